This is an optimization exercise on Yosys and OpenROAD, whose aim is small area, a short achievable clock period and few clock cycles, not a production implementation. In this exercise RTL edits were held to simulation tests only and were not proved equivalent to the original. Order is by start time. A run may have started before the one above it ended, and the first run may already hold edits. Some runs may be left out. An edit can pass the tests and still lose a function that they never use. Power and IR drop assume default switching activity.

<file path="design/flow/design.v">
package m3c_pkg;
  localparam int DIM = 3;
  localparam int CELLS = DIM * DIM;
  localparam int ADDR_W = $clog2(CELLS);
  localparam int IDX_W = 2;
  localparam int VAL_W = 32;
  localparam int KIND_W = 2;
  localparam int OP_W = 3;
  localparam int STEP_W = $clog2(2 * DIM);
  localparam int QUEUE_DEPTH = 2;
  localparam int QPTR_W = $clog2(QUEUE_DEPTH);
  localparam int QCNT_W = $clog2(QUEUE_DEPTH + 1);
  localparam logic [KIND_W-1:0] KIND_LOAD_A = 2'd0;
  localparam logic [KIND_W-1:0] KIND_LOAD_B = 2'd1;
  localparam logic [KIND_W-1:0] KIND_COMPUTE = 2'd2;
  localparam logic [OP_W-1:0] OP_ADD = 3'd0;
  localparam logic [OP_W-1:0] OP_SUB = 3'd1;
  localparam logic [OP_W-1:0] OP_AB = 3'd2;
  localparam logic [OP_W-1:0] OP_BA = 3'd3;
  localparam logic [OP_W-1:0] OP_COMM = 3'd4;
  localparam logic [OP_W-1:0] OP_ANTI = 3'd5;
  typedef struct packed {
    logic [KIND_W-1:0]       kind;
    logic [IDX_W-1:0]        row;
    logic [IDX_W-1:0]        col;
    logic signed [VAL_W-1:0] value;
  } cmd_word_t;
  typedef struct packed {
    logic [IDX_W-1:0]        out_row;
    logic [IDX_W-1:0]        out_col;
    logic signed [VAL_W-1:0] out_value;
    logic                    last;
  } res_word_t;
  typedef struct packed {
    logic [KIND_W-1:0] kind;
    logic [ADDR_W-1:0] addr;
    logic [VAL_W-1:0]  value;
  } queue_entry_t;
endpackage
module m3c_ram #(
  parameter int WIDTH = 32,
  parameter int DEPTH = 9
) (
  input  logic                     clk,
  input  logic                     we,
  input  logic [$clog2(DEPTH)-1:0] waddr,
  input  logic [WIDTH-1:0]         wdata,
  input  logic [$clog2(DEPTH)-1:0] raddr,
  output logic [WIDTH-1:0]         rdata
);
  logic [WIDTH-1:0] mem [0:DEPTH-1];
  always_ff @(posedge clk) begin
    if (we) begin
      mem[waddr] <= wdata;
    end
    rdata <= mem[raddr];
  end
endmodule
module m3c_queue (
  input  logic                  clk,
  input  logic                  rst,
  input  logic                  push,
  input  m3c_pkg::queue_entry_t push_entry,
  output logic                  full,
  output logic                  valid,
  output m3c_pkg::queue_entry_t head,
  input  logic                  pop
);
  logic [m3c_pkg::KIND_W+m3c_pkg::ADDR_W+m3c_pkg::VAL_W-1:0] entries [0:m3c_pkg::QUEUE_DEPTH-1];
  logic [m3c_pkg::QPTR_W-1:0] wr_ptr;
  logic [m3c_pkg::QPTR_W-1:0] rd_ptr;
  logic [m3c_pkg::QCNT_W-1:0] count;
  assign full = (count == m3c_pkg::QCNT_W'(m3c_pkg::QUEUE_DEPTH));
  assign valid = (count != '0);
  assign head = entries[rd_ptr];
  always_ff @(posedge clk) begin
    if (push) begin
      entries[wr_ptr] <= push_entry;
    end
  end
  always_ff @(posedge clk) begin
    if (rst) begin
      wr_ptr <= '0;
      rd_ptr <= '0;
      count <= '0;
    end else begin
      if (push) begin
        wr_ptr <= (wr_ptr == m3c_pkg::QPTR_W'(m3c_pkg::QUEUE_DEPTH - 1)) ? '0 : wr_ptr + 1'b1;
      end
      if (pop) begin
        rd_ptr <= (rd_ptr == m3c_pkg::QPTR_W'(m3c_pkg::QUEUE_DEPTH - 1)) ? '0 : rd_ptr + 1'b1;
      end
      if (push && !pop) begin
        count <= count + 1'b1;
      end else if (pop && !push) begin
        count <= count - 1'b1;
      end
    end
  end
endmodule
module m3c_front (
  input  logic                  cmd_valid,
  output logic                  cmd_stall,
  input  m3c_pkg::cmd_word_t    cmd_data,
  input  logic                  q_full,
  output logic                  push,
  output m3c_pkg::queue_entry_t push_entry
);
  logic is_load;
  logic in_range;
  logic keep;
  always_comb begin
    is_load = (cmd_data.kind == m3c_pkg::KIND_LOAD_A) || (cmd_data.kind == m3c_pkg::KIND_LOAD_B);
    in_range = (int'(cmd_data.row) < m3c_pkg::DIM) && (int'(cmd_data.col) < m3c_pkg::DIM);
    keep = (is_load && in_range) || (cmd_data.kind == m3c_pkg::KIND_COMPUTE);
    cmd_stall = q_full;
    push = cmd_valid && !q_full && keep;
    push_entry.kind = cmd_data.kind;
    push_entry.addr = m3c_pkg::ADDR_W'(cmd_data.row) * m3c_pkg::ADDR_W'(m3c_pkg::DIM) + m3c_pkg::ADDR_W'(cmd_data.col);
    push_entry.value = cmd_data.value;
  end
endmodule
module m3c_back (
  input  logic                    clk,
  input  logic                    rst,
  input  logic [m3c_pkg::OP_W-1:0] operation,
  input  logic                    q_valid,
  input  m3c_pkg::queue_entry_t   q_head,
  output logic                    q_pop,
  output logic                    res_valid,
  input  logic                    res_stall,
  output m3c_pkg::res_word_t      res_data
);
  localparam logic [1:0] ST_IDLE = 2'd0;
  localparam logic [1:0] ST_START = 2'd1;
  localparam logic [1:0] ST_ISSUE = 2'd2;
  localparam logic [1:0] ST_DRAIN = 2'd3;
  typedef struct packed {
    logic valid;
    logic ew;
    logic sub;
    logic neg;
    logic first;
    logic fin;
  } stage_tag_t;
  logic [1:0]        state;
  logic [m3c_pkg::IDX_W-1:0]  row_i;
  logic [m3c_pkg::IDX_W-1:0]  col_j;
  logic [m3c_pkg::STEP_W-1:0] step;
  stage_tag_t        s1;
  stage_tag_t        s2;
  stage_tag_t        tag;
  logic [m3c_pkg::VAL_W-1:0]  prod;
  logic [m3c_pkg::VAL_W-1:0]  acc;
  logic [m3c_pkg::VAL_W-1:0]  acc_base;
  logic [m3c_pkg::VAL_W-1:0]  acc_sum;
  logic              ew;
  logic              second_pass;
  logic              pass_ba;
  logic [m3c_pkg::STEP_W-1:0] last_step;
  logic [m3c_pkg::STEP_W-1:0] k;
  logic [m3c_pkg::ADDR_W-1:0] addr_ij;
  logic [m3c_pkg::ADDR_W-1:0] addr_ik;
  logic [m3c_pkg::ADDR_W-1:0] addr_kj;
  logic [m3c_pkg::ADDR_W-1:0] a_raddr;
  logic [m3c_pkg::ADDR_W-1:0] b_raddr;
  logic [m3c_pkg::VAL_W-1:0]  a_rdata;
  logic [m3c_pkg::VAL_W-1:0]  b_rdata;
  logic              a_we;
  logic              b_we;
  logic              commit;
  logic              last_elem;
  always_comb begin
    ew = !((operation == m3c_pkg::OP_AB) || (operation == m3c_pkg::OP_BA) ||
           (operation == m3c_pkg::OP_COMM) || (operation == m3c_pkg::OP_ANTI));
    unique case (operation)
      m3c_pkg::OP_AB, m3c_pkg::OP_BA: last_step = m3c_pkg::STEP_W'(m3c_pkg::DIM - 1);
      m3c_pkg::OP_COMM, m3c_pkg::OP_ANTI: last_step = m3c_pkg::STEP_W'(2 * m3c_pkg::DIM - 1);
      default: last_step = '0;
    endcase
    second_pass = (int'(step) >= m3c_pkg::DIM);
    pass_ba = (operation == m3c_pkg::OP_BA) || second_pass;
    k = second_pass ? step - m3c_pkg::STEP_W'(m3c_pkg::DIM) : step;
    addr_ij = m3c_pkg::ADDR_W'(row_i) * m3c_pkg::ADDR_W'(m3c_pkg::DIM) + m3c_pkg::ADDR_W'(col_j);
    addr_ik = m3c_pkg::ADDR_W'(row_i) * m3c_pkg::ADDR_W'(m3c_pkg::DIM) + m3c_pkg::ADDR_W'(k);
    addr_kj = m3c_pkg::ADDR_W'(k) * m3c_pkg::ADDR_W'(m3c_pkg::DIM) + m3c_pkg::ADDR_W'(col_j);
    if (ew) begin
      a_raddr = addr_ij;
      b_raddr = addr_ij;
    end else if (pass_ba) begin
      a_raddr = addr_kj;
      b_raddr = addr_ik;
    end else begin
      a_raddr = addr_ik;
      b_raddr = addr_kj;
    end
    tag.valid = (state == ST_ISSUE);
    tag.ew = ew;
    tag.sub = (operation == m3c_pkg::OP_SUB);
    tag.neg = (operation == m3c_pkg::OP_COMM) && second_pass;
    tag.first = (step == '0);
    tag.fin = (step == last_step);
  end
  assign q_pop = (state == ST_IDLE) && q_valid;
  assign a_we = q_pop && (q_head.kind == m3c_pkg::KIND_LOAD_A);
  assign b_we = q_pop && (q_head.kind == m3c_pkg::KIND_LOAD_B);
  m3c_ram #(
    .WIDTH(m3c_pkg::VAL_W),
    .DEPTH(m3c_pkg::CELLS)
  ) u_a_store (
    .clk   (clk),
    .we    (a_we),
    .waddr (q_head.addr),
    .wdata (q_head.value),
    .raddr (a_raddr),
    .rdata (a_rdata)
  );
  m3c_ram #(
    .WIDTH(m3c_pkg::VAL_W),
    .DEPTH(m3c_pkg::CELLS)
  ) u_b_store (
    .clk   (clk),
    .we    (b_we),
    .waddr (q_head.addr),
    .wdata (q_head.value),
    .raddr (b_raddr),
    .rdata (b_rdata)
  );
  assign commit = s2.valid && s2.fin;
  assign last_elem = (row_i == m3c_pkg::IDX_W'(m3c_pkg::DIM - 1)) && (col_j == m3c_pkg::IDX_W'(m3c_pkg::DIM - 1));
  always_comb begin
    acc_base = s2.first ? '0 : acc;
    acc_sum = s2.neg ? acc_base - prod : acc_base + prod;
  end
  always_ff @(posedge clk) begin
    if (s1.valid) begin
      if (s1.ew) begin
        prod <= s1.sub ? a_rdata - b_rdata : a_rdata + b_rdata;
      end else begin
        prod <= a_rdata * b_rdata;
      end
    end
    if (s2.valid) begin
      acc <= acc_sum;
    end
    if (commit) begin
      res_data.out_row <= row_i;
      res_data.out_col <= col_j;
      res_data.out_value <= $signed(acc_sum);
      res_data.last <= last_elem;
    end
  end
  always_ff @(posedge clk) begin
    if (rst) begin
      state <= ST_IDLE;
      row_i <= '0;
      col_j <= '0;
      step <= '0;
      s1 <= '0;
      s2 <= '0;
      res_valid <= 1'b0;
    end else begin
      s1 <= tag;
      s2 <= s1;
      if (res_valid && !res_stall) begin
        res_valid <= 1'b0;
      end
      if (commit) begin
        res_valid <= 1'b1;
      end
      unique case (state)
        ST_IDLE: begin
          if (q_pop && (q_head.kind == m3c_pkg::KIND_COMPUTE)) begin
            row_i <= '0;
            col_j <= '0;
            state <= ST_START;
          end
        end
        ST_START: begin
          if (!res_valid || !res_stall) begin
            step <= '0;
            state <= ST_ISSUE;
          end
        end
        ST_ISSUE: begin
          if (step == last_step) begin
            state <= ST_DRAIN;
          end else begin
            step <= step + 1'b1;
          end
        end
        ST_DRAIN: begin
          if (commit) begin
            if (last_elem) begin
              state <= ST_IDLE;
            end else begin
              if (col_j == m3c_pkg::IDX_W'(m3c_pkg::DIM - 1)) begin
                col_j <= '0;
                row_i <= row_i + 1'b1;
              end else begin
                col_j <= col_j + 1'b1;
              end
              state <= ST_START;
            end
          end
        end
        default: state <= ST_IDLE;
      endcase
    end
  end
endmodule
module matrix3_add_mul_commutator_top (
  input  logic                    clk,
  input  logic                    rst,
  input  logic                    cfg_we,
  input  logic [m3c_pkg::OP_W-1:0] cfg_wdata,
  input  logic                    cmd_valid,
  output logic                    cmd_stall,
  input  m3c_pkg::cmd_word_t      cmd_data,
  output logic                    res_valid,
  input  logic                    res_stall,
  output m3c_pkg::res_word_t      res_data
);
  logic [m3c_pkg::OP_W-1:0] operation;
  logic            push;
  m3c_pkg::queue_entry_t    push_entry;
  logic            q_full;
  logic            q_valid;
  m3c_pkg::queue_entry_t    q_head;
  logic            q_pop;
  always_ff @(posedge clk) begin
    if (rst) begin
      operation <= m3c_pkg::OP_ADD;
    end else if (cfg_we) begin
      operation <= cfg_wdata;
    end
  end
  m3c_front u_front (
    .cmd_valid  (cmd_valid),
    .cmd_stall  (cmd_stall),
    .cmd_data   (cmd_data),
    .q_full     (q_full),
    .push       (push),
    .push_entry (push_entry)
  );
  m3c_queue u_queue (
    .clk        (clk),
    .rst        (rst),
    .push       (push),
    .push_entry (push_entry),
    .full       (q_full),
    .valid      (q_valid),
    .head       (q_head),
    .pop        (q_pop)
  );
  m3c_back u_back (
    .clk       (clk),
    .rst       (rst),
    .operation (operation),
    .q_valid   (q_valid),
    .q_head    (q_head),
    .q_pop     (q_pop),
    .res_valid (res_valid),
    .res_stall (res_stall),
    .res_data  (res_data)
  );
endmodule
</file>
<file path="design/flow/run.sh">
#!/bin/bash
# synth_recipe.tcl (not shown) runs the flow's synth.tcl, then flattens the netlist and writes it again
# the make line also repeats each setting of config.mk as NAME=value (left out here)
make -C /OpenROAD-flow-scripts/flow DESIGN_CONFIG=/design/flow/config.mk WORK_HOME=/design/flow/orfs CLKGATE_MAP_FILE= SYNTH_SCRIPT=/design/flow/synth_recipe.tcl finish
</file>
<file path="design/flow/constraint.sdc">
create_clock -name core_clock -period 9.0 [get_ports {clk}]
set_input_delay 1.8000 -clock core_clock [delete_from_list [all_inputs] [get_ports {clk}]]
set_output_delay 1.8000 -clock core_clock [all_outputs]
set_load 0.01 [all_outputs]
</file>
<file path="design/flow/config.mk">
export PLATFORM = sky130hd
export DESIGN_NAME = matrix3_add_mul_commutator_top
export DESIGN_NICKNAME = matrix3_add_mul_commutator_top
export VERILOG_FILES = /design/flow/design.v
export SDC_FILE = /design/flow/constraint.sdc
export NUM_CORES = 4
export LEC_CHECK = 0
export CAP_MARGIN = 20
export CORE_MARGIN = 2
export CORE_UTILIZATION = 40
export SLEW_MARGIN = 20
</file>
==> results.sh, run 1 <==
export IMPL_status="timing/DRC/antenna clean"
export IMPL_dp_hpwl_mm=87.9
export IMPL_core_um2=128000
export IMPL_numCtsBuffers=88
export IMPL_holdBufCountCts=0
export IMPL_cp_top_family="adder cells"
export IMPL_grt_overflow=0
export IMPL_required_ns=9.41
export IMPL_vias=30200
export IMPL_drc=0
export IMPL_htreeDepth=3
export IMPL_worst_pin_slew_ns=1.21
export IMPL_slowest_stage="dfxtp_1"
export IMPL_finalSetupTns_ns=0
export IMPL_maxCapViolCount=0
export IMPL_cts_setup_buffers=0
export IMPL_layout_commonest_cell="edfxtp_1"
export IMPL_ys_seq_area_share_pct=47.5
export IMPL_synth_warnings=5
export IMPL_antenna_found_initial=3
export IMPL_cts_clk_slew_worst_paths_ns=0.06
export IMPL_synthArstFlopShare_pct=0
export IMPL_rows=131
export IMPL_yosysUniqueCellTypes=87
export IMPL_syn_area_um2=51400
export IMPL_fillers=11500
export IMPL_wire_per_inst_um=22.0
export IMPL_initial_core_util_pct=40.3
export IMPL_cp_slowest_stage_delay_ns=0.89
export IMPL_synth_area_leaders="edfxtp_1 (44%), fa_1 (16%), mux4_2 (5.6%), ha_1 (5.1%), and2_1 (3.9%)"
export IMPL_cts_sinks=845
export IMPL_finalMaxSlewViolations=0
export IMPL_drt_total_wl_mm=127
export IMPL_cp_common_cell="fa_1"
export IMPL_fmax_mhz=130
export IMPL_cts_resized=0
export IMPL_via_per_inst=5.22
export IMPL_worst_path_buf_inv=3
export IMPL_layout_area_seq_um2=24500
export IMPL_drive_above_1_share_pct=10.1
export IMPL_critical_path_class="flop to flop"
export IMPL_synth_avg_cell_area_um2=13.0
export IMPL_hold_path_class="flop to flop"
export IMPL_syn_to_final_growth_pct=11.3
export IMPL_place_inst=5616
export IMPL_slew_headroom_pct=19.0
export IMPL_layout_min_cycle_time_ns=7.69
export IMPL_track_usage_pct=19.5
export IMPL_synth_nets=4643
export IMPL_die_y_um=363
export IMPL_post_route_util_pct=44.9
export IMPL_pin_count=85
export IMPL_cts_path_max_buffers=3
export IMPL_gp_congestion=0.927
export IMPL_hold_violations=0
export IMPL_synth_edf_count=753
export IMPL_grt_first_pass_wirelength_mm=193
export IMPL_grt_pass1_vias=31300
export IMPL_die_w_um=363
export IMPL_grt_max_degree=65
export IMPL_firstDrtPassIters=5
export IMPL_critPathCaptureType="flop"
export IMPL_cp_max_fo=20
export IMPL_synth_top_area_share_pct=44.0
export IMPL_rsz0062_at_grt="no"
export IMPL_clock_root_buffer="clkbuf_16"
export IMPL_portBuffers=84
export IMPL_whs_ns=0.437
export IMPL_ant_nets=0
export IMPL_final_cell_count_no_fill=5782
export IMPL_tritoncts="done"
export IMPL_finalCritPeriodShare_pct=85.4
export IMPL_multiInputGateArea_um2=24800
export IMPL_yosys_area_top_type="edfxtp_1"
export IMPL_skew_ns=0.0533
export IMPL_netlist_instances=3971
export IMPL_ys_ff_latch=845
export IMPL_clk_latency_ns=0.69
export IMPL_synth_top_flop_cell="edfxtp_1"
export IMPL_final_cell_mix="edfxtp_1 (753), inv_1 (444), fa_1 (416)"
export IMPL_critPathArrivalTime_ns=8.10
export IMPL_nNetsFinal=4716
export IMPL_path_cells="buf_4, and2_1, fa_1, inv_1, fa_1, fa_1, fa_1, inv_1, ha_1, ha_1, fa_1, fa_1, ha_1, a21o_1, a22o_1, a211oi_1, a21oi_1, a31oi_1, o211ai_1, a31oi_1, xnor2_1, mux2i_1"
export IMPL_dieArea_um2=131000
export IMPL_setup_viol=0
export IMPL_start_kind="flop"
export IMPL_drt_iter0_drc=2228
[final cells by class]
class | instances | area share, %
Antenna cell | 2 | 0.00874
Sequential cell | 845 | 42.7
Multi-Input combinational cell | 2505 | 43.3
Clock inverter | 50 | 0.867
Tap cell | 1662 | 3.63
Timing Repair Buffer | 159 | 2.45
Inverter | 445 | 2.92
Clock buffer | 114 | 4.12
[synthesized netlist by cell type (22+ instances only)]
cell      count
edfxtp_1    753
inv_1       444
fa_1        416
nand2_1     330
and2_1      320
ha_1        210
nor2_1      168
xnor2_1     162
a21oi_1     160
clkbuf_1    134
mux4_2      128
dfxtp_1      92
mux2i_1      79
nor2b_1      50
o21ai_0      50
o21ai_1      42
xor2_1       42
mux2_2       36
a21o_1       35
nor3_1       35
nand3_1      23
o21a_1       22
[worst reg2reg max path, cell delays in order (launching register included)]
cell	delay [ns]
dfxtp_1	0.89
buf_4	0.34
and2_1	0.18
fa_1	0.39
inv_1	0.08
fa_1	0.43
fa_1	0.48
fa_1	0.54
inv_1	0.04
ha_1	0.27
ha_1	0.29
fa_1	0.50
fa_1	0.41
ha_1	0.37
a21o_1	0.22
a22o_1	0.22
a211oi_1	0.55
a21oi_1	0.21
a31oi_1	0.44
o211ai_1	0.16
a31oi_1	0.23
xnor2_1	0.14
mux2i_1	0.09
[registers in the layout (all words and copies together) (netlist names), named ones only]
register / count
u_back.prod: 32
u_back.res_data: 37
u_back.step: 3
u_back.state: 2
u_back.row_i: 2
u_queue.count: 2
u_back.s1: 6
u_back.col_j: 2
u_queue.wr_ptr: 1
operation: 3
u_back.u_b_store.mem: 288
u_back.u_a_store.rdata: 32
u_back.u_a_store.mem: 288
u_queue.entries: 76
u_back.acc: 32
u_back.res_valid: 1
u_back.u_b_store.rdata: 32
u_back.s2: 4
u_queue.rd_ptr: 1
[final timing paths]
path,slack [ns],startpoint,end,depth (start not counted)
hold / removal,0.44,u_back.s1[1],u_back.s2[1],1
setup / recovery,1.31,u_back.u_b_store.rdata[2],u_back.prod[31],22
setup reg to reg,1.31,u_back.u_b_store.rdata[2],u_back.prod[31],22
hold reg to reg,0.44,u_back.s1[1],u_back.s2[1],1
[metrics by stage]
stage	worst slack (ns)	instance area, um2
5_1_grt	0.986	57300
3_5_place_dp	1.38	54400
3_3_place_gp	1.46	54400
4_1_cts	1.39	57300
2_1_floorplan	1.85	51400
6_report	1.31	57300
[routing by layer]
metal  up-vias  wire, um  global-route usage, %
met5         -        14                      0
met4         2      3140                   5.09
met3       175      6840                   3.16
met2       745     62500                   33.1
met1     15500     54500                   25.9
li1      13800         -                      -
[cell families (layout without fill, tap and decap cells)]
logic type               after synthesis  after routing  synth area share (%)
AND/OR/NAND/NOR                     1007           1007                  9.86
AO/OA/AOI/OAI                        422            422                  5.13
flip-flops                           845            845                  47.5
buffers and inverters                621            768                  4.68
XOR/XNOR                             205            205                  3.51
other                                  0              2                     0
multiplexers                         245            245                  7.97
adder cells (fa/ha/maj)              626            626                  21.3
Testbench counts, summed over its fixed seeds: cycles 14,301.
Power of run 1 is left out: the tool's default activity adds up to more than one toggle a clock period on the data nets, which glitch-free logic cannot reach.
==> inputs of run 2 (changes only) <==
==> design/flow/design.v (replaced) <==
package m3c_pkg;
  localparam int DIM = 3;
  localparam int CELLS = DIM * DIM;
  localparam int ADDR_W = $clog2(CELLS);
  localparam int IDX_W = 2;
  localparam int VAL_W = 32;
  localparam int KIND_W = 2;
  localparam int OP_W = 3;
  localparam int STEP_W = $clog2(2 * DIM);
  localparam int QUEUE_DEPTH = 2;
  localparam int QPTR_W = $clog2(QUEUE_DEPTH);
  localparam int QCNT_W = $clog2(QUEUE_DEPTH + 1);
  localparam logic [KIND_W-1:0] KIND_LOAD_A = 2'd0;
  localparam logic [KIND_W-1:0] KIND_LOAD_B = 2'd1;
  localparam logic [KIND_W-1:0] KIND_COMPUTE = 2'd2;
  localparam logic [OP_W-1:0] OP_ADD = 3'd0;
  localparam logic [OP_W-1:0] OP_SUB = 3'd1;
  localparam logic [OP_W-1:0] OP_AB = 3'd2;
  localparam logic [OP_W-1:0] OP_BA = 3'd3;
  localparam logic [OP_W-1:0] OP_COMM = 3'd4;
  localparam logic [OP_W-1:0] OP_ANTI = 3'd5;
  typedef struct packed {
    logic [KIND_W-1:0]       kind;
    logic [IDX_W-1:0]        row;
    logic [IDX_W-1:0]        col;
    logic signed [VAL_W-1:0] value;
  } cmd_word_t;
  typedef struct packed {
    logic [IDX_W-1:0]        out_row;
    logic [IDX_W-1:0]        out_col;
    logic signed [VAL_W-1:0] out_value;
    logic                    last;
  } res_word_t;
  typedef struct packed {
    logic [KIND_W-1:0] kind;
    logic [ADDR_W-1:0] addr;
    logic [VAL_W-1:0]  value;
  } queue_entry_t;
endpackage
module m3c_mac (
  input  logic [31:0] x,
  input  logic [31:0] y,
  input  logic        neg,
  input  logic [31:0] as,
  input  logic [31:0] ac,
  output logic [31:0] s,
  output logic [31:0] c
);
  wire one0 = y[0] ^ 1'b0;
  wire two0 = (y[1] & ~y[0] & ~1'b0) | (~y[1] & y[0] & 1'b0);
  wire sg0 = y[1] ^ neg;
  wire p0_0 = (one0 & x[0]) ^ sg0;
  wire p0_1 = ((one0 & x[1]) | (two0 & x[0])) ^ sg0;
  wire p0_2 = ((one0 & x[2]) | (two0 & x[1])) ^ sg0;
  wire p0_3 = ((one0 & x[3]) | (two0 & x[2])) ^ sg0;
  wire p0_4 = ((one0 & x[4]) | (two0 & x[3])) ^ sg0;
  wire p0_5 = ((one0 & x[5]) | (two0 & x[4])) ^ sg0;
  wire p0_6 = ((one0 & x[6]) | (two0 & x[5])) ^ sg0;
  wire p0_7 = ((one0 & x[7]) | (two0 & x[6])) ^ sg0;
  wire p0_8 = ((one0 & x[8]) | (two0 & x[7])) ^ sg0;
  wire p0_9 = ((one0 & x[9]) | (two0 & x[8])) ^ sg0;
  wire p0_10 = ((one0 & x[10]) | (two0 & x[9])) ^ sg0;
  wire p0_11 = ((one0 & x[11]) | (two0 & x[10])) ^ sg0;
  wire p0_12 = ((one0 & x[12]) | (two0 & x[11])) ^ sg0;
  wire p0_13 = ((one0 & x[13]) | (two0 & x[12])) ^ sg0;
  wire p0_14 = ((one0 & x[14]) | (two0 & x[13])) ^ sg0;
  wire p0_15 = ((one0 & x[15]) | (two0 & x[14])) ^ sg0;
  wire p0_16 = ((one0 & x[16]) | (two0 & x[15])) ^ sg0;
  wire p0_17 = ((one0 & x[17]) | (two0 & x[16])) ^ sg0;
  wire p0_18 = ((one0 & x[18]) | (two0 & x[17])) ^ sg0;
  wire p0_19 = ((one0 & x[19]) | (two0 & x[18])) ^ sg0;
  wire p0_20 = ((one0 & x[20]) | (two0 & x[19])) ^ sg0;
  wire p0_21 = ((one0 & x[21]) | (two0 & x[20])) ^ sg0;
  wire p0_22 = ((one0 & x[22]) | (two0 & x[21])) ^ sg0;
  wire p0_23 = ((one0 & x[23]) | (two0 & x[22])) ^ sg0;
  wire p0_24 = ((one0 & x[24]) | (two0 & x[23])) ^ sg0;
  wire p0_25 = ((one0 & x[25]) | (two0 & x[24])) ^ sg0;
  wire p0_26 = ((one0 & x[26]) | (two0 & x[25])) ^ sg0;
  wire p0_27 = ((one0 & x[27]) | (two0 & x[26])) ^ sg0;
  wire p0_28 = ((one0 & x[28]) | (two0 & x[27])) ^ sg0;
  wire p0_29 = ((one0 & x[29]) | (two0 & x[28])) ^ sg0;
  wire p0_30 = ((one0 & x[30]) | (two0 & x[29])) ^ sg0;
  wire p0_31 = ((one0 & x[31]) | (two0 & x[30])) ^ sg0;
  wire one1 = y[2] ^ y[1];
  wire two1 = (y[3] & ~y[2] & ~y[1]) | (~y[3] & y[2] & y[1]);
  wire sg1 = y[3] ^ neg;
  wire p1_0 = (one1 & x[0]) ^ sg1;
  wire p1_1 = ((one1 & x[1]) | (two1 & x[0])) ^ sg1;
  wire p1_2 = ((one1 & x[2]) | (two1 & x[1])) ^ sg1;
  wire p1_3 = ((one1 & x[3]) | (two1 & x[2])) ^ sg1;
  wire p1_4 = ((one1 & x[4]) | (two1 & x[3])) ^ sg1;
  wire p1_5 = ((one1 & x[5]) | (two1 & x[4])) ^ sg1;
  wire p1_6 = ((one1 & x[6]) | (two1 & x[5])) ^ sg1;
  wire p1_7 = ((one1 & x[7]) | (two1 & x[6])) ^ sg1;
  wire p1_8 = ((one1 & x[8]) | (two1 & x[7])) ^ sg1;
  wire p1_9 = ((one1 & x[9]) | (two1 & x[8])) ^ sg1;
  wire p1_10 = ((one1 & x[10]) | (two1 & x[9])) ^ sg1;
  wire p1_11 = ((one1 & x[11]) | (two1 & x[10])) ^ sg1;
  wire p1_12 = ((one1 & x[12]) | (two1 & x[11])) ^ sg1;
  wire p1_13 = ((one1 & x[13]) | (two1 & x[12])) ^ sg1;
  wire p1_14 = ((one1 & x[14]) | (two1 & x[13])) ^ sg1;
  wire p1_15 = ((one1 & x[15]) | (two1 & x[14])) ^ sg1;
  wire p1_16 = ((one1 & x[16]) | (two1 & x[15])) ^ sg1;
  wire p1_17 = ((one1 & x[17]) | (two1 & x[16])) ^ sg1;
  wire p1_18 = ((one1 & x[18]) | (two1 & x[17])) ^ sg1;
  wire p1_19 = ((one1 & x[19]) | (two1 & x[18])) ^ sg1;
  wire p1_20 = ((one1 & x[20]) | (two1 & x[19])) ^ sg1;
  wire p1_21 = ((one1 & x[21]) | (two1 & x[20])) ^ sg1;
  wire p1_22 = ((one1 & x[22]) | (two1 & x[21])) ^ sg1;
  wire p1_23 = ((one1 & x[23]) | (two1 & x[22])) ^ sg1;
  wire p1_24 = ((one1 & x[24]) | (two1 & x[23])) ^ sg1;
  wire p1_25 = ((one1 & x[25]) | (two1 & x[24])) ^ sg1;
  wire p1_26 = ((one1 & x[26]) | (two1 & x[25])) ^ sg1;
  wire p1_27 = ((one1 & x[27]) | (two1 & x[26])) ^ sg1;
  wire p1_28 = ((one1 & x[28]) | (two1 & x[27])) ^ sg1;
  wire p1_29 = ((one1 & x[29]) | (two1 & x[28])) ^ sg1;
  wire one2 = y[4] ^ y[3];
  wire two2 = (y[5] & ~y[4] & ~y[3]) | (~y[5] & y[4] & y[3]);
  wire sg2 = y[5] ^ neg;
  wire p2_0 = (one2 & x[0]) ^ sg2;
  wire p2_1 = ((one2 & x[1]) | (two2 & x[0])) ^ sg2;
  wire p2_2 = ((one2 & x[2]) | (two2 & x[1])) ^ sg2;
  wire p2_3 = ((one2 & x[3]) | (two2 & x[2])) ^ sg2;
  wire p2_4 = ((one2 & x[4]) | (two2 & x[3])) ^ sg2;
  wire p2_5 = ((one2 & x[5]) | (two2 & x[4])) ^ sg2;
  wire p2_6 = ((one2 & x[6]) | (two2 & x[5])) ^ sg2;
  wire p2_7 = ((one2 & x[7]) | (two2 & x[6])) ^ sg2;
  wire p2_8 = ((one2 & x[8]) | (two2 & x[7])) ^ sg2;
  wire p2_9 = ((one2 & x[9]) | (two2 & x[8])) ^ sg2;
  wire p2_10 = ((one2 & x[10]) | (two2 & x[9])) ^ sg2;
  wire p2_11 = ((one2 & x[11]) | (two2 & x[10])) ^ sg2;
  wire p2_12 = ((one2 & x[12]) | (two2 & x[11])) ^ sg2;
  wire p2_13 = ((one2 & x[13]) | (two2 & x[12])) ^ sg2;
  wire p2_14 = ((one2 & x[14]) | (two2 & x[13])) ^ sg2;
  wire p2_15 = ((one2 & x[15]) | (two2 & x[14])) ^ sg2;
  wire p2_16 = ((one2 & x[16]) | (two2 & x[15])) ^ sg2;
  wire p2_17 = ((one2 & x[17]) | (two2 & x[16])) ^ sg2;
  wire p2_18 = ((one2 & x[18]) | (two2 & x[17])) ^ sg2;
  wire p2_19 = ((one2 & x[19]) | (two2 & x[18])) ^ sg2;
  wire p2_20 = ((one2 & x[20]) | (two2 & x[19])) ^ sg2;
  wire p2_21 = ((one2 & x[21]) | (two2 & x[20])) ^ sg2;
  wire p2_22 = ((one2 & x[22]) | (two2 & x[21])) ^ sg2;
  wire p2_23 = ((one2 & x[23]) | (two2 & x[22])) ^ sg2;
  wire p2_24 = ((one2 & x[24]) | (two2 & x[23])) ^ sg2;
  wire p2_25 = ((one2 & x[25]) | (two2 & x[24])) ^ sg2;
  wire p2_26 = ((one2 & x[26]) | (two2 & x[25])) ^ sg2;
  wire p2_27 = ((one2 & x[27]) | (two2 & x[26])) ^ sg2;
  wire one3 = y[6] ^ y[5];
  wire two3 = (y[7] & ~y[6] & ~y[5]) | (~y[7] & y[6] & y[5]);
  wire sg3 = y[7] ^ neg;
  wire p3_0 = (one3 & x[0]) ^ sg3;
  wire p3_1 = ((one3 & x[1]) | (two3 & x[0])) ^ sg3;
  wire p3_2 = ((one3 & x[2]) | (two3 & x[1])) ^ sg3;
  wire p3_3 = ((one3 & x[3]) | (two3 & x[2])) ^ sg3;
  wire p3_4 = ((one3 & x[4]) | (two3 & x[3])) ^ sg3;
  wire p3_5 = ((one3 & x[5]) | (two3 & x[4])) ^ sg3;
  wire p3_6 = ((one3 & x[6]) | (two3 & x[5])) ^ sg3;
  wire p3_7 = ((one3 & x[7]) | (two3 & x[6])) ^ sg3;
  wire p3_8 = ((one3 & x[8]) | (two3 & x[7])) ^ sg3;
  wire p3_9 = ((one3 & x[9]) | (two3 & x[8])) ^ sg3;
  wire p3_10 = ((one3 & x[10]) | (two3 & x[9])) ^ sg3;
  wire p3_11 = ((one3 & x[11]) | (two3 & x[10])) ^ sg3;
  wire p3_12 = ((one3 & x[12]) | (two3 & x[11])) ^ sg3;
  wire p3_13 = ((one3 & x[13]) | (two3 & x[12])) ^ sg3;
  wire p3_14 = ((one3 & x[14]) | (two3 & x[13])) ^ sg3;
  wire p3_15 = ((one3 & x[15]) | (two3 & x[14])) ^ sg3;
  wire p3_16 = ((one3 & x[16]) | (two3 & x[15])) ^ sg3;
  wire p3_17 = ((one3 & x[17]) | (two3 & x[16])) ^ sg3;
  wire p3_18 = ((one3 & x[18]) | (two3 & x[17])) ^ sg3;
  wire p3_19 = ((one3 & x[19]) | (two3 & x[18])) ^ sg3;
  wire p3_20 = ((one3 & x[20]) | (two3 & x[19])) ^ sg3;
  wire p3_21 = ((one3 & x[21]) | (two3 & x[20])) ^ sg3;
  wire p3_22 = ((one3 & x[22]) | (two3 & x[21])) ^ sg3;
  wire p3_23 = ((one3 & x[23]) | (two3 & x[22])) ^ sg3;
  wire p3_24 = ((one3 & x[24]) | (two3 & x[23])) ^ sg3;
  wire p3_25 = ((one3 & x[25]) | (two3 & x[24])) ^ sg3;
  wire one4 = y[8] ^ y[7];
  wire two4 = (y[9] & ~y[8] & ~y[7]) | (~y[9] & y[8] & y[7]);
  wire sg4 = y[9] ^ neg;
  wire p4_0 = (one4 & x[0]) ^ sg4;
  wire p4_1 = ((one4 & x[1]) | (two4 & x[0])) ^ sg4;
  wire p4_2 = ((one4 & x[2]) | (two4 & x[1])) ^ sg4;
  wire p4_3 = ((one4 & x[3]) | (two4 & x[2])) ^ sg4;
  wire p4_4 = ((one4 & x[4]) | (two4 & x[3])) ^ sg4;
  wire p4_5 = ((one4 & x[5]) | (two4 & x[4])) ^ sg4;
  wire p4_6 = ((one4 & x[6]) | (two4 & x[5])) ^ sg4;
  wire p4_7 = ((one4 & x[7]) | (two4 & x[6])) ^ sg4;
  wire p4_8 = ((one4 & x[8]) | (two4 & x[7])) ^ sg4;
  wire p4_9 = ((one4 & x[9]) | (two4 & x[8])) ^ sg4;
  wire p4_10 = ((one4 & x[10]) | (two4 & x[9])) ^ sg4;
  wire p4_11 = ((one4 & x[11]) | (two4 & x[10])) ^ sg4;
  wire p4_12 = ((one4 & x[12]) | (two4 & x[11])) ^ sg4;
  wire p4_13 = ((one4 & x[13]) | (two4 & x[12])) ^ sg4;
  wire p4_14 = ((one4 & x[14]) | (two4 & x[13])) ^ sg4;
  wire p4_15 = ((one4 & x[15]) | (two4 & x[14])) ^ sg4;
  wire p4_16 = ((one4 & x[16]) | (two4 & x[15])) ^ sg4;
  wire p4_17 = ((one4 & x[17]) | (two4 & x[16])) ^ sg4;
  wire p4_18 = ((one4 & x[18]) | (two4 & x[17])) ^ sg4;
  wire p4_19 = ((one4 & x[19]) | (two4 & x[18])) ^ sg4;
  wire p4_20 = ((one4 & x[20]) | (two4 & x[19])) ^ sg4;
  wire p4_21 = ((one4 & x[21]) | (two4 & x[20])) ^ sg4;
  wire p4_22 = ((one4 & x[22]) | (two4 & x[21])) ^ sg4;
  wire p4_23 = ((one4 & x[23]) | (two4 & x[22])) ^ sg4;
  wire one5 = y[10] ^ y[9];
  wire two5 = (y[11] & ~y[10] & ~y[9]) | (~y[11] & y[10] & y[9]);
  wire sg5 = y[11] ^ neg;
  wire p5_0 = (one5 & x[0]) ^ sg5;
  wire p5_1 = ((one5 & x[1]) | (two5 & x[0])) ^ sg5;
  wire p5_2 = ((one5 & x[2]) | (two5 & x[1])) ^ sg5;
  wire p5_3 = ((one5 & x[3]) | (two5 & x[2])) ^ sg5;
  wire p5_4 = ((one5 & x[4]) | (two5 & x[3])) ^ sg5;
  wire p5_5 = ((one5 & x[5]) | (two5 & x[4])) ^ sg5;
  wire p5_6 = ((one5 & x[6]) | (two5 & x[5])) ^ sg5;
  wire p5_7 = ((one5 & x[7]) | (two5 & x[6])) ^ sg5;
  wire p5_8 = ((one5 & x[8]) | (two5 & x[7])) ^ sg5;
  wire p5_9 = ((one5 & x[9]) | (two5 & x[8])) ^ sg5;
  wire p5_10 = ((one5 & x[10]) | (two5 & x[9])) ^ sg5;
  wire p5_11 = ((one5 & x[11]) | (two5 & x[10])) ^ sg5;
  wire p5_12 = ((one5 & x[12]) | (two5 & x[11])) ^ sg5;
  wire p5_13 = ((one5 & x[13]) | (two5 & x[12])) ^ sg5;
  wire p5_14 = ((one5 & x[14]) | (two5 & x[13])) ^ sg5;
  wire p5_15 = ((one5 & x[15]) | (two5 & x[14])) ^ sg5;
  wire p5_16 = ((one5 & x[16]) | (two5 & x[15])) ^ sg5;
  wire p5_17 = ((one5 & x[17]) | (two5 & x[16])) ^ sg5;
  wire p5_18 = ((one5 & x[18]) | (two5 & x[17])) ^ sg5;
  wire p5_19 = ((one5 & x[19]) | (two5 & x[18])) ^ sg5;
  wire p5_20 = ((one5 & x[20]) | (two5 & x[19])) ^ sg5;
  wire p5_21 = ((one5 & x[21]) | (two5 & x[20])) ^ sg5;
  wire one6 = y[12] ^ y[11];
  wire two6 = (y[13] & ~y[12] & ~y[11]) | (~y[13] & y[12] & y[11]);
  wire sg6 = y[13] ^ neg;
  wire p6_0 = (one6 & x[0]) ^ sg6;
  wire p6_1 = ((one6 & x[1]) | (two6 & x[0])) ^ sg6;
  wire p6_2 = ((one6 & x[2]) | (two6 & x[1])) ^ sg6;
  wire p6_3 = ((one6 & x[3]) | (two6 & x[2])) ^ sg6;
  wire p6_4 = ((one6 & x[4]) | (two6 & x[3])) ^ sg6;
  wire p6_5 = ((one6 & x[5]) | (two6 & x[4])) ^ sg6;
  wire p6_6 = ((one6 & x[6]) | (two6 & x[5])) ^ sg6;
  wire p6_7 = ((one6 & x[7]) | (two6 & x[6])) ^ sg6;
  wire p6_8 = ((one6 & x[8]) | (two6 & x[7])) ^ sg6;
  wire p6_9 = ((one6 & x[9]) | (two6 & x[8])) ^ sg6;
  wire p6_10 = ((one6 & x[10]) | (two6 & x[9])) ^ sg6;
  wire p6_11 = ((one6 & x[11]) | (two6 & x[10])) ^ sg6;
  wire p6_12 = ((one6 & x[12]) | (two6 & x[11])) ^ sg6;
  wire p6_13 = ((one6 & x[13]) | (two6 & x[12])) ^ sg6;
  wire p6_14 = ((one6 & x[14]) | (two6 & x[13])) ^ sg6;
  wire p6_15 = ((one6 & x[15]) | (two6 & x[14])) ^ sg6;
  wire p6_16 = ((one6 & x[16]) | (two6 & x[15])) ^ sg6;
  wire p6_17 = ((one6 & x[17]) | (two6 & x[16])) ^ sg6;
  wire p6_18 = ((one6 & x[18]) | (two6 & x[17])) ^ sg6;
  wire p6_19 = ((one6 & x[19]) | (two6 & x[18])) ^ sg6;
  wire one7 = y[14] ^ y[13];
  wire two7 = (y[15] & ~y[14] & ~y[13]) | (~y[15] & y[14] & y[13]);
  wire sg7 = y[15] ^ neg;
  wire p7_0 = (one7 & x[0]) ^ sg7;
  wire p7_1 = ((one7 & x[1]) | (two7 & x[0])) ^ sg7;
  wire p7_2 = ((one7 & x[2]) | (two7 & x[1])) ^ sg7;
  wire p7_3 = ((one7 & x[3]) | (two7 & x[2])) ^ sg7;
  wire p7_4 = ((one7 & x[4]) | (two7 & x[3])) ^ sg7;
  wire p7_5 = ((one7 & x[5]) | (two7 & x[4])) ^ sg7;
  wire p7_6 = ((one7 & x[6]) | (two7 & x[5])) ^ sg7;
  wire p7_7 = ((one7 & x[7]) | (two7 & x[6])) ^ sg7;
  wire p7_8 = ((one7 & x[8]) | (two7 & x[7])) ^ sg7;
  wire p7_9 = ((one7 & x[9]) | (two7 & x[8])) ^ sg7;
  wire p7_10 = ((one7 & x[10]) | (two7 & x[9])) ^ sg7;
  wire p7_11 = ((one7 & x[11]) | (two7 & x[10])) ^ sg7;
  wire p7_12 = ((one7 & x[12]) | (two7 & x[11])) ^ sg7;
  wire p7_13 = ((one7 & x[13]) | (two7 & x[12])) ^ sg7;
  wire p7_14 = ((one7 & x[14]) | (two7 & x[13])) ^ sg7;
  wire p7_15 = ((one7 & x[15]) | (two7 & x[14])) ^ sg7;
  wire p7_16 = ((one7 & x[16]) | (two7 & x[15])) ^ sg7;
  wire p7_17 = ((one7 & x[17]) | (two7 & x[16])) ^ sg7;
  wire one8 = y[16] ^ y[15];
  wire two8 = (y[17] & ~y[16] & ~y[15]) | (~y[17] & y[16] & y[15]);
  wire sg8 = y[17] ^ neg;
  wire p8_0 = (one8 & x[0]) ^ sg8;
  wire p8_1 = ((one8 & x[1]) | (two8 & x[0])) ^ sg8;
  wire p8_2 = ((one8 & x[2]) | (two8 & x[1])) ^ sg8;
  wire p8_3 = ((one8 & x[3]) | (two8 & x[2])) ^ sg8;
  wire p8_4 = ((one8 & x[4]) | (two8 & x[3])) ^ sg8;
  wire p8_5 = ((one8 & x[5]) | (two8 & x[4])) ^ sg8;
  wire p8_6 = ((one8 & x[6]) | (two8 & x[5])) ^ sg8;
  wire p8_7 = ((one8 & x[7]) | (two8 & x[6])) ^ sg8;
  wire p8_8 = ((one8 & x[8]) | (two8 & x[7])) ^ sg8;
  wire p8_9 = ((one8 & x[9]) | (two8 & x[8])) ^ sg8;
  wire p8_10 = ((one8 & x[10]) | (two8 & x[9])) ^ sg8;
  wire p8_11 = ((one8 & x[11]) | (two8 & x[10])) ^ sg8;
  wire p8_12 = ((one8 & x[12]) | (two8 & x[11])) ^ sg8;
  wire p8_13 = ((one8 & x[13]) | (two8 & x[12])) ^ sg8;
  wire p8_14 = ((one8 & x[14]) | (two8 & x[13])) ^ sg8;
  wire p8_15 = ((one8 & x[15]) | (two8 & x[14])) ^ sg8;
  wire one9 = y[18] ^ y[17];
  wire two9 = (y[19] & ~y[18] & ~y[17]) | (~y[19] & y[18] & y[17]);
  wire sg9 = y[19] ^ neg;
  wire p9_0 = (one9 & x[0]) ^ sg9;
  wire p9_1 = ((one9 & x[1]) | (two9 & x[0])) ^ sg9;
  wire p9_2 = ((one9 & x[2]) | (two9 & x[1])) ^ sg9;
  wire p9_3 = ((one9 & x[3]) | (two9 & x[2])) ^ sg9;
  wire p9_4 = ((one9 & x[4]) | (two9 & x[3])) ^ sg9;
  wire p9_5 = ((one9 & x[5]) | (two9 & x[4])) ^ sg9;
  wire p9_6 = ((one9 & x[6]) | (two9 & x[5])) ^ sg9;
  wire p9_7 = ((one9 & x[7]) | (two9 & x[6])) ^ sg9;
  wire p9_8 = ((one9 & x[8]) | (two9 & x[7])) ^ sg9;
  wire p9_9 = ((one9 & x[9]) | (two9 & x[8])) ^ sg9;
  wire p9_10 = ((one9 & x[10]) | (two9 & x[9])) ^ sg9;
  wire p9_11 = ((one9 & x[11]) | (two9 & x[10])) ^ sg9;
  wire p9_12 = ((one9 & x[12]) | (two9 & x[11])) ^ sg9;
  wire p9_13 = ((one9 & x[13]) | (two9 & x[12])) ^ sg9;
  wire one10 = y[20] ^ y[19];
  wire two10 = (y[21] & ~y[20] & ~y[19]) | (~y[21] & y[20] & y[19]);
  wire sg10 = y[21] ^ neg;
  wire p10_0 = (one10 & x[0]) ^ sg10;
  wire p10_1 = ((one10 & x[1]) | (two10 & x[0])) ^ sg10;
  wire p10_2 = ((one10 & x[2]) | (two10 & x[1])) ^ sg10;
  wire p10_3 = ((one10 & x[3]) | (two10 & x[2])) ^ sg10;
  wire p10_4 = ((one10 & x[4]) | (two10 & x[3])) ^ sg10;
  wire p10_5 = ((one10 & x[5]) | (two10 & x[4])) ^ sg10;
  wire p10_6 = ((one10 & x[6]) | (two10 & x[5])) ^ sg10;
  wire p10_7 = ((one10 & x[7]) | (two10 & x[6])) ^ sg10;
  wire p10_8 = ((one10 & x[8]) | (two10 & x[7])) ^ sg10;
  wire p10_9 = ((one10 & x[9]) | (two10 & x[8])) ^ sg10;
  wire p10_10 = ((one10 & x[10]) | (two10 & x[9])) ^ sg10;
  wire p10_11 = ((one10 & x[11]) | (two10 & x[10])) ^ sg10;
  wire one11 = y[22] ^ y[21];
  wire two11 = (y[23] & ~y[22] & ~y[21]) | (~y[23] & y[22] & y[21]);
  wire sg11 = y[23] ^ neg;
  wire p11_0 = (one11 & x[0]) ^ sg11;
  wire p11_1 = ((one11 & x[1]) | (two11 & x[0])) ^ sg11;
  wire p11_2 = ((one11 & x[2]) | (two11 & x[1])) ^ sg11;
  wire p11_3 = ((one11 & x[3]) | (two11 & x[2])) ^ sg11;
  wire p11_4 = ((one11 & x[4]) | (two11 & x[3])) ^ sg11;
  wire p11_5 = ((one11 & x[5]) | (two11 & x[4])) ^ sg11;
  wire p11_6 = ((one11 & x[6]) | (two11 & x[5])) ^ sg11;
  wire p11_7 = ((one11 & x[7]) | (two11 & x[6])) ^ sg11;
  wire p11_8 = ((one11 & x[8]) | (two11 & x[7])) ^ sg11;
  wire p11_9 = ((one11 & x[9]) | (two11 & x[8])) ^ sg11;
  wire one12 = y[24] ^ y[23];
  wire two12 = (y[25] & ~y[24] & ~y[23]) | (~y[25] & y[24] & y[23]);
  wire sg12 = y[25] ^ neg;
  wire p12_0 = (one12 & x[0]) ^ sg12;
  wire p12_1 = ((one12 & x[1]) | (two12 & x[0])) ^ sg12;
  wire p12_2 = ((one12 & x[2]) | (two12 & x[1])) ^ sg12;
  wire p12_3 = ((one12 & x[3]) | (two12 & x[2])) ^ sg12;
  wire p12_4 = ((one12 & x[4]) | (two12 & x[3])) ^ sg12;
  wire p12_5 = ((one12 & x[5]) | (two12 & x[4])) ^ sg12;
  wire p12_6 = ((one12 & x[6]) | (two12 & x[5])) ^ sg12;
  wire p12_7 = ((one12 & x[7]) | (two12 & x[6])) ^ sg12;
  wire one13 = y[26] ^ y[25];
  wire two13 = (y[27] & ~y[26] & ~y[25]) | (~y[27] & y[26] & y[25]);
  wire sg13 = y[27] ^ neg;
  wire p13_0 = (one13 & x[0]) ^ sg13;
  wire p13_1 = ((one13 & x[1]) | (two13 & x[0])) ^ sg13;
  wire p13_2 = ((one13 & x[2]) | (two13 & x[1])) ^ sg13;
  wire p13_3 = ((one13 & x[3]) | (two13 & x[2])) ^ sg13;
  wire p13_4 = ((one13 & x[4]) | (two13 & x[3])) ^ sg13;
  wire p13_5 = ((one13 & x[5]) | (two13 & x[4])) ^ sg13;
  wire one14 = y[28] ^ y[27];
  wire two14 = (y[29] & ~y[28] & ~y[27]) | (~y[29] & y[28] & y[27]);
  wire sg14 = y[29] ^ neg;
  wire p14_0 = (one14 & x[0]) ^ sg14;
  wire p14_1 = ((one14 & x[1]) | (two14 & x[0])) ^ sg14;
  wire p14_2 = ((one14 & x[2]) | (two14 & x[1])) ^ sg14;
  wire p14_3 = ((one14 & x[3]) | (two14 & x[2])) ^ sg14;
  wire one15 = y[30] ^ y[29];
  wire two15 = (y[31] & ~y[30] & ~y[29]) | (~y[31] & y[30] & y[29]);
  wire sg15 = y[31] ^ neg;
  wire p15_0 = (one15 & x[0]) ^ sg15;
  wire p15_1 = ((one15 & x[1]) | (two15 & x[0])) ^ sg15;
  wire s1 = p0_20 ^ p1_18;
  wire c2 = p0_20 & p1_18;
  wire s3 = p0_21 ^ p1_19;
  wire c4 = p0_21 & p1_19;
  wire s5 = p0_22 ^ p1_20 ^ p2_18;
  wire c6 = (p0_22 & p1_20) | (p2_18 & (p0_22 ^ p1_20));
  wire s7 = p3_16 ^ p4_14;
  wire c8 = p3_16 & p4_14;
  wire s9 = p0_23 ^ p1_21 ^ p2_19;
  wire c10 = (p0_23 & p1_21) | (p2_19 & (p0_23 ^ p1_21));
  wire s11 = p3_17 ^ p4_15;
  wire c12 = p3_17 & p4_15;
  wire s13 = p0_24 ^ p1_22 ^ p2_20;
  wire c14 = (p0_24 & p1_22) | (p2_20 & (p0_24 ^ p1_22));
  wire s15 = p3_18 ^ p4_16 ^ p5_14;
  wire c16 = (p3_18 & p4_16) | (p5_14 & (p3_18 ^ p4_16));
  wire s17 = p6_12 ^ p7_10;
  wire c18 = p6_12 & p7_10;
  wire s19 = p0_25 ^ p1_23 ^ p2_21;
  wire c20 = (p0_25 & p1_23) | (p2_21 & (p0_25 ^ p1_23));
  wire s21 = p3_19 ^ p4_17 ^ p5_15;
  wire c22 = (p3_19 & p4_17) | (p5_15 & (p3_19 ^ p4_17));
  wire s23 = p6_13 ^ p7_11;
  wire c24 = p6_13 & p7_11;
  wire s25 = p0_26 ^ p1_24 ^ p2_22;
  wire c26 = (p0_26 & p1_24) | (p2_22 & (p0_26 ^ p1_24));
  wire s27 = p3_20 ^ p4_18 ^ p5_16;
  wire c28 = (p3_20 & p4_18) | (p5_16 & (p3_20 ^ p4_18));
  wire s29 = p6_14 ^ p7_12 ^ p8_10;
  wire c30 = (p6_14 & p7_12) | (p8_10 & (p6_14 ^ p7_12));
  wire s31 = p9_8 ^ p10_6;
  wire c32 = p9_8 & p10_6;
  wire s33 = p0_27 ^ p1_25 ^ p2_23;
  wire c34 = (p0_27 & p1_25) | (p2_23 & (p0_27 ^ p1_25));
  wire s35 = p3_21 ^ p4_19 ^ p5_17;
  wire c36 = (p3_21 & p4_19) | (p5_17 & (p3_21 ^ p4_19));
  wire s37 = p6_15 ^ p7_13 ^ p8_11;
  wire c38 = (p6_15 & p7_13) | (p8_11 & (p6_15 ^ p7_13));
  wire s39 = p9_9 ^ p10_7;
  wire c40 = p9_9 & p10_7;
  wire s41 = p0_28 ^ p1_26 ^ p2_24;
  wire c42 = (p0_28 & p1_26) | (p2_24 & (p0_28 ^ p1_26));
  wire s43 = p3_22 ^ p4_20 ^ p5_18;
  wire c44 = (p3_22 & p4_20) | (p5_18 & (p3_22 ^ p4_20));
  wire s45 = p6_16 ^ p7_14 ^ p8_12;
  wire c46 = (p6_16 & p7_14) | (p8_12 & (p6_16 ^ p7_14));
  wire s47 = p9_10 ^ p10_8 ^ p11_6;
  wire c48 = (p9_10 & p10_8) | (p11_6 & (p9_10 ^ p10_8));
  wire s49 = p12_4 ^ p13_2;
  wire c50 = p12_4 & p13_2;
  wire s51 = p0_29 ^ p1_27 ^ p2_25;
  wire c52 = (p0_29 & p1_27) | (p2_25 & (p0_29 ^ p1_27));
  wire s53 = p3_23 ^ p4_21 ^ p5_19;
  wire c54 = (p3_23 & p4_21) | (p5_19 & (p3_23 ^ p4_21));
  wire s55 = p6_17 ^ p7_15 ^ p8_13;
  wire c56 = (p6_17 & p7_15) | (p8_13 & (p6_17 ^ p7_15));
  wire s57 = p9_11 ^ p10_9 ^ p11_7;
  wire c58 = (p9_11 & p10_9) | (p11_7 & (p9_11 ^ p10_9));
  wire s59 = p12_5 ^ p13_3;
  wire c60 = p12_5 & p13_3;
  wire s61 = p0_30 ^ p1_28 ^ p2_26;
  wire c62 = (p0_30 & p1_28) | (p2_26 & (p0_30 ^ p1_28));
  wire s63 = p3_24 ^ p4_22 ^ p5_20;
  wire c64 = (p3_24 & p4_22) | (p5_20 & (p3_24 ^ p4_22));
  wire s65 = p6_18 ^ p7_16 ^ p8_14;
  wire c66 = (p6_18 & p7_16) | (p8_14 & (p6_18 ^ p7_16));
  wire s67 = p9_12 ^ p10_10 ^ p11_8;
  wire c68 = (p9_12 & p10_10) | (p11_8 & (p9_12 ^ p10_10));
  wire s69 = p12_6 ^ p13_4 ^ p14_2;
  wire c70 = (p12_6 & p13_4) | (p14_2 & (p12_6 ^ p13_4));
  wire s71 = p15_0 ^ sg15;
  wire c72 = p15_0 & sg15;
  wire s73 = p0_31 ^ p1_29 ^ p2_27;
  wire s74 = p3_25 ^ p4_23 ^ p5_21;
  wire s75 = p6_19 ^ p7_17 ^ p8_15;
  wire s76 = p9_13 ^ p10_11 ^ p11_9;
  wire s77 = p12_7 ^ p13_5 ^ p14_3;
  wire s78 = p15_1 ^ as[31];
  wire s79 = p0_12 ^ p1_10;
  wire c80 = p0_12 & p1_10;
  wire s81 = p0_13 ^ p1_11;
  wire c82 = p0_13 & p1_11;
  wire s83 = p0_14 ^ p1_12 ^ p2_10;
  wire c84 = (p0_14 & p1_12) | (p2_10 & (p0_14 ^ p1_12));
  wire s85 = p3_8 ^ p4_6;
  wire c86 = p3_8 & p4_6;
  wire s87 = p0_15 ^ p1_13 ^ p2_11;
  wire c88 = (p0_15 & p1_13) | (p2_11 & (p0_15 ^ p1_13));
  wire s89 = p3_9 ^ p4_7;
  wire c90 = p3_9 & p4_7;
  wire s91 = p0_16 ^ p1_14 ^ p2_12;
  wire c92 = (p0_16 & p1_14) | (p2_12 & (p0_16 ^ p1_14));
  wire s93 = p3_10 ^ p4_8 ^ p5_6;
  wire c94 = (p3_10 & p4_8) | (p5_6 & (p3_10 ^ p4_8));
  wire s95 = p6_4 ^ p7_2;
  wire c96 = p6_4 & p7_2;
  wire s97 = p0_17 ^ p1_15 ^ p2_13;
  wire c98 = (p0_17 & p1_15) | (p2_13 & (p0_17 ^ p1_15));
  wire s99 = p3_11 ^ p4_9 ^ p5_7;
  wire c100 = (p3_11 & p4_9) | (p5_7 & (p3_11 ^ p4_9));
  wire s101 = p6_5 ^ p7_3;
  wire c102 = p6_5 & p7_3;
  wire s103 = p0_18 ^ p1_16 ^ p2_14;
  wire c104 = (p0_18 & p1_16) | (p2_14 & (p0_18 ^ p1_16));
  wire s105 = p3_12 ^ p4_10 ^ p5_8;
  wire c106 = (p3_12 & p4_10) | (p5_8 & (p3_12 ^ p4_10));
  wire s107 = p6_6 ^ p7_4 ^ p8_2;
  wire c108 = (p6_6 & p7_4) | (p8_2 & (p6_6 ^ p7_4));
  wire s109 = p9_0 ^ sg9;
  wire c110 = p9_0 & sg9;
  wire s111 = p0_19 ^ p1_17 ^ p2_15;
  wire c112 = (p0_19 & p1_17) | (p2_15 & (p0_19 ^ p1_17));
  wire s113 = p3_13 ^ p4_11 ^ p5_9;
  wire c114 = (p3_13 & p4_11) | (p5_9 & (p3_13 ^ p4_11));
  wire s115 = p6_7 ^ p7_5 ^ p8_3;
  wire c116 = (p6_7 & p7_5) | (p8_3 & (p6_7 ^ p7_5));
  wire s117 = p9_1 ^ as[19];
  wire c118 = p9_1 & as[19];
  wire s119 = p2_16 ^ p3_14 ^ p4_12;
  wire c120 = (p2_16 & p3_14) | (p4_12 & (p2_16 ^ p3_14));
  wire s121 = p5_10 ^ p6_8 ^ p7_6;
  wire c122 = (p5_10 & p6_8) | (p7_6 & (p5_10 ^ p6_8));
  wire s123 = p8_4 ^ p9_2 ^ p10_0;
  wire c124 = (p8_4 & p9_2) | (p10_0 & (p8_4 ^ p9_2));
  wire s125 = sg10 ^ as[20] ^ ac[20];
  wire c126 = (sg10 & as[20]) | (ac[20] & (sg10 ^ as[20]));
  wire s127 = p2_17 ^ p3_15 ^ p4_13;
  wire c128 = (p2_17 & p3_15) | (p4_13 & (p2_17 ^ p3_15));
  wire s129 = p5_11 ^ p6_9 ^ p7_7;
  wire c130 = (p5_11 & p6_9) | (p7_7 & (p5_11 ^ p6_9));
  wire s131 = p8_5 ^ p9_3 ^ p10_1;
  wire c132 = (p8_5 & p9_3) | (p10_1 & (p8_5 ^ p9_3));
  wire s133 = as[21] ^ ac[21] ^ s3;
  wire c134 = (as[21] & ac[21]) | (s3 & (as[21] ^ ac[21]));
  wire s135 = p5_12 ^ p6_10 ^ p7_8;
  wire c136 = (p5_12 & p6_10) | (p7_8 & (p5_12 ^ p6_10));
  wire s137 = p8_6 ^ p9_4 ^ p10_2;
  wire c138 = (p8_6 & p9_4) | (p10_2 & (p8_6 ^ p9_4));
  wire s139 = p11_0 ^ sg11 ^ as[22];
  wire c140 = (p11_0 & sg11) | (as[22] & (p11_0 ^ sg11));
  wire s141 = ac[22] ^ s5 ^ s7;
  wire c142 = (ac[22] & s5) | (s7 & (ac[22] ^ s5));
  wire s143 = p5_13 ^ p6_11 ^ p7_9;
  wire c144 = (p5_13 & p6_11) | (p7_9 & (p5_13 ^ p6_11));
  wire s145 = p8_7 ^ p9_5 ^ p10_3;
  wire c146 = (p8_7 & p9_5) | (p10_3 & (p8_7 ^ p9_5));
  wire s147 = p11_1 ^ as[23] ^ ac[23];
  wire c148 = (p11_1 & as[23]) | (ac[23] & (p11_1 ^ as[23]));
  wire s149 = s9 ^ s11 ^ c6;
  wire c150 = (s9 & s11) | (c6 & (s9 ^ s11));
  wire s151 = p8_8 ^ p9_6 ^ p10_4;
  wire c152 = (p8_8 & p9_6) | (p10_4 & (p8_8 ^ p9_6));
  wire s153 = p11_2 ^ p12_0 ^ sg12;
  wire c154 = (p11_2 & p12_0) | (sg12 & (p11_2 ^ p12_0));
  wire s155 = as[24] ^ ac[24] ^ s13;
  wire c156 = (as[24] & ac[24]) | (s13 & (as[24] ^ ac[24]));
  wire s157 = s15 ^ s17 ^ c10;
  wire c158 = (s15 & s17) | (c10 & (s15 ^ s17));
  wire s159 = p8_9 ^ p9_7 ^ p10_5;
  wire c160 = (p8_9 & p9_7) | (p10_5 & (p8_9 ^ p9_7));
  wire s161 = p11_3 ^ p12_1 ^ as[25];
  wire c162 = (p11_3 & p12_1) | (as[25] & (p11_3 ^ p12_1));
  wire s163 = ac[25] ^ s19 ^ s21;
  wire c164 = (ac[25] & s19) | (s21 & (ac[25] ^ s19));
  wire s165 = s23 ^ c14 ^ c16;
  wire c166 = (s23 & c14) | (c16 & (s23 ^ c14));
  wire s167 = p11_4 ^ p12_2 ^ p13_0;
  wire c168 = (p11_4 & p12_2) | (p13_0 & (p11_4 ^ p12_2));
  wire s169 = sg13 ^ as[26] ^ ac[26];
  wire c170 = (sg13 & as[26]) | (ac[26] & (sg13 ^ as[26]));
  wire s171 = s25 ^ s27 ^ s29;
  wire c172 = (s25 & s27) | (s29 & (s25 ^ s27));
  wire s173 = s31 ^ c20 ^ c22;
  wire c174 = (s31 & c20) | (c22 & (s31 ^ c20));
  wire s175 = p11_5 ^ p12_3 ^ p13_1;
  wire c176 = (p11_5 & p12_3) | (p13_1 & (p11_5 ^ p12_3));
  wire s177 = as[27] ^ ac[27] ^ s33;
  wire c178 = (as[27] & ac[27]) | (s33 & (as[27] ^ ac[27]));
  wire s179 = s35 ^ s37 ^ s39;
  wire c180 = (s35 & s37) | (s39 & (s35 ^ s37));
  wire s181 = c26 ^ c28 ^ c30;
  wire c182 = (c26 & c28) | (c30 & (c26 ^ c28));
  wire s183 = p14_0 ^ sg14 ^ as[28];
  wire c184 = (p14_0 & sg14) | (as[28] & (p14_0 ^ sg14));
  wire s185 = ac[28] ^ s41 ^ s43;
  wire c186 = (ac[28] & s41) | (s43 & (ac[28] ^ s41));
  wire s187 = s45 ^ s47 ^ s49;
  wire c188 = (s45 & s47) | (s49 & (s45 ^ s47));
  wire s189 = c34 ^ c36 ^ c38;
  wire c190 = (c34 & c36) | (c38 & (c34 ^ c36));
  wire s191 = p14_1 ^ as[29] ^ ac[29];
  wire c192 = (p14_1 & as[29]) | (ac[29] & (p14_1 ^ as[29]));
  wire s193 = s51 ^ s53 ^ s55;
  wire c194 = (s51 & s53) | (s55 & (s51 ^ s53));
  wire s195 = s57 ^ s59 ^ c42;
  wire c196 = (s57 & s59) | (c42 & (s57 ^ s59));
  wire s197 = c44 ^ c46 ^ c48;
  wire c198 = (c44 & c46) | (c48 & (c44 ^ c46));
  wire s199 = as[30] ^ ac[30] ^ s61;
  wire c200 = (as[30] & ac[30]) | (s61 & (as[30] ^ ac[30]));
  wire s201 = s63 ^ s65 ^ s67;
  wire c202 = (s63 & s65) | (s67 & (s63 ^ s65));
  wire s203 = s69 ^ s71 ^ c52;
  wire c204 = (s69 & s71) | (c52 & (s69 ^ s71));
  wire s205 = c54 ^ c56 ^ c58;
  wire c206 = (c54 & c56) | (c58 & (c54 ^ c56));
  wire s207 = ac[31] ^ s73 ^ s74;
  wire s208 = s75 ^ s76 ^ s77;
  wire s209 = s78 ^ c62 ^ c64;
  wire s210 = c66 ^ c68 ^ c70;
  wire s211 = p0_6 ^ p1_4;
  wire c212 = p0_6 & p1_4;
  wire s213 = p0_7 ^ p1_5;
  wire c214 = p0_7 & p1_5;
  wire s215 = p0_8 ^ p1_6 ^ p2_4;
  wire c216 = (p0_8 & p1_6) | (p2_4 & (p0_8 ^ p1_6));
  wire s217 = p3_2 ^ p4_0;
  wire c218 = p3_2 & p4_0;
  wire s219 = p0_9 ^ p1_7 ^ p2_5;
  wire c220 = (p0_9 & p1_7) | (p2_5 & (p0_9 ^ p1_7));
  wire s221 = p3_3 ^ p4_1;
  wire c222 = p3_3 & p4_1;
  wire s223 = p0_10 ^ p1_8 ^ p2_6;
  wire c224 = (p0_10 & p1_8) | (p2_6 & (p0_10 ^ p1_8));
  wire s225 = p3_4 ^ p4_2 ^ p5_0;
  wire c226 = (p3_4 & p4_2) | (p5_0 & (p3_4 ^ p4_2));
  wire s227 = sg5 ^ as[10];
  wire c228 = sg5 & as[10];
  wire s229 = p0_11 ^ p1_9 ^ p2_7;
  wire c230 = (p0_11 & p1_9) | (p2_7 & (p0_11 ^ p1_9));
  wire s231 = p3_5 ^ p4_3 ^ p5_1;
  wire c232 = (p3_5 & p4_3) | (p5_1 & (p3_5 ^ p4_3));
  wire s233 = as[11] ^ ac[11];
  wire c234 = as[11] & ac[11];
  wire s235 = p2_8 ^ p3_6 ^ p4_4;
  wire c236 = (p2_8 & p3_6) | (p4_4 & (p2_8 ^ p3_6));
  wire s237 = p5_2 ^ p6_0 ^ sg6;
  wire c238 = (p5_2 & p6_0) | (sg6 & (p5_2 ^ p6_0));
  wire s239 = as[12] ^ ac[12] ^ s79;
  wire c240 = (as[12] & ac[12]) | (s79 & (as[12] ^ ac[12]));
  wire s241 = p2_9 ^ p3_7 ^ p4_5;
  wire c242 = (p2_9 & p3_7) | (p4_5 & (p2_9 ^ p3_7));
  wire s243 = p5_3 ^ p6_1 ^ as[13];
  wire c244 = (p5_3 & p6_1) | (as[13] & (p5_3 ^ p6_1));
  wire s245 = ac[13] ^ s81 ^ c80;
  wire c246 = (ac[13] & s81) | (c80 & (ac[13] ^ s81));
  wire s247 = p5_4 ^ p6_2 ^ p7_0;
  wire c248 = (p5_4 & p6_2) | (p7_0 & (p5_4 ^ p6_2));
  wire s249 = sg7 ^ as[14] ^ ac[14];
  wire c250 = (sg7 & as[14]) | (ac[14] & (sg7 ^ as[14]));
  wire s251 = s83 ^ s85 ^ c82;
  wire c252 = (s83 & s85) | (c82 & (s83 ^ s85));
  wire s253 = p5_5 ^ p6_3 ^ p7_1;
  wire c254 = (p5_5 & p6_3) | (p7_1 & (p5_5 ^ p6_3));
  wire s255 = as[15] ^ ac[15] ^ s87;
  wire c256 = (as[15] & ac[15]) | (s87 & (as[15] ^ ac[15]));
  wire s257 = s89 ^ c84 ^ c86;
  wire c258 = (s89 & c84) | (c86 & (s89 ^ c84));
  wire s259 = p8_0 ^ sg8 ^ as[16];
  wire c260 = (p8_0 & sg8) | (as[16] & (p8_0 ^ sg8));
  wire s261 = ac[16] ^ s91 ^ s93;
  wire c262 = (ac[16] & s91) | (s93 & (ac[16] ^ s91));
  wire s263 = s95 ^ c88 ^ c90;
  wire c264 = (s95 & c88) | (c90 & (s95 ^ c88));
  wire s265 = p8_1 ^ as[17] ^ ac[17];
  wire c266 = (p8_1 & as[17]) | (ac[17] & (p8_1 ^ as[17]));
  wire s267 = s97 ^ s99 ^ s101;
  wire c268 = (s97 & s99) | (s101 & (s97 ^ s99));
  wire s269 = c92 ^ c94 ^ c96;
  wire c270 = (c92 & c94) | (c96 & (c92 ^ c94));
  wire s271 = as[18] ^ ac[18] ^ s103;
  wire c272 = (as[18] & ac[18]) | (s103 & (as[18] ^ ac[18]));
  wire s273 = s105 ^ s107 ^ s109;
  wire c274 = (s105 & s107) | (s109 & (s105 ^ s107));
  wire s275 = c98 ^ c100 ^ c102;
  wire c276 = (c98 & c100) | (c102 & (c98 ^ c100));
  wire s277 = ac[19] ^ s111 ^ s113;
  wire c278 = (ac[19] & s111) | (s113 & (ac[19] ^ s111));
  wire s279 = s115 ^ s117 ^ c104;
  wire c280 = (s115 & s117) | (c104 & (s115 ^ s117));
  wire s281 = c106 ^ c108 ^ c110;
  wire c282 = (c106 & c108) | (c110 & (c106 ^ c108));
  wire s283 = s1 ^ s119 ^ s121;
  wire c284 = (s1 & s119) | (s121 & (s1 ^ s119));
  wire s285 = s123 ^ s125 ^ c112;
  wire c286 = (s123 & s125) | (c112 & (s123 ^ s125));
  wire s287 = c114 ^ c116 ^ c118;
  wire c288 = (c114 & c116) | (c118 & (c114 ^ c116));
  wire s289 = c2 ^ s127 ^ s129;
  wire c290 = (c2 & s127) | (s129 & (c2 ^ s127));
  wire s291 = s131 ^ s133 ^ c120;
  wire c292 = (s131 & s133) | (c120 & (s131 ^ s133));
  wire s293 = c122 ^ c124 ^ c126;
  wire c294 = (c122 & c124) | (c126 & (c122 ^ c124));
  wire s295 = c4 ^ s135 ^ s137;
  wire c296 = (c4 & s135) | (s137 & (c4 ^ s135));
  wire s297 = s139 ^ s141 ^ c128;
  wire c298 = (s139 & s141) | (c128 & (s139 ^ s141));
  wire s299 = c130 ^ c132 ^ c134;
  wire c300 = (c130 & c132) | (c134 & (c130 ^ c132));
  wire s301 = c8 ^ s143 ^ s145;
  wire c302 = (c8 & s143) | (s145 & (c8 ^ s143));
  wire s303 = s147 ^ s149 ^ c136;
  wire c304 = (s147 & s149) | (c136 & (s147 ^ s149));
  wire s305 = c138 ^ c140 ^ c142;
  wire c306 = (c138 & c140) | (c142 & (c138 ^ c140));
  wire s307 = c12 ^ s151 ^ s153;
  wire c308 = (c12 & s151) | (s153 & (c12 ^ s151));
  wire s309 = s155 ^ s157 ^ c144;
  wire c310 = (s155 & s157) | (c144 & (s155 ^ s157));
  wire s311 = c146 ^ c148 ^ c150;
  wire c312 = (c146 & c148) | (c150 & (c146 ^ c148));
  wire s313 = c18 ^ s159 ^ s161;
  wire c314 = (c18 & s159) | (s161 & (c18 ^ s159));
  wire s315 = s163 ^ s165 ^ c152;
  wire c316 = (s163 & s165) | (c152 & (s163 ^ s165));
  wire s317 = c154 ^ c156 ^ c158;
  wire c318 = (c154 & c156) | (c158 & (c154 ^ c156));
  wire s319 = c24 ^ s167 ^ s169;
  wire c320 = (c24 & s167) | (s169 & (c24 ^ s167));
  wire s321 = s171 ^ s173 ^ c160;
  wire c322 = (s171 & s173) | (c160 & (s171 ^ s173));
  wire s323 = c162 ^ c164 ^ c166;
  wire c324 = (c162 & c164) | (c166 & (c162 ^ c164));
  wire s325 = c32 ^ s175 ^ s177;
  wire c326 = (c32 & s175) | (s177 & (c32 ^ s175));
  wire s327 = s179 ^ s181 ^ c168;
  wire c328 = (s179 & s181) | (c168 & (s179 ^ s181));
  wire s329 = c170 ^ c172 ^ c174;
  wire c330 = (c170 & c172) | (c174 & (c170 ^ c172));
  wire s331 = c40 ^ s183 ^ s185;
  wire c332 = (c40 & s183) | (s185 & (c40 ^ s183));
  wire s333 = s187 ^ s189 ^ c176;
  wire c334 = (s187 & s189) | (c176 & (s187 ^ s189));
  wire s335 = c178 ^ c180 ^ c182;
  wire c336 = (c178 & c180) | (c182 & (c178 ^ c180));
  wire s337 = c50 ^ s191 ^ s193;
  wire c338 = (c50 & s191) | (s193 & (c50 ^ s191));
  wire s339 = s195 ^ s197 ^ c184;
  wire c340 = (s195 & s197) | (c184 & (s195 ^ s197));
  wire s341 = c186 ^ c188 ^ c190;
  wire c342 = (c186 & c188) | (c190 & (c186 ^ c188));
  wire s343 = c60 ^ s199 ^ s201;
  wire c344 = (c60 & s199) | (s201 & (c60 ^ s199));
  wire s345 = s203 ^ s205 ^ c192;
  wire c346 = (s203 & s205) | (c192 & (s203 ^ s205));
  wire s347 = c194 ^ c196 ^ c198;
  wire c348 = (c194 & c196) | (c198 & (c194 ^ c196));
  wire s349 = c72 ^ s207 ^ s208;
  wire s350 = s209 ^ s210 ^ c200;
  wire s351 = c202 ^ c204 ^ c206;
  wire s352 = p0_2 ^ p1_0;
  wire c353 = p0_2 & p1_0;
  wire s354 = p0_3 ^ p1_1;
  wire c355 = p0_3 & p1_1;
  wire s356 = p0_4 ^ p1_2 ^ p2_0;
  wire c357 = (p0_4 & p1_2) | (p2_0 & (p0_4 ^ p1_2));
  wire s358 = sg2 ^ as[4];
  wire c359 = sg2 & as[4];
  wire s360 = p0_5 ^ p1_3 ^ p2_1;
  wire c361 = (p0_5 & p1_3) | (p2_1 & (p0_5 ^ p1_3));
  wire s362 = as[5] ^ ac[5];
  wire c363 = as[5] & ac[5];
  wire s364 = p2_2 ^ p3_0 ^ sg3;
  wire c365 = (p2_2 & p3_0) | (sg3 & (p2_2 ^ p3_0));
  wire s366 = as[6] ^ ac[6] ^ s211;
  wire c367 = (as[6] & ac[6]) | (s211 & (as[6] ^ ac[6]));
  wire s368 = p2_3 ^ p3_1 ^ as[7];
  wire c369 = (p2_3 & p3_1) | (as[7] & (p2_3 ^ p3_1));
  wire s370 = ac[7] ^ s213 ^ c212;
  wire c371 = (ac[7] & s213) | (c212 & (ac[7] ^ s213));
  wire s372 = sg4 ^ as[8] ^ ac[8];
  wire c373 = (sg4 & as[8]) | (ac[8] & (sg4 ^ as[8]));
  wire s374 = s215 ^ s217 ^ c214;
  wire c375 = (s215 & s217) | (c214 & (s215 ^ s217));
  wire s376 = as[9] ^ ac[9] ^ s219;
  wire c377 = (as[9] & ac[9]) | (s219 & (as[9] ^ ac[9]));
  wire s378 = s221 ^ c216 ^ c218;
  wire c379 = (s221 & c216) | (c218 & (s221 ^ c216));
  wire s380 = ac[10] ^ s223 ^ s225;
  wire c381 = (ac[10] & s223) | (s225 & (ac[10] ^ s223));
  wire s382 = s227 ^ c220 ^ c222;
  wire c383 = (s227 & c220) | (c222 & (s227 ^ c220));
  wire s384 = s229 ^ s231 ^ s233;
  wire c385 = (s229 & s231) | (s233 & (s229 ^ s231));
  wire s386 = c224 ^ c226 ^ c228;
  wire c387 = (c224 & c226) | (c228 & (c224 ^ c226));
  wire s388 = s235 ^ s237 ^ s239;
  wire c389 = (s235 & s237) | (s239 & (s235 ^ s237));
  wire s390 = c230 ^ c232 ^ c234;
  wire c391 = (c230 & c232) | (c234 & (c230 ^ c232));
  wire s392 = s241 ^ s243 ^ s245;
  wire c393 = (s241 & s243) | (s245 & (s241 ^ s243));
  wire s394 = c236 ^ c238 ^ c240;
  wire c395 = (c236 & c238) | (c240 & (c236 ^ c238));
  wire s396 = s247 ^ s249 ^ s251;
  wire c397 = (s247 & s249) | (s251 & (s247 ^ s249));
  wire s398 = c242 ^ c244 ^ c246;
  wire c399 = (c242 & c244) | (c246 & (c242 ^ c244));
  wire s400 = s253 ^ s255 ^ s257;
  wire c401 = (s253 & s255) | (s257 & (s253 ^ s255));
  wire s402 = c248 ^ c250 ^ c252;
  wire c403 = (c248 & c250) | (c252 & (c248 ^ c250));
  wire s404 = s259 ^ s261 ^ s263;
  wire c405 = (s259 & s261) | (s263 & (s259 ^ s261));
  wire s406 = c254 ^ c256 ^ c258;
  wire c407 = (c254 & c256) | (c258 & (c254 ^ c256));
  wire s408 = s265 ^ s267 ^ s269;
  wire c409 = (s265 & s267) | (s269 & (s265 ^ s267));
  wire s410 = c260 ^ c262 ^ c264;
  wire c411 = (c260 & c262) | (c264 & (c260 ^ c262));
  wire s412 = s271 ^ s273 ^ s275;
  wire c413 = (s271 & s273) | (s275 & (s271 ^ s273));
  wire s414 = c266 ^ c268 ^ c270;
  wire c415 = (c266 & c268) | (c270 & (c266 ^ c268));
  wire s416 = s277 ^ s279 ^ s281;
  wire c417 = (s277 & s279) | (s281 & (s277 ^ s279));
  wire s418 = c272 ^ c274 ^ c276;
  wire c419 = (c272 & c274) | (c276 & (c272 ^ c274));
  wire s420 = s283 ^ s285 ^ s287;
  wire c421 = (s283 & s285) | (s287 & (s283 ^ s285));
  wire s422 = c278 ^ c280 ^ c282;
  wire c423 = (c278 & c280) | (c282 & (c278 ^ c280));
  wire s424 = s289 ^ s291 ^ s293;
  wire c425 = (s289 & s291) | (s293 & (s289 ^ s291));
  wire s426 = c284 ^ c286 ^ c288;
  wire c427 = (c284 & c286) | (c288 & (c284 ^ c286));
  wire s428 = s295 ^ s297 ^ s299;
  wire c429 = (s295 & s297) | (s299 & (s295 ^ s297));
  wire s430 = c290 ^ c292 ^ c294;
  wire c431 = (c290 & c292) | (c294 & (c290 ^ c292));
  wire s432 = s301 ^ s303 ^ s305;
  wire c433 = (s301 & s303) | (s305 & (s301 ^ s303));
  wire s434 = c296 ^ c298 ^ c300;
  wire c435 = (c296 & c298) | (c300 & (c296 ^ c298));
  wire s436 = s307 ^ s309 ^ s311;
  wire c437 = (s307 & s309) | (s311 & (s307 ^ s309));
  wire s438 = c302 ^ c304 ^ c306;
  wire c439 = (c302 & c304) | (c306 & (c302 ^ c304));
  wire s440 = s313 ^ s315 ^ s317;
  wire c441 = (s313 & s315) | (s317 & (s313 ^ s315));
  wire s442 = c308 ^ c310 ^ c312;
  wire c443 = (c308 & c310) | (c312 & (c308 ^ c310));
  wire s444 = s319 ^ s321 ^ s323;
  wire c445 = (s319 & s321) | (s323 & (s319 ^ s321));
  wire s446 = c314 ^ c316 ^ c318;
  wire c447 = (c314 & c316) | (c318 & (c314 ^ c316));
  wire s448 = s325 ^ s327 ^ s329;
  wire c449 = (s325 & s327) | (s329 & (s325 ^ s327));
  wire s450 = c320 ^ c322 ^ c324;
  wire c451 = (c320 & c322) | (c324 & (c320 ^ c322));
  wire s452 = s331 ^ s333 ^ s335;
  wire c453 = (s331 & s333) | (s335 & (s331 ^ s333));
  wire s454 = c326 ^ c328 ^ c330;
  wire c455 = (c326 & c328) | (c330 & (c326 ^ c328));
  wire s456 = s337 ^ s339 ^ s341;
  wire c457 = (s337 & s339) | (s341 & (s337 ^ s339));
  wire s458 = c332 ^ c334 ^ c336;
  wire c459 = (c332 & c334) | (c336 & (c332 ^ c334));
  wire s460 = s343 ^ s345 ^ s347;
  wire c461 = (s343 & s345) | (s347 & (s343 ^ s345));
  wire s462 = c338 ^ c340 ^ c342;
  wire c463 = (c338 & c340) | (c342 & (c338 ^ c340));
  wire s464 = s349 ^ s350 ^ s351;
  wire s465 = c344 ^ c346 ^ c348;
  wire s466 = p0_0 ^ sg0;
  wire c467 = p0_0 & sg0;
  wire s468 = p0_1 ^ as[1];
  wire c469 = p0_1 & as[1];
  wire s470 = sg1 ^ as[2] ^ ac[2];
  wire c471 = (sg1 & as[2]) | (ac[2] & (sg1 ^ as[2]));
  wire s472 = as[3] ^ ac[3] ^ s354;
  wire c473 = (as[3] & ac[3]) | (s354 & (as[3] ^ ac[3]));
  wire s474 = ac[4] ^ s356 ^ s358;
  wire c475 = (ac[4] & s356) | (s358 & (ac[4] ^ s356));
  wire s476 = s360 ^ s362 ^ c357;
  wire c477 = (s360 & s362) | (c357 & (s360 ^ s362));
  wire s478 = s364 ^ s366 ^ c361;
  wire c479 = (s364 & s366) | (c361 & (s364 ^ s366));
  wire s480 = s368 ^ s370 ^ c365;
  wire c481 = (s368 & s370) | (c365 & (s368 ^ s370));
  wire s482 = s372 ^ s374 ^ c369;
  wire c483 = (s372 & s374) | (c369 & (s372 ^ s374));
  wire s484 = s376 ^ s378 ^ c373;
  wire c485 = (s376 & s378) | (c373 & (s376 ^ s378));
  wire s486 = s380 ^ s382 ^ c377;
  wire c487 = (s380 & s382) | (c377 & (s380 ^ s382));
  wire s488 = s384 ^ s386 ^ c381;
  wire c489 = (s384 & s386) | (c381 & (s384 ^ s386));
  wire s490 = s388 ^ s390 ^ c385;
  wire c491 = (s388 & s390) | (c385 & (s388 ^ s390));
  wire s492 = s392 ^ s394 ^ c389;
  wire c493 = (s392 & s394) | (c389 & (s392 ^ s394));
  wire s494 = s396 ^ s398 ^ c393;
  wire c495 = (s396 & s398) | (c393 & (s396 ^ s398));
  wire s496 = s400 ^ s402 ^ c397;
  wire c497 = (s400 & s402) | (c397 & (s400 ^ s402));
  wire s498 = s404 ^ s406 ^ c401;
  wire c499 = (s404 & s406) | (c401 & (s404 ^ s406));
  wire s500 = s408 ^ s410 ^ c405;
  wire c501 = (s408 & s410) | (c405 & (s408 ^ s410));
  wire s502 = s412 ^ s414 ^ c409;
  wire c503 = (s412 & s414) | (c409 & (s412 ^ s414));
  wire s504 = s416 ^ s418 ^ c413;
  wire c505 = (s416 & s418) | (c413 & (s416 ^ s418));
  wire s506 = s420 ^ s422 ^ c417;
  wire c507 = (s420 & s422) | (c417 & (s420 ^ s422));
  wire s508 = s424 ^ s426 ^ c421;
  wire c509 = (s424 & s426) | (c421 & (s424 ^ s426));
  wire s510 = s428 ^ s430 ^ c425;
  wire c511 = (s428 & s430) | (c425 & (s428 ^ s430));
  wire s512 = s432 ^ s434 ^ c429;
  wire c513 = (s432 & s434) | (c429 & (s432 ^ s434));
  wire s514 = s436 ^ s438 ^ c433;
  wire c515 = (s436 & s438) | (c433 & (s436 ^ s438));
  wire s516 = s440 ^ s442 ^ c437;
  wire c517 = (s440 & s442) | (c437 & (s440 ^ s442));
  wire s518 = s444 ^ s446 ^ c441;
  wire c519 = (s444 & s446) | (c441 & (s444 ^ s446));
  wire s520 = s448 ^ s450 ^ c445;
  wire c521 = (s448 & s450) | (c445 & (s448 ^ s450));
  wire s522 = s452 ^ s454 ^ c449;
  wire c523 = (s452 & s454) | (c449 & (s452 ^ s454));
  wire s524 = s456 ^ s458 ^ c453;
  wire c525 = (s456 & s458) | (c453 & (s456 ^ s458));
  wire s526 = s460 ^ s462 ^ c457;
  wire c527 = (s460 & s462) | (c457 & (s460 ^ s462));
  wire s528 = s464 ^ s465 ^ c461;
  wire s529 = as[0] ^ ac[0];
  wire c530 = as[0] & ac[0];
  wire s531 = ac[1] ^ s468 ^ c467;
  wire c532 = (ac[1] & s468) | (c467 & (ac[1] ^ s468));
  wire s533 = s352 ^ s470 ^ c469;
  wire c534 = (s352 & s470) | (c469 & (s352 ^ s470));
  wire s535 = c353 ^ s472 ^ c471;
  wire c536 = (c353 & s472) | (c471 & (c353 ^ s472));
  wire s537 = c355 ^ s474 ^ c473;
  wire c538 = (c355 & s474) | (c473 & (c355 ^ s474));
  wire s539 = c359 ^ s476 ^ c475;
  wire c540 = (c359 & s476) | (c475 & (c359 ^ s476));
  wire s541 = c363 ^ s478 ^ c477;
  wire c542 = (c363 & s478) | (c477 & (c363 ^ s478));
  wire s543 = c367 ^ s480 ^ c479;
  wire c544 = (c367 & s480) | (c479 & (c367 ^ s480));
  wire s545 = c371 ^ s482 ^ c481;
  wire c546 = (c371 & s482) | (c481 & (c371 ^ s482));
  wire s547 = c375 ^ s484 ^ c483;
  wire c548 = (c375 & s484) | (c483 & (c375 ^ s484));
  wire s549 = c379 ^ s486 ^ c485;
  wire c550 = (c379 & s486) | (c485 & (c379 ^ s486));
  wire s551 = c383 ^ s488 ^ c487;
  wire c552 = (c383 & s488) | (c487 & (c383 ^ s488));
  wire s553 = c387 ^ s490 ^ c489;
  wire c554 = (c387 & s490) | (c489 & (c387 ^ s490));
  wire s555 = c391 ^ s492 ^ c491;
  wire c556 = (c391 & s492) | (c491 & (c391 ^ s492));
  wire s557 = c395 ^ s494 ^ c493;
  wire c558 = (c395 & s494) | (c493 & (c395 ^ s494));
  wire s559 = c399 ^ s496 ^ c495;
  wire c560 = (c399 & s496) | (c495 & (c399 ^ s496));
  wire s561 = c403 ^ s498 ^ c497;
  wire c562 = (c403 & s498) | (c497 & (c403 ^ s498));
  wire s563 = c407 ^ s500 ^ c499;
  wire c564 = (c407 & s500) | (c499 & (c407 ^ s500));
  wire s565 = c411 ^ s502 ^ c501;
  wire c566 = (c411 & s502) | (c501 & (c411 ^ s502));
  wire s567 = c415 ^ s504 ^ c503;
  wire c568 = (c415 & s504) | (c503 & (c415 ^ s504));
  wire s569 = c419 ^ s506 ^ c505;
  wire c570 = (c419 & s506) | (c505 & (c419 ^ s506));
  wire s571 = c423 ^ s508 ^ c507;
  wire c572 = (c423 & s508) | (c507 & (c423 ^ s508));
  wire s573 = c427 ^ s510 ^ c509;
  wire c574 = (c427 & s510) | (c509 & (c427 ^ s510));
  wire s575 = c431 ^ s512 ^ c511;
  wire c576 = (c431 & s512) | (c511 & (c431 ^ s512));
  wire s577 = c435 ^ s514 ^ c513;
  wire c578 = (c435 & s514) | (c513 & (c435 ^ s514));
  wire s579 = c439 ^ s516 ^ c515;
  wire c580 = (c439 & s516) | (c515 & (c439 ^ s516));
  wire s581 = c443 ^ s518 ^ c517;
  wire c582 = (c443 & s518) | (c517 & (c443 ^ s518));
  wire s583 = c447 ^ s520 ^ c519;
  wire c584 = (c447 & s520) | (c519 & (c447 ^ s520));
  wire s585 = c451 ^ s522 ^ c521;
  wire c586 = (c451 & s522) | (c521 & (c451 ^ s522));
  wire s587 = c455 ^ s524 ^ c523;
  wire c588 = (c455 & s524) | (c523 & (c455 ^ s524));
  wire s589 = c459 ^ s526 ^ c525;
  wire c590 = (c459 & s526) | (c525 & (c459 ^ s526));
  wire s591 = c463 ^ s528 ^ c527;
  assign s[0] = s466;
  assign c[0] = s529;
  assign s[1] = s531;
  assign c[1] = c530;
  assign s[2] = s533;
  assign c[2] = c532;
  assign s[3] = s535;
  assign c[3] = c534;
  assign s[4] = s537;
  assign c[4] = c536;
  assign s[5] = s539;
  assign c[5] = c538;
  assign s[6] = s541;
  assign c[6] = c540;
  assign s[7] = s543;
  assign c[7] = c542;
  assign s[8] = s545;
  assign c[8] = c544;
  assign s[9] = s547;
  assign c[9] = c546;
  assign s[10] = s549;
  assign c[10] = c548;
  assign s[11] = s551;
  assign c[11] = c550;
  assign s[12] = s553;
  assign c[12] = c552;
  assign s[13] = s555;
  assign c[13] = c554;
  assign s[14] = s557;
  assign c[14] = c556;
  assign s[15] = s559;
  assign c[15] = c558;
  assign s[16] = s561;
  assign c[16] = c560;
  assign s[17] = s563;
  assign c[17] = c562;
  assign s[18] = s565;
  assign c[18] = c564;
  assign s[19] = s567;
  assign c[19] = c566;
  assign s[20] = s569;
  assign c[20] = c568;
  assign s[21] = s571;
  assign c[21] = c570;
  assign s[22] = s573;
  assign c[22] = c572;
  assign s[23] = s575;
  assign c[23] = c574;
  assign s[24] = s577;
  assign c[24] = c576;
  assign s[25] = s579;
  assign c[25] = c578;
  assign s[26] = s581;
  assign c[26] = c580;
  assign s[27] = s583;
  assign c[27] = c582;
  assign s[28] = s585;
  assign c[28] = c584;
  assign s[29] = s587;
  assign c[29] = c586;
  assign s[30] = s589;
  assign c[30] = c588;
  assign s[31] = s591;
  assign c[31] = c590;
endmodule
module matrix3_add_mul_commutator_top (
  input  logic                     clk,
  input  logic                     rst,
  input  logic                     cfg_we,
  input  logic [m3c_pkg::OP_W-1:0] cfg_wdata,
  input  logic                     cmd_valid,
  output logic                     cmd_stall,
  input  m3c_pkg::cmd_word_t       cmd_data,
  output logic                     res_valid,
  input  logic                     res_stall,
  output m3c_pkg::res_word_t       res_data
);
  logic [2:0] operation;
  always_ff @(posedge clk) begin
    if (rst) operation <= 3'd0;
    else if (cfg_we) operation <= cfg_wdata;
  end
  logic op_ab, op_ba, op_comm, op_anti, op_dual, op_ew, op_sub;
  assign op_ab = (operation == 3'd2);
  assign op_ba = (operation == 3'd3);
  assign op_comm = (operation == 3'd4);
  assign op_anti = (operation == 3'd5);
  assign op_dual = op_comm | op_anti;
  assign op_ew = !(op_ab | op_ba | op_dual);
  assign op_sub = (operation == 3'd1);
  logic [1:0] ph;
  logic [1:0] ph_next;
  assign ph_next = (ph == 2'd2) ? 2'd0 : ph + 2'd1;
  always_ff @(posedge clk) begin
    if (rst) ph <= 2'd0;
    else ph <= ph_next;
  end
  logic       act;
  logic [1:0] si, sj;
  logic [2:0] sq;
  logic [3:0] cur;
  assign cur = {si, 2'b00} - {2'b00, si} + {2'b00, sj};   
  logic        ib_valid;
  logic [1:0]  ib_kind, ib_row, ib_col;
  logic [31:0] ib_val;
  function automatic logic [3:0] last_use(input logic mb, input logic [1:0] x,
                                          input logic [1:0] y, input logic ew, input logic ab,
                                          input logic ba);
    logic [3:0] row_end, col_end;
    row_end = {x, 1'b0, 1'b0} - {2'b00, x} + 4'd2;   
    col_end = 4'd6 + {2'b00, y};
    if (ew) last_use = row_end - 4'd2 + {2'b00, y};
    else if (ab) last_use = mb ? col_end : row_end;
    else if (ba) last_use = mb ? row_end : col_end;
    else last_use = (x == 2'd2) ? 4'd8 : col_end;
  endfunction
  logic is_drop_ib, is_load_ib, is_comp_ib;
  assign is_comp_ib = (ib_kind == 2'd2);
  assign is_load_ib = !ib_kind[1] && (ib_row != 2'd3) && (ib_col != 2'd3);
  assign is_drop_ib = !is_comp_ib && !is_load_ib;
  logic haz_ib, load_ok, comp_ok, consume;
  logic seq_free;
  assign haz_ib = act && (cur <= last_use(ib_kind[0], ib_row, ib_col, op_ew, op_ab, op_ba));
  assign load_ok = is_load_ib && (ib_col == ph) && !haz_ib;
  assign comp_ok = is_comp_ib && seq_free;
  assign consume = ib_valid && (is_drop_ib || load_ok || comp_ok);
  logic start;
  assign start = ib_valid && comp_ok;
  logic acc_new;
  assign acc_new = cmd_valid && !cmd_stall;
  logic [1:0] w_kind, w_row, w_col;
  logic       w_comp, w_load, w_drop, w_haz, w_pred, ib_keep;
  always_comb begin
    w_kind = acc_new ? cmd_data.kind : ib_kind;
    w_row = acc_new ? cmd_data.row : ib_row;
    w_col = acc_new ? cmd_data.col : ib_col;
    w_comp = (w_kind == 2'd2);
    w_load = !w_kind[1] && (w_row != 2'd3) && (w_col != 2'd3);
    w_drop = !w_comp && !w_load;
    w_haz = start || (act && (cur <= last_use(w_kind[0], w_row, w_col, op_ew, op_ab, op_ba)));
    w_pred = w_drop || (w_load && (w_col == ph_next) && !w_haz) || (w_comp && !act && !start);
    ib_keep = ib_valid && !consume;
  end
  always_ff @(posedge clk) begin
    if (rst) begin
      ib_valid <= 1'b0;
      cmd_stall <= 1'b0;
    end else begin
      ib_valid <= acc_new || ib_keep;
      cmd_stall <= (acc_new || ib_keep) && !w_pred;
    end
  end
  always_ff @(posedge clk) begin
    if (acc_new) begin
      ib_kind <= cmd_data.kind;
      ib_row <= cmd_data.row;
      ib_col <= cmd_data.col;
      ib_val <= cmd_data.value;
    end
  end
  logic [31:0] ra [0:8];
  logic [31:0] rb [0:8];
  logic        wa [0:2];
  logic        wb [0:2];
  always_comb begin
    for (int r = 0; r < 3; r++) begin
      wa[r] = ib_valid && load_ok && !ib_kind[0] && (ib_row == 2'(r));
      wb[r] = ib_valid && load_ok && ib_kind[0] && (ib_row == 2'(r));
    end
  end
  always_ff @(posedge clk) begin
    for (int r = 0; r < 3; r++) begin
      ra[3*r] <= ra[3*r+1];
      ra[3*r+1] <= ra[3*r+2];
      ra[3*r+2] <= wa[r] ? ib_val : ra[3*r];
      rb[3*r] <= rb[3*r+1];
      rb[3*r+1] <= rb[3*r+2];
      rb[3*r+2] <= wb[r] ? ib_val : rb[3*r];
    end
  end
  logic       diag, first_t, last_t, last_e, tab, tba, tea, teb, tneg;
  logic [1:0] k;
  logic [2:0] qq;
  logic [1:0] xr, xc, yr, yc;
  always_comb begin
    diag = (si == sj);
    last_e = (si == 2'd2) && (sj == 2'd2);
    first_t = (sq == 3'd0);
    tab = 1'b0; tba = 1'b0; tea = 1'b0; teb = 1'b0;
    k = 2'd0;
    last_t = 1'b0;
    qq = 3'd0;
    if (op_ew) begin
      tea = (sq == 3'd0);
      teb = (sq != 3'd0);
      last_t = (sq == 3'd1);
    end else if (op_ab) begin
      tab = 1'b1;
      k = sq[1:0];
      last_t = (sq == 3'd2);
    end else if (op_ba) begin
      tba = 1'b1;
      k = sq[1:0];
      last_t = (sq == 3'd2);
    end else if (op_comm && diag) begin
      tab = !sq[1];
      tba = sq[1];
      k = sq[0] ? ((si == 2'd0) ? 2'd2 : si - 2'd1) : ((si == 2'd2) ? 2'd0 : si + 2'd1);
      last_t = (sq == 3'd3);
    end else begin
      tab = (sq < 3'd3);
      tba = (sq >= 3'd3);
      qq = (sq >= 3'd3) ? sq - 3'd3 : sq;
      k = qq[1:0];
      last_t = (sq == 3'd5);
    end
    tneg = (op_sub && teb) || (op_comm && tba);
    if (tab) begin
      xr = si; xc = k; yr = k; yc = sj;
    end else if (tba) begin
      xr = k; xc = sj; yr = si; yc = k;
    end else begin
      xr = si; xc = sj; yr = si; yc = sj;
    end
  end
  function automatic logic [1:0] slot(input logic [1:0] c, input logic [1:0] p);
    logic [2:0] d;
    d = {1'b0, c} + 3'd3 - {1'b0, p};
    slot = (d >= 3'd3) ? 2'(d - 3'd3) : d[1:0];
  endfunction
  logic [31:0] xa, yb;
  logic [1:0]  xs, ys;
  always_comb begin
    xs = slot(xc, ph);
    ys = slot(yc, ph);
    xa = '0;
    yb = '0;
    case ({xr, xs})
      4'b0000: xa = ra[0];
      4'b0001: xa = ra[1];
      4'b0010: xa = ra[2];
      4'b0100: xa = ra[3];
      4'b0101: xa = ra[4];
      4'b0110: xa = ra[5];
      4'b1000: xa = ra[6];
      4'b1001: xa = ra[7];
      4'b1010: xa = ra[8];
      default: xa = '0;
    endcase
    case ({yr, ys})
      4'b0000: yb = rb[0];
      4'b0001: yb = rb[1];
      4'b0010: yb = rb[2];
      4'b0100: yb = rb[3];
      4'b0101: yb = rb[4];
      4'b0110: yb = rb[5];
      4'b1000: yb = rb[6];
      4'b1001: yb = rb[7];
      4'b1010: yb = rb[8];
      default: yb = '0;
    endcase
  end
  logic ok_first, adv;
  logic [31:0] mx, my;
  logic        mneg, mfirst, mlast;
  logic [1:0]  mi, mj;
  logic        pend;
  logic [1:0]  pi, pj;
  logic [31:0] acc_s, acc_c;
  assign ok_first = !(res_valid && res_stall && (mlast || pend));
  assign adv = act && (!first_t || ok_first);
  assign seq_free = !act || (adv && last_t && last_e);
  always_ff @(posedge clk) begin
    if (rst) begin
      act <= 1'b0;
      si <= 2'd0;
      sj <= 2'd0;
      sq <= 3'd0;
    end else begin
      if (adv) begin
        if (last_t) begin
          sq <= 3'd0;
          if (last_e) begin
            act <= 1'b0;
            si <= 2'd0;
            sj <= 2'd0;
          end else if (sj == 2'd2) begin
            sj <= 2'd0;
            si <= si + 2'd1;
          end else begin
            sj <= sj + 2'd1;
          end
        end else begin
          sq <= sq + 3'd1;
        end
      end
      if (start) begin
        act <= 1'b1;
        si <= 2'd0;
        sj <= 2'd0;
        sq <= 3'd0;
      end
    end
  end
  always_ff @(posedge clk) begin
    if (rst) begin
      mlast <= 1'b0;
      mfirst <= 1'b0;
    end else begin
      mlast <= adv && last_t;
      mfirst <= adv && first_t;
    end
    mx <= adv ? (teb ? 32'd1 : xa) : 32'd0;
    my <= adv ? (tea ? 32'd1 : yb) : 32'd0;
    mneg <= adv && tneg;
    mi <= si;
    mj <= sj;
  end
  logic [31:0] ns, nc;
  m3c_mac u_mac (
    .x   (mx),
    .y   (my),
    .neg (mneg),
    .as  (mfirst ? 32'd0 : acc_s),
    .ac  (mfirst ? 32'd0 : acc_c),
    .s   (ns),
    .c   (nc)
  );
  always_ff @(posedge clk) begin
    acc_s <= ns;
    acc_c <= nc;
  end
  logic out_ready;
  assign out_ready = !res_valid || !res_stall;
  always_ff @(posedge clk) begin
    if (rst) begin
      pend <= 1'b0;
      res_valid <= 1'b0;
    end else begin
      if (mlast) pend <= 1'b1;
      else if (out_ready) pend <= 1'b0;
      if (pend && out_ready) res_valid <= 1'b1;
      else if (!res_stall) res_valid <= 1'b0;
    end
    if (mlast) begin
      pi <= mi;
      pj <= mj;
    end
    if (pend && out_ready) begin
      res_data.out_row <= pi;
      res_data.out_col <= pj;
      res_data.out_value <= acc_s + acc_c;
      res_data.last <= (pi == 2'd2) && (pj == 2'd2);
    end
  end
endmodule
==> run 2 against run 1 <==
Against the previous run: non-clock buffer count grew 3; register-to-register slack gained 0.99 ns; area after synthesis shrank 17%; cell count shrank 4.6%; sequential share of layout area shrank 7.2 points; clock skew shrank 0.0039 ns; core utilization grew 0.17 points; maximum frequency grew 15%; first-iteration DRC count grew 13%; critical path type unchanged; largest cell class unchanged.
==> results.sh, run 2 <==
export IMPL_r2r_start="si[1]"
export IMPL_dp_worst_setup_slack_ns=2.41
export IMPL_synth_area_leaders="dfxtp_1 (34%), fa_1 (12%), mux2_2 (6.7%), edfxtp_1 (5.1%), xnor2_1 (4.8%)"
export IMPL_crit_start="si[1]"
export IMPL_timing_rr_end="my[9]"
export IMPL_whs_ns=0.313
export IMPL_place_inst=5363
export IMPL_synth_commonest_cells="dfxtp_1 (734), a21oi_1 (297), fa_1 (255)"
export IMPL_antenna_cells=0
export IMPL_syn_area_um2=42700
export IMPL_grt_overflow=0
export IMPL_reg_top3="ra (288), rb (288), res_data (37)"
export IMPL_core_um2=106000
export IMPL_fin_area_um2=47700
export IMPL_post_dp_cell_area_um2=44800
export IMPL_layout_min_cycle_time_ns=6.70
export IMPL_drt_iter0_drc=2524
export IMPL_yosys_area_share_simple_pct=7.36
export IMPL_drt_total_wl_mm=123
export IMPL_final_cell_count_no_fill=5514
export IMPL_htreeDepth=3
export IMPL_final_cell_mix="dfxtp_1 (720), a21oi_1 (297), fa_1 (255)"
export IMPL_reg2reg_setup_slack_ns=2.30
export IMPL_ys_seq_area_share_pct=39.5
export IMPL_cts_path_max_buffers=3
export IMPL_cp_depth=20
export IMPL_synth_compound_area_share_pct=16.1
export IMPL_ys_ff_latch=807
export IMPL_yosys_area_top_type="dfxtp_1"
export IMPL_syn_to_final_growth_pct=11.5
export IMPL_synth_comb_area_leader="compound AO/OA/AOI/OAI gates"
export IMPL_synth_top_flop_cell="dfxtp_1"
export IMPL_rows=119
export IMPL_grt_max_degree=64
export IMPL_yosysUniqueCellTypes=85
export IMPL_critPathCaptureType="flop"
export IMPL_setup_slack_ns=2.30
export IMPL_synth_xor_area_share_pct=8.13
export IMPL_synth_nets=4535
export IMPL_synth_warnings=5
export IMPL_finalMaxSlewViolations=0
export IMPL_synthArstFlopShare_pct=0
export IMPL_initial_core_util_pct=40.4
export IMPL_portBuffers=84
export IMPL_die_w_um=331
export IMPL_ff2ff_path_depth=20
export IMPL_cp_max_fo=19
export IMPL_finalCritPeriodShare_pct=74.5
export IMPL_grt_pass1_vias=30700
export IMPL_grt_first_pass_wirelength_mm=188
export IMPL_clock_root_buffer="clkbuf_16"
export IMPL_cts_clk_slew_worst_paths_ns=0.08
export IMPL_pin_count=85
export IMPL_ant_nets=0
export IMPL_required_ns=9.58
export IMPL_antenna_found_initial=3
export IMPL_dp_hpwl_mm=82.8
export IMPL_dieArea_um2=110000
export IMPL_fmax_mhz=149
export IMPL_cts_setup_buffers=0
export IMPL_critical_path_class="flop to flop"
export IMPL_crit_path_end="my[9]"
export IMPL_vias=30600
export IMPL_synth_edf_count=73
export IMPL_via_per_inst=5.56
export IMPL_cts_resized=0
export IMPL_setup_viol=0
export IMPL_maxCapViolCount=0
export IMPL_gp_congestion=0.865
export IMPL_rsz0062_at_grt="no"
export IMPL_start_kind="flop"
export IMPL_hold_path_class="flop to flop"
export IMPL_post_route_util_pct=45.1
export IMPL_clk_latency_ns=0.68
export IMPL_skew_ns=0.0494
export IMPL_synthAdderAreaFrac_pct=16.0
export IMPL_holdBufCountCts=0
export IMPL_critPathArrivalTime_ns=7.28
export IMPL_cp_slowest_stage_delay_ns=0.77
export IMPL_track_usage_pct=22.3
export IMPL_cp_top_family="simple AND/OR/NAND/NOR gates"
export IMPL_slew_headroom_pct=24.7
export IMPL_drc=0
export IMPL_finalSetupTns_ns=0
export IMPL_layout_commonest_cell="dfxtp_1"
export IMPL_synth_top_area_share_pct=34.4
export IMPL_wire_per_inst_um=22.3
export IMPL_nNetsFinal=4457
export IMPL_p_per_area_nw_per_um2=192
export IMPL_hold_violations=0
export IMPL_peakVddDrop_uv=167
export IMPL_yosysMostFrequentCell="dfxtp_1"
export IMPL_worst_path_buf_inv=4
export IMPL_synth_avg_cell_area_um2=10.3
export IMPL_firstDrtPassIters=9
export IMPL_netlist_instances=4134
export IMPL_p_leak_nw=18.1
export IMPL_drive_above_1_share_pct=13.1
export IMPL_tritoncts="done"
export IMPL_p_total_mw=9.14
export IMPL_path_cells="inv_1, ha_1, and2_1, nand3_1, a31oi_1, nor2_1, a21oi_1, ha_1, inv_1, fa_1, inv_1, ha_1, nor3b_1, o21a_1, nand2_1, nor2b_1, buf_4, a22o_1, a221oi_1, a31oi_1"
export IMPL_slowest_stage="nand2_1"
export IMPL_cts_sinks=807
export IMPL_numCtsBuffers=82
export IMPL_synthMuxAreaShare_pct=7.71
export IMPL_worst_pin_slew_ns=1.12
export IMPL_status="timing/DRC/antenna clean"
export IMPL_die_y_um=331
==> run 2: cell types whose count changed in the layout (fill, tap and decap cells not counted), moves of 79 or more <==
cell      previous run  this run
edfxtp_1           753        73
dfxtp_1             88       720
and2_1             320        16
a22oi_1              0       234
mux2_2              36       254
inv_1              444       244
fa_1               416       255
a21oi_1            160       297
mux4_2             128         0
xor2_1              42       158
ha_1               210       100
nand2_1            330       237
a221oi_1             1        80
==> run 2: per-layer routing <==
metal  part of all wire, %  wire length, um  global-route usage [%]  vias to the layer above
met5                     0                0                       0                        -
met4                   2.1             2520                    5.67                        0
met3                   5.6             6840                    2.75                      154
met2                    48            58400                    37.5                     1020
met1                    45            54900                    30.3                    15200
li1                      -                -                       -                    14200
==> run 2: cell type report <==
class,count,area (um2)
Clock inverter,31,405
Inverter,246,923
Clock buffer,120,2410
Multi-Input combinational cell,2757,23800
Tap cell,1391,1740
Fill cell,9944,58100
Sequential cell,807,16900
Timing Repair Buffer,162,1430
==> run 2: logic make-up (layout without fill, tap and decap cells) <==
logic type / after synthesis / in the layout
AO/OA/AOI/OAI: 1032 / 1032
XOR/XNOR: 397 / 397
adder cells (fa/ha/maj): 402 / 402
buffers and inverters: 570 / 559
flip-flops: 807 / 807
multiplexers: 297 / 297
AND/OR/NAND/NOR: 629 / 629
==> run 2: worst register-to-register path: cells and delay by family (launching register included) <==
kind                       cells  cell delay (ns)
buffers and inverters          4             0.65
and+or+nand+nor                6             2.42
adders and majority gates      4             1.27
DFF                            1             0.50
AOI/OAI and AO/OA              6             1.79
==> run 2: worst min-delay path by stage <==
stage          startpoint        end  slack (ns)  cells after the start
5_1_grt         ra[4][14]  ra[3][14]        0.32                      0
4_1_cts         ra[4][14]  ra[3][14]        0.30                      0
3_3_place_gp    rb[7][13]  rb[6][13]        0.33                      0
3_5_place_dp    ra[1][26]  ra[0][26]        0.33                      0
6_report        ra[4][14]  ra[3][14]        0.31                      0
2_1_floorplan   rb[1][29]  rb[0][29]        0.32                      0
==> run 2: report_power, final <==
group          switching, mW  total (mW)  internal, mW
Combinational          0.824        1.35         0.529
Sequential             0.252        4.28          4.03
Clock                   1.50        3.50          2.00
Total                   2.58        9.14          6.56
Testbench counts for the RTL of run 2, summed over its fixed seeds: cycles 8,909.
==> inputs of run 3 (changes only) <==
--- a/design/flow/design.v
+++ b/design/flow/design.v
@@ -40,6 +40,7 @@
 module m3c_mac (
   input  logic [31:0] x,
-  input  logic [31:0] y,
-  input  logic        neg,
+  input  logic [15:0] one,
+  input  logic [15:0] two,
+  input  logic [15:0] sg,
   input  logic [31:0] as,
   input  logic [31:0] ac,
@@ -47,324 +48,276 @@
   output logic [31:0] c
 );
-  wire one0 = y[0] ^ 1'b0;
-  wire two0 = (y[1] & ~y[0] & ~1'b0) | (~y[1] & y[0] & 1'b0);
-  wire sg0 = y[1] ^ neg;
-  wire p0_0 = (one0 & x[0]) ^ sg0;
-  wire p0_1 = ((one0 & x[1]) | (two0 & x[0])) ^ sg0;
-  wire p0_2 = ((one0 & x[2]) | (two0 & x[1])) ^ sg0;
-  wire p0_3 = ((one0 & x[3]) | (two0 & x[2])) ^ sg0;
-  wire p0_4 = ((one0 & x[4]) | (two0 & x[3])) ^ sg0;
-  wire p0_5 = ((one0 & x[5]) | (two0 & x[4])) ^ sg0;
-  wire p0_6 = ((one0 & x[6]) | (two0 & x[5])) ^ sg0;
-  wire p0_7 = ((one0 & x[7]) | (two0 & x[6])) ^ sg0;
-  wire p0_8 = ((one0 & x[8]) | (two0 & x[7])) ^ sg0;
-  wire p0_9 = ((one0 & x[9]) | (two0 & x[8])) ^ sg0;
-  wire p0_10 = ((one0 & x[10]) | (two0 & x[9])) ^ sg0;
-  wire p0_11 = ((one0 & x[11]) | (two0 & x[10])) ^ sg0;
-  wire p0_12 = ((one0 & x[12]) | (two0 & x[11])) ^ sg0;
-  wire p0_13 = ((one0 & x[13]) | (two0 & x[12])) ^ sg0;
-  wire p0_14 = ((one0 & x[14]) | (two0 & x[13])) ^ sg0;
-  wire p0_15 = ((one0 & x[15]) | (two0 & x[14])) ^ sg0;
-  wire p0_16 = ((one0 & x[16]) | (two0 & x[15])) ^ sg0;
-  wire p0_17 = ((one0 & x[17]) | (two0 & x[16])) ^ sg0;
-  wire p0_18 = ((one0 & x[18]) | (two0 & x[17])) ^ sg0;
-  wire p0_19 = ((one0 & x[19]) | (two0 & x[18])) ^ sg0;
-  wire p0_20 = ((one0 & x[20]) | (two0 & x[19])) ^ sg0;
-  wire p0_21 = ((one0 & x[21]) | (two0 & x[20])) ^ sg0;
-  wire p0_22 = ((one0 & x[22]) | (two0 & x[21])) ^ sg0;
-  wire p0_23 = ((one0 & x[23]) | (two0 & x[22])) ^ sg0;
-  wire p0_24 = ((one0 & x[24]) | (two0 & x[23])) ^ sg0;
-  wire p0_25 = ((one0 & x[25]) | (two0 & x[24])) ^ sg0;
-  wire p0_26 = ((one0 & x[26]) | (two0 & x[25])) ^ sg0;
-  wire p0_27 = ((one0 & x[27]) | (two0 & x[26])) ^ sg0;
-  wire p0_28 = ((one0 & x[28]) | (two0 & x[27])) ^ sg0;
-  wire p0_29 = ((one0 & x[29]) | (two0 & x[28])) ^ sg0;
-  wire p0_30 = ((one0 & x[30]) | (two0 & x[29])) ^ sg0;
-  wire p0_31 = ((one0 & x[31]) | (two0 & x[30])) ^ sg0;
-  wire one1 = y[2] ^ y[1];
-  wire two1 = (y[3] & ~y[2] & ~y[1]) | (~y[3] & y[2] & y[1]);
-  wire sg1 = y[3] ^ neg;
-  wire p1_0 = (one1 & x[0]) ^ sg1;
-  wire p1_1 = ((one1 & x[1]) | (two1 & x[0])) ^ sg1;
-  wire p1_2 = ((one1 & x[2]) | (two1 & x[1])) ^ sg1;
-  wire p1_3 = ((one1 & x[3]) | (two1 & x[2])) ^ sg1;
-  wire p1_4 = ((one1 & x[4]) | (two1 & x[3])) ^ sg1;
-  wire p1_5 = ((one1 & x[5]) | (two1 & x[4])) ^ sg1;
-  wire p1_6 = ((one1 & x[6]) | (two1 & x[5])) ^ sg1;
-  wire p1_7 = ((one1 & x[7]) | (two1 & x[6])) ^ sg1;
-  wire p1_8 = ((one1 & x[8]) | (two1 & x[7])) ^ sg1;
-  wire p1_9 = ((one1 & x[9]) | (two1 & x[8])) ^ sg1;
-  wire p1_10 = ((one1 & x[10]) | (two1 & x[9])) ^ sg1;
-  wire p1_11 = ((one1 & x[11]) | (two1 & x[10])) ^ sg1;
-  wire p1_12 = ((one1 & x[12]) | (two1 & x[11])) ^ sg1;
-  wire p1_13 = ((one1 & x[13]) | (two1 & x[12])) ^ sg1;
-  wire p1_14 = ((one1 & x[14]) | (two1 & x[13])) ^ sg1;
-  wire p1_15 = ((one1 & x[15]) | (two1 & x[14])) ^ sg1;
-  wire p1_16 = ((one1 & x[16]) | (two1 & x[15])) ^ sg1;
-  wire p1_17 = ((one1 & x[17]) | (two1 & x[16])) ^ sg1;
-  wire p1_18 = ((one1 & x[18]) | (two1 & x[17])) ^ sg1;
-  wire p1_19 = ((one1 & x[19]) | (two1 & x[18])) ^ sg1;
-  wire p1_20 = ((one1 & x[20]) | (two1 & x[19])) ^ sg1;
-  wire p1_21 = ((one1 & x[21]) | (two1 & x[20])) ^ sg1;
-  wire p1_22 = ((one1 & x[22]) | (two1 & x[21])) ^ sg1;
-  wire p1_23 = ((one1 & x[23]) | (two1 & x[22])) ^ sg1;
-  wire p1_24 = ((one1 & x[24]) | (two1 & x[23])) ^ sg1;
-  wire p1_25 = ((one1 & x[25]) | (two1 & x[24])) ^ sg1;
-  wire p1_26 = ((one1 & x[26]) | (two1 & x[25])) ^ sg1;
-  wire p1_27 = ((one1 & x[27]) | (two1 & x[26])) ^ sg1;
-  wire p1_28 = ((one1 & x[28]) | (two1 & x[27])) ^ sg1;
-  wire p1_29 = ((one1 & x[29]) | (two1 & x[28])) ^ sg1;
-  wire one2 = y[4] ^ y[3];
-  wire two2 = (y[5] & ~y[4] & ~y[3]) | (~y[5] & y[4] & y[3]);
-  wire sg2 = y[5] ^ neg;
-  wire p2_0 = (one2 & x[0]) ^ sg2;
-  wire p2_1 = ((one2 & x[1]) | (two2 & x[0])) ^ sg2;
-  wire p2_2 = ((one2 & x[2]) | (two2 & x[1])) ^ sg2;
-  wire p2_3 = ((one2 & x[3]) | (two2 & x[2])) ^ sg2;
-  wire p2_4 = ((one2 & x[4]) | (two2 & x[3])) ^ sg2;
-  wire p2_5 = ((one2 & x[5]) | (two2 & x[4])) ^ sg2;
-  wire p2_6 = ((one2 & x[6]) | (two2 & x[5])) ^ sg2;
-  wire p2_7 = ((one2 & x[7]) | (two2 & x[6])) ^ sg2;
-  wire p2_8 = ((one2 & x[8]) | (two2 & x[7])) ^ sg2;
-  wire p2_9 = ((one2 & x[9]) | (two2 & x[8])) ^ sg2;
-  wire p2_10 = ((one2 & x[10]) | (two2 & x[9])) ^ sg2;
-  wire p2_11 = ((one2 & x[11]) | (two2 & x[10])) ^ sg2;
-  wire p2_12 = ((one2 & x[12]) | (two2 & x[11])) ^ sg2;
-  wire p2_13 = ((one2 & x[13]) | (two2 & x[12])) ^ sg2;
-  wire p2_14 = ((one2 & x[14]) | (two2 & x[13])) ^ sg2;
-  wire p2_15 = ((one2 & x[15]) | (two2 & x[14])) ^ sg2;
-  wire p2_16 = ((one2 & x[16]) | (two2 & x[15])) ^ sg2;
-  wire p2_17 = ((one2 & x[17]) | (two2 & x[16])) ^ sg2;
-  wire p2_18 = ((one2 & x[18]) | (two2 & x[17])) ^ sg2;
-  wire p2_19 = ((one2 & x[19]) | (two2 & x[18])) ^ sg2;
-  wire p2_20 = ((one2 & x[20]) | (two2 & x[19])) ^ sg2;
-  wire p2_21 = ((one2 & x[21]) | (two2 & x[20])) ^ sg2;
-  wire p2_22 = ((one2 & x[22]) | (two2 & x[21])) ^ sg2;
-  wire p2_23 = ((one2 & x[23]) | (two2 & x[22])) ^ sg2;
-  wire p2_24 = ((one2 & x[24]) | (two2 & x[23])) ^ sg2;
-  wire p2_25 = ((one2 & x[25]) | (two2 & x[24])) ^ sg2;
-  wire p2_26 = ((one2 & x[26]) | (two2 & x[25])) ^ sg2;
-  wire p2_27 = ((one2 & x[27]) | (two2 & x[26])) ^ sg2;
-  wire one3 = y[6] ^ y[5];
-  wire two3 = (y[7] & ~y[6] & ~y[5]) | (~y[7] & y[6] & y[5]);
-  wire sg3 = y[7] ^ neg;
-  wire p3_0 = (one3 & x[0]) ^ sg3;
-  wire p3_1 = ((one3 & x[1]) | (two3 & x[0])) ^ sg3;
-  wire p3_2 = ((one3 & x[2]) | (two3 & x[1])) ^ sg3;
-  wire p3_3 = ((one3 & x[3]) | (two3 & x[2])) ^ sg3;
-  wire p3_4 = ((one3 & x[4]) | (two3 & x[3])) ^ sg3;
-  wire p3_5 = ((one3 & x[5]) | (two3 & x[4])) ^ sg3;
-  wire p3_6 = ((one3 & x[6]) | (two3 & x[5])) ^ sg3;
-  wire p3_7 = ((one3 & x[7]) | (two3 & x[6])) ^ sg3;
-  wire p3_8 = ((one3 & x[8]) | (two3 & x[7])) ^ sg3;
-  wire p3_9 = ((one3 & x[9]) | (two3 & x[8])) ^ sg3;
-  wire p3_10 = ((one3 & x[10]) | (two3 & x[9])) ^ sg3;
-  wire p3_11 = ((one3 & x[11]) | (two3 & x[10])) ^ sg3;
-  wire p3_12 = ((one3 & x[12]) | (two3 & x[11])) ^ sg3;
-  wire p3_13 = ((one3 & x[13]) | (two3 & x[12])) ^ sg3;
-  wire p3_14 = ((one3 & x[14]) | (two3 & x[13])) ^ sg3;
-  wire p3_15 = ((one3 & x[15]) | (two3 & x[14])) ^ sg3;
-  wire p3_16 = ((one3 & x[16]) | (two3 & x[15])) ^ sg3;
-  wire p3_17 = ((one3 & x[17]) | (two3 & x[16])) ^ sg3;
-  wire p3_18 = ((one3 & x[18]) | (two3 & x[17])) ^ sg3;
-  wire p3_19 = ((one3 & x[19]) | (two3 & x[18])) ^ sg3;
-  wire p3_20 = ((one3 & x[20]) | (two3 & x[19])) ^ sg3;
-  wire p3_21 = ((one3 & x[21]) | (two3 & x[20])) ^ sg3;
-  wire p3_22 = ((one3 & x[22]) | (two3 & x[21])) ^ sg3;
-  wire p3_23 = ((one3 & x[23]) | (two3 & x[22])) ^ sg3;
-  wire p3_24 = ((one3 & x[24]) | (two3 & x[23])) ^ sg3;
-  wire p3_25 = ((one3 & x[25]) | (two3 & x[24])) ^ sg3;
-  wire one4 = y[8] ^ y[7];
-  wire two4 = (y[9] & ~y[8] & ~y[7]) | (~y[9] & y[8] & y[7]);
-  wire sg4 = y[9] ^ neg;
-  wire p4_0 = (one4 & x[0]) ^ sg4;
-  wire p4_1 = ((one4 & x[1]) | (two4 & x[0])) ^ sg4;
-  wire p4_2 = ((one4 & x[2]) | (two4 & x[1])) ^ sg4;
-  wire p4_3 = ((one4 & x[3]) | (two4 & x[2])) ^ sg4;
-  wire p4_4 = ((one4 & x[4]) | (two4 & x[3])) ^ sg4;
-  wire p4_5 = ((one4 & x[5]) | (two4 & x[4])) ^ sg4;
-  wire p4_6 = ((one4 & x[6]) | (two4 & x[5])) ^ sg4;
-  wire p4_7 = ((one4 & x[7]) | (two4 & x[6])) ^ sg4;
-  wire p4_8 = ((one4 & x[8]) | (two4 & x[7])) ^ sg4;
-  wire p4_9 = ((one4 & x[9]) | (two4 & x[8])) ^ sg4;
-  wire p4_10 = ((one4 & x[10]) | (two4 & x[9])) ^ sg4;
-  wire p4_11 = ((one4 & x[11]) | (two4 & x[10])) ^ sg4;
-  wire p4_12 = ((one4 & x[12]) | (two4 & x[11])) ^ sg4;
-  wire p4_13 = ((one4 & x[13]) | (two4 & x[12])) ^ sg4;
-  wire p4_14 = ((one4 & x[14]) | (two4 & x[13])) ^ sg4;
-  wire p4_15 = ((one4 & x[15]) | (two4 & x[14])) ^ sg4;
-  wire p4_16 = ((one4 & x[16]) | (two4 & x[15])) ^ sg4;
-  wire p4_17 = ((one4 & x[17]) | (two4 & x[16])) ^ sg4;
-  wire p4_18 = ((one4 & x[18]) | (two4 & x[17])) ^ sg4;
-  wire p4_19 = ((one4 & x[19]) | (two4 & x[18])) ^ sg4;
-  wire p4_20 = ((one4 & x[20]) | (two4 & x[19])) ^ sg4;
-  wire p4_21 = ((one4 & x[21]) | (two4 & x[20])) ^ sg4;
-  wire p4_22 = ((one4 & x[22]) | (two4 & x[21])) ^ sg4;
-  wire p4_23 = ((one4 & x[23]) | (two4 & x[22])) ^ sg4;
-  wire one5 = y[10] ^ y[9];
-  wire two5 = (y[11] & ~y[10] & ~y[9]) | (~y[11] & y[10] & y[9]);
-  wire sg5 = y[11] ^ neg;
-  wire p5_0 = (one5 & x[0]) ^ sg5;
-  wire p5_1 = ((one5 & x[1]) | (two5 & x[0])) ^ sg5;
-  wire p5_2 = ((one5 & x[2]) | (two5 & x[1])) ^ sg5;
-  wire p5_3 = ((one5 & x[3]) | (two5 & x[2])) ^ sg5;
-  wire p5_4 = ((one5 & x[4]) | (two5 & x[3])) ^ sg5;
-  wire p5_5 = ((one5 & x[5]) | (two5 & x[4])) ^ sg5;
-  wire p5_6 = ((one5 & x[6]) | (two5 & x[5])) ^ sg5;
-  wire p5_7 = ((one5 & x[7]) | (two5 & x[6])) ^ sg5;
-  wire p5_8 = ((one5 & x[8]) | (two5 & x[7])) ^ sg5;
-  wire p5_9 = ((one5 & x[9]) | (two5 & x[8])) ^ sg5;
-  wire p5_10 = ((one5 & x[10]) | (two5 & x[9])) ^ sg5;
-  wire p5_11 = ((one5 & x[11]) | (two5 & x[10])) ^ sg5;
-  wire p5_12 = ((one5 & x[12]) | (two5 & x[11])) ^ sg5;
-  wire p5_13 = ((one5 & x[13]) | (two5 & x[12])) ^ sg5;
-  wire p5_14 = ((one5 & x[14]) | (two5 & x[13])) ^ sg5;
-  wire p5_15 = ((one5 & x[15]) | (two5 & x[14])) ^ sg5;
-  wire p5_16 = ((one5 & x[16]) | (two5 & x[15])) ^ sg5;
-  wire p5_17 = ((one5 & x[17]) | (two5 & x[16])) ^ sg5;
-  wire p5_18 = ((one5 & x[18]) | (two5 & x[17])) ^ sg5;
-  wire p5_19 = ((one5 & x[19]) | (two5 & x[18])) ^ sg5;
-  wire p5_20 = ((one5 & x[20]) | (two5 & x[19])) ^ sg5;
-  wire p5_21 = ((one5 & x[21]) | (two5 & x[20])) ^ sg5;
-  wire one6 = y[12] ^ y[11];
-  wire two6 = (y[13] & ~y[12] & ~y[11]) | (~y[13] & y[12] & y[11]);
-  wire sg6 = y[13] ^ neg;
-  wire p6_0 = (one6 & x[0]) ^ sg6;
-  wire p6_1 = ((one6 & x[1]) | (two6 & x[0])) ^ sg6;
-  wire p6_2 = ((one6 & x[2]) | (two6 & x[1])) ^ sg6;
-  wire p6_3 = ((one6 & x[3]) | (two6 & x[2])) ^ sg6;
-  wire p6_4 = ((one6 & x[4]) | (two6 & x[3])) ^ sg6;
-  wire p6_5 = ((one6 & x[5]) | (two6 & x[4])) ^ sg6;
-  wire p6_6 = ((one6 & x[6]) | (two6 & x[5])) ^ sg6;
-  wire p6_7 = ((one6 & x[7]) | (two6 & x[6])) ^ sg6;
-  wire p6_8 = ((one6 & x[8]) | (two6 & x[7])) ^ sg6;
-  wire p6_9 = ((one6 & x[9]) | (two6 & x[8])) ^ sg6;
-  wire p6_10 = ((one6 & x[10]) | (two6 & x[9])) ^ sg6;
-  wire p6_11 = ((one6 & x[11]) | (two6 & x[10])) ^ sg6;
-  wire p6_12 = ((one6 & x[12]) | (two6 & x[11])) ^ sg6;
-  wire p6_13 = ((one6 & x[13]) | (two6 & x[12])) ^ sg6;
-  wire p6_14 = ((one6 & x[14]) | (two6 & x[13])) ^ sg6;
-  wire p6_15 = ((one6 & x[15]) | (two6 & x[14])) ^ sg6;
-  wire p6_16 = ((one6 & x[16]) | (two6 & x[15])) ^ sg6;
-  wire p6_17 = ((one6 & x[17]) | (two6 & x[16])) ^ sg6;
-  wire p6_18 = ((one6 & x[18]) | (two6 & x[17])) ^ sg6;
-  wire p6_19 = ((one6 & x[19]) | (two6 & x[18])) ^ sg6;
-  wire one7 = y[14] ^ y[13];
-  wire two7 = (y[15] & ~y[14] & ~y[13]) | (~y[15] & y[14] & y[13]);
-  wire sg7 = y[15] ^ neg;
-  wire p7_0 = (one7 & x[0]) ^ sg7;
-  wire p7_1 = ((one7 & x[1]) | (two7 & x[0])) ^ sg7;
-  wire p7_2 = ((one7 & x[2]) | (two7 & x[1])) ^ sg7;
-  wire p7_3 = ((one7 & x[3]) | (two7 & x[2])) ^ sg7;
-  wire p7_4 = ((one7 & x[4]) | (two7 & x[3])) ^ sg7;
-  wire p7_5 = ((one7 & x[5]) | (two7 & x[4])) ^ sg7;
-  wire p7_6 = ((one7 & x[6]) | (two7 & x[5])) ^ sg7;
-  wire p7_7 = ((one7 & x[7]) | (two7 & x[6])) ^ sg7;
-  wire p7_8 = ((one7 & x[8]) | (two7 & x[7])) ^ sg7;
-  wire p7_9 = ((one7 & x[9]) | (two7 & x[8])) ^ sg7;
-  wire p7_10 = ((one7 & x[10]) | (two7 & x[9])) ^ sg7;
-  wire p7_11 = ((one7 & x[11]) | (two7 & x[10])) ^ sg7;
-  wire p7_12 = ((one7 & x[12]) | (two7 & x[11])) ^ sg7;
-  wire p7_13 = ((one7 & x[13]) | (two7 & x[12])) ^ sg7;
-  wire p7_14 = ((one7 & x[14]) | (two7 & x[13])) ^ sg7;
-  wire p7_15 = ((one7 & x[15]) | (two7 & x[14])) ^ sg7;
-  wire p7_16 = ((one7 & x[16]) | (two7 & x[15])) ^ sg7;
-  wire p7_17 = ((one7 & x[17]) | (two7 & x[16])) ^ sg7;
-  wire one8 = y[16] ^ y[15];
-  wire two8 = (y[17] & ~y[16] & ~y[15]) | (~y[17] & y[16] & y[15]);
-  wire sg8 = y[17] ^ neg;
-  wire p8_0 = (one8 & x[0]) ^ sg8;
-  wire p8_1 = ((one8 & x[1]) | (two8 & x[0])) ^ sg8;
-  wire p8_2 = ((one8 & x[2]) | (two8 & x[1])) ^ sg8;
-  wire p8_3 = ((one8 & x[3]) | (two8 & x[2])) ^ sg8;
-  wire p8_4 = ((one8 & x[4]) | (two8 & x[3])) ^ sg8;
-  wire p8_5 = ((one8 & x[5]) | (two8 & x[4])) ^ sg8;
-  wire p8_6 = ((one8 & x[6]) | (two8 & x[5])) ^ sg8;
-  wire p8_7 = ((one8 & x[7]) | (two8 & x[6])) ^ sg8;
-  wire p8_8 = ((one8 & x[8]) | (two8 & x[7])) ^ sg8;
-  wire p8_9 = ((one8 & x[9]) | (two8 & x[8])) ^ sg8;
-  wire p8_10 = ((one8 & x[10]) | (two8 & x[9])) ^ sg8;
-  wire p8_11 = ((one8 & x[11]) | (two8 & x[10])) ^ sg8;
-  wire p8_12 = ((one8 & x[12]) | (two8 & x[11])) ^ sg8;
-  wire p8_13 = ((one8 & x[13]) | (two8 & x[12])) ^ sg8;
-  wire p8_14 = ((one8 & x[14]) | (two8 & x[13])) ^ sg8;
-  wire p8_15 = ((one8 & x[15]) | (two8 & x[14])) ^ sg8;
-  wire one9 = y[18] ^ y[17];
-  wire two9 = (y[19] & ~y[18] & ~y[17]) | (~y[19] & y[18] & y[17]);
-  wire sg9 = y[19] ^ neg;
-  wire p9_0 = (one9 & x[0]) ^ sg9;
-  wire p9_1 = ((one9 & x[1]) | (two9 & x[0])) ^ sg9;
-  wire p9_2 = ((one9 & x[2]) | (two9 & x[1])) ^ sg9;
-  wire p9_3 = ((one9 & x[3]) | (two9 & x[2])) ^ sg9;
-  wire p9_4 = ((one9 & x[4]) | (two9 & x[3])) ^ sg9;
-  wire p9_5 = ((one9 & x[5]) | (two9 & x[4])) ^ sg9;
-  wire p9_6 = ((one9 & x[6]) | (two9 & x[5])) ^ sg9;
-  wire p9_7 = ((one9 & x[7]) | (two9 & x[6])) ^ sg9;
-  wire p9_8 = ((one9 & x[8]) | (two9 & x[7])) ^ sg9;
-  wire p9_9 = ((one9 & x[9]) | (two9 & x[8])) ^ sg9;
-  wire p9_10 = ((one9 & x[10]) | (two9 & x[9])) ^ sg9;
-  wire p9_11 = ((one9 & x[11]) | (two9 & x[10])) ^ sg9;
-  wire p9_12 = ((one9 & x[12]) | (two9 & x[11])) ^ sg9;
-  wire p9_13 = ((one9 & x[13]) | (two9 & x[12])) ^ sg9;
-  wire one10 = y[20] ^ y[19];
-  wire two10 = (y[21] & ~y[20] & ~y[19]) | (~y[21] & y[20] & y[19]);
-  wire sg10 = y[21] ^ neg;
-  wire p10_0 = (one10 & x[0]) ^ sg10;
-  wire p10_1 = ((one10 & x[1]) | (two10 & x[0])) ^ sg10;
-  wire p10_2 = ((one10 & x[2]) | (two10 & x[1])) ^ sg10;
-  wire p10_3 = ((one10 & x[3]) | (two10 & x[2])) ^ sg10;
-  wire p10_4 = ((one10 & x[4]) | (two10 & x[3])) ^ sg10;
-  wire p10_5 = ((one10 & x[5]) | (two10 & x[4])) ^ sg10;
-  wire p10_6 = ((one10 & x[6]) | (two10 & x[5])) ^ sg10;
-  wire p10_7 = ((one10 & x[7]) | (two10 & x[6])) ^ sg10;
-  wire p10_8 = ((one10 & x[8]) | (two10 & x[7])) ^ sg10;
-  wire p10_9 = ((one10 & x[9]) | (two10 & x[8])) ^ sg10;
-  wire p10_10 = ((one10 & x[10]) | (two10 & x[9])) ^ sg10;
-  wire p10_11 = ((one10 & x[11]) | (two10 & x[10])) ^ sg10;
-  wire one11 = y[22] ^ y[21];
-  wire two11 = (y[23] & ~y[22] & ~y[21]) | (~y[23] & y[22] & y[21]);
-  wire sg11 = y[23] ^ neg;
-  wire p11_0 = (one11 & x[0]) ^ sg11;
-  wire p11_1 = ((one11 & x[1]) | (two11 & x[0])) ^ sg11;
-  wire p11_2 = ((one11 & x[2]) | (two11 & x[1])) ^ sg11;
-  wire p11_3 = ((one11 & x[3]) | (two11 & x[2])) ^ sg11;
-  wire p11_4 = ((one11 & x[4]) | (two11 & x[3])) ^ sg11;
-  wire p11_5 = ((one11 & x[5]) | (two11 & x[4])) ^ sg11;
-  wire p11_6 = ((one11 & x[6]) | (two11 & x[5])) ^ sg11;
-  wire p11_7 = ((one11 & x[7]) | (two11 & x[6])) ^ sg11;
-  wire p11_8 = ((one11 & x[8]) | (two11 & x[7])) ^ sg11;
-  wire p11_9 = ((one11 & x[9]) | (two11 & x[8])) ^ sg11;
-  wire one12 = y[24] ^ y[23];
-  wire two12 = (y[25] & ~y[24] & ~y[23]) | (~y[25] & y[24] & y[23]);
-  wire sg12 = y[25] ^ neg;
-  wire p12_0 = (one12 & x[0]) ^ sg12;
-  wire p12_1 = ((one12 & x[1]) | (two12 & x[0])) ^ sg12;
-  wire p12_2 = ((one12 & x[2]) | (two12 & x[1])) ^ sg12;
-  wire p12_3 = ((one12 & x[3]) | (two12 & x[2])) ^ sg12;
-  wire p12_4 = ((one12 & x[4]) | (two12 & x[3])) ^ sg12;
-  wire p12_5 = ((one12 & x[5]) | (two12 & x[4])) ^ sg12;
-  wire p12_6 = ((one12 & x[6]) | (two12 & x[5])) ^ sg12;
-  wire p12_7 = ((one12 & x[7]) | (two12 & x[6])) ^ sg12;
-  wire one13 = y[26] ^ y[25];
-  wire two13 = (y[27] & ~y[26] & ~y[25]) | (~y[27] & y[26] & y[25]);
-  wire sg13 = y[27] ^ neg;
-  wire p13_0 = (one13 & x[0]) ^ sg13;
-  wire p13_1 = ((one13 & x[1]) | (two13 & x[0])) ^ sg13;
-  wire p13_2 = ((one13 & x[2]) | (two13 & x[1])) ^ sg13;
-  wire p13_3 = ((one13 & x[3]) | (two13 & x[2])) ^ sg13;
-  wire p13_4 = ((one13 & x[4]) | (two13 & x[3])) ^ sg13;
-  wire p13_5 = ((one13 & x[5]) | (two13 & x[4])) ^ sg13;
-  wire one14 = y[28] ^ y[27];
-  wire two14 = (y[29] & ~y[28] & ~y[27]) | (~y[29] & y[28] & y[27]);
-  wire sg14 = y[29] ^ neg;
-  wire p14_0 = (one14 & x[0]) ^ sg14;
-  wire p14_1 = ((one14 & x[1]) | (two14 & x[0])) ^ sg14;
-  wire p14_2 = ((one14 & x[2]) | (two14 & x[1])) ^ sg14;
-  wire p14_3 = ((one14 & x[3]) | (two14 & x[2])) ^ sg14;
-  wire one15 = y[30] ^ y[29];
-  wire two15 = (y[31] & ~y[30] & ~y[29]) | (~y[31] & y[30] & y[29]);
-  wire sg15 = y[31] ^ neg;
-  wire p15_0 = (one15 & x[0]) ^ sg15;
-  wire p15_1 = ((one15 & x[1]) | (two15 & x[0])) ^ sg15;
+  wire p0_0 = (one[0] & x[0]) ^ sg[0];
+  wire p0_1 = ((one[0] & x[1]) | (two[0] & x[0])) ^ sg[0];
+  wire p0_2 = ((one[0] & x[2]) | (two[0] & x[1])) ^ sg[0];
+  wire p0_3 = ((one[0] & x[3]) | (two[0] & x[2])) ^ sg[0];
+  wire p0_4 = ((one[0] & x[4]) | (two[0] & x[3])) ^ sg[0];
+  wire p0_5 = ((one[0] & x[5]) | (two[0] & x[4])) ^ sg[0];
+  wire p0_6 = ((one[0] & x[6]) | (two[0] & x[5])) ^ sg[0];
+  wire p0_7 = ((one[0] & x[7]) | (two[0] & x[6])) ^ sg[0];
+  wire p0_8 = ((one[0] & x[8]) | (two[0] & x[7])) ^ sg[0];
+  wire p0_9 = ((one[0] & x[9]) | (two[0] & x[8])) ^ sg[0];
+  wire p0_10 = ((one[0] & x[10]) | (two[0] & x[9])) ^ sg[0];
+  wire p0_11 = ((one[0] & x[11]) | (two[0] & x[10])) ^ sg[0];
+  wire p0_12 = ((one[0] & x[12]) | (two[0] & x[11])) ^ sg[0];
+  wire p0_13 = ((one[0] & x[13]) | (two[0] & x[12])) ^ sg[0];
+  wire p0_14 = ((one[0] & x[14]) | (two[0] & x[13])) ^ sg[0];
+  wire p0_15 = ((one[0] & x[15]) | (two[0] & x[14])) ^ sg[0];
+  wire p0_16 = ((one[0] & x[16]) | (two[0] & x[15])) ^ sg[0];
+  wire p0_17 = ((one[0] & x[17]) | (two[0] & x[16])) ^ sg[0];
+  wire p0_18 = ((one[0] & x[18]) | (two[0] & x[17])) ^ sg[0];
+  wire p0_19 = ((one[0] & x[19]) | (two[0] & x[18])) ^ sg[0];
+  wire p0_20 = ((one[0] & x[20]) | (two[0] & x[19])) ^ sg[0];
+  wire p0_21 = ((one[0] & x[21]) | (two[0] & x[20])) ^ sg[0];
+  wire p0_22 = ((one[0] & x[22]) | (two[0] & x[21])) ^ sg[0];
+  wire p0_23 = ((one[0] & x[23]) | (two[0] & x[22])) ^ sg[0];
+  wire p0_24 = ((one[0] & x[24]) | (two[0] & x[23])) ^ sg[0];
+  wire p0_25 = ((one[0] & x[25]) | (two[0] & x[24])) ^ sg[0];
+  wire p0_26 = ((one[0] & x[26]) | (two[0] & x[25])) ^ sg[0];
+  wire p0_27 = ((one[0] & x[27]) | (two[0] & x[26])) ^ sg[0];
+  wire p0_28 = ((one[0] & x[28]) | (two[0] & x[27])) ^ sg[0];
+  wire p0_29 = ((one[0] & x[29]) | (two[0] & x[28])) ^ sg[0];
+  wire p0_30 = ((one[0] & x[30]) | (two[0] & x[29])) ^ sg[0];
+  wire p0_31 = ((one[0] & x[31]) | (two[0] & x[30])) ^ sg[0];
+  wire p1_0 = (one[1] & x[0]) ^ sg[1];
+  wire p1_1 = ((one[1] & x[1]) | (two[1] & x[0])) ^ sg[1];
+  wire p1_2 = ((one[1] & x[2]) | (two[1] & x[1])) ^ sg[1];
+  wire p1_3 = ((one[1] & x[3]) | (two[1] & x[2])) ^ sg[1];
+  wire p1_4 = ((one[1] & x[4]) | (two[1] & x[3])) ^ sg[1];
+  wire p1_5 = ((one[1] & x[5]) | (two[1] & x[4])) ^ sg[1];
+  wire p1_6 = ((one[1] & x[6]) | (two[1] & x[5])) ^ sg[1];
+  wire p1_7 = ((one[1] & x[7]) | (two[1] & x[6])) ^ sg[1];
+  wire p1_8 = ((one[1] & x[8]) | (two[1] & x[7])) ^ sg[1];
+  wire p1_9 = ((one[1] & x[9]) | (two[1] & x[8])) ^ sg[1];
+  wire p1_10 = ((one[1] & x[10]) | (two[1] & x[9])) ^ sg[1];
+  wire p1_11 = ((one[1] & x[11]) | (two[1] & x[10])) ^ sg[1];
+  wire p1_12 = ((one[1] & x[12]) | (two[1] & x[11])) ^ sg[1];
+  wire p1_13 = ((one[1] & x[13]) | (two[1] & x[12])) ^ sg[1];
+  wire p1_14 = ((one[1] & x[14]) | (two[1] & x[13])) ^ sg[1];
+  wire p1_15 = ((one[1] & x[15]) | (two[1] & x[14])) ^ sg[1];
+  wire p1_16 = ((one[1] & x[16]) | (two[1] & x[15])) ^ sg[1];
+  wire p1_17 = ((one[1] & x[17]) | (two[1] & x[16])) ^ sg[1];
+  wire p1_18 = ((one[1] & x[18]) | (two[1] & x[17])) ^ sg[1];
+  wire p1_19 = ((one[1] & x[19]) | (two[1] & x[18])) ^ sg[1];
+  wire p1_20 = ((one[1] & x[20]) | (two[1] & x[19])) ^ sg[1];
+  wire p1_21 = ((one[1] & x[21]) | (two[1] & x[20])) ^ sg[1];
+  wire p1_22 = ((one[1] & x[22]) | (two[1] & x[21])) ^ sg[1];
+  wire p1_23 = ((one[1] & x[23]) | (two[1] & x[22])) ^ sg[1];
+  wire p1_24 = ((one[1] & x[24]) | (two[1] & x[23])) ^ sg[1];
+  wire p1_25 = ((one[1] & x[25]) | (two[1] & x[24])) ^ sg[1];
+  wire p1_26 = ((one[1] & x[26]) | (two[1] & x[25])) ^ sg[1];
+  wire p1_27 = ((one[1] & x[27]) | (two[1] & x[26])) ^ sg[1];
+  wire p1_28 = ((one[1] & x[28]) | (two[1] & x[27])) ^ sg[1];
+  wire p1_29 = ((one[1] & x[29]) | (two[1] & x[28])) ^ sg[1];
+  wire p2_0 = (one[2] & x[0]) ^ sg[2];
+  wire p2_1 = ((one[2] & x[1]) | (two[2] & x[0])) ^ sg[2];
+  wire p2_2 = ((one[2] & x[2]) | (two[2] & x[1])) ^ sg[2];
+  wire p2_3 = ((one[2] & x[3]) | (two[2] & x[2])) ^ sg[2];
+  wire p2_4 = ((one[2] & x[4]) | (two[2] & x[3])) ^ sg[2];
+  wire p2_5 = ((one[2] & x[5]) | (two[2] & x[4])) ^ sg[2];
+  wire p2_6 = ((one[2] & x[6]) | (two[2] & x[5])) ^ sg[2];
+  wire p2_7 = ((one[2] & x[7]) | (two[2] & x[6])) ^ sg[2];
+  wire p2_8 = ((one[2] & x[8]) | (two[2] & x[7])) ^ sg[2];
+  wire p2_9 = ((one[2] & x[9]) | (two[2] & x[8])) ^ sg[2];
+  wire p2_10 = ((one[2] & x[10]) | (two[2] & x[9])) ^ sg[2];
+  wire p2_11 = ((one[2] & x[11]) | (two[2] & x[10])) ^ sg[2];
+  wire p2_12 = ((one[2] & x[12]) | (two[2] & x[11])) ^ sg[2];
+  wire p2_13 = ((one[2] & x[13]) | (two[2] & x[12])) ^ sg[2];
+  wire p2_14 = ((one[2] & x[14]) | (two[2] & x[13])) ^ sg[2];
+  wire p2_15 = ((one[2] & x[15]) | (two[2] & x[14])) ^ sg[2];
+  wire p2_16 = ((one[2] & x[16]) | (two[2] & x[15])) ^ sg[2];
+  wire p2_17 = ((one[2] & x[17]) | (two[2] & x[16])) ^ sg[2];
+  wire p2_18 = ((one[2] & x[18]) | (two[2] & x[17])) ^ sg[2];
+  wire p2_19 = ((one[2] & x[19]) | (two[2] & x[18])) ^ sg[2];
+  wire p2_20 = ((one[2] & x[20]) | (two[2] & x[19])) ^ sg[2];
+  wire p2_21 = ((one[2] & x[21]) | (two[2] & x[20])) ^ sg[2];
+  wire p2_22 = ((one[2] & x[22]) | (two[2] & x[21])) ^ sg[2];
+  wire p2_23 = ((one[2] & x[23]) | (two[2] & x[22])) ^ sg[2];
+  wire p2_24 = ((one[2] & x[24]) | (two[2] & x[23])) ^ sg[2];
+  wire p2_25 = ((one[2] & x[25]) | (two[2] & x[24])) ^ sg[2];
+  wire p2_26 = ((one[2] & x[26]) | (two[2] & x[25])) ^ sg[2];
+  wire p2_27 = ((one[2] & x[27]) | (two[2] & x[26])) ^ sg[2];
+  wire p3_0 = (one[3] & x[0]) ^ sg[3];
+  wire p3_1 = ((one[3] & x[1]) | (two[3] & x[0])) ^ sg[3];
+  wire p3_2 = ((one[3] & x[2]) | (two[3] & x[1])) ^ sg[3];
+  wire p3_3 = ((one[3] & x[3]) | (two[3] & x[2])) ^ sg[3];
+  wire p3_4 = ((one[3] & x[4]) | (two[3] & x[3])) ^ sg[3];
+  wire p3_5 = ((one[3] & x[5]) | (two[3] & x[4])) ^ sg[3];
+  wire p3_6 = ((one[3] & x[6]) | (two[3] & x[5])) ^ sg[3];
+  wire p3_7 = ((one[3] & x[7]) | (two[3] & x[6])) ^ sg[3];
+  wire p3_8 = ((one[3] & x[8]) | (two[3] & x[7])) ^ sg[3];
+  wire p3_9 = ((one[3] & x[9]) | (two[3] & x[8])) ^ sg[3];
+  wire p3_10 = ((one[3] & x[10]) | (two[3] & x[9])) ^ sg[3];
+  wire p3_11 = ((one[3] & x[11]) | (two[3] & x[10])) ^ sg[3];
+  wire p3_12 = ((one[3] & x[12]) | (two[3] & x[11])) ^ sg[3];
+  wire p3_13 = ((one[3] & x[13]) | (two[3] & x[12])) ^ sg[3];
+  wire p3_14 = ((one[3] & x[14]) | (two[3] & x[13])) ^ sg[3];
+  wire p3_15 = ((one[3] & x[15]) | (two[3] & x[14])) ^ sg[3];
+  wire p3_16 = ((one[3] & x[16]) | (two[3] & x[15])) ^ sg[3];
+  wire p3_17 = ((one[3] & x[17]) | (two[3] & x[16])) ^ sg[3];
+  wire p3_18 = ((one[3] & x[18]) | (two[3] & x[17])) ^ sg[3];
+  wire p3_19 = ((one[3] & x[19]) | (two[3] & x[18])) ^ sg[3];
+  wire p3_20 = ((one[3] & x[20]) | (two[3] & x[19])) ^ sg[3];
+  wire p3_21 = ((one[3] & x[21]) | (two[3] & x[20])) ^ sg[3];
+  wire p3_22 = ((one[3] & x[22]) | (two[3] & x[21])) ^ sg[3];
+  wire p3_23 = ((one[3] & x[23]) | (two[3] & x[22])) ^ sg[3];
+  wire p3_24 = ((one[3] & x[24]) | (two[3] & x[23])) ^ sg[3];
+  wire p3_25 = ((one[3] & x[25]) | (two[3] & x[24])) ^ sg[3];
+  wire p4_0 = (one[4] & x[0]) ^ sg[4];
+  wire p4_1 = ((one[4] & x[1]) | (two[4] & x[0])) ^ sg[4];
+  wire p4_2 = ((one[4] & x[2]) | (two[4] & x[1])) ^ sg[4];
+  wire p4_3 = ((one[4] & x[3]) | (two[4] & x[2])) ^ sg[4];
+  wire p4_4 = ((one[4] & x[4]) | (two[4] & x[3])) ^ sg[4];
+  wire p4_5 = ((one[4] & x[5]) | (two[4] & x[4])) ^ sg[4];
+  wire p4_6 = ((one[4] & x[6]) | (two[4] & x[5])) ^ sg[4];
+  wire p4_7 = ((one[4] & x[7]) | (two[4] & x[6])) ^ sg[4];
+  wire p4_8 = ((one[4] & x[8]) | (two[4] & x[7])) ^ sg[4];
+  wire p4_9 = ((one[4] & x[9]) | (two[4] & x[8])) ^ sg[4];
+  wire p4_10 = ((one[4] & x[10]) | (two[4] & x[9])) ^ sg[4];
+  wire p4_11 = ((one[4] & x[11]) | (two[4] & x[10])) ^ sg[4];
+  wire p4_12 = ((one[4] & x[12]) | (two[4] & x[11])) ^ sg[4];
+  wire p4_13 = ((one[4] & x[13]) | (two[4] & x[12])) ^ sg[4];
+  wire p4_14 = ((one[4] & x[14]) | (two[4] & x[13])) ^ sg[4];
+  wire p4_15 = ((one[4] & x[15]) | (two[4] & x[14])) ^ sg[4];
+  wire p4_16 = ((one[4] & x[16]) | (two[4] & x[15])) ^ sg[4];
+  wire p4_17 = ((one[4] & x[17]) | (two[4] & x[16])) ^ sg[4];
+  wire p4_18 = ((one[4] & x[18]) | (two[4] & x[17])) ^ sg[4];
+  wire p4_19 = ((one[4] & x[19]) | (two[4] & x[18])) ^ sg[4];
+  wire p4_20 = ((one[4] & x[20]) | (two[4] & x[19])) ^ sg[4];
+  wire p4_21 = ((one[4] & x[21]) | (two[4] & x[20])) ^ sg[4];
+  wire p4_22 = ((one[4] & x[22]) | (two[4] & x[21])) ^ sg[4];
+  wire p4_23 = ((one[4] & x[23]) | (two[4] & x[22])) ^ sg[4];
+  wire p5_0 = (one[5] & x[0]) ^ sg[5];
+  wire p5_1 = ((one[5] & x[1]) | (two[5] & x[0])) ^ sg[5];
+  wire p5_2 = ((one[5] & x[2]) | (two[5] & x[1])) ^ sg[5];
+  wire p5_3 = ((one[5] & x[3]) | (two[5] & x[2])) ^ sg[5];
+  wire p5_4 = ((one[5] & x[4]) | (two[5] & x[3])) ^ sg[5];
+  wire p5_5 = ((one[5] & x[5]) | (two[5] & x[4])) ^ sg[5];
+  wire p5_6 = ((one[5] & x[6]) | (two[5] & x[5])) ^ sg[5];
+  wire p5_7 = ((one[5] & x[7]) | (two[5] & x[6])) ^ sg[5];
+  wire p5_8 = ((one[5] & x[8]) | (two[5] & x[7])) ^ sg[5];
+  wire p5_9 = ((one[5] & x[9]) | (two[5] & x[8])) ^ sg[5];
+  wire p5_10 = ((one[5] & x[10]) | (two[5] & x[9])) ^ sg[5];
+  wire p5_11 = ((one[5] & x[11]) | (two[5] & x[10])) ^ sg[5];
+  wire p5_12 = ((one[5] & x[12]) | (two[5] & x[11])) ^ sg[5];
+  wire p5_13 = ((one[5] & x[13]) | (two[5] & x[12])) ^ sg[5];
+  wire p5_14 = ((one[5] & x[14]) | (two[5] & x[13])) ^ sg[5];
+  wire p5_15 = ((one[5] & x[15]) | (two[5] & x[14])) ^ sg[5];
+  wire p5_16 = ((one[5] & x[16]) | (two[5] & x[15])) ^ sg[5];
+  wire p5_17 = ((one[5] & x[17]) | (two[5] & x[16])) ^ sg[5];
+  wire p5_18 = ((one[5] & x[18]) | (two[5] & x[17])) ^ sg[5];
+  wire p5_19 = ((one[5] & x[19]) | (two[5] & x[18])) ^ sg[5];
+  wire p5_20 = ((one[5] & x[20]) | (two[5] & x[19])) ^ sg[5];
+  wire p5_21 = ((one[5] & x[21]) | (two[5] & x[20])) ^ sg[5];
+  wire p6_0 = (one[6] & x[0]) ^ sg[6];
+  wire p6_1 = ((one[6] & x[1]) | (two[6] & x[0])) ^ sg[6];
+  wire p6_2 = ((one[6] & x[2]) | (two[6] & x[1])) ^ sg[6];
+  wire p6_3 = ((one[6] & x[3]) | (two[6] & x[2])) ^ sg[6];
+  wire p6_4 = ((one[6] & x[4]) | (two[6] & x[3])) ^ sg[6];
+  wire p6_5 = ((one[6] & x[5]) | (two[6] & x[4])) ^ sg[6];
+  wire p6_6 = ((one[6] & x[6]) | (two[6] & x[5])) ^ sg[6];
+  wire p6_7 = ((one[6] & x[7]) | (two[6] & x[6])) ^ sg[6];
+  wire p6_8 = ((one[6] & x[8]) | (two[6] & x[7])) ^ sg[6];
+  wire p6_9 = ((one[6] & x[9]) | (two[6] & x[8])) ^ sg[6];
+  wire p6_10 = ((one[6] & x[10]) | (two[6] & x[9])) ^ sg[6];
+  wire p6_11 = ((one[6] & x[11]) | (two[6] & x[10])) ^ sg[6];
+  wire p6_12 = ((one[6] & x[12]) | (two[6] & x[11])) ^ sg[6];
+  wire p6_13 = ((one[6] & x[13]) | (two[6] & x[12])) ^ sg[6];
+  wire p6_14 = ((one[6] & x[14]) | (two[6] & x[13])) ^ sg[6];
+  wire p6_15 = ((one[6] & x[15]) | (two[6] & x[14])) ^ sg[6];
+  wire p6_16 = ((one[6] & x[16]) | (two[6] & x[15])) ^ sg[6];
+  wire p6_17 = ((one[6] & x[17]) | (two[6] & x[16])) ^ sg[6];
+  wire p6_18 = ((one[6] & x[18]) | (two[6] & x[17])) ^ sg[6];
+  wire p6_19 = ((one[6] & x[19]) | (two[6] & x[18])) ^ sg[6];
+  wire p7_0 = (one[7] & x[0]) ^ sg[7];
+  wire p7_1 = ((one[7] & x[1]) | (two[7] & x[0])) ^ sg[7];
+  wire p7_2 = ((one[7] & x[2]) | (two[7] & x[1])) ^ sg[7];
+  wire p7_3 = ((one[7] & x[3]) | (two[7] & x[2])) ^ sg[7];
+  wire p7_4 = ((one[7] & x[4]) | (two[7] & x[3])) ^ sg[7];
+  wire p7_5 = ((one[7] & x[5]) | (two[7] & x[4])) ^ sg[7];
+  wire p7_6 = ((one[7] & x[6]) | (two[7] & x[5])) ^ sg[7];
+  wire p7_7 = ((one[7] & x[7]) | (two[7] & x[6])) ^ sg[7];
+  wire p7_8 = ((one[7] & x[8]) | (two[7] & x[7])) ^ sg[7];
+  wire p7_9 = ((one[7] & x[9]) | (two[7] & x[8])) ^ sg[7];
+  wire p7_10 = ((one[7] & x[10]) | (two[7] & x[9])) ^ sg[7];
+  wire p7_11 = ((one[7] & x[11]) | (two[7] & x[10])) ^ sg[7];
+  wire p7_12 = ((one[7] & x[12]) | (two[7] & x[11])) ^ sg[7];
+  wire p7_13 = ((one[7] & x[13]) | (two[7] & x[12])) ^ sg[7];
+  wire p7_14 = ((one[7] & x[14]) | (two[7] & x[13])) ^ sg[7];
+  wire p7_15 = ((one[7] & x[15]) | (two[7] & x[14])) ^ sg[7];
+  wire p7_16 = ((one[7] & x[16]) | (two[7] & x[15])) ^ sg[7];
+  wire p7_17 = ((one[7] & x[17]) | (two[7] & x[16])) ^ sg[7];
+  wire p8_0 = (one[8] & x[0]) ^ sg[8];
+  wire p8_1 = ((one[8] & x[1]) | (two[8] & x[0])) ^ sg[8];
+  wire p8_2 = ((one[8] & x[2]) | (two[8] & x[1])) ^ sg[8];
+  wire p8_3 = ((one[8] & x[3]) | (two[8] & x[2])) ^ sg[8];
+  wire p8_4 = ((one[8] & x[4]) | (two[8] & x[3])) ^ sg[8];
+  wire p8_5 = ((one[8] & x[5]) | (two[8] & x[4])) ^ sg[8];
+  wire p8_6 = ((one[8] & x[6]) | (two[8] & x[5])) ^ sg[8];
+  wire p8_7 = ((one[8] & x[7]) | (two[8] & x[6])) ^ sg[8];
+  wire p8_8 = ((one[8] & x[8]) | (two[8] & x[7])) ^ sg[8];
+  wire p8_9 = ((one[8] & x[9]) | (two[8] & x[8])) ^ sg[8];
+  wire p8_10 = ((one[8] & x[10]) | (two[8] & x[9])) ^ sg[8];
+  wire p8_11 = ((one[8] & x[11]) | (two[8] & x[10])) ^ sg[8];
+  wire p8_12 = ((one[8] & x[12]) | (two[8] & x[11])) ^ sg[8];
+  wire p8_13 = ((one[8] & x[13]) | (two[8] & x[12])) ^ sg[8];
+  wire p8_14 = ((one[8] & x[14]) | (two[8] & x[13])) ^ sg[8];
+  wire p8_15 = ((one[8] & x[15]) | (two[8] & x[14])) ^ sg[8];
+  wire p9_0 = (one[9] & x[0]) ^ sg[9];
+  wire p9_1 = ((one[9] & x[1]) | (two[9] & x[0])) ^ sg[9];
+  wire p9_2 = ((one[9] & x[2]) | (two[9] & x[1])) ^ sg[9];
+  wire p9_3 = ((one[9] & x[3]) | (two[9] & x[2])) ^ sg[9];
+  wire p9_4 = ((one[9] & x[4]) | (two[9] & x[3])) ^ sg[9];
+  wire p9_5 = ((one[9] & x[5]) | (two[9] & x[4])) ^ sg[9];
+  wire p9_6 = ((one[9] & x[6]) | (two[9] & x[5])) ^ sg[9];
+  wire p9_7 = ((one[9] & x[7]) | (two[9] & x[6])) ^ sg[9];
+  wire p9_8 = ((one[9] & x[8]) | (two[9] & x[7])) ^ sg[9];
+  wire p9_9 = ((one[9] & x[9]) | (two[9] & x[8])) ^ sg[9];
+  wire p9_10 = ((one[9] & x[10]) | (two[9] & x[9])) ^ sg[9];
+  wire p9_11 = ((one[9] & x[11]) | (two[9] & x[10])) ^ sg[9];
+  wire p9_12 = ((one[9] & x[12]) | (two[9] & x[11])) ^ sg[9];
+  wire p9_13 = ((one[9] & x[13]) | (two[9] & x[12])) ^ sg[9];
+  wire p10_0 = (one[10] & x[0]) ^ sg[10];
+  wire p10_1 = ((one[10] & x[1]) | (two[10] & x[0])) ^ sg[10];
+  wire p10_2 = ((one[10] & x[2]) | (two[10] & x[1])) ^ sg[10];
+  wire p10_3 = ((one[10] & x[3]) | (two[10] & x[2])) ^ sg[10];
+  wire p10_4 = ((one[10] & x[4]) | (two[10] & x[3])) ^ sg[10];
+  wire p10_5 = ((one[10] & x[5]) | (two[10] & x[4])) ^ sg[10];
+  wire p10_6 = ((one[10] & x[6]) | (two[10] & x[5])) ^ sg[10];
+  wire p10_7 = ((one[10] & x[7]) | (two[10] & x[6])) ^ sg[10];
+  wire p10_8 = ((one[10] & x[8]) | (two[10] & x[7])) ^ sg[10];
+  wire p10_9 = ((one[10] & x[9]) | (two[10] & x[8])) ^ sg[10];
+  wire p10_10 = ((one[10] & x[10]) | (two[10] & x[9])) ^ sg[10];
+  wire p10_11 = ((one[10] & x[11]) | (two[10] & x[10])) ^ sg[10];
+  wire p11_0 = (one[11] & x[0]) ^ sg[11];
+  wire p11_1 = ((one[11] & x[1]) | (two[11] & x[0])) ^ sg[11];
+  wire p11_2 = ((one[11] & x[2]) | (two[11] & x[1])) ^ sg[11];
+  wire p11_3 = ((one[11] & x[3]) | (two[11] & x[2])) ^ sg[11];
+  wire p11_4 = ((one[11] & x[4]) | (two[11] & x[3])) ^ sg[11];
+  wire p11_5 = ((one[11] & x[5]) | (two[11] & x[4])) ^ sg[11];
+  wire p11_6 = ((one[11] & x[6]) | (two[11] & x[5])) ^ sg[11];
+  wire p11_7 = ((one[11] & x[7]) | (two[11] & x[6])) ^ sg[11];
+  wire p11_8 = ((one[11] & x[8]) | (two[11] & x[7])) ^ sg[11];
+  wire p11_9 = ((one[11] & x[9]) | (two[11] & x[8])) ^ sg[11];
+  wire p12_0 = (one[12] & x[0]) ^ sg[12];
+  wire p12_1 = ((one[12] & x[1]) | (two[12] & x[0])) ^ sg[12];
+  wire p12_2 = ((one[12] & x[2]) | (two[12] & x[1])) ^ sg[12];
+  wire p12_3 = ((one[12] & x[3]) | (two[12] & x[2])) ^ sg[12];
+  wire p12_4 = ((one[12] & x[4]) | (two[12] & x[3])) ^ sg[12];
+  wire p12_5 = ((one[12] & x[5]) | (two[12] & x[4])) ^ sg[12];
+  wire p12_6 = ((one[12] & x[6]) | (two[12] & x[5])) ^ sg[12];
+  wire p12_7 = ((one[12] & x[7]) | (two[12] & x[6])) ^ sg[12];
+  wire p13_0 = (one[13] & x[0]) ^ sg[13];
+  wire p13_1 = ((one[13] & x[1]) | (two[13] & x[0])) ^ sg[13];
+  wire p13_2 = ((one[13] & x[2]) | (two[13] & x[1])) ^ sg[13];
+  wire p13_3 = ((one[13] & x[3]) | (two[13] & x[2])) ^ sg[13];
+  wire p13_4 = ((one[13] & x[4]) | (two[13] & x[3])) ^ sg[13];
+  wire p13_5 = ((one[13] & x[5]) | (two[13] & x[4])) ^ sg[13];
+  wire p14_0 = (one[14] & x[0]) ^ sg[14];
+  wire p14_1 = ((one[14] & x[1]) | (two[14] & x[0])) ^ sg[14];
+  wire p14_2 = ((one[14] & x[2]) | (two[14] & x[1])) ^ sg[14];
+  wire p14_3 = ((one[14] & x[3]) | (two[14] & x[2])) ^ sg[14];
+  wire p15_0 = (one[15] & x[0]) ^ sg[15];
+  wire p15_1 = ((one[15] & x[1]) | (two[15] & x[0])) ^ sg[15];
   wire s1 = p0_20 ^ p1_18;
   wire c2 = p0_20 & p1_18;
@@ -437,6 +390,6 @@
   wire s69 = p12_6 ^ p13_4 ^ p14_2;
   wire c70 = (p12_6 & p13_4) | (p14_2 & (p12_6 ^ p13_4));
-  wire s71 = p15_0 ^ sg15;
-  wire c72 = p15_0 & sg15;
+  wire s71 = p15_0 ^ sg[15];
+  wire c72 = p15_0 & sg[15];
   wire s73 = p0_31 ^ p1_29 ^ p2_27;
   wire s74 = p3_25 ^ p4_23 ^ p5_21;
@@ -475,6 +428,6 @@
   wire s107 = p6_6 ^ p7_4 ^ p8_2;
   wire c108 = (p6_6 & p7_4) | (p8_2 & (p6_6 ^ p7_4));
-  wire s109 = p9_0 ^ sg9;
-  wire c110 = p9_0 & sg9;
+  wire s109 = p9_0 ^ sg[9];
+  wire c110 = p9_0 & sg[9];
   wire s111 = p0_19 ^ p1_17 ^ p2_15;
   wire c112 = (p0_19 & p1_17) | (p2_15 & (p0_19 ^ p1_17));
@@ -491,6 +444,6 @@
   wire s123 = p8_4 ^ p9_2 ^ p10_0;
   wire c124 = (p8_4 & p9_2) | (p10_0 & (p8_4 ^ p9_2));
-  wire s125 = sg10 ^ as[20] ^ ac[20];
-  wire c126 = (sg10 & as[20]) | (ac[20] & (sg10 ^ as[20]));
+  wire s125 = sg[10] ^ as[20] ^ ac[20];
+  wire c126 = (sg[10] & as[20]) | (ac[20] & (sg[10] ^ as[20]));
   wire s127 = p2_17 ^ p3_15 ^ p4_13;
   wire c128 = (p2_17 & p3_15) | (p4_13 & (p2_17 ^ p3_15));
@@ -505,6 +458,6 @@
   wire s137 = p8_6 ^ p9_4 ^ p10_2;
   wire c138 = (p8_6 & p9_4) | (p10_2 & (p8_6 ^ p9_4));
-  wire s139 = p11_0 ^ sg11 ^ as[22];
-  wire c140 = (p11_0 & sg11) | (as[22] & (p11_0 ^ sg11));
+  wire s139 = p11_0 ^ sg[11] ^ as[22];
+  wire c140 = (p11_0 & sg[11]) | (as[22] & (p11_0 ^ sg[11]));
   wire s141 = ac[22] ^ s5 ^ s7;
   wire c142 = (ac[22] & s5) | (s7 & (ac[22] ^ s5));
@@ -519,6 +472,6 @@
   wire s151 = p8_8 ^ p9_6 ^ p10_4;
   wire c152 = (p8_8 & p9_6) | (p10_4 & (p8_8 ^ p9_6));
-  wire s153 = p11_2 ^ p12_0 ^ sg12;
-  wire c154 = (p11_2 & p12_0) | (sg12 & (p11_2 ^ p12_0));
+  wire s153 = p11_2 ^ p12_0 ^ sg[12];
+  wire c154 = (p11_2 & p12_0) | (sg[12] & (p11_2 ^ p12_0));
   wire s155 = as[24] ^ ac[24] ^ s13;
   wire c156 = (as[24] & ac[24]) | (s13 & (as[24] ^ ac[24]));
@@ -535,6 +488,6 @@
   wire s167 = p11_4 ^ p12_2 ^ p13_0;
   wire c168 = (p11_4 & p12_2) | (p13_0 & (p11_4 ^ p12_2));
-  wire s169 = sg13 ^ as[26] ^ ac[26];
-  wire c170 = (sg13 & as[26]) | (ac[26] & (sg13 ^ as[26]));
+  wire s169 = sg[13] ^ as[26] ^ ac[26];
+  wire c170 = (sg[13] & as[26]) | (ac[26] & (sg[13] ^ as[26]));
   wire s171 = s25 ^ s27 ^ s29;
   wire c172 = (s25 & s27) | (s29 & (s25 ^ s27));
@@ -549,6 +502,6 @@
   wire s181 = c26 ^ c28 ^ c30;
   wire c182 = (c26 & c28) | (c30 & (c26 ^ c28));
-  wire s183 = p14_0 ^ sg14 ^ as[28];
-  wire c184 = (p14_0 & sg14) | (as[28] & (p14_0 ^ sg14));
+  wire s183 = p14_0 ^ sg[14] ^ as[28];
+  wire c184 = (p14_0 & sg[14]) | (as[28] & (p14_0 ^ sg[14]));
   wire s185 = ac[28] ^ s41 ^ s43;
   wire c186 = (ac[28] & s41) | (s43 & (ac[28] ^ s41));
@@ -593,6 +546,6 @@
   wire s225 = p3_4 ^ p4_2 ^ p5_0;
   wire c226 = (p3_4 & p4_2) | (p5_0 & (p3_4 ^ p4_2));
-  wire s227 = sg5 ^ as[10];
-  wire c228 = sg5 & as[10];
+  wire s227 = sg[5] ^ as[10];
+  wire c228 = sg[5] & as[10];
   wire s229 = p0_11 ^ p1_9 ^ p2_7;
   wire c230 = (p0_11 & p1_9) | (p2_7 & (p0_11 ^ p1_9));
@@ -603,6 +556,6 @@
   wire s235 = p2_8 ^ p3_6 ^ p4_4;
   wire c236 = (p2_8 & p3_6) | (p4_4 & (p2_8 ^ p3_6));
-  wire s237 = p5_2 ^ p6_0 ^ sg6;
-  wire c238 = (p5_2 & p6_0) | (sg6 & (p5_2 ^ p6_0));
+  wire s237 = p5_2 ^ p6_0 ^ sg[6];
+  wire c238 = (p5_2 & p6_0) | (sg[6] & (p5_2 ^ p6_0));
   wire s239 = as[12] ^ ac[12] ^ s79;
   wire c240 = (as[12] & ac[12]) | (s79 & (as[12] ^ ac[12]));
@@ -615,6 +568,6 @@
   wire s247 = p5_4 ^ p6_2 ^ p7_0;
   wire c248 = (p5_4 & p6_2) | (p7_0 & (p5_4 ^ p6_2));
-  wire s249 = sg7 ^ as[14] ^ ac[14];
-  wire c250 = (sg7 & as[14]) | (ac[14] & (sg7 ^ as[14]));
+  wire s249 = sg[7] ^ as[14] ^ ac[14];
+  wire c250 = (sg[7] & as[14]) | (ac[14] & (sg[7] ^ as[14]));
   wire s251 = s83 ^ s85 ^ c82;
   wire c252 = (s83 & s85) | (c82 & (s83 ^ s85));
@@ -625,6 +578,6 @@
   wire s257 = s89 ^ c84 ^ c86;
   wire c258 = (s89 & c84) | (c86 & (s89 ^ c84));
-  wire s259 = p8_0 ^ sg8 ^ as[16];
-  wire c260 = (p8_0 & sg8) | (as[16] & (p8_0 ^ sg8));
+  wire s259 = p8_0 ^ sg[8] ^ as[16];
+  wire c260 = (p8_0 & sg[8]) | (as[16] & (p8_0 ^ sg[8]));
   wire s261 = ac[16] ^ s91 ^ s93;
   wire c262 = (ac[16] & s91) | (s93 & (ac[16] ^ s91));
@@ -724,12 +677,12 @@
   wire s356 = p0_4 ^ p1_2 ^ p2_0;
   wire c357 = (p0_4 & p1_2) | (p2_0 & (p0_4 ^ p1_2));
-  wire s358 = sg2 ^ as[4];
-  wire c359 = sg2 & as[4];
+  wire s358 = sg[2] ^ as[4];
+  wire c359 = sg[2] & as[4];
   wire s360 = p0_5 ^ p1_3 ^ p2_1;
   wire c361 = (p0_5 & p1_3) | (p2_1 & (p0_5 ^ p1_3));
   wire s362 = as[5] ^ ac[5];
   wire c363 = as[5] & ac[5];
-  wire s364 = p2_2 ^ p3_0 ^ sg3;
-  wire c365 = (p2_2 & p3_0) | (sg3 & (p2_2 ^ p3_0));
+  wire s364 = p2_2 ^ p3_0 ^ sg[3];
+  wire c365 = (p2_2 & p3_0) | (sg[3] & (p2_2 ^ p3_0));
   wire s366 = as[6] ^ ac[6] ^ s211;
   wire c367 = (as[6] & ac[6]) | (s211 & (as[6] ^ ac[6]));
@@ -738,6 +691,6 @@
   wire s370 = ac[7] ^ s213 ^ c212;
   wire c371 = (ac[7] & s213) | (c212 & (ac[7] ^ s213));
-  wire s372 = sg4 ^ as[8] ^ ac[8];
-  wire c373 = (sg4 & as[8]) | (ac[8] & (sg4 ^ as[8]));
+  wire s372 = sg[4] ^ as[8] ^ ac[8];
+  wire c373 = (sg[4] & as[8]) | (ac[8] & (sg[4] ^ as[8]));
   wire s374 = s215 ^ s217 ^ c214;
   wire c375 = (s215 & s217) | (c214 & (s215 ^ s217));
@@ -832,10 +785,10 @@
   wire s464 = s349 ^ s350 ^ s351;
   wire s465 = c344 ^ c346 ^ c348;
-  wire s466 = p0_0 ^ sg0;
-  wire c467 = p0_0 & sg0;
+  wire s466 = p0_0 ^ sg[0];
+  wire c467 = p0_0 & sg[0];
   wire s468 = p0_1 ^ as[1];
   wire c469 = p0_1 & as[1];
-  wire s470 = sg1 ^ as[2] ^ ac[2];
-  wire c471 = (sg1 & as[2]) | (ac[2] & (sg1 ^ as[2]));
+  wire s470 = sg[1] ^ as[2] ^ ac[2];
+  wire c471 = (sg[1] & as[2]) | (ac[2] & (sg[1] ^ as[2]));
   wire s472 = as[3] ^ ac[3] ^ s354;
   wire c473 = (as[3] & ac[3]) | (s354 & (as[3] ^ ac[3]));
@@ -1040,11 +993,10 @@
     else if (cfg_we) operation <= cfg_wdata;
   end
-  logic op_ab, op_ba, op_comm, op_anti, op_dual, op_ew, op_sub;
+  logic op_ab, op_ba, op_comm, op_dual, op_ew, op_sub;
   assign op_ab = (operation == 3'd2);
   assign op_ba = (operation == 3'd3);
   assign op_comm = (operation == 3'd4);
-  assign op_anti = (operation == 3'd5);
-  assign op_dual = op_comm | op_anti;
-  assign op_ew = !(op_ab | op_ba | op_dual);
+  assign op_dual = (operation == 3'd4) || (operation == 3'd5);
+  assign op_ew = !(op_ab || op_ba || op_dual);
   assign op_sub = (operation == 3'd1);
   logic [1:0] ph;
@@ -1060,12 +1012,9 @@
   logic [3:0] cur;
   assign cur = {si, 2'b00} - {2'b00, si} + {2'b00, sj};   
-  logic        ib_valid;
-  logic [1:0]  ib_kind, ib_row, ib_col;
-  logic [31:0] ib_val;
   function automatic logic [3:0] last_use(input logic mb, input logic [1:0] x,
                                           input logic [1:0] y, input logic ew, input logic ab,
                                           input logic ba);
     logic [3:0] row_end, col_end;
-    row_end = {x, 1'b0, 1'b0} - {2'b00, x} + 4'd2;   
+    row_end = {x, 2'b00} - {2'b00, x} + 4'd2;   
     col_end = 4'd6 + {2'b00, y};
     if (ew) last_use = row_end - 4'd2 + {2'b00, y};
@@ -1074,31 +1023,42 @@
     else last_use = (x == 2'd2) ? 4'd8 : col_end;
   endfunction
-  logic is_drop_ib, is_load_ib, is_comp_ib;
+  logic        ib_valid;
+  logic [1:0]  ib_kind, ib_row, ib_col;
+  logic [31:0] ib_val;
+  logic is_load_ib, is_comp_ib, is_drop_ib;
   assign is_comp_ib = (ib_kind == 2'd2);
   assign is_load_ib = !ib_kind[1] && (ib_row != 2'd3) && (ib_col != 2'd3);
   assign is_drop_ib = !is_comp_ib && !is_load_ib;
-  logic haz_ib, load_ok, comp_ok, consume;
-  logic seq_free;
+  logic haz_ib, load_ok, comp_ok, consume, start, seq_free;
   assign haz_ib = act && (cur <= last_use(ib_kind[0], ib_row, ib_col, op_ew, op_ab, op_ba));
   assign load_ok = is_load_ib && (ib_col == ph) && !haz_ib;
   assign comp_ok = is_comp_ib && seq_free;
   assign consume = ib_valid && (is_drop_ib || load_ok || comp_ok);
-  logic start;
   assign start = ib_valid && comp_ok;
   logic acc_new;
   assign acc_new = cmd_valid && !cmd_stall;
-  logic [1:0] w_kind, w_row, w_col;
-  logic       w_comp, w_load, w_drop, w_haz, w_pred, ib_keep;
+  logic [17:0] okv;
   always_comb begin
-    w_kind = acc_new ? cmd_data.kind : ib_kind;
-    w_row = acc_new ? cmd_data.row : ib_row;
-    w_col = acc_new ? cmd_data.col : ib_col;
-    w_comp = (w_kind == 2'd2);
-    w_load = !w_kind[1] && (w_row != 2'd3) && (w_col != 2'd3);
-    w_drop = !w_comp && !w_load;
-    w_haz = start || (act && (cur <= last_use(w_kind[0], w_row, w_col, op_ew, op_ab, op_ba)));
-    w_pred = w_drop || (w_load && (w_col == ph_next) && !w_haz) || (w_comp && !act && !start);
-    ib_keep = ib_valid && !consume;
+    for (int m = 0; m < 2; m++)
+      for (int r = 0; r < 3; r++)
+        for (int c = 0; c < 3; c++)
+          okv[m*9 + r*3 + c] = (ph_next == 2'(c)) && !start &&
+              !(act && (cur <= last_use(1'(m), 2'(r), 2'(c), op_ew, op_ab, op_ba)));
   end
+  function automatic logic pred_word(input logic [1:0] kind, input logic [1:0] row,
+                                     input logic [1:0] col, input logic [17:0] ok,
+                                     input logic comp_free);
+    logic [4:0] idx;
+    if (kind == 2'd2) pred_word = comp_free;
+    else if (kind[1] || (row == 2'd3) || (col == 2'd3)) pred_word = 1'b1;
+    else begin
+      idx = {3'b000, kind[0]} * 5'd9 + {3'b000, row} * 5'd3 + {3'b000, col};
+      pred_word = ok[idx];
+    end
+  endfunction
+  logic pred_new, pred_old, ib_keep;
+  assign pred_new = pred_word(cmd_data.kind, cmd_data.row, cmd_data.col, okv, !act && !start);
+  assign pred_old = pred_word(ib_kind, ib_row, ib_col, okv, !act && !start);
+  assign ib_keep = ib_valid && !consume;
   always_ff @(posedge clk) begin
     if (rst) begin
@@ -1107,5 +1067,5 @@
     end else begin
       ib_valid <= acc_new || ib_keep;
-      cmd_stall <= (acc_new || ib_keep) && !w_pred;
+      cmd_stall <= acc_new ? !pred_new : (ib_keep && !pred_old);
     end
   end
@@ -1120,6 +1080,5 @@
   logic [31:0] ra [0:8];
   logic [31:0] rb [0:8];
-  logic        wa [0:2];
-  logic        wb [0:2];
+  logic [2:0]  wa, wb;
   always_comb begin
     for (int r = 0; r < 3; r++) begin
@@ -1138,96 +1097,113 @@
     end
   end
-  logic       diag, first_t, last_t, last_e, tab, tba, tea, teb, tneg;
-  logic [1:0] k;
-  logic [2:0] qq;
-  logic [1:0] xr, xc, yr, yc;
-  always_comb begin
-    diag = (si == sj);
-    last_e = (si == 2'd2) && (sj == 2'd2);
-    first_t = (sq == 3'd0);
+  typedef struct packed {
+    logic [8:0] xsel;    
+    logic [8:0] ysel;    
+    logic       xone;    
+    logic       yone;    
+    logic       neg;
+    logic       first;
+    logic       last;    
+    logic       laste;   
+  } term_t;
+  function automatic logic [1:0] slot(input logic [1:0] c, input logic [1:0] p);
+    logic [2:0] d;
+    d = {1'b0, c} + 3'd3 - {1'b0, p};
+    slot = (d >= 3'd3) ? 2'(d - 3'd3) : d[1:0];
+  endfunction
+  function automatic term_t decode(input logic [1:0] i, input logic [1:0] j, input logic [2:0] q,
+                                   input logic [1:0] p, input logic ew, input logic ab,
+                                   input logic ba, input logic comm, input logic sub);
+    term_t t;
+    logic tab, tba, tea, teb;
+    logic [1:0] k, xr, xc, yr, yc;
+    logic [2:0] qq;
+    logic [3:0] xi, yi;
     tab = 1'b0; tba = 1'b0; tea = 1'b0; teb = 1'b0;
     k = 2'd0;
-    last_t = 1'b0;
     qq = 3'd0;
-    if (op_ew) begin
-      tea = (sq == 3'd0);
-      teb = (sq != 3'd0);
-      last_t = (sq == 3'd1);
-    end else if (op_ab) begin
+    t.last = 1'b0;
+    if (ew) begin
+      tea = (q == 3'd0);
+      teb = (q != 3'd0);
+      t.last = (q == 3'd1);
+    end else if (ab) begin
       tab = 1'b1;
-      k = sq[1:0];
-      last_t = (sq == 3'd2);
-    end else if (op_ba) begin
+      k = q[1:0];
+      t.last = (q == 3'd2);
+    end else if (ba) begin
       tba = 1'b1;
-      k = sq[1:0];
-      last_t = (sq == 3'd2);
-    end else if (op_comm && diag) begin
-      tab = !sq[1];
-      tba = sq[1];
-      k = sq[0] ? ((si == 2'd0) ? 2'd2 : si - 2'd1) : ((si == 2'd2) ? 2'd0 : si + 2'd1);
-      last_t = (sq == 3'd3);
+      k = q[1:0];
+      t.last = (q == 3'd2);
+    end else if (comm && (i == j)) begin
+      tab = !q[1];
+      tba = q[1];
+      k = q[0] ? ((i == 2'd0) ? 2'd2 : i - 2'd1) : ((i == 2'd2) ? 2'd0 : i + 2'd1);
+      t.last = (q == 3'd3);
     end else begin
-      tab = (sq < 3'd3);
-      tba = (sq >= 3'd3);
-      qq = (sq >= 3'd3) ? sq - 3'd3 : sq;
+      tab = (q < 3'd3);
+      tba = (q >= 3'd3);
+      qq = (q >= 3'd3) ? q - 3'd3 : q;
       k = qq[1:0];
-      last_t = (sq == 3'd5);
+      t.last = (q == 3'd5);
     end
-    tneg = (op_sub && teb) || (op_comm && tba);
+    t.neg = (sub && teb) || (comm && tba);
     if (tab) begin
-      xr = si; xc = k; yr = k; yc = sj;
+      xr = i; xc = k; yr = k; yc = j;
     end else if (tba) begin
-      xr = k; xc = sj; yr = si; yc = k;
+      xr = k; xc = j; yr = i; yc = k;
     end else begin
-      xr = si; xc = sj; yr = si; yc = sj;
+      xr = i; xc = j; yr = i; yc = j;
     end
-  end
-  function automatic logic [1:0] slot(input logic [1:0] c, input logic [1:0] p);
-    logic [2:0] d;
-    d = {1'b0, c} + 3'd3 - {1'b0, p};
-    slot = (d >= 3'd3) ? 2'(d - 3'd3) : d[1:0];
+    xi = {xr, 2'b00} - {2'b00, xr} + {2'b00, slot(xc, p)};
+    yi = {yr, 2'b00} - {2'b00, yr} + {2'b00, slot(yc, p)};
+    for (int e = 0; e < 9; e++) begin
+      t.xsel[e] = (xi == 4'(e)) && !teb;
+      t.ysel[e] = (yi == 4'(e)) && !tea;
+    end
+    t.xone = teb;
+    t.yone = tea;
+    t.first = (q == 3'd0);
+    t.laste = (i == 2'd2) && (j == 2'd2);
+    decode = t;
   endfunction
-  logic [31:0] xa, yb;
-  logic [1:0]  xs, ys;
-  always_comb begin
-    xs = slot(xc, ph);
-    ys = slot(yc, ph);
-    xa = '0;
-    yb = '0;
-    case ({xr, xs})
-      4'b0000: xa = ra[0];
-      4'b0001: xa = ra[1];
-      4'b0010: xa = ra[2];
-      4'b0100: xa = ra[3];
-      4'b0101: xa = ra[4];
-      4'b0110: xa = ra[5];
-      4'b1000: xa = ra[6];
-      4'b1001: xa = ra[7];
-      4'b1010: xa = ra[8];
-      default: xa = '0;
-    endcase
-    case ({yr, ys})
-      4'b0000: yb = rb[0];
-      4'b0001: yb = rb[1];
-      4'b0010: yb = rb[2];
-      4'b0100: yb = rb[3];
-      4'b0101: yb = rb[4];
-      4'b0110: yb = rb[5];
-      4'b1000: yb = rb[6];
-      4'b1001: yb = rb[7];
-      4'b1010: yb = rb[8];
-      default: yb = '0;
-    endcase
-  end
+  term_t tc;   
   logic ok_first, adv;
-  logic [31:0] mx, my;
-  logic        mneg, mfirst, mlast;
-  logic [1:0]  mi, mj;
-  logic        pend;
-  logic [1:0]  pi, pj;
-  logic [31:0] acc_s, acc_c;
+  logic mfirst, mlast;
+  logic [1:0] mi, mj;
+  logic pend;
+  logic [1:0] pi, pj;
   assign ok_first = !(res_valid && res_stall && (mlast || pend));
-  assign adv = act && (!first_t || ok_first);
-  assign seq_free = !act || (adv && last_t && last_e);
+  assign adv = act && (!tc.first || ok_first);
+  assign seq_free = !act || (adv && tc.last && tc.laste);
+  logic       n_act;
+  logic [1:0] n_i, n_j;
+  logic [2:0] n_q;
+  logic [1:0] s_i, s_j;
+  logic [2:0] s_q;
+  always_comb begin
+    s_i = si; s_j = sj; s_q = sq + 3'd1;
+    if (tc.last) begin
+      s_q = 3'd0;
+      if (sj == 2'd2) begin
+        s_j = 2'd0;
+        s_i = si + 2'd1;
+      end else begin
+        s_j = sj + 2'd1;
+      end
+    end
+    n_act = act; n_i = si; n_j = sj; n_q = sq;
+    if (adv) begin
+      n_i = s_i; n_j = s_j; n_q = s_q;
+      if (tc.last && tc.laste) begin
+        n_act = 1'b0;
+        n_i = 2'd0; n_j = 2'd0; n_q = 3'd0;
+      end
+    end
+    if (start) begin
+      n_act = 1'b1;
+      n_i = 2'd0; n_j = 2'd0; n_q = 3'd0;
+    end
+  end
   always_ff @(posedge clk) begin
     if (rst) begin
@@ -1237,28 +1213,33 @@
       sq <= 3'd0;
     end else begin
-      if (adv) begin
-        if (last_t) begin
-          sq <= 3'd0;
-          if (last_e) begin
-            act <= 1'b0;
-            si <= 2'd0;
-            sj <= 2'd0;
-          end else if (sj == 2'd2) begin
-            sj <= 2'd0;
-            si <= si + 2'd1;
-          end else begin
-            sj <= sj + 2'd1;
-          end
-        end else begin
-          sq <= sq + 3'd1;
-        end
-      end
-      if (start) begin
-        act <= 1'b1;
-        si <= 2'd0;
-        sj <= 2'd0;
-        sq <= 3'd0;
-      end
+      act <= n_act;
+      si <= n_i;
+      sj <= n_j;
+      sq <= n_q;
+    end
+    tc <= decode(n_i, n_j, n_q, ph_next, op_ew, op_ab, op_ba, op_comm, op_sub);
+  end
+  logic [31:0] xa, yb, yv;
+  always_comb begin
+    xa = '0;
+    yb = '0;
+    for (int e = 0; e < 9; e++) begin
+      xa = xa | (ra[e] & {32{tc.xsel[e]}});
+      yb = yb | (rb[e] & {32{tc.ysel[e]}});
     end
+    yv = yb | {31'd0, tc.yone};
+  end
+  logic [31:0] mx;
+  logic [15:0] mone, mtwo, msg;
+  always_ff @(posedge clk) begin
+    for (int r = 0; r < 16; r++) begin
+      mone[r] <= adv && (yv[2*r] ^ ((r == 0) ? 1'b0 : yv[2*r-1]));
+      mtwo[r] <= adv && ((yv[2*r+1] && !yv[2*r] && !((r == 0) ? 1'b0 : yv[2*r-1])) ||
+                         (!yv[2*r+1] && yv[2*r] && ((r == 0) ? 1'b0 : yv[2*r-1])));
+      msg[r] <= adv && (yv[2*r+1] ^ tc.neg);
+    end
+    mx <= (xa | {31'd0, tc.xone});
+    mi <= si;
+    mj <= sj;
   end
   always_ff @(posedge clk) begin
@@ -1267,18 +1248,14 @@
       mfirst <= 1'b0;
     end else begin
-      mlast <= adv && last_t;
-      mfirst <= adv && first_t;
+      mlast <= adv && tc.last;
+      mfirst <= adv && tc.first;
     end
-    mx <= adv ? (teb ? 32'd1 : xa) : 32'd0;
-    my <= adv ? (tea ? 32'd1 : yb) : 32'd0;
-    mneg <= adv && tneg;
-    mi <= si;
-    mj <= sj;
   end
-  logic [31:0] ns, nc;
+  logic [31:0] acc_s, acc_c, ns, nc;
   m3c_mac u_mac (
     .x   (mx),
-    .y   (my),
-    .neg (mneg),
+    .one (mone),
+    .two (mtwo),
+    .sg  (msg),
     .as  (mfirst ? 32'd0 : acc_s),
     .ac  (mfirst ? 32'd0 : acc_c),
==> run 3 against run 2 <==
Against the previous run: combinational power decreased by about 10%; routed wire length fell by 13%; synthesized cell count fell by 13%; clock skew down 0.0074 ns; sequential power shrank 3%; power fell by 0.72%; maximum frequency shrank 13%; global-route usage down 1.7 points; first-iteration DRC count decreased by 4.1%; worst setup slack got worse by 1.0 ns; sequential share of layout area grew 3.3 points; critical path type is now primary input to flop.
==> results.sh, run 3 <==
export IMPL_timing_rr_end="tc[14]"
export IMPL_slew_headroom_pct=23.7
export IMPL_layout_area_seq_um2=17700
export IMPL_p_total_mw=9.07
export IMPL_critPathCaptureType="flop"
export IMPL_yosys_area_top_type="dfxtp_1"
export IMPL_layout_commonest_cell="dfxtp_1"
export IMPL_core_um2=100000
export IMPL_yosys_area_share_simple_pct=6.07
export IMPL_synthAdderAreaFrac_pct=16.8
export IMPL_synth_comb_area_leader="adder cells"
export IMPL_numCtsBuffers=87
export IMPL_r2r_start="act"
export IMPL_min_to="rb[1][22]"
export IMPL_wl_met2_mm=49.2
export IMPL_drt_total_wl_mm=106
export IMPL_finalCritPeriodShare_pct=85.6
export IMPL_ys_ff_latch=846
export IMPL_worstHoldPathCells=0
export IMPL_fmax_mhz=130
export IMPL_grt_overflow=0
export IMPL_synth_area_leaders="dfxtp_1 (38%), fa_1 (13%), a22oi_1 (6.6%), edfxtp_1 (5.9%), mux2_2 (5.4%)"
export IMPL_tritoncts="done"
export IMPL_clk_latency_ns=0.69
export IMPL_yosysUniqueCellTypes=80
export IMPL_wl_met3_mm=6.47
export IMPL_maxCapViolCount=0
export IMPL_yosysMostFrequentCell="dfxtp_1"
export IMPL_drt_iter0_drc=2420
export IMPL_cts_resized=0
export IMPL_dp_hpwl_mm=70.2
export IMPL_critPathArrivalTime_ns=8.32
export IMPL_via_per_inst=5.43
export IMPL_wl_met1_mm=48.3
export IMPL_final_cell_mix="dfxtp_1 (762), a22oi_1 (356), inv_1 (272)"
export IMPL_synth_nets=4035
export IMPL_skew_ns=0.0420
export IMPL_synth_top_area_share_pct=37.9
export IMPL_syn_area_um2=40500
export IMPL_netlist_instances=3602
export IMPL_cp_max_fo=14
export IMPL_ys_seq_area_share_pct=43.7
export IMPL_peakVddDrop_uv=144
export IMPL_critical_path_class="primary input to flop"
export IMPL_pin_count=85
export IMPL_hold_violations=0
export IMPL_fillers=9279
export IMPL_antenna_cells=0
export IMPL_hold_path_class="flop to flop"
export IMPL_grt_first_pass_wirelength_mm=167
export IMPL_multiInputGateArea_um2=20900
export IMPL_syn_to_final_growth_pct=12.9
export IMPL_synth_edf_count=79
export IMPL_cts_sinks=846
export IMPL_ant_nets=0
export IMPL_synth_compound_area_share_pct=14.5
export IMPL_drive_above_1_share_pct=12.1
export IMPL_synth_top_flop_cell="dfxtp_1"
export IMPL_synthArstFlopShare_pct=0
export IMPL_layout_min_cycle_time_ns=7.71
export IMPL_worst_pin_slew_ns=1.15
export IMPL_reg2reg_setup_slack_ns=2.47
export IMPL_hold_start="rb[2][22]"
export IMPL_p_leak_nw=17.6
export IMPL_required_ns=9.61
export IMPL_gp_congestion=0.887
export IMPL_portBuffers=84
export IMPL_finalSetupTns_ns=0
export IMPL_cts_clk_slew_worst_paths_ns=0.06
export IMPL_p_per_area_nw_per_um2=198
export IMPL_start_kind="primary input"
export IMPL_antenna_found_initial=1
export IMPL_wire_per_inst_um=21.1
export IMPL_firstDrtPassIters=7
export IMPL_cts_path_max_buffers=3
export IMPL_htreeDepth=3
export IMPL_drc=0
export IMPL_cts_setup_buffers=0
export IMPL_status="timing/DRC/antenna clean"
export IMPL_synth_commonest_cells="dfxtp_1 (767), a22oi_1 (356), inv_1 (273)"
export IMPL_track_usage_pct=20.6
export IMPL_reg_top3="ra (288), rb (288), res_data (37)"
export IMPL_ff2ff_path_depth=21
export IMPL_synth_avg_cell_area_um2=11.3
export IMPL_nNetsFinal=4047
export IMPL_setup_viol=0
export IMPL_synth_warnings=3
export IMPL_synth_xor_area_share_pct=8.12
export IMPL_holdBufCountCts=0
export IMPL_finalMaxSlewViolations=0
export IMPL_clock_root_buffer="clkbuf_16"
export IMPL_initial_core_util_pct=40.4
export IMPL_grt_pass1_vias=28300
export IMPL_die_w_um=322
export IMPL_grt_max_degree=52
export IMPL_vias=27400
export IMPL_rsz0062_at_grt="no"
export IMPL_die_y_um=322
export IMPL_dieArea_um2=104000
export IMPL_rows=116
export IMPL_synthMuxAreaShare_pct=5.99
export IMPL_top_layer="met5"
[run 3: changes by cell type in the layout (fill, tap and decap cells not counted), moves of 67 or more]
cell / previous run / this run
xnor2_1: 233 / 151
a21oi_1: 297 / 86
a22oi_1: 234 / 356
nand2_1: 237 / 88
o21ai_0: 111 / 44
nand3_1: 21 / 88
[run 3: metrics by stage]
stage	worst slack, ns	util [%]	hold slack, ns	area (um2)	std cells
after floorplan	2.18	-	0.329	40500	3602
after global placement	0.791	42.6	0.332	42700	4876
after detailed placement	0.647	42.6	0.336	42800	4880
after global routing	0.787	45.6	0.320	45800	5046
after CTS	1.38	45.6	0.314	45800	5044
final	1.29	45.6	0.326	45800	5046
[run 3: cell families (layout without fill, tap and decap cells)]
logic type,count (synthesis),count (layout)
adders and majority gates,387,387
DFF,846,846
xor gates and xnor gates,375,375
and+or+nand+nor,486,486
buffers and inverters,513,600
muxes,214,214
AOI/OAI and AO/OA,781,781
[run 3: area by class of cell]
cell class              count  area share, %
clock inverters            30          0.738
clock buffers             134           5.82
repair buffers            163           3.11
inverters                 273           2.24
multi-input cells        2243           45.6
well taps                1357           3.71
flip-flops and latches    846           38.7
[run 3: metal layers]
metal | vias to the layer above | GRT usage [%]
met2 | 890 | 33.5
met1 | 13600 | 28.3
met5 | - | 0
li1 | 12700 | -
met4 | 2 | 5.69
met3 | 167 | 3.44
[run 3: critical path, stage by stage]
cell and delay, ns:
clkdlybuf4s50_1 0.52, o2111a_2 0.27, or4_4 0.53, a31o_1 0.39, a221oi_4 0.62, mux2i_1 0.48, a21o_1 0.47, nor2_1 0.10
a21oi_1 0.15, ha_1 0.16, inv_1 0.05, fa_1 0.53, inv_1 0.06, ha_1 0.18, nor2b_1 0.22, a21oi_1 0.11
a21oi_1 0.25, ha_1 0.29, nor2_1 0.15, nand2_1 0.09, xnor2_1 0.20, a221oi_4 0.48, and3b_1 0.22
[run 3: power breakdown]
group / switching (mW) / leakage (nW) / internal [mW]
Sequential: 0.144 / 6.95 / 4.00
Combinational: 0.772 / 9.22 / 0.442
Clock: 1.58 / 1.47 / 2.13
[run 3: worst max-delay path by stage]
stage / startpoint / end / slack (ns)
3_5_place_dp: res_stall / tc[14] / 0.65
5_1_grt: res_stall / tc[14] / 0.79
4_1_cts: res_stall / tc[14] / 1.38
6_report: res_stall / tc[14] / 1.29
2_1_floorplan: res_stall / tc[14] / 2.18
3_3_place_gp: res_stall / tc[14] / 0.79
Testbench counts for the RTL of run 3, summed over its fixed seeds: cycles 8,909.
==> run 4: too many edits to list; what changed since run 3 <==
design/flow/design.v: 1292 -> 1424 lines; modules unchanged: 0
  m3c_mul: new, 784 lines, shown in part
  m3c_acc: new, 263 lines
  matrix3_add_mul_commutator_top: edited, 315 -> 338 lines
  removed: m3c_mac
==> module m3c_mul as of run 4, first 35 of 784 lines <==
module m3c_mul (
  input  logic [31:0] x,
  input  logic [15:0] one,
  input  logic [15:0] two,
  input  logic [15:0] sg,
  output logic [31:0] r0,
  output logic [31:0] r1,
  output logic [31:0] r2
);
  wire p0_0 = (one[0] & x[0]) ^ sg[0];
  wire p0_1 = ((one[0] & x[1]) | (two[0] & x[0])) ^ sg[0];
  wire p0_2 = ((one[0] & x[2]) | (two[0] & x[1])) ^ sg[0];
  wire p0_3 = ((one[0] & x[3]) | (two[0] & x[2])) ^ sg[0];
  wire p0_4 = ((one[0] & x[4]) | (two[0] & x[3])) ^ sg[0];
  wire p0_5 = ((one[0] & x[5]) | (two[0] & x[4])) ^ sg[0];
  wire p0_6 = ((one[0] & x[6]) | (two[0] & x[5])) ^ sg[0];
  wire p0_7 = ((one[0] & x[7]) | (two[0] & x[6])) ^ sg[0];
  wire p0_8 = ((one[0] & x[8]) | (two[0] & x[7])) ^ sg[0];
  wire p0_9 = ((one[0] & x[9]) | (two[0] & x[8])) ^ sg[0];
  wire p0_10 = ((one[0] & x[10]) | (two[0] & x[9])) ^ sg[0];
  wire p0_11 = ((one[0] & x[11]) | (two[0] & x[10])) ^ sg[0];
  wire p0_12 = ((one[0] & x[12]) | (two[0] & x[11])) ^ sg[0];
  wire p0_13 = ((one[0] & x[13]) | (two[0] & x[12])) ^ sg[0];
  wire p0_14 = ((one[0] & x[14]) | (two[0] & x[13])) ^ sg[0];
  wire p0_15 = ((one[0] & x[15]) | (two[0] & x[14])) ^ sg[0];
  wire p0_16 = ((one[0] & x[16]) | (two[0] & x[15])) ^ sg[0];
  wire p0_17 = ((one[0] & x[17]) | (two[0] & x[16])) ^ sg[0];
  wire p0_18 = ((one[0] & x[18]) | (two[0] & x[17])) ^ sg[0];
  wire p0_19 = ((one[0] & x[19]) | (two[0] & x[18])) ^ sg[0];
  wire p0_20 = ((one[0] & x[20]) | (two[0] & x[19])) ^ sg[0];
  wire p0_21 = ((one[0] & x[21]) | (two[0] & x[20])) ^ sg[0];
  wire p0_22 = ((one[0] & x[22]) | (two[0] & x[21])) ^ sg[0];
  wire p0_23 = ((one[0] & x[23]) | (two[0] & x[22])) ^ sg[0];
  wire p0_24 = ((one[0] & x[24]) | (two[0] & x[23])) ^ sg[0];
  wire p0_25 = ((one[0] & x[25]) | (two[0] & x[24])) ^ sg[0];
==> module m3c_acc as of run 4 <==
module m3c_acc (
  input  logic [31:0] r0,
  input  logic [31:0] r1,
  input  logic [31:0] r2,
  input  logic [31:0] as,
  input  logic [31:0] ac,
  output logic [31:0] s,
  output logic [31:0] c
);
  wire as1 = r0[0] ^ r1[0];
  wire ac2 = r0[0] & r1[0];
  wire as3 = r0[1] ^ r1[1] ^ r2[1];
  wire ac4 = (r0[1] & r1[1]) | (r2[1] & (r0[1] ^ r1[1]));
  wire as5 = r0[2] ^ r1[2] ^ r2[2];
  wire ac6 = (r0[2] & r1[2]) | (r2[2] & (r0[2] ^ r1[2]));
  wire as7 = r0[3] ^ r1[3] ^ r2[3];
  wire ac8 = (r0[3] & r1[3]) | (r2[3] & (r0[3] ^ r1[3]));
  wire as9 = r0[4] ^ r1[4] ^ r2[4];
  wire ac10 = (r0[4] & r1[4]) | (r2[4] & (r0[4] ^ r1[4]));
  wire as11 = r0[5] ^ r1[5] ^ r2[5];
  wire ac12 = (r0[5] & r1[5]) | (r2[5] & (r0[5] ^ r1[5]));
  wire as13 = r0[6] ^ r1[6] ^ r2[6];
  wire ac14 = (r0[6] & r1[6]) | (r2[6] & (r0[6] ^ r1[6]));
  wire as15 = r0[7] ^ r1[7] ^ r2[7];
  wire ac16 = (r0[7] & r1[7]) | (r2[7] & (r0[7] ^ r1[7]));
  wire as17 = r0[8] ^ r1[8] ^ r2[8];
  wire ac18 = (r0[8] & r1[8]) | (r2[8] & (r0[8] ^ r1[8]));
  wire as19 = r0[9] ^ r1[9] ^ r2[9];
  wire ac20 = (r0[9] & r1[9]) | (r2[9] & (r0[9] ^ r1[9]));
  wire as21 = r0[10] ^ r1[10] ^ r2[10];
  wire ac22 = (r0[10] & r1[10]) | (r2[10] & (r0[10] ^ r1[10]));
  wire as23 = r0[11] ^ r1[11] ^ r2[11];
  wire ac24 = (r0[11] & r1[11]) | (r2[11] & (r0[11] ^ r1[11]));
  wire as25 = r0[12] ^ r1[12] ^ r2[12];
  wire ac26 = (r0[12] & r1[12]) | (r2[12] & (r0[12] ^ r1[12]));
  wire as27 = r0[13] ^ r1[13] ^ r2[13];
  wire ac28 = (r0[13] & r1[13]) | (r2[13] & (r0[13] ^ r1[13]));
  wire as29 = r0[14] ^ r1[14] ^ r2[14];
  wire ac30 = (r0[14] & r1[14]) | (r2[14] & (r0[14] ^ r1[14]));
  wire as31 = r0[15] ^ r1[15] ^ r2[15];
  wire ac32 = (r0[15] & r1[15]) | (r2[15] & (r0[15] ^ r1[15]));
  wire as33 = r0[16] ^ r1[16] ^ r2[16];
  wire ac34 = (r0[16] & r1[16]) | (r2[16] & (r0[16] ^ r1[16]));
  wire as35 = r0[17] ^ r1[17] ^ r2[17];
  wire ac36 = (r0[17] & r1[17]) | (r2[17] & (r0[17] ^ r1[17]));
  wire as37 = r0[18] ^ r1[18] ^ r2[18];
  wire ac38 = (r0[18] & r1[18]) | (r2[18] & (r0[18] ^ r1[18]));
  wire as39 = r0[19] ^ r1[19] ^ r2[19];
  wire ac40 = (r0[19] & r1[19]) | (r2[19] & (r0[19] ^ r1[19]));
  wire as41 = r0[20] ^ r1[20] ^ r2[20];
  wire ac42 = (r0[20] & r1[20]) | (r2[20] & (r0[20] ^ r1[20]));
  wire as43 = r0[21] ^ r1[21] ^ r2[21];
  wire ac44 = (r0[21] & r1[21]) | (r2[21] & (r0[21] ^ r1[21]));
  wire as45 = r0[22] ^ r1[22] ^ r2[22];
  wire ac46 = (r0[22] & r1[22]) | (r2[22] & (r0[22] ^ r1[22]));
  wire as47 = r0[23] ^ r1[23] ^ r2[23];
  wire ac48 = (r0[23] & r1[23]) | (r2[23] & (r0[23] ^ r1[23]));
  wire as49 = r0[24] ^ r1[24] ^ r2[24];
  wire ac50 = (r0[24] & r1[24]) | (r2[24] & (r0[24] ^ r1[24]));
  wire as51 = r0[25] ^ r1[25] ^ r2[25];
  wire ac52 = (r0[25] & r1[25]) | (r2[25] & (r0[25] ^ r1[25]));
  wire as53 = r0[26] ^ r1[26] ^ r2[26];
  wire ac54 = (r0[26] & r1[26]) | (r2[26] & (r0[26] ^ r1[26]));
  wire as55 = r0[27] ^ r1[27] ^ r2[27];
  wire ac56 = (r0[27] & r1[27]) | (r2[27] & (r0[27] ^ r1[27]));
  wire as57 = r0[28] ^ r1[28] ^ r2[28];
  wire ac58 = (r0[28] & r1[28]) | (r2[28] & (r0[28] ^ r1[28]));
  wire as59 = r0[29] ^ r1[29] ^ r2[29];
  wire ac60 = (r0[29] & r1[29]) | (r2[29] & (r0[29] ^ r1[29]));
  wire as61 = r0[30] ^ r1[30] ^ r2[30];
  wire ac62 = (r0[30] & r1[30]) | (r2[30] & (r0[30] ^ r1[30]));
  wire as63 = r0[31] ^ r1[31] ^ r2[31];
  wire as64 = r2[0] ^ as[0];
  wire ac65 = r2[0] & as[0];
  wire as66 = as[1] ^ ac[1] ^ as3;
  wire ac67 = (as[1] & ac[1]) | (as3 & (as[1] ^ ac[1]));
  wire as68 = as[2] ^ ac[2] ^ as5;
  wire ac69 = (as[2] & ac[2]) | (as5 & (as[2] ^ ac[2]));
  wire as70 = as[3] ^ ac[3] ^ as7;
  wire ac71 = (as[3] & ac[3]) | (as7 & (as[3] ^ ac[3]));
  wire as72 = as[4] ^ ac[4] ^ as9;
  wire ac73 = (as[4] & ac[4]) | (as9 & (as[4] ^ ac[4]));
  wire as74 = as[5] ^ ac[5] ^ as11;
  wire ac75 = (as[5] & ac[5]) | (as11 & (as[5] ^ ac[5]));
  wire as76 = as[6] ^ ac[6] ^ as13;
  wire ac77 = (as[6] & ac[6]) | (as13 & (as[6] ^ ac[6]));
  wire as78 = as[7] ^ ac[7] ^ as15;
  wire ac79 = (as[7] & ac[7]) | (as15 & (as[7] ^ ac[7]));
  wire as80 = as[8] ^ ac[8] ^ as17;
  wire ac81 = (as[8] & ac[8]) | (as17 & (as[8] ^ ac[8]));
  wire as82 = as[9] ^ ac[9] ^ as19;
  wire ac83 = (as[9] & ac[9]) | (as19 & (as[9] ^ ac[9]));
  wire as84 = as[10] ^ ac[10] ^ as21;
  wire ac85 = (as[10] & ac[10]) | (as21 & (as[10] ^ ac[10]));
  wire as86 = as[11] ^ ac[11] ^ as23;
  wire ac87 = (as[11] & ac[11]) | (as23 & (as[11] ^ ac[11]));
  wire as88 = as[12] ^ ac[12] ^ as25;
  wire ac89 = (as[12] & ac[12]) | (as25 & (as[12] ^ ac[12]));
  wire as90 = as[13] ^ ac[13] ^ as27;
  wire ac91 = (as[13] & ac[13]) | (as27 & (as[13] ^ ac[13]));
  wire as92 = as[14] ^ ac[14] ^ as29;
  wire ac93 = (as[14] & ac[14]) | (as29 & (as[14] ^ ac[14]));
  wire as94 = as[15] ^ ac[15] ^ as31;
  wire ac95 = (as[15] & ac[15]) | (as31 & (as[15] ^ ac[15]));
  wire as96 = as[16] ^ ac[16] ^ as33;
  wire ac97 = (as[16] & ac[16]) | (as33 & (as[16] ^ ac[16]));
  wire as98 = as[17] ^ ac[17] ^ as35;
  wire ac99 = (as[17] & ac[17]) | (as35 & (as[17] ^ ac[17]));
  wire as100 = as[18] ^ ac[18] ^ as37;
  wire ac101 = (as[18] & ac[18]) | (as37 & (as[18] ^ ac[18]));
  wire as102 = as[19] ^ ac[19] ^ as39;
  wire ac103 = (as[19] & ac[19]) | (as39 & (as[19] ^ ac[19]));
  wire as104 = as[20] ^ ac[20] ^ as41;
  wire ac105 = (as[20] & ac[20]) | (as41 & (as[20] ^ ac[20]));
  wire as106 = as[21] ^ ac[21] ^ as43;
  wire ac107 = (as[21] & ac[21]) | (as43 & (as[21] ^ ac[21]));
  wire as108 = as[22] ^ ac[22] ^ as45;
  wire ac109 = (as[22] & ac[22]) | (as45 & (as[22] ^ ac[22]));
  wire as110 = as[23] ^ ac[23] ^ as47;
  wire ac111 = (as[23] & ac[23]) | (as47 & (as[23] ^ ac[23]));
  wire as112 = as[24] ^ ac[24] ^ as49;
  wire ac113 = (as[24] & ac[24]) | (as49 & (as[24] ^ ac[24]));
  wire as114 = as[25] ^ ac[25] ^ as51;
  wire ac115 = (as[25] & ac[25]) | (as51 & (as[25] ^ ac[25]));
  wire as116 = as[26] ^ ac[26] ^ as53;
  wire ac117 = (as[26] & ac[26]) | (as53 & (as[26] ^ ac[26]));
  wire as118 = as[27] ^ ac[27] ^ as55;
  wire ac119 = (as[27] & ac[27]) | (as55 & (as[27] ^ ac[27]));
  wire as120 = as[28] ^ ac[28] ^ as57;
  wire ac121 = (as[28] & ac[28]) | (as57 & (as[28] ^ ac[28]));
  wire as122 = as[29] ^ ac[29] ^ as59;
  wire ac123 = (as[29] & ac[29]) | (as59 & (as[29] ^ ac[29]));
  wire as124 = as[30] ^ ac[30] ^ as61;
  wire ac125 = (as[30] & ac[30]) | (as61 & (as[30] ^ ac[30]));
  wire as126 = as[31] ^ ac[31] ^ as63;
  wire as127 = ac[0] ^ as1;
  wire ac128 = ac[0] & as1;
  wire as129 = ac2 ^ as66 ^ ac65;
  wire ac130 = (ac2 & as66) | (ac65 & (ac2 ^ as66));
  wire as131 = ac4 ^ as68 ^ ac67;
  wire ac132 = (ac4 & as68) | (ac67 & (ac4 ^ as68));
  wire as133 = ac6 ^ as70 ^ ac69;
  wire ac134 = (ac6 & as70) | (ac69 & (ac6 ^ as70));
  wire as135 = ac8 ^ as72 ^ ac71;
  wire ac136 = (ac8 & as72) | (ac71 & (ac8 ^ as72));
  wire as137 = ac10 ^ as74 ^ ac73;
  wire ac138 = (ac10 & as74) | (ac73 & (ac10 ^ as74));
  wire as139 = ac12 ^ as76 ^ ac75;
  wire ac140 = (ac12 & as76) | (ac75 & (ac12 ^ as76));
  wire as141 = ac14 ^ as78 ^ ac77;
  wire ac142 = (ac14 & as78) | (ac77 & (ac14 ^ as78));
  wire as143 = ac16 ^ as80 ^ ac79;
  wire ac144 = (ac16 & as80) | (ac79 & (ac16 ^ as80));
  wire as145 = ac18 ^ as82 ^ ac81;
  wire ac146 = (ac18 & as82) | (ac81 & (ac18 ^ as82));
  wire as147 = ac20 ^ as84 ^ ac83;
  wire ac148 = (ac20 & as84) | (ac83 & (ac20 ^ as84));
  wire as149 = ac22 ^ as86 ^ ac85;
  wire ac150 = (ac22 & as86) | (ac85 & (ac22 ^ as86));
  wire as151 = ac24 ^ as88 ^ ac87;
  wire ac152 = (ac24 & as88) | (ac87 & (ac24 ^ as88));
  wire as153 = ac26 ^ as90 ^ ac89;
  wire ac154 = (ac26 & as90) | (ac89 & (ac26 ^ as90));
  wire as155 = ac28 ^ as92 ^ ac91;
  wire ac156 = (ac28 & as92) | (ac91 & (ac28 ^ as92));
  wire as157 = ac30 ^ as94 ^ ac93;
  wire ac158 = (ac30 & as94) | (ac93 & (ac30 ^ as94));
  wire as159 = ac32 ^ as96 ^ ac95;
  wire ac160 = (ac32 & as96) | (ac95 & (ac32 ^ as96));
  wire as161 = ac34 ^ as98 ^ ac97;
  wire ac162 = (ac34 & as98) | (ac97 & (ac34 ^ as98));
  wire as163 = ac36 ^ as100 ^ ac99;
  wire ac164 = (ac36 & as100) | (ac99 & (ac36 ^ as100));
  wire as165 = ac38 ^ as102 ^ ac101;
  wire ac166 = (ac38 & as102) | (ac101 & (ac38 ^ as102));
  wire as167 = ac40 ^ as104 ^ ac103;
  wire ac168 = (ac40 & as104) | (ac103 & (ac40 ^ as104));
  wire as169 = ac42 ^ as106 ^ ac105;
  wire ac170 = (ac42 & as106) | (ac105 & (ac42 ^ as106));
  wire as171 = ac44 ^ as108 ^ ac107;
  wire ac172 = (ac44 & as108) | (ac107 & (ac44 ^ as108));
  wire as173 = ac46 ^ as110 ^ ac109;
  wire ac174 = (ac46 & as110) | (ac109 & (ac46 ^ as110));
  wire as175 = ac48 ^ as112 ^ ac111;
  wire ac176 = (ac48 & as112) | (ac111 & (ac48 ^ as112));
  wire as177 = ac50 ^ as114 ^ ac113;
  wire ac178 = (ac50 & as114) | (ac113 & (ac50 ^ as114));
  wire as179 = ac52 ^ as116 ^ ac115;
  wire ac180 = (ac52 & as116) | (ac115 & (ac52 ^ as116));
  wire as181 = ac54 ^ as118 ^ ac117;
  wire ac182 = (ac54 & as118) | (ac117 & (ac54 ^ as118));
  wire as183 = ac56 ^ as120 ^ ac119;
  wire ac184 = (ac56 & as120) | (ac119 & (ac56 ^ as120));
  wire as185 = ac58 ^ as122 ^ ac121;
  wire ac186 = (ac58 & as122) | (ac121 & (ac58 ^ as122));
  wire as187 = ac60 ^ as124 ^ ac123;
  wire ac188 = (ac60 & as124) | (ac123 & (ac60 ^ as124));
  wire as189 = ac62 ^ as126 ^ ac125;
  assign s[0] = as64;
  assign c[0] = as127;
  assign s[1] = as129;
  assign c[1] = ac128;
  assign s[2] = as131;
  assign c[2] = ac130;
  assign s[3] = as133;
  assign c[3] = ac132;
  assign s[4] = as135;
  assign c[4] = ac134;
  assign s[5] = as137;
  assign c[5] = ac136;
  assign s[6] = as139;
  assign c[6] = ac138;
  assign s[7] = as141;
  assign c[7] = ac140;
  assign s[8] = as143;
  assign c[8] = ac142;
  assign s[9] = as145;
  assign c[9] = ac144;
  assign s[10] = as147;
  assign c[10] = ac146;
  assign s[11] = as149;
  assign c[11] = ac148;
  assign s[12] = as151;
  assign c[12] = ac150;
  assign s[13] = as153;
  assign c[13] = ac152;
  assign s[14] = as155;
  assign c[14] = ac154;
  assign s[15] = as157;
  assign c[15] = ac156;
  assign s[16] = as159;
  assign c[16] = ac158;
  assign s[17] = as161;
  assign c[17] = ac160;
  assign s[18] = as163;
  assign c[18] = ac162;
  assign s[19] = as165;
  assign c[19] = ac164;
  assign s[20] = as167;
  assign c[20] = ac166;
  assign s[21] = as169;
  assign c[21] = ac168;
  assign s[22] = as171;
  assign c[22] = ac170;
  assign s[23] = as173;
  assign c[23] = ac172;
  assign s[24] = as175;
  assign c[24] = ac174;
  assign s[25] = as177;
  assign c[25] = ac176;
  assign s[26] = as179;
  assign c[26] = ac178;
  assign s[27] = as181;
  assign c[27] = ac180;
  assign s[28] = as183;
  assign c[28] = ac182;
  assign s[29] = as185;
  assign c[29] = ac184;
  assign s[30] = as187;
  assign c[30] = ac186;
  assign s[31] = as189;
  assign c[31] = ac188;
endmodule
==> module matrix3_add_mul_commutator_top, changes in run 4 <==
@@ -192,11 +192,11 @@
   endfunction
   term_t tc;   
-  logic ok_first, adv;
-  logic mfirst, mlast;
-  logic [1:0] mi, mj;
+  logic adv;
+  logic m1first, m1last, m2first, m2last;
+  logic [1:0] m1i, m1j, m2i, m2j;
   logic pend;
   logic [1:0] pi, pj;
-  assign ok_first = !(res_valid && res_stall && (mlast || pend));
-  assign adv = act && (!tc.first || ok_first);
+  logic sk_valid;
+  assign adv = act && (!tc.first || !(sk_valid || (pend && res_valid)));
   assign seq_free = !act || (adv && tc.last && tc.laste);
   logic       n_act;
@@ -263,26 +263,46 @@
     end
     mx <= (xa | {31'd0, tc.xone});
-    mi <= si;
-    mj <= sj;
+    m1i <= si;
+    m1j <= sj;
+    m2i <= m1i;
+    m2j <= m1j;
   end
   always_ff @(posedge clk) begin
     if (rst) begin
-      mlast <= 1'b0;
-      mfirst <= 1'b0;
+      m1last <= 1'b0;
+      m1first <= 1'b0;
+      m2last <= 1'b0;
+      m2first <= 1'b0;
     end else begin
-      mlast <= adv && tc.last;
-      mfirst <= adv && tc.first;
+      m1last <= adv && tc.last;
+      m1first <= adv && tc.first;
+      m2last <= m1last;
+      m2first <= m1first;
     end
   end
-  logic [31:0] acc_s, acc_c, ns, nc;
-  m3c_mac u_mac (
+  logic [31:0] pr0, pr1, pr2, qr0, qr1, qr2;
+  m3c_mul u_mul (
     .x   (mx),
     .one (mone),
     .two (mtwo),
     .sg  (msg),
-    .as  (mfirst ? 32'd0 : acc_s),
-    .ac  (mfirst ? 32'd0 : acc_c),
-    .s   (ns),
-    .c   (nc)
+    .r0  (pr0),
+    .r1  (pr1),
+    .r2  (pr2)
+  );
+  always_ff @(posedge clk) begin
+    qr0 <= pr0;
+    qr1 <= pr1;
+    qr2 <= pr2;
+  end
+  logic [31:0] acc_s, acc_c, ns, nc;
+  m3c_acc u_acc (
+    .r0 (qr0),
+    .r1 (qr1),
+    .r2 (qr2),
+    .as (m2first ? 32'd0 : acc_s),
+    .ac (m2first ? 32'd0 : acc_c),
+    .s  (ns),
+    .c  (nc)
   );
   always_ff @(posedge clk) begin
@@ -291,25 +311,28 @@
   end
   logic out_ready;
+  m3c_pkg::res_word_t rw, sk;
   assign out_ready = !res_valid || !res_stall;
+  assign rw = {pi, pj, acc_s + acc_c, (pi == 2'd2) && (pj == 2'd2)};
   always_ff @(posedge clk) begin
     if (rst) begin
       pend <= 1'b0;
       res_valid <= 1'b0;
+      sk_valid <= 1'b0;
     end else begin
-      if (mlast) pend <= 1'b1;
-      else if (out_ready) pend <= 1'b0;
-      if (pend && out_ready) res_valid <= 1'b1;
-      else if (!res_stall) res_valid <= 1'b0;
-    end
-    if (mlast) begin
-      pi <= mi;
-      pj <= mj;
-    end
-    if (pend && out_ready) begin
-      res_data.out_row <= pi;
-      res_data.out_col <= pj;
-      res_data.out_value <= acc_s + acc_c;
-      res_data.last <= (pi == 2'd2) && (pj == 2'd2);
+      if (m2last) pend <= 1'b1;
+      else if (out_ready || !sk_valid) pend <= 1'b0;
+      if (out_ready) begin
+        res_valid <= sk_valid || pend;
+        sk_valid <= sk_valid && pend;
+      end else begin
+        sk_valid <= sk_valid || pend;
+      end
+    end
+    if (m2last) begin
+      pi <= m2i;
+      pj <= m2j;
     end
+    if (out_ready) res_data <= sk_valid ? sk : rw;
+    if (pend && (sk_valid == out_ready)) sk <= rw;
   end
 endmodule
==> run 4 against run 3 <==
Against the previous run: synthesized cell count is 5.1% higher; global-route usage down 1.1 points; critical path depth increased by 2; register-to-register slack worse by 0.13 ns; critical endpoint is now tc[17].
==> results.sh, run 4 <==
export IMPL_holdBufCountCts=0
export IMPL_p_per_area_nw_per_um2=213
export IMPL_cts_clk_slew_worst_paths_ns=0.06
export IMPL_synth_nets=4220
export IMPL_skew_ns=0.0579
export IMPL_critPathArrivalTime_ns=7.28
export IMPL_post_route_util_pct=45.9
export IMPL_worst_pin_slew_ns=1.27
export IMPL_synth_commonest_cells="dfxtp_1 (865), a22oi_1 (355), xnor2_1 (277)"
export IMPL_drive_above_1_share_pct=13.7
export IMPL_grt_max_degree=63
export IMPL_track_usage_pct=19.5
export IMPL_worstHoldPathCells=0
export IMPL_cp_max_fo=54
export IMPL_hold_path_class="flop to flop"
export IMPL_portBuffers=84
export IMPL_rsz0062_at_grt="no"
export IMPL_required_ns=9.62
export IMPL_start_kind="flop"
export IMPL_ys_ff_latch=981
export IMPL_r2r_start="act"
export IMPL_ys_seq_area_share_pct=47.1
export IMPL_setup_viol=0
export IMPL_firstDrtPassIters=6
export IMPL_drt_iter0_drc=2630
export IMPL_p_leak_nw=20.0
export IMPL_timing_rr_end="tc[17]"
export IMPL_cts_path_max_buffers=3
export IMPL_synth_area_leaders="dfxtp_1 (39%), fa_1 (12%), edfxtp_1 (7.9%), a22oi_1 (6.0%), mux2_2 (5.8%)"
export IMPL_synthArstFlopShare_pct=0
export IMPL_final_cell_mix="dfxtp_1 (852), a22oi_1 (355), xnor2_1 (277)"
export IMPL_min_to="ra[4][28]"
export IMPL_status="timing/DRC/antenna clean"
export IMPL_finalSetupTns_ns=0
export IMPL_reg_top3="ra (288), rb (288)"
export IMPL_clk_latency_ns=0.71
export IMPL_yosysUniqueCellTypes=98
export IMPL_nNetsFinal=4248
export IMPL_synth_edf_count=116
export IMPL_cts_setup_buffers=0
export IMPL_cts_sinks=981
export IMPL_hold_start="ra[5][28]"
export IMPL_netlist_instances=3787
export IMPL_rows=121
export IMPL_hold_violations=0
export IMPL_numCtsBuffers=98
export IMPL_synth_avg_cell_area_um2=11.7
export IMPL_antenna_found_initial=0
export IMPL_htreeDepth=3
export IMPL_finalCritPeriodShare_pct=74.0
export IMPL_clock_root_buffer="clkbuf_16"
export IMPL_dieArea_um2=113000
export IMPL_drt_total_wl_mm=110
export IMPL_pin_count=85
export IMPL_yosys_area_top_type="dfxtp_1"
export IMPL_syn_area_um2=44200
export IMPL_ff2ff_path_depth=25
export IMPL_peakVddDrop_uv=179
export IMPL_yosysMostFrequentCell="dfxtp_1"
export IMPL_layout_commonest_cell="dfxtp_1"
export IMPL_ant_nets=0
export IMPL_synth_warnings=3
export IMPL_maxCapViolCount=0
export IMPL_fmax_mhz=150
export IMPL_dp_hpwl_mm=70.9
export IMPL_p_total_mw=10.7
export IMPL_cts_resized=0
export IMPL_grt_pass1_vias=29700
export IMPL_reg2reg_setup_slack_ns=2.34
export IMPL_fin_area_um2=50100
export IMPL_wire_per_inst_um=20.5
export IMPL_slew_headroom_pct=15.2
export IMPL_critical_path_class="flop to flop"
export IMPL_gp_congestion=0.886
export IMPL_drc=0
export IMPL_vias=29000
export IMPL_critPathCaptureType="flop"
export IMPL_die_w_um=336
export IMPL_initial_core_util_pct=40.5
export IMPL_core_um2=109000
export IMPL_layout_min_cycle_time_ns=6.66
export IMPL_via_per_inst=5.40
export IMPL_grt_first_pass_wirelength_mm=173
export IMPL_synth_top_flop_cell="dfxtp_1"
export IMPL_tritoncts="done"
export IMPL_whs_ns=0.312
export IMPL_die_y_um=336
export IMPL_synth_top_area_share_pct=39.2
export IMPL_post_dp_cell_area_um2=46600
export IMPL_finalMaxSlewViolations=0
export IMPL_syn_to_final_growth_pct=13.4
export IMPL_grt_overflow=0
[run 4: cell types whose count changed after synthesis, moves of 32 or more]
cell      before  now
nor2b_1       55   22
xor2_1       223   89
dfxtp_1      767  865
mux2_2       195  227
xnor2_1      151  277
edfxtp_1      79  116
[run 4: report_power, final]
group          leakage (nW)  switching [mW]  internal (mW)
clock                  1.72            1.78           2.55
sequential             8.14           0.241           4.77
combinational          10.1           0.776          0.578
[run 4: through the flow]
step,worst slack [ns],cells
5_1_grt,1.78,5371
2_1_floorplan,3.98,3787
3_3_place_gp,2.54,5188
3_5_place_dp,2.38,5188
4_1_cts,2.35,5368
6_report,2.34,5373
[run 4: cell type report]
cell class | count | area [um2]
fill | 9980 | 59100
tap | 1476 | 1850
inverter | 275 | 1030
multi-input combinational | 2289 | 21400
timing repair buffer | 170 | 1480
clock buffer | 140 | 2920
antenna | 2 | 5.00
clock inverter | 40 | 581
sequential | 981 | 20800
[run 4: worst max path at each step]
stage | slack [ns] | startpoint | end | cells past startpoint
final | 2.34 | act | tc[17] | 25
after global routing | 1.78 | act | tc[17] | 25
after CTS | 2.35 | act | tc[17] | 25
after detailed placement | 2.38 | act | tc[17] | 25
after global placement | 2.54 | act | tc[17] | 25
after floorplan | 3.98 | tc[2] | tc[17] | 26
[run 4: logic make-up after synthesis]
family,count (synthesis),synth area share [%]
compound gates,782,13.5
mux,249,6.46
buf+inv,517,4.46
simple gates,501,5.77
fa+ha+maj,387,15.3
flops,981,47.1
xor+xnor,370,7.42
[run 4: per-layer routing]
layer | track usage (%) | vias up | wire length, um
met3 | 2.87 | 210 | 6380
met5 | 0 | - | 0
li1 | - | 13400 | -
met4 | 6.85 | 0 | 3100
met1 | 27.1 | 14500 | 50800
met2 | 31.0 | 933 | 49800
[run 4: critical path: stages (launching register included)]
cell      delay [ns]
dfxtp_1         0.88
a21boi_4        0.33
nand2_2         0.57
and2_1          0.43
o22ai_2         0.28
inv_1           0.13
ha_1            0.25
nand2b_1        0.18
a21o_1          0.21
nand4_1         0.19
and2_1          0.18
nand2_1         0.05
o21ai_0         0.08
ha_1            0.17
inv_1           0.05
fa_1            0.51
inv_1           0.06
ha_1            0.18
nand3b_1        0.18
a21o_1          0.20
ha_1            0.18
fa_1            0.51
nor3b_1         0.33
nor2b_1         0.22
nand2_1         0.06
o21ai_0         0.16
Testbench counts for the RTL of run 4, summed over its fixed seeds: cycles 8,917.
==> inputs of run 5 (changes only) <==
--- a/design/flow/design.v
+++ b/design/flow/design.v
@@ -1117,8 +1117,7 @@
   end
   logic       act;
-  logic [1:0] si, sj;
-  logic [2:0] sq;
+  logic [2:0] ei, ej, kk;
+  logic       half, eb;
   logic [3:0] cur;
-  assign cur = {si, 2'b00} - {2'b00, si} + {2'b00, sj};   
   function automatic logic [3:0] last_use(input logic mb, input logic [1:0] x,
                                           input logic [1:0] y, input logic ew, input logic ab,
@@ -1206,76 +1205,16 @@
     end
   end
-  typedef struct packed {
-    logic [8:0] xsel;    
-    logic [8:0] ysel;    
-    logic       xone;    
-    logic       yone;    
-    logic       neg;
-    logic       first;
-    logic       last;    
-    logic       laste;   
-  } term_t;
-  function automatic logic [1:0] slot(input logic [1:0] c, input logic [1:0] p);
-    logic [2:0] d;
-    d = {1'b0, c} + 3'd3 - {1'b0, p};
-    slot = (d >= 3'd3) ? 2'(d - 3'd3) : d[1:0];
+  function automatic logic [2:0] rotl(input logic [2:0] v);
+    rotl = {v[1:0], v[2]};
   endfunction
-  function automatic term_t decode(input logic [1:0] i, input logic [1:0] j, input logic [2:0] q,
-                                   input logic [1:0] p, input logic ew, input logic ab,
-                                   input logic ba, input logic comm, input logic sub);
-    term_t t;
-    logic tab, tba, tea, teb;
-    logic [1:0] k, xr, xc, yr, yc;
-    logic [2:0] qq;
-    logic [3:0] xi, yi;
-    tab = 1'b0; tba = 1'b0; tea = 1'b0; teb = 1'b0;
-    k = 2'd0;
-    qq = 3'd0;
-    t.last = 1'b0;
-    if (ew) begin
-      tea = (q == 3'd0);
-      teb = (q != 3'd0);
-      t.last = (q == 3'd1);
-    end else if (ab) begin
-      tab = 1'b1;
-      k = q[1:0];
-      t.last = (q == 3'd2);
-    end else if (ba) begin
-      tba = 1'b1;
-      k = q[1:0];
-      t.last = (q == 3'd2);
-    end else if (comm && (i == j)) begin
-      tab = !q[1];
-      tba = q[1];
-      k = q[0] ? ((i == 2'd0) ? 2'd2 : i - 2'd1) : ((i == 2'd2) ? 2'd0 : i + 2'd1);
-      t.last = (q == 3'd3);
-    end else begin
-      tab = (q < 3'd3);
-      tba = (q >= 3'd3);
-      qq = (q >= 3'd3) ? q - 3'd3 : q;
-      k = qq[1:0];
-      t.last = (q == 3'd5);
-    end
-    t.neg = (sub && teb) || (comm && tba);
-    if (tab) begin
-      xr = i; xc = k; yr = k; yc = j;
-    end else if (tba) begin
-      xr = k; xc = j; yr = i; yc = k;
-    end else begin
-      xr = i; xc = j; yr = i; yc = j;
-    end
-    xi = {xr, 2'b00} - {2'b00, xr} + {2'b00, slot(xc, p)};
-    yi = {yr, 2'b00} - {2'b00, yr} + {2'b00, slot(yc, p)};
-    for (int e = 0; e < 9; e++) begin
-      t.xsel[e] = (xi == 4'(e)) && !teb;
-      t.ysel[e] = (yi == 4'(e)) && !tea;
-    end
-    t.xone = teb;
-    t.yone = tea;
-    t.first = (q == 3'd0);
-    t.laste = (i == 2'd2) && (j == 2'd2);
-    decode = t;
+  function automatic logic [2:0] rotr(input logic [2:0] v);
+    rotr = {v[0], v[2:1]};
   endfunction
-  term_t tc;   
+  typedef struct packed {
+    logic [2:0] xr, xs, yr, ys;
+    logic       xone, yone, neg, first, last, laste, lastk;
+    logic [2:0] kstart;
+  } term_t;
+  term_t tc;
   logic adv;
   logic m1first, m1last, m2first, m2last;
@@ -1286,31 +1225,35 @@
   assign adv = act && (!tc.first || !(sk_valid || (pend && res_valid)));
   assign seq_free = !act || (adv && tc.last && tc.laste);
-  logic       n_act;
-  logic [1:0] n_i, n_j;
-  logic [2:0] n_q;
-  logic [1:0] s_i, s_j;
-  logic [2:0] s_q;
+  logic       n_act, n_half, n_eb;
+  logic [2:0] n_ei, n_ej, n_kk;
+  logic [3:0] n_cur;
   always_comb begin
-    s_i = si; s_j = sj; s_q = sq + 3'd1;
-    if (tc.last) begin
-      s_q = 3'd0;
-      if (sj == 2'd2) begin
-        s_j = 2'd0;
-        s_i = si + 2'd1;
-      end else begin
-        s_j = sj + 2'd1;
-      end
-    end
-    n_act = act; n_i = si; n_j = sj; n_q = sq;
+    n_act = act; n_ei = ei; n_ej = ej; n_kk = kk; n_half = half; n_eb = eb; n_cur = cur;
     if (adv) begin
-      n_i = s_i; n_j = s_j; n_q = s_q;
-      if (tc.last && tc.laste) begin
-        n_act = 1'b0;
-        n_i = 2'd0; n_j = 2'd0; n_q = 3'd0;
+      if (tc.last) begin
+        n_ej = rotl(ej);
+        n_ei = ej[2] ? rotl(ei) : ei;
+        n_cur = cur + 4'd1;
+        n_half = 1'b0;
+        n_eb = 1'b0;
+        n_kk = (op_comm && |(n_ei & n_ej)) ? rotl(n_ei) : 3'b001;
+        if (tc.laste) n_act = 1'b0;
+      end else if (op_ew) begin
+        n_eb = 1'b1;
+      end else if (tc.lastk) begin
+        n_half = 1'b1;
+        n_kk = tc.kstart;
+      end else begin
+        n_kk = rotl(kk);
       end
     end
     if (start) begin
       n_act = 1'b1;
-      n_i = 2'd0; n_j = 2'd0; n_q = 3'd0;
+      n_ei = 3'b001;
+      n_ej = 3'b001;
+      n_cur = 4'd0;
+      n_half = 1'b0;
+      n_eb = 1'b0;
+      n_kk = op_comm ? 3'b010 : 3'b001;
     end
   end
@@ -1318,14 +1261,60 @@
     if (rst) begin
       act <= 1'b0;
-      si <= 2'd0;
-      sj <= 2'd0;
-      sq <= 3'd0;
+      ei <= 3'b001;
+      ej <= 3'b001;
+      kk <= 3'b001;
+      half <= 1'b0;
+      eb <= 1'b0;
+      cur <= 4'd0;
     end else begin
       act <= n_act;
-      si <= n_i;
-      sj <= n_j;
-      sq <= n_q;
+      ei <= n_ei;
+      ej <= n_ej;
+      kk <= n_kk;
+      half <= n_half;
+      eb <= n_eb;
+      cur <= n_cur;
+    end
+  end
+  function automatic logic [2:0] slot(input logic [2:0] c, input logic [1:0] p);
+    slot = (p == 2'd0) ? c : ((p == 2'd1) ? rotr(c) : rotl(c));
+  endfunction
+  logic       d_first, d_last, d_laste, d_tab, d_tba, d_diag;
+  logic [2:0] d_kstart, d_klast;
+  always_comb begin
+    d_diag = |(n_ei & n_ej);
+    d_kstart = (op_comm && d_diag) ? rotl(n_ei) : 3'b001;
+    d_klast = (op_comm && d_diag) ? rotr(n_ei) : 3'b100;
+    d_first = op_ew ? !n_eb : (!n_half && (n_kk == d_kstart));
+    d_last = op_ew ? n_eb : (op_dual ? (n_half && (n_kk == d_klast)) : (n_kk == d_klast));
+    d_laste = n_ei[2] && n_ej[2];
+    d_tab = op_ab || (op_dual && !n_half);
+    d_tba = op_ba || (op_dual && n_half);
+  end
+  always_ff @(posedge clk) begin
+    tc.first <= d_first;
+    tc.last <= d_last;
+    tc.laste <= d_laste;
+    tc.lastk <= (n_kk == d_klast);
+    tc.kstart <= d_kstart;
+    tc.neg <= (op_sub && op_ew && n_eb) || (op_comm && n_half);
+    tc.xone <= op_ew && n_eb;
+    tc.yone <= op_ew && !n_eb;
+    if (op_ew) begin
+      tc.xr <= n_eb ? 3'b000 : n_ei;
+      tc.xs <= slot(n_ej, ph_next);
+      tc.yr <= n_eb ? n_ei : 3'b000;
+      tc.ys <= slot(n_ej, ph_next);
+    end else if (d_tab) begin
+      tc.xr <= n_ei;
+      tc.xs <= slot(n_kk, ph_next);
+      tc.yr <= n_kk;
+      tc.ys <= slot(n_ej, ph_next);
+    end else begin
+      tc.xr <= n_kk;
+      tc.xs <= slot(n_ej, ph_next);
+      tc.yr <= n_ei;
+      tc.ys <= slot(n_kk, ph_next);
     end
-    tc <= decode(n_i, n_j, n_q, ph_next, op_ew, op_ab, op_ba, op_comm, op_sub);
   end
   logic [31:0] xa, yb, yv;
@@ -1333,8 +1322,9 @@
     xa = '0;
     yb = '0;
-    for (int e = 0; e < 9; e++) begin
-      xa = xa | (ra[e] & {32{tc.xsel[e]}});
-      yb = yb | (rb[e] & {32{tc.ysel[e]}});
-    end
+    for (int r = 0; r < 3; r++)
+      for (int c = 0; c < 3; c++) begin
+        xa = xa | (ra[3*r+c] & {32{tc.xr[r] && tc.xs[c]}});
+        yb = yb | (rb[3*r+c] & {32{tc.yr[r] && tc.ys[c]}});
+      end
     yv = yb | {31'd0, tc.yone};
   end
@@ -1349,6 +1339,6 @@
     end
     mx <= (xa | {31'd0, tc.xone});
-    m1i <= si;
-    m1j <= sj;
+    m1i <= {ei[2], ei[1]};
+    m1j <= {ej[2], ej[1]};
     m2i <= m1i;
     m2j <= m1j;
==> run 5 against run 4 <==
Against the previous run: hold slack improved by 0.0089 ns; area after synthesis rose by 0.47%; clock power fell by 3%; cell count rose by 0.20%; global-route usage fell by 0.24 points; via count fell by 1.7%; critical path depth fell by 10; routed wire length fell by 0.74%; maximum frequency rose by 36%; die area rose by 0.46%; non-clock buffer count fell by 17; final area fell by 0.59%; largest power group unchanged; highest routed layer is now met5.
==> results.sh, run 5 <==
export IMPL_p_leak_nw=19.6
export IMPL_grt_overflow=0
export IMPL_syn_to_final_growth_pct=12.2
export IMPL_cp_common_cell="ha_1"
export IMPL_peakVddDrop_uv=166
export IMPL_grt_max_degree=63
export IMPL_clk_latency_ns=0.68
export IMPL_slowest_stage="nand2_2"
export IMPL_cts_clk_slew_worst_paths_ns=0.07
export IMPL_slew_headroom_pct=22.9
export IMPL_die_y_um=337
export IMPL_synth_comb_area_leader="adder cells"
export IMPL_drc=0
export IMPL_synthMuxAreaShare_pct=6.71
export IMPL_cts_path_max_buffers=3
export IMPL_critPathCaptureType="flop"
export IMPL_pin_count=85
export IMPL_synth_commonest_cells="dfxtp_1 (871), a22oi_1 (365), xnor2_1 (281)"
export IMPL_path_cells="inv_1, ha_1, ha_1, inv_1, ha_1, fa_1, xor2_1, a21oi_1, ha_1, o21a_1, o21ai_0, a2111oi_2, and3_1, nand2_2, mux2_2"
export IMPL_via_per_inst=5.30
export IMPL_hold_start="ra[1][24]"
export IMPL_layout_commonest_cell="dfxtp_1"
export IMPL_yosys_area_top_type="dfxtp_1"
export IMPL_p_per_area_nw_per_um2=209
export IMPL_vias=28500
export IMPL_whs_ns=0.321
export IMPL_numCtsBuffers=98
export IMPL_track_usage_pct=19.3
export IMPL_tritoncts="done"
export IMPL_ys_ff_latch=987
export IMPL_cts_setup_buffers=0
export IMPL_synthArstFlopShare_pct=0
export IMPL_grt_pass1_vias=29100
export IMPL_drive_above_1_share_pct=12.7
export IMPL_timing_rr_end="rb[5][12]"
export IMPL_hold_violations=0
export IMPL_critical_path_class="flop to flop"
export IMPL_htreeDepth=3
export IMPL_synth_avg_cell_area_um2=11.6
export IMPL_synth_top_area_share_pct=39.3
export IMPL_die_w_um=337
export IMPL_worst_pin_slew_ns=1.16
export IMPL_firstDrtPassIters=6
export IMPL_ant_nets=0
export IMPL_reg_top3="ra (288), rb (288)"
export IMPL_cp_max_fo=32
export IMPL_synth_edf_count=116
export IMPL_skew_ns=0.0464
export IMPL_dieArea_um2=114000
export IMPL_synth_top_flop_cell="dfxtp_1"
export IMPL_synthAdderAreaFrac_pct=14.5
export IMPL_holdBufCountCts=0
export IMPL_rsz0062_at_grt="no"
export IMPL_status="timing/DRC/antenna clean"
export IMPL_critPathArrivalTime_ns=5.45
export IMPL_cts_resized=0
export IMPL_maxCapViolCount=0
export IMPL_wire_per_inst_um=20.3
export IMPL_min_to="ra[0][24]"
export IMPL_synth_xor_area_share_pct=7.28
export IMPL_layout_area_seq_um2=20900
export IMPL_yosys_area_share_simple_pct=6.02
export IMPL_finalMaxSlewViolations=0
export IMPL_setup_viol=0
export IMPL_yosysMostFrequentCell="dfxtp_1"
export IMPL_layout_min_cycle_time_ns=4.89
export IMPL_ff2ff_path_depth=15
export IMPL_start_kind="flop"
export IMPL_multiInputGateArea_um2=21300
export IMPL_gp_congestion=0.856
export IMPL_syn_area_um2=44400
export IMPL_grt_first_pass_wirelength_mm=171
export IMPL_cts_sinks=987
export IMPL_clock_root_buffer="clkbuf_16"
export IMPL_core_um2=110000
export IMPL_finalSetupTns_ns=0
export IMPL_nNetsFinal=4223
export IMPL_portBuffers=84
export IMPL_rows=122
export IMPL_cp_slowest_stage_delay_ns=0.64
export IMPL_synth_area_leaders="dfxtp_1 (39%), fa_1 (11%), edfxtp_1 (7.8%), a22oi_1 (6.2%), mux2_2 (5.7%)"
export IMPL_drt_iter0_drc=2302
export IMPL_yosysUniqueCellTypes=88
export IMPL_final_cell_mix="dfxtp_1 (867), a22oi_1 (365), xnor2_1 (281)"
export IMPL_required_ns=9.56
export IMPL_ys_seq_area_share_pct=47.1
export IMPL_dp_hpwl_mm=72.2
export IMPL_drt_total_wl_mm=109
export IMPL_synth_compound_area_share_pct=13.5
export IMPL_finalCritPeriodShare_pct=54.3
export IMPL_r2r_start="ib_row[0]"
export IMPL_hold_path_class="flop to flop"
export IMPL_antenna_found_initial=1
export IMPL_fmax_mhz=205
export IMPL_netlist_instances=3826
export IMPL_fillers=10100
export IMPL_worstHoldPathCells=0
export IMPL_synth_nets=4236
export IMPL_synth_warnings=3
export IMPL_reg2reg_setup_slack_ns=4.11
export IMPL_initial_core_util_pct=40.2
## run 5: through the flow
step                      instance area, um2  setup slack [ns]  utilization, %  total power, mW  std cells
final                                  49800              4.11            45.1             10.4       5384
after global routing                   49800              3.82            45.1             10.9       5382
after CTS                              49800              4.10            45.1             10.5       5379
after detailed placement               46400              3.51            42.1             6.31       5198
after global placement                 46400              3.51            42.1             6.29       5197
after floorplan                        44400              4.28               -             5.83       3826
## run 5: cells by family after synthesis
group | count (synthesis)
XOR/XNOR | 369
adder cells (fa/ha/maj) | 364
AND/OR/NAND/NOR | 522
AO/OA/AOI/OAI | 793
buffers and inverters | 528
multiplexers | 263
flip-flops | 987
## run 5: final cells by class
cell class	instances	area share [%]
tap	1488	3.74
clock buffer	138	5.67
inverter	262	1.97
antenna	2	0.0100
sequential	987	42.0
timing repair buffer	153	2.72
clock inverter	43	1.06
multi-input combinational	2311	42.8
## run 5: power breakdown
group,switching [mW],internal (mW)
logic,0.714,0.546
clock network,1.78,2.41
registers,0.182,4.78
total,2.67,7.74
## run 5: layer usage
metal | GRT usage [%] | vias to the layer above | wire [um]
met5 | 0 | - | 12
met4 | 6.52 | 2 | 3070
met3 | 3.68 | 173 | 7010
met2 | 30.4 | 942 | 49400
met1 | 26.5 | 14000 | 49800
li1 | - | 13400 | -
## run 5: worst max-delay path, delay by kind of cell, from the launching register on
| family | cells | cell delay, ns |
|---|---|---|
| adder cells (fa/ha/maj) | 5 | 1.54 |
| AND/OR/NAND/NOR | 2 | 0.96 |
| AO/OA/AOI/OAI | 4 | 0.84 |
| multiplexers | 1 | 0.54 |
| flip-flops | 1 | 0.48 |
| XOR/XNOR | 1 | 0.19 |
| buffers and inverters | 2 | 0.18 |
## run 5: worst max-delay path by stage
stage	from	end	slack [ns]	depth (start not counted)
4_1_cts	ib_row[0]	rb[8][23]	4.10	15
5_1_grt	ib_row[0]	rb[8][23]	3.82	15
6_report	ib_row[0]	rb[5][12]	4.11	15
2_1_floorplan	cmd_data[34]	cmd_stall	4.28	11
3_5_place_dp	cmd_data[34]	cmd_stall	3.51	12
3_3_place_gp	cmd_data[34]	cmd_stall	3.51	12
Testbench counts for the RTL of run 5, summed over its fixed seeds: cycles 8,917.
==> inputs of run 6 (changes only) <==
--- a/design/flow/design.v
+++ b/design/flow/design.v
@@ -1134,46 +1134,40 @@
   logic [1:0]  ib_kind, ib_row, ib_col;
   logic [31:0] ib_val;
-  logic is_load_ib, is_comp_ib, is_drop_ib;
+  logic is_load_ib, is_comp_ib;
   assign is_comp_ib = (ib_kind == 2'd2);
   assign is_load_ib = !ib_kind[1] && (ib_row != 2'd3) && (ib_col != 2'd3);
-  assign is_drop_ib = !is_comp_ib && !is_load_ib;
-  logic haz_ib, load_ok, comp_ok, consume, start, seq_free;
-  assign haz_ib = act && (cur <= last_use(ib_kind[0], ib_row, ib_col, op_ew, op_ab, op_ba));
-  assign load_ok = is_load_ib && (ib_col == ph) && !haz_ib;
-  assign comp_ok = is_comp_ib && seq_free;
-  assign consume = ib_valid && (is_drop_ib || load_ok || comp_ok);
-  assign start = ib_valid && comp_ok;
+  logic ib_go, consume, start, seq_free;
+  assign consume = ib_go;
+  assign start = ib_go && is_comp_ib;
   logic acc_new;
   assign acc_new = cmd_valid && !cmd_stall;
-  logic [17:0] okv;
+  logic comp_next;
+  logic [63:0] predv;
+  assign comp_next = !start && seq_free;
   always_comb begin
-    for (int m = 0; m < 2; m++)
-      for (int r = 0; r < 3; r++)
-        for (int c = 0; c < 3; c++)
-          okv[m*9 + r*3 + c] = (ph_next == 2'(c)) && !start &&
-              !(act && (cur <= last_use(1'(m), 2'(r), 2'(c), op_ew, op_ab, op_ba)));
+    for (int kd = 0; kd < 4; kd++)
+      for (int r = 0; r < 4; r++)
+        for (int c = 0; c < 4; c++) begin
+          if (kd == 2) predv[kd*16 + r*4 + c] = comp_next;
+          else if (kd == 3 || r == 3 || c == 3) predv[kd*16 + r*4 + c] = 1'b1;
+          else predv[kd*16 + r*4 + c] = (ph_next == 2'(c)) && !start &&
+              !(act && (cur <= last_use(1'(kd), 2'(r), 2'(c), op_ew, op_ab, op_ba)));
+        end
   end
-  function automatic logic pred_word(input logic [1:0] kind, input logic [1:0] row,
-                                     input logic [1:0] col, input logic [17:0] ok,
-                                     input logic comp_free);
-    logic [4:0] idx;
-    if (kind == 2'd2) pred_word = comp_free;
-    else if (kind[1] || (row == 2'd3) || (col == 2'd3)) pred_word = 1'b1;
-    else begin
-      idx = {3'b000, kind[0]} * 5'd9 + {3'b000, row} * 5'd3 + {3'b000, col};
-      pred_word = ok[idx];
-    end
-  endfunction
-  logic pred_new, pred_old, ib_keep;
-  assign pred_new = pred_word(cmd_data.kind, cmd_data.row, cmd_data.col, okv, !act && !start);
-  assign pred_old = pred_word(ib_kind, ib_row, ib_col, okv, !act && !start);
+  logic pred_new, pred_old, ib_keep, w_valid, w_pred;
+  assign pred_new = predv[{cmd_data.kind, cmd_data.row, cmd_data.col}];
+  assign pred_old = predv[{ib_kind, ib_row, ib_col}];
   assign ib_keep = ib_valid && !consume;
+  assign w_valid = acc_new || ib_keep;
+  assign w_pred = acc_new ? pred_new : pred_old;
   always_ff @(posedge clk) begin
     if (rst) begin
       ib_valid <= 1'b0;
+      ib_go <= 1'b0;
       cmd_stall <= 1'b0;
     end else begin
-      ib_valid <= acc_new || ib_keep;
-      cmd_stall <= acc_new ? !pred_new : (ib_keep && !pred_old);
+      ib_valid <= w_valid;
+      ib_go <= w_valid && w_pred;
+      cmd_stall <= w_valid && !w_pred;
     end
   end
@@ -1191,6 +1185,6 @@
   always_comb begin
     for (int r = 0; r < 3; r++) begin
-      wa[r] = ib_valid && load_ok && !ib_kind[0] && (ib_row == 2'(r));
-      wb[r] = ib_valid && load_ok && ib_kind[0] && (ib_row == 2'(r));
+      wa[r] = ib_go && is_load_ib && !ib_kind[0] && (ib_row == 2'(r));
+      wb[r] = ib_go && is_load_ib && ib_kind[0] && (ib_row == 2'(r));
     end
   end
--- a/design/flow/config.mk
+++ b/design/flow/config.mk
@@ -6,4 +6,5 @@
 export NUM_CORES = 4
 export LEC_CHECK = 0
+export ABC_CLOCK_PERIOD_IN_PS = 3500
 export CAP_MARGIN = 20
 export CORE_MARGIN = 2
==> run 6 against run 5 <==
Against the previous run: sequential power up 5.0%; hold slack better by 0.0040 ns; worst setup slack improved by 0.060 ns; core utilization rose by 0.43 points; flip-flop and latch count rose by 1; die area shrank 2.4%; sequential share of layout area up 0.87 points; routed wire length fell by 0.34%.
==> results.sh, run 6 <==
export IMPL_rsz0062_at_grt="no"
export IMPL_crit_start="msg[7]"
export IMPL_p_per_area_nw_per_um2=221
export IMPL_die_w_um=333
export IMPL_p_leak_nw=19.2
export IMPL_portBuffers=84
export IMPL_holdBufCountCts=0
export IMPL_finalSetupTns_ns=0
export IMPL_finalMaxSlewViolations=0
export IMPL_hold_start="rb[2][12]"
export IMPL_grt_first_pass_wirelength_mm=169
export IMPL_hold_path_class="flop to flop"
export IMPL_p_sw_share_pct=26.4
export IMPL_hold_violations=0
export IMPL_start_kind="flop"
export IMPL_netlist_instances=3722
export IMPL_via_per_inst=5.39
export IMPL_ant_nets=0
export IMPL_fillers=9920
export IMPL_p_clk_share_pct=39.3
export IMPL_critPathCaptureType="flop"
export IMPL_switchingPower_mw=2.85
export IMPL_syn_area_um2=43300
export IMPL_layout_area_seq_um2=20900
export IMPL_synth_area_leaders="dfxtp_1 (40%), fa_1 (11%), edfxtp_1 (8.0%), mux2_2 (5.7%), xnor2_1 (5.7%)"
export IMPL_drt_iter0_drc=2503
export IMPL_drive_above_1_share_pct=12.9
export IMPL_yosysMostFrequentCell="dfxtp_1"
export IMPL_setup_viol=0
export IMPL_dp_hpwl_mm=71.4
export IMPL_finalCritPeriodShare_pct=53.7
export IMPL_synth_top_area_share_pct=40.3
export IMPL_final_cell_mix="dfxtp_1 (867), a22oi_1 (322), xnor2_1 (283)"
export IMPL_layout_min_cycle_time_ns=4.83
export IMPL_status="timing/DRC/antenna clean"
export IMPL_syn_to_final_growth_pct=12.7
export IMPL_synth_commonest_cells="dfxtp_1 (872), a22oi_1 (322), xnor2_1 (283)"
export IMPL_yosys_area_top_type="dfxtp_1"
export IMPL_cts_resized=0
export IMPL_nNetsFinal=4097
export IMPL_rows=120
export IMPL_numCtsBuffers=102
export IMPL_drt_total_wl_mm=109
export IMPL_initial_core_util_pct=40.4
export IMPL_synth_edf_count=116
export IMPL_ys_seq_area_share_pct=48.3
export IMPL_skew_ns=0.0703
export IMPL_cp_top_family="adder cells"
export IMPL_synthArstFlopShare_pct=0
export IMPL_r2r_start="msg[7]"
export IMPL_clock_root_buffer="clkbuf_16"
export IMPL_antenna_cells=0
export IMPL_peakVddDrop_uv=172
export IMPL_dieArea_um2=111000
export IMPL_core_um2=107000
export IMPL_synth_top_flop_cell="dfxtp_1"
export IMPL_slowest_stage="dfxtp_1"
export IMPL_firstDrtPassIters=9
export IMPL_worst_pin_slew_ns=1.10
export IMPL_vias=28000
export IMPL_clk_latency_ns=0.72
export IMPL_drc=0
export IMPL_dp_worst_setup_slack_ns=3.65
export IMPL_grt_pass1_vias=28400
export IMPL_cts_sinks=988
export IMPL_cp_slowest_stage_delay_ns=0.90
export IMPL_wire_per_inst_um=21.0
export IMPL_setup_slack_ns=4.17
export IMPL_ys_ff_latch=988
export IMPL_critPathArrivalTime_ns=5.44
export IMPL_htreeDepth=3
export IMPL_p_seq_share_pct=48.2
export IMPL_slew_headroom_pct=26.7
export IMPL_cp_max_fo=16
export IMPL_grt_overflow=0
export IMPL_antenna_found_initial=1
export IMPL_critical_path_class="flop to flop"
export IMPL_cts_clk_slew_worst_paths_ns=0.06
export IMPL_worst_path_buf_inv=2
export IMPL_maxCapViolCount=0
export IMPL_synth_nets=4103
export IMPL_path_cells="inv_1, xnor2_1, fa_1, fa_1, fa_1, inv_1, fa_1, xnor2_1, xnor2_1, xnor2_1, xnor2_1, xnor2_1, xnor2_1, xnor2_1"
export IMPL_die_y_um=333
export IMPL_combPwrFrac_pct=12.5
export IMPL_grt_max_degree=63
export IMPL_reg_top3="ra (288), rb (288)"
export IMPL_multiInputGateArea_um2=20400
export IMPL_cts_path_max_buffers=3
export IMPL_tritoncts="done"
export IMPL_gp_congestion=0.884
export IMPL_required_ns=9.61
export IMPL_synth_avg_cell_area_um2=11.6
export IMPL_track_usage_pct=19.4
export IMPL_cp_common_cell="xnor2_1"
export IMPL_yosysUniqueCellTypes=89
export IMPL_synth_warnings=3
export IMPL_p_int_mw=7.95
export IMPL_cts_setup_buffers=0
export IMPL_fmax_mhz=207
export IMPL_layout_commonest_cell="dfxtp_1"
export IMPL_pin_count=85
==> run 6: changes by cell type after synthesis, sizes merged, moves of 24 or more <==
cell   previous run  this run
ha              112        88
a22oi           365       322
nand3            80        48
o21ai            60        35
nand2           121       168
==> run 6: worst paths after layout <==
check	endpoint	slack [ns]	cells past startpoint
setup / recovery	qr1[31]	4.17	14
setup reg to reg	qr1[31]	4.17	14
hold reg to reg	rb[1][12]	0.32	0
hold / removal	rb[1][12]	0.32	0
==> run 6: kinds of logic (layout without fill, tap and decap cells) <==
family | after synthesis | after routing | share of synthesized area [%]
compound gates | 750 | 750 | 13.5
xor+xnor | 365 | 365 | 7.38
fa+ha+maj | 335 | 335 | 14.0
buf+inv | 520 | 591 | 4.58
flops | 988 | 988 | 48.3
mux | 245 | 245 | 6.32
simple gates | 519 | 519 | 5.94
==> run 6: power groups by stage <==
stage | logic, mW | clock network [mW] | registers (mW)
floorplan | 0.886 | 0 | 5.22
global placement | 1.34 | 0 | 5.29
detailed placement | 1.36 | 0 | 5.29
CTS | 1.37 | 4.34 | 5.20
global route | 1.51 | 4.51 | 5.26
finish | 1.35 | 4.24 | 5.21
==> run 6: stage by stage <==
| stage | power [mW] | cells | utilization (%) | hold slack (ns) | area (um2) |
|---|---|---|---|---|---|
| 2_1_floorplan | 6.11 | 3722 | - | 0.310 | 43300 |
| 3_3_place_gp | 6.62 | 5011 | 42.4 | 0.312 | 45400 |
| 3_5_place_dp | 6.65 | 5012 | 42.4 | 0.312 | 45400 |
| 4_1_cts | 10.9 | 5193 | 45.5 | 0.318 | 48800 |
| 5_1_grt | 11.3 | 5196 | 45.6 | 0.331 | 48800 |
| 6_report | 10.8 | 5196 | 45.6 | 0.325 | 48800 |
==> run 6: layout make-up <==
type | count | share of cell area (%)
Inverter | 263 | 2.02
Clock inverter | 37 | 0.909
Clock buffer | 144 | 6.07
Multi-Input combinational cell | 2214 | 41.8
Tap cell | 1403 | 3.59
Sequential cell | 988 | 42.9
Timing Repair Buffer | 147 | 2.67
==> run 6: routing by layer <==
metal | wire length, um | global-route usage [%]
met1 | 50100 | 26.6
met2 | 50000 | 31.3
met3 | 6170 | 3.15
met4 | 2710 | 5.97
met5 | 0 | 0
Testbench counts for the RTL of run 6, summed over its fixed seeds: cycles 8,938.
==> inputs of run 7 (changes only) <==
--- a/design/flow/config.mk
+++ b/design/flow/config.mk
@@ -10,3 +10,4 @@
 export CORE_MARGIN = 2
 export CORE_UTILIZATION = 40
+export SETUP_SLACK_MARGIN = 5
 export SLEW_MARGIN = 20
==> run 7 against run 6 <==
Against the previous run: still clean; count of clock-buffer cells in the layout is 5 higher; combinational power is essentially flat; global-route usage rose by 0.11 points; flip-flop and latch count stayed put; register-to-register slack better by 0.82 ns; maximum frequency is 20% higher; final area rose by 1.5%; power increased by 1.8%; clock power rose by 4%; via count up 0.48%; synthesized cell count is the same.
==> results.sh, run 7 <==
export IMPL_syn_to_final_growth_pct=14.5
export IMPL_cts_sinks=988
export IMPL_path_cells="a22oi_1, xnor2_1, ha_1, inv_1, fa_1, fa_1, inv_1, fa_2, xnor2_2, xnor2_1, xnor2_1, xnor2_1, xnor2_1, xnor2_1, xnor2_1"
export IMPL_drive_above_1_share_pct=14.6
export IMPL_synth_top_flop_cell="dfxtp_1"
export IMPL_cp_slowest_stage_delay_ns=0.66
export IMPL_drt_total_wl_mm=110
export IMPL_dp_worst_setup_slack_ns=3.61
export IMPL_layout_area_seq_um2=21000
export IMPL_synth_commonest_cells="dfxtp_1 (872), a22oi_1 (322), xnor2_1 (283)"
export IMPL_cts_clk_slew_worst_paths_ns=0.06
export IMPL_cp_common_cell="xnor2_1"
export IMPL_initial_core_util_pct=40.4
export IMPL_hold_path_class="flop to flop"
export IMPL_fmax_mhz=249
export IMPL_drt_iter0_drc=2521
export IMPL_dp_hpwl_mm=71.7
export IMPL_setup_slack_ns=4.99
export IMPL_required_ns=9.55
export IMPL_firstDrtPassIters=7
export IMPL_synth_edf_count=116
export IMPL_pin_count=85
export IMPL_critPathCaptureType="flop"
export IMPL_synth_area_leaders="dfxtp_1 (40%), fa_1 (11%), edfxtp_1 (8.0%), mux2_2 (5.7%), xnor2_1 (5.7%)"
export IMPL_numCtsBuffers=100
export IMPL_drc=0
export IMPL_die_y_um=333
export IMPL_p_per_area_nw_per_um2=222
export IMPL_dieArea_um2=111000
export IMPL_portBuffers=84
export IMPL_synth_nets=4103
export IMPL_netlist_instances=3722
export IMPL_fillers=9841
export IMPL_rsz0062_at_grt="yes"
export IMPL_gp_congestion=0.880
export IMPL_synthArstFlopShare_pct=0
export IMPL_ant_nets=0
export IMPL_critical_path_class="flop to flop"
export IMPL_die_w_um=333
export IMPL_cp_max_fo=21
export IMPL_yosys_area_top_type="dfxtp_1"
export IMPL_core_um2=107000
export IMPL_ys_ff_latch=988
export IMPL_via_per_inst=5.38
export IMPL_antenna_cells=0
export IMPL_slew_headroom_pct=27.6
export IMPL_critPathArrivalTime_ns=4.57
export IMPL_start_kind="flop"
export IMPL_peakVddDrop_uv=168
export IMPL_synth_top_area_share_pct=40.3
export IMPL_clock_root_buffer="clkbuf_16"
export IMPL_grt_first_pass_wirelength_mm=170
export IMPL_track_usage_pct=19.5
export IMPL_status="timing/DRC/antenna clean"
export IMPL_grt_overflow=0
export IMPL_wire_per_inst_um=21.0
export IMPL_setup_viol=0
export IMPL_grt_pass1_vias=28200
export IMPL_skew_ns=0.0421
export IMPL_maxCapViolCount=0
export IMPL_vias=28100
export IMPL_cp_top_family="adder cells"
export IMPL_final_cell_mix="dfxtp_1 (835), a22oi_1 (315), xnor2_1 (281)"
export IMPL_slowest_stage="dfxtp_2"
export IMPL_layout_commonest_cell="dfxtp_1"
export IMPL_ys_seq_area_share_pct=48.3
export IMPL_grt_max_degree=63
export IMPL_finalMaxSlewViolations=0
export IMPL_cts_path_max_buffers=3
export IMPL_clk_latency_ns=0.70
export IMPL_finalCritPeriodShare_pct=44.6
export IMPL_nNetsFinal=4116
export IMPL_multiInputGateArea_um2=20500
export IMPL_synth_warnings=3
export IMPL_antenna_found_initial=1
export IMPL_htreeDepth=3
export IMPL_finalSetupTns_ns=0
export IMPL_rows=120
export IMPL_synth_avg_cell_area_um2=11.6
export IMPL_yosysUniqueCellTypes=89
export IMPL_yosysMostFrequentCell="dfxtp_1"
export IMPL_p_leak_nw=19.5
export IMPL_syn_area_um2=43300
export IMPL_worst_path_buf_inv=2
export IMPL_layout_min_cycle_time_ns=4.01
export IMPL_hold_violations=0
export IMPL_reg_top3="ra (288), rb (288)"
export IMPL_worst_pin_slew_ns=1.08
export IMPL_tritoncts="done"
-- run 7: what timing repair did --
action / CTS / global route
endpoints found under the setup margin: 13 / 3
gates resized for setup: 89 / 16
cloned: 1 / 1
hold buffers: 0 / 0
pin swaps: 11 / 12
setup buffers: 16 / 7
-- run 7: kinds of logic after synthesis --
family,after synthesis,synth area share (%)
xor gates and xnor gates,365,7.38
and+or+nand+nor,519,5.94
AOI/OAI and AO/OA,750,13.5
buffers and inverters,520,4.58
DFF,988,48.3
muxes,245,6.32
adders and majority gates,335,14.0
-- run 7: layout make-up --
type / instances / area share (%)
tap: 1403 / 3.54
clock inverter: 41 / 1.20
sequential: 988 / 42.4
clock buffer: 149 / 6.08
timing repair buffer: 168 / 3.39
multi-input combinational: 2214 / 41.4
inverter: 263 / 1.99
-- run 7: stage by stage --
step	std cells	util, %	power (mW)	area, um2	hold slack [ns]
global placement	5009	42.4	6.63	45400	0.312
floorplan	3722	-	6.11	43400	0.310
detailed placement	5009	42.4	6.65	45400	0.312
CTS	5216	46.1	11.1	49400	0.326
finish	5226	46.3	11.0	49600	0.325
global route	5226	46.3	11.5	49600	0.334
-- run 7: power breakdown --
group	total [mW]	internal, mW	switching (mW)
combinational	1.37	0.595	0.773
sequential	5.20	4.93	0.267
clock	4.43	2.61	1.82
total	11.0	8.13	2.86
-- run 7: worst register-to-register path, cell delays in order (launching register included) --
cell and delay, ns:
dfxtp_2 0.66, a22oi_1 0.16, xnor2_1 0.17, ha_1 0.30
inv_1 0.06, fa_1 0.50, fa_1 0.55, inv_1 0.06
fa_2 0.35, xnor2_2 0.15, xnor2_1 0.14, xnor2_1 0.22
xnor2_1 0.16, xnor2_1 0.16, xnor2_1 0.15, xnor2_1 0.09
-- run 7: routing by layer --
layer | global-route usage [%] | up-vias | wire length [um]
met5 | 0 | - | 0
met4 | 6.25 | 0 | 3090
met3 | 3.01 | 190 | 6040
met2 | 31.5 | 855 | 50800
met1 | 26.8 | 14000 | 49900
li1 | - | 13100 | -
-- run 7: final timing paths --
check | start | end | slack (ns) | depth (start not counted)
worst min register to register | m1i[0] | m2i[0] | 0.32 | 0
worst max-delay path | mx[11] | qr1[31] | 4.99 | 15
worst max register to register | mx[11] | qr1[31] | 4.99 | 15
worst min-delay path | m1i[0] | m2i[0] | 0.32 | 0
==> inputs of run 8 (changes only) <==
--- a/design/flow/design.v
+++ b/design/flow/design.v
@@ -45,5 +45,6 @@
   output logic [31:0] r0,
   output logic [31:0] r1,
-  output logic [31:0] r2
+  output logic [31:0] r2,
+  output logic [31:0] r3
 );
   wire p0_0 = (one[0] & x[0]) ^ sg[0];
@@ -670,155 +671,132 @@
   wire ms350 = ms251 ^ ms252 ^ ms253;
   wire ms351 = mc246 ^ mc248 ^ mc250;
-  wire ms352 = p0_4 ^ p1_2;
-  wire mc353 = p0_4 & p1_2;
-  wire ms354 = p0_5 ^ p1_3;
-  wire mc355 = p0_5 & p1_3;
-  wire ms356 = p2_2 ^ p3_0 ^ sg[3];
-  wire mc357 = (p2_2 & p3_0) | (sg[3] & (p2_2 ^ p3_0));
-  wire ms358 = p2_3 ^ p3_1 ^ ms256;
-  wire mc359 = (p2_3 & p3_1) | (ms256 & (p2_3 ^ p3_1));
-  wire ms360 = sg[4] ^ ms258 ^ ms260;
-  wire mc361 = (sg[4] & ms258) | (ms260 & (sg[4] ^ ms258));
-  wire ms362 = ms262 ^ ms264 ^ mc259;
-  wire mc363 = (ms262 & ms264) | (mc259 & (ms262 ^ ms264));
-  wire ms364 = ms266 ^ ms268 ^ mc263;
-  wire mc365 = (ms266 & ms268) | (mc263 & (ms266 ^ ms268));
-  wire ms366 = ms270 ^ ms272 ^ mc267;
-  wire mc367 = (ms270 & ms272) | (mc267 & (ms270 ^ ms272));
-  wire ms368 = ms274 ^ ms276 ^ mc271;
-  wire mc369 = (ms274 & ms276) | (mc271 & (ms274 ^ ms276));
-  wire ms370 = ms278 ^ ms280 ^ mc275;
-  wire mc371 = (ms278 & ms280) | (mc275 & (ms278 ^ ms280));
-  wire ms372 = ms282 ^ ms284 ^ mc279;
-  wire mc373 = (ms282 & ms284) | (mc279 & (ms282 ^ ms284));
-  wire ms374 = ms286 ^ ms288 ^ mc283;
-  wire mc375 = (ms286 & ms288) | (mc283 & (ms286 ^ ms288));
-  wire ms376 = ms290 ^ ms292 ^ mc287;
-  wire mc377 = (ms290 & ms292) | (mc287 & (ms290 ^ ms292));
-  wire ms378 = ms294 ^ ms296 ^ mc291;
-  wire mc379 = (ms294 & ms296) | (mc291 & (ms294 ^ ms296));
-  wire ms380 = ms298 ^ ms300 ^ mc295;
-  wire mc381 = (ms298 & ms300) | (mc295 & (ms298 ^ ms300));
-  wire ms382 = ms302 ^ ms304 ^ mc299;
-  wire mc383 = (ms302 & ms304) | (mc299 & (ms302 ^ ms304));
-  wire ms384 = ms306 ^ ms308 ^ mc303;
-  wire mc385 = (ms306 & ms308) | (mc303 & (ms306 ^ ms308));
-  wire ms386 = ms310 ^ ms312 ^ mc307;
-  wire mc387 = (ms310 & ms312) | (mc307 & (ms310 ^ ms312));
-  wire ms388 = ms314 ^ ms316 ^ mc311;
-  wire mc389 = (ms314 & ms316) | (mc311 & (ms314 ^ ms316));
-  wire ms390 = ms318 ^ ms320 ^ mc315;
-  wire mc391 = (ms318 & ms320) | (mc315 & (ms318 ^ ms320));
-  wire ms392 = ms322 ^ ms324 ^ mc319;
-  wire mc393 = (ms322 & ms324) | (mc319 & (ms322 ^ ms324));
-  wire ms394 = ms326 ^ ms328 ^ mc323;
-  wire mc395 = (ms326 & ms328) | (mc323 & (ms326 ^ ms328));
-  wire ms396 = ms330 ^ ms332 ^ mc327;
-  wire mc397 = (ms330 & ms332) | (mc327 & (ms330 ^ ms332));
-  wire ms398 = ms334 ^ ms336 ^ mc331;
-  wire mc399 = (ms334 & ms336) | (mc331 & (ms334 ^ ms336));
-  wire ms400 = ms338 ^ ms340 ^ mc335;
-  wire mc401 = (ms338 & ms340) | (mc335 & (ms338 ^ ms340));
-  wire ms402 = ms342 ^ ms344 ^ mc339;
-  wire mc403 = (ms342 & ms344) | (mc339 & (ms342 ^ ms344));
-  wire ms404 = ms346 ^ ms348 ^ mc343;
-  wire mc405 = (ms346 & ms348) | (mc343 & (ms346 ^ ms348));
-  wire ms406 = ms350 ^ ms351 ^ mc347;
   assign r0[0] = p0_0;
   assign r1[0] = sg[0];
   assign r2[0] = 1'b0;
+  assign r3[0] = 1'b0;
   assign r0[1] = p0_1;
   assign r1[1] = 1'b0;
   assign r2[1] = 1'b0;
+  assign r3[1] = 1'b0;
   assign r0[2] = p0_2;
   assign r1[2] = p1_0;
   assign r2[2] = sg[1];
+  assign r3[2] = 1'b0;
   assign r0[3] = p0_3;
   assign r1[3] = p1_1;
   assign r2[3] = 1'b0;
-  assign r0[4] = p2_0;
-  assign r1[4] = sg[2];
-  assign r2[4] = ms352;
-  assign r0[5] = p2_1;
-  assign r1[5] = ms354;
-  assign r2[5] = mc353;
-  assign r0[6] = ms254;
-  assign r1[6] = ms356;
-  assign r2[6] = mc355;
-  assign r0[7] = mc255;
-  assign r1[7] = ms358;
-  assign r2[7] = mc357;
-  assign r0[8] = mc257;
-  assign r1[8] = ms360;
-  assign r2[8] = mc359;
-  assign r0[9] = mc261;
-  assign r1[9] = ms362;
-  assign r2[9] = mc361;
-  assign r0[10] = mc265;
-  assign r1[10] = ms364;
-  assign r2[10] = mc363;
-  assign r0[11] = mc269;
-  assign r1[11] = ms366;
-  assign r2[11] = mc365;
-  assign r0[12] = mc273;
-  assign r1[12] = ms368;
-  assign r2[12] = mc367;
-  assign r0[13] = mc277;
-  assign r1[13] = ms370;
-  assign r2[13] = mc369;
-  assign r0[14] = mc281;
-  assign r1[14] = ms372;
-  assign r2[14] = mc371;
-  assign r0[15] = mc285;
-  assign r1[15] = ms374;
-  assign r2[15] = mc373;
-  assign r0[16] = mc289;
-  assign r1[16] = ms376;
-  assign r2[16] = mc375;
-  assign r0[17] = mc293;
-  assign r1[17] = ms378;
-  assign r2[17] = mc377;
-  assign r0[18] = mc297;
-  assign r1[18] = ms380;
-  assign r2[18] = mc379;
-  assign r0[19] = mc301;
-  assign r1[19] = ms382;
-  assign r2[19] = mc381;
-  assign r0[20] = mc305;
-  assign r1[20] = ms384;
-  assign r2[20] = mc383;
-  assign r0[21] = mc309;
-  assign r1[21] = ms386;
-  assign r2[21] = mc385;
-  assign r0[22] = mc313;
-  assign r1[22] = ms388;
-  assign r2[22] = mc387;
-  assign r0[23] = mc317;
-  assign r1[23] = ms390;
-  assign r2[23] = mc389;
-  assign r0[24] = mc321;
-  assign r1[24] = ms392;
-  assign r2[24] = mc391;
-  assign r0[25] = mc325;
-  assign r1[25] = ms394;
-  assign r2[25] = mc393;
-  assign r0[26] = mc329;
-  assign r1[26] = ms396;
-  assign r2[26] = mc395;
-  assign r0[27] = mc333;
-  assign r1[27] = ms398;
-  assign r2[27] = mc397;
-  assign r0[28] = mc337;
-  assign r1[28] = ms400;
-  assign r2[28] = mc399;
-  assign r0[29] = mc341;
-  assign r1[29] = ms402;
-  assign r2[29] = mc401;
-  assign r0[30] = mc345;
-  assign r1[30] = ms404;
-  assign r2[30] = mc403;
-  assign r0[31] = mc349;
-  assign r1[31] = ms406;
-  assign r2[31] = mc405;
+  assign r3[3] = 1'b0;
+  assign r0[4] = p0_4;
+  assign r1[4] = p1_2;
+  assign r2[4] = p2_0;
+  assign r3[4] = sg[2];
+  assign r0[5] = p0_5;
+  assign r1[5] = p1_3;
+  assign r2[5] = p2_1;
+  assign r3[5] = 1'b0;
+  assign r0[6] = p2_2;
+  assign r1[6] = p3_0;
+  assign r2[6] = sg[3];
+  assign r3[6] = ms254;
+  assign r0[7] = p2_3;
+  assign r1[7] = p3_1;
+  assign r2[7] = ms256;
+  assign r3[7] = mc255;
+  assign r0[8] = sg[4];
+  assign r1[8] = ms258;
+  assign r2[8] = ms260;
+  assign r3[8] = mc257;
+  assign r0[9] = ms262;
+  assign r1[9] = ms264;
+  assign r2[9] = mc259;
+  assign r3[9] = mc261;
+  assign r0[10] = ms266;
+  assign r1[10] = ms268;
+  assign r2[10] = mc263;
+  assign r3[10] = mc265;
+  assign r0[11] = ms270;
+  assign r1[11] = ms272;
+  assign r2[11] = mc267;
+  assign r3[11] = mc269;
+  assign r0[12] = ms274;
+  assign r1[12] = ms276;
+  assign r2[12] = mc271;
+  assign r3[12] = mc273;
+  assign r0[13] = ms278;
+  assign r1[13] = ms280;
+  assign r2[13] = mc275;
+  assign r3[13] = mc277;
+  assign r0[14] = ms282;
+  assign r1[14] = ms284;
+  assign r2[14] = mc279;
+  assign r3[14] = mc281;
+  assign r0[15] = ms286;
+  assign r1[15] = ms288;
+  assign r2[15] = mc283;
+  assign r3[15] = mc285;
+  assign r0[16] = ms290;
+  assign r1[16] = ms292;
+  assign r2[16] = mc287;
+  assign r3[16] = mc289;
+  assign r0[17] = ms294;
+  assign r1[17] = ms296;
+  assign r2[17] = mc291;
+  assign r3[17] = mc293;
+  assign r0[18] = ms298;
+  assign r1[18] = ms300;
+  assign r2[18] = mc295;
+  assign r3[18] = mc297;
+  assign r0[19] = ms302;
+  assign r1[19] = ms304;
+  assign r2[19] = mc299;
+  assign r3[19] = mc301;
+  assign r0[20] = ms306;
+  assign r1[20] = ms308;
+  assign r2[20] = mc303;
+  assign r3[20] = mc305;
+  assign r0[21] = ms310;
+  assign r1[21] = ms312;
+  assign r2[21] = mc307;
+  assign r3[21] = mc309;
+  assign r0[22] = ms314;
+  assign r1[22] = ms316;
+  assign r2[22] = mc311;
+  assign r3[22] = mc313;
+  assign r0[23] = ms318;
+  assign r1[23] = ms320;
+  assign r2[23] = mc315;
+  assign r3[23] = mc317;
+  assign r0[24] = ms322;
+  assign r1[24] = ms324;
+  assign r2[24] = mc319;
+  assign r3[24] = mc321;
+  assign r0[25] = ms326;
+  assign r1[25] = ms328;
+  assign r2[25] = mc323;
+  assign r3[25] = mc325;
+  assign r0[26] = ms330;
+  assign r1[26] = ms332;
+  assign r2[26] = mc327;
+  assign r3[26] = mc329;
+  assign r0[27] = ms334;
+  assign r1[27] = ms336;
+  assign r2[27] = mc331;
+  assign r3[27] = mc333;
+  assign r0[28] = ms338;
+  assign r1[28] = ms340;
+  assign r2[28] = mc335;
+  assign r3[28] = mc337;
+  assign r0[29] = ms342;
+  assign r1[29] = ms344;
+  assign r2[29] = mc339;
+  assign r3[29] = mc341;
+  assign r0[30] = ms346;
+  assign r1[30] = ms348;
+  assign r2[30] = mc343;
+  assign r3[30] = mc345;
+  assign r0[31] = ms350;
+  assign r1[31] = ms351;
+  assign r2[31] = mc347;
+  assign r3[31] = mc349;
 endmodule
 module m3c_acc (
@@ -826,4 +804,5 @@
   input  logic [31:0] r1,
   input  logic [31:0] r2,
+  input  logic [31:0] r3,
   input  logic [31:0] as,
   input  logic [31:0] ac,
@@ -831,257 +810,318 @@
   output logic [31:0] c
 );
-  wire as1 = r0[0] ^ r1[0];
-  wire ac2 = r0[0] & r1[0];
+  wire as1 = r0[0] ^ r1[0] ^ r2[0];
+  wire ac2 = (r0[0] & r1[0]) | (r2[0] & (r0[0] ^ r1[0]));
   wire as3 = r0[1] ^ r1[1] ^ r2[1];
   wire ac4 = (r0[1] & r1[1]) | (r2[1] & (r0[1] ^ r1[1]));
-  wire as5 = r0[2] ^ r1[2] ^ r2[2];
-  wire ac6 = (r0[2] & r1[2]) | (r2[2] & (r0[2] ^ r1[2]));
-  wire as7 = r0[3] ^ r1[3] ^ r2[3];
-  wire ac8 = (r0[3] & r1[3]) | (r2[3] & (r0[3] ^ r1[3]));
-  wire as9 = r0[4] ^ r1[4] ^ r2[4];
-  wire ac10 = (r0[4] & r1[4]) | (r2[4] & (r0[4] ^ r1[4]));
-  wire as11 = r0[5] ^ r1[5] ^ r2[5];
-  wire ac12 = (r0[5] & r1[5]) | (r2[5] & (r0[5] ^ r1[5]));
-  wire as13 = r0[6] ^ r1[6] ^ r2[6];
-  wire ac14 = (r0[6] & r1[6]) | (r2[6] & (r0[6] ^ r1[6]));
-  wire as15 = r0[7] ^ r1[7] ^ r2[7];
-  wire ac16 = (r0[7] & r1[7]) | (r2[7] & (r0[7] ^ r1[7]));
-  wire as17 = r0[8] ^ r1[8] ^ r2[8];
-  wire ac18 = (r0[8] & r1[8]) | (r2[8] & (r0[8] ^ r1[8]));
-  wire as19 = r0[9] ^ r1[9] ^ r2[9];
-  wire ac20 = (r0[9] & r1[9]) | (r2[9] & (r0[9] ^ r1[9]));
-  wire as21 = r0[10] ^ r1[10] ^ r2[10];
-  wire ac22 = (r0[10] & r1[10]) | (r2[10] & (r0[10] ^ r1[10]));
-  wire as23 = r0[11] ^ r1[11] ^ r2[11];
-  wire ac24 = (r0[11] & r1[11]) | (r2[11] & (r0[11] ^ r1[11]));
-  wire as25 = r0[12] ^ r1[12] ^ r2[12];
-  wire ac26 = (r0[12] & r1[12]) | (r2[12] & (r0[12] ^ r1[12]));
-  wire as27 = r0[13] ^ r1[13] ^ r2[13];
-  wire ac28 = (r0[13] & r1[13]) | (r2[13] & (r0[13] ^ r1[13]));
-  wire as29 = r0[14] ^ r1[14] ^ r2[14];
-  wire ac30 = (r0[14] & r1[14]) | (r2[14] & (r0[14] ^ r1[14]));
-  wire as31 = r0[15] ^ r1[15] ^ r2[15];
-  wire ac32 = (r0[15] & r1[15]) | (r2[15] & (r0[15] ^ r1[15]));
-  wire as33 = r0[16] ^ r1[16] ^ r2[16];
-  wire ac34 = (r0[16] & r1[16]) | (r2[16] & (r0[16] ^ r1[16]));
-  wire as35 = r0[17] ^ r1[17] ^ r2[17];
-  wire ac36 = (r0[17] & r1[17]) | (r2[17] & (r0[17] ^ r1[17]));
-  wire as37 = r0[18] ^ r1[18] ^ r2[18];
-  wire ac38 = (r0[18] & r1[18]) | (r2[18] & (r0[18] ^ r1[18]));
-  wire as39 = r0[19] ^ r1[19] ^ r2[19];
-  wire ac40 = (r0[19] & r1[19]) | (r2[19] & (r0[19] ^ r1[19]));
-  wire as41 = r0[20] ^ r1[20] ^ r2[20];
-  wire ac42 = (r0[20] & r1[20]) | (r2[20] & (r0[20] ^ r1[20]));
-  wire as43 = r0[21] ^ r1[21] ^ r2[21];
-  wire ac44 = (r0[21] & r1[21]) | (r2[21] & (r0[21] ^ r1[21]));
-  wire as45 = r0[22] ^ r1[22] ^ r2[22];
-  wire ac46 = (r0[22] & r1[22]) | (r2[22] & (r0[22] ^ r1[22]));
-  wire as47 = r0[23] ^ r1[23] ^ r2[23];
-  wire ac48 = (r0[23] & r1[23]) | (r2[23] & (r0[23] ^ r1[23]));
-  wire as49 = r0[24] ^ r1[24] ^ r2[24];
-  wire ac50 = (r0[24] & r1[24]) | (r2[24] & (r0[24] ^ r1[24]));
-  wire as51 = r0[25] ^ r1[25] ^ r2[25];
-  wire ac52 = (r0[25] & r1[25]) | (r2[25] & (r0[25] ^ r1[25]));
-  wire as53 = r0[26] ^ r1[26] ^ r2[26];
-  wire ac54 = (r0[26] & r1[26]) | (r2[26] & (r0[26] ^ r1[26]));
-  wire as55 = r0[27] ^ r1[27] ^ r2[27];
-  wire ac56 = (r0[27] & r1[27]) | (r2[27] & (r0[27] ^ r1[27]));
-  wire as57 = r0[28] ^ r1[28] ^ r2[28];
-  wire ac58 = (r0[28] & r1[28]) | (r2[28] & (r0[28] ^ r1[28]));
-  wire as59 = r0[29] ^ r1[29] ^ r2[29];
-  wire ac60 = (r0[29] & r1[29]) | (r2[29] & (r0[29] ^ r1[29]));
-  wire as61 = r0[30] ^ r1[30] ^ r2[30];
-  wire ac62 = (r0[30] & r1[30]) | (r2[30] & (r0[30] ^ r1[30]));
-  wire as63 = r0[31] ^ r1[31] ^ r2[31];
-  wire as64 = r2[0] ^ as[0];
-  wire ac65 = r2[0] & as[0];
-  wire as66 = as[1] ^ ac[1] ^ as3;
-  wire ac67 = (as[1] & ac[1]) | (as3 & (as[1] ^ ac[1]));
-  wire as68 = as[2] ^ ac[2] ^ as5;
-  wire ac69 = (as[2] & ac[2]) | (as5 & (as[2] ^ ac[2]));
-  wire as70 = as[3] ^ ac[3] ^ as7;
-  wire ac71 = (as[3] & ac[3]) | (as7 & (as[3] ^ ac[3]));
-  wire as72 = as[4] ^ ac[4] ^ as9;
-  wire ac73 = (as[4] & ac[4]) | (as9 & (as[4] ^ ac[4]));
-  wire as74 = as[5] ^ ac[5] ^ as11;
-  wire ac75 = (as[5] & ac[5]) | (as11 & (as[5] ^ ac[5]));
-  wire as76 = as[6] ^ ac[6] ^ as13;
-  wire ac77 = (as[6] & ac[6]) | (as13 & (as[6] ^ ac[6]));
-  wire as78 = as[7] ^ ac[7] ^ as15;
-  wire ac79 = (as[7] & ac[7]) | (as15 & (as[7] ^ ac[7]));
-  wire as80 = as[8] ^ ac[8] ^ as17;
-  wire ac81 = (as[8] & ac[8]) | (as17 & (as[8] ^ ac[8]));
-  wire as82 = as[9] ^ ac[9] ^ as19;
-  wire ac83 = (as[9] & ac[9]) | (as19 & (as[9] ^ ac[9]));
-  wire as84 = as[10] ^ ac[10] ^ as21;
-  wire ac85 = (as[10] & ac[10]) | (as21 & (as[10] ^ ac[10]));
-  wire as86 = as[11] ^ ac[11] ^ as23;
-  wire ac87 = (as[11] & ac[11]) | (as23 & (as[11] ^ ac[11]));
-  wire as88 = as[12] ^ ac[12] ^ as25;
-  wire ac89 = (as[12] & ac[12]) | (as25 & (as[12] ^ ac[12]));
-  wire as90 = as[13] ^ ac[13] ^ as27;
-  wire ac91 = (as[13] & ac[13]) | (as27 & (as[13] ^ ac[13]));
-  wire as92 = as[14] ^ ac[14] ^ as29;
-  wire ac93 = (as[14] & ac[14]) | (as29 & (as[14] ^ ac[14]));
-  wire as94 = as[15] ^ ac[15] ^ as31;
-  wire ac95 = (as[15] & ac[15]) | (as31 & (as[15] ^ ac[15]));
-  wire as96 = as[16] ^ ac[16] ^ as33;
-  wire ac97 = (as[16] & ac[16]) | (as33 & (as[16] ^ ac[16]));
-  wire as98 = as[17] ^ ac[17] ^ as35;
-  wire ac99 = (as[17] & ac[17]) | (as35 & (as[17] ^ ac[17]));
-  wire as100 = as[18] ^ ac[18] ^ as37;
-  wire ac101 = (as[18] & ac[18]) | (as37 & (as[18] ^ ac[18]));
-  wire as102 = as[19] ^ ac[19] ^ as39;
-  wire ac103 = (as[19] & ac[19]) | (as39 & (as[19] ^ ac[19]));
-  wire as104 = as[20] ^ ac[20] ^ as41;
-  wire ac105 = (as[20] & ac[20]) | (as41 & (as[20] ^ ac[20]));
-  wire as106 = as[21] ^ ac[21] ^ as43;
-  wire ac107 = (as[21] & ac[21]) | (as43 & (as[21] ^ ac[21]));
-  wire as108 = as[22] ^ ac[22] ^ as45;
-  wire ac109 = (as[22] & ac[22]) | (as45 & (as[22] ^ ac[22]));
-  wire as110 = as[23] ^ ac[23] ^ as47;
-  wire ac111 = (as[23] & ac[23]) | (as47 & (as[23] ^ ac[23]));
-  wire as112 = as[24] ^ ac[24] ^ as49;
-  wire ac113 = (as[24] & ac[24]) | (as49 & (as[24] ^ ac[24]));
-  wire as114 = as[25] ^ ac[25] ^ as51;
-  wire ac115 = (as[25] & ac[25]) | (as51 & (as[25] ^ ac[25]));
-  wire as116 = as[26] ^ ac[26] ^ as53;
-  wire ac117 = (as[26] & ac[26]) | (as53 & (as[26] ^ ac[26]));
-  wire as118 = as[27] ^ ac[27] ^ as55;
-  wire ac119 = (as[27] & ac[27]) | (as55 & (as[27] ^ ac[27]));
-  wire as120 = as[28] ^ ac[28] ^ as57;
-  wire ac121 = (as[28] & ac[28]) | (as57 & (as[28] ^ ac[28]));
-  wire as122 = as[29] ^ ac[29] ^ as59;
-  wire ac123 = (as[29] & ac[29]) | (as59 & (as[29] ^ ac[29]));
-  wire as124 = as[30] ^ ac[30] ^ as61;
-  wire ac125 = (as[30] & ac[30]) | (as61 & (as[30] ^ ac[30]));
-  wire as126 = as[31] ^ ac[31] ^ as63;
-  wire as127 = ac[0] ^ as1;
-  wire ac128 = ac[0] & as1;
-  wire as129 = ac2 ^ as66 ^ ac65;
-  wire ac130 = (ac2 & as66) | (ac65 & (ac2 ^ as66));
-  wire as131 = ac4 ^ as68 ^ ac67;
-  wire ac132 = (ac4 & as68) | (ac67 & (ac4 ^ as68));
-  wire as133 = ac6 ^ as70 ^ ac69;
-  wire ac134 = (ac6 & as70) | (ac69 & (ac6 ^ as70));
-  wire as135 = ac8 ^ as72 ^ ac71;
-  wire ac136 = (ac8 & as72) | (ac71 & (ac8 ^ as72));
-  wire as137 = ac10 ^ as74 ^ ac73;
-  wire ac138 = (ac10 & as74) | (ac73 & (ac10 ^ as74));
-  wire as139 = ac12 ^ as76 ^ ac75;
-  wire ac140 = (ac12 & as76) | (ac75 & (ac12 ^ as76));
-  wire as141 = ac14 ^ as78 ^ ac77;
-  wire ac142 = (ac14 & as78) | (ac77 & (ac14 ^ as78));
-  wire as143 = ac16 ^ as80 ^ ac79;
-  wire ac144 = (ac16 & as80) | (ac79 & (ac16 ^ as80));
-  wire as145 = ac18 ^ as82 ^ ac81;
-  wire ac146 = (ac18 & as82) | (ac81 & (ac18 ^ as82));
-  wire as147 = ac20 ^ as84 ^ ac83;
-  wire ac148 = (ac20 & as84) | (ac83 & (ac20 ^ as84));
-  wire as149 = ac22 ^ as86 ^ ac85;
-  wire ac150 = (ac22 & as86) | (ac85 & (ac22 ^ as86));
-  wire as151 = ac24 ^ as88 ^ ac87;
-  wire ac152 = (ac24 & as88) | (ac87 & (ac24 ^ as88));
-  wire as153 = ac26 ^ as90 ^ ac89;
-  wire ac154 = (ac26 & as90) | (ac89 & (ac26 ^ as90));
-  wire as155 = ac28 ^ as92 ^ ac91;
-  wire ac156 = (ac28 & as92) | (ac91 & (ac28 ^ as92));
-  wire as157 = ac30 ^ as94 ^ ac93;
-  wire ac158 = (ac30 & as94) | (ac93 & (ac30 ^ as94));
-  wire as159 = ac32 ^ as96 ^ ac95;
-  wire ac160 = (ac32 & as96) | (ac95 & (ac32 ^ as96));
-  wire as161 = ac34 ^ as98 ^ ac97;
-  wire ac162 = (ac34 & as98) | (ac97 & (ac34 ^ as98));
-  wire as163 = ac36 ^ as100 ^ ac99;
-  wire ac164 = (ac36 & as100) | (ac99 & (ac36 ^ as100));
-  wire as165 = ac38 ^ as102 ^ ac101;
-  wire ac166 = (ac38 & as102) | (ac101 & (ac38 ^ as102));
-  wire as167 = ac40 ^ as104 ^ ac103;
-  wire ac168 = (ac40 & as104) | (ac103 & (ac40 ^ as104));
-  wire as169 = ac42 ^ as106 ^ ac105;
-  wire ac170 = (ac42 & as106) | (ac105 & (ac42 ^ as106));
-  wire as171 = ac44 ^ as108 ^ ac107;
-  wire ac172 = (ac44 & as108) | (ac107 & (ac44 ^ as108));
-  wire as173 = ac46 ^ as110 ^ ac109;
-  wire ac174 = (ac46 & as110) | (ac109 & (ac46 ^ as110));
-  wire as175 = ac48 ^ as112 ^ ac111;
-  wire ac176 = (ac48 & as112) | (ac111 & (ac48 ^ as112));
-  wire as177 = ac50 ^ as114 ^ ac113;
-  wire ac178 = (ac50 & as114) | (ac113 & (ac50 ^ as114));
-  wire as179 = ac52 ^ as116 ^ ac115;
-  wire ac180 = (ac52 & as116) | (ac115 & (ac52 ^ as116));
-  wire as181 = ac54 ^ as118 ^ ac117;
-  wire ac182 = (ac54 & as118) | (ac117 & (ac54 ^ as118));
-  wire as183 = ac56 ^ as120 ^ ac119;
-  wire ac184 = (ac56 & as120) | (ac119 & (ac56 ^ as120));
-  wire as185 = ac58 ^ as122 ^ ac121;
-  wire ac186 = (ac58 & as122) | (ac121 & (ac58 ^ as122));
-  wire as187 = ac60 ^ as124 ^ ac123;
-  wire ac188 = (ac60 & as124) | (ac123 & (ac60 ^ as124));
-  wire as189 = ac62 ^ as126 ^ ac125;
-  assign s[0] = as64;
-  assign c[0] = as127;
-  assign s[1] = as129;
-  assign c[1] = ac128;
-  assign s[2] = as131;
-  assign c[2] = ac130;
-  assign s[3] = as133;
-  assign c[3] = ac132;
-  assign s[4] = as135;
-  assign c[4] = ac134;
-  assign s[5] = as137;
-  assign c[5] = ac136;
-  assign s[6] = as139;
-  assign c[6] = ac138;
-  assign s[7] = as141;
-  assign c[7] = ac140;
-  assign s[8] = as143;
-  assign c[8] = ac142;
-  assign s[9] = as145;
-  assign c[9] = ac144;
-  assign s[10] = as147;
-  assign c[10] = ac146;
-  assign s[11] = as149;
-  assign c[11] = ac148;
-  assign s[12] = as151;
-  assign c[12] = ac150;
-  assign s[13] = as153;
-  assign c[13] = ac152;
-  assign s[14] = as155;
-  assign c[14] = ac154;
-  assign s[15] = as157;
-  assign c[15] = ac156;
-  assign s[16] = as159;
-  assign c[16] = ac158;
-  assign s[17] = as161;
-  assign c[17] = ac160;
-  assign s[18] = as163;
-  assign c[18] = ac162;
-  assign s[19] = as165;
-  assign c[19] = ac164;
-  assign s[20] = as167;
-  assign c[20] = ac166;
-  assign s[21] = as169;
-  assign c[21] = ac168;
-  assign s[22] = as171;
-  assign c[22] = ac170;
-  assign s[23] = as173;
-  assign c[23] = ac172;
-  assign s[24] = as175;
-  assign c[24] = ac174;
-  assign s[25] = as177;
-  assign c[25] = ac176;
-  assign s[26] = as179;
-  assign c[26] = ac178;
-  assign s[27] = as181;
-  assign c[27] = ac180;
-  assign s[28] = as183;
-  assign c[28] = ac182;
-  assign s[29] = as185;
-  assign c[29] = ac184;
-  assign s[30] = as187;
-  assign c[30] = ac186;
-  assign s[31] = as189;
-  assign c[31] = ac188;
+  wire as5 = r3[1] ^ as[1];
+  wire ac6 = r3[1] & as[1];
+  wire as7 = r0[2] ^ r1[2] ^ r2[2];
+  wire ac8 = (r0[2] & r1[2]) | (r2[2] & (r0[2] ^ r1[2]));
+  wire as9 = r3[2] ^ as[2] ^ ac[2];
+  wire ac10 = (r3[2] & as[2]) | (ac[2] & (r3[2] ^ as[2]));
+  wire as11 = r0[3] ^ r1[3] ^ r2[3];
+  wire ac12 = (r0[3] & r1[3]) | (r2[3] & (r0[3] ^ r1[3]));
+  wire as13 = r3[3] ^ as[3] ^ ac[3];
+  wire ac14 = (r3[3] & as[3]) | (ac[3] & (r3[3] ^ as[3]));
+  wire as15 = r0[4] ^ r1[4] ^ r2[4];
+  wire ac16 = (r0[4] & r1[4]) | (r2[4] & (r0[4] ^ r1[4]));
+  wire as17 = r3[4] ^ as[4] ^ ac[4];
+  wire ac18 = (r3[4] & as[4]) | (ac[4] & (r3[4] ^ as[4]));
+  wire as19 = r0[5] ^ r1[5] ^ r2[5];
+  wire ac20 = (r0[5] & r1[5]) | (r2[5] & (r0[5] ^ r1[5]));
+  wire as21 = r3[5] ^ as[5] ^ ac[5];
+  wire ac22 = (r3[5] & as[5]) | (ac[5] & (r3[5] ^ as[5]));
+  wire as23 = r0[6] ^ r1[6] ^ r2[6];
+  wire ac24 = (r0[6] & r1[6]) | (r2[6] & (r0[6] ^ r1[6]));
+  wire as25 = r3[6] ^ as[6] ^ ac[6];
+  wire ac26 = (r3[6] & as[6]) | (ac[6] & (r3[6] ^ as[6]));
+  wire as27 = r0[7] ^ r1[7] ^ r2[7];
+  wire ac28 = (r0[7] & r1[7]) | (r2[7] & (r0[7] ^ r1[7]));
+  wire as29 = r3[7] ^ as[7] ^ ac[7];
+  wire ac30 = (r3[7] & as[7]) | (ac[7] & (r3[7] ^ as[7]));
+  wire as31 = r0[8] ^ r1[8] ^ r2[8];
+  wire ac32 = (r0[8] & r1[8]) | (r2[8] & (r0[8] ^ r1[8]));
+  wire as33 = r3[8] ^ as[8] ^ ac[8];
+  wire ac34 = (r3[8] & as[8]) | (ac[8] & (r3[8] ^ as[8]));
+  wire as35 = r0[9] ^ r1[9] ^ r2[9];
+  wire ac36 = (r0[9] & r1[9]) | (r2[9] & (r0[9] ^ r1[9]));
+  wire as37 = r3[9] ^ as[9] ^ ac[9];
+  wire ac38 = (r3[9] & as[9]) | (ac[9] & (r3[9] ^ as[9]));
+  wire as39 = r0[10] ^ r1[10] ^ r2[10];
+  wire ac40 = (r0[10] & r1[10]) | (r2[10] & (r0[10] ^ r1[10]));
+  wire as41 = r3[10] ^ as[10] ^ ac[10];
+  wire ac42 = (r3[10] & as[10]) | (ac[10] & (r3[10] ^ as[10]));
+  wire as43 = r0[11] ^ r1[11] ^ r2[11];
+  wire ac44 = (r0[11] & r1[11]) | (r2[11] & (r0[11] ^ r1[11]));
+  wire as45 = r3[11] ^ as[11] ^ ac[11];
+  wire ac46 = (r3[11] & as[11]) | (ac[11] & (r3[11] ^ as[11]));
+  wire as47 = r0[12] ^ r1[12] ^ r2[12];
+  wire ac48 = (r0[12] & r1[12]) | (r2[12] & (r0[12] ^ r1[12]));
+  wire as49 = r3[12] ^ as[12] ^ ac[12];
+  wire ac50 = (r3[12] & as[12]) | (ac[12] & (r3[12] ^ as[12]));
+  wire as51 = r0[13] ^ r1[13] ^ r2[13];
+  wire ac52 = (r0[13] & r1[13]) | (r2[13] & (r0[13] ^ r1[13]));
+  wire as53 = r3[13] ^ as[13] ^ ac[13];
+  wire ac54 = (r3[13] & as[13]) | (ac[13] & (r3[13] ^ as[13]));
+  wire as55 = r0[14] ^ r1[14] ^ r2[14];
+  wire ac56 = (r0[14] & r1[14]) | (r2[14] & (r0[14] ^ r1[14]));
+  wire as57 = r3[14] ^ as[14] ^ ac[14];
+  wire ac58 = (r3[14] & as[14]) | (ac[14] & (r3[14] ^ as[14]));
+  wire as59 = r0[15] ^ r1[15] ^ r2[15];
+  wire ac60 = (r0[15] & r1[15]) | (r2[15] & (r0[15] ^ r1[15]));
+  wire as61 = r3[15] ^ as[15] ^ ac[15];
+  wire ac62 = (r3[15] & as[15]) | (ac[15] & (r3[15] ^ as[15]));
+  wire as63 = r0[16] ^ r1[16] ^ r2[16];
+  wire ac64 = (r0[16] & r1[16]) | (r2[16] & (r0[16] ^ r1[16]));
+  wire as65 = r3[16] ^ as[16] ^ ac[16];
+  wire ac66 = (r3[16] & as[16]) | (ac[16] & (r3[16] ^ as[16]));
+  wire as67 = r0[17] ^ r1[17] ^ r2[17];
+  wire ac68 = (r0[17] & r1[17]) | (r2[17] & (r0[17] ^ r1[17]));
+  wire as69 = r3[17] ^ as[17] ^ ac[17];
+  wire ac70 = (r3[17] & as[17]) | (ac[17] & (r3[17] ^ as[17]));
+  wire as71 = r0[18] ^ r1[18] ^ r2[18];
+  wire ac72 = (r0[18] & r1[18]) | (r2[18] & (r0[18] ^ r1[18]));
+  wire as73 = r3[18] ^ as[18] ^ ac[18];
+  wire ac74 = (r3[18] & as[18]) | (ac[18] & (r3[18] ^ as[18]));
+  wire as75 = r0[19] ^ r1[19] ^ r2[19];
+  wire ac76 = (r0[19] & r1[19]) | (r2[19] & (r0[19] ^ r1[19]));
+  wire as77 = r3[19] ^ as[19] ^ ac[19];
+  wire ac78 = (r3[19] & as[19]) | (ac[19] & (r3[19] ^ as[19]));
+  wire as79 = r0[20] ^ r1[20] ^ r2[20];
+  wire ac80 = (r0[20] & r1[20]) | (r2[20] & (r0[20] ^ r1[20]));
+  wire as81 = r3[20] ^ as[20] ^ ac[20];
+  wire ac82 = (r3[20] & as[20]) | (ac[20] & (r3[20] ^ as[20]));
+  wire as83 = r0[21] ^ r1[21] ^ r2[21];
+  wire ac84 = (r0[21] & r1[21]) | (r2[21] & (r0[21] ^ r1[21]));
+  wire as85 = r3[21] ^ as[21] ^ ac[21];
+  wire ac86 = (r3[21] & as[21]) | (ac[21] & (r3[21] ^ as[21]));
+  wire as87 = r0[22] ^ r1[22] ^ r2[22];
+  wire ac88 = (r0[22] & r1[22]) | (r2[22] & (r0[22] ^ r1[22]));
+  wire as89 = r3[22] ^ as[22] ^ ac[22];
+  wire ac90 = (r3[22] & as[22]) | (ac[22] & (r3[22] ^ as[22]));
+  wire as91 = r0[23] ^ r1[23] ^ r2[23];
+  wire ac92 = (r0[23] & r1[23]) | (r2[23] & (r0[23] ^ r1[23]));
+  wire as93 = r3[23] ^ as[23] ^ ac[23];
+  wire ac94 = (r3[23] & as[23]) | (ac[23] & (r3[23] ^ as[23]));
+  wire as95 = r0[24] ^ r1[24] ^ r2[24];
+  wire ac96 = (r0[24] & r1[24]) | (r2[24] & (r0[24] ^ r1[24]));
+  wire as97 = r3[24] ^ as[24] ^ ac[24];
+  wire ac98 = (r3[24] & as[24]) | (ac[24] & (r3[24] ^ as[24]));
+  wire as99 = r0[25] ^ r1[25] ^ r2[25];
+  wire ac100 = (r0[25] & r1[25]) | (r2[25] & (r0[25] ^ r1[25]));
+  wire as101 = r3[25] ^ as[25] ^ ac[25];
+  wire ac102 = (r3[25] & as[25]) | (ac[25] & (r3[25] ^ as[25]));
+  wire as103 = r0[26] ^ r1[26] ^ r2[26];
+  wire ac104 = (r0[26] & r1[26]) | (r2[26] & (r0[26] ^ r1[26]));
+  wire as105 = r3[26] ^ as[26] ^ ac[26];
+  wire ac106 = (r3[26] & as[26]) | (ac[26] & (r3[26] ^ as[26]));
+  wire as107 = r0[27] ^ r1[27] ^ r2[27];
+  wire ac108 = (r0[27] & r1[27]) | (r2[27] & (r0[27] ^ r1[27]));
+  wire as109 = r3[27] ^ as[27] ^ ac[27];
+  wire ac110 = (r3[27] & as[27]) | (ac[27] & (r3[27] ^ as[27]));
+  wire as111 = r0[28] ^ r1[28] ^ r2[28];
+  wire ac112 = (r0[28] & r1[28]) | (r2[28] & (r0[28] ^ r1[28]));
+  wire as113 = r3[28] ^ as[28] ^ ac[28];
+  wire ac114 = (r3[28] & as[28]) | (ac[28] & (r3[28] ^ as[28]));
+  wire as115 = r0[29] ^ r1[29] ^ r2[29];
+  wire ac116 = (r0[29] & r1[29]) | (r2[29] & (r0[29] ^ r1[29]));
+  wire as117 = r3[29] ^ as[29] ^ ac[29];
+  wire ac118 = (r3[29] & as[29]) | (ac[29] & (r3[29] ^ as[29]));
+  wire as119 = r0[30] ^ r1[30] ^ r2[30];
+  wire ac120 = (r0[30] & r1[30]) | (r2[30] & (r0[30] ^ r1[30]));
+  wire as121 = r3[30] ^ as[30] ^ ac[30];
+  wire ac122 = (r3[30] & as[30]) | (ac[30] & (r3[30] ^ as[30]));
+  wire as123 = r0[31] ^ r1[31] ^ r2[31];
+  wire as124 = r3[31] ^ as[31] ^ ac[31];
+  wire as125 = r3[0] ^ as[0];
+  wire ac126 = r3[0] & as[0];
+  wire as127 = ac[1] ^ as3 ^ as5;
+  wire ac128 = (ac[1] & as3) | (as5 & (ac[1] ^ as3));
+  wire as129 = as7 ^ as9 ^ ac4;
+  wire ac130 = (as7 & as9) | (ac4 & (as7 ^ as9));
+  wire as131 = as11 ^ as13 ^ ac8;
+  wire ac132 = (as11 & as13) | (ac8 & (as11 ^ as13));
+  wire as133 = as15 ^ as17 ^ ac12;
+  wire ac134 = (as15 & as17) | (ac12 & (as15 ^ as17));
+  wire as135 = as19 ^ as21 ^ ac16;
+  wire ac136 = (as19 & as21) | (ac16 & (as19 ^ as21));
+  wire as137 = as23 ^ as25 ^ ac20;
+  wire ac138 = (as23 & as25) | (ac20 & (as23 ^ as25));
+  wire as139 = as27 ^ as29 ^ ac24;
+  wire ac140 = (as27 & as29) | (ac24 & (as27 ^ as29));
+  wire as141 = as31 ^ as33 ^ ac28;
+  wire ac142 = (as31 & as33) | (ac28 & (as31 ^ as33));
+  wire as143 = as35 ^ as37 ^ ac32;
+  wire ac144 = (as35 & as37) | (ac32 & (as35 ^ as37));
+  wire as145 = as39 ^ as41 ^ ac36;
+  wire ac146 = (as39 & as41) | (ac36 & (as39 ^ as41));
+  wire as147 = as43 ^ as45 ^ ac40;
+  wire ac148 = (as43 & as45) | (ac40 & (as43 ^ as45));
+  wire as149 = as47 ^ as49 ^ ac44;
+  wire ac150 = (as47 & as49) | (ac44 & (as47 ^ as49));
+  wire as151 = as51 ^ as53 ^ ac48;
+  wire ac152 = (as51 & as53) | (ac48 & (as51 ^ as53));
+  wire as153 = as55 ^ as57 ^ ac52;
+  wire ac154 = (as55 & as57) | (ac52 & (as55 ^ as57));
+  wire as155 = as59 ^ as61 ^ ac56;
+  wire ac156 = (as59 & as61) | (ac56 & (as59 ^ as61));
+  wire as157 = as63 ^ as65 ^ ac60;
+  wire ac158 = (as63 & as65) | (ac60 & (as63 ^ as65));
+  wire as159 = as67 ^ as69 ^ ac64;
+  wire ac160 = (as67 & as69) | (ac64 & (as67 ^ as69));
+  wire as161 = as71 ^ as73 ^ ac68;
+  wire ac162 = (as71 & as73) | (ac68 & (as71 ^ as73));
+  wire as163 = as75 ^ as77 ^ ac72;
+  wire ac164 = (as75 & as77) | (ac72 & (as75 ^ as77));
+  wire as165 = as79 ^ as81 ^ ac76;
+  wire ac166 = (as79 & as81) | (ac76 & (as79 ^ as81));
+  wire as167 = as83 ^ as85 ^ ac80;
+  wire ac168 = (as83 & as85) | (ac80 & (as83 ^ as85));
+  wire as169 = as87 ^ as89 ^ ac84;
+  wire ac170 = (as87 & as89) | (ac84 & (as87 ^ as89));
+  wire as171 = as91 ^ as93 ^ ac88;
+  wire ac172 = (as91 & as93) | (ac88 & (as91 ^ as93));
+  wire as173 = as95 ^ as97 ^ ac92;
+  wire ac174 = (as95 & as97) | (ac92 & (as95 ^ as97));
+  wire as175 = as99 ^ as101 ^ ac96;
+  wire ac176 = (as99 & as101) | (ac96 & (as99 ^ as101));
+  wire as177 = as103 ^ as105 ^ ac100;
+  wire ac178 = (as103 & as105) | (ac100 & (as103 ^ as105));
+  wire as179 = as107 ^ as109 ^ ac104;
+  wire ac180 = (as107 & as109) | (ac104 & (as107 ^ as109));
+  wire as181 = as111 ^ as113 ^ ac108;
+  wire ac182 = (as111 & as113) | (ac108 & (as111 ^ as113));
+  wire as183 = as115 ^ as117 ^ ac112;
+  wire ac184 = (as115 & as117) | (ac112 & (as115 ^ as117));
+  wire as185 = as119 ^ as121 ^ ac116;
+  wire ac186 = (as119 & as121) | (ac116 & (as119 ^ as121));
+  wire as187 = as123 ^ as124 ^ ac120;
+  wire as188 = ac[0] ^ as1;
+  wire ac189 = ac[0] & as1;
+  wire as190 = ac2 ^ as127 ^ ac126;
+  wire ac191 = (ac2 & as127) | (ac126 & (ac2 ^ as127));
+  wire as192 = ac6 ^ as129 ^ ac128;
+  wire ac193 = (ac6 & as129) | (ac128 & (ac6 ^ as129));
+  wire as194 = ac10 ^ as131 ^ ac130;
+  wire ac195 = (ac10 & as131) | (ac130 & (ac10 ^ as131));
+  wire as196 = ac14 ^ as133 ^ ac132;
+  wire ac197 = (ac14 & as133) | (ac132 & (ac14 ^ as133));
+  wire as198 = ac18 ^ as135 ^ ac134;
+  wire ac199 = (ac18 & as135) | (ac134 & (ac18 ^ as135));
+  wire as200 = ac22 ^ as137 ^ ac136;
+  wire ac201 = (ac22 & as137) | (ac136 & (ac22 ^ as137));
+  wire as202 = ac26 ^ as139 ^ ac138;
+  wire ac203 = (ac26 & as139) | (ac138 & (ac26 ^ as139));
+  wire as204 = ac30 ^ as141 ^ ac140;
+  wire ac205 = (ac30 & as141) | (ac140 & (ac30 ^ as141));
+  wire as206 = ac34 ^ as143 ^ ac142;
+  wire ac207 = (ac34 & as143) | (ac142 & (ac34 ^ as143));
+  wire as208 = ac38 ^ as145 ^ ac144;
+  wire ac209 = (ac38 & as145) | (ac144 & (ac38 ^ as145));
+  wire as210 = ac42 ^ as147 ^ ac146;
+  wire ac211 = (ac42 & as147) | (ac146 & (ac42 ^ as147));
+  wire as212 = ac46 ^ as149 ^ ac148;
+  wire ac213 = (ac46 & as149) | (ac148 & (ac46 ^ as149));
+  wire as214 = ac50 ^ as151 ^ ac150;
+  wire ac215 = (ac50 & as151) | (ac150 & (ac50 ^ as151));
+  wire as216 = ac54 ^ as153 ^ ac152;
+  wire ac217 = (ac54 & as153) | (ac152 & (ac54 ^ as153));
+  wire as218 = ac58 ^ as155 ^ ac154;
+  wire ac219 = (ac58 & as155) | (ac154 & (ac58 ^ as155));
+  wire as220 = ac62 ^ as157 ^ ac156;
+  wire ac221 = (ac62 & as157) | (ac156 & (ac62 ^ as157));
+  wire as222 = ac66 ^ as159 ^ ac158;
+  wire ac223 = (ac66 & as159) | (ac158 & (ac66 ^ as159));
+  wire as224 = ac70 ^ as161 ^ ac160;
+  wire ac225 = (ac70 & as161) | (ac160 & (ac70 ^ as161));
+  wire as226 = ac74 ^ as163 ^ ac162;
+  wire ac227 = (ac74 & as163) | (ac162 & (ac74 ^ as163));
+  wire as228 = ac78 ^ as165 ^ ac164;
+  wire ac229 = (ac78 & as165) | (ac164 & (ac78 ^ as165));
+  wire as230 = ac82 ^ as167 ^ ac166;
+  wire ac231 = (ac82 & as167) | (ac166 & (ac82 ^ as167));
+  wire as232 = ac86 ^ as169 ^ ac168;
+  wire ac233 = (ac86 & as169) | (ac168 & (ac86 ^ as169));
+  wire as234 = ac90 ^ as171 ^ ac170;
+  wire ac235 = (ac90 & as171) | (ac170 & (ac90 ^ as171));
+  wire as236 = ac94 ^ as173 ^ ac172;
+  wire ac237 = (ac94 & as173) | (ac172 & (ac94 ^ as173));
+  wire as238 = ac98 ^ as175 ^ ac174;
+  wire ac239 = (ac98 & as175) | (ac174 & (ac98 ^ as175));
+  wire as240 = ac102 ^ as177 ^ ac176;
+  wire ac241 = (ac102 & as177) | (ac176 & (ac102 ^ as177));
+  wire as242 = ac106 ^ as179 ^ ac178;
+  wire ac243 = (ac106 & as179) | (ac178 & (ac106 ^ as179));
+  wire as244 = ac110 ^ as181 ^ ac180;
+  wire ac245 = (ac110 & as181) | (ac180 & (ac110 ^ as181));
+  wire as246 = ac114 ^ as183 ^ ac182;
+  wire ac247 = (ac114 & as183) | (ac182 & (ac114 ^ as183));
+  wire as248 = ac118 ^ as185 ^ ac184;
+  wire ac249 = (ac118 & as185) | (ac184 & (ac118 ^ as185));
+  wire as250 = ac122 ^ as187 ^ ac186;
+  assign s[0] = as125;
+  assign c[0] = as188;
+  assign s[1] = as190;
+  assign c[1] = ac189;
+  assign s[2] = as192;
+  assign c[2] = ac191;
+  assign s[3] = as194;
+  assign c[3] = ac193;
+  assign s[4] = as196;
+  assign c[4] = ac195;
+  assign s[5] = as198;
+  assign c[5] = ac197;
+  assign s[6] = as200;
+  assign c[6] = ac199;
+  assign s[7] = as202;
+  assign c[7] = ac201;
+  assign s[8] = as204;
+  assign c[8] = ac203;
+  assign s[9] = as206;
+  assign c[9] = ac205;
+  assign s[10] = as208;
+  assign c[10] = ac207;
+  assign s[11] = as210;
+  assign c[11] = ac209;
+  assign s[12] = as212;
+  assign c[12] = ac211;
+  assign s[13] = as214;
+  assign c[13] = ac213;
+  assign s[14] = as216;
+  assign c[14] = ac215;
+  assign s[15] = as218;
+  assign c[15] = ac217;
+  assign s[16] = as220;
+  assign c[16] = ac219;
+  assign s[17] = as222;
+  assign c[17] = ac221;
+  assign s[18] = as224;
+  assign c[18] = ac223;
+  assign s[19] = as226;
+  assign c[19] = ac225;
+  assign s[20] = as228;
+  assign c[20] = ac227;
+  assign s[21] = as230;
+  assign c[21] = ac229;
+  assign s[22] = as232;
+  assign c[22] = ac231;
+  assign s[23] = as234;
+  assign c[23] = ac233;
+  assign s[24] = as236;
+  assign c[24] = ac235;
+  assign s[25] = as238;
+  assign c[25] = ac237;
+  assign s[26] = as240;
+  assign c[26] = ac239;
+  assign s[27] = as242;
+  assign c[27] = ac241;
+  assign s[28] = as244;
+  assign c[28] = ac243;
+  assign s[29] = as246;
+  assign c[29] = ac245;
+  assign s[30] = as248;
+  assign c[30] = ac247;
+  assign s[31] = as250;
+  assign c[31] = ac249;
 endmodule
 module matrix3_add_mul_commutator_top (
@@ -1140,6 +1180,4 @@
   assign consume = ib_go;
   assign start = ib_go && is_comp_ib;
-  logic acc_new;
-  assign acc_new = cmd_valid && !cmd_stall;
   logic comp_next;
   logic [63:0] predv;
@@ -1155,10 +1193,9 @@
         end
   end
-  logic pred_new, pred_old, ib_keep, w_valid, w_pred;
+  logic pred_new, pred_old, w_valid, w_pred;
   assign pred_new = predv[{cmd_data.kind, cmd_data.row, cmd_data.col}];
   assign pred_old = predv[{ib_kind, ib_row, ib_col}];
-  assign ib_keep = ib_valid && !consume;
-  assign w_valid = acc_new || ib_keep;
-  assign w_pred = acc_new ? pred_new : pred_old;
+  assign w_valid = cmd_stall ? ib_valid : cmd_valid;
+  assign w_pred = cmd_stall ? pred_old : pred_new;
   always_ff @(posedge clk) begin
     if (rst) begin
@@ -1173,5 +1210,5 @@
   end
   always_ff @(posedge clk) begin
-    if (acc_new) begin
+    if (!cmd_stall) begin
       ib_kind <= cmd_data.kind;
       ib_row <= cmd_data.row;
@@ -1351,5 +1388,5 @@
     end
   end
-  logic [31:0] pr0, pr1, pr2, qr0, qr1, qr2;
+  logic [31:0] pr0, pr1, pr2, pr3, qr0, qr1, qr2, qr3;
   m3c_mul u_mul (
     .x   (mx),
@@ -1359,5 +1396,6 @@
     .r0  (pr0),
     .r1  (pr1),
-    .r2  (pr2)
+    .r2  (pr2),
+    .r3  (pr3)
   );
   always_ff @(posedge clk) begin
@@ -1365,4 +1403,5 @@
     qr1 <= pr1;
     qr2 <= pr2;
+    qr3 <= pr3;
   end
   logic [31:0] acc_s, acc_c, ns, nc;
@@ -1371,4 +1410,5 @@
     .r1 (qr1),
     .r2 (qr2),
+    .r3 (qr3),
     .as (m2first ? 32'd0 : acc_s),
     .ac (m2first ? 32'd0 : acc_c),
@@ -1404,5 +1444,5 @@
     end
     if (out_ready) res_data <= sk_valid ? sk : rw;
-    if (pend && (sk_valid == out_ready)) sk <= rw;
+    if (pend && (res_stall ? (res_valid && !sk_valid) : sk_valid)) sk <= rw;
   end
 endmodule
==> run 8 against run 7 <==
Against the previous run: still clean; count of clock-buffer cells in the layout increased by 1; final area increased by 0.21%; die area increased by 1.9%; hold slack got worse by 0.0078 ns; core utilization decreased by 0.73 points; sequential share of layout area increased by 0.80 points; combinational power decreased by 4%; flip-flop and latch count increased by 27; critical path depth decreased by 14.
==> results.sh, run 8 <==
export IMPL_status="timing/DRC/antenna clean"
export IMPL_die_w_um=336
export IMPL_p_leak_nw=19.5
export IMPL_synth_comb_area_leader="adder cells"
export IMPL_initial_core_util_pct=40.5
export IMPL_numCtsBuffers=101
export IMPL_cp_top_family="flip-flops"
export IMPL_layout_min_cycle_time_ns=3.81
export IMPL_cp_max_fo=13
export IMPL_maxCapViolCount=0
export IMPL_pin_count=85
export IMPL_grt_max_degree=63
export IMPL_slowest_stage="dfxtp_1"
export IMPL_core_um2=109000
export IMPL_clk_latency_ns=0.69
export IMPL_synth_edf_count=116
export IMPL_drive_above_1_share_pct=12.8
export IMPL_syn_to_final_growth_pct=12.6
export IMPL_via_per_inst=5.30
export IMPL_syn_area_um2=44200
export IMPL_peakVddDrop_uv=194
export IMPL_setup_slack_ns=5.19
export IMPL_reg2reg_setup_slack_ns=5.30
export IMPL_start_kind="flop"
export IMPL_clock_root_buffer="clkbuf_16"
export IMPL_grt_first_pass_wirelength_mm=172
export IMPL_yosysMostFrequentCell="dfxtp_1"
export IMPL_ff2ff_path_depth=13
export IMPL_drc=0
export IMPL_hold_violations=0
export IMPL_finalSetupTns_ns=0
export IMPL_finalMaxSlewViolations=0
export IMPL_holdBufCountCts=0
export IMPL_path_cells="clkdlybuf4s50_1"
export IMPL_cts_setup_buffers=0
export IMPL_firstDrtPassIters=7
export IMPL_rsz0062_at_grt="no"
export IMPL_synth_warnings=3
export IMPL_layout_commonest_cell="dfxtp_1"
export IMPL_dp_worst_setup_slack_ns=4.75
export IMPL_final_cell_mix="dfxtp_1 (892), a22oi_1 (364), inv_1 (307)"
export IMPL_cts_path_max_buffers=3
export IMPL_dieArea_um2=113000
export IMPL_critical_path_class="flop to primary output"
export IMPL_gp_congestion=0.881
export IMPL_yosysUniqueCellTypes=91
export IMPL_yosys_area_top_type="dfxtp_1"
export IMPL_dp_hpwl_mm=71.6
export IMPL_cts_clk_slew_worst_paths_ns=0.06
export IMPL_rows=121
export IMPL_slew_headroom_pct=11.8
export IMPL_ys_seq_area_share_pct=48.6
export IMPL_drt_iter0_drc=2302
export IMPL_synth_avg_cell_area_um2=11.7
export IMPL_wire_per_inst_um=20.9
export IMPL_tritoncts="done"
export IMPL_synth_area_leaders="dfxtp_1 (41%), fa_1 (11%), edfxtp_1 (7.9%), a22oi_1 (6.2%), mux2_2 (5.5%)"
export IMPL_htreeDepth=3
export IMPL_die_y_um=336
export IMPL_track_usage_pct=19.6
export IMPL_synth_top_area_share_pct=40.8
export IMPL_yosys_area_share_simple_pct=5.30
export IMPL_worst_path_buf_inv=1
export IMPL_synthMuxAreaShare_pct=6.78
export IMPL_netlist_instances=3776
export IMPL_grt_pass1_vias=28900
export IMPL_grt_overflow=0
export IMPL_p_per_area_nw_per_um2=218
export IMPL_cp_depth=1
export IMPL_synthAdderAreaFrac_pct=13.8
export IMPL_crit_start="cmd_stall"
export IMPL_worst_pin_slew_ns=1.32
export IMPL_synth_commonest_cells="dfxtp_1 (899), a22oi_1 (364), inv_1 (308)"
export IMPL_synth_compound_area_share_pct=13.2
export IMPL_fmax_mhz=262
export IMPL_critPathArrivalTime_ns=2.01
export IMPL_antenna_found_initial=0
export IMPL_critPathCaptureType="primary output"
export IMPL_required_ns=7.20
export IMPL_fillers=10100
export IMPL_crit_path_end="cmd_stall"
export IMPL_finalCritPeriodShare_pct=42.4
export IMPL_setup_viol=0
export IMPL_cp_slowest_stage_delay_ns=0.68
export IMPL_nNetsFinal=4144
export IMPL_reg_top3="ra (288), rb (288)"
export IMPL_cts_resized=0
export IMPL_synth_nets=4159
export IMPL_hold_path_class="flop to flop"
export IMPL_ys_ff_latch=1015
export IMPL_synth_top_flop_cell="dfxtp_1"
export IMPL_antenna_cells=0
export IMPL_cts_sinks=1015
export IMPL_drt_total_wl_mm=112
export IMPL_ant_nets=0
export IMPL_timing_rr_end="ib_go"
export IMPL_synth_xor_area_share_pct=7.30
export IMPL_portBuffers=84
export IMPL_skew_ns=0.0382
export IMPL_vias=28200
export IMPL_r2r_start="operation[1]"
export IMPL_synthArstFlopShare_pct=0
[run 8: stage by stage]
| stage | instance area (um2) | utilization [%] | hold slack [ns] | std cells | total power [mW] |
|---|---|---|---|---|---|
| after global placement | 46300 | 42.4 | 0.311 | 5132 | 6.68 |
| after global routing | 49700 | 45.5 | 0.318 | 5325 | 11.3 |
| after floorplan | 44200 | - | 0.310 | 3776 | 6.15 |
| after CTS | 49700 | 45.5 | 0.319 | 5324 | 11.0 |
| final | 49700 | 45.5 | 0.317 | 5325 | 10.8 |
| after detailed placement | 46300 | 42.4 | 0.314 | 5133 | 6.69 |
[run 8: worst min-delay path by stage]
stage               startpoint  slack, ns      to  cells after the start
finish                  m1i[1]       0.32  m2i[1]                      0
global route            m1i[1]       0.32  m2i[1]                      0
CTS                     m1i[1]       0.32  m2i[1]                      0
detailed placement      m1i[0]       0.31  m2i[0]                      0
global placement        m1i[0]       0.31  m2i[0]                      0
floorplan               m1i[0]       0.31  m2i[0]                      0
[run 8: power breakdown]
group	switching, mW	internal (mW)
Combinational	0.742	0.578
Sequential	0.262	5.01
Clock	1.81	2.43
[run 8: layout make-up]
| cell class | instances | area (um2) | share of cell area [%] |
|---|---|---|---|
| Multi-Input combinational cell | 2188 | 20500 | 41.3 |
| Clock inverter | 41 | 457 | 0.919 |
| Inverter | 310 | 1160 | 2.34 |
| Tap cell | 1476 | 1850 | 3.72 |
| Clock buffer | 150 | 2950 | 5.93 |
| Sequential cell | 1015 | 21500 | 43.2 |
| Timing Repair Buffer | 145 | 1300 | 2.61 |
[run 8: cells by family (layout without fill, tap and decap cells)]
kind of cell / count (synthesis) / count (layout)
AOI/OAI and AO/OA: 748 / 748
xor gates and xnor gates: 367 / 367
adders and majority gates: 337 / 337
buffers and inverters: 573 / 646
DFF: 1015 / 1015
muxes: 268 / 268
and+or+nand+nor: 468 / 468
[run 8: routing by layer]
layer,GRT usage [%],routed length [um]
met3,3.00,6650
met4,6.09,3010
met2,31.6,51000
met1,27.0,50900
met5,0,0
Testbench counts for the RTL of run 8, summed over its fixed seeds: cycles 8,938.
==> inputs of run 9 (changes only) <==
==> design/flow/flow/run.sh (new file) <==
#!/bin/bash
# The standard layout, with timing repair aimed at a shorter period than the constraint's
# (the constraint itself is unchanged) and port buffers of a stronger cell.
set -euo pipefail
bash standard.sh SETUP_SLACK_MARGIN=6 "BUFFER_PORTS_ARGS=-buffer_cell sky130_fd_sc_hd__buf_4" finish > orfs_make.log 2>&1
==> design/flow/standard.sh (new file) <==
#!/bin/bash
# synth_recipe.tcl (not shown) runs the flow's synth.tcl, then flattens the netlist and writes it again
# the make line also repeats each setting of config.mk as NAME=value (left out here)
make -C /OpenROAD-flow-scripts/flow DESIGN_CONFIG=/design/flow/config.mk WORK_HOME=/design/flow/orfs CLKGATE_MAP_FILE= SYNTH_SCRIPT=/design/flow/synth_recipe.tcl "${@:-finish}"
removed: design/flow/run.sh
==> run 9 against run 8 <==
Against the previous run: still clean on timing, DRC and antenna; sequential share of layout area shrank 0.95 points; area after synthesis is the same; hold slack gained 0.0077 ns; non-clock buffer count grew 49; count of clock-buffer cells in the layout grew 3; final area grew 2.9%; register-to-register slack gained 0.68 ns; global-route usage grew 0.50 points; power grew 1.6%; combinational power grew 5%; critical path depth is the same.
==> results.sh, run 9 <==
export IMPL_cp_max_fo=1
export IMPL_yosysMostFrequentCell="dfxtp_1"
export IMPL_critical_path_class="flop to primary output"
export IMPL_via_per_inst=5.29
export IMPL_layout_commonest_cell="dfxtp_1"
export IMPL_peakVddDrop_uv=189
export IMPL_synth_top_area_share_pct=40.8
export IMPL_synth_top_flop_cell="dfxtp_1"
export IMPL_core_um2=109000
export IMPL_clk_latency_ns=0.71
export IMPL_layout_min_cycle_time_ns=3.05
export IMPL_ant_nets=0
export IMPL_status="timing/DRC/antenna clean"
export IMPL_antenna_found_initial=1
export IMPL_gp_congestion=0.874
export IMPL_finalMaxSlewViolations=0
export IMPL_grt_first_pass_wirelength_mm=176
export IMPL_fmax_mhz=328
export IMPL_netlist_instances=3776
export IMPL_synth_avg_cell_area_um2=11.7
export IMPL_synthArstFlopShare_pct=0
export IMPL_critPathCaptureType="primary output"
export IMPL_numCtsBuffers=102
export IMPL_final_cell_mix="dfxtp_1 (846), a22oi_1 (342), inv_1 (300)"
export IMPL_reg_top3="ra (288), rb (288)"
export IMPL_drc=0
export IMPL_syn_area_um2=44200
export IMPL_dp_hpwl_mm=71.7
export IMPL_dieArea_um2=113000
export IMPL_p_per_area_nw_per_um2=215
export IMPL_finalSetupTns_ns=0
export IMPL_vias=28500
export IMPL_whs_ns=0.325
export IMPL_rsz0062_at_grt="yes"
export IMPL_synth_nets=4159
export IMPL_setup_viol=0
export IMPL_skew_ns=0.0540
export IMPL_slew_headroom_pct=24.7
export IMPL_firstDrtPassIters=8
export IMPL_rows=121
export IMPL_die_y_um=336
export IMPL_fin_area_um2=51100
export IMPL_hold_path_class="flop to flop"
export IMPL_dp_worst_setup_slack_ns=4.91
export IMPL_drive_above_1_share_pct=19.3
export IMPL_critPathArrivalTime_ns=1.25
export IMPL_cts_clk_slew_worst_paths_ns=0.05
export IMPL_p_total_mw=11.0
export IMPL_syn_to_final_growth_pct=15.8
export IMPL_start_kind="flop"
export IMPL_cp_top_family="flip-flops"
export IMPL_post_dp_cell_area_um2=46100
export IMPL_portBuffers=84
export IMPL_drt_total_wl_mm=114
export IMPL_initial_core_util_pct=40.5
export IMPL_synth_warnings=3
export IMPL_drt_iter0_drc=2347
export IMPL_cp_slowest_stage_delay_ns=0.42
export IMPL_finalCritPeriodShare_pct=33.9
export IMPL_pin_count=85
export IMPL_htreeDepth=3
export IMPL_ys_seq_area_share_pct=48.6
export IMPL_synth_area_leaders="dfxtp_1 (41%), fa_1 (11%), edfxtp_1 (7.9%), a22oi_1 (6.2%), mux2_2 (5.5%)"
export IMPL_cts_path_max_buffers=3
export IMPL_post_route_util_pct=46.8
export IMPL_worst_pin_slew_ns=1.13
export IMPL_nNetsFinal=4196
export IMPL_setup_slack_ns=5.95
export IMPL_path_cells="buf_6"
export IMPL_grt_pass1_vias=29200
export IMPL_worst_path_buf_inv=1
export IMPL_clock_root_buffer="clkbuf_16"
export IMPL_wire_per_inst_um=21.1
export IMPL_grt_max_degree=63
export IMPL_cts_sinks=1015
export IMPL_final_cell_count_no_fill=5378
export IMPL_tritoncts="done"
export IMPL_required_ns=7.20
export IMPL_grt_overflow=0
export IMPL_ys_ff_latch=1015
export IMPL_slowest_stage="edfxtp_1"
export IMPL_synth_edf_count=116
export IMPL_holdBufCountCts=0
export IMPL_yosysUniqueCellTypes=91
export IMPL_yosys_area_top_type="dfxtp_1"
export IMPL_fillers=9907
export IMPL_hold_violations=0
export IMPL_place_inst=5129
export IMPL_reg2reg_setup_slack_ns=5.98
export IMPL_track_usage_pct=20.1
export IMPL_die_w_um=336
export IMPL_maxCapViolCount=0
export IMPL_synth_commonest_cells="dfxtp_1 (899), a22oi_1 (364), inv_1 (308)"
export IMPL_p_leak_nw=20.1
## run 9: cell counts after synthesis
Identical to the previous run, type by type.
## run 9: path summary, 6_finish.rpt
path | end | startpoint | cells after the start
worst max-delay path | res_data[32] | res_data[32] | 1
worst min-delay path | m2j[0] | m1j[0] | 0
worst max register to register | qr0[29] | mone[4] | 8
worst min register to register | m2j[0] | m1j[0] | 0
## run 9: layer usage
metal	wire length (um)	up-vias	GRT usage [%]
met4	2840	0	5.93
met2	53400	937	33.1
met3	6480	197	2.92
met1	50900	14100	27.3
li1	-	13200	-
met5	0	-	0
## run 9: power by group
group	leakage [nW]	total (mW)	switching, mW	internal [mW]
logic	9.93	1.39	0.771	0.618
clock network	1.71	4.34	1.84	2.49
registers	8.50	5.29	0.278	5.01
total	20.1	11.0	2.89	8.12
## run 9: layout make-up
type / count / area (um2) / area share [%]
Inverter: 310 / 1170 / 2.29
Sequential cell: 1015 / 21600 / 42.3
Timing Repair inverter: 1 / 5.00 / 0.00979
Timing Repair Buffer: 194 / 2030 / 3.97
Multi-Input combinational cell: 2189 / 21000 / 41.0
Clock buffer: 153 / 2980 / 5.84
Clock inverter: 39 / 513 / 1.00
Antenna cell: 1 / 2.50 / 0.00489
Tap cell: 1476 / 1850 / 3.61
## run 9: cells by family (layout without fill, tap and decap cells)
group / count (synthesis) / in the layout / share of synthesized area, %
AO/OA/AOI/OAI: 748 / 748 / 13.2
XOR/XNOR: 367 / 367 / 7.30
adder cells (fa/ha/maj): 337 / 337 / 13.8
buffers and inverters: 573 / 697 / 4.97
flip-flops: 1015 / 1015 / 48.6
multiplexers: 268 / 268 / 6.78
other: 0 / 1 / 0
AND/OR/NAND/NOR: 468 / 469 / 5.30
## run 9: what timing repair did
action	in CTS	in global routing
endpoints found under the setup margin	132	87
resized for setup	155	79
pin swaps	23	27
cloned	11	0
setup buffers	23	21
==> inputs of run 10 (changes only) <==
--- a/design/flow/design.v
+++ b/design/flow/design.v
@@ -1181,4 +1181,5 @@
   assign start = ib_go && is_comp_ib;
   logic comp_next;
+  logic [17:0] rel;   
   logic [63:0] predv;
   assign comp_next = !start && seq_free;
@@ -1189,6 +1190,5 @@
           if (kd == 2) predv[kd*16 + r*4 + c] = comp_next;
           else if (kd == 3 || r == 3 || c == 3) predv[kd*16 + r*4 + c] = 1'b1;
-          else predv[kd*16 + r*4 + c] = (ph_next == 2'(c)) && !start &&
-              !(act && (cur <= last_use(1'(kd), 2'(r), 2'(c), op_ew, op_ab, op_ba)));
+          else predv[kd*16 + r*4 + c] = (ph_next == 2'(c)) && !start && rel[kd*9 + r*3 + c];
         end
   end
@@ -1196,6 +1196,7 @@
   assign pred_new = predv[{cmd_data.kind, cmd_data.row, cmd_data.col}];
   assign pred_old = predv[{ib_kind, ib_row, ib_col}];
-  assign w_valid = cmd_stall ? ib_valid : cmd_valid;
-  assign w_pred = cmd_stall ? pred_old : pred_new;
+  logic stall_q;   
+  assign w_valid = stall_q ? ib_valid : cmd_valid;
+  assign w_pred = stall_q ? pred_old : pred_new;
   always_ff @(posedge clk) begin
     if (rst) begin
@@ -1203,12 +1204,14 @@
       ib_go <= 1'b0;
       cmd_stall <= 1'b0;
+      stall_q <= 1'b0;
     end else begin
       ib_valid <= w_valid;
       ib_go <= w_valid && w_pred;
       cmd_stall <= w_valid && !w_pred;
+      stall_q <= w_valid && !w_pred;
     end
   end
   always_ff @(posedge clk) begin
-    if (!cmd_stall) begin
+    if (!stall_q) begin
       ib_kind <= cmd_data.kind;
       ib_row <= cmd_data.row;
@@ -1254,5 +1257,6 @@
   logic [1:0] pi, pj;
   logic sk_valid;
-  assign adv = act && (!tc.first || !(sk_valid || (pend && res_valid)));
+  logic rv;   
+  assign adv = act && (!tc.first || !(sk_valid || (pend && rv)));
   assign seq_free = !act || (adv && tc.last && tc.laste);
   logic       n_act, n_half, n_eb;
@@ -1290,4 +1294,11 @@
   end
   always_ff @(posedge clk) begin
+    for (int m = 0; m < 2; m++)
+      for (int r = 0; r < 3; r++)
+        for (int c = 0; c < 3; c++)
+          rel[m*9 + r*3 + c] <= !n_act ||
+              (n_cur > last_use(1'(m), 2'(r), 2'(c), op_ew, op_ab, op_ba));
+  end
+  always_ff @(posedge clk) begin
     if (rst) begin
       act <= 1'b0;
@@ -1422,5 +1433,5 @@
   logic out_ready;
   m3c_pkg::res_word_t rw, sk;
-  assign out_ready = !res_valid || !res_stall;
+  assign out_ready = !rv || !res_stall;
   assign rw = {pi, pj, acc_s + acc_c, (pi == 2'd2) && (pj == 2'd2)};
   always_ff @(posedge clk) begin
@@ -1428,4 +1439,5 @@
       pend <= 1'b0;
       res_valid <= 1'b0;
+      rv <= 1'b0;
       sk_valid <= 1'b0;
     end else begin
@@ -1434,4 +1446,5 @@
       if (out_ready) begin
         res_valid <= sk_valid || pend;
+        rv <= sk_valid || pend;
         sk_valid <= sk_valid && pend;
       end else begin
@@ -1444,5 +1457,5 @@
     end
     if (out_ready) res_data <= sk_valid ? sk : rw;
-    if (pend && (res_stall ? (res_valid && !sk_valid) : sk_valid)) sk <= rw;
+    if (pend && (res_stall ? (rv && !sk_valid) : sk_valid)) sk <= rw;
   end
 endmodule
==> run 10 against run 9 <==
Against the previous run: still clean; hold slack got worse by 0.024 ns; flip-flop and latch count is 17 higher; die area rose by 0.70%; global-route usage up 0.26 points; count of clock-buffer cells in the layout is 1 higher; critical path depth up 9; cell count is 1.7% higher; clock skew is 0.015 ns higher; first-iteration DRC count rose by 4.2%; critical path type is now flop to flop; critical endpoint is now qr0[26]; largest power group unchanged.
==> results.sh, run 10 <==
export IMPL_status="timing/DRC/antenna clean"
export IMPL_peakVddDrop_uv=168
export IMPL_syn_area_um2=44500
export IMPL_drc=0
export IMPL_hold_path_class="flop to flop"
export IMPL_synth_commonest_cells="dfxtp_1 (916), a22oi_1 (367), inv_1 (314)"
export IMPL_synth_top_area_share_pct=41.2
export IMPL_synthMuxAreaShare_pct=6.41
export IMPL_vias=29100
export IMPL_clock_root_buffer="clkbuf_16"
export IMPL_drive_above_1_share_pct=18.9
export IMPL_rsz0062_at_grt="yes"
export IMPL_portBuffers=84
export IMPL_synth_warnings=3
export IMPL_nNetsFinal=4274
export IMPL_cts_sinks=1032
export IMPL_fillers=10100
export IMPL_final_cell_count_no_fill=5472
export IMPL_crit_start="mone[1]"
export IMPL_dp_worst_setup_slack_ns=4.94
export IMPL_core_um2=111000
export IMPL_slowest_stage="fa_1"
export IMPL_finalMaxSlewViolations=0
export IMPL_ff2ff_path_depth=10
export IMPL_synth_comb_area_leader="adder cells"
export IMPL_dieArea_um2=114000
export IMPL_dp_hpwl_mm=70.7
export IMPL_cp_max_fo=7
export IMPL_synth_avg_cell_area_um2=11.6
export IMPL_p_total_mw=11.2
export IMPL_worst_pin_slew_ns=1.10
export IMPL_die_w_um=337
export IMPL_final_cell_mix="dfxtp_1 (859), a22oi_1 (345), inv_1 (310)"
export IMPL_timing_rr_end="qr0[26]"
export IMPL_ant_nets=0
export IMPL_grt_max_degree=63
export IMPL_skew_ns=0.0687
export IMPL_place_inst=5204
export IMPL_fmax_mhz=327
export IMPL_critPathCaptureType="flop"
export IMPL_synth_area_leaders="dfxtp_1 (41%), fa_1 (11%), edfxtp_1 (7.8%), a22oi_1 (6.2%), mux2_2 (5.4%)"
export IMPL_worst_path_buf_inv=4
export IMPL_synthArstFlopShare_pct=0
export IMPL_holdBufCountCts=0
export IMPL_initial_core_util_pct=40.2
export IMPL_synth_xor_area_share_pct=7.23
export IMPL_hold_violations=0
export IMPL_critPathArrivalTime_ns=3.70
export IMPL_worstHoldPathCells=0
export IMPL_synthAdderAreaFrac_pct=13.7
export IMPL_start_kind="flop"
export IMPL_maxCapViolCount=0
export IMPL_rows=122
export IMPL_numCtsBuffers=106
export IMPL_drt_total_wl_mm=116
export IMPL_layout_commonest_cell="dfxtp_1"
export IMPL_path_cells="buf_12, a22oi_2, xor2_1, fa_1, inv_1, fa_1, inv_1, fa_1, inv_1, fa_2"
export IMPL_cp_top_family="adder cells"
export IMPL_reg_top3="ra (288), rb (288)"
export IMPL_synth_top_flop_cell="dfxtp_1"
export IMPL_synth_nets=4226
export IMPL_finalCritPeriodShare_pct=34.0
export IMPL_finalSetupTns_ns=0
export IMPL_cp_depth=10
export IMPL_syn_to_final_growth_pct=16.2
export IMPL_antenna_found_initial=3
export IMPL_yosysUniqueCellTypes=85
export IMPL_cp_slowest_stage_delay_ns=0.53
export IMPL_grt_first_pass_wirelength_mm=179
export IMPL_ys_seq_area_share_pct=49.1
export IMPL_critical_path_class="flop to flop"
export IMPL_gp_congestion=0.857
export IMPL_firstDrtPassIters=8
export IMPL_antenna_cells=0
export IMPL_track_usage_pct=20.3
export IMPL_tritoncts="done"
export IMPL_cts_path_max_buffers=3
export IMPL_yosysMostFrequentCell="dfxtp_1"
export IMPL_netlist_instances=3843
export IMPL_clk_latency_ns=0.73
export IMPL_cts_clk_slew_worst_paths_ns=0.06
export IMPL_wire_per_inst_um=21.1
export IMPL_yosys_area_top_type="dfxtp_1"
export IMPL_yosys_area_share_simple_pct=5.89
export IMPL_p_per_area_nw_per_um2=217
export IMPL_setup_slack_ns=5.94
export IMPL_grt_pass1_vias=29800
export IMPL_slew_headroom_pct=26.4
export IMPL_pin_count=85
export IMPL_grt_overflow=0
export IMPL_die_y_um=337
export IMPL_synth_compound_area_share_pct=12.7
export IMPL_ys_ff_latch=1032
export IMPL_htreeDepth=3
export IMPL_wl_met3_mm=7.42
export IMPL_reg2reg_setup_slack_ns=5.94
export IMPL_drt_iter0_drc=2445
export IMPL_setup_viol=0
export IMPL_crit_path_end="qr0[26]"
export IMPL_via_per_inst=5.32
export IMPL_layout_min_cycle_time_ns=3.06
export IMPL_r2r_start="mone[1]"
export IMPL_synth_edf_count=116
export IMPL_wl_met1_mm=51.0
export IMPL_wl_met2_mm=53.7
export IMPL_required_ns=9.64
export IMPL_top_layer="met5"
export IMPL_p_leak_nw=20.6
run 10: changes by cell type after synthesis, moves of 7 or more:
cell      change
nand2_1      +48
dfxtp_1      +17
clkbuf_1     +16
mux2_1       -13
o21ai_0      +13
buf_2        -10
a221oi_1      +9
nor2_1        +7
xnor2_1       +7
run 10: area by class of cell:
cell class | count | area [um2] | share of cell area, %
flip-flops and latches | 1032 | 22000 | 42.6
multi-input cells | 2230 | 20900 | 40.4
clock buffers | 154 | 3100 | 6.00
repair buffers | 206 | 2080 | 4.04
well taps | 1488 | 1860 | 3.60
inverters | 314 | 1190 | 2.30
clock inverters | 47 | 563 | 1.09
repair inverters | 1 | 7.51 | 0.0145
run 10: worst reg2reg max path: cells and delay by family, from the launching register on:
family,cells,cell delay (ns)
buffers and inverters,4,0.29
adders and majority gates,4,2.00
AOI/OAI and AO/OA,1,0.19
DFF,1,0.36
xor gates and xnor gates,1,0.13
run 10: worst min-delay path by stage:
stage	startpoint	to
after CTS	ra[4][14]	ra[3][14]
after detailed placement	m1j[1]	m2j[1]
after global placement	m1i[0]	m2i[0]
after global routing	ra[4][14]	ra[3][14]
final	ra[4][14]	ra[3][14]
after floorplan	m1i[0]	m2i[0]
run 10: repair_timing:
item / 4_1_cts / 5_1_grt
resized for setup: 163 / 66
endpoints found under the setup margin: 155 / 71
pin swaps: 33 / 26
cloned: 10 / 0
setup buffers: 37 / 19
run 10: per-stage QoR:
stage	instance area, um2	utilization (%)	hold slack (ns)
after detailed placement	46400	42.0	0.312
final	51700	46.7	0.300
after floorplan	44600	-	0.310
after global routing	51700	46.7	0.328
after CTS	51200	46.3	0.311
after global placement	46400	42.0	0.310
run 10: layer usage:
layer	track usage [%]	vias to the layer above
met2	33.0	1042
met1	27.5	14400
li1	-	13400
met3	3.43	229
met4	6.87	2
met5	0	-
run 10: kinds of logic after synthesis:
group	Yosys count
buffers and inverters	582
AND/OR/NAND/NOR	535
flip-flops	1032
adder cells (fa/ha/maj)	337
AO/OA/AOI/OAI	738
multiplexers	252
XOR/XNOR	367
run 10: where the power goes:
part | switching (mW) | leakage, nW | internal (mW)
logic | 0.771 | 10.2 | 0.596
clock network | 1.91 | 1.79 | 2.60
registers | 0.281 | 8.65 | 5.08
total | 2.96 | 20.6 | 8.27
Testbench counts for the RTL of run 10, summed over its fixed seeds: cycles 8,938.
==> inputs of run 11 (changes only) <==
==> design/flow/flow/run.sh (replaced) <==
#!/bin/bash
# The standard layout, with timing repair aimed at a shorter period than the constraint's
# (the constraint itself is unchanged) and port buffers of a stronger cell.
set -euo pipefail
bash standard.sh SETUP_SLACK_MARGIN=7 "BUFFER_PORTS_ARGS=-buffer_cell sky130_fd_sc_hd__buf_4" finish > orfs_make.log 2>&1
--- a/design/flow/config.mk
+++ b/design/flow/config.mk
@@ -9,5 +9,5 @@
 export CAP_MARGIN = 20
 export CORE_MARGIN = 2
-export CORE_UTILIZATION = 40
+export CORE_UTILIZATION = 50
 export SETUP_SLACK_MARGIN = 5
 export SLEW_MARGIN = 20
==> run 11 against run 10 <==
Against the previous run: routed wire length grew 26%; clock power fell by 2%; global-route usage increased by 9.9 points; die area shrank 20%; flip-flop and latch count did not move; combinational power up 45%; area after synthesis did not move; clock skew is 0.034 ns lower; largest power group unchanged.
==> results.sh, run 11 <==
export IMPL_yosysUniqueCellTypes=85
export IMPL_finalMaxSlewViolations=0
export IMPL_via_per_inst=5.86
export IMPL_nNetsFinal=4615
export IMPL_grt_first_pass_wirelength_mm=208
export IMPL_required_ns=9.64
export IMPL_vias=32100
export IMPL_synth_avg_cell_area_um2=11.6
export IMPL_p_total_mw=11.9
export IMPL_drt_total_wl_mm=146
export IMPL_rows=109
export IMPL_start_kind="flop"
export IMPL_tritoncts="done"
export IMPL_synthArstFlopShare_pct=0
export IMPL_yosys_area_share_simple_pct=5.89
export IMPL_rsz0062_at_grt="yes"
export IMPL_drt_iter0_drc=3130
export IMPL_drive_above_1_share_pct=39.5
export IMPL_hold_path_class="flop to flop"
export IMPL_grt_overflow=0
export IMPL_reg_top3="ra (288), rb (288)"
export IMPL_p_per_area_nw_per_um2=198
export IMPL_worstHoldPathCells=0
export IMPL_firstDrtPassIters=7
export IMPL_ant_nets=0
export IMPL_peakVddDrop_uv=181
export IMPL_synthAdderAreaFrac_pct=13.7
export IMPL_dp_hpwl_mm=79.6
export IMPL_clk_latency_ns=0.72
export IMPL_yosys_area_top_type="dfxtp_1"
export IMPL_synth_comb_area_leader="adder cells"
export IMPL_ys_ff_latch=1032
export IMPL_maxCapViolCount=0
export IMPL_hold_violations=0
export IMPL_layout_commonest_cell="dfxtp_1"
export IMPL_drc=0
export IMPL_initial_core_util_pct=50.4
export IMPL_wire_per_inst_um=26.5
export IMPL_timing_rr_end="qr0[27]"
export IMPL_die_w_um=302
export IMPL_syn_area_um2=44500
export IMPL_finalCritPeriodShare_pct=33.7
export IMPL_critPathArrivalTime_ns=3.68
export IMPL_final_cell_mix="dfxtp_1 (814), a22oi_1 (256), buf_4 (243)"
export IMPL_critical_path_class="flop to flop"
export IMPL_dieArea_um2=91300
export IMPL_worst_pin_slew_ns=1.27
export IMPL_portBuffers=84
export IMPL_cts_clk_slew_worst_paths_ns=0.06
export IMPL_synth_compound_area_share_pct=12.7
export IMPL_cts_sinks=1032
export IMPL_syn_to_final_growth_pct=34.7
export IMPL_grt_max_degree=55
export IMPL_synth_top_area_share_pct=41.2
export IMPL_track_usage_pct=30.3
export IMPL_critPathCaptureType="flop"
export IMPL_grt_pass1_vias=33300
export IMPL_skew_ns=0.0349
export IMPL_cp_max_fo=6
export IMPL_pin_count=85
export IMPL_dp_worst_setup_slack_ns=4.99
export IMPL_status="timing/DRC/antenna clean"
export IMPL_finalSetupTns_ns=0
export IMPL_yosysMostFrequentCell="dfxtp_1"
export IMPL_setup_viol=0
export IMPL_reg2reg_setup_slack_ns=5.96
export IMPL_synth_warnings=3
export IMPL_hold_start="m1j[0]"
export IMPL_fmax_mhz=329
export IMPL_layout_min_cycle_time_ns=3.04
export IMPL_antenna_found_initial=1
export IMPL_ff2ff_path_depth=7
export IMPL_post_route_util_pct=67.9
export IMPL_synthMuxAreaShare_pct=6.41
export IMPL_ys_seq_area_share_pct=49.1
export IMPL_gp_congestion=0.862
export IMPL_slew_headroom_pct=14.9
export IMPL_synth_edf_count=116
export IMPL_die_y_um=302
export IMPL_synth_commonest_cells="dfxtp_1 (916), a22oi_1 (367), inv_1 (314)"
export IMPL_r2r_start="mx[26]"
export IMPL_antenna_cells=0
export IMPL_synth_xor_area_share_pct=7.23
export IMPL_p_leak_nw=23.5
export IMPL_htreeDepth=3
export IMPL_clock_root_buffer="clkbuf_16"
export IMPL_setup_slack_ns=5.96
export IMPL_netlist_instances=3843
export IMPL_cts_path_max_buffers=3
export IMPL_synth_top_flop_cell="dfxtp_1"
export IMPL_synth_area_leaders="dfxtp_1 (41%), fa_1 (11%), edfxtp_1 (7.8%), a22oi_1 (6.2%), mux2_2 (5.4%)"
export IMPL_synth_nets=4226
export IMPL_fillers=6252
export IMPL_numCtsBuffers=104
export IMPL_core_um2=88200
export IMPL_min_to="m2j[0]"
-- run 11: metal layers --
metal,track usage [%],wire length [um],up-vias
met5,0,0,-
met1,39.0,58800,16400
met4,12.4,7010,0
met2,51.0,70500,1316
met3,4.55,9300,347
li1,-,-,14100
-- run 11: report_power, final --
group          leakage, nW  internal, mW  total, mW  switching [mW]
Sequential            8.67          5.09       5.47           0.381
Clock                 1.75          2.54       4.43            1.89
Combinational         13.1         0.971       1.98            1.01
Total                 23.5          8.60       11.9            3.27
-- run 11: worst max-delay path: stages, from the launching register on --
cell and delay [ns]:
dfxtp_4 0.38, a22oi_1 0.25, xor2_1 0.28, fa_1 0.51
fa_2 0.48, fa_2 0.54, inv_2 0.04, fa_2 0.51
-- run 11: logic make-up after synthesis --
group,count (synthesis)
flops,1032
compound gates,738
buf+inv,582
simple gates,535
xor+xnor,367
fa+ha+maj,337
mux,252
-- run 11: through the flow --
step / instance area, um2 / cells / hold WS [ns]
floorplan: 46700 / 3843 / 0.310
global placement: 47400 / 4886 / 0.311
detailed placement: 47400 / 4886 / 0.312
CTS: 57000 / 5346 / 0.336
global route: 59900 / 5483 / 0.339
finish: 59900 / 5483 / 0.334
-- run 11: how the worst max path moves through the flow --
stage,end,start,cells after the start
after floorplan,sk[0],res_stall,4
after global placement,sk[16],res_stall,5
after detailed placement,sk[21],res_stall,5
after CTS,res_data[7],res_data[7],1
after global routing,qr0[27],mx[26],7
final,qr0[27],mx[26],7
-- run 11: repair_timing --
| action | CTS | global route |
|---|---|---|
| setup buffers | 222 | 119 |
| setup endpoints to repair | 586 | 556 |
| cloned | 46 | 18 |
| pin swaps | 217 | 235 |
| hold buffers | 0 | 0 |
| gates resized for setup | 742 | 342 |
-- run 11: layout make-up --
| cell class | instances | area [um2] | share of cell area [%] |
|---|---|---|---|
| multi-input combinational | 2237 | 24700 | 41.3 |
| sequential | 1032 | 22100 | 36.9 |
| timing repair buffer | 542 | 6870 | 11.5 |
| clock buffer | 154 | 3110 | 5.19 |
| tap | 1165 | 1460 | 2.43 |
| inverter | 314 | 1210 | 2.01 |
| clock inverter | 38 | 429 | 0.717 |
| timing repair inverter | 1 | 7.51 | 0.0125 |
==> inputs of run 12 (changes only) <==
--- a/design/flow/design.v
+++ b/design/flow/design.v
@@ -1258,5 +1258,10 @@
   logic sk_valid;
   logic rv;   
-  assign adv = act && (!tc.first || !(sk_valid || (pend && rv)));
+  logic cfg_d;
+  always_ff @(posedge clk) begin
+    if (rst) cfg_d <= 1'b0;
+    else cfg_d <= cfg_we;
+  end
+  assign adv = (act || start) && !cfg_d && (!tc.first || !(sk_valid || (pend && rv)));
   assign seq_free = !act || (adv && tc.last && tc.laste);
   logic       n_act, n_half, n_eb;
@@ -1283,6 +1288,6 @@
       end
     end
-    if (start) begin
-      n_act = 1'b1;
+    if (start) n_act = 1'b1;
+    if ((!act && !(start && adv)) || (adv && tc.last && tc.laste)) begin
       n_ei = 3'b001;
       n_ej = 3'b001;
==> design/flow/flow/run.sh (replaced) <==
#!/bin/bash
# The standard layout, with timing repair aimed at a shorter period than the constraint's
# (the constraint itself is unchanged) and port buffers of a stronger cell.
set -euo pipefail
bash standard.sh SETUP_SLACK_MARGIN=6 "BUFFER_PORTS_ARGS=-buffer_cell sky130_fd_sc_hd__buf_4" finish > orfs_make.log 2>&1
--- a/design/flow/config.mk
+++ b/design/flow/config.mk
@@ -9,5 +9,5 @@
 export CAP_MARGIN = 20
 export CORE_MARGIN = 2
-export CORE_UTILIZATION = 50
+export CORE_UTILIZATION = 40
 export SETUP_SLACK_MARGIN = 5
 export SLEW_MARGIN = 20
==> run 12 against run 11 <==
Against the previous run: worst setup slack lost 0.018 ns; clock power up 4%; sequential power down 2%; die area up 24%; count of clock-buffer cells in the layout down 15; sequential share of layout area up 5.2 points; routed wire length is 22% lower; critical path depth increased by 3; critical path type unchanged; critical endpoint is now qr0[26]; largest cell class is now sequential cells.
==> results.sh, run 12 <==
export IMPL_layout_commonest_cell="dfxtp_1"
export IMPL_wire_per_inst_um=20.7
export IMPL_timing_rr_end="qr0[26]"
export IMPL_path_cells="buf_12, a22oi_2, xor2_1, fa_1, inv_1, fa_1, inv_1, fa_1, inv_1, fa_2"
export IMPL_reg2reg_setup_slack_ns=5.95
export IMPL_critPathCaptureType="flop"
export IMPL_synth_edf_count=116
export IMPL_peakVddDrop_uv=141
export IMPL_dieArea_um2=113000
export IMPL_ant_nets=0
export IMPL_met3_usage_pct=3.59
export IMPL_yosysMostFrequentCell="dfxtp_1"
export IMPL_finalMaxSlewViolations=0
export IMPL_critical_path_class="flop to flop"
export IMPL_synth_warnings=3
export IMPL_rsz0062_at_grt="yes"
export IMPL_grt_pass1_vias=29600
export IMPL_gp_congestion=0.830
export IMPL_rows=122
export IMPL_synth_top_area_share_pct=41.4
export IMPL_cp_max_fo=6
export IMPL_netlist_instances=3804
export IMPL_layout_area_seq_um2=22000
export IMPL_min_to="m2j[1]"
export IMPL_die_y_um=337
export IMPL_via_per_inst=5.27
export IMPL_required_ns=9.60
export IMPL_r2r_start="mtwo[2]"
export IMPL_htreeDepth=3
export IMPL_drt_total_wl_mm=114
export IMPL_numCtsBuffers=105
export IMPL_initial_core_util_pct=40.2
export IMPL_post_route_util_pct=47.4
export IMPL_multiInputGateArea_um2=21000
export IMPL_clock_root_buffer="clkbuf_16"
export IMPL_syn_area_um2=44300
export IMPL_cp_slowest_stage_delay_ns=0.54
export IMPL_p_leak_nw=20.8
export IMPL_track_usage_pct=19.9
export IMPL_grt_overflow=0
export IMPL_yosysUniqueCellTypes=73
export IMPL_layout_min_cycle_time_ns=3.05
export IMPL_finalCritPeriodShare_pct=33.9
export IMPL_hold_path_class="flop to flop"
export IMPL_ff2ff_path_depth=10
export IMPL_drt_iter0_drc=2443
export IMPL_use_met2_pct=32.4
export IMPL_skew_ns=0.0736
export IMPL_tritoncts="done"
export IMPL_antenna_cells=0
export IMPL_synth_commonest_cells="dfxtp_1 (917), a22oi_1 (357), inv_1 (309)"
export IMPL_ys_seq_area_share_pct=49.3
export IMPL_synth_area_leaders="dfxtp_1 (41%), fa_1 (11%), edfxtp_1 (7.9%), a22oi_1 (6.0%), mux2_2 (5.8%)"
export IMPL_fmax_mhz=327
export IMPL_synth_nets=4187
export IMPL_slowest_stage="fa_1"
export IMPL_reg_top3="ra (288), rb (288)"
export IMPL_critPathArrivalTime_ns=3.65
export IMPL_hold_violations=0
export IMPL_ys_ff_latch=1033
export IMPL_firstDrtPassIters=6
export IMPL_cts_path_max_buffers=3
export IMPL_core_um2=110000
export IMPL_pin_count=85
export IMPL_setup_viol=0
export IMPL_drc=0
export IMPL_dp_hpwl_mm=69.4
export IMPL_clk_latency_ns=0.72
export IMPL_syn_to_final_growth_pct=17.9
export IMPL_nNetsFinal=4280
export IMPL_drive_above_1_share_pct=21.1
export IMPL_antenna_found_initial=1
export IMPL_gr_max_usage_layer="met2"
export IMPL_final_cell_mix="dfxtp_1 (861), a22oi_1 (328), inv_1 (303)"
export IMPL_p_total_mw=11.4
export IMPL_worst_pin_slew_ns=1.12
export IMPL_worstHoldPathCells=0
export IMPL_grt_max_degree=63
export IMPL_grt_first_pass_wirelength_mm=175
export IMPL_hold_start="m1j[1]"
export IMPL_cts_sinks=1033
export IMPL_synth_avg_cell_area_um2=11.6
export IMPL_finalSetupTns_ns=0
export IMPL_fillers=9981
export IMPL_status="timing/DRC/antenna clean"
export IMPL_synthArstFlopShare_pct=0
export IMPL_worst_path_buf_inv=4
export IMPL_cp_top_family="adder cells"
export IMPL_yosys_area_top_type="dfxtp_1"
export IMPL_die_w_um=337
export IMPL_grt_use_met1_pct=27.0
export IMPL_start_kind="flop"
export IMPL_portBuffers=84
export IMPL_synth_top_flop_cell="dfxtp_1"
export IMPL_vias=28900
export IMPL_p_per_area_nw_per_um2=217
export IMPL_slew_headroom_pct=25.5
export IMPL_cts_clk_slew_worst_paths_ns=0.06
export IMPL_holdBufCountCts=0
export IMPL_maxCapViolCount=0
run 12: changes by cell type after synthesis, moves of 10 or more:
cell	previous run	this run
nand2_1	153	133
mux2_2	212	227
a22oi_1	367	357
a221oi_1	45	59
run 12: how the worst max path moves through the flow:
stage / start / end / slack [ns] / depth (start not counted)
floorplan: res_stall / sk[0] / 5.51 / 4
global placement: res_stall / sk[17] / 4.88 / 5
detailed placement: res_stall / sk[19] / 4.85 / 5
CTS: mx[22] / qr0[26] / 5.89 / 9
global route: mtwo[2] / qr0[26] / 5.89 / 10
finish: mtwo[2] / qr0[26] / 5.95 / 10
run 12: kinds of logic (layout without fill, tap and decap cells):
group / after synthesis / count (layout) / share of synthesized area [%]
and+or+nand+nor: 514 / 514 / 5.75
DFF: 1033 / 1033 / 49.3
AOI/OAI and AO/OA: 724 / 724 / 12.5
xor gates and xnor gates: 363 / 363 / 7.18
muxes: 261 / 261 / 6.65
buffers and inverters: 572 / 756 / 4.87
adders and majority gates: 337 / 337 / 13.7
run 12: area by class of cell:
class                           instances  area share [%]
Sequential cell                      1033            42.1
Multi-Input combinational cell       2199            40.1
Clock buffer                          139            5.68
Timing Repair Buffer                  247            4.79
Tap cell                             1488            3.56
Inverter                              310            2.24
Clock inverter                         59            1.49
Timing Repair inverter                  1         0.00958
run 12: power by group:
part           total (mW)  internal [mW]  leakage, nW  switching (mW)
clock network        4.61           2.68         1.82            1.93
logic                1.39          0.628         10.3           0.759
registers            5.36           5.09         8.66           0.274
total                11.4           8.40         20.8            2.96
run 12: per-stage QoR:
stage / cell area [um2] / hold WS, ns / worst slack [ns] / cells
global route: 52200 / 0.333 / 5.89 / 5476
CTS: 51600 / 0.326 / 5.89 / 5438
floorplan: 44500 / 0.310 / 5.51 / 3804
global placement: 46400 / 0.311 / 4.88 / 5178
finish: 52200 / 0.325 / 5.95 / 5476
detailed placement: 46400 / 0.312 / 4.85 / 5181
run 12: routing by layer:
metal  vias to the layer above  share of wire [%]
li1                      13300                  -
met1                     14300                 44
met2                       957                 47
met3                       220                6.2
met4                         2                2.7
met5                         -              0.011
run 12: timing repair:
action,CTS,global route
cloned,12,0
gates resized for setup,206,78
setup buffers,47,34
endpoints found under the setup margin,160,92
pin swaps,38,45
Testbench counts for the RTL of run 12, summed over its fixed seeds: cycles 8,901.
==> inputs of run 13 (changes only) <==
--- a/design/flow/config.mk
+++ b/design/flow/config.mk
@@ -9,5 +9,5 @@
 export CAP_MARGIN = 20
 export CORE_MARGIN = 2
-export CORE_UTILIZATION = 40
+export CORE_UTILIZATION = 55
 export SETUP_SLACK_MARGIN = 5
 export SLEW_MARGIN = 20
==> run 13 against run 12 <==
Against the previous run: first-iteration DRC count shrank 3.3%; critical path type is now flop to primary output; still clean; hold slack lost 0.0035 ns; combinational power is essentially flat; via count grew 2.3%; power shrank 1.2%; maximum frequency grew 0.42%; final area shrank 1.9%; sequential share of layout area grew 0.82 points; synthesized cell count is the same.
==> results.sh, run 13 <==
export IMPL_r2r_start="mtwo[4]"
export IMPL_p_per_area_nw_per_um2=219
export IMPL_hold_violations=0
export IMPL_rsz0062_at_grt="yes"
export IMPL_cp_top_family="flip-flops"
export IMPL_finalMaxSlewViolations=0
export IMPL_layout_min_cycle_time_ns=3.04
export IMPL_die_y_um=288
export IMPL_min_to="ra[7][12]"
export IMPL_ys_seq_area_share_pct=49.3
export IMPL_ant_nets=0
export IMPL_status="timing/DRC/antenna clean"
export IMPL_synthArstFlopShare_pct=0
export IMPL_syn_to_final_growth_pct=15.7
export IMPL_syn_area_um2=44300
export IMPL_nNetsFinal=4254
export IMPL_post_route_util_pct=63.9
export IMPL_critical_path_class="flop to primary output"
export IMPL_cp_slowest_stage_delay_ns=0.41
export IMPL_fmax_mhz=329
export IMPL_slowest_stage="edfxtp_1"
export IMPL_vias=29500
export IMPL_synth_warnings=3
export IMPL_skew_ns=0.0415
export IMPL_gp_congestion=0.869
export IMPL_cts_sinks=1033
export IMPL_clock_root_buffer="clkbuf_16"
export IMPL_clk_latency_ns=0.69
export IMPL_finalCritPeriodShare_pct=33.8
export IMPL_grt_pass1_vias=31200
export IMPL_portBuffers=84
export IMPL_grt_first_pass_wirelength_mm=188
export IMPL_cts_path_max_buffers=3
export IMPL_antenna_found_initial=2
export IMPL_numCtsBuffers=102
export IMPL_critPathArrivalTime_ns=1.24
export IMPL_netlist_instances=3804
export IMPL_timing_rr_end="qr0[29]"
export IMPL_hold_start="ra[8][12]"
export IMPL_peakVddDrop_uv=192
export IMPL_synth_top_area_share_pct=41.4
export IMPL_setup_viol=0
export IMPL_grt_max_degree=63
export IMPL_drc=0
export IMPL_whs_ns=0.321
export IMPL_drt_total_wl_mm=124
export IMPL_reg2reg_setup_slack_ns=5.97
export IMPL_dp_hpwl_mm=77.5
export IMPL_fin_area_um2=51200
export IMPL_track_usage_pct=29.8
export IMPL_p_leak_nw=20.6
export IMPL_dp_worst_setup_slack_ns=4.99
export IMPL_via_per_inst=5.89
export IMPL_finalSetupTns_ns=0
export IMPL_cp_max_fo=1
export IMPL_yosysUniqueCellTypes=73
export IMPL_post_dp_cell_area_um2=45900
export IMPL_required_ns=7.20
export IMPL_ff2ff_path_depth=8
export IMPL_path_cells="buf_6"
export IMPL_maxCapViolCount=0
export IMPL_holdBufCountCts=0
export IMPL_wire_per_inst_um=24.7
export IMPL_initial_core_util_pct=55.3
export IMPL_firstDrtPassIters=8
export IMPL_dieArea_um2=82800
export IMPL_place_inst=4752
export IMPL_cts_clk_slew_worst_paths_ns=0.06
export IMPL_rows=104
export IMPL_die_w_um=288
export IMPL_layout_commonest_cell="dfxtp_1"
export IMPL_htreeDepth=3
export IMPL_final_cell_mix="dfxtp_1 (859), a22oi_1 (333), inv_1 (302)"
export IMPL_reg_top3="ra (288), rb (288)"
export IMPL_synth_area_leaders="dfxtp_1 (41%), fa_1 (11%), edfxtp_1 (7.9%), a22oi_1 (6.0%), mux2_2 (5.8%)"
export IMPL_tritoncts="done"
export IMPL_slew_headroom_pct=24.7
export IMPL_drt_iter0_drc=2363
export IMPL_drive_above_1_share_pct=19.8
export IMPL_hold_path_class="flop to flop"
export IMPL_crit_start="res_data[25]"
export IMPL_synth_edf_count=116
export IMPL_final_cell_count_no_fill=5016
export IMPL_yosys_area_top_type="dfxtp_1"
export IMPL_critPathCaptureType="primary output"
export IMPL_worstHoldPathCells=0
export IMPL_worst_path_buf_inv=1
export IMPL_start_kind="flop"
export IMPL_yosysMostFrequentCell="dfxtp_1"
export IMPL_synth_avg_cell_area_um2=11.6
export IMPL_worst_pin_slew_ns=1.13
export IMPL_core_um2=80200
export IMPL_synth_top_flop_cell="dfxtp_1"
export IMPL_synth_commonest_cells="dfxtp_1 (917), a22oi_1 (357), inv_1 (309)"
export IMPL_setup_slack_ns=5.96
export IMPL_synth_nets=4187
export IMPL_antenna_cells=0
export IMPL_pin_count=85
export IMPL_fillers=6200
export IMPL_ys_ff_latch=1033
export IMPL_p_total_mw=11.2
export IMPL_grt_overflow=0
run 13: cell counts after synthesis:
Identical to the previous run, type by type.
run 13: how the worst max path moves through the flow:
stage	end	slack, ns	cells after the start
3_5_place_dp	sk[19]	4.99	5
3_3_place_gp	sk[14]	5.10	5
2_1_floorplan	sk[0]	5.51	4
5_1_grt	qr0[29]	5.88	8
4_1_cts	res_data[25]	5.92	1
6_report	res_data[25]	5.96	1
run 13: cell type report:
type                            count  area (um2)  share of cell area [%]
Clock buffer                      143        2940                    5.74
Clock inverter                     46         588                    1.15
Timing Repair inverter              1        5.00                 0.00977
Tap cell                         1060        1330                    2.59
Inverter                          310        1170                    2.29
Timing Repair Buffer              222        2330                    4.54
Sequential cell                  1033       22000                    42.9
Multi-Input combinational cell   2201       20900                    40.8
run 13: logic make-up (layout without fill, tap and decap cells):
kind of cell,after synthesis,in the layout,synth area share (%)
and+or+nand+nor,514,516,5.75
buffers and inverters,572,722,4.87
adders and majority gates,337,337,13.7
AOI/OAI and AO/OA,724,724,12.5
muxes,261,261,6.65
DFF,1033,1033,49.3
xor gates and xnor gates,363,363,7.18
run 13: routing by layer:
| metal | track usage (%) | vias to the layer above | wire [um] |
|---|---|---|---|
| met5 | 0 | - | 27 |
| met4 | 12.5 | 4 | 4770 |
| met3 | 5.00 | 240 | 7980 |
| met2 | 49.7 | 1105 | 59600 |
| met1 | 38.6 | 14900 | 51800 |
| li1 | - | 13300 | - |
run 13: power by group:
part | switching, mW | internal (mW) | total [mW] | leakage (nW)
sequential | 0.335 | 5.10 | 5.43 | 8.65
clock | 1.83 | 2.55 | 4.38 | 1.72
combinational | 0.784 | 0.625 | 1.41 | 10.2
run 13: what timing repair did:
item | CTS | global route
resized for setup | 174 | 93
endpoints found under the setup margin | 153 | 126
cloned | 9 | 4
setup buffers | 22 | 38
pin swaps | 31 | 35
==> inputs of run 14 (changes only) <==
==> design/flow/flow/run.sh (replaced) <==
#!/bin/bash
# The standard layout, with timing repair aimed at a shorter period than the constraint's
# (the constraint itself is unchanged), port buffers of a stronger cell, and a clock tree with
# larger sink clusters and no dummy loads.
set -euo pipefail
bash standard.sh SETUP_SLACK_MARGIN=6 "BUFFER_PORTS_ARGS=-buffer_cell sky130_fd_sc_hd__buf_4" \
  "CTS_ARGS=-sink_clustering_enable -repair_clock_nets -dont_use_dummy_load -sink_clustering_size 20 -sink_clustering_max_diameter 120" \
  finish > orfs_make.log 2>&1
--- a/design/flow/config.mk
+++ b/design/flow/config.mk
@@ -9,5 +9,5 @@
 export CAP_MARGIN = 20
 export CORE_MARGIN = 2
-export CORE_UTILIZATION = 55
+export CORE_UTILIZATION = 40
 export SETUP_SLACK_MARGIN = 5
 export SLEW_MARGIN = 20
==> run 14 against run 13 <==
Against the previous run: core utilization fell by 19 points; area after synthesis unchanged; count of clock-buffer cells in the layout down 85; synthesized cell count unchanged; cell count grew 6.0%; worst setup slack worse by 0.041 ns; die area rose by 37%; hold slack got worse by 0.016 ns; critical path type is now flop to flop.
==> results.sh, run 14 <==
export IMPL_hold_start="ra[7][0]"
export IMPL_layout_min_cycle_time_ns=3.08
export IMPL_grt_use_met1_pct=27.0
export IMPL_setup_slack_ns=5.92
export IMPL_worst_path_buf_inv=3
export IMPL_place_inst=5181
export IMPL_antenna_found_initial=0
export IMPL_yosysUniqueCellTypes=73
export IMPL_cp_common_cell="fa_1"
export IMPL_die_w_um=337
export IMPL_fillers=10200
export IMPL_ys_seq_area_share_pct=49.3
export IMPL_dieArea_um2=113000
export IMPL_status="timing/DRC/antenna clean"
export IMPL_path_cells="buf_12, buf_4, a22oi_2, xor2_2, fa_1, fa_2, fa_1, inv_1, fa_1"
export IMPL_slowest_stage="fa_2"
export IMPL_gr_max_usage_layer="met2"
export IMPL_crit_start="mtwo[5]"
export IMPL_clock_root_buffer="clkbuf_16"
export IMPL_netlist_instances=3804
export IMPL_pin_count=85
export IMPL_cp_slowest_stage_delay_ns=0.55
export IMPL_final_cell_mix="dfxtp_1 (858), a22oi_1 (333), inv_1 (301)"
export IMPL_use_met2_pct=31.9
export IMPL_syn_to_final_growth_pct=12.2
export IMPL_synth_comb_area_leader="adder cells"
export IMPL_ant_nets=0
export IMPL_synth_warnings=3
export IMPL_start_kind="flop"
export IMPL_reg_top3="ra (288), rb (288)"
export IMPL_synthMuxAreaShare_pct=6.65
export IMPL_synth_area_leaders="dfxtp_1 (41%), fa_1 (11%), edfxtp_1 (7.9%), a22oi_1 (6.0%), mux2_2 (5.8%)"
export IMPL_cts_sinks=1033
export IMPL_layout_commonest_cell="dfxtp_1"
export IMPL_cp_top_family="adder cells"
export IMPL_cts_clk_slew_worst_paths_ns=0.09
export IMPL_finalSetupTns_ns=0
export IMPL_htreeDepth=2
export IMPL_clk_latency_ns=0.69
export IMPL_cp_max_fo=5
export IMPL_synthArstFlopShare_pct=0
export IMPL_firstDrtPassIters=7
export IMPL_synth_top_area_share_pct=41.4
export IMPL_maxCapViolCount=0
export IMPL_grt_first_pass_wirelength_mm=172
export IMPL_track_usage_pct=19.6
export IMPL_wire_per_inst_um=21.0
export IMPL_synth_top_flop_cell="dfxtp_1"
export IMPL_holdBufCountCts=0
export IMPL_portBuffers=84
export IMPL_synth_commonest_cells="dfxtp_1 (917), a22oi_1 (357), inv_1 (309)"
export IMPL_post_route_util_pct=45.1
export IMPL_initial_core_util_pct=40.2
export IMPL_rows=122
export IMPL_ys_ff_latch=1033
export IMPL_reg2reg_setup_slack_ns=5.92
export IMPL_via_per_inst=5.31
export IMPL_nNetsFinal=4216
export IMPL_critical_path_class="flop to flop"
export IMPL_tritoncts="done"
export IMPL_hold_violations=0
export IMPL_dp_worst_setup_slack_ns=4.85
export IMPL_slew_headroom_pct=19.8
export IMPL_critPathArrivalTime_ns=3.59
export IMPL_cts_path_max_buffers=3
export IMPL_yosys_area_top_type="dfxtp_1"
export IMPL_drive_above_1_share_pct=18.4
export IMPL_synth_nets=4187
export IMPL_drc=0
export IMPL_r2r_start="mtwo[5]"
export IMPL_grt_pass1_vias=28700
export IMPL_rsz0062_at_grt="yes"
export IMPL_skew_ns=0.0824
export IMPL_drt_iter0_drc=2501
export IMPL_p_per_area_nw_per_um2=187
export IMPL_synth_avg_cell_area_um2=11.6
export IMPL_grt_max_degree=63
export IMPL_synth_edf_count=116
export IMPL_drt_total_wl_mm=112
export IMPL_synth_compound_area_share_pct=12.5
export IMPL_setup_viol=0
export IMPL_finalCritPeriodShare_pct=34.3
export IMPL_synthAdderAreaFrac_pct=13.7
export IMPL_numCtsBuffers=58
export IMPL_yosysMostFrequentCell="dfxtp_1"
export IMPL_p_leak_nw=19.5
export IMPL_met3_usage_pct=3.11
export IMPL_dp_hpwl_mm=69.4
export IMPL_gp_congestion=0.830
export IMPL_grt_overflow=0
export IMPL_syn_area_um2=44300
export IMPL_vias=28300
export IMPL_yosys_area_share_simple_pct=5.75
export IMPL_worst_pin_slew_ns=1.20
export IMPL_required_ns=9.50
export IMPL_p_total_mw=9.31
export IMPL_core_um2=110000
export IMPL_final_cell_count_no_fill=5319
export IMPL_finalMaxSlewViolations=0
export IMPL_critPathCaptureType="flop"
export IMPL_die_y_um=337
export IMPL_antenna_cells=0
export IMPL_fmax_mhz=324
export IMPL_peakVddDrop_uv=156
export IMPL_synth_xor_area_share_pct=7.18
export IMPL_hold_path_class="flop to flop"
run 14: worst paths after layout:
path	cells after the start	end
worst max-delay path	9	qr0[28]
worst min-delay path	0	ra[6][0]
worst max register to register	9	qr0[28]
worst min register to register	0	ra[6][0]
run 14: final cells by class:
class                           instances  area (um2)  share of cell area, %
Tap cell                             1488        1860                   3.74
Timing Repair Buffer                  230        2320                   4.66
Multi-Input combinational cell       2199       20900                   42.1
Sequential cell                      1033       22000                   44.2
Timing Repair inverter                  1        5.00                 0.0101
Inverter                              310        1170                   2.36
Clock buffer                           58        1450                   2.92
run 14: metrics by stage:
stage	hold WS, ns	instance area [um2]
5_1_grt	0.309	49700
3_5_place_dp	0.312	46400
4_1_cts	0.306	49200
2_1_floorplan	0.310	44500
6_report	0.305	49700
3_3_place_gp	0.311	46400
run 14: report_power, final:
part	total, mW	internal, mW	switching, mW
Combinational	1.37	0.617	0.754
Clock	2.59	1.14	1.45
Sequential	5.35	5.08	0.269
run 14: kinds of logic (layout without fill, tap and decap cells):
group,after synthesis,in the layout
DFF,1033,1033
adders and majority gates,337,337
AOI/OAI and AO/OA,724,724
muxes,261,261
xor gates and xnor gates,363,363
buffers and inverters,572,599
and+or+nand+nor,514,514
run 14: repair_timing:
| action | in CTS | in global routing |
|---|---|---|
| setup buffers | 54 | 10 |
| gates resized for setup | 177 | 97 |
| setup endpoints to repair | 151 | 79 |
| gates cloned | 12 | 0 |
| pin swaps | 33 | 33 |
run 14: worst register-to-register path: stages (launching register included):
cell and delay [ns]:
dfxtp_4 0.36, buf_12 0.13, buf_4 0.13, a22oi_2 0.19, xor2_2 0.17, fa_1 0.47, fa_2 0.55, fa_1 0.42
inv_1 0.08, fa_1 0.39
run 14: per-layer routing:
layer,vias up,routed length (um)
met1,14100,50800
met2,842,51600
met5,-,0
li1,13100,-
met3,162,6710
met4,0,2500
==> inputs of run 15 (changes only) <==
--- a/design/flow/flow/run.sh
+++ b/design/flow/flow/run.sh
@@ -5,4 +5,4 @@
 set -euo pipefail
 bash standard.sh SETUP_SLACK_MARGIN=6 "BUFFER_PORTS_ARGS=-buffer_cell sky130_fd_sc_hd__buf_4" \
-  "CTS_ARGS=-sink_clustering_enable -repair_clock_nets -dont_use_dummy_load -sink_clustering_size 20 -sink_clustering_max_diameter 120" \
+  "CTS_ARGS=-sink_clustering_enable -repair_clock_nets -dont_use_dummy_load -sink_clustering_size 25 -sink_clustering_max_diameter 150" \
   finish > orfs_make.log 2>&1
--- a/design/flow/config.mk
+++ b/design/flow/config.mk
@@ -9,5 +9,5 @@
 export CAP_MARGIN = 20
 export CORE_MARGIN = 2
-export CORE_UTILIZATION = 40
+export CORE_UTILIZATION = 55
 export SETUP_SLACK_MARGIN = 5
 export SLEW_MARGIN = 20
==> run 15 against run 14 <==
Against the previous run: die area shrank 27%; synthesized cell count is the same; clock power shrank 11%; worst setup slack gained 0.049 ns; power shrank 2.5%; area after synthesis is the same; cell count shrank 8.7%; non-clock buffer count shrank 24; largest cell class unchanged; highest routed layer unchanged.
==> results.sh, run 15 <==
export IMPL_status="timing/DRC/antenna clean"
export IMPL_track_usage_pct=29.2
export IMPL_wire_per_inst_um=25.0
export IMPL_switchingPower_mw=2.47
export IMPL_drt_iter0_drc=2352
export IMPL_finalCritPeriodShare_pct=33.7
export IMPL_ys_ff_latch=1033
export IMPL_p_per_area_nw_per_um2=187
export IMPL_die_w_um=288
export IMPL_synth_top_area_share_pct=41.4
export IMPL_netlist_instances=3804
export IMPL_p_clk_share_pct=25.4
export IMPL_firstDrtPassIters=8
export IMPL_ff2ff_path_depth=8
export IMPL_clock_root_buffer="clkbuf_16"
export IMPL_tritoncts="done"
export IMPL_synth_area_leaders="dfxtp_1 (41%), fa_1 (11%), edfxtp_1 (7.9%), a22oi_1 (6.0%), mux2_2 (5.8%)"
export IMPL_p_int_mw=6.61
export IMPL_cp_max_fo=6
export IMPL_cts_path_max_buffers=3
export IMPL_yosysUniqueCellTypes=73
export IMPL_layout_commonest_cell="dfxtp_1"
export IMPL_start_kind="flop"
export IMPL_peakVddDrop_uv=168
export IMPL_min_to="m2j[0]"
export IMPL_drive_above_1_share_pct=17.2
export IMPL_grt_overflow=0
export IMPL_gp_congestion=0.869
export IMPL_grt_pass1_vias=30400
export IMPL_worst_pin_slew_ns=1.20
export IMPL_cp_slowest_stage_delay_ns=0.60
export IMPL_syn_to_final_growth_pct=9.69
export IMPL_p_leak_nw=19.3
export IMPL_antenna_found_initial=0
export IMPL_cp_top_family="adder cells"
export IMPL_path_cells="buf_12, a22oi_2, xor2_2, fa_1, fa_1, fa_1, inv_2, fa_2"
export IMPL_portBuffers=84
export IMPL_vias=28800
export IMPL_combPwrFrac_pct=15.0
export IMPL_yosysMostFrequentCell="dfxtp_1"
export IMPL_post_dp_cell_area_um2=45900
export IMPL_final_cell_count_no_fill=4857
export IMPL_skew_ns=0.0714
export IMPL_hold_path_class="flop to flop"
export IMPL_clk_latency_ns=0.64
export IMPL_critPathCaptureType="flop"
export IMPL_grt_max_degree=63
export IMPL_initial_core_util_pct=55.3
export IMPL_finalMaxSlewViolations=0
export IMPL_setup_viol=0
export IMPL_hold_start="m1j[0]"
export IMPL_numCtsBuffers=47
export IMPL_ant_nets=0
export IMPL_reg_top3="ra (288), rb (288)"
export IMPL_via_per_inst=5.92
export IMPL_synth_top_flop_cell="dfxtp_1"
export IMPL_synth_warnings=3
export IMPL_slew_headroom_pct=20.2
export IMPL_ys_seq_area_share_pct=49.3
export IMPL_reg2reg_setup_slack_ns=5.97
export IMPL_critPathArrivalTime_ns=3.59
export IMPL_die_y_um=288
export IMPL_whs_ns=0.329
export IMPL_synth_edf_count=116
export IMPL_required_ns=9.55
export IMPL_syn_area_um2=44300
export IMPL_dieArea_um2=82800
export IMPL_drc=0
export IMPL_fin_area_um2=48600
export IMPL_antenna_cells=0
export IMPL_cts_clk_slew_worst_paths_ns=0.11
export IMPL_rows=104
export IMPL_worst_path_buf_inv=2
export IMPL_nNetsFinal=4182
export IMPL_yosys_area_top_type="dfxtp_1"
export IMPL_hold_violations=0
export IMPL_place_inst=4752
export IMPL_worstHoldPathCells=0
export IMPL_finalSetupTns_ns=0
export IMPL_timing_rr_end="qr0[29]"
export IMPL_final_cell_mix="dfxtp_1 (854), a22oi_1 (335), inv_1 (303)"
export IMPL_synthArstFlopShare_pct=0
export IMPL_synth_avg_cell_area_um2=11.6
export IMPL_rsz0062_at_grt="yes"
export IMPL_synth_nets=4187
export IMPL_layout_min_cycle_time_ns=3.03
export IMPL_fillers=6481
export IMPL_maxCapViolCount=0
export IMPL_drt_total_wl_mm=121
export IMPL_critical_path_class="flop to flop"
export IMPL_cp_common_cell="fa_1"
export IMPL_grt_first_pass_wirelength_mm=184
export IMPL_htreeDepth=2
export IMPL_p_sw_share_pct=27.2
export IMPL_r2r_start="mtwo[2]"
export IMPL_dp_hpwl_mm=77.5
export IMPL_slowest_stage="fa_1"
export IMPL_cts_sinks=1033
export IMPL_synth_commonest_cells="dfxtp_1 (917), a22oi_1 (357), inv_1 (309)"
export IMPL_fmax_mhz=330
export IMPL_core_um2=80200
export IMPL_p_seq_share_pct=59.6
export IMPL_pin_count=85
## run 15: cell types whose count changed in the layout (fill, tap and decap cells not counted), moves of 3 or more
| cell | change |
|---|---|
| buf_4 | -10 |
| buf_6 | -10 |
| clkbuf_16 | -9 |
| ha_1 | +6 |
| buf_2 | -4 |
| dfxtp_1 | -4 |
| dfxtp_4 | +4 |
| a21oi_1 | +3 |
| bufbuf_16 | -3 |
| ha_2 | -3 |
| ha_4 | -3 |
## run 15: layout make-up
cell class,count,area (um2),share of cell area [%]
Clock buffer,47,1180,2.42
Inverter,310,1170,2.40
Multi-Input combinational cell,2200,20800,42.9
Sequential cell,1033,22000,45.3
Tap cell,1060,1330,2.73
Timing Repair Buffer,206,2090,4.30
Timing Repair inverter,1,5.00,0.0103
## run 15: cell families (layout without fill, tap and decap cells)
logic type | count (synthesis) | in the layout | synth area share, %
DFF | 1033 | 1033 | 49.3
AOI/OAI and AO/OA | 724 | 724 | 12.5
buffers and inverters | 572 | 564 | 4.87
and+or+nand+nor | 514 | 515 | 5.75
xor gates and xnor gates | 363 | 363 | 7.18
adders and majority gates | 337 | 337 | 13.7
muxes | 261 | 261 | 6.65
## run 15: how the worst max path moves through the flow
stage	startpoint	end	depth (start not counted)
after floorplan	res_stall	sk[0]	4
after detailed placement	res_stall	sk[19]	5
final	mtwo[2]	qr0[29]	8
after CTS	mtwo[2]	qr0[29]	8
after global placement	res_stall	sk[14]	5
after global routing	mtwo[4]	qr0[29]	8
## run 15: stage by stage
step	total power, mW	utilization [%]	setup slack, ns
6_report	9.08	60.6	5.97
5_1_grt	9.49	60.6	5.89
4_1_cts	9.12	59.9	5.90
3_5_place_dp	6.80	57.2	4.99
3_3_place_gp	6.75	57.2	5.10
2_1_floorplan	6.21	-	5.51
## run 15: what timing repair did
action / in CTS / in global routing
hold endpoints to repair: 0 / 0
pin swaps: 29 / 27
resized for setup: 152 / 86
setup buffers: 20 / 24
hold buffers: 0 / 0
endpoints found under the setup margin: 123 / 104
gates cloned: 9 / 3
## run 15: routing by layer
metal  up-vias  global-route usage (%)  share of wire, %
met3       214                    4.52               6.3
met5         -                       0                 0
met2       990                    49.1                48
met1     14500                    38.3                42
met4         0                    10.9               4.0
li1      13100                       -                 -
## run 15: power groups by stage
stage	clock (mW)	sequential, mW	combinational (mW)
3_5_place_dp	0	5.51	1.29
6_report	2.30	5.41	1.36
3_3_place_gp	0	5.49	1.26
5_1_grt	2.53	5.45	1.52
2_1_floorplan	0	5.37	0.839
4_1_cts	2.38	5.41	1.34
==> inputs of run 16 (changes only) <==
--- a/design/flow/config.mk
+++ b/design/flow/config.mk
@@ -9,5 +9,5 @@
 export CAP_MARGIN = 20
 export CORE_MARGIN = 2
-export CORE_UTILIZATION = 55
+export CORE_UTILIZATION = 40
 export SETUP_SLACK_MARGIN = 5
 export SLEW_MARGIN = 20
==> run 16 against run 15 <==
Against the previous run: routed wire length decreased by 8.3%; die area increased by 37%; critical path type unchanged; sequential share of layout area decreased by 0.68 points; register-to-register slack about the same; cell count increased by 9.0%; count of clock-buffer cells in the layout unchanged; non-clock buffer count increased by 11; core utilization decreased by 16 points; critical path depth unchanged; synthesized cell count unchanged.
==> results.sh, run 16 <==
export IMPL_tritoncts="done"
export IMPL_die_w_um=337
export IMPL_yosysUniqueCellTypes=73
export IMPL_ff2ff_path_depth=8
export IMPL_grt_first_pass_wirelength_mm=172
export IMPL_critPathArrivalTime_ns=3.55
export IMPL_synth_area_leaders="dfxtp_1 (41%), fa_1 (11%), edfxtp_1 (7.9%), a22oi_1 (6.0%), mux2_2 (5.8%)"
export IMPL_antenna_found_initial=0
export IMPL_synth_warnings=3
export IMPL_yosys_area_top_type="dfxtp_1"
export IMPL_reg2reg_setup_slack_ns=5.96
export IMPL_setup_viol=0
export IMPL_synth_top_flop_cell="dfxtp_1"
export IMPL_vias=28200
export IMPL_numCtsBuffers=47
export IMPL_drt_total_wl_mm=111
export IMPL_p_leak_nw=19.3
export IMPL_syn_to_final_growth_pct=11.3
export IMPL_synth_nets=4187
export IMPL_grt_overflow=0
export IMPL_layout_commonest_cell="dfxtp_1"
export IMPL_p_per_area_nw_per_um2=183
export IMPL_peakVddDrop_uv=165
export IMPL_finalMaxSlewViolations=0
export IMPL_cts_path_max_buffers=3
export IMPL_min_to="ra[3][19]"
export IMPL_synth_xor_area_share_pct=7.18
export IMPL_hold_path_class="flop to flop"
export IMPL_worst_path_buf_inv=2
export IMPL_synth_commonest_cells="dfxtp_1 (917), a22oi_1 (357), inv_1 (309)"
export IMPL_ys_seq_area_share_pct=49.3
export IMPL_drive_above_1_share_pct=17.7
export IMPL_critPathCaptureType="flop"
export IMPL_final_cell_mix="dfxtp_1 (856), a22oi_1 (333), inv_1 (303)"
export IMPL_wire_per_inst_um=21.0
export IMPL_start_kind="flop"
export IMPL_critical_path_class="flop to flop"
export IMPL_yosys_area_share_simple_pct=5.75
export IMPL_cp_slowest_stage_delay_ns=0.52
export IMPL_die_y_um=337
export IMPL_cp_common_cell="fa_1"
export IMPL_grt_max_degree=63
export IMPL_required_ns=9.51
export IMPL_timing_rr_end="qr0[30]"
export IMPL_nNetsFinal=4193
export IMPL_pin_count=85
export IMPL_cp_max_fo=6
export IMPL_rsz0062_at_grt="yes"
export IMPL_worst_pin_slew_ns=1.11
export IMPL_rows=122
export IMPL_path_cells="buf_12, a22oi_2, xor2_1, fa_1, fa_1, fa_1, inv_2, fa_1"
export IMPL_synthArstFlopShare_pct=0
export IMPL_ys_ff_latch=1033
export IMPL_grt_pass1_vias=28600
export IMPL_p_total_mw=9.04
export IMPL_yosysMostFrequentCell="dfxtp_1"
export IMPL_synth_comb_area_leader="adder cells"
export IMPL_hold_violations=0
export IMPL_clock_root_buffer="clkbuf_16"
export IMPL_layout_min_cycle_time_ns=3.04
export IMPL_cp_top_family="adder cells"
export IMPL_dieArea_um2=113000
export IMPL_synth_compound_area_share_pct=12.5
export IMPL_core_um2=110000
export IMPL_initial_core_util_pct=40.2
export IMPL_cts_clk_slew_worst_paths_ns=0.10
export IMPL_status="timing/DRC/antenna clean"
export IMPL_synth_avg_cell_area_um2=11.6
export IMPL_slew_headroom_pct=26.2
export IMPL_syn_area_um2=44300
export IMPL_clk_latency_ns=0.67
export IMPL_firstDrtPassIters=8
export IMPL_skew_ns=0.0656
export IMPL_dp_hpwl_mm=69.4
export IMPL_drt_iter0_drc=2350
export IMPL_synth_top_area_share_pct=41.4
export IMPL_synth_edf_count=116
export IMPL_portBuffers=84
export IMPL_synthMuxAreaShare_pct=6.65
export IMPL_maxCapViolCount=0
export IMPL_reg_top3="ra (288), rb (288)"
export IMPL_finalCritPeriodShare_pct=33.7
export IMPL_slowest_stage="fa_1"
export IMPL_hold_start="ra[4][19]"
export IMPL_track_usage_pct=19.5
export IMPL_finalSetupTns_ns=0
export IMPL_htreeDepth=2
export IMPL_fmax_mhz=329
export IMPL_synthAdderAreaFrac_pct=13.7
export IMPL_antenna_cells=0
export IMPL_drc=0
export IMPL_netlist_instances=3804
export IMPL_ant_nets=0
export IMPL_cts_sinks=1033
export IMPL_gp_congestion=0.830
export IMPL_worstHoldPathCells=0
export IMPL_via_per_inst=5.33
export IMPL_r2r_start="mtwo[3]"
-- run 16: layer usage --
layer	track usage [%]	part of all wire (%)	vias up
met1	27.0	45	14100
met3	2.76	6.1	153
met4	4.45	2.1	0
met5	0	0	-
met2	32.3	47	874
li1	-	-	13100
-- run 16: layout make-up --
class / instances / area (um2)
multi-input combinational: 2200 / 20900
sequential: 1033 / 22000
inverter: 310 / 1170
timing repair buffer: 217 / 2190
tap: 1488 / 1860
timing repair inverter: 1 / 7.51
fill: 10300 / 60900
clock buffer: 47 / 1180
-- run 16: worst register-to-register path: stages (launching register included) --
cell and delay [ns]:
dfxtp_4 0.36, buf_12 0.14, a22oi_2 0.18, xor2_1 0.20, fa_1 0.47, fa_1 0.51, fa_1 0.52, inv_2 0.05
fa_1 0.44
-- run 16: logic make-up after synthesis --
kind of cell / Yosys count
xor+xnor: 363
mux: 261
buf+inv: 572
flops: 1033
compound gates: 724
simple gates: 514
fa+ha+maj: 337
-- run 16: worst max path at each step --
stage                   start      endpoint  slack, ns  cells after the start
floorplan           res_stall         sk[0]       5.51                      4
global placement    res_stall        sk[17]       4.88                      5
detailed placement  res_stall        sk[19]       4.85                      5
CTS                  acc_c[1]  res_data[32]       5.90                     11
global route          mtwo[3]       qr0[30]       5.87                      8
finish                mtwo[3]       qr0[30]       5.96                      8
-- run 16: timing repair --
| item | CTS | global route |
|---|---|---|
| hold buffers | 0 | 0 |
| setup endpoints to repair | 145 | 73 |
| pin swaps | 30 | 36 |
| setup buffers | 31 | 20 |
| gates resized for setup | 175 | 86 |
| cloned | 13 | 0 |
-- run 16: per-stage QoR --
| step | setup WS, ns | hold WS (ns) | utilization [%] | area [um2] | cells |
|---|---|---|---|---|---|
| after floorplan | 5.51 | 0.310 | - | 44500 | 3804 |
| after global placement | 4.88 | 0.311 | 42.1 | 46400 | 5178 |
| after detailed placement | 4.85 | 0.312 | 42.1 | 46400 | 5181 |
| after CTS | 5.90 | 0.327 | 44.3 | 48800 | 5272 |
| after global routing | 5.87 | 0.338 | 44.7 | 49300 | 5296 |
| final | 5.96 | 0.319 | 44.7 | 49300 | 5296 |
-- run 16: where the power goes --
part	leakage [nW]	switching [mW]	internal [mW]
Clock	0.579	1.40	0.937
Combinational	10.1	0.750	0.598
Sequential	8.66	0.267	5.08
Total	19.3	2.42	6.62
==> inputs of run 17 (changes only) <==
--- a/design/flow/flow/run.sh
+++ b/design/flow/flow/run.sh
@@ -4,5 +4,5 @@
 # larger sink clusters and no dummy loads.
 set -euo pipefail
-bash standard.sh SETUP_SLACK_MARGIN=6 "BUFFER_PORTS_ARGS=-buffer_cell sky130_fd_sc_hd__buf_4" \
+bash standard.sh SETUP_SLACK_MARGIN=6 TNS_END_PERCENT=10 "BUFFER_PORTS_ARGS=-buffer_cell sky130_fd_sc_hd__buf_4" \
   "CTS_ARGS=-sink_clustering_enable -repair_clock_nets -dont_use_dummy_load -sink_clustering_size 25 -sink_clustering_max_diameter 150" \
   finish > orfs_make.log 2>&1
--- a/design/flow/config.mk
+++ b/design/flow/config.mk
@@ -9,5 +9,5 @@
 export CAP_MARGIN = 20
 export CORE_MARGIN = 2
-export CORE_UTILIZATION = 40
+export CORE_UTILIZATION = 55
 export SETUP_SLACK_MARGIN = 5
 export SLEW_MARGIN = 20
==> run 17 against run 16 <==
Against the previous run: final area down 2.5%; largest cell class unchanged; register-to-register slack worse by 0.05 ns; via count up 2.3%; sequential power up 0.9%; count of clock-buffer cells in the layout unchanged; first-iteration DRC count up 7.4%; area after synthesis unchanged; flip-flop and latch count unchanged; routed wire length up 8.4%; combinational power about the same; non-clock buffer count down 25.
==> results.sh, run 17 <==
export IMPL_synth_edf_count=116
export IMPL_cts_sinks=1033
export IMPL_worst_path_buf_inv=4
export IMPL_ys_seq_area_share_pct=49.3
export IMPL_required_ns=9.50
export IMPL_final_cell_count_no_fill=4842
export IMPL_hold_violations=0
export IMPL_pin_count=85
export IMPL_drive_above_1_share_pct=15.9
export IMPL_p_clk_share_pct=25.6
export IMPL_nNetsFinal=4167
export IMPL_antenna_cells=0
export IMPL_p_total_mw=9.04
export IMPL_dp_hpwl_mm=77.2
export IMPL_portBuffers=84
export IMPL_synth_nets=4187
export IMPL_wire_per_inst_um=24.9
export IMPL_dieArea_um2=82800
export IMPL_layout_min_cycle_time_ns=3.08
export IMPL_finalMaxSlewViolations=0
export IMPL_die_w_um=288
export IMPL_finalSetupTns_ns=0
export IMPL_rsz0062_at_grt="yes"
export IMPL_final_cell_mix="dfxtp_1 (867), a22oi_1 (344), inv_1 (302)"
export IMPL_drc=0
export IMPL_numCtsBuffers=47
export IMPL_drt_iter0_drc=2525
export IMPL_r2r_start="mtwo[2]"
export IMPL_reg_top3="ra (288), rb (288)"
export IMPL_grt_first_pass_wirelength_mm=182
export IMPL_p_int_mw=6.58
export IMPL_timing_rr_end="qr0[26]"
export IMPL_synth_area_leaders="dfxtp_1 (41%), fa_1 (11%), edfxtp_1 (7.9%), a22oi_1 (6.0%), mux2_2 (5.8%)"
export IMPL_ff2ff_path_depth=10
export IMPL_p_seq_share_pct=59.8
export IMPL_grt_max_degree=63
export IMPL_holdBufCountCts=0
export IMPL_worstHoldPathCells=0
export IMPL_maxCapViolCount=0
export IMPL_synth_top_flop_cell="dfxtp_1"
export IMPL_place_inst=4747
export IMPL_synthArstFlopShare_pct=0
export IMPL_drt_total_wl_mm=121
export IMPL_min_to="rb[1][23]"
export IMPL_yosys_area_top_type="dfxtp_1"
export IMPL_p_per_area_nw_per_um2=188
export IMPL_htreeDepth=2
export IMPL_core_um2=80200
export IMPL_ant_nets=0
export IMPL_ys_ff_latch=1033
export IMPL_fmax_mhz=324
export IMPL_netlist_instances=3804
export IMPL_antenna_found_initial=1
export IMPL_synth_top_area_share_pct=41.4
export IMPL_critPathArrivalTime_ns=3.58
export IMPL_critPathCaptureType="flop"
export IMPL_finalCritPeriodShare_pct=34.2
export IMPL_synth_avg_cell_area_um2=11.6
export IMPL_synth_warnings=3
export IMPL_setup_viol=0
export IMPL_grt_overflow=0
export IMPL_grt_pass1_vias=30000
export IMPL_reg2reg_setup_slack_ns=5.92
export IMPL_cp_common_cell="fa_1"
export IMPL_synth_commonest_cells="dfxtp_1 (917), a22oi_1 (357), inv_1 (309)"
export IMPL_vias=28900
export IMPL_switchingPower_mw=2.46
export IMPL_cp_slowest_stage_delay_ns=0.51
export IMPL_cp_top_family="adder cells"
export IMPL_yosysUniqueCellTypes=73
export IMPL_layout_commonest_cell="dfxtp_1"
export IMPL_slowest_stage="fa_1"
export IMPL_rows=104
export IMPL_slew_headroom_pct=24.0
export IMPL_critical_path_class="flop to flop"
export IMPL_p_leak_nw=19.1
export IMPL_gp_congestion=0.904
export IMPL_via_per_inst=5.97
export IMPL_combPwrFrac_pct=14.6
export IMPL_worst_pin_slew_ns=1.14
export IMPL_cts_clk_slew_worst_paths_ns=0.10
export IMPL_path_cells="buf_12, a22oi_2, xor2_2, fa_1, inv_1, fa_1, inv_2, fa_1, inv_2, fa_1"
export IMPL_tritoncts="done"
export IMPL_track_usage_pct=28.8
export IMPL_clock_root_buffer="clkbuf_16"
export IMPL_skew_ns=0.0639
export IMPL_clk_latency_ns=0.65
export IMPL_yosysMostFrequentCell="dfxtp_1"
export IMPL_cts_path_max_buffers=3
export IMPL_cp_max_fo=8
export IMPL_p_sw_share_pct=27.2
export IMPL_peakVddDrop_uv=167
export IMPL_hold_start="rb[2][23]"
export IMPL_syn_to_final_growth_pct=8.54
export IMPL_start_kind="flop"
export IMPL_syn_area_um2=44300
export IMPL_firstDrtPassIters=6
export IMPL_status="timing/DRC/antenna clean"
export IMPL_hold_path_class="flop to flop"
export IMPL_initial_core_util_pct=55.3
export IMPL_die_y_um=288
-- run 17: power by group through the flow --
stage / logic [mW] / registers (mW) / clock network (mW)
2_1_floorplan: 0.833 / 5.37 / 0
3_3_place_gp: 1.27 / 5.49 / 0
3_5_place_dp: 1.29 / 5.51 / 0
4_1_cts: 1.30 / 5.40 / 2.38
5_1_grt: 1.48 / 5.44 / 2.54
6_report: 1.32 / 5.40 / 2.31
-- run 17: worst max-delay path by stage --
stage / startpoint / to / slack [ns] / depth (start not counted)
5_1_grt: mtwo[2] / qr0[26] / 5.86 / 10
6_report: mtwo[2] / qr0[26] / 5.92 / 10
2_1_floorplan: res_stall / sk[0] / 5.51 / 4
4_1_cts: cmd_stall / cmd_stall / 5.70 / 1
3_5_place_dp: res_stall / sk[21] / 4.98 / 5
3_3_place_gp: res_stall / sk[20] / 5.09 / 5
-- run 17: metrics by stage --
step	hold WS (ns)	setup WS, ns	area [um2]	util [%]
3_5_place_dp	0.320	4.98	45800	57.1
5_1_grt	0.306	5.86	48100	60.0
3_3_place_gp	0.311	5.09	45800	57.1
4_1_cts	0.306	5.70	47400	59.2
2_1_floorplan	0.310	5.51	44300	-
6_report	0.302	5.92	48100	60.0
-- run 17: repair_timing --
item / in CTS / in global routing
setup endpoints to repair: 134 / 115
resized for setup: 88 / 82
setup buffers: 15 / 22
pin swaps: 12 / 23
cloned: 3 / 5
endpoints found under the hold margin: 0 / 0
-- run 17: area by class of cell --
type	instances	area (um2)
fill	6554	32100
tap	1060	1330
inverter	310	1170
multi-input combinational	2199	20700
timing repair inverter	1	5.00
clock buffer	47	1180
sequential	1033	22000
timing repair buffer	192	1770
-- run 17: worst reg2reg max path: stages (launching register included) --
cell     delay (ns)
dfxtp_4        0.36
buf_12         0.14
a22oi_2        0.24
xor2_2         0.12
fa_1           0.51
inv_1          0.05
fa_1           0.49
inv_2          0.04
fa_1           0.50
inv_2          0.04
fa_1           0.43
-- run 17: metal layers --
metal  GRT usage (%)  vias up  share of wire, %
li1                -    13000                 -
met1            37.6    14500                42
met2            47.8     1104                48
met3            3.74      267               6.1
met4            13.5        0               4.7
met5               0        -                 0
-- run 17: cell families (layout without fill, tap and decap cells) --
| family | count (synthesis) | in the layout | share of synthesized area, % |
|---|---|---|---|
| AO/OA/AOI/OAI | 724 | 724 | 12.5 |
| XOR/XNOR | 363 | 363 | 7.18 |
| flip-flops | 1033 | 1033 | 49.3 |
| multiplexers | 261 | 261 | 6.65 |
| adder cells (fa/ha/maj) | 337 | 337 | 13.7 |
| buffers and inverters | 572 | 550 | 4.87 |
| AND/OR/NAND/NOR | 514 | 514 | 5.75 |
==> inputs of run 18 (changes only) <==
==> design/flow/flow/run.sh (replaced) <==
#!/bin/bash
# The standard layout, with timing repair aimed at a shorter period than the constraint's
# (the constraint itself is unchanged), port buffers of a stronger cell, and a clock tree with
# larger sink clusters and no dummy loads.
set -euo pipefail
bash standard.sh SETUP_SLACK_MARGIN=6 "BUFFER_PORTS_ARGS=-buffer_cell sky130_fd_sc_hd__buf_4" \
  "CTS_ARGS=-sink_clustering_enable -repair_clock_nets -dont_use_dummy_load -sink_clustering_size 25 -sink_clustering_max_diameter 150" \
  finish > orfs_make.log 2>&1
--- a/design/flow/config.mk
+++ b/design/flow/config.mk
@@ -9,5 +9,5 @@
 export CAP_MARGIN = 20
 export CORE_MARGIN = 2
-export CORE_UTILIZATION = 55
+export CORE_UTILIZATION = 65
 export SETUP_SLACK_MARGIN = 5
 export SLEW_MARGIN = 20
==> run 18 against run 17 <==
Against the previous run: sequential share of layout area down 0.22 points; cell count decreased by 3.5%; maximum frequency is 1.1% higher; area after synthesis is the same; largest power group unchanged.
==> results.sh, run 18 <==
export IMPL_yosys_area_top_type="dfxtp_1"
export IMPL_die_w_um=265
export IMPL_ys_seq_area_share_pct=49.3
export IMPL_grt_use_met1_pct=43.5
export IMPL_drc=0
export IMPL_synth_area_leaders="dfxtp_1 (41%), fa_1 (11%), edfxtp_1 (7.9%), a22oi_1 (6.0%), mux2_2 (5.8%)"
export IMPL_reg_top3="ra (288), rb (288)"
export IMPL_holdBufCountCts=0
export IMPL_numCtsBuffers=47
export IMPL_synthArstFlopShare_pct=0
export IMPL_gp_congestion=0.912
export IMPL_layout_min_cycle_time_ns=3.05
export IMPL_rsz0062_at_grt="yes"
export IMPL_status="timing/DRC/antenna clean"
export IMPL_finalMaxSlewViolations=0
export IMPL_syn_area_um2=44300
export IMPL_yosysMostFrequentCell="dfxtp_1"
export IMPL_final_cell_count_no_fill=4672
export IMPL_post_route_util_pct=71.8
export IMPL_skew_ns=0.0617
export IMPL_nNetsFinal=4183
export IMPL_hold_path_class="flop to flop"
export IMPL_synth_warnings=3
export IMPL_yosysUniqueCellTypes=73
export IMPL_pin_count=85
export IMPL_cp_max_fo=13
export IMPL_vias=29600
export IMPL_required_ns=9.47
export IMPL_syn_to_final_growth_pct=9.05
export IMPL_core_um2=67300
export IMPL_dieArea_um2=70300
export IMPL_synth_avg_cell_area_um2=11.6
export IMPL_final_cell_mix="dfxtp_1 (863), a22oi_1 (335), inv_1 (301)"
export IMPL_netlist_instances=3804
export IMPL_slowest_stage="fa_1"
export IMPL_synth_top_flop_cell="dfxtp_1"
export IMPL_met3_usage_pct=4.99
export IMPL_cp_common_cell="fa_1"
export IMPL_gr_max_usage_layer="met2"
export IMPL_drt_total_wl_mm=117
export IMPL_track_usage_pct=33.1
export IMPL_hold_violations=0
export IMPL_setup_viol=0
export IMPL_grt_first_pass_wirelength_mm=180
export IMPL_rows=95
export IMPL_cts_path_max_buffers=3
export IMPL_htreeDepth=2
export IMPL_place_inst=4565
export IMPL_p_total_mw=9.04
export IMPL_use_met2_pct=54.3
export IMPL_critical_path_class="flop to flop"
export IMPL_via_per_inst=6.33
export IMPL_whs_ns=0.312
export IMPL_setup_slack_ns=5.95
export IMPL_peakVddDrop_uv=205
export IMPL_synth_commonest_cells="dfxtp_1 (917), a22oi_1 (357), inv_1 (309)"
export IMPL_fin_area_um2=48300
export IMPL_die_y_um=265
export IMPL_critPathCaptureType="flop"
export IMPL_cp_top_family="adder cells"
export IMPL_path_cells="buf_12, a22oi_2, xor2_1, fa_1, fa_1, fa_1, inv_2, fa_1"
export IMPL_slew_headroom_pct=24.4
export IMPL_maxCapViolCount=0
export IMPL_p_leak_nw=19.3
export IMPL_grt_pass1_vias=30900
export IMPL_initial_core_util_pct=65.8
export IMPL_synth_nets=4187
export IMPL_antenna_found_initial=0
export IMPL_dp_hpwl_mm=74.7
export IMPL_finalCritPeriodShare_pct=33.9
export IMPL_drive_above_1_share_pct=17.3
export IMPL_start_kind="flop"
export IMPL_wire_per_inst_um=25.0
export IMPL_worst_pin_slew_ns=1.13
export IMPL_fmax_mhz=328
export IMPL_cp_slowest_stage_delay_ns=0.54
export IMPL_synth_top_area_share_pct=41.4
export IMPL_cts_clk_slew_worst_paths_ns=0.09
export IMPL_p_per_area_nw_per_um2=187
export IMPL_ys_ff_latch=1033
export IMPL_worst_path_buf_inv=2
export IMPL_drt_iter0_drc=2806
export IMPL_synth_edf_count=116
export IMPL_portBuffers=84
export IMPL_ant_nets=0
export IMPL_critPathArrivalTime_ns=3.52
export IMPL_dp_worst_setup_slack_ns=5.00
export IMPL_grt_overflow=0
export IMPL_clk_latency_ns=0.64
export IMPL_cts_sinks=1033
export IMPL_post_dp_cell_area_um2=45600
export IMPL_layout_commonest_cell="dfxtp_1"
export IMPL_finalSetupTns_ns=0
export IMPL_firstDrtPassIters=9
export IMPL_tritoncts="done"
export IMPL_clock_root_buffer="clkbuf_16"
export IMPL_grt_max_degree=63
-- run 18: cell counts after synthesis --
Identical to the previous run, type by type.
-- run 18: final timing paths --
check,start,to,slack (ns),depth (start not counted)
min,ra[2][4],ra[1][4],0.31,0
max reg2reg,mone[3],qr0[29],5.95,8
max,mone[3],qr0[29],5.95,8
min reg2reg,ra[2][4],ra[1][4],0.31,0
-- run 18: cells by family after synthesis --
logic type                 after synthesis  synth area share [%]
DFF                                   1033                  49.3
and+or+nand+nor                        514                  5.75
adders and majority gates              337                  13.7
xor gates and xnor gates               363                  7.18
muxes                                  261                  6.65
AOI/OAI and AO/OA                      724                  12.5
buffers and inverters                  572                  4.87
-- run 18: power by group --
| part | switching, mW | total, mW | internal [mW] |
|---|---|---|---|
| Sequential | 0.318 | 5.40 | 5.09 |
| Clock | 1.36 | 2.30 | 0.936 |
| Combinational | 0.765 | 1.34 | 0.575 |
| Total | 2.44 | 9.04 | 6.60 |
-- run 18: layout make-up --
type	count	area (um2)
Tap cell	873	1090
Sequential cell	1033	22000
Multi-Input combinational cell	2200	20900
Antenna cell	1	2.50
Timing Repair Buffer	207	2040
Timing Repair inverter	1	5.00
Inverter	310	1170
Clock buffer	47	1180
Fill cell	4689	19000
-- run 18: repair_timing --
action	4_1_cts	5_1_grt
endpoints found under the setup margin	120	101
gates cloned	10	2
setup buffers	31	13
pin swaps	53	35
gates resized for setup	158	70
-- run 18: metal layers --
metal / share of wire [%] / wire, um / up-vias
li1: - / - / 13000
met1: 40 / 46700 / 14800
met2: 47 / 55400 / 1434
met5: 0 / 0 / -
met3: 7.9 / 9220 / 311
met4: 4.8 / 5610 / 0

-- what the ideal ports hide --
The flow's constraints put no driver on any port. The routed layouts listed below were extracted and timed again, unchanged, in two steps.
Step 1 sets driving cells, clkbuf_16 on the clock port and buf_2 on the other inputs (assumed; they add their load-dependent delay and slew).
Step 2 moves the port delays by t, midway between the first and last clock arrival at a register: inputs arrive t later, outputs are due t later. That takes back most of the time a late clock gives input paths.
Three values: ideal ports, drivers, drivers and shift; two values: the first two.
run	t, ns	slack for setup (ns)	hold slack, ns	worst setup path after step 2
run 1	0.736	1.311 / 1.311 / 1.311	0.437 / 0.437 / 0.437	register to register
run 2	0.722	2.297 / 2.297 / 2.297	0.313 / 0.313 / 0.313	register to register
run 3	0.730	1.295 / 1.340 / 0.611	0.326 / 0.326 / 0.326	input to register
run 4	0.755	2.343 / 2.343 / 2.343	0.312 / 0.312 / 0.312	register to register
run 5	0.737	4.110 / 4.110 / 3.460	0.321 / 0.321 / 0.321	input to register
run 6	0.754	4.170 / 4.170 / 3.930	0.325 / 0.325 / 0.325	input to register
run 7	0.756	4.986 / 4.986 / 4.429	0.325 / 0.325 / 0.325	input to register
run 8	0.740	5.188 / 5.120 / 4.756	0.317 / 0.317 / 0.317	input to register
run 9	0.746	5.952 / 5.883 / 5.387	0.325 / 0.325 / 0.325	input to register
run 10	0.766	5.939 / 5.871 / 5.369	0.300 / 0.300 / 0.300	input to register
run 11	0.768	5.964 / 5.899 / 5.557	0.334 / 0.334 / 0.334	input to register
run 12	0.756	5.946 / 5.903 / 5.462	0.325 / 0.325 / 0.325	input to register
run 13	0.740	5.958 / 5.888 / 5.554	0.321 / 0.321 / 0.321	input to register
run 14	0.704	5.917 / 5.917 / 5.458	0.305 / 0.305 / 0.305	input to register
run 15	0.674	5.967 / 5.930 / 5.504	0.329 / 0.329 / 0.329	input to register
run 16	0.706	5.964 / 5.931 / 5.518	0.319 / 0.319 / 0.319	input to register
run 17	0.686	5.918 / 5.910 / 5.342	0.302 / 0.302 / 0.302	input to register
run 18	0.675	5.951 / 5.951 / 5.563	0.312 / 0.312 / 0.312	input to register
After both steps every run listed still meets setup and hold. The setup slack of run 3, which loses most, moves by +0.045 ns with the drivers and by -0.684 ns with both steps.
